Source: an optimization exercise on an open RTL-to-GDS flow (aim: small area). Production flows keep margins and buffers that such runs may drop.
RTL that was checked went through simulation tests only; none was proved equivalent to the original.
The runs stand in the order in which they began. Some may have run side by side, so a run need not build on the results above it, and the first need not be the original design.
Some runs may be left out. An edit can pass the tests and still lose a function that they never use.
For run 25, only the layout was checked, not whether the RTL still works.
Power figures rest on the tool's default switching activity, not on a simulated workload. No driver is modelled on the clock port, so clocking that relies on it looks cheaper here than on a real chip.

## flow/design.v

```verilog
package mnist_frame_binarizer_pkg;
    localparam int IMG_W      = 28;
    localparam int IMG_H      = 28;
    localparam int CROP_OFF   = 4;
    localparam int CROP_W     = 20;
    localparam int PIX_W      = 8;
    localparam int THRESH     = 128;
    localparam int NET_INPUTS = CROP_W * CROP_W;
    localparam int COL_W = $clog2(IMG_W);
    localparam int ROW_W = $clog2(IMG_H);
    localparam int K_W   = $clog2(NET_INPUTS);
    localparam logic [COL_W-1:0] COL_LAST    = COL_W'(IMG_W - 1);
    localparam logic [ROW_W-1:0] ROW_LAST    = ROW_W'(IMG_H - 1);
    localparam logic [COL_W-1:0] COL_CROP_LO = COL_W'(CROP_OFF);
    localparam logic [COL_W-1:0] COL_CROP_HI = COL_W'(CROP_OFF + CROP_W - 1);
    localparam logic [ROW_W-1:0] ROW_CROP_LO = ROW_W'(CROP_OFF);
    localparam logic [ROW_W-1:0] ROW_CROP_HI = ROW_W'(CROP_OFF + CROP_W - 1);
    localparam logic [PIX_W-1:0] THRESH_V    = PIX_W'(THRESH);
    typedef enum logic {
        FILL = 1'b0,
        HOLD = 1'b1
    } state_t;
endpackage
module mnist_crop_counter
(
    input  logic           clk,
    input  logic           rst_n,
    input  logic           beat,
    input  logic           in_last,
    output logic           in_crop,
    output logic [mnist_frame_binarizer_pkg::K_W-1:0] k_idx,
    output logic           is_final,
    output logic           early_last
);
    logic [mnist_frame_binarizer_pkg::ROW_W-1:0] row_q;
    logic [mnist_frame_binarizer_pkg::COL_W-1:0] col_q;
    logic [mnist_frame_binarizer_pkg::ROW_W-1:0] row_rel;
    logic [mnist_frame_binarizer_pkg::COL_W-1:0] col_rel;
    always_comb begin
        in_crop    = (row_q >= mnist_frame_binarizer_pkg::ROW_CROP_LO) && (row_q <= mnist_frame_binarizer_pkg::ROW_CROP_HI) &&
                     (col_q >= mnist_frame_binarizer_pkg::COL_CROP_LO) && (col_q <= mnist_frame_binarizer_pkg::COL_CROP_HI);
        row_rel    = row_q - mnist_frame_binarizer_pkg::ROW_CROP_LO;
        col_rel    = col_q - mnist_frame_binarizer_pkg::COL_CROP_LO;
        k_idx      = mnist_frame_binarizer_pkg::K_W'(row_rel) * mnist_frame_binarizer_pkg::K_W'(mnist_frame_binarizer_pkg::CROP_W) + mnist_frame_binarizer_pkg::K_W'(col_rel);
        is_final   = (row_q == mnist_frame_binarizer_pkg::ROW_LAST) && (col_q == mnist_frame_binarizer_pkg::COL_LAST);
        early_last = in_last && !is_final;
    end
    always_ff @(posedge clk or negedge rst_n) begin
        if (!rst_n) begin
            row_q <= '0;
            col_q <= '0;
        end else if (beat) begin
            if (is_final || in_last) begin
                row_q <= '0;
                col_q <= '0;
            end else if (col_q == mnist_frame_binarizer_pkg::COL_LAST) begin
                col_q <= '0;
                row_q <= row_q + mnist_frame_binarizer_pkg::ROW_W'(1);
            end else begin
                col_q <= col_q + mnist_frame_binarizer_pkg::COL_W'(1);
            end
        end
    end
endmodule
module mnist_frame_binarizer
(
    input  logic                  clk,
    input  logic                  rst_n,
    input  logic                  in_valid,
    output logic                  in_ready,
    input  logic [mnist_frame_binarizer_pkg::PIX_W-1:0] in_pixel,
    input  logic                  in_last,
    output logic                  out_valid,
    input  logic                  out_ready,
    output logic [mnist_frame_binarizer_pkg::NET_INPUTS-1:0] out_frame,
    output logic                  frame_err
    ,
    output logic [7:0]            err_cnt
);
    mnist_frame_binarizer_pkg::state_t                state_q;
    logic [mnist_frame_binarizer_pkg::NET_INPUTS-1:0] asm_q;
    logic [mnist_frame_binarizer_pkg::NET_INPUTS-1:0] asm_next;
    logic                  beat;
    logic                  pix_bit;
    logic                  in_crop;
    logic [mnist_frame_binarizer_pkg::K_W-1:0]        k_idx;
    logic                  is_final;
    logic                  early_last;
    logic                  frame_done;
    logic                  frame_bad;
    logic                  out_free;
    logic                  out_take;
    assign in_ready = (state_q == mnist_frame_binarizer_pkg::FILL);
    mnist_crop_counter u_cnt (
        .clk        (clk),
        .rst_n      (rst_n),
        .beat       (beat),
        .in_last    (in_last),
        .in_crop    (in_crop),
        .k_idx      (k_idx),
        .is_final   (is_final),
        .early_last (early_last)
    );
    always_comb begin
        asm_next   = asm_q;
        beat       = in_valid && in_ready;
        pix_bit    = (in_pixel >= mnist_frame_binarizer_pkg::THRESH_V);
        frame_done = beat && is_final && in_last;
        frame_bad  = beat && (early_last || (is_final && !in_last));
        out_free   = !out_valid || out_ready;
        out_take   = out_valid && out_ready;
        if (in_crop) begin
            asm_next[k_idx] = pix_bit;
        end
    end
    always_ff @(posedge clk or negedge rst_n) begin
        if (!rst_n) begin
            state_q   <= mnist_frame_binarizer_pkg::FILL;
            asm_q     <= '0;
            out_frame <= '0;
            out_valid <= 1'b0;
            frame_err <= 1'b0;
        end else begin
            frame_err <= 1'b0;
            case (state_q)
                mnist_frame_binarizer_pkg::FILL: begin
                    if (out_take) begin
                        out_valid <= 1'b0;
                    end
                    if (frame_done) begin
                        if (out_free) begin
                            out_frame <= asm_next;
                            out_valid <= 1'b1;
                            asm_q     <= '0;
                        end else begin
                            asm_q   <= asm_next;
                            state_q <= mnist_frame_binarizer_pkg::HOLD;
                        end
                    end else if (frame_bad) begin
                        frame_err <= 1'b1;
                        asm_q     <= '0;
                    end else if (beat) begin
                        asm_q <= asm_next;
                    end
                end
                mnist_frame_binarizer_pkg::HOLD: begin
                    if (out_take) begin
                        out_frame <= asm_q;
                        asm_q     <= '0;
                        state_q   <= mnist_frame_binarizer_pkg::FILL;
                    end
                end
                default: state_q <= mnist_frame_binarizer_pkg::FILL;
            endcase
        end
    end
    always_ff @(posedge clk or negedge rst_n) begin
        if (!rst_n) begin
            err_cnt <= '0;
        end else if (frame_err && (err_cnt != 8'hFF)) begin
            err_cnt <= err_cnt + 8'd1;
        end
    end
endmodule
```

## flow/run.sh

```bash
#!/bin/bash
# synth_recipe.tcl (not shown) runs the flow's synth.tcl, then flattens the netlist and writes it again
# the make line also repeats each setting of config.mk as NAME=value (left out here)
make -C /OpenROAD-flow-scripts/flow DESIGN_CONFIG=/design/flow/config.mk WORK_HOME=/design/flow/orfs CLKGATE_MAP_FILE= SYNTH_SCRIPT=/design/flow/synth_recipe.tcl finish
```

## flow/config.mk

```make
export PLATFORM = sky130hd
export DESIGN_NAME = mnist_frame_binarizer
export DESIGN_NICKNAME = mnist_frame_binarizer
export VERILOG_FILES = /design/flow/design.v
export SDC_FILE = /design/flow/constraint.sdc
export NUM_CORES = 4
export LEC_CHECK = 0
export CAP_MARGIN = 20
export CORE_MARGIN = 2
export CORE_UTILIZATION = 40
export SLEW_MARGIN = 20
```

## flow/constraint.sdc

```tcl
create_clock -name core_clock -period 6.5 [get_ports {clk}]
set_input_delay 1.3000 -clock core_clock [delete_from_list [all_inputs] [get_ports {clk}]]
set_output_delay 1.3000 -clock core_clock [all_outputs]
set_load 0.01 [all_outputs]
```

==> results of run 1 <==
==> per-stage QoR <==
step                      setup slack (ps)  cells
final                                  474   6491
after global routing                   448   6482
after CTS                              720   6479
after detailed placement               754   6314
after global placement                 807   6314
after floorplan                       2050   4580
==> sequential cells by signal, summed over array words and instances (netlist names) <==
name         cells
asm_q          400
err_cnt          8
frame_err        1
out_frame      400
out_valid        1
state_q          1
u_cnt.col_q      5
u_cnt.row_q      5
==> worst max-delay path, stage by stage, from the launching register on <==
cell	delay [ps]
dfrtp_1	480
inv_1	190
ha_1	320
inv_1	120
ha_1	250
ha_1	220
fa_1	860
a21bo_2	290
o22a_1	280
nand3_1	340
nand4_1	490
nor2_1	1160
o211ai_1	460
a22oi_1	290
o21ai_0	110
==> cell usage after synthesis (6+ instances only) <==
library cell | count | area (µm²)
o32ai_1 | 7 | 61.3
a21o_1 | 10 | 75.1
a22oi_1 | 24 | 180
nor2_1 | 340 | 1280
clkbuf_1 | 373 | 1400
or3_1 | 71 | 444
a211oi_1 | 59 | 443
a31oi_1 | 110 | 688
inv_1 | 39 | 146
o21ai_1 | 69 | 345
o21ai_0 | 597 | 2990
o41ai_1 | 8 | 70.1
nand2_1 | 452 | 1700
buf_4 | 7 | 52.6
a22o_1 | 7 | 61.3
o31ai_1 | 52 | 390
o22ai_1 | 41 | 257
nor2b_1 | 6 | 37.5
o2bb2ai_1 | 8 | 70.1
a32oi_1 | 29 | 254
o211ai_1 | 299 | 2240
o311ai_0 | 179 | 1570
o211a_1 | 6 | 60.1
o311ai_1 | 28 | 245
nand3_1 | 160 | 801
o2111ai_1 | 8 | 70.1
dfrtp_1 | 821 | 20500
and2_1 | 9 | 56.3
buf_2 | 37 | 185
a221o_1 | 16 | 160
nand4_1 | 52 | 325
ha_1 | 25 | 313
a2111oi_0 | 11 | 96.3
a21oi_2 | 7 | 61.3
and3_1 | 19 | 119
mux2i_1 | 8 | 80.1
a21oi_1 | 351 | 1760
nor4_1 | 18 | 113
xnor2_1 | 10 | 87.6
nor3_1 | 56 | 280
buf_1 | 19 | 71.3
==> path summary, 6_finish.rpt <==
kind / from / endpoint / slack [ps]
hold / removal: asm_q[326]$_DFFE_PN0P_ / out_frame[326]$_DFFE_PN0P_ / 490
setup reg to reg: u_cnt.row_q[2]$_DFFE_PN0P_ / out_frame[91]$_DFFE_PN0P_ / 470
hold reg to reg: asm_q[326]$_DFFE_PN0P_ / out_frame[326]$_DFFE_PN0P_ / 490
min in group asynchronous: rst_n / err_cnt[4]$_DFFE_PN0P_ / 620
max in group asynchronous: rst_n / out_frame[198]$_DFFE_PN0P_ / 4470
setup / recovery: u_cnt.row_q[2]$_DFFE_PN0P_ / out_frame[91]$_DFFE_PN0P_ / 470
==> power by group through the flow <==
stage | registers, mW | clock network (mW) | logic, mW
3_5_place_dp | 5.27 | 0 | 3.38
2_1_floorplan | 5.28 | 0 | 1.45
4_1_cts | 5.18 | 5.61 | 3.39
3_3_place_gp | 5.27 | 0 | 3.37
5_1_grt | 5.18 | 5.83 | 3.62
6_report | 5.18 | 5.60 | 3.68
==> routing by layer <==
metal	up-vias	wire (µm)	GRT usage (%)	share of wire, %
met2	3354	93200	58.1	41
met5	-	95	0	0.042
li1	18300	-	-	-
met1	22300	87100	54.9	38
met4	14	17800	27.9	7.8
met3	779	30100	14.5	13
==> layout make-up <==
cell class	count	share of cell area, %
clock inverters	29	0.850
flip-flops and latches	821	39.3
multi-input cells	3280	37.1
inverters	40	0.287
diodes	9	0.0431
clock buffers	136	5.24
well taps	1380	3.30
repair buffers	796	13.8
==> cells by family (layout without fill, tap and decap cells) <==
| group | count (synthesis) | in the layout | synth area share [%] |
|---|---|---|---|
| AO/OA/AOI/OAI | 1994 | 1994 | 30.9 |
| XOR/XNOR | 22 | 22 | 0.697 |
| adder cells (fa/ha/maj) | 27 | 27 | 0.847 |
| buffers and inverters | 479 | 1001 | 4.54 |
| flip-flops | 821 | 821 | 49.3 |
| multiplexers | 14 | 14 | 0.390 |
| other | 0 | 9 | 0 |
| AND/OR/NAND/NOR | 1223 | 1223 | 13.3 |
==> metrics.log, run 1 <==
[metrics] count of flip-flops with a built-in enable after synthesis: 0
[metrics] type of destination of the critical path: flip-flop
[metrics] synthesized area: 41700 µm²
[metrics] count of cell types in the netlist: 99
[metrics] P_int: just over 9 mW
[metrics] worst relative slew slack: between 10 and 15%
[metrics] Placement Cell Area: 49000 µm²
[metrics] data arrival time at the worst-slack endpoint: roughly 6600 ps
[metrics] async set-reset flop share out of synthesis: 100%
[metrics] Layout fillers: approximately 10000
[metrics] Vias per Instance: 6.89
[metrics] net switching fraction of the power: between 30 and 40%
[metrics] pin count of the biggest net entering global routing: between 150 and 200
[metrics] Total Wirelength: 228000 µm
[metrics] placeable core area: 103000 µm²
[metrics] Overflow after GRT: 0
[metrics] count of hold-fix buffers inserted at cts: 0
[metrics] part of the Yosys area used for sequential elements: between 40% and 50%
[metrics] Placer Congestion: 1.03
[metrics] Die Span Y: 327 µm
[metrics] sequential power share: 35.8%
[metrics] sum of negative setup slack: 0 ps
[metrics] Synthesized Nets: 4620
[metrics] DIE WIDTH: 327 µm
[metrics] clock latency at the later pin of the worst-skew pair: just over 700 ps
[metrics] number of remaining DRC errors: 0
[metrics] average instance area after synthesis: 9.09 µm²
[metrics] layout cell share with drive strength beyond 1: between 10 and 15%
[metrics] Sink Count: approximately 820
[metrics] DR iter-0 viols: about 6400
[metrics] final clock period utilization by the worst path: 92.7%
[metrics] required time of the worst setup path: ~7000 ps
[metrics] count of pins on the block boundary: 424
[metrics] min Tclk post-route: 6030 ps
[metrics] count of endpoints failing hold in the final timing report: 0
[metrics] clock power share: 38.7%
[metrics] cts bufs inserted: 94
[metrics] cts repair resizes: 0
[metrics] via count of the first global-routing pass: between 40000 and 50000
[metrics] classification of the worst-slack hold path: reg2reg
[metrics] actual transition at the worst max-transition pin: 1320 ps
[metrics] total routing usage reported by global routing: a little over two fifths
[metrics] largest fanout on the critical path: 11
[metrics] commonest non-fill, non-tap cells in the layout: 820 x dfrtp_1, 593 x o21ai_0, 450 x nand2_1
[metrics] # port buffers: roughly 420
[metrics] number of rows in the core area: 118
[metrics] NumNets Final: approximately 5100
[metrics] number of antenna violations at the first check in global routing: 17
[metrics] commonest register cell after synthesis: dfrtp_1
[metrics] utilization after layout: 50.6%
[metrics] post-route cell area: 52300 µm²
[metrics] Worst Skew: ~47 ps
[metrics] unrepaired setup endpoints after global routing: no
[metrics] Pins Over Slew Limit: 0
[metrics] total power density per cell area: 277 nW/µm²
[metrics] area overhead of the layout relative to synthesis: 25.5%
[metrics] CTS H-tree depth: 3
[metrics] cell count after synthesis: 4580
[metrics] first-pass detailed-route iteration total: 6
[metrics] area occupied by registers: slightly above 20000 µm²
[metrics] starting density of the core: approximately two fifths
[metrics] critical path type: reg2reg
[metrics] worst hold slack: 487 ps
[metrics] Clock transition at path regs: 60 ps
[metrics] number of cell instances on the worst register-to-register path: 14
[metrics] most frequent standard cell in the layout excluding fill and tap cells: dfrtp_1
[metrics] instance count along the most critical hold path: 1
[metrics] routed via count: 44700
[metrics] maximum number of buffers from clock root to sink: 3
[metrics] count of state elements after synthesis: a little over 800
[metrics] post-DP HPWL: 158000 µm
[metrics] final count of negative-setup-slack endpoints: 0
[metrics] number of nets still failing antenna checks after routing: 0
[metrics] Yosys Warn Count: 2
[metrics] Max Fclk: roughly 170 MHz
[metrics] die area: 107000 µm²
[metrics] reported leakage power: 20.5 nW
[metrics] WL/cell: 35.2 µm
[metrics] fraction of power consumed by combinational cells: about a quarter
[metrics] post-CTS setup repair buffer count: 0
[metrics] maximum VDD drop: 0.176 mV
[metrics] kind of start point of the critical path: flip-flop
[metrics] area used by multi-input combinational logic: 19400 µm²
[metrics] overall power: 14.5 mW
[metrics] Root Driver: clkbuf_16
[metrics] clock tree from TritonCTS: done
[metrics] P_sw: approximately 5.3 mW
[metrics] run status: no timing/DRC/antenna violations
[metrics] max-cap violations: 0
[metrics] wire length of the first global-routing pass: about 320000 µm
==> run 2: changes to the inputs <==
==> flow/design.v (replaced) <==
package mnist_frame_binarizer_pkg;
    localparam int IMG_W      = 28;
    localparam int IMG_H      = 28;
    localparam int CROP_OFF   = 4;
    localparam int CROP_W     = 20;
    localparam int PIX_W      = 8;
    localparam int THRESH     = 128;
    localparam int NET_INPUTS = CROP_W * CROP_W;
    localparam int COL_W = $clog2(IMG_W);
    localparam int ROW_W = $clog2(IMG_H);
    localparam int K_W   = $clog2(NET_INPUTS);
    localparam logic [COL_W-1:0] COL_LAST    = COL_W'(IMG_W - 1);
    localparam logic [ROW_W-1:0] ROW_LAST    = ROW_W'(IMG_H - 1);
    localparam logic [COL_W-1:0] COL_CROP_LO = COL_W'(CROP_OFF);
    localparam logic [COL_W-1:0] COL_CROP_HI = COL_W'(CROP_OFF + CROP_W - 1);
    localparam logic [ROW_W-1:0] ROW_CROP_LO = ROW_W'(CROP_OFF);
    localparam logic [ROW_W-1:0] ROW_CROP_HI = ROW_W'(CROP_OFF + CROP_W - 1);
    localparam logic [PIX_W-1:0] THRESH_V    = PIX_W'(THRESH);
    typedef enum logic {
        FILL = 1'b0,
        HOLD = 1'b1
    } state_t;
endpackage
module mnist_crop_counter
(
    input  logic           clk,
    input  logic           rst_n,
    input  logic           beat,
    input  logic           in_last,
    output logic           in_crop,
    output logic           is_final
);
    logic [mnist_frame_binarizer_pkg::ROW_W-1:0] row_q;
    logic [mnist_frame_binarizer_pkg::COL_W-1:0] col_q;
    always_comb begin
        in_crop  = (row_q >= mnist_frame_binarizer_pkg::ROW_CROP_LO) && (row_q <= mnist_frame_binarizer_pkg::ROW_CROP_HI) &&
                   (col_q >= mnist_frame_binarizer_pkg::COL_CROP_LO) && (col_q <= mnist_frame_binarizer_pkg::COL_CROP_HI);
        is_final = (row_q == mnist_frame_binarizer_pkg::ROW_LAST) && (col_q == mnist_frame_binarizer_pkg::COL_LAST);
    end
    always_ff @(posedge clk or negedge rst_n) begin
        if (!rst_n) begin
            row_q <= '0;
            col_q <= '0;
        end else if (beat) begin
            if (is_final || in_last) begin
                row_q <= '0;
                col_q <= '0;
            end else if (col_q == mnist_frame_binarizer_pkg::COL_LAST) begin
                col_q <= '0;
                row_q <= row_q + mnist_frame_binarizer_pkg::ROW_W'(1);
            end else begin
                col_q <= col_q + mnist_frame_binarizer_pkg::COL_W'(1);
            end
        end
    end
endmodule
module mnist_frame_binarizer
(
    input  logic                  clk,
    input  logic                  rst_n,
    input  logic                  in_valid,
    output logic                  in_ready,
    input  logic [mnist_frame_binarizer_pkg::PIX_W-1:0] in_pixel,
    input  logic                  in_last,
    output logic                  out_valid,
    input  logic                  out_ready,
    output logic [mnist_frame_binarizer_pkg::NET_INPUTS-1:0] out_frame,
    output logic                  frame_err
    ,
    output logic [7:0]            err_cnt
);
    logic                  hold_q;
    logic [mnist_frame_binarizer_pkg::NET_INPUTS-1:0] asm_q;
    logic                  beat;
    logic                  pix_bit;
    logic                  in_crop;
    logic                  is_final;
    logic                  frame_done;
    logic                  out_free;
    logic                  out_take;
    logic                  load;
    assign in_ready = !hold_q;
    mnist_crop_counter u_cnt (
        .clk      (clk),
        .rst_n    (rst_n),
        .beat     (beat),
        .in_last  (in_last),
        .in_crop  (in_crop),
        .is_final (is_final)
    );
    always_comb begin
        beat       = in_valid && !hold_q;
        pix_bit    = (in_pixel >= mnist_frame_binarizer_pkg::THRESH_V);
        frame_done = beat && is_final && in_last;
        out_free   = !out_valid || out_ready;
        out_take   = out_valid && out_ready;
        load       = (frame_done && out_free) || (hold_q && out_take);
    end
    always_ff @(posedge clk) begin
        if (beat && in_crop) begin
            asm_q <= {pix_bit, asm_q[mnist_frame_binarizer_pkg::NET_INPUTS-1:1]};
        end
        if (load) begin
            out_frame <= asm_q;
        end
    end
    always_ff @(posedge clk or negedge rst_n) begin
        if (!rst_n) begin
            hold_q    <= 1'b0;
            out_valid <= 1'b0;
            frame_err <= 1'b0;
        end else begin
            hold_q    <= hold_q ? !out_ready : (frame_done && !out_free);
            out_valid <= load || (out_valid && !out_ready);
            frame_err <= beat && (in_last != is_final);
        end
    end
    always_ff @(posedge clk or negedge rst_n) begin
        if (!rst_n) begin
            err_cnt <= '0;
        end else if (frame_err && (err_cnt != 8'hFF)) begin
            err_cnt <= err_cnt + 8'd1;
        end
    end
endmodule
==> run 2 against run 1 <==
  * Maximum frequency grew 72%
  * Die area shrank 39%
  * Via count shrank 76%
  * Final area shrank 36%
  * Setup slack gained 2500 ps
  * Worst hold slack lost 66 ps
  * Flip-flop and latch count is the same
  * Highest routed layer is now met4
==> metrics.log, run 2 <==
[metrics] instance count along the most critical hold path: 0 (was 1)
[metrics] Critical Path End: out_frame[118]$_DFFE_PP_ (was out_frame[91]$_DFFE_PN0P_)
[metrics] delay of the slowest cell on the worst path: 600 ps (was 1160 ps)
[metrics] setup slack, reg-to-reg: 3310 ps (was 470 ps)
[metrics] Clock transition at path regs: 60 ps (about the same)
[metrics] via count of the first global-routing pass: 10500 (was 42100)
[metrics] cts bufs inserted: 82 (was 94)
[metrics] count of endpoints failing hold in the final timing report: 0 (unchanged)
[metrics] kind of start point of the critical path: primary input (was flip-flop)
[metrics] Placement Cell Area: 30700 µm² (was 49000 µm²)
[metrics] post-DP HPWL: 28600 µm (was 158000 µm)
[metrics] largest fanout on the critical path: 127 (was 11)
[metrics] Worst Setup SP: in_valid (was u_cnt.row_q[2]$_DFFE_PN0P_)
[metrics] Placer Congestion: 0.795 (was 1.03)
[metrics] Max Fclk: 285 MHz (was 166 MHz)
[metrics] count of pins on the block boundary: 424 (unchanged)
[metrics] run status: no timing/DRC/antenna violations (unchanged)
[metrics] count of cell types in the netlist: 41 (was 99)
[metrics] post-route cell area: 33400 µm² (was 52300 µm²)
[metrics] final count of negative-setup-slack endpoints: 0 (unchanged)
[metrics] total routing usage reported by global routing: 13.5% (was 41.8%)
[metrics] Yosys Warn Count: 2 (unchanged)
[metrics] CTS H-tree depth: 3 (unchanged)
[metrics] most repeated cell in the gate-level netlist after synthesis: edfxtp_1 (was dfrtp_1)
[metrics] sum of negative setup slack: 0 ps (unchanged)
[metrics] unrepaired setup endpoints after global routing: no (unchanged)
[metrics] cell types with the largest area share after synthesis: edfxtp_1 95%, dfrtp_1 2.1%, ha_1 0.30% (was dfrtp_1 49%, o21ai_0 7.2%, o211ai_1 5.4%)
[metrics] commonest cells in the netlist: 800 x edfxtp_1, 21 x dfrtp_1, 12 x inv_1, 10 x o21ai_0, 8 x nand3_1 (was 821 x dfrtp_1, 597 x o21ai_0, 452 x nand2_1, 373 x clkbuf_1, 351 x a21oi_1)
[metrics] clock tree from TritonCTS: done (unchanged)
[metrics] reported leakage power: 10.8 nW (was 20.5 nW)
[metrics] Root Driver: clkbuf_16 (unchanged)
[metrics] count of hold-fix buffers inserted at cts: 0 (unchanged)
[metrics] cell count after synthesis: 927 (was 4580)
[metrics] async set-reset flop share out of synthesis: 2.56% (was 100%)
[metrics] total power density per cell area: 318 nW/µm² (was 277 nW/µm²)
[metrics] max-cap violations: 0 (unchanged)
[metrics] clock latency at the later pin of the worst-skew pair: 620 ps (was 720 ps)
[metrics] # port buffers: 416 (unchanged)
[metrics] NumNets Final: 1454 (was 5073)
[metrics] DR iter-0 viols: 777 (was 6428)
[metrics] required time of the worst setup path: 6750 ps (was 7020 ps)
[metrics] placeable core area: 62700 µm² (was 103000 µm²)
[metrics] actual transition at the worst max-transition pin: 988 ps (was 1320 ps)
[metrics] critical path type: in2reg (was reg2reg)
[metrics] first-pass detailed-route iteration total: 4 (was 6)
[metrics] synthesized area: 25300 µm² (was 41700 µm²)
[metrics] Layout fillers: 4796 (was 9836)
[metrics] data arrival time at the worst-slack endpoint: 3750 ps (was 6550 ps)
[metrics] cts repair resizes: 0 (unchanged)
[metrics] number of cell instances on the worst register-to-register path: 6 (was 14)
[metrics] layout cell share with drive strength beyond 1: 9.85% (was 12.4%)
[metrics] maximum number of buffers from clock root to sink: 3 (unchanged)
[metrics] registers with the highest flip-flop counts: asm_q: 400 flops, out_frame: 400 flops, err_cnt: 8 flops (unchanged)
[metrics] critical path depth in cells: 6 (was 14)
[metrics] Synthesized Nets: 946 (was 4620)
[metrics] number of remaining DRC errors: 0 (unchanged)
[metrics] Die Span Y: 255 µm (was 327 µm)
[metrics] Slowest-stage cell, CP: clkdlybuf4s50_1 (was nor2_1)
[metrics] routed via count: 10600 (was 44700)
[metrics] Largest delay share family, worst path: buffers and inverters (was simple AND/OR/NAND/NOR gates)
[metrics] maximum VDD drop: 0.215 mV (was 0.176 mV)
[metrics] WL/cell: 19.4 µm (was 35.2 µm)
[metrics] worst hold slack: 420 ps (was 487 ps)
[metrics] terminus of the critical flop-to-flop path: out_frame[118]$_DFFE_PP_ (was out_frame[91]$_DFFE_PN0P_)
[metrics] number of nets still failing antenna checks after routing: 0 (unchanged)
[metrics] most frequent standard cell in the layout excluding fill and tap cells: edfxtp_1 (was dfrtp_1)
[metrics] count of state elements after synthesis: 821 (unchanged)
[metrics] average instance area after synthesis: 27.2 µm² (was 9.09 µm²)
[metrics] post-CTS setup repair buffer count: 0 (unchanged)
[metrics] Overflow after GRT: 0 (unchanged)
[metrics] pin count of the biggest net entering global routing: 149 (was 165)
[metrics] min Tclk post-route: 3510 ps (was 6030 ps)
[metrics] Vias per Instance: 4.50 (was 6.89)
[metrics] number of buffer and inverter instances along the worst setup path: 3 (was 2)
[metrics] starting density of the core: 40.3% (about the same)
[metrics] cells traversed along the worst timing path: clkdlybuf4s50_1 -> nand2b_4 -> or4_4 -> a21oi_4 -> buf_4 -> buf_12 (was inv_1 -> ha_1 -> inv_1 -> ha_1 -> ha_1 -> fa_1 -> a21bo_2 -> o22a_1 -> nand3_1 -> nand4_1 -> nor2_1 -> o211ai_1 -> a22oi_1 -> o21ai_0)
[metrics] wire length of the first global-routing pass: 65600 µm (was 322000 µm)
[metrics] antenna diode instance count: 0 (was 9)
[metrics] worst relative slew slack: 34.1% (was 11.5%)
[metrics] Worst Skew: 22.7 ps (was 46.9 ps)
[metrics] commonest non-fill, non-tap cells in the layout: 800 x edfxtp_1, 415 x clkdlybuf4s50_1, 83 x clkbuf_16 (was 820 x dfrtp_1, 593 x o21ai_0, 450 x nand2_1)
[metrics] area overhead of the layout relative to synthesis: 32.3% (was 25.5%)
[metrics] number of antenna violations at the first check in global routing: 1 (was 17)
[metrics] Sink Count: 821 (unchanged)
[metrics] count of flip-flops with a built-in enable after synthesis: 800 (was 0)
[metrics] Crit Reg-Reg Startpoint: u_cnt.col_q[0]$_DFFE_PN0P_ (was u_cnt.row_q[2]$_DFFE_PN0P_)
[metrics] number of rows in the core area: 92 (was 118)
[metrics] commonest register cell after synthesis: edfxtp_1 (was dfrtp_1)
[metrics] DIE WIDTH: 255 µm (was 327 µm)
[metrics] type of destination of the critical path: flip-flop (unchanged)
[metrics] part of the Yosys area used for sequential elements: 97.2% (was 49.3%)
[metrics] final clock period utilization by the worst path: 53.9% (was 92.7%)
[metrics] Synth area leader: edfxtp_1 (was dfrtp_1)
[metrics] die area: 65200 µm² (was 107000 µm²)
[metrics] top-area cell type share of the netlist area: 95.1% (was 49.3%)
[metrics] Total Wirelength: 45700 µm (was 228000 µm)
[metrics] Pins Over Slew Limit: 0 (unchanged)
[metrics] classification of the worst-slack hold path: reg2reg (unchanged)
## run 2: cell count changes in the layout (fill, tap and decap cells not counted), sizes merged, moves of 341 or more
cell and delta:
o21ai -657, nand2 -449, a21oi -354, nor2 -341, buf -368, edfxtp +800
dfrtp -800
## run 2: cell type report
class | count | area, µm² | share of cell area [%]
flip-flops and latches | 821 | 24500 | 73.5
multi-input cells | 90 | 678 | 2.03
well taps | 846 | 1060 | 3.17
inverters | 12 | 45.0 | 0.135
clock buffers | 96 | 2170 | 6.48
repair buffers | 428 | 4340 | 13.0
clock inverters | 56 | 588 | 1.76
## run 2: cells by family (layout without fill, tap and decap cells)
kind of cell / count (synthesis) / in the layout / share of synthesized area (%)
flip-flops: 821 / 821 / 97.2
AND/OR/NAND/NOR: 48 / 48 / 1.25
AO/OA/AOI/OAI: 28 / 28 / 0.684
buffers and inverters: 16 / 592 / 0.248
adder cells (fa/ha/maj): 6 / 6 / 0.297
XOR/XNOR: 4 / 4 / 0.139
multiplexers: 4 / 4 / 0.168
## run 2: per-layer routing
layer  vias to the layer above  global-route usage [%]  wire (µm)
met5                         -                       0          0
met4                         0                    4.85        901
met3                        62                    6.88       5520
met2                       394                    20.2      21000
met1                      5324                    16.9      18200
li1                       4788                       -          -
## run 2: through the flow
stage	instances	total power, mW	util [%]	worst slack, ps
2_1_floorplan	927	5.94	-	-8240
3_3_place_gp	2197	6.00	48.9	2410
3_5_place_dp	2197	6.00	48.9	2350
4_1_cts	2349	10.8	53.3	3030
5_1_grt	2349	11.0	53.3	2860
6_report	2349	10.6	53.3	2990
## run 2: how the worst min path moves through the flow
stage,startpoint,slack (ps),end
floorplan,asm_q[0]$_DFFE_PP_,400,out_frame[0]$_DFFE_PP_
global placement,asm_q[0]$_DFFE_PP_,410,out_frame[0]$_DFFE_PP_
detailed placement,asm_q[0]$_DFFE_PP_,410,out_frame[0]$_DFFE_PP_
CTS,asm_q[0]$_DFFE_PP_,420,out_frame[0]$_DFFE_PP_
global route,asm_q[0]$_DFFE_PP_,440,out_frame[0]$_DFFE_PP_
finish,asm_q[0]$_DFFE_PP_,420,out_frame[0]$_DFFE_PP_
## run 2: where the power goes
group / leakage, nW / switching [mW] / internal, mW / total [mW]
Clock: 1.35 / 1.96 / 2.77 / 4.73
Combinational: 1.99 / 0.0491 / 0.0601 / 0.109
Sequential: 7.47 / 0.0375 / 5.74 / 5.78
Total: 10.8 / 2.04 / 8.58 / 10.6
==> run 3: changes to the inputs <==
--- a/flow/config.mk
+++ b/flow/config.mk
@@ -7,5 +7,7 @@
 export LEC_CHECK = 0
 export CAP_MARGIN = 20
 export CORE_MARGIN = 2
-export CORE_UTILIZATION = 40
+export CORE_UTILIZATION = 60
+export CTS_BUF_LIST = sky130_fd_sc_hd__clkbuf_4 sky130_fd_sc_hd__clkbuf_8
+export CTS_CLUSTER_SIZE = 30
 export SLEW_MARGIN = 20
==> run 3 against run 2 <==
  * First-iteration DRC count up 28%
  * Sequential share of layout area up 1.7 points
  * Maximum frequency rose by 5.9%
  * Count of clock-buffer cells in the layout increased by 92
  * Utilization grew 25 points
  * Cell count shrank 11%
  * Critical endpoint is now out_frame[323]$_DFFE_PP_
  * Die area decreased by 33%
  * Wire length up 2.4%
  * Final area fell by 2.2%
  * Highest routed layer unchanged
  * Flip-flop and latch count is the same
  * Global-route usage is 8.4 points higher
==> metrics.log, run 3 <==
[metrics] total routing usage reported by global routing: 21.9% (was 13.5%)
[metrics] instance count along the most critical hold path: 0 (unchanged)
[metrics] Min-Delay Endpoint: out_frame[0]$_DFFE_PP_ (unchanged)
[metrics] Crit Reg-Reg Startpoint: u_cnt.col_q[0]$_DFFE_PN0P_ (unchanged)
[metrics] count of flip-flops with a built-in enable after synthesis: 800 (unchanged)
[metrics] DIE WIDTH: 209 µm (was 255 µm)
[metrics] most repeated cell in the gate-level netlist after synthesis: edfxtp_1 (unchanged)
[metrics] largest fanout on the critical path: 100 (was 127)
[metrics] registers with the highest flip-flop counts: asm_q: 400 flops, out_frame: 400 flops, err_cnt: 8 flops (unchanged)
[metrics] Die Span Y: 209 µm (was 255 µm)
[metrics] largest family of logic cells by synthesized area: simple AND/OR/NAND/NOR gates (unchanged)
[metrics] part of the Yosys area used for sequential elements: 97.2% (unchanged)
[metrics] terminus of the critical flop-to-flop path: out_frame[323]$_DFFE_PP_ (was out_frame[118]$_DFFE_PP_)
[metrics] actual transition at the worst max-transition pin: 1040 ps (was 988 ps)
[metrics] unrepaired setup endpoints after global routing: no (unchanged)
[metrics] placeable core area: 41800 µm² (was 62700 µm²)
[metrics] Overflow after GRT: 0 (unchanged)
[metrics] Layout fillers: 2163 (was 4796)
[metrics] area overhead of the layout relative to synthesis: 29.4% (was 32.3%)
[metrics] synthesized area: 25300 µm² (unchanged)
[metrics] count of pins on the block boundary: 424 (unchanged)
[metrics] max-cap violations: 0 (unchanged)
[metrics] async set-reset flop share out of synthesis: 2.56% (unchanged)
[metrics] count of cell types in the netlist: 41 (unchanged)
[metrics] required time of the worst setup path: 6870 ps (was 6750 ps)
[metrics] number of cell instances on the worst register-to-register path: 5 (was 6)
[metrics] min Tclk post-route: 3310 ps (was 3510 ps)
[metrics] top-area cell type share of the netlist area: 95.1% (unchanged)
[metrics] Placement Cell Area: 30200 µm² (was 30700 µm²)
[metrics] area fraction in compound gates after synthesis: 0.684% (unchanged)
[metrics] number of remaining DRC errors: 0 (unchanged)
[metrics] routed via count: 10800 (was 10600)
[metrics] data arrival time at the worst-slack endpoint: 3680 ps (was 3750 ps)
[metrics] post-route non-filler standard cell count: 2100 (was 2349)
[metrics] number of antenna violations at the first check in global routing: 0 (was 1)
[metrics] starting density of the core: 60.5% (was 40.3%)
[metrics] NumNets Final: 1498 (was 1454)
[metrics] net switching fraction of the power: 19.2% (about the same)
[metrics] Root Driver: clkbuf_8 (was clkbuf_16)
[metrics] Total Wirelength: 46800 µm (was 45700 µm)
[metrics] Cell Count Post-Placement: 1886 (was 2197)
[metrics] adder-cell area share of the yosys netlist: 0.297% (unchanged)
[metrics] count of hold-fix buffers inserted at cts: 0 (unchanged)
[metrics] via count of the first global-routing pass: 10900 (was 10500)
[metrics] post-DP HPWL: 29300 µm (was 28600 µm)
[metrics] Sink Count: 821 (unchanged)
[metrics] clock latency at the later pin of the worst-skew pair: 750 ps (was 620 ps)
[metrics] antenna diode instance count: 0 (unchanged)
[metrics] hold wc startpoint: asm_q[0]$_DFFE_PP_ (unchanged)
[metrics] clock tree from TritonCTS: done (unchanged)
[metrics] fraction of power consumed by combinational cells: 1.1% (was 1.0%)
[metrics] first-pass detailed-route iteration total: 5 (was 4)
[metrics] final clock period utilization by the worst path: 50.9% (was 53.9%)
[metrics] setup slack, reg-to-reg: 3410 ps (was 3310 ps)
[metrics] overall power: 10.0 mW (was 10.6 mW)
[metrics] post-CTS setup repair buffer count: 0 (unchanged)
[metrics] P_sw: 1.92 mW (was 2.04 mW)
[metrics] maximum number of buffers from clock root to sink: 3 (unchanged)
[metrics] type of destination of the critical path: flip-flop (unchanged)
[metrics] Synth area leader: edfxtp_1 (unchanged)
[metrics] Vias per Instance: 5.16 (was 4.50)
[metrics] cts bufs inserted: 130 (was 82)
[metrics] commonest non-fill, non-tap cells in the layout: 800 x edfxtp_1, 416 x clkdlybuf4s50_1, 137 x clkbuf_8 (was 800 x edfxtp_1, 415 x clkdlybuf4s50_1, 83 x clkbuf_16)
[metrics] P_int: 8.10 mW (was 8.58 mW)
[metrics] cell count after synthesis: 927 (unchanged)
[metrics] Synthesized Nets: 946 (unchanged)
[metrics] count of endpoints failing hold in the final timing report: 0 (unchanged)
[metrics] Yosys Warn Count: 2 (unchanged)
[metrics] cell types with the largest area share after synthesis: edfxtp_1 95%, dfrtp_1 2.1%, ha_1 0.30% (unchanged)
[metrics] most frequent standard cell in the layout excluding fill and tap cells: edfxtp_1 (unchanged)
[metrics] simple-gate share of the synthesized area: 1.25% (unchanged)
[metrics] run status: no timing/DRC/antenna violations (unchanged)
[metrics] mux cell area share after synthesis: 0.168% (unchanged)
[metrics] Max Fclk: 302 MHz (was 285 MHz)
[metrics] kind of start point of the critical path: primary input (unchanged)
[metrics] worst relative slew slack: 30.7% (was 34.1%)
[metrics] number of nets still failing antenna checks after routing: 0 (unchanged)
[metrics] maximum VDD drop: 0.216 mV (was 0.215 mV)
[metrics] die area: 43700 µm² (was 65200 µm²)
[metrics] classification of the worst-slack hold path: reg2reg (unchanged)
[metrics] WL/cell: 22.3 µm (was 19.4 µm)
[metrics] Worst Skew: 22.9 ps (was 22.7 ps)
[metrics] reported leakage power: 10.7 nW (was 10.8 nW)
[metrics] pin count of the biggest net entering global routing: 177 (was 149)
[metrics] pre-CTS WS: 2450 ps (was 2350 ps)
[metrics] post-route cell area: 32700 µm² (was 33400 µm²)
[metrics] # port buffers: 416 (unchanged)
[metrics] DR iter-0 viols: 991 (was 777)
[metrics] sequential power share: 57.7% (was 54.4%)
[metrics] setup ws final: 3190 ps (was 2990 ps)
[metrics] Placer Congestion: 0.766 (was 0.795)
[metrics] count of state elements after synthesis: 821 (unchanged)
[metrics] number of rows in the core area: 75 (was 92)
[metrics] final count of negative-setup-slack endpoints: 0 (unchanged)
[metrics] utilization after layout: 78.3% (was 53.3%)
[metrics] critical path type: in2reg (unchanged)
[metrics] commonest cells in the netlist: 800 x edfxtp_1, 21 x dfrtp_1, 12 x inv_1, 10 x o21ai_0, 8 x nand3_1 (unchanged)
[metrics] Clock transition at path regs: 60 ps (about the same)
[metrics] cts repair resizes: 0 (unchanged)
[metrics] clock power share: 41.2% (was 44.5%)
[metrics] total power density per cell area: 307 nW/µm² (was 318 nW/µm²)
[metrics] Pins Over Slew Limit: 0 (unchanged)
[metrics] CTS H-tree depth: 4 (was 3)
[metrics] layout cell share with drive strength beyond 1: 14.0% (was 9.85%)
[metrics] commonest register cell after synthesis: edfxtp_1 (unchanged)
[metrics] xor and xnor area share after synthesis: 0.139% (unchanged)
[metrics] wire length of the first global-routing pass: 68200 µm (was 65600 µm)
[metrics] average instance area after synthesis: 27.2 µm² (unchanged)
-- run 3: cell counts after synthesis --
Identical to the previous run, type by type.
-- run 3: per-stage QoR --
step                setup TNS (ps)  hold slack (ps)
floorplan                 -4265100              400
global placement                 0              414
detailed placement               0              429
CTS                              0              437
global route                     0              436
finish                           0              431
-- run 3: routing by layer --
| metal | vias to the layer above | wire length (µm) | track usage [%] |
|---|---|---|---|
| met5 | - | 0 | 0 |
| met4 | 0 | 1030 | 7.93 |
| met3 | 78 | 5710 | 12.4 |
| met2 | 426 | 21800 | 32.0 |
| met1 | 5471 | 18300 | 27.8 |
| li1 | 4869 | - | - |
-- run 3: power groups by stage --
stage / Clock, mW / Sequential [mW] / Combinational [mW]
2_1_floorplan: 0 / 5.89 / 0.0495
3_3_place_gp: 0 / 5.89 / 0.106
3_5_place_dp: 0 / 5.89 / 0.109
4_1_cts: 4.24 / 5.78 / 0.111
5_1_grt: 4.46 / 5.78 / 0.120
6_report: 4.13 / 5.78 / 0.109
-- run 3: final cells by class --
cell class | instances | area, µm² | share of cell area (%)
clock buffer | 188 | 2270 | 6.94
inverter | 12 | 45.0 | 0.138
tap | 539 | 674 | 2.06
sequential | 821 | 24500 | 75.1
multi-input combinational | 90 | 678 | 2.07
timing repair buffer | 424 | 4300 | 13.2
clock inverter | 26 | 173 | 0.528
-- run 3: logic make-up after synthesis --
| group | count (synthesis) |
|---|---|
| flip-flops | 821 |
| AND/OR/NAND/NOR | 48 |
| AO/OA/AOI/OAI | 28 |
| buffers and inverters | 16 |
| adder cells (fa/ha/maj) | 6 |
| XOR/XNOR | 4 |
| multiplexers | 4 |
-- run 3: how the worst max path moves through the flow --
stage	start	end	slack, ps	cells past startpoint
2_1_floorplan	in_valid	asm_q[0]$_DFFE_PP_	-8240	4
3_3_place_gp	in_valid	out_frame[323]$_DFFE_PP_	2480	5
5_1_grt	in_valid	out_frame[330]$_DFFE_PP_	3160	5
4_1_cts	in_valid	out_frame[327]$_DFFE_PP_	3260	5
6_report	in_valid	out_frame[323]$_DFFE_PP_	3190	5
3_5_place_dp	in_valid	out_frame[323]$_DFFE_PP_	2450	5
-- run 3: worst max-delay path: stages --
cell and delay (ps):
clkdlybuf4s50_1 610, nand2b_4 130, or4_4 450, a21oi_4 570, buf_12 470
==> run 4: changes to the inputs <==
==> flow/flow/run.sh (new file) <==
#!/bin/bash
# Standard layout, but with the smallest buffer on every input and output port.
set -euo pipefail
export BUFFER_PORTS_ARGS="-buffer_cell sky130_fd_sc_hd__buf_1"
bash standard.sh > standard.log 2>&1
==> flow/standard.sh (new file) <==
#!/bin/bash
# synth_recipe.tcl (not shown) runs the flow's synth.tcl, then flattens the netlist and writes it again
# the make line also repeats each setting of config.mk as NAME=value (left out here)
make -C /OpenROAD-flow-scripts/flow DESIGN_CONFIG=/design/flow/config.mk WORK_HOME=/design/flow/orfs CLKGATE_MAP_FILE= SYNTH_SCRIPT=/design/flow/synth_recipe.tcl "${@:-finish}"
removed: flow/run.sh
==> run 4 against run 3 <==
  * Cell count up 0.29%
  * Clock skew down 6.5 ps
  * Final area down 8.5%
  * First-iteration DRC count up 3.3%
  * Count of clock-buffer cells in the layout down 32
  * Critical path depth up 1
  * Clock power down 5.3%
==> metrics.log, run 4 <==
[metrics] run status: no timing/DRC/antenna violations (unchanged)
[metrics] count of pins on the block boundary: 424 (unchanged)
[metrics] maximum VDD drop: 0.194 mV (was 0.216 mV)
[metrics] Sink Count: 821 (unchanged)
[metrics] count of endpoints failing hold in the final timing report: 0 (unchanged)
[metrics] commonest cells in the netlist: 800 x edfxtp_1, 21 x dfrtp_1, 12 x inv_1, 10 x o21ai_0, 8 x nand3_1 (unchanged)
[metrics] worst hold slack: 438 ps (was 431 ps)
[metrics] Max Fclk: 308 MHz (was 302 MHz)
[metrics] Placement Cell Area: 27600 µm² (was 30200 µm²)
[metrics] routed via count: 10800 (about the same)
[metrics] total routing usage reported by global routing: 20.7% (was 21.9%)
[metrics] min Tclk post-route: 3240 ps (was 3310 ps)
[metrics] largest fanout on the critical path: 193 (was 100)
[metrics] Placer Congestion: 0.784 (was 0.766)
[metrics] cts repair resizes: 0 (unchanged)
[metrics] layout cell share with drive strength beyond 1: 12.4% (was 14.0%)
[metrics] delay of the slowest cell on the worst path: 740 ps (was 610 ps)
[metrics] post-DP HPWL: 27900 µm (was 29300 µm)
[metrics] critical path type: in2reg (unchanged)
[metrics] count of state elements after synthesis: 821 (unchanged)
[metrics] setup ws final: 3260 ps (was 3190 ps)
[metrics] pin count of the biggest net entering global routing: 194 (was 177)
[metrics] post-route cell area: 29900 µm² (was 32700 µm²)
[metrics] average instance area after synthesis: 27.2 µm² (unchanged)
[metrics] area overhead of the layout relative to synthesis: 18.5% (was 29.4%)
[metrics] registers with the highest flip-flop counts: asm_q: 400 flops, out_frame: 400 flops, err_cnt: 8 flops (unchanged)
[metrics] via count of the first global-routing pass: 10800 (was 10900)
[metrics] post-route non-filler standard cell count: 2106 (was 2100)
[metrics] reported leakage power: 9.50 nW (was 10.7 nW)
[metrics] overall power: 9.77 mW (was 10.0 mW)
[metrics] Slowest-stage cell, CP: buf_12 (was clkdlybuf4s50_1)
[metrics] part of the Yosys area used for sequential elements: 97.2% (unchanged)
[metrics] number of nets still failing antenna checks after routing: 0 (unchanged)
[metrics] Yosys Warn Count: 2 (unchanged)
[metrics] Largest delay share family, worst path: buffers and inverters (unchanged)
[metrics] synthesized area: 25300 µm² (unchanged)
[metrics] antenna diode instance count: 0 (unchanged)
[metrics] cell count after synthesis: 927 (unchanged)
[metrics] starting density of the core: 60.5% (unchanged)
[metrics] actual transition at the worst max-transition pin: 1180 ps (was 1040 ps)
[metrics] # port buffers: 416 (unchanged)
[metrics] cells traversed along the worst timing path: buf_1 -> nand2b_4 -> a221oi_2 -> nor4b_4 -> buf_12 -> buf_4 (was clkdlybuf4s50_1 -> nand2b_4 -> or4_4 -> a21oi_4 -> buf_12)
[metrics] most repeated cell in the gate-level netlist after synthesis: edfxtp_1 (unchanged)
[metrics] number of antenna violations at the first check in global routing: 0 (unchanged)
[metrics] first-pass detailed-route iteration total: 5 (unchanged)
[metrics] Clock transition at path regs: 60 ps (about the same)
[metrics] die area: 43700 µm² (unchanged)
[metrics] count of hold-fix buffers inserted at cts: 0 (unchanged)
[metrics] cts bufs inserted: 121 (was 130)
[metrics] Overflow after GRT: 0 (unchanged)
[metrics] Die Span Y: 209 µm (unchanged)
[metrics] most frequent standard cell in the layout excluding fill and tap cells: edfxtp_1 (unchanged)
[metrics] cell types with the largest area share after synthesis: edfxtp_1 95%, dfrtp_1 2.1%, ha_1 0.30% (unchanged)
[metrics] Layout fillers: 2608 (was 2163)
[metrics] commonest non-fill, non-tap cells in the layout: 800 x edfxtp_1, 416 x buf_1, 124 x clkbuf_8 (was 800 x edfxtp_1, 416 x clkdlybuf4s50_1, 137 x clkbuf_8)
[metrics] NumNets Final: 1488 (was 1498)
[metrics] max-cap violations: 0 (unchanged)
[metrics] total power density per cell area: 327 nW/µm² (was 307 nW/µm²)
[metrics] CTS H-tree depth: 3 (was 4)
[metrics] Total Wirelength: 45500 µm (was 46800 µm)
[metrics] count of cell types in the netlist: 41 (unchanged)
[metrics] commonest register cell after synthesis: edfxtp_1 (unchanged)
[metrics] post-CTS setup repair buffer count: 0 (unchanged)
[metrics] Pins Over Slew Limit: 0 (unchanged)
[metrics] area occupied by registers: 24500 µm² (unchanged)
[metrics] clock tree from TritonCTS: done (unchanged)
[metrics] wire length of the first global-routing pass: 66000 µm (was 68200 µm)
[metrics] Root Driver: clkbuf_8 (unchanged)
[metrics] sum of negative setup slack: 0 ps (unchanged)
[metrics] final clock period utilization by the worst path: 49.9% (was 50.9%)
[metrics] clock latency at the later pin of the worst-skew pair: 680 ps (was 750 ps)
[metrics] pre-CTS WS: 2460 ps (was 2450 ps)
[metrics] maximum number of buffers from clock root to sink: 3 (unchanged)
[metrics] async set-reset flop share out of synthesis: 2.56% (unchanged)
[metrics] DIE WIDTH: 209 µm (unchanged)
[metrics] count of flip-flops with a built-in enable after synthesis: 800 (unchanged)
[metrics] top-area cell type share of the netlist area: 95.1% (unchanged)
[metrics] number of rows in the core area: 75 (unchanged)
[metrics] classification of the worst-slack hold path: reg2reg (unchanged)
[metrics] Synth area leader: edfxtp_1 (unchanged)
[metrics] type of destination of the critical path: flip-flop (unchanged)
[metrics] data arrival time at the worst-slack endpoint: 3590 ps (was 3680 ps)
[metrics] kind of start point of the critical path: primary input (unchanged)
[metrics] Worst Skew: 16.4 ps (was 22.9 ps)
[metrics] worst relative slew slack: 21.5% (was 30.7%)
[metrics] DR iter-0 viols: 1024 (was 991)
[metrics] utilization after layout: 71.6% (was 78.3%)
[metrics] Cell Count Post-Placement: 1885 (was 1886)
[metrics] WL/cell: 21.6 µm (was 22.3 µm)
[metrics] Synthesized Nets: 946 (unchanged)
[metrics] number of buffer and inverter instances along the worst setup path: 3 (was 2)
[metrics] number of remaining DRC errors: 0 (unchanged)
[metrics] unrepaired setup endpoints after global routing: no (unchanged)
[metrics] placeable core area: 41800 µm² (unchanged)
[metrics] final count of negative-setup-slack endpoints: 0 (unchanged)
[metrics] Vias per Instance: 5.11 (was 5.16)
[metrics] required time of the worst setup path: 6850 ps (was 6870 ps)
[metrics] area used by multi-input combinational logic: 678 µm² (unchanged)
-- run 4: cell count changes in the layout (fill, tap and decap cells not counted), sizes merged --
cell           before  now
clkinv             20   58
bufinv              2    3
clkdlybuf4s50     416    0
inv                12   13
buf                 8  423
clkinvlp            4    3
clkbuf            188  156
-- run 4: worst register-to-register path, stage by stage, from the launching register on --
cell and delay, ps:
dfrtp_1 380, ha_1 340, nand4b_4 220, or4_4 590, a21oi_4 340, buf_12 630
-- run 4: where the power goes --
group          internal [mW]  total [mW]  leakage (nW)  switching, mW
Combinational         0.0371      0.0857         0.822         0.0486
Sequential              5.74        5.78          7.47         0.0314
Clock                   2.07        3.91          1.21           1.84
Total                   7.85        9.77          9.50           1.92
-- run 4: cell families after synthesis --
kind of cell	share of synthesized area, %
AO/OA/AOI/OAI	0.684
XOR/XNOR	0.139
adder cells (fa/ha/maj)	0.297
buffers and inverters	0.248
flip-flops	97.2
multiplexers	0.168
AND/OR/NAND/NOR	1.25
-- run 4: cell type report --
cell class,instances,area share [%]
multi-input cells,90,2.27
flip-flops and latches,821,82.1
well taps,539,2.25
repair buffers,423,5.56
clock buffers,156,6.51
clock inverters,65,1.19
inverters,12,0.151
-- run 4: worst paths after layout --
path,startpoint,endpoint,slack (ps),depth (start not counted)
setup / recovery,in_valid,asm_q[124]$_DFFE_PP_,3260,6
hold / removal,asm_q[94]$_DFFE_PP_,asm_q[93]$_DFFE_PP_,440,0
setup reg to reg,u_cnt.col_q[0]$_DFFE_PN0P_,out_frame[158]$_DFFE_PP_,3290,5
hold reg to reg,asm_q[94]$_DFFE_PP_,asm_q[93]$_DFFE_PP_,440,0
max in group asynchronous,rst_n,err_cnt[5]$_DFFE_PN0P_,5670,2
min in group asynchronous,rst_n,u_cnt.row_q[0]$_DFFE_PN0P_,590,2
-- run 4: metal layers --
| layer | vias up | track usage (%) | part of all wire [%] |
|---|---|---|---|
| met4 | 0 | 8.18 | 2.5 |
| met3 | 74 | 9.33 | 11 |
| met1 | 5424 | 27.4 | 40 |
| met5 | - | 0 | 0 |
| met2 | 389 | 30.7 | 46 |
| li1 | 4874 | - | - |
==> run 5: changes to the inputs <==
==> flow/config.mk (replaced) <==
export PLATFORM = sky130hd
export DESIGN_NAME = mnist_frame_binarizer
export DESIGN_NICKNAME = mnist_frame_binarizer
export VERILOG_FILES = /design/flow/design.v
export SDC_FILE = /design/flow/constraint.sdc
export NUM_CORES = 4
export LEC_CHECK = 0
export CAP_MARGIN = 0
export CORE_MARGIN = 2
export CORE_UTILIZATION = 75
export CTS_BUF_LIST = sky130_fd_sc_hd__clkbuf_16
export CTS_CLUSTER_DIAMETER = 200
export CTS_CLUSTER_SIZE = 30
export SLEW_MARGIN = 0
==> run 5 against run 4 <==
  * Die area decreased by 20%
  * Setup slack worse by 350 ps
  * Register-to-register slack got worse by 290 ps
  * Largest power group unchanged
  * Highest routed layer unchanged
==> metrics.log, run 5 <==
[metrics] Layout fillers: 1293 (was 2608)
[metrics] via count of the first global-routing pass: 10700 (was 10800)
[metrics] cells traversed along the worst timing path: buf_1 -> nand2b_4 -> a221oi_2 -> nor4b_4 -> buf_4 -> buf_4 (was buf_1 -> nand2b_4 -> a221oi_2 -> nor4b_4 -> buf_12 -> buf_4)
[metrics] Min-Delay Endpoint: asm_q[386]$_DFFE_PP_ (was asm_q[93]$_DFFE_PP_)
[metrics] post-route cell area: 28400 µm² (was 29900 µm²)
[metrics] first-pass detailed-route iteration total: 5 (unchanged)
[metrics] synthesized area: 25300 µm² (unchanged)
[metrics] commonest register cell after synthesis: edfxtp_1 (unchanged)
[metrics] hold wc startpoint: asm_q[387]$_DFFE_PP_ (was asm_q[94]$_DFFE_PP_)
[metrics] part of the Yosys area used for sequential elements: 97.2% (unchanged)
[metrics] clock latency at the later pin of the worst-skew pair: 610 ps (was 680 ps)
[metrics] Synth area leader: edfxtp_1 (unchanged)
[metrics] actual transition at the worst max-transition pin: 927 ps (was 1180 ps)
[metrics] total power density per cell area: 289 nW/µm² (was 327 nW/µm²)
[metrics] commonest cells in the netlist: 800 x edfxtp_1, 21 x dfrtp_1, 12 x inv_1, 10 x o21ai_0, 8 x nand3_1 (unchanged)
[metrics] async set-reset flop share out of synthesis: 2.56% (unchanged)
[metrics] count of state elements after synthesis: 821 (unchanged)
[metrics] most repeated cell in the gate-level netlist after synthesis: edfxtp_1 (unchanged)
[metrics] post-CTS setup repair buffer count: 0 (unchanged)
[metrics] count of cell types in the netlist: 41 (unchanged)
[metrics] max-cap violations: 0 (unchanged)
[metrics] area fraction in compound gates after synthesis: 0.684% (unchanged)
[metrics] WL/cell: 26.8 µm (was 21.6 µm)
[metrics] antenna diode instance count: 0 (unchanged)
[metrics] number of cell instances on the worst register-to-register path: 5 (unchanged)
[metrics] instance count along the most critical hold path: 0 (unchanged)
[metrics] number of rows in the core area: 67 (was 75)
[metrics] critical path type: in2reg (unchanged)
[metrics] largest fanout on the critical path: 53 (was 193)
[metrics] cell count after synthesis: 927 (unchanged)
[metrics] count of pins on the block boundary: 424 (unchanged)
[metrics] placeable core area: 33400 µm² (was 41800 µm²)
[metrics] CTS H-tree depth: 1 (was 3)
[metrics] total routing usage reported by global routing: 28.5% (was 20.7%)
[metrics] count of hold-fix buffers inserted at cts: 0 (unchanged)
[metrics] area used by multi-input combinational logic: 678 µm² (unchanged)
[metrics] final clock period utilization by the worst path: 55.3% (was 49.9%)
[metrics] Crit Reg-Reg Startpoint: u_cnt.col_q[0]$_DFFE_PN0P_ (unchanged)
[metrics] fraction of met2 tracks used by global routing: 48.2% (was 30.7%)
[metrics] routed via count: 10800 (about the same)
[metrics] maximum number of buffers from clock root to sink: 3 (unchanged)
[metrics] min Tclk post-route: 3590 ps (was 3240 ps)
[metrics] NumNets Final: 1399 (was 1488)
[metrics] data arrival time at the worst-slack endpoint: 3840 ps (was 3590 ps)
[metrics] die area: 35200 µm² (was 43700 µm²)
[metrics] Die Span Y: 187 µm (was 209 µm)
[metrics] post-route non-filler standard cell count: 1839 (was 2106)
[metrics] cell with the most instances on the worst path: buf_4
[metrics] DR iter-0 viols: 1232 (was 1024)
[metrics] Placer Congestion: 0.785 (was 0.784)
[metrics] starting density of the core: 75.7% (was 60.5%)
[metrics] Worst Setup SP: in_valid (unchanged)
[metrics] wire length of the first global-routing pass: 72100 µm (was 66000 µm)
[metrics] Clock transition at path regs: 110 ps (was 60 ps)
[metrics] number of remaining DRC errors: 0 (unchanged)
[metrics] most frequent standard cell in the layout excluding fill and tap cells: edfxtp_1 (unchanged)
[metrics] Max Fclk: 278 MHz (was 308 MHz)
[metrics] average instance area after synthesis: 27.2 µm² (unchanged)
[metrics] reported leakage power: 8.75 nW (was 9.50 nW)
[metrics] cell types with the largest area share after synthesis: edfxtp_1 95%, dfrtp_1 2.1%, ha_1 0.30% (unchanged)
[metrics] Placement Cell Area: 27500 µm² (was 27600 µm²)
[metrics] unrepaired setup endpoints after global routing: no (unchanged)
[metrics] cts repair resizes: 0 (unchanged)
[metrics] largest family of logic cells by synthesized area: simple AND/OR/NAND/NOR gates (unchanged)
[metrics] sum of negative setup slack: 0 ps (unchanged)
[metrics] cts bufs inserted: 31 (was 121)
[metrics] post-DP HPWL: 28400 µm (was 27900 µm)
[metrics] registers with the highest flip-flop counts: asm_q: 400 flops, out_frame: 400 flops, err_cnt: 8 flops (unchanged)
[metrics] top-area cell type share of the netlist area: 95.1% (unchanged)
[metrics] Yosys Warn Count: 2 (unchanged)
[metrics] Largest delay share family, worst path: buffers and inverters (unchanged)
[metrics] maximum VDD drop: 0.327 mV (was 0.194 mV)
[metrics] Vias per Instance: 5.86 (was 5.11)
[metrics] DIE WIDTH: 187 µm (was 209 µm)
[metrics] Slowest-stage cell, CP: buf_4 (was buf_12)
[metrics] layout cell share with drive strength beyond 1: 3.59% (was 12.4%)
[metrics] type of destination of the critical path: flip-flop (unchanged)
[metrics] simple-gate share of the synthesized area: 1.25% (unchanged)
[metrics] global routing met1 resource utilization: 37.2% (was 27.4%)
[metrics] count of endpoints failing hold in the final timing report: 0 (unchanged)
[metrics] Overflow after GRT: 0 (unchanged)
[metrics] kind of start point of the critical path: primary input (unchanged)
[metrics] number of buffer and inverter instances along the worst setup path: 3 (unchanged)
[metrics] area occupied by registers: 24500 µm² (unchanged)
[metrics] area overhead of the layout relative to synthesis: 12.3% (was 18.5%)
[metrics] Cell Count Post-Placement: 1795 (was 1885)
[metrics] commonest non-fill, non-tap cells in the layout: 800 x edfxtp_1, 416 x buf_1, 31 x clkbuf_16 (was 800 x edfxtp_1, 416 x buf_1, 124 x clkbuf_8)
[metrics] GR Layer Usage met3: 7.95% (was 9.33%)
[metrics] worst relative slew slack: 38.2% (was 21.5%)
[metrics] Sink Count: 821 (unchanged)
[metrics] layer with the highest usage after global routing: met2 (unchanged)
[metrics] delay of the slowest cell on the worst path: 680 ps (was 740 ps)
[metrics] setup slack, reg-to-reg: 3000 ps (was 3290 ps)
[metrics] required time of the worst setup path: 6750 ps (was 6850 ps)
[metrics] Total Wirelength: 49200 µm (was 45500 µm)
[metrics] Pins Over Slew Limit: 0 (unchanged)
[metrics] classification of the worst-slack hold path: reg2reg (unchanged)
[metrics] number of antenna violations at the first check in global routing: 0 (unchanged)
[metrics] mux cell area share after synthesis: 0.168% (unchanged)
[metrics] Worst Skew: 25.2 ps (was 16.4 ps)
[metrics] count of flip-flops with a built-in enable after synthesis: 800 (unchanged)
[metrics] number of nets still failing antenna checks after routing: 0 (unchanged)
[metrics] Synthesized Nets: 946 (unchanged)
[metrics] Root Driver: clkbuf_16 (was clkbuf_8)
[metrics] clock tree from TritonCTS: done (unchanged)
[metrics] terminus of the critical flop-to-flop path: out_frame[264]$_DFFE_PP_ (was out_frame[158]$_DFFE_PP_)
[metrics] adder-cell area share of the yosys netlist: 0.297% (unchanged)
[metrics] run status: no timing/DRC/antenna violations (unchanged)
[metrics] # port buffers: 416 (unchanged)
[metrics] pin count of the biggest net entering global routing: 154 (was 194)
[metrics] final count of negative-setup-slack endpoints: 0 (unchanged)
[metrics] xor and xnor area share after synthesis: 0.139% (unchanged)
[run 5: cell counts after synthesis]
Identical to the previous run, type by type.
[run 5: cell type report]
class | count | area share (%)
clock buffer | 31 | 2.74
timing repair buffer | 424 | 5.94
multi-input combinational | 90 | 2.39
clock inverter | 13 | 0.229
tap | 448 | 1.98
sequential | 821 | 86.6
inverter | 12 | 0.159
[run 5: cell families (layout without fill, tap and decap cells)]
kind of cell / Yosys count / count (layout)
AOI/OAI and AO/OA: 28 / 28
xor gates and xnor gates: 4 / 4
adders and majority gates: 6 / 6
buffers and inverters: 16 / 480
DFF: 821 / 821
muxes: 4 / 4
and+or+nand+nor: 48 / 48
[run 5: worst max path at each step]
stage,to,slack (ps),cells after the start
6_report,asm_q[175]$_DFFE_PP_,2910,6
5_1_grt,asm_q[164]$_DFFE_PP_,2790,6
4_1_cts,asm_q[175]$_DFFE_PP_,2930,6
3_5_place_dp,asm_q[177]$_DFFE_PP_,2480,6
3_3_place_gp,out_frame[302]$_DFFE_PP_,2600,5
2_1_floorplan,asm_q[0]$_DFFE_PP_,-8240,4
[run 5: routing by layer]
layer,wire length (µm),vias to the layer above
met5,0,-
li1,-,4611
met1,17300,5507
met2,25200,583
met4,1580,0
met3,5070,74
[run 5: per-stage QoR]
stage	total power, mW	setup WS (ps)	util, %	hold WS [ps]
2_1_floorplan	5.94	-8240	-	400
3_3_place_gp	5.97	2600	82.5	405
3_5_place_dp	5.98	2480	82.5	408
4_1_cts	8.21	2930	85.0	447
5_1_grt	8.37	2790	85.0	459
6_report	8.18	2910	85.0	447
[run 5: worst register-to-register path, cell delays in order (launching register included)]
cell	delay [ps]
dfrtp_1	430
ha_1	380
nand4b_4	230
or4_4	600
a21oi_4	670
buf_12	550
[run 5: power by group]
group	switching (mW)	total, mW	leakage [nW]	internal, mW
Combinational	0.0573	0.0948	0.830	0.0375
Sequential	0.0372	5.77	7.47	5.73
Clock	1.44	2.31	0.456	0.877
Total	1.53	8.18	8.75	6.65
==> run 6: changes to the inputs <==
--- a/flow/config.mk
+++ b/flow/config.mk
@@ -7,7 +7,7 @@
 export LEC_CHECK = 0
 export CAP_MARGIN = 0
 export CORE_MARGIN = 2
-export CORE_UTILIZATION = 75
+export CORE_UTILIZATION = 60
 export CTS_BUF_LIST = sky130_fd_sc_hd__clkbuf_16
 export CTS_CLUSTER_DIAMETER = 200
 export CTS_CLUSTER_SIZE = 30
==> run 6 against run 5 <==
  * Die area is 24% higher
  * Count of clock-buffer cells in the layout stayed put
  * Clock power hardly changed
  * Setup slack better by 300 ps
  * Utilization shrank 17 points
  * Cell count increased by 4.9%
  * Global-route usage decreased by 9.0 points
  * Worst hold slack worse by 4.5 ps
  * Critical path type unchanged
  * Critical endpoint is now asm_q[49]$_DFFE_PP_
==> metrics.log, run 6 <==
[metrics] run status: no timing/DRC/antenna violations (unchanged)
[metrics] wire length of the first global-routing pass: 62600 µm (was 72100 µm)
[metrics] critical path type: in2reg (unchanged)
[metrics] starting density of the core: 60.5% (was 75.7%)
[metrics] largest fanout on the critical path: 193 (was 53)
[metrics] kind of start point of the critical path: primary input (unchanged)
[metrics] part of the Yosys area used for sequential elements: 97.2% (unchanged)
[metrics] actual transition at the worst max-transition pin: 1200 ps (was 927 ps)
[metrics] total routing usage reported by global routing: 19.5% (was 28.5%)
[metrics] most repeated cell in the gate-level netlist after synthesis: edfxtp_1 (unchanged)
[metrics] routed via count: 10100 (was 10800)
[metrics] cells traversed along the worst timing path: buf_1 -> nand2b_4 -> a221oi_2 -> nor4b_4 -> buf_12 -> buf_4 (was buf_1 -> nand2b_4 -> a221oi_2 -> nor4b_4 -> buf_4 -> buf_4)
[metrics] number of antenna violations at the first check in global routing: 0 (unchanged)
[metrics] clock latency at the later pin of the worst-skew pair: 620 ps (was 610 ps)
[metrics] Synthesized Nets: 946 (unchanged)
[metrics] data arrival time at the worst-slack endpoint: 3590 ps (was 3840 ps)
[metrics] worst relative slew slack: 20.3% (was 38.2%)
[metrics] area used by multi-input combinational logic: 678 µm² (unchanged)
[metrics] clock power share: 28.1% (was 28.3%)
[metrics] count of pins on the block boundary: 424 (unchanged)
[metrics] Pins Over Slew Limit: 0 (unchanged)
[metrics] cts bufs inserted: 31 (unchanged)
[metrics] commonest non-fill, non-tap cells in the layout: 800 x edfxtp_1, 416 x buf_1, 31 x clkbuf_16 (unchanged)
[metrics] layer with the highest usage after global routing: met2 (unchanged)
[metrics] Synth area leader: edfxtp_1 (unchanged)
[metrics] Yosys Warn Count: 2 (unchanged)
[metrics] post-DP HPWL: 27900 µm (was 28400 µm)
[metrics] Worst Skew: 23.3 ps (was 25.2 ps)
[metrics] placeable core area: 41800 µm² (was 33400 µm²)
[metrics] pre-CTS WS: 2460 ps (was 2480 ps)
[metrics] area occupied by registers: 24500 µm² (unchanged)
[metrics] maximum VDD drop: 0.227 mV (was 0.327 mV)
[metrics] number of rows in the core area: 75 (was 67)
[metrics] classification of the worst-slack hold path: reg2reg (unchanged)
[metrics] fraction of power consumed by combinational cells: 1.0% (was 1.2%)
[metrics] required time of the worst setup path: 6790 ps (was 6750 ps)
[metrics] die area: 43700 µm² (was 35200 µm²)
[metrics] count of hold-fix buffers inserted at cts: 0 (unchanged)
[metrics] min Tclk post-route: 3290 ps (was 3590 ps)
[metrics] critical path depth in cells: 6 (unchanged)
[metrics] DR iter-0 viols: 998 (was 1232)
[metrics] unrepaired setup endpoints after global routing: no (unchanged)
[metrics] Die Span Y: 209 µm (was 187 µm)
[metrics] top-area cell type share of the netlist area: 95.1% (unchanged)
[metrics] final clock period utilization by the worst path: 50.6% (was 55.3%)
[metrics] instance count along the most critical hold path: 0 (unchanged)
[metrics] total power density per cell area: 286 nW/µm² (was 289 nW/µm²)
[metrics] maximum number of buffers from clock root to sink: 3 (unchanged)
[metrics] net switching fraction of the power: 18.4% (was 18.7%)
[metrics] global routing met1 resource utilization: 26.3% (was 37.2%)
[metrics] count of cell types in the netlist: 41 (unchanged)
[metrics] first-pass detailed-route iteration total: 4 (was 5)
[metrics] # port buffers: 416 (unchanged)
[metrics] Clock transition at path regs: 100 ps (was 110 ps)
[metrics] commonest register cell after synthesis: edfxtp_1 (unchanged)
[metrics] final count of negative-setup-slack endpoints: 0 (unchanged)
[metrics] layout cell share with drive strength beyond 1: 3.53% (was 3.59%)
[metrics] cell count after synthesis: 927 (unchanged)
[metrics] number of remaining DRC errors: 0 (unchanged)
[metrics] number of nets still failing antenna checks after routing: 0 (unchanged)
[metrics] Largest delay share family, worst path: buffers and inverters (unchanged)
[metrics] synthesized area: 25300 µm² (unchanged)
[metrics] Placer Congestion: 0.784 (was 0.785)
[metrics] average instance area after synthesis: 27.2 µm² (unchanged)
[metrics] Max Fclk: 304 MHz (was 278 MHz)
[metrics] clock tree from TritonCTS: done (unchanged)
[metrics] async set-reset flop share out of synthesis: 2.56% (unchanged)
[metrics] utilization after layout: 68.1% (was 85.0%)
[metrics] post-CTS setup repair buffer count: 0 (unchanged)
[metrics] area overhead of the layout relative to synthesis: 12.7% (was 12.3%)
[metrics] Layout fillers: 2674 (was 1293)
[metrics] registers with the highest flip-flop counts: asm_q: 400 flops, out_frame: 400 flops, err_cnt: 8 flops (unchanged)
[metrics] max-cap violations: 0 (unchanged)
[metrics] DIE WIDTH: 209 µm (was 187 µm)
[metrics] via count of the first global-routing pass: 9916 (was 10700)
[metrics] sequential power share: 70.8% (was 70.5%)
[metrics] cts repair resizes: 0 (unchanged)
[metrics] NumNets Final: 1398 (was 1399)
[metrics] antenna diode instance count: 0 (unchanged)
[metrics] P_sw: 1.50 mW (was 1.53 mW)
[metrics] Total Wirelength: 43400 µm (was 49200 µm)
[metrics] pin count of the biggest net entering global routing: 194 (was 154)
[metrics] type of destination of the critical path: flip-flop (unchanged)
[metrics] reported leakage power: 8.74 nW (was 8.75 nW)
[metrics] count of state elements after synthesis: 821 (unchanged)
[metrics] number of cell instances on the worst register-to-register path: 5 (unchanged)
[metrics] most frequent standard cell in the layout excluding fill and tap cells: edfxtp_1 (unchanged)
[metrics] fraction of met2 tracks used by global routing: 30.1% (was 48.2%)
[metrics] Overflow after GRT: 0 (unchanged)
[metrics] cell types with the largest area share after synthesis: edfxtp_1 95%, dfrtp_1 2.1%, ha_1 0.30% (unchanged)
[metrics] CTS H-tree depth: 1 (unchanged)
[metrics] delay of the slowest cell on the worst path: 750 ps (was 680 ps)
[metrics] commonest cells in the netlist: 800 x edfxtp_1, 21 x dfrtp_1, 12 x inv_1, 10 x o21ai_0, 8 x nand3_1 (unchanged)
[metrics] Sink Count: 821 (unchanged)
[metrics] Vias per Instance: 5.25 (was 5.86)
[metrics] GR Layer Usage met3: 7.92% (was 7.95%)
[metrics] number of buffer and inverter instances along the worst setup path: 3 (unchanged)
[metrics] WL/cell: 22.5 µm (was 26.8 µm)
[metrics] Root Driver: clkbuf_16 (unchanged)
[metrics] count of flip-flops with a built-in enable after synthesis: 800 (unchanged)
[metrics] P_int: 6.65 mW (about the same)
[metrics] count of endpoints failing hold in the final timing report: 0 (unchanged)
[metrics] setup ws final: 3210 ps (was 2910 ps)
[metrics] Slowest-stage cell, CP: buf_12 (was buf_4)
-- run 6: final timing paths --
path	slack (ps)	startpoint	endpoint
worst max-delay path	3210	in_valid	asm_q[49]$_DFFE_PP_
worst min-delay path	440	asm_q[49]$_DFFE_PP_	out_frame[49]$_DFFE_PP_
worst max register to register	3260	u_cnt.col_q[0]$_DFFE_PN0P_	out_frame[9]$_DFFE_PP_
worst min register to register	440	asm_q[49]$_DFFE_PP_	out_frame[49]$_DFFE_PP_
max in group asynchronous	5620	rst_n	u_cnt.col_q[1]$_DFFE_PN0P_
min in group asynchronous	640	rst_n	err_cnt[7]$_DFFE_PN0P_
-- run 6: final cells by class --
cell class	count	area share, %
flip-flops and latches	821	86.3
repair buffers	423	5.85
clock inverters	13	0.229
clock buffers	31	2.73
inverters	12	0.158
well taps	539	2.37
multi-input cells	90	2.38
-- run 6: cells by family after synthesis --
logic type / share of synthesized area, %
adder cells (fa/ha/maj): 0.297
buffers and inverters: 0.248
AND/OR/NAND/NOR: 1.25
multiplexers: 0.168
XOR/XNOR: 0.139
AO/OA/AOI/OAI: 0.684
flip-flops: 97.2
-- run 6: layer usage --
| metal | vias to the layer above | share of wire, % |
|---|---|---|
| li1 | 4612 | - |
| met1 | 5196 | 40 |
| met2 | 275 | 47 |
| met3 | 51 | 11 |
| met4 | 0 | 2.2 |
| met5 | - | 0 |
-- run 6: power by group through the flow --
stage / Clock [mW] / Combinational (mW) / Sequential (mW)
6_report: 2.29 / 0.0854 / 5.77
5_1_grt: 2.53 / 0.0976 / 5.77
4_1_cts: 2.38 / 0.0867 / 5.77
3_5_place_dp: 0 / 0.0865 / 5.89
3_3_place_gp: 0 / 0.0827 / 5.89
2_1_floorplan: 0 / 0.0495 / 5.89
-- run 6: through the flow --
stage                     instance area (µm²)   TNS, ps  hold WS [ps]  cells  power (mW)
after global routing                    28500         0           451   1929        8.40
final                                   28500         0           443   1929        8.14
after floorplan                         25300  -4265100           400    927        5.94
after CTS                               28500         0           446   1929        8.23
after detailed placement                27600         0           413   1885        5.97
after global placement                  27600         0           419   1885        5.97
==> run 7: changes to the inputs <==
--- a/flow/design.v
+++ b/flow/design.v
@@ -30,27 +30,38 @@
     output logic           in_crop,
     output logic           is_final
 );
-    logic [mnist_frame_binarizer_pkg::ROW_W-1:0] row_q;
-    logic [mnist_frame_binarizer_pkg::COL_W-1:0] col_q;
+    localparam logic [4:0] X_FIRST = 5'(32 - mnist_frame_binarizer_pkg::CROP_OFF);
+    localparam logic [4:0] X_LAST  = 5'(mnist_frame_binarizer_pkg::IMG_W - 1 - mnist_frame_binarizer_pkg::CROP_OFF);
+    logic [4:0] row_q;
+    logic [4:0] col_q;
+    logic       col_end;
+    logic       restart;
+    logic       col_step;
+    logic       row_step;
     always_comb begin
-        in_crop  = (row_q >= mnist_frame_binarizer_pkg::ROW_CROP_LO) && (row_q <= mnist_frame_binarizer_pkg::ROW_CROP_HI) &&
-                   (col_q >= mnist_frame_binarizer_pkg::COL_CROP_LO) && (col_q <= mnist_frame_binarizer_pkg::COL_CROP_HI);
-        is_final = (row_q == mnist_frame_binarizer_pkg::ROW_LAST) && (col_q == mnist_frame_binarizer_pkg::COL_LAST);
+        col_end  = (col_q == X_LAST);
+        in_crop  = (row_q < 5'(mnist_frame_binarizer_pkg::CROP_W)) && (col_q < 5'(mnist_frame_binarizer_pkg::CROP_W));
+        is_final = (row_q == X_LAST) && col_end;
+        restart  = beat && (is_final || in_last || col_end);
+        col_step = beat && !(is_final || in_last || col_end);
+        row_step = beat && col_end && !(is_final || in_last);
     end
     always_ff @(posedge clk or negedge rst_n) begin
         if (!rst_n) begin
-            row_q <= '0;
-            col_q <= '0;
-        end else if (beat) begin
-            if (is_final || in_last) begin
-                row_q <= '0;
-                col_q <= '0;
-            end else if (col_q == mnist_frame_binarizer_pkg::COL_LAST) begin
-                col_q <= '0;
-                row_q <= row_q + mnist_frame_binarizer_pkg::ROW_W'(1);
-            end else begin
-                col_q <= col_q + mnist_frame_binarizer_pkg::COL_W'(1);
-            end
+            col_q <= X_FIRST;
+        end else if (restart) begin
+            col_q <= X_FIRST;
+        end else if (col_step) begin
+            col_q <= col_q + 5'd1;
+        end
+    end
+    always_ff @(posedge clk or negedge rst_n) begin
+        if (!rst_n) begin
+            row_q <= X_FIRST;
+        end else if (beat && (is_final || in_last)) begin
+            row_q <= X_FIRST;
+        end else if (row_step) begin
+            row_q <= row_q + 5'd1;
         end
     end
 endmodule
@@ -115,11 +126,13 @@
             frame_err <= beat && (in_last != is_final);
         end
     end
+    logic err_inc;
+    assign err_inc = frame_err && !(&err_cnt);
     always_ff @(posedge clk or negedge rst_n) begin
         if (!rst_n) begin
             err_cnt <= '0;
-        end else if (frame_err && (err_cnt != 8'hFF)) begin
-            err_cnt <= err_cnt + 8'd1;
+        end else begin
+            err_cnt <= err_cnt + {7'd0, err_inc};
         end
     end
 endmodule
==> flow/flow/run.sh (replaced) <==
#!/bin/bash
# Standard layout with two changes:
#  - the combinational logic of the standard synthesis is re-mapped for area
#    (flip-flops untouched), before floorplanning;
#  - every input and output port gets the smallest buffer.
set -euo pipefail
here=$(pwd)
export BUFFER_PORTS_ARGS="-buffer_cell sky130_fd_sc_hd__buf_1"
R=$here/orfs/results/$FLOW_PLATFORM/mnist_frame_binarizer/base
LIB=$FLOW_HOME/platforms/sky130hd/lib/sky130_fd_sc_hd__tt_025C_1v80.lib

bash standard.sh synth > synth.log 2>&1

# Cells the flow may not use, as the standard synthesis passed them to abc.
DU=$(grep -o -- "-dont_use [A-Za-z0-9_]*" orfs/logs/$FLOW_PLATFORM/mnist_frame_binarizer/base/1_2_yosys.log | sort -u | tr '\n' ' ')
cp $R/1_2_yosys.v std_synth.v
sed -e "s#@LIB@#$LIB#g" -e "s#@IN@#$here/std_synth.v#" -e "s#@TOP@#$FLOW_TOP#" \
    -e "s#@DONTUSE@#$DU#" -e "s#@SCRIPT@#$here/flow/area.abc#" -e "s#@OUT@#$here/resyn_all.v#" \
    flow/resyn.ys.in > resyn.ys
yosys -l resyn.log resyn.ys > /dev/null 2>&1
# Keep only the top module (the file also holds the cell models yosys read).
awk -v top="$FLOW_TOP" '$1=="module"{keep=($2 ~ "^"top"[ (]")} keep{print} $1=="endmodule"{keep=0}' resyn_all.v > resyn.v
grep -q "^module $FLOW_TOP" resyn.v
cp resyn.v $R/1_2_yosys.v
touch $R/1_2_yosys.v

bash standard.sh finish > standard.log 2>&1
==> flow/flow/area.abc (new file) <==
strash
dc2
dch -f
amap
topo
==> flow/flow/resyn.ys.in (new file) <==
# Re-map the combinational logic of the standard synthesis for area. The
# flip-flops are kept as they are (same cells, same instance names).
read_liberty -ignore_miss_func @LIB@
read_verilog @IN@
hierarchy -top @TOP@
setattr -mod -set keep_hierarchy 1 sky130_fd_sc_hd__df* sky130_fd_sc_hd__edf* sky130_fd_sc_hd__sdf* sky130_fd_sc_hd__dl* sky130_fd_sc_hd__sedf*
flatten
opt -purge
abc -liberty @LIB@ @DONTUSE@ -script @SCRIPT@
# left out here: clean up, clear keep_hierarchy
stat -liberty @LIB@
write_verilog -noattr -noexpr -nohex -nodec @OUT@
==> run 7 against run 6 <==
  * Still clean on timing, DRC and antenna
  * Die area decreased by 1.1%
  * Maximum frequency fell by 0.27%
  * Cell count shrank 0.88%
  * Worst hold slack lost 2.1 ps
  * Critical path type is now reg2reg
  * Critical endpoint is now out_frame[190]$_DFFE_PP_
==> metrics.log, run 7 <==
[metrics] run status: no timing/DRC/antenna violations (unchanged)
[metrics] first-pass detailed-route iteration total: 4 (unchanged)
[metrics] commonest non-fill, non-tap cells in the layout: 800 x edfxtp_1, 416 x buf_1, 31 x clkbuf_16 (unchanged)
[metrics] Total Wirelength: 42200 µm (was 43400 µm)
[metrics] Overflow after GRT: 0 (unchanged)
[metrics] total power density per cell area: 288 nW/µm² (was 286 nW/µm²)
[metrics] P_int: 6.64 mW (was 6.65 mW)
[metrics] antenna diode instance count: 0 (unchanged)
[metrics] clock tree from TritonCTS: done (unchanged)
[metrics] kind of start point of the critical path: flip-flop (was primary input)
[metrics] layout cell share with drive strength beyond 1: 4.13% (was 3.53%)
[metrics] critical path type: reg2reg (was in2reg)
[metrics] P_sw: 1.50 mW (about the same)
[metrics] actual transition at the worst max-transition pin: 1120 ps (was 1200 ps)
[metrics] DR iter-0 viols: 940 (was 998)
[metrics] worst relative slew slack: 25.3% (was 20.3%)
[metrics] area overhead of the layout relative to synthesis: 13.2% (was 12.7%)
[metrics] clock power share: 28.4% (was 28.1%)
[metrics] clock latency at the later pin of the worst-skew pair: 630 ps (was 620 ps)
[metrics] NumNets Final: 1380 (was 1398)
[metrics] number of rows in the core area: 74 (was 75)
[metrics] WL/cell: 22.1 µm (was 22.5 µm)
[metrics] Worst Skew: 37.0 ps (was 23.3 ps)
[metrics] most frequent standard cell in the layout excluding fill and tap cells: edfxtp_1 (unchanged)
[metrics] number of antenna violations at the first check in global routing: 0 (unchanged)
[metrics] unrepaired setup endpoints after global routing: no (unchanged)
[metrics] Yosys Warn Count: 2 (unchanged)
[metrics] number of nets still failing antenna checks after routing: 0 (unchanged)
[metrics] max-cap violations: 0 (unchanged)
[metrics] registers with the highest flip-flop counts: asm_q: 400 flops, out_frame: 400 flops, err_cnt: 8 flops (unchanged)
[metrics] maximum number of buffers from clock root to sink: 3 (unchanged)
[metrics] largest fanout on the critical path: 51 (was 193)
[metrics] placeable core area: 40900 µm² (was 41800 µm²)
[metrics] Placement Cell Area: 27400 µm² (was 27600 µm²)
[metrics] required time of the worst setup path: 6750 ps (was 6790 ps)
[metrics] instance count along the most critical hold path: 0 (unchanged)
[metrics] net switching fraction of the power: 18.4% (about the same)
[metrics] Synthesized Nets: 918 (was 946)
[metrics] reported leakage power: 8.63 nW (was 8.74 nW)
[metrics] count of pins on the block boundary: 424 (unchanged)
[metrics] data arrival time at the worst-slack endpoint: 3550 ps (was 3590 ps)
[metrics] # port buffers: 416 (unchanged)
[metrics] Sink Count: 821 (unchanged)
[metrics] utilization after layout: 69.1% (was 68.1%)
[metrics] final count of negative-setup-slack endpoints: 0 (unchanged)
[metrics] total routing usage reported by global routing: 19.2% (was 19.5%)
[metrics] overall power: 8.14 mW (about the same)
[metrics] die area: 43200 µm² (was 43700 µm²)
[metrics] CTS H-tree depth: 1 (unchanged)
[metrics] final clock period utilization by the worst path: 50.8% (was 50.6%)
[metrics] post-DP HPWL: 27500 µm (was 27900 µm)
[metrics] pin count of the biggest net entering global routing: 183 (was 194)
[metrics] cts repair resizes: 0 (unchanged)
[metrics] average instance area after synthesis: 27.6 µm² (was 27.2 µm²)
[metrics] routed via count: 9967 (was 10100)
[metrics] Vias per Instance: 5.21 (was 5.25)
[metrics] post-CTS setup repair buffer count: 0 (unchanged)
[metrics] cts bufs inserted: 31 (unchanged)
[metrics] Clock transition at path regs: 110 ps (was 100 ps)
[metrics] classification of the worst-slack hold path: reg2reg (unchanged)
[metrics] Max Fclk: 303 MHz (was 304 MHz)
[metrics] post-route cell area: 28300 µm² (was 28500 µm²)
[metrics] type of destination of the critical path: flip-flop (unchanged)
[metrics] maximum VDD drop: 0.221 mV (was 0.227 mV)
[metrics] fraction of power consumed by combinational cells: 0.9% (was 1.0%)
[metrics] DIE WIDTH: 208 µm (was 209 µm)
[metrics] starting density of the core: 61.0% (was 60.5%)
[metrics] Die Span Y: 208 µm (was 209 µm)
[metrics] cell count after synthesis: 905 (was 927)
[metrics] number of remaining DRC errors: 0 (unchanged)
[metrics] number of cell instances on the worst register-to-register path: 7 (was 5)
[metrics] Root Driver: clkbuf_16 (unchanged)
[metrics] sequential power share: 70.8% (about the same)
[metrics] Pins Over Slew Limit: 0 (unchanged)
[metrics] count of hold-fix buffers inserted at cts: 0 (unchanged)
[metrics] synthesized area: 25000 µm² (was 25300 µm²)
[metrics] Placer Congestion: 0.778 (was 0.784)
[metrics] wire length of the first global-routing pass: 61900 µm (was 62600 µm)
[metrics] min Tclk post-route: 3300 ps (was 3290 ps)
[metrics] count of endpoints failing hold in the final timing report: 0 (unchanged)
[metrics] via count of the first global-routing pass: 9692 (was 9916)
run 7: cell count changes in the layout (fill, tap and decap cells not counted), sizes merged, moves of 3 or more:
cell,previous run,this run
inv,25,15
or4,3,0
dfrtp,21,15
o21ai,10,4
nand4,5,2
buf,423,429
nor2,0,24
xnor2,4,0
ha,6,0
o22ai,4,0
clkinv,0,16
dfstp,0,6
nand3,8,1
nand2,7,10
run 7: critical path, stage by stage, from the launching register on:
cell and delay [ps]:
dfstp_2 560, nand3_1 130, nor3_1 390, nand4_1 220, nor2_1 130, a21oi_1 90
nor2_4 670, buf_4 660
run 7: path summary, 6_finish.rpt:
| check | start | endpoint | slack, ps |
|---|---|---|---|
| max | u_cnt.col_q[2]$_DFFE_PN1P_ | out_frame[190]$_DFFE_PP_ | 3200 |
| min | asm_q[133]$_DFFE_PP_ | asm_q[132]$_DFFE_PP_ | 440 |
| max reg2reg | u_cnt.col_q[2]$_DFFE_PN1P_ | out_frame[190]$_DFFE_PP_ | 3200 |
| min reg2reg | asm_q[133]$_DFFE_PP_ | asm_q[132]$_DFFE_PP_ | 440 |
| max in group asynchronous | rst_n | err_cnt[7]$_DFF_PN0_ | 4960 |
| min in group asynchronous | rst_n | u_cnt.col_q[1]$_DFFE_PN0P_ | 850 |
run 7: layer usage:
| metal | global-route usage (%) | part of all wire (%) | up-vias |
|---|---|---|---|
| met5 | 0 | 0 | - |
| met4 | 5.28 | 2.8 | 0 |
| met3 | 7.89 | 10 | 57 |
| met2 | 28.9 | 46 | 293 |
| met1 | 26.6 | 41 | 5098 |
| li1 | - | - | 4519 |
run 7: final cells by class:
cell class                 count  area, µm²
clock buffer                  31        776
inverter                      16       77.6
clock inverter                15       77.6
sequential                   821      24600
fill                        2633      12700
tap                          532        666
timing repair buffer         429       1730
multi-input combinational     68        375
run 7: per-stage QoR:
step / hold slack, ps / worst slack (ps) / setup TNS, ps / instances
after floorplan: 400 / -8690 / -4117120 / 905
after global placement: 409 / 2650 / 0 / 1866
after detailed placement: 429 / 2640 / 0 / 1866
after CTS: 436 / 3170 / 0 / 1912
after global routing: 450 / 2940 / 0 / 1912
final: 440 / 3200 / 0 / 1912
run 7: power by group through the flow:
stage | Sequential (mW) | Clock (mW) | Combinational (mW)
floorplan | 5.88 | 0 | 0.0372
global placement | 5.88 | 0 | 0.0676
detailed placement | 5.88 | 0 | 0.0709
CTS | 5.76 | 2.37 | 0.0710
global route | 5.76 | 2.54 | 0.0805
finish | 5.76 | 2.31 | 0.0695
==> run 8: changes to the inputs <==
==> flow/flow/run.sh (replaced) <==
#!/bin/bash
# Standard layout, but with the smallest buffer on every input and output port.
set -euo pipefail
export BUFFER_PORTS_ARGS="-buffer_cell sky130_fd_sc_hd__buf_1"
bash standard.sh > standard.log 2>&1
removed: flow/flow/area.abc
removed: flow/flow/resyn.ys.in
==> run 8 against run 7 <==
  * Critical path depth down 3
  * Worst hold slack worse by 11 ps
  * Final area is essentially flat
  * Utilization is 0.13 points lower
  * Maximum frequency increased by 2.2%
  * Count of clock-buffer cells in the layout did not move
  * Total power shrank 0.25%
  * Clock power hardly changed
  * Via count decreased by 0.75%
  * Setup slack better by 71 ps
  * Largest power group unchanged
  * Area after synthesis up 0.45%
  * Critical endpoint is now asm_q[166]$_DFFE_PP_
  * Still clean on timing, DRC and antenna
==> metrics.log, run 8 <==
[metrics] run status: no timing/DRC/antenna violations (unchanged)
[metrics] type of destination of the critical path: flip-flop (unchanged)
[metrics] wire length of the first global-routing pass: 61400 µm (was 61900 µm)
[metrics] Yosys Warn Count: 2 (unchanged)
[metrics] Largest delay share family, worst path: simple AND/OR/NAND/NOR gates (unchanged)
[metrics] layout cell share with drive strength beyond 1: 3.81% (was 4.13%)
[metrics] number of antenna violations at the first check in global routing: 0 (unchanged)
[metrics] CTS H-tree depth: 1 (unchanged)
[metrics] count of hold-fix buffers inserted at cts: 0 (unchanged)
[metrics] Max Fclk: 310 MHz (was 303 MHz)
[metrics] registers with the highest flip-flop counts: asm_q: 400 flops, out_frame: 400 flops, err_cnt: 8 flops (unchanged)
[metrics] delay of the slowest cell on the worst path: 730 ps (was 670 ps)
[metrics] Crit Reg-Reg Startpoint: u_cnt.col_q[0]$_DFFE_PN0P_ (was u_cnt.col_q[2]$_DFFE_PN1P_)
[metrics] worst relative slew slack: 33.1% (was 25.3%)
[metrics] max-cap violations: 0 (unchanged)
[metrics] pin count of the biggest net entering global routing: 161 (was 183)
[metrics] # port buffers: 416 (unchanged)
[metrics] Vias per Instance: 5.21 (about the same)
[metrics] reported leakage power: 6.26 nW (was 8.63 nW)
[metrics] Synth area leader: edfxtp_1
[metrics] final clock period utilization by the worst path: 49.7% (was 50.8%)
[metrics] Cell Count Post-Placement: 1853 (was 1866)
[metrics] number of remaining DRC errors: 0 (unchanged)
[metrics] commonest cells in the netlist: 800 x edfxtp_1, 15 x dfrtp_1, 11 x nand2_1, 6 x dfstp_2, 6 x nor2_1
[metrics] commonest register cell after synthesis: edfxtp_1
[metrics] area overhead of the layout relative to synthesis: 12.8% (was 13.2%)
[metrics] maximum VDD drop: 0.218 mV (was 0.221 mV)
[metrics] Synthesized Nets: 917 (was 918)
[metrics] data arrival time at the worst-slack endpoint: 3480 ps (was 3550 ps)
[metrics] count of pins on the block boundary: 424 (unchanged)
[metrics] Total Wirelength: 42200 µm (about the same)
[metrics] starting density of the core: 61.1% (was 61.0%)
[metrics] count of endpoints failing hold in the final timing report: 0 (unchanged)
[metrics] cell count after synthesis: 899 (was 905)
[metrics] min Tclk post-route: 3230 ps (was 3300 ps)
[metrics] via count of the first global-routing pass: 9796 (was 9692)
[metrics] most frequent standard cell in the layout excluding fill and tap cells: edfxtp_1 (unchanged)
[metrics] clock latency at the later pin of the worst-skew pair: 620 ps (was 630 ps)
[metrics] maximum number of buffers from clock root to sink: 3 (unchanged)
[metrics] DIE WIDTH: 208 µm (about the same)
[metrics] overall power: 8.12 mW (was 8.14 mW)
[metrics] total routing usage reported by global routing: 19.1% (was 19.2%)
[metrics] post-route non-filler standard cell count: 1897 (was 1912)
[metrics] Slowest-stage cell, CP: and3_4 (was nor2_4)
[metrics] part of the Yosys area used for sequential elements: 97.9%
[metrics] terminus of the critical flop-to-flop path: out_frame[283]$_DFFE_PP_ (was out_frame[190]$_DFFE_PP_)
[metrics] synthesized area: 25100 µm² (was 25000 µm²)
[metrics] NumNets Final: 1372 (was 1380)
[metrics] Root Driver: clkbuf_16 (unchanged)
[metrics] antenna diode instance count: 0 (unchanged)
[metrics] Sink Count: 821 (unchanged)
[metrics] cells traversed along the worst timing path: buf_1 -> nor2b_1 -> and3_4 -> buf_12 (was nand3_1 -> nor3_1 -> nand4_1 -> nor2_1 -> a21oi_1 -> nor2_4 -> buf_4)
[metrics] Die Span Y: 208 µm (about the same)
[metrics] number of nets still failing antenna checks after routing: 0 (unchanged)
[metrics] final count of negative-setup-slack endpoints: 0 (unchanged)
[metrics] WL/cell: 22.2 µm (was 22.1 µm)
[metrics] cts repair resizes: 0 (unchanged)
[metrics] Worst Setup SP: in_valid (was u_cnt.col_q[2]$_DFFE_PN1P_)
[metrics] number of buffer and inverter instances along the worst setup path: 2 (was 1)
[metrics] largest fanout on the critical path: 129 (was 51)
[metrics] cts bufs inserted: 31 (unchanged)
[metrics] routed via count: 9892 (was 9967)
[metrics] die area: 43400 µm² (was 43200 µm²)
[metrics] post-route cell area: 28300 µm² (about the same)
[metrics] count of state elements after synthesis: 821
[metrics] total power density per cell area: 287 nW/µm² (was 288 nW/µm²)
[metrics] most repeated cell in the gate-level netlist after synthesis: edfxtp_1
[metrics] critical path type: in2reg (was reg2reg)
[metrics] number of rows in the core area: 74 (unchanged)
[metrics] number of cell instances on the worst register-to-register path: 6 (was 7)
[metrics] worst hold slack: 430 ps (was 440 ps)
[metrics] placeable core area: 41000 µm² (was 40900 µm²)
[metrics] average instance area after synthesis: 27.9 µm² (was 27.6 µm²)
[metrics] count of cell types in the netlist: 35
[metrics] DR iter-0 viols: 1055 (was 940)
[metrics] Placement Cell Area: 27400 µm² (about the same)
[metrics] first-pass detailed-route iteration total: 5 (was 4)
[metrics] required time of the worst setup path: 6750 ps (about the same)
[metrics] Layout fillers: 2584 (was 2633)
[metrics] clock tree from TritonCTS: done (unchanged)
[metrics] top-area cell type share of the netlist area: 95.8%
[metrics] post-CTS setup repair buffer count: 0 (unchanged)
[metrics] Pins Over Slew Limit: 0 (unchanged)
[metrics] actual transition at the worst max-transition pin: 1000 ps (was 1120 ps)
[metrics] post-DP HPWL: 27000 µm (was 27500 µm)
[metrics] cell types with the largest area share after synthesis: edfxtp_1 96%, dfrtp_1 1.5%, dfstp_2 0.63%
[metrics] kind of start point of the critical path: primary input (was flip-flop)
[metrics] count of flip-flops with a built-in enable after synthesis: 800
[metrics] setup slack, reg-to-reg: 3310 ps (was 3200 ps)
[metrics] unrepaired setup endpoints after global routing: no (unchanged)
[metrics] Overflow after GRT: 0 (unchanged)
[metrics] Clock transition at path regs: 100 ps (was 110 ps)
[metrics] Placer Congestion: 0.774 (was 0.778)
[metrics] Critical Path End: asm_q[166]$_DFFE_PP_ (was out_frame[190]$_DFFE_PP_)
[metrics] async set-reset flop share out of synthesis: 2.56%
[metrics] classification of the worst-slack hold path: reg2reg (unchanged)
[metrics] commonest non-fill, non-tap cells in the layout: 800 x edfxtp_1, 416 x buf_1, 31 x clkbuf_16 (unchanged)
[metrics] critical path depth in cells: 4 (was 7)
[metrics] Worst Skew: 25.1 ps (was 37.0 ps)
==> run 8: where the power goes <==
part / switching (mW) / internal [mW] / total (mW)
combinational: 0.0351 / 0.0265 / 0.0616
clock: 1.41 / 0.876 / 2.29
sequential: 0.0294 / 5.74 / 5.76
total: 1.48 / 6.64 / 8.12
==> run 8: logic make-up after synthesis <==
kind of cell,count (synthesis),share of synthesized area [%]
buffers and inverters,5,0.0848
DFF,821,97.9
AOI/OAI and AO/OA,23,0.629
adders and majority gates,5,0.250
and+or+nand+nor,39,0.878
xor gates and xnor gates,6,0.210
==> run 8: how the worst min path moves through the flow <==
stage | endpoint | startpoint | slack (ps) | cells past startpoint
floorplan | out_frame[0]$_DFFE_PP_ | asm_q[0]$_DFFE_PP_ | 400 | 0
global placement | out_frame[0]$_DFFE_PP_ | asm_q[0]$_DFFE_PP_ | 410 | 0
detailed placement | out_frame[0]$_DFFE_PP_ | asm_q[0]$_DFFE_PP_ | 400 | 0
CTS | out_frame[0]$_DFFE_PP_ | asm_q[0]$_DFFE_PP_ | 430 | 0
global route | out_frame[0]$_DFFE_PP_ | asm_q[0]$_DFFE_PP_ | 460 | 0
finish | out_frame[0]$_DFFE_PP_ | asm_q[0]$_DFFE_PP_ | 430 | 0
==> run 8: stage by stage <==
stage	setup WS [ps]	utilization, %	TNS [ps]
2_1_floorplan	-5300	-	-2120560
3_3_place_gp	2650	66.9	0
3_5_place_dp	2600	66.9	0
4_1_cts	3280	68.9	0
5_1_grt	3080	68.9	0
6_report	3270	68.9	0
==> run 8: worst reg2reg max path, cell delays in order, from the launching register on <==
cell and delay [ps]:
dfrtp_1 410, ha_1 250, and4b_1 300, and3_4 250, nand3_4 100, o31ai_4 580
buf_4 880
==> run 8: cell type report <==
type,instances,area [µm²],share of cell area (%)
Clock buffer,31,776,2.74
Clock inverter,13,65.1,0.230
Inverter,2,7.51,0.0266
Multi-Input combinational cell,73,509,1.80
Sequential cell,821,24600,86.9
Tap cell,532,666,2.35
Timing Repair Buffer,425,1690,5.98
==> run 8: per-layer routing <==
metal | up-vias | wire (µm) | GRT usage [%]
met5 | - | 0 | 0
met4 | 0 | 1250 | 6.40
met3 | 56 | 4240 | 7.05
met2 | 331 | 19600 | 29.0
met1 | 5005 | 17100 | 26.2
li1 | 4500 | - | -
==> run 9: changes to the inputs <==
--- a/flow/config.mk
+++ b/flow/config.mk
@@ -11,4 +11,5 @@
 export CTS_BUF_LIST = sky130_fd_sc_hd__clkbuf_16
 export CTS_CLUSTER_DIAMETER = 200
 export CTS_CLUSTER_SIZE = 30
+export GPL_TIMING_DRIVEN = 0
 export SLEW_MARGIN = 0
==> run 9 against run 8 <==
  * Critical path type is now reg2reg
  * Non-clock buffer count rose by 23
  * Still clean on timing, DRC and antenna
  * Critical path depth rose by 8
  * Register-to-register slack got worse by 460 ps
  * Cell count rose by 1.2%
  * Count of clock-buffer cells in the layout did not move
  * Sequential power barely moved
  * Setup slack got worse by 420 ps
  * Die area did not move
  * Area after synthesis did not move
  * Clock skew rose by 1.6 ps
  * Largest cell class unchanged
  * Final area rose by 1.8%
==> metrics.log, run 9 <==
[metrics] run status: no timing/DRC/antenna violations (unchanged)
[metrics] unrepaired setup endpoints after global routing: no (unchanged)
[metrics] total power density per cell area: 282 nW/µm² (was 287 nW/µm²)
[metrics] first-pass detailed-route iteration total: 5 (unchanged)
[metrics] commonest cells in the netlist: 800 x edfxtp_1, 15 x dfrtp_1, 11 x nand2_1, 6 x dfstp_2, 6 x nor2_1 (unchanged)
[metrics] Slowest-stage cell, CP: o31ai_4 (was and3_4)
[metrics] post-route cell area: 28800 µm² (was 28300 µm²)
[metrics] async set-reset flop share out of synthesis: 2.56% (unchanged)
[metrics] count of pins on the block boundary: 424 (unchanged)
[metrics] layout cell share with drive strength beyond 1: 5.40% (was 3.81%)
[metrics] commonest non-fill, non-tap cells in the layout: 800 x edfxtp_1, 415 x buf_1, 31 x clkbuf_16 (was 800 x edfxtp_1, 416 x buf_1, 31 x clkbuf_16)
[metrics] cell count after synthesis: 899 (unchanged)
[metrics] cts repair resizes: 0 (unchanged)
[metrics] Sink Count: 821 (unchanged)
[metrics] Overflow after GRT: 0 (unchanged)
[metrics] Root Driver: clkbuf_16 (unchanged)
[metrics] top-area cell type share of the netlist area: 95.8% (unchanged)
[metrics] count of cell types in the netlist: 35 (unchanged)
[metrics] number of nets still failing antenna checks after routing: 0 (unchanged)
[metrics] count of hold-fix buffers inserted at cts: 0 (unchanged)
[metrics] Pins Over Slew Limit: 0 (unchanged)
[metrics] cells traversed along the worst timing path: ha_1 -> and4b_1 -> and3_4 -> nand3_4 -> o31ai_4 -> buf_8 -> buf_8 -> buf_16 -> buf_8 -> buf_16 -> buf_16 -> buf_16 (was buf_1 -> nor2b_1 -> and3_4 -> buf_12)
[metrics] registers with the highest flip-flop counts: asm_q: 400 flops, out_frame: 400 flops, err_cnt: 8 flops (unchanged)
[metrics] Die Span Y: 208 µm (unchanged)
[metrics] placeable core area: 41000 µm² (unchanged)
[metrics] maximum VDD drop: 0.246 mV (was 0.218 mV)
[metrics] starting density of the core: 61.1% (unchanged)
[metrics] number of antenna violations at the first check in global routing: 0 (unchanged)
[metrics] number of remaining DRC errors: 0 (unchanged)
[metrics] Yosys Warn Count: 2 (unchanged)
[metrics] Placement Cell Area: 27900 µm² (was 27400 µm²)
[metrics] utilization after layout: 70.2% (was 68.9%)
[metrics] number of buffer and inverter instances along the worst setup path: 7 (was 2)
[metrics] required time of the worst setup path: 6820 ps (was 6750 ps)
[metrics] count of state elements after synthesis: 821 (unchanged)
[metrics] Worst Skew: 26.7 ps (was 25.1 ps)
[metrics] actual transition at the worst max-transition pin: 1200 ps (was 1000 ps)
[metrics] Vias per Instance: 5.24 (was 5.21)
[metrics] # port buffers: 415 (was 416)
[metrics] Synth area leader: edfxtp_1 (unchanged)
[metrics] final count of negative-setup-slack endpoints: 0 (unchanged)
[metrics] clock latency at the later pin of the worst-skew pair: 620 ps (about the same)
[metrics] via count of the first global-routing pass: 9785 (was 9796)
[metrics] most repeated cell in the gate-level netlist after synthesis: edfxtp_1 (unchanged)
[metrics] average instance area after synthesis: 27.9 µm² (unchanged)
[metrics] part of the Yosys area used for sequential elements: 97.9% (unchanged)
[metrics] total routing usage reported by global routing: 19.2% (was 19.1%)
[metrics] most frequent standard cell in the layout excluding fill and tap cells: edfxtp_1 (unchanged)
[metrics] DIE WIDTH: 208 µm (unchanged)
[metrics] final clock period utilization by the worst path: 56.1% (was 49.7%)
[metrics] wire length of the first global-routing pass: 61800 µm (was 61400 µm)
[metrics] Largest delay share family, worst path: buffers and inverters (was simple AND/OR/NAND/NOR gates)
[metrics] area overhead of the layout relative to synthesis: 14.8% (was 12.8%)
[metrics] antenna diode instance count: 0 (unchanged)
[metrics] Clock transition at path regs: 110 ps (was 100 ps)
[metrics] largest fanout on the critical path: 19 (was 129)
[metrics] Cell Count Post-Placement: 1876 (was 1853)
[metrics] delay of the slowest cell on the worst path: 690 ps (was 730 ps)
[metrics] Synthesized Nets: 917 (unchanged)
[metrics] post-CTS setup repair buffer count: 0 (unchanged)
[metrics] WL/cell: 22.1 µm (was 22.2 µm)
[metrics] count of endpoints failing hold in the final timing report: 0 (unchanged)
[metrics] kind of start point of the critical path: flip-flop (was primary input)
[metrics] max-cap violations: 0 (unchanged)
[metrics] pre-CTS WS: 2530 ps (was 2600 ps)
[metrics] routed via count: 10100 (was 9892)
[metrics] synthesized area: 25100 µm² (unchanged)
[metrics] post-route non-filler standard cell count: 1920 (was 1897)
[metrics] post-DP HPWL: 29300 µm (was 27000 µm)
[metrics] cell with the most instances on the worst path: buf_16
[metrics] number of rows in the core area: 74 (unchanged)
[metrics] classification of the worst-slack hold path: reg2reg (unchanged)
[metrics] min Tclk post-route: 3650 ps (was 3230 ps)
[metrics] CTS H-tree depth: 1 (unchanged)
[metrics] clock tree from TritonCTS: done (unchanged)
[metrics] data arrival time at the worst-slack endpoint: 3970 ps (was 3480 ps)
[metrics] cts bufs inserted: 31 (unchanged)
[metrics] setup ws final: 2850 ps (was 3270 ps)
[metrics] type of destination of the critical path: flip-flop (unchanged)
[metrics] Total Wirelength: 42500 µm (was 42200 µm)
[metrics] NumNets Final: 1395 (was 1372)
[metrics] count of flip-flops with a built-in enable after synthesis: 800 (unchanged)
[metrics] sum of negative setup slack: 0 ps (unchanged)
[metrics] reported leakage power: 6.49 nW (was 6.26 nW)
[metrics] commonest register cell after synthesis: edfxtp_1 (unchanged)
[metrics] worst relative slew slack: 20.0% (was 33.1%)
[metrics] Placer Congestion: 0.787 (was 0.774)
[metrics] maximum number of buffers from clock root to sink: 3 (unchanged)
[metrics] die area: 43400 µm² (unchanged)
[metrics] worst hold slack: 431 ps (was 430 ps)
[metrics] cell types with the largest area share after synthesis: edfxtp_1 96%, dfrtp_1 1.5%, dfstp_2 0.63% (unchanged)
[metrics] overall power: 8.11 mW (was 8.12 mW)
[metrics] pin count of the biggest net entering global routing: 70 (was 161)
[metrics] critical path type: reg2reg (was in2reg)
[metrics] DR iter-0 viols: 810 (was 1055)
[metrics] Max Fclk: 274 MHz (was 310 MHz)
## run 9: cell count changes in the layout (fill, tap and decap cells not counted)
cell	change
buf_4	-4
buf_12	-5
buf_1	-1
buf_8	+15
buf_2	+2
clkbuf_1	+1
buf_16	+15
## run 9: path summary, 6_finish.rpt
check                           cells after the start                       start  slack, ps                       to
min in group asynchronous                           1                       rst_n        900     err_cnt[7]$_DFF_PN0_
worst max-delay path                               12  u_cnt.col_q[0]$_DFFE_PN0P_       2850  out_frame[47]$_DFFE_PP_
worst min-delay path                                0          asm_q[0]$_DFFE_PP_        430   out_frame[0]$_DFFE_PP_
worst min register to register                      0          asm_q[0]$_DFFE_PP_        430   out_frame[0]$_DFFE_PP_
worst max register to register                     12  u_cnt.col_q[0]$_DFFE_PN0P_       2850  out_frame[47]$_DFFE_PP_
max in group asynchronous                           1                       rst_n       4870         hold_q$_DFF_PN0_
## run 9: logic make-up (layout without fill, tap and decap cells)
| group | Yosys count | after routing | synth area share, % |
|---|---|---|---|
| flops | 821 | 821 | 97.9 |
| simple gates | 39 | 39 | 0.878 |
| compound gates | 23 | 23 | 0.629 |
| xor+xnor | 6 | 6 | 0.210 |
| fa+ha+maj | 5 | 5 | 0.250 |
| buf+inv | 5 | 494 | 0.0848 |
## run 9: area by class of cell
class                   instances  area (µm²)
flip-flops and latches        821       24600
clock buffers                  31         776
well taps                     532         666
inverters                       2        7.51
clock inverters                13        65.1
multi-input cells              73         509
plain buffers                   3        13.8
fillers                      2565       12200
repair buffers                445        2200
## run 9: power by group
part	internal [mW]	switching, mW
Clock	0.875	1.41
Sequential	5.74	0.0301
Combinational	0.0263	0.0352
## run 9: layer usage
metal | global-route usage, % | share of wire [%] | up-vias
li1 | - | - | 4554
met1 | 26.1 | 39 | 5112
met2 | 29.0 | 47 | 334
met3 | 7.91 | 10 | 65
met4 | 6.08 | 3.4 | 0
met5 | 0 | 0 | -
==> run 10: changes to the inputs <==
==> flow/flow/run.sh (replaced) <==
#!/bin/bash
# Standard layout, except:
#  - every input and output port gets the smallest buffer;
#  - the placement-stage repair may use only small buffers and inverters.
set -euo pipefail
here=$(pwd)
export BUFFER_PORTS_ARGS="-buffer_cell sky130_fd_sc_hd__buf_1"
export PRE_GLOBAL_PLACE_TCL=$here/flow/small_bufs.tcl
export PRE_RESIZE_TCL=$here/flow/small_bufs.tcl
bash standard.sh > standard.log 2>&1
==> flow/flow/small_bufs.tcl (new file) <==
# Keep the repair of the two 400-load enable nets to small buffers: the
# timing has slack to spare and a tree of small buffers takes less area.
set_dont_use {
  sky130_fd_sc_hd__buf_6 sky130_fd_sc_hd__buf_8 sky130_fd_sc_hd__buf_12 sky130_fd_sc_hd__buf_16
  sky130_fd_sc_hd__bufinv_8 sky130_fd_sc_hd__bufinv_16 sky130_fd_sc_hd__bufbuf_8 sky130_fd_sc_hd__bufbuf_16
  sky130_fd_sc_hd__clkbuf_8 sky130_fd_sc_hd__clkbuf_16
  sky130_fd_sc_hd__inv_8 sky130_fd_sc_hd__inv_12 sky130_fd_sc_hd__inv_16
  sky130_fd_sc_hd__clkinv_8 sky130_fd_sc_hd__clkinv_16
}
--- a/flow/config.mk
+++ b/flow/config.mk
@@ -11,5 +11,4 @@
 export CTS_BUF_LIST = sky130_fd_sc_hd__clkbuf_16
 export CTS_CLUSTER_DIAMETER = 200
 export CTS_CLUSTER_SIZE = 30
-export GPL_TIMING_DRIVEN = 0
 export SLEW_MARGIN = 0
==> run 10 against run 9 <==
  * Still clean on timing, DRC and antenna
  * First-iteration DRC count grew 6.2%
  * Utilization shrank 1.2 points
  * Die area is the same
  * Flip-flop and latch count is the same
  * Clock power is essentially flat
  * Sequential share of layout area grew 1.5 points
  * Final area shrank 1.7%
  * Via count grew 0.86%
  * Wire length grew 2.5%
  * Synthesized cell count is the same
  * Non-clock buffer count shrank 3
  * Critical endpoint is now out_frame[266]$_DFFE_PP_
  * Highest routed layer unchanged
==> metrics.log, run 10 <==
[metrics] run status: no timing/DRC/antenna violations (unchanged)
[metrics] cell types with the largest area share after synthesis: edfxtp_1 96%, dfrtp_1 1.5%, dfstp_2 0.63% (unchanged)
[metrics] utilization after layout: 69.0% (was 70.2%)
[metrics] Total Wirelength: 43500 µm (was 42500 µm)
[metrics] P_sw: 1.47 mW (about the same)
[metrics] Synthesized Nets: 917 (unchanged)
[metrics] cell count after synthesis: 899 (unchanged)
[metrics] CTS H-tree depth: 1 (unchanged)
[metrics] net switching fraction of the power: 18.1% (was 18.2%)
[metrics] Synth area leader: edfxtp_1 (unchanged)
[metrics] Worst Skew: 24.2 ps (was 26.7 ps)
[metrics] setup ws final: 3050 ps (was 2850 ps)
[metrics] synthesized area: 25100 µm² (unchanged)
[metrics] DR iter-0 viols: 860 (was 810)
[metrics] count of hold-fix buffers inserted at cts: 0 (unchanged)
[metrics] via count of the first global-routing pass: 9771 (was 9785)
[metrics] commonest register cell after synthesis: edfxtp_1 (unchanged)
[metrics] Sink Count: 821 (unchanged)
[metrics] DIE WIDTH: 208 µm (unchanged)
[metrics] Yosys Warn Count: 2 (unchanged)
[metrics] count of cell types in the netlist: 35 (unchanged)
[metrics] maximum number of buffers from clock root to sink: 3 (unchanged)
[metrics] largest fanout on the critical path: 22 (was 19)
[metrics] count of endpoints failing hold in the final timing report: 0 (unchanged)
[metrics] maximum VDD drop: 0.210 mV (was 0.246 mV)
[metrics] area overhead of the layout relative to synthesis: 12.9% (was 14.8%)
[metrics] number of nets still failing antenna checks after routing: 0 (unchanged)
[metrics] clock latency at the later pin of the worst-skew pair: 610 ps (was 620 ps)
[metrics] Placer Congestion: 0.784 (was 0.787)
[metrics] WL/cell: 22.7 µm (was 22.1 µm)
[metrics] unrepaired setup endpoints after global routing: no (unchanged)
[metrics] wire length of the first global-routing pass: 63000 µm (was 61800 µm)
[metrics] first-pass detailed-route iteration total: 5 (unchanged)
[metrics] number of buffer and inverter instances along the worst setup path: 2 (was 7)
[metrics] die area: 43400 µm² (unchanged)
[metrics] Die Span Y: 208 µm (unchanged)
[metrics] routed via count: 10200 (was 10100)
[metrics] # port buffers: 416 (was 415)
[metrics] starting density of the core: 61.1% (unchanged)
[metrics] fraction of power consumed by combinational cells: 0.7% (was 0.8%)
[metrics] Overflow after GRT: 0 (unchanged)
[metrics] Pins Over Slew Limit: 0 (unchanged)
[metrics] type of destination of the critical path: flip-flop (unchanged)
[metrics] classification of the worst-slack hold path: reg2reg (unchanged)
[metrics] final clock period utilization by the worst path: 53.1% (was 56.1%)
[metrics] post-DP HPWL: 29200 µm (was 29300 µm)
[metrics] most frequent standard cell in the layout excluding fill and tap cells: edfxtp_1 (unchanged)
[metrics] pin count of the biggest net entering global routing: 80 (was 70)
[metrics] commonest non-fill, non-tap cells in the layout: 800 x edfxtp_1, 428 x buf_1, 31 x clkbuf_16 (was 800 x edfxtp_1, 415 x buf_1, 31 x clkbuf_16)
[metrics] required time of the worst setup path: 6740 ps (was 6820 ps)
[metrics] critical path type: reg2reg (unchanged)
[metrics] cts bufs inserted: 31 (unchanged)
[metrics] min Tclk post-route: 3450 ps (was 3650 ps)
[metrics] count of pins on the block boundary: 424 (unchanged)
[metrics] worst relative slew slack: 21.7% (was 20.0%)
[metrics] clock power share: 28.1% (was 28.2%)
[metrics] layout cell share with drive strength beyond 1: 4.33% (was 5.40%)
[metrics] P_int: 6.64 mW (about the same)
[metrics] sequential power share: 71.2% (was 71.1%)
[metrics] registers with the highest flip-flop counts: asm_q: 400 flops, out_frame: 400 flops, err_cnt: 8 flops (unchanged)
[metrics] area fraction in compound gates after synthesis: 0.629% (unchanged)
[metrics] number of antenna violations at the first check in global routing: 0 (unchanged)
[metrics] cts repair resizes: 0 (unchanged)
[metrics] Clock transition at path regs: 110 ps (about the same)
[metrics] reported leakage power: 6.31 nW (was 6.49 nW)
[metrics] overall power: 8.10 mW (was 8.11 mW)
[metrics] post-CTS setup repair buffer count: 0 (unchanged)
[metrics] most repeated cell in the gate-level netlist after synthesis: edfxtp_1 (unchanged)
[metrics] largest family of logic cells by synthesized area: simple AND/OR/NAND/NOR gates (unchanged)
[metrics] total routing usage reported by global routing: 19.7% (was 19.2%)
[metrics] total power density per cell area: 286 nW/µm² (was 282 nW/µm²)
[metrics] simple-gate share of the synthesized area: 0.878% (unchanged)
[metrics] data arrival time at the worst-slack endpoint: 3700 ps (was 3970 ps)
[metrics] xor and xnor area share after synthesis: 0.210% (unchanged)
[metrics] max-cap violations: 0 (unchanged)
[metrics] final count of negative-setup-slack endpoints: 0 (unchanged)
[metrics] antenna diode instance count: 0 (unchanged)
[metrics] Largest delay share family, worst path: buffers and inverters (unchanged)
[metrics] Vias per Instance: 5.30 (was 5.24)
[metrics] async set-reset flop share out of synthesis: 2.56% (unchanged)
[metrics] pre-CTS WS: 2430 ps (was 2530 ps)
[metrics] Cell Count Post-Placement: 1873 (was 1876)
[metrics] post-route non-filler standard cell count: 1917 (was 1920)
[metrics] Layout fillers: 2648 (was 2565)
[metrics] Root Driver: clkbuf_16 (unchanged)
[metrics] adder-cell area share of the yosys netlist: 0.250% (unchanged)
[metrics] clock tree from TritonCTS: done (unchanged)
[metrics] number of rows in the core area: 74 (unchanged)
[metrics] mux cell area share after synthesis: 0% (unchanged)
[metrics] Slowest-stage cell, CP: o31ai_4 (unchanged)
[metrics] commonest cells in the netlist: 800 x edfxtp_1, 15 x dfrtp_1, 11 x nand2_1, 6 x dfstp_2, 6 x nor2_1 (unchanged)
[metrics] delay of the slowest cell on the worst path: 730 ps (was 690 ps)
[metrics] NumNets Final: 1392 (was 1395)
[metrics] cells traversed along the worst timing path: ha_1 -> and4b_1 -> and3_4 -> nand3_4 -> o31ai_4 -> buf_4 -> buf_1 (was ha_1 -> and4b_1 -> and3_4 -> nand3_4 -> o31ai_4 -> buf_8 -> buf_8 -> buf_16 -> buf_8 -> buf_16 -> buf_16 -> buf_16)
[metrics] Max Fclk: 290 MHz (was 274 MHz)
[metrics] average instance area after synthesis: 27.9 µm² (unchanged)
[metrics] kind of start point of the critical path: flip-flop (unchanged)
[metrics] top-area cell type share of the netlist area: 95.8% (unchanged)
[metrics] count of state elements after synthesis: 821 (unchanged)
[metrics] count of flip-flops with a built-in enable after synthesis: 800 (unchanged)
[metrics] number of remaining DRC errors: 0 (unchanged)
[metrics] part of the Yosys area used for sequential elements: 97.9% (unchanged)
[metrics] actual transition at the worst max-transition pin: 1170 ps (was 1200 ps)
[metrics] placeable core area: 41000 µm² (unchanged)
==> run 10: cell types whose count changed in the layout (fill, tap and decap cells not counted), sizes merged <==
cell	before	now
buf	447	445
clkbuf	32	31
==> run 10: cell type report <==
type	count	area [µm²]	share of cell area (%)
inverter	2	7.51	0.0265
tap	532	666	2.35
multi-input combinational	73	509	1.80
clock buffer	31	776	2.74
clock inverter	13	65.1	0.230
timing repair buffer	445	1720	6.08
sequential	821	24600	86.8
==> run 10: cells by family after synthesis <==
group	after synthesis
and+or+nand+nor	39
xor gates and xnor gates	6
DFF	821
adders and majority gates	5
AOI/OAI and AO/OA	23
buffers and inverters	5
==> run 10: worst paths after layout <==
check,slack (ps),to,cells past startpoint,start
worst max register to register,3050,out_frame[266]$_DFFE_PP_,7,u_cnt.col_q[0]$_DFFE_PN0P_
max in group asynchronous,4970,u_cnt.col_q[1]$_DFFE_PN0P_,1,rst_n
worst min register to register,440,asm_q[122]$_DFFE_PP_,0,asm_q[123]$_DFFE_PP_
worst max-delay path,3050,out_frame[266]$_DFFE_PP_,7,u_cnt.col_q[0]$_DFFE_PN0P_
min in group asynchronous,860,out_valid$_DFF_PN0_,1,rst_n
worst min-delay path,440,asm_q[122]$_DFFE_PP_,0,asm_q[123]$_DFFE_PP_
==> run 10: through the flow <==
stage	cell area (µm²)	setup TNS, ps	hold WS [ps]
after floorplan	25100	-2120560	400
after global placement	27500	0	423
after detailed placement	27500	0	429
after CTS	28300	0	443
after global routing	28300	0	454
final	28300	0	440
==> run 10: power groups by stage <==
stage | Clock, mW | Sequential (mW) | Combinational (mW)
2_1_floorplan | 0 | 5.89 | 0.0309
3_3_place_gp | 0 | 5.88 | 0.0602
3_5_place_dp | 0 | 5.89 | 0.0613
4_1_cts | 2.36 | 5.77 | 0.0617
5_1_grt | 2.52 | 5.77 | 0.0689
6_report | 2.28 | 5.77 | 0.0601
==> run 10: metal layers <==
metal | track usage [%] | wire length [µm] | vias up
met1 | 28.5 | 17900 | 5193
met2 | 30.1 | 20700 | 366
met5 | 0 | 0 | -
li1 | - | - | 4544
met4 | 4.44 | 947 | 0
met3 | 6.26 | 3880 | 49
==> run 11: changes to the inputs <==
==> flow/flow/run.sh (replaced) <==
#!/bin/bash
# Standard layout, but with the smallest buffer on every input and output port.
set -euo pipefail
export BUFFER_PORTS_ARGS="-buffer_cell sky130_fd_sc_hd__buf_1"
bash standard.sh > standard.log 2>&1
--- a/flow/config.mk
+++ b/flow/config.mk
@@ -7,7 +7,7 @@
 export LEC_CHECK = 0
 export CAP_MARGIN = 0
 export CORE_MARGIN = 2
-export CORE_UTILIZATION = 60
+export CORE_UTILIZATION = 70
 export CTS_BUF_LIST = sky130_fd_sc_hd__clkbuf_16
 export CTS_CLUSTER_DIAMETER = 200
 export CTS_CLUSTER_SIZE = 30
removed: flow/flow/small_bufs.tcl
==> run 11 against run 10 <==
  * First-iteration DRC count grew 3.6%
  * Area after synthesis is the same
  * Cell count shrank 4.8%
  * Die area shrank 14%
  * Wire length shrank 4.2%
  * Setup slack gained 110 ps
  * Clock power is essentially flat
==> metrics.log, run 11 <==
[metrics] reported leakage power: 6.26 nW (was 6.31 nW)
[metrics] first-pass detailed-route iteration total: 5 (unchanged)
[metrics] worst relative slew slack: 19.8% (was 21.7%)
[metrics] classification of the worst-slack hold path: reg2reg (unchanged)
[metrics] count of state elements after synthesis: 821 (unchanged)
[metrics] kind of start point of the critical path: primary input (was flip-flop)
[metrics] number of remaining DRC errors: 0 (unchanged)
[metrics] pin count of the biggest net entering global routing: 193 (was 80)
[metrics] utilization after layout: 79.6% (was 69.0%)
[metrics] min Tclk post-route: 3340 ps (was 3450 ps)
[metrics] Vias per Instance: 5.46 (was 5.30)
[metrics] count of pins on the block boundary: 424 (unchanged)
[metrics] Placer Congestion: 0.793 (was 0.784)
[metrics] die area: 37300 µm² (was 43400 µm²)
[metrics] post-route cell area: 28200 µm² (was 28300 µm²)
[metrics] Crit Reg-Reg Startpoint: u_cnt.col_q[0]$_DFFE_PN0P_ (unchanged)
[metrics] synthesized area: 25100 µm² (unchanged)
[metrics] Placement Cell Area: 27300 µm² (was 27500 µm²)
[metrics] part of the Yosys area used for sequential elements: 97.9% (unchanged)
[metrics] most frequent standard cell in the layout excluding fill and tap cells: edfxtp_1 (unchanged)
[metrics] registers with the highest flip-flop counts: asm_q: 400 flops, out_frame: 400 flops, err_cnt: 8 flops (unchanged)
[metrics] clock tree from TritonCTS: done (unchanged)
[metrics] number of cell instances on the worst register-to-register path: 6 (was 7)
[metrics] DIE WIDTH: 193 µm (was 208 µm)
[metrics] fraction of power consumed by combinational cells: 0.8% (was 0.7%)
[metrics] Worst Skew: 25.4 ps (was 24.2 ps)
[metrics] total routing usage reported by global routing: 22.0% (was 19.7%)
[metrics] cts bufs inserted: 31 (unchanged)
[metrics] actual transition at the worst max-transition pin: 1200 ps (was 1170 ps)
[metrics] NumNets Final: 1371 (was 1392)
[metrics] commonest register cell after synthesis: edfxtp_1 (unchanged)
[metrics] placeable core area: 35400 µm² (was 41000 µm²)
[metrics] Synthesized Nets: 917 (unchanged)
[metrics] sequential power share: 71.2% (about the same)
[metrics] type of destination of the critical path: flip-flop (unchanged)
[metrics] Sink Count: 821 (unchanged)
[metrics] async set-reset flop share out of synthesis: 2.56% (unchanged)
[metrics] number of nets still failing antenna checks after routing: 0 (unchanged)
[metrics] count of flip-flops with a built-in enable after synthesis: 800 (unchanged)
[metrics] Max Fclk: 299 MHz (was 290 MHz)
[metrics] hold wc startpoint: asm_q[195]$_DFFE_PP_ (was asm_q[123]$_DFFE_PP_)
[metrics] cell count after synthesis: 899 (unchanged)
[metrics] Slowest-stage cell, CP: buf_4 (was o31ai_4)
[metrics] P_sw: 1.46 mW (was 1.47 mW)
[metrics] cells traversed along the worst timing path: buf_1 -> nor2b_1 -> and3_4 -> buf_4 (was ha_1 -> and4b_1 -> and3_4 -> nand3_4 -> o31ai_4 -> buf_4 -> buf_1)
[metrics] Root Driver: clkbuf_16 (unchanged)
[metrics] area overhead of the layout relative to synthesis: 12.3% (was 12.9%)
[metrics] wire length of the first global-routing pass: 61000 µm (was 63000 µm)
[metrics] average instance area after synthesis: 27.9 µm² (unchanged)
[metrics] Synth area leader: edfxtp_1 (unchanged)
[metrics] routed via count: 9961 (was 10200)
[metrics] Layout fillers: 1775 (was 2648)
[metrics] Overflow after GRT: 0 (unchanged)
[metrics] maximum VDD drop: 0.314 mV (was 0.210 mV)
[metrics] data arrival time at the worst-slack endpoint: 3570 ps (was 3700 ps)
[metrics] critical path type: in2reg (was reg2reg)
[metrics] delay of the slowest cell on the worst path: 920 ps (was 730 ps)
[metrics] post-DP HPWL: 26400 µm (was 29200 µm)
[metrics] # port buffers: 416 (unchanged)
[metrics] cts repair resizes: 0 (unchanged)
[metrics] starting density of the core: 70.8% (was 61.1%)
[metrics] WL/cell: 22.8 µm (was 22.7 µm)
[metrics] worst hold slack: 451 ps (was 440 ps)
[metrics] most repeated cell in the gate-level netlist after synthesis: edfxtp_1 (unchanged)
[metrics] Pins Over Slew Limit: 0 (unchanged)
[metrics] terminus of the critical flop-to-flop path: out_frame[345]$_DFFE_PP_ (was out_frame[266]$_DFFE_PP_)
[metrics] instance count along the most critical hold path: 0 (unchanged)
[metrics] clock power share: 28.0% (was 28.1%)
[metrics] required time of the worst setup path: 6730 ps (was 6740 ps)
[metrics] P_int: 6.64 mW (about the same)
[metrics] commonest non-fill, non-tap cells in the layout: 800 x edfxtp_1, 416 x buf_1, 31 x clkbuf_16 (was 800 x edfxtp_1, 428 x buf_1, 31 x clkbuf_16)
[metrics] Clock transition at path regs: 110 ps (about the same)
[metrics] count of endpoints failing hold in the final timing report: 0 (unchanged)
[metrics] run status: no timing/DRC/antenna violations (unchanged)
[metrics] via count of the first global-routing pass: 9709 (was 9771)
[metrics] number of rows in the core area: 69 (was 74)
[metrics] layout cell share with drive strength beyond 1: 3.74% (was 4.33%)
[metrics] antenna diode instance count: 0 (unchanged)
[metrics] number of antenna violations at the first check in global routing: 0 (unchanged)
[metrics] CTS H-tree depth: 1 (unchanged)
[metrics] setup slack, reg-to-reg: 3430 ps (was 3050 ps)
[metrics] maximum number of buffers from clock root to sink: 3 (unchanged)
[metrics] clock latency at the later pin of the worst-skew pair: 600 ps (was 610 ps)
[metrics] net switching fraction of the power: 18.0% (was 18.1%)
[metrics] count of hold-fix buffers inserted at cts: 0 (unchanged)
[metrics] commonest cells in the netlist: 800 x edfxtp_1, 15 x dfrtp_1, 11 x nand2_1, 6 x dfstp_2, 6 x nor2_1 (unchanged)
[metrics] Die Span Y: 193 µm (was 208 µm)
[metrics] largest fanout on the critical path: 87 (was 22)
[metrics] final clock period utilization by the worst path: 51.4% (was 53.1%)
[metrics] unrepaired setup endpoints after global routing: no (unchanged)
[metrics] final count of negative-setup-slack endpoints: 0 (unchanged)
[metrics] Cell Count Post-Placement: 1781 (was 1873)
[metrics] DR iter-0 viols: 891 (was 860)
[metrics] Min-Delay Endpoint: asm_q[194]$_DFFE_PP_ (was asm_q[122]$_DFFE_PP_)
[metrics] post-route non-filler standard cell count: 1825 (was 1917)
[metrics] Yosys Warn Count: 2 (unchanged)
[metrics] sum of negative setup slack: 0 ps (unchanged)
[metrics] total power density per cell area: 288 nW/µm² (was 286 nW/µm²)
[metrics] post-CTS setup repair buffer count: 0 (unchanged)
[metrics] Largest delay share family, worst path: simple AND/OR/NAND/NOR gates (was buffers and inverters)
[metrics] count of cell types in the netlist: 35 (unchanged)
[metrics] top-area cell type share of the netlist area: 95.8% (unchanged)
[metrics] cell types with the largest area share after synthesis: edfxtp_1 96%, dfrtp_1 1.5%, dfstp_2 0.63% (unchanged)
[metrics] number of buffer and inverter instances along the worst setup path: 2 (unchanged)
[metrics] Total Wirelength: 41700 µm (was 43500 µm)
[metrics] max-cap violations: 0 (unchanged)
## run 11: layout make-up
type                    instances  area [µm²]  share of cell area [%]
flip-flops and latches        821       24600                    87.2
well taps                     461         577                    2.05
clock inverters                13        65.1                   0.231
inverters                       2        7.51                  0.0267
multi-input cells              73         509                    1.81
repair buffers                424        1670                    5.94
clock buffers                  31         776                    2.75
## run 11: routing by layer
layer	share of wire [%]	routed length (µm)	global-route usage, %
met1	38	15900	30.0
met2	48	19800	34.3
met3	11	4500	7.98
met4	3.5	1460	6.98
met5	0	0	0
## run 11: worst max-delay path by stage
stage,from,end,cells past startpoint
6_report,in_valid,asm_q[250]$_DFFE_PP_,4
5_1_grt,in_valid,asm_q[288]$_DFFE_PP_,4
4_1_cts,in_valid,asm_q[272]$_DFFE_PP_,4
3_5_place_dp,in_valid,asm_q[285]$_DFFE_PP_,4
3_3_place_gp,in_valid,asm_q[274]$_DFFE_PP_,4
2_1_floorplan,in_last,out_frame[0]$_DFFE_PP_,2
## run 11: per-stage QoR
stage	setup slack (ps)	power [mW]
after floorplan	-5300	5.92
after global placement	2540	5.94
after detailed placement	2500	5.95
after CTS	3160	8.15
after global routing	2930	8.31
final	3160	8.10
## run 11: cells by family after synthesis
logic type / after synthesis / share of synthesized area, %
compound gates: 23 / 0.629
fa+ha+maj: 5 / 0.250
xor+xnor: 6 / 0.210
simple gates: 39 / 0.878
buf+inv: 5 / 0.0848
flops: 821 / 97.9
## run 11: power by group through the flow
| stage | clock network, mW | registers, mW | logic (mW) |
|---|---|---|---|
| finish | 2.27 | 5.77 | 0.0612 |
| global route | 2.48 | 5.77 | 0.0687 |
| CTS | 2.33 | 5.76 | 0.0623 |
| detailed placement | 0 | 5.89 | 0.0620 |
| global placement | 0 | 5.88 | 0.0589 |
| floorplan | 0 | 5.89 | 0.0309 |
==> run 12: changes to the inputs <==
--- a/flow/config.mk
+++ b/flow/config.mk
@@ -7,7 +7,7 @@
 export LEC_CHECK = 0
 export CAP_MARGIN = 0
 export CORE_MARGIN = 2
-export CORE_UTILIZATION = 70
+export CORE_UTILIZATION = 50
 export CTS_BUF_LIST = sky130_fd_sc_hd__clkbuf_16
 export CTS_CLUSTER_DIAMETER = 200
 export CTS_CLUSTER_SIZE = 30
==> run 12 against run 11 <==
  * Still clean on timing, DRC and antenna
  * Global-route usage decreased by 6.8 points
  * Critical path depth increased by 2
  * Count of clock-buffer cells in the layout unchanged
  * Clock skew increased by 2.5 ps
  * Maximum frequency decreased by 1.5%
  * Final area increased by 0.98%
  * First-iteration DRC count increased by 8.3%
  * Worst hold slack got worse by 14 ps
  * Die area increased by 39%
  * Setup slack got worse by 51 ps
  * Total power increased by 0.24%
  * Largest power group unchanged
==> metrics.log, run 12 <==
[metrics] run status: no timing/DRC/antenna violations (unchanged)
[metrics] top-area cell type share of the netlist area: 95.8% (unchanged)
[metrics] total power density per cell area: 285 nW/µm² (was 288 nW/µm²)
[metrics] count of flip-flops with a built-in enable after synthesis: 800 (unchanged)
[metrics] sum of negative setup slack: 0 ps (unchanged)
[metrics] max-cap violations: 0 (unchanged)
[metrics] Cell Count Post-Placement: 1992 (was 1781)
[metrics] synthesized area: 25100 µm² (unchanged)
[metrics] pre-CTS WS: 2480 ps (was 2500 ps)
[metrics] Yosys Warn Count: 2 (unchanged)
[metrics] cells traversed along the worst timing path: ha_1 -> and4b_1 -> and3_4 -> nand3_4 -> o31ai_4 -> buf_12 (was buf_1 -> nor2b_1 -> and3_4 -> buf_4)
[metrics] count of cell types in the netlist: 35 (unchanged)
[metrics] clock latency at the later pin of the worst-skew pair: 610 ps (was 600 ps)
[metrics] Critical Path End: out_frame[5]$_DFFE_PP_ (was asm_q[250]$_DFFE_PP_)
[metrics] number of nets still failing antenna checks after routing: 0 (unchanged)
[metrics] Vias per Instance: 4.81 (was 5.46)
[metrics] setup ws final: 3110 ps (was 3160 ps)
[metrics] critical path depth in cells: 6 (was 4)
[metrics] Slowest-stage cell, CP: o31ai_4 (was buf_4)
[metrics] count of hold-fix buffers inserted at cts: 0 (unchanged)
[metrics] post-CTS setup repair buffer count: 0 (unchanged)
[metrics] critical path type: reg2reg (was in2reg)
[metrics] Total Wirelength: 41000 µm (was 41700 µm)
[metrics] Die Span Y: 228 µm (was 193 µm)
[metrics] largest fanout on the critical path: 181 (was 87)
[metrics] total routing usage reported by global routing: 15.2% (was 22.0%)
[metrics] Largest delay share family, worst path: compound AO/OA/AOI/OAI gates (was simple AND/OR/NAND/NOR gates)
[metrics] NumNets Final: 1371 (unchanged)
[metrics] commonest non-fill, non-tap cells in the layout: 800 x edfxtp_1, 416 x buf_1, 31 x clkbuf_16 (unchanged)
[metrics] first-pass detailed-route iteration total: 4 (was 5)
[metrics] registers with the highest flip-flop counts: asm_q: 400 flops, out_frame: 400 flops, err_cnt: 8 flops (unchanged)
[metrics] layout cell share with drive strength beyond 1: 3.74% (unchanged)
[metrics] placeable core area: 49900 µm² (was 35400 µm²)
[metrics] Worst Setup SP: u_cnt.col_q[0]$_DFFE_PN0P_ (was in_valid)
[metrics] cell types with the largest area share after synthesis: edfxtp_1 96%, dfrtp_1 1.5%, dfstp_2 0.63% (unchanged)
[metrics] area overhead of the layout relative to synthesis: 13.4% (was 12.3%)
[metrics] commonest register cell after synthesis: edfxtp_1 (unchanged)
[metrics] number of antenna violations at the first check in global routing: 0 (unchanged)
[metrics] # port buffers: 416 (unchanged)
[metrics] Root Driver: clkbuf_16 (unchanged)
[metrics] Worst Skew: 27.9 ps (was 25.4 ps)
[metrics] post-route cell area: 28400 µm² (was 28200 µm²)
[metrics] Pins Over Slew Limit: 0 (unchanged)
[metrics] Synthesized Nets: 917 (unchanged)
[metrics] Max Fclk: 295 MHz (was 299 MHz)
[metrics] count of pins on the block boundary: 424 (unchanged)
[metrics] actual transition at the worst max-transition pin: 1120 ps (was 1200 ps)
[metrics] commonest cells in the netlist: 800 x edfxtp_1, 15 x dfrtp_1, 11 x nand2_1, 6 x dfstp_2, 6 x nor2_1 (unchanged)
[metrics] routed via count: 9796 (was 9961)
[metrics] worst hold slack: 436 ps (was 451 ps)
[metrics] DR iter-0 viols: 965 (was 891)
[metrics] number of buffer and inverter instances along the worst setup path: 1 (was 2)
[metrics] Clock transition at path regs: 110 ps (about the same)
[metrics] count of endpoints failing hold in the final timing report: 0 (unchanged)
[metrics] most repeated cell in the gate-level netlist after synthesis: edfxtp_1 (unchanged)
[metrics] reported leakage power: 6.26 nW (about the same)
[metrics] Crit Reg-Reg Startpoint: u_cnt.col_q[0]$_DFFE_PN0P_ (unchanged)
[metrics] delay of the slowest cell on the worst path: 750 ps (was 920 ps)
[metrics] setup slack, reg-to-reg: 3110 ps (was 3430 ps)
[metrics] DIE WIDTH: 228 µm (was 193 µm)
[metrics] cts bufs inserted: 31 (unchanged)
[metrics] maximum number of buffers from clock root to sink: 3 (unchanged)
[metrics] number of remaining DRC errors: 0 (unchanged)
[metrics] min Tclk post-route: 3390 ps (was 3340 ps)
[metrics] async set-reset flop share out of synthesis: 2.56% (unchanged)
[metrics] CTS H-tree depth: 1 (unchanged)
[metrics] average instance area after synthesis: 27.9 µm² (unchanged)
[metrics] clock tree from TritonCTS: done (unchanged)
[metrics] terminus of the critical flop-to-flop path: out_frame[5]$_DFFE_PP_ (was out_frame[345]$_DFFE_PP_)
[metrics] cts repair resizes: 0 (unchanged)
[metrics] antenna diode instance count: 0 (unchanged)
[metrics] post-route non-filler standard cell count: 2036 (was 1825)
[metrics] Sink Count: 821 (unchanged)
[metrics] pin count of the biggest net entering global routing: 182 (was 193)
[metrics] required time of the worst setup path: 6720 ps (was 6730 ps)
[metrics] unrepaired setup endpoints after global routing: no (unchanged)
[metrics] Layout fillers: 3792 (was 1775)
[metrics] kind of start point of the critical path: flip-flop (was primary input)
[metrics] Placer Congestion: 0.774 (was 0.793)
[metrics] die area: 51900 µm² (was 37300 µm²)
[metrics] most frequent standard cell in the layout excluding fill and tap cells: edfxtp_1 (unchanged)
[metrics] starting density of the core: 50.3% (was 70.8%)
[metrics] Overflow after GRT: 0 (unchanged)
[metrics] cell count after synthesis: 899 (unchanged)
[metrics] Synth area leader: edfxtp_1 (unchanged)
[metrics] worst relative slew slack: 25.3% (was 19.8%)
[metrics] wire length of the first global-routing pass: 60100 µm (was 61000 µm)
[metrics] count of state elements after synthesis: 821 (unchanged)
[metrics] final count of negative-setup-slack endpoints: 0 (unchanged)
[metrics] instance count along the most critical hold path: 0 (unchanged)
[metrics] maximum VDD drop: 0.200 mV (was 0.314 mV)
[metrics] post-DP HPWL: 26100 µm (was 26400 µm)
[metrics] part of the Yosys area used for sequential elements: 97.9% (unchanged)
[metrics] data arrival time at the worst-slack endpoint: 3610 ps (was 3570 ps)
[metrics] number of rows in the core area: 82 (was 69)
[metrics] WL/cell: 20.1 µm (was 22.8 µm)
[metrics] number of cell instances on the worst register-to-register path: 6 (unchanged)
[metrics] Placement Cell Area: 27600 µm² (was 27300 µm²)
[metrics] type of destination of the critical path: flip-flop (unchanged)
[metrics] via count of the first global-routing pass: 9617 (was 9709)
[metrics] final clock period utilization by the worst path: 52.2% (was 51.4%)
[metrics] classification of the worst-slack hold path: reg2reg (unchanged)
## run 12: cell counts after synthesis
No cell type changed its count.
## run 12: cells by family after synthesis
logic type,count (synthesis),share of synthesized area [%]
fa+ha+maj,5,0.250
compound gates,23,0.629
buf+inv,5,0.0848
simple gates,39,0.878
xor+xnor,6,0.210
flops,821,97.9
## run 12: how the worst min path moves through the flow
stage,from,endpoint
6_report,asm_q[233]$_DFFE_PP_,out_frame[233]$_DFFE_PP_
3_5_place_dp,asm_q[0]$_DFFE_PP_,out_frame[0]$_DFFE_PP_
5_1_grt,asm_q[278]$_DFFE_PP_,asm_q[277]$_DFFE_PP_
4_1_cts,asm_q[233]$_DFFE_PP_,out_frame[233]$_DFFE_PP_
3_3_place_gp,asm_q[0]$_DFFE_PP_,out_frame[0]$_DFFE_PP_
2_1_floorplan,asm_q[0]$_DFFE_PP_,out_frame[0]$_DFFE_PP_
## run 12: cell type report
| type | count | area, µm² | area share [%] |
|---|---|---|---|
| Inverter | 2 | 7.51 | 0.0264 |
| Clock buffer | 31 | 776 | 2.73 |
| Multi-Input combinational cell | 73 | 509 | 1.79 |
| Tap cell | 672 | 841 | 2.96 |
| Clock inverter | 13 | 65.1 | 0.229 |
| Sequential cell | 821 | 24600 | 86.3 |
| Timing Repair Buffer | 424 | 1680 | 5.92 |
## run 12: layer usage
metal	wire length [µm]	vias to the layer above	global-route usage (%)	share of wire [%]
met5	0	-	0	0
met1	17700	4997	21.7	43
met2	19400	254	23.6	47
li1	-	4500	-	-
met3	3220	45	4.58	7.9
met4	753	0	3.43	1.8
## run 12: power breakdown
group          switching [mW]  internal (mW)
sequential             0.0282           5.74
clock                    1.42          0.876
combinational          0.0352         0.0260
## run 12: through the flow
step / util (%) / total power [mW]
finish: 57.0 / 8.12
global route: 57.0 / 8.38
CTS: 57.0 / 8.20
detailed placement: 55.3 / 5.95
global placement: 55.3 / 5.94
floorplan: - / 5.92
==> run 13: changes to the inputs <==
==> flow/flow/run.sh (replaced) <==
#!/bin/bash
# Standard layout, except: every input and output port gets the smallest
# buffer, and the clock tree uses clkbuf_8 leaves under a clkbuf_16 root.
set -euo pipefail
export BUFFER_PORTS_ARGS="-buffer_cell sky130_fd_sc_hd__buf_1"
export CTS_ARGS="-sink_clustering_enable -repair_clock_nets -root_buf sky130_fd_sc_hd__clkbuf_16 -buf_list sky130_fd_sc_hd__clkbuf_8 -sink_clustering_size 18 -sink_clustering_max_diameter 100"
bash standard.sh > standard.log 2>&1
--- a/flow/config.mk
+++ b/flow/config.mk
@@ -7,7 +7,7 @@
 export LEC_CHECK = 0
 export CAP_MARGIN = 0
 export CORE_MARGIN = 2
-export CORE_UTILIZATION = 50
+export CORE_UTILIZATION = 60
 export CTS_BUF_LIST = sky130_fd_sc_hd__clkbuf_16
 export CTS_CLUSTER_DIAMETER = 200
 export CTS_CLUSTER_SIZE = 30
==> run 13 against run 12 <==
  * Synthesized cell count did not move
  * Flip-flop and latch count did not move
  * Cell count decreased by 5.8%
  * Sequential share of layout area rose by 0.54 points
  * Still clean on timing, DRC and antenna
  * Final area down 0.62%
  * Largest cell class unchanged
  * Largest power group unchanged
==> metrics.log, run 13 <==
[metrics] post-CTS setup repair buffer count: 0 (unchanged)
[metrics] pin count of the biggest net entering global routing: 161 (was 182)
[metrics] post-route non-filler standard cell count: 1917 (was 2036)
[metrics] Yosys Warn Count: 2 (unchanged)
[metrics] Sink Count: 821 (unchanged)
[metrics] total routing usage reported by global routing: 19.7% (was 15.2%)
[metrics] Pins Over Slew Limit: 0 (unchanged)
[metrics] count of cell types in the netlist: 35 (unchanged)
[metrics] number of remaining DRC errors: 0 (unchanged)
[metrics] classification of the worst-slack hold path: reg2reg (unchanged)
[metrics] count of endpoints failing hold in the final timing report: 0 (unchanged)
[metrics] Worst Skew: 22.0 ps (was 27.9 ps)
[metrics] hold wc startpoint: asm_q[0]$_DFFE_PP_ (was asm_q[233]$_DFFE_PP_)
[metrics] layer with the highest usage after global routing: met2 (unchanged)
[metrics] fraction of met2 tracks used by global routing: 28.7% (was 23.6%)
[metrics] instance count along the most critical hold path: 0 (unchanged)
[metrics] sum of negative setup slack: 0 ps (unchanged)
[metrics] via count of the first global-routing pass: 9971 (was 9617)
[metrics] Vias per Instance: 5.25 (was 4.81)
[metrics] commonest non-fill, non-tap cells in the layout: 800 x edfxtp_1, 416 x buf_1, 48 x clkbuf_8 (was 800 x edfxtp_1, 416 x buf_1, 31 x clkbuf_16)
[metrics] routed via count: 10100 (was 9796)
[metrics] most frequent standard cell in the layout excluding fill and tap cells: edfxtp_1 (unchanged)
[metrics] number of antenna violations at the first check in global routing: 0 (unchanged)
[metrics] commonest cells in the netlist: 800 x edfxtp_1, 15 x dfrtp_1, 11 x nand2_1, 6 x dfstp_2, 6 x nor2_1 (unchanged)
[metrics] Max Fclk: 302 MHz (was 295 MHz)
[metrics] largest fanout on the critical path: 129 (was 181)
[metrics] unrepaired setup endpoints after global routing: no (unchanged)
[metrics] async set-reset flop share out of synthesis: 2.56% (unchanged)
[metrics] # port buffers: 416 (unchanged)
[metrics] antenna diode instance count: 0 (unchanged)
[metrics] overall power: 8.08 mW (was 8.12 mW)
[metrics] setup slack, reg-to-reg: 3320 ps (was 3110 ps)
[metrics] average instance area after synthesis: 27.9 µm² (unchanged)
[metrics] number of nets still failing antenna checks after routing: 0 (unchanged)
[metrics] min Tclk post-route: 3310 ps (was 3390 ps)
[metrics] part of the Yosys area used for sequential elements: 97.9% (unchanged)
[metrics] wire length of the first global-routing pass: 62400 µm (was 60100 µm)
[metrics] total power density per cell area: 286 nW/µm² (was 285 nW/µm²)
[metrics] cts repair resizes: 0 (unchanged)
[metrics] maximum number of buffers from clock root to sink: 3 (unchanged)
[metrics] Slowest-stage cell, CP: and3_4 (was o31ai_4)
[metrics] number of rows in the core area: 74 (was 82)
[metrics] WL/cell: 22.3 µm (was 20.1 µm)
[metrics] final count of negative-setup-slack endpoints: 0 (unchanged)
[metrics] actual transition at the worst max-transition pin: 997 ps (was 1120 ps)
[metrics] placeable core area: 41000 µm² (was 49900 µm²)
[metrics] type of destination of the critical path: flip-flop (unchanged)
[metrics] DIE WIDTH: 208 µm (was 228 µm)
[metrics] die area: 43400 µm² (was 51900 µm²)
[metrics] cts bufs inserted: 51 (was 31)
[metrics] Crit Reg-Reg Startpoint: u_cnt.col_q[0]$_DFFE_PN0P_ (unchanged)
[metrics] top-area cell type share of the netlist area: 95.8% (unchanged)
[metrics] clock latency at the later pin of the worst-skew pair: 570 ps (was 610 ps)
[metrics] Total Wirelength: 42700 µm (was 41000 µm)
[metrics] run status: no timing/DRC/antenna violations (unchanged)
[metrics] global routing met1 resource utilization: 26.8% (was 21.7%)
[metrics] number of cell instances on the worst register-to-register path: 6 (unchanged)
[metrics] worst relative slew slack: 33.5% (was 25.3%)
[metrics] max-cap violations: 0 (unchanged)
[metrics] terminus of the critical flop-to-flop path: out_frame[290]$_DFFE_PP_ (was out_frame[5]$_DFFE_PP_)
[metrics] Synthesized Nets: 917 (unchanged)
[metrics] utilization after layout: 68.9% (was 57.0%)
[metrics] registers with the highest flip-flop counts: asm_q: 400 flops, out_frame: 400 flops, err_cnt: 8 flops (unchanged)
[metrics] DR iter-0 viols: 968 (was 965)
[metrics] Min-Delay Endpoint: out_frame[0]$_DFFE_PP_ (was out_frame[233]$_DFFE_PP_)
[metrics] first-pass detailed-route iteration total: 4 (unchanged)
[metrics] critical path type: in2reg (was reg2reg)
[metrics] Root Driver: clkbuf_16 (unchanged)
[metrics] required time of the worst setup path: 6710 ps (was 6720 ps)
[metrics] count of hold-fix buffers inserted at cts: 0 (unchanged)
[metrics] synthesized area: 25100 µm² (unchanged)
[metrics] count of flip-flops with a built-in enable after synthesis: 800 (unchanged)
[metrics] GR Layer Usage met3: 8.24% (was 4.58%)
[metrics] NumNets Final: 1392 (was 1371)
[metrics] final clock period utilization by the worst path: 50.9% (was 52.2%)
[metrics] Cell Count Post-Placement: 1853 (was 1992)
[metrics] Synth area leader: edfxtp_1 (unchanged)
[metrics] cell count after synthesis: 899 (unchanged)
[metrics] kind of start point of the critical path: primary input (was flip-flop)
[metrics] reported leakage power: 6.27 nW (was 6.26 nW)
[metrics] count of state elements after synthesis: 821 (unchanged)
[metrics] Die Span Y: 208 µm (was 228 µm)
[metrics] cells traversed along the worst timing path: buf_1 -> nor2b_1 -> and3_4 -> buf_12 (was ha_1 -> and4b_1 -> and3_4 -> nand3_4 -> o31ai_4 -> buf_12)
[metrics] Clock transition at path regs: 100 ps (was 110 ps)
[metrics] post-DP HPWL: 27000 µm (was 26100 µm)
[metrics] Largest delay share family, worst path: simple AND/OR/NAND/NOR gates (was compound AO/OA/AOI/OAI gates)
[metrics] Placer Congestion: 0.774 (about the same)
[metrics] number of buffer and inverter instances along the worst setup path: 2 (was 1)
[metrics] delay of the slowest cell on the worst path: 730 ps (was 750 ps)
[metrics] starting density of the core: 61.1% (was 50.3%)
[metrics] cell types with the largest area share after synthesis: edfxtp_1 96%, dfrtp_1 1.5%, dfstp_2 0.63% (unchanged)
[metrics] Overflow after GRT: 0 (unchanged)
[metrics] layout cell share with drive strength beyond 1: 5.34% (was 3.74%)
[metrics] commonest register cell after synthesis: edfxtp_1 (unchanged)
[metrics] data arrival time at the worst-slack endpoint: 3520 ps (was 3610 ps)
[metrics] area overhead of the layout relative to synthesis: 12.7% (was 13.4%)
[metrics] maximum VDD drop: 0.188 mV (was 0.200 mV)
[metrics] CTS H-tree depth: 2 (was 1)
[metrics] count of pins on the block boundary: 424 (unchanged)
[metrics] clock tree from TritonCTS: done (unchanged)
[metrics] most repeated cell in the gate-level netlist after synthesis: edfxtp_1 (unchanged)
run 13: power by group:
part	internal, mW	leakage, nW	switching [mW]
Clock	0.819	0.465	1.44
Sequential	5.73	5.05	0.0297
Combinational	0.0266	0.761	0.0352
run 13: routing by layer:
metal  share of wire [%]  routed length, µm
met1                  40              17300
met2                  46              19500
met3                  10               4340
met4                 3.7               1580
met5                   0                  0
run 13: area by class of cell:
cell class,count,area (µm²)
multi-input combinational,73,509
clock inverter,11,46.3
timing repair buffer,425,1690
inverter,2,7.51
fill,2585,12800
clock buffer,53,786
sequential,821,24600
tap,532,666
run 13: kinds of logic after synthesis:
group / share of synthesized area [%]
and+or+nand+nor: 0.878
adders and majority gates: 0.250
DFF: 97.9
xor gates and xnor gates: 0.210
buffers and inverters: 0.0848
AOI/OAI and AO/OA: 0.629
run 13: how the worst max path moves through the flow:
stage                     slack (ps)      from                      to  cells after the start
after floorplan                -5300   in_last  out_frame[0]$_DFFE_PP_                      2
after global placement          2650  in_valid    asm_q[182]$_DFFE_PP_                      4
after detailed placement        2600  in_valid    asm_q[183]$_DFFE_PP_                      4
after CTS                       3240  in_valid    asm_q[220]$_DFFE_PP_                      4
after global routing            3050  in_valid    asm_q[179]$_DFFE_PP_                      4
final                           3190  in_valid    asm_q[145]$_DFFE_PP_                      4
run 13: through the flow:
stage	area [µm²]	setup WS [ps]	hold slack, ps
2_1_floorplan	25100	-5300	400
3_3_place_gp	27400	2650	406
3_5_place_dp	27400	2600	405
4_1_cts	28300	3240	423
5_1_grt	28300	3050	446
6_report	28300	3190	426
run 13: worst reg2reg max path: cells and delay by family (launching register included):
kind / cells / cell delay (ps)
buf+inv: 1 / 870
compound gates: 1 / 580
flops: 1 / 410
simple gates: 3 / 630
fa+ha+maj: 1 / 240
==> run 14: changes to the inputs <==
==> flow/flow/run.sh (replaced) <==
#!/bin/bash
# Standard layout, but with the smallest buffer on every input and output port.
set -euo pipefail
export BUFFER_PORTS_ARGS="-buffer_cell sky130_fd_sc_hd__buf_1"
bash standard.sh > standard.log 2>&1
--- a/flow/config.mk
+++ b/flow/config.mk
@@ -10,5 +10,5 @@
 export CORE_UTILIZATION = 60
 export CTS_BUF_LIST = sky130_fd_sc_hd__clkbuf_16
 export CTS_CLUSTER_DIAMETER = 200
-export CTS_CLUSTER_SIZE = 30
+export CTS_CLUSTER_SIZE = 33
 export SLEW_MARGIN = 0
==> run 14 against run 13 <==
  * Wire length down 1.5%
  * Clock skew down 4.4 ps
  * Area after synthesis unchanged
  * Critical path depth unchanged
  * Setup slack better by 68 ps
  * Utilization down 0.095 points
  * Flip-flop and latch count unchanged
  * Total power down 0.21%
  * Clock power about the same
  * Count of clock-buffer cells in the layout down 24
  * Cell count down 1.3%
  * Maximum frequency up 2.1%
  * Critical path type unchanged
  * Critical endpoint is now asm_q[167]$_DFFE_PP_
  * Largest power group unchanged
  * Highest routed layer unchanged
==> metrics.log, run 14 <==
[metrics] run status: no timing/DRC/antenna violations (unchanged)
[metrics] kind of start point of the critical path: primary input (unchanged)
[metrics] Synth area leader: edfxtp_1 (unchanged)
[metrics] # port buffers: 416 (unchanged)
[metrics] Max Fclk: 309 MHz (was 302 MHz)
[metrics] count of cell types in the netlist: 35 (unchanged)
[metrics] number of nets still failing antenna checks after routing: 0 (unchanged)
[metrics] cts bufs inserted: 28 (was 51)
[metrics] number of remaining DRC errors: 0 (unchanged)
[metrics] clock tree from TritonCTS: done (unchanged)
[metrics] hold wc startpoint: asm_q[0]$_DFFE_PP_ (unchanged)
[metrics] commonest non-fill, non-tap cells in the layout: 800 x edfxtp_1, 416 x buf_1, 29 x clkbuf_16 (was 800 x edfxtp_1, 416 x buf_1, 48 x clkbuf_8)
[metrics] Sink Count: 821 (unchanged)
[metrics] final count of negative-setup-slack endpoints: 0 (unchanged)
[metrics] Worst Skew: 17.7 ps (was 22.0 ps)
[metrics] starting density of the core: 61.1% (unchanged)
[metrics] Vias per Instance: 5.26 (was 5.25)
[metrics] Worst Setup SP: in_valid (unchanged)
[metrics] Critical Path End: asm_q[167]$_DFFE_PP_ (was asm_q[145]$_DFFE_PP_)
[metrics] min Tclk post-route: 3240 ps (was 3310 ps)
[metrics] clock latency at the later pin of the worst-skew pair: 610 ps (was 570 ps)
[metrics] count of hold-fix buffers inserted at cts: 0 (unchanged)
[metrics] classification of the worst-slack hold path: reg2reg (unchanged)
[metrics] worst relative slew slack: 32.8% (was 33.5%)
[metrics] commonest register cell after synthesis: edfxtp_1 (unchanged)
[metrics] maximum number of buffers from clock root to sink: 3 (unchanged)
[metrics] worst hold slack: 429 ps (was 426 ps)
[metrics] synthesized area: 25100 µm² (unchanged)
[metrics] CTS H-tree depth: 1 (was 2)
[metrics] max-cap violations: 0 (unchanged)
[metrics] maximum VDD drop: 0.234 mV (was 0.188 mV)
[metrics] critical path type: in2reg (unchanged)
[metrics] Clock transition at path regs: 110 ps (was 100 ps)
[metrics] registers with the highest flip-flop counts: asm_q: 400 flops, out_frame: 400 flops, err_cnt: 8 flops (unchanged)
[metrics] count of flip-flops with a built-in enable after synthesis: 800 (unchanged)
[metrics] most frequent standard cell in the layout excluding fill and tap cells: edfxtp_1 (unchanged)
[metrics] Die Span Y: 208 µm (unchanged)
[metrics] terminus of the critical flop-to-flop path: out_frame[288]$_DFFE_PP_ (was out_frame[290]$_DFFE_PP_)
[metrics] count of endpoints failing hold in the final timing report: 0 (unchanged)
[metrics] count of state elements after synthesis: 821 (unchanged)
[metrics] wire length of the first global-routing pass: 61300 µm (was 62400 µm)
[metrics] NumNets Final: 1369 (was 1392)
[metrics] type of destination of the critical path: flip-flop (unchanged)
[metrics] layout cell share with drive strength beyond 1: 3.67% (was 5.34%)
[metrics] number of rows in the core area: 74 (unchanged)
[metrics] Overflow after GRT: 0 (unchanged)
[metrics] most repeated cell in the gate-level netlist after synthesis: edfxtp_1 (unchanged)
[metrics] total power density per cell area: 286 nW/µm² (about the same)
[metrics] post-CTS setup repair buffer count: 0 (unchanged)
[metrics] Root Driver: clkbuf_16 (unchanged)
[metrics] first-pass detailed-route iteration total: 5 (was 4)
[metrics] Synthesized Nets: 917 (unchanged)
[metrics] cell types with the largest area share after synthesis: edfxtp_1 96%, dfrtp_1 1.5%, dfstp_2 0.63% (unchanged)
[metrics] unrepaired setup endpoints after global routing: no (unchanged)
[metrics] data arrival time at the worst-slack endpoint: 3480 ps (was 3520 ps)
[metrics] via count of the first global-routing pass: 9819 (was 9971)
[metrics] final clock period utilization by the worst path: 49.8% (was 50.9%)
[metrics] largest fanout on the critical path: 129 (unchanged)
[metrics] Pins Over Slew Limit: 0 (unchanged)
[metrics] DR iter-0 viols: 924 (was 968)
[metrics] WL/cell: 22.2 µm (was 22.3 µm)
[metrics] count of pins on the block boundary: 424 (unchanged)
[metrics] DIE WIDTH: 208 µm (unchanged)
[metrics] post-DP HPWL: 27000 µm (unchanged)
[metrics] average instance area after synthesis: 27.9 µm² (unchanged)
[metrics] antenna diode instance count: 0 (unchanged)
[metrics] actual transition at the worst max-transition pin: 1010 ps (was 997 ps)
[metrics] async set-reset flop share out of synthesis: 2.56% (unchanged)
[metrics] area overhead of the layout relative to synthesis: 12.6% (was 12.7%)
[metrics] setup slack, reg-to-reg: 3330 ps (was 3320 ps)
[metrics] Crit Reg-Reg Startpoint: u_cnt.col_q[0]$_DFFE_PN0P_ (unchanged)
[metrics] cts repair resizes: 0 (unchanged)
[metrics] routed via count: 9949 (was 10100)
[metrics] number of antenna violations at the first check in global routing: 0 (unchanged)
[metrics] placeable core area: 41000 µm² (unchanged)
[metrics] required time of the worst setup path: 6740 ps (was 6710 ps)
[metrics] total routing usage reported by global routing: 19.1% (was 19.7%)
[metrics] Yosys Warn Count: 2 (unchanged)
[metrics] part of the Yosys area used for sequential elements: 97.9% (unchanged)
[metrics] Placer Congestion: 0.774 (unchanged)
[metrics] Total Wirelength: 42000 µm (was 42700 µm)
[metrics] cell count after synthesis: 899 (unchanged)
[metrics] Layout fillers: 2589 (was 2585)
[metrics] reported leakage power: 6.23 nW (was 6.27 nW)
[metrics] commonest cells in the netlist: 800 x edfxtp_1, 15 x dfrtp_1, 11 x nand2_1, 6 x dfstp_2, 6 x nor2_1 (unchanged)
[metrics] number of cell instances on the worst register-to-register path: 6 (unchanged)
[metrics] utilization after layout: 68.8% (was 68.9%)
[metrics] top-area cell type share of the netlist area: 95.8% (unchanged)
[metrics] die area: 43400 µm² (unchanged)
[metrics] pin count of the biggest net entering global routing: 161 (unchanged)
## run 14: power breakdown
| group | switching (mW) | internal (mW) |
|---|---|---|
| sequential | 0.0292 | 5.74 |
| clock | 1.39 | 0.854 |
| combinational | 0.0351 | 0.0265 |
| total | 1.45 | 6.62 |
## run 14: how the worst min path moves through the flow
stage / end / cells past startpoint
2_1_floorplan: out_frame[0]$_DFFE_PP_ / 0
3_3_place_gp: out_frame[0]$_DFFE_PP_ / 0
3_5_place_dp: out_frame[0]$_DFFE_PP_ / 0
4_1_cts: out_frame[0]$_DFFE_PP_ / 0
5_1_grt: out_frame[239]$_DFFE_PP_ / 0
6_report: out_frame[0]$_DFFE_PP_ / 0
## run 14: cells by family after synthesis
kind of cell	synth area share (%)
and+or+nand+nor	0.878
buffers and inverters	0.0848
adders and majority gates	0.250
xor gates and xnor gates	0.210
AOI/OAI and AO/OA	0.629
DFF	97.9
## run 14: per-layer routing
metal  vias up  track usage (%)  wire, µm
met3        64             6.85      4210
met4         0             6.77      1410
met1      5043             26.4     17100
met2       352             28.6     19300
met5         -                0         0
li1       4490                -         -
## run 14: per-stage QoR
stage	setup WS, ps	TNS (ps)	instances	cell area, µm²	power (mW)
after floorplan	-5300	-2120560	899	25100	5.92
after global placement	2650	0	1853	27400	5.94
after detailed placement	2600	0	1853	27400	5.95
after CTS	3270	0	1893	28200	8.14
after global routing	3080	0	1893	28200	8.31
final	3260	0	1893	28200	8.07
## run 14: critical path, stage by stage
cell     delay, ps
buf_1          130
nor2b_1        600
and3_4         720
buf_12         580
## run 14: area by class of cell
type | instances | area (µm²) | share of cell area, %
well taps | 532 | 666 | 2.36
repair buffers | 425 | 1690 | 5.99
flip-flops and latches | 821 | 24600 | 87.0
inverters | 2 | 7.51 | 0.0266
clock inverters | 11 | 67.6 | 0.239
clock buffers | 29 | 726 | 2.57
multi-input cells | 73 | 509 | 1.80
==> run 15: changes to the inputs <==
--- a/flow/config.mk
+++ b/flow/config.mk
@@ -7,8 +7,8 @@
 export LEC_CHECK = 0
 export CAP_MARGIN = 0
 export CORE_MARGIN = 2
-export CORE_UTILIZATION = 60
+export CORE_UTILIZATION = 70
 export CTS_BUF_LIST = sky130_fd_sc_hd__clkbuf_16
 export CTS_CLUSTER_DIAMETER = 200
-export CTS_CLUSTER_SIZE = 33
+export CTS_CLUSTER_SIZE = 31
 export SLEW_MARGIN = 0
==> run 15 against run 14 <==
  * Critical endpoint is now asm_q[134]$_DFFE_PP_
  * Sequential share of layout area is 0.21 points higher
  * Area after synthesis stayed put
  * Register-to-register slack better by 80 ps
  * Non-clock buffer count is 1 lower
  * Wire length is 2.7% lower
  * First-iteration DRC count is 13% lower
  * Highest routed layer unchanged
  * Clock skew is 2.8 ps higher
  * Synthesized cell count stayed put
  * Flip-flop and latch count stayed put
  * Cell count is 3.6% lower
  * Die area is 14% lower
==> metrics.log, run 15 <==
[metrics] antenna diode instance count: 0 (unchanged)
[metrics] min Tclk post-route: 3370 ps (was 3240 ps)
[metrics] number of nets still failing antenna checks after routing: 0 (unchanged)
[metrics] count of pins on the block boundary: 424 (unchanged)
[metrics] clock latency at the later pin of the worst-skew pair: 590 ps (was 610 ps)
[metrics] via count of the first global-routing pass: 9611 (was 9819)
[metrics] fraction of met2 tracks used by global routing: 33.3% (was 28.6%)
[metrics] required time of the worst setup path: 6710 ps (was 6740 ps)
[metrics] reported leakage power: 6.25 nW (was 6.23 nW)
[metrics] most repeated cell in the gate-level netlist after synthesis: edfxtp_1 (unchanged)
[metrics] global routing met1 resource utilization: 29.8% (was 26.4%)
[metrics] commonest cells in the netlist: 800 x edfxtp_1, 15 x dfrtp_1, 11 x nand2_1, 6 x dfstp_2, 6 x nor2_1 (unchanged)
[metrics] count of state elements after synthesis: 821 (unchanged)
[metrics] Yosys Warn Count: 2 (unchanged)
[metrics] Worst Skew: 20.4 ps (was 17.7 ps)
[metrics] largest fanout on the critical path: 87 (was 129)
[metrics] run status: no timing/DRC/antenna violations (unchanged)
[metrics] Worst Setup SP: in_valid (unchanged)
[metrics] sequential power share: 71.5% (about the same)
[metrics] Cell Count Post-Placement: 1781 (was 1853)
[metrics] layout cell share with drive strength beyond 1: 3.74% (was 3.67%)
[metrics] clock tree from TritonCTS: done (unchanged)
[metrics] post-route non-filler standard cell count: 1824 (was 1893)
[metrics] Slowest-stage cell, CP: buf_4 (was and3_4)
[metrics] starting density of the core: 70.8% (was 61.1%)
[metrics] DIE WIDTH: 193 µm (was 208 µm)
[metrics] data arrival time at the worst-slack endpoint: 3580 ps (was 3480 ps)
[metrics] Total Wirelength: 40900 µm (was 42000 µm)
[metrics] cell types with the largest area share after synthesis: edfxtp_1 96%, dfrtp_1 1.5%, dfstp_2 0.63% (unchanged)
[metrics] average instance area after synthesis: 27.9 µm² (unchanged)
[metrics] cells traversed along the worst timing path: buf_1 -> nor2b_1 -> and3_4 -> buf_4 (was buf_1 -> nor2b_1 -> and3_4 -> buf_12)
[metrics] die area: 37300 µm² (was 43400 µm²)
[metrics] P_sw: 1.43 mW (was 1.45 mW)
[metrics] WL/cell: 22.4 µm (was 22.2 µm)
[metrics] delay of the slowest cell on the worst path: 910 ps (was 720 ps)
[metrics] area occupied by registers: 24600 µm² (unchanged)
[metrics] classification of the worst-slack hold path: reg2reg (unchanged)
[metrics] Max Fclk: 297 MHz (was 309 MHz)
[metrics] Vias per Instance: 5.45 (was 5.26)
[metrics] Sink Count: 821 (unchanged)
[metrics] DR iter-0 viols: 807 (was 924)
[metrics] registers with the highest flip-flop counts: asm_q: 400 flops, out_frame: 400 flops, err_cnt: 8 flops (unchanged)
[metrics] Placement Cell Area: 27300 µm² (was 27400 µm²)
[metrics] post-CTS setup repair buffer count: 0 (unchanged)
[metrics] actual transition at the worst max-transition pin: 1200 ps (was 1010 ps)
[metrics] synthesized area: 25100 µm² (unchanged)
[metrics] commonest register cell after synthesis: edfxtp_1 (unchanged)
[metrics] part of the Yosys area used for sequential elements: 97.9% (unchanged)
[metrics] final count of negative-setup-slack endpoints: 0 (unchanged)
[metrics] wire length of the first global-routing pass: 59800 µm (was 61300 µm)
[metrics] post-route cell area: 28200 µm² (about the same)
[metrics] post-DP HPWL: 26400 µm (was 27000 µm)
[metrics] final clock period utilization by the worst path: 51.8% (was 49.8%)
[metrics] pin count of the biggest net entering global routing: 193 (was 161)
[metrics] most frequent standard cell in the layout excluding fill and tap cells: edfxtp_1 (unchanged)
[metrics] Synth area leader: edfxtp_1 (unchanged)
[metrics] Largest delay share family, worst path: simple AND/OR/NAND/NOR gates (unchanged)
[metrics] number of antenna violations at the first check in global routing: 0 (unchanged)
[metrics] unrepaired setup endpoints after global routing: no (unchanged)
[metrics] number of remaining DRC errors: 0 (unchanged)
[metrics] layer with the highest usage after global routing: met2 (unchanged)
[metrics] commonest non-fill, non-tap cells in the layout: 800 x edfxtp_1, 416 x buf_1, 31 x clkbuf_16 (was 800 x edfxtp_1, 416 x buf_1, 29 x clkbuf_16)
[metrics] count of cell types in the netlist: 35 (unchanged)
[metrics] area overhead of the layout relative to synthesis: 12.3% (was 12.6%)
[metrics] Overflow after GRT: 0 (unchanged)
[metrics] count of hold-fix buffers inserted at cts: 0 (unchanged)
[metrics] cell count after synthesis: 899 (unchanged)
[metrics] Die Span Y: 193 µm (was 208 µm)
[metrics] area used by multi-input combinational logic: 509 µm² (unchanged)
[metrics] # port buffers: 416 (unchanged)
[metrics] fraction of power consumed by combinational cells: 0.8% (about the same)
[metrics] first-pass detailed-route iteration total: 5 (unchanged)
[metrics] Synthesized Nets: 917 (unchanged)
[metrics] max-cap violations: 0 (unchanged)
[metrics] hold wc startpoint: asm_q[201]$_DFFE_PP_ (was asm_q[0]$_DFFE_PP_)
[metrics] total power density per cell area: 287 nW/µm² (was 286 nW/µm²)
[metrics] top-area cell type share of the netlist area: 95.8% (unchanged)
[metrics] placeable core area: 35400 µm² (was 41000 µm²)
[metrics] worst relative slew slack: 19.7% (was 32.8%)
[metrics] kind of start point of the critical path: primary input (unchanged)
[metrics] number of rows in the core area: 69 (was 74)
[metrics] net switching fraction of the power: 17.8% (was 18.0%)
[metrics] routed via count: 9942 (was 9949)
[metrics] GR Layer Usage met3: 7.78% (was 6.85%)
[metrics] maximum VDD drop: 0.310 mV (was 0.234 mV)
[metrics] worst hold slack: 447 ps (was 429 ps)
[metrics] total routing usage reported by global routing: 21.6% (was 19.1%)
[metrics] count of endpoints failing hold in the final timing report: 0 (unchanged)
[metrics] number of buffer and inverter instances along the worst setup path: 2 (unchanged)
[metrics] cts repair resizes: 0 (unchanged)
[metrics] async set-reset flop share out of synthesis: 2.56% (unchanged)
[metrics] count of flip-flops with a built-in enable after synthesis: 800 (unchanged)
[metrics] Placer Congestion: 0.793 (was 0.774)
[metrics] cts bufs inserted: 30 (was 28)
[metrics] Clock transition at path regs: 100 ps (was 110 ps)
[metrics] critical path type: in2reg (unchanged)
[metrics] Crit Reg-Reg Startpoint: u_cnt.col_q[0]$_DFFE_PN0P_ (unchanged)
[metrics] Layout fillers: 1753 (was 2589)
[metrics] NumNets Final: 1370 (was 1369)
[metrics] type of destination of the critical path: flip-flop (unchanged)
[metrics] clock power share: 27.8% (about the same)
[metrics] Root Driver: clkbuf_16 (unchanged)
[metrics] P_int: 6.63 mW (was 6.62 mW)
[metrics] CTS H-tree depth: 1 (unchanged)
[metrics] Pins Over Slew Limit: 0 (unchanged)
[metrics] maximum number of buffers from clock root to sink: 3 (unchanged)
## run 15: layout make-up
type | count | share of cell area (%)
Clock buffer | 31 | 2.76
Inverter | 2 | 0.0267
Timing Repair Buffer | 424 | 5.94
Sequential cell | 821 | 87.2
Clock inverter | 12 | 0.204
Multi-Input combinational cell | 73 | 1.81
Tap cell | 461 | 2.05
## run 15: cell families (layout without fill, tap and decap cells)
group / count (synthesis) / in the layout / synth area share, %
compound gates: 23 / 23 / 0.629
fa+ha+maj: 5 / 5 / 0.250
buf+inv: 5 / 469 / 0.0848
simple gates: 39 / 39 / 0.878
xor+xnor: 6 / 6 / 0.210
flops: 821 / 821 / 97.9
## run 15: path summary, 6_finish.rpt
check                      depth (start not counted)                        to  slack (ps)
max                                                4      asm_q[134]$_DFFE_PP_        3130
min                                                0  out_frame[201]$_DFFE_PP_         450
max reg2reg                                        6  out_frame[332]$_DFFE_PP_        3410
min reg2reg                                        0  out_frame[201]$_DFFE_PP_         450
max in group asynchronous                          1      err_cnt[0]$_DFF_PN0_        4930
min in group asynchronous                          1      err_cnt[1]$_DFF_PN0_         890
## run 15: per-stage QoR
| stage | power (mW) | setup TNS (ps) | util, % | setup slack, ps |
|---|---|---|---|---|
| after global routing | 8.29 | 0 | 79.5 | 2910 |
| after detailed placement | 5.95 | 0 | 77.2 | 2500 |
| final | 8.07 | 0 | 79.5 | 3130 |
| after floorplan | 5.92 | -2120560 | - | -5300 |
| after global placement | 5.94 | 0 | 77.2 | 2540 |
| after CTS | 8.12 | 0 | 79.5 | 3140 |
## run 15: power by group through the flow
| stage | clock [mW] | combinational [mW] | sequential (mW) |
|---|---|---|---|
| after floorplan | 0 | 0.0309 | 5.89 |
| after global placement | 0 | 0.0589 | 5.88 |
| after detailed placement | 0 | 0.0620 | 5.89 |
| after CTS | 2.29 | 0.0623 | 5.76 |
| after global routing | 2.45 | 0.0688 | 5.77 |
| final | 2.24 | 0.0614 | 5.77 |
## run 15: routing by layer
metal / vias to the layer above / routed length, µm
met4: 0 / 1370
met3: 63 / 4440
met2: 416 / 19400
met5: - / 0
li1: 4493 / -
met1: 4970 / 15700
## run 15: worst reg2reg max path, cell delays in order, from the launching register on
cell,delay [ps]
dfrtp_1,410
ha_1,250
and4b_1,310
and3_4,250
nand3_4,90
o31ai_4,440
buf_12,610
==> run 16: changes to the inputs <==
==> flow/flow/run.sh (replaced) <==
#!/bin/bash
# Standard layout with two changes:
#  - the combinational logic of the standard synthesis is re-mapped for area
#    (flip-flops untouched), before floorplanning;
#  - every input and output port gets the smallest buffer;
#  - the placement-stage repair may use only small buffers and inverters.
set -euo pipefail
here=$(pwd)
export BUFFER_PORTS_ARGS="-buffer_cell sky130_fd_sc_hd__buf_1"
export PRE_GLOBAL_PLACE_TCL=$here/flow/small_bufs.tcl
export PRE_RESIZE_TCL=$here/flow/small_bufs.tcl
R=$here/orfs/results/$FLOW_PLATFORM/mnist_frame_binarizer/base
LIB=$FLOW_HOME/platforms/sky130hd/lib/sky130_fd_sc_hd__tt_025C_1v80.lib

bash standard.sh synth > synth.log 2>&1

# Cells the flow may not use, as the standard synthesis passed them to abc.
DU=$(grep -o -- "-dont_use [A-Za-z0-9_]*" orfs/logs/$FLOW_PLATFORM/mnist_frame_binarizer/base/1_2_yosys.log | sort -u | tr '\n' ' ')
cp $R/1_2_yosys.v std_synth.v
sed -e "s#@LIB@#$LIB#g" -e "s#@IN@#$here/std_synth.v#" -e "s#@TOP@#$FLOW_TOP#" \
    -e "s#@DONTUSE@#$DU#" -e "s#@SCRIPT@#$here/flow/area.abc#" -e "s#@OUT@#$here/resyn_all.v#" \
    flow/resyn.ys.in > resyn.ys
yosys -l resyn.log resyn.ys > /dev/null 2>&1
# Keep only the top module (the file also holds the cell models yosys read).
awk -v top="$FLOW_TOP" '$1=="module"{keep=($2 ~ "^"top"[ (]")} keep{print} $1=="endmodule"{keep=0}' resyn_all.v > resyn.v
grep -q "^module $FLOW_TOP" resyn.v
cp resyn.v $R/1_2_yosys.v
touch $R/1_2_yosys.v

bash standard.sh finish > standard.log 2>&1
==> flow/flow/area.abc (new file) <==
strash
dc2
dch -f
amap
topo
==> flow/flow/resyn.ys.in (new file) <==
# Re-map the combinational logic of the standard synthesis for area. The
# flip-flops are kept as they are (same cells, same instance names).
read_liberty -ignore_miss_func @LIB@
read_verilog @IN@
hierarchy -top @TOP@
setattr -mod -set keep_hierarchy 1 sky130_fd_sc_hd__df* sky130_fd_sc_hd__edf* sky130_fd_sc_hd__sdf* sky130_fd_sc_hd__dl* sky130_fd_sc_hd__sedf*
flatten
opt -purge
abc -liberty @LIB@ @DONTUSE@ -script @SCRIPT@
# left out here: clean up, clear keep_hierarchy
stat -liberty @LIB@
write_verilog -noattr -noexpr -nohex -nodec @OUT@
==> flow/flow/small_bufs.tcl (new file) <==
# Keep the repair of the two 400-load enable nets to small buffers: the
# timing has slack to spare and a tree of small buffers takes less area.
set_dont_use {
  sky130_fd_sc_hd__buf_6 sky130_fd_sc_hd__buf_8 sky130_fd_sc_hd__buf_12 sky130_fd_sc_hd__buf_16
  sky130_fd_sc_hd__bufinv_8 sky130_fd_sc_hd__bufinv_16 sky130_fd_sc_hd__bufbuf_8 sky130_fd_sc_hd__bufbuf_16
  sky130_fd_sc_hd__clkbuf_8 sky130_fd_sc_hd__clkbuf_16
  sky130_fd_sc_hd__inv_8 sky130_fd_sc_hd__inv_12 sky130_fd_sc_hd__inv_16
  sky130_fd_sc_hd__clkinv_8 sky130_fd_sc_hd__clkinv_16
}
--- a/flow/config.mk
+++ b/flow/config.mk
@@ -10,5 +10,5 @@
 export CORE_UTILIZATION = 70
 export CTS_BUF_LIST = sky130_fd_sc_hd__clkbuf_16
 export CTS_CLUSTER_DIAMETER = 200
-export CTS_CLUSTER_SIZE = 31
+export CTS_CLUSTER_SIZE = 30
 export SLEW_MARGIN = 0
==> run 16 against run 15 <==
  * First-iteration DRC count up 15%
  * Utilization increased by 0.12 points
  * Largest power group unchanged
  * Largest cell class unchanged
  * Worst hold slack lost 16 ps
  * Total power grew 0.27%
  * Count of clock-buffer cells in the layout stayed put
  * Global-route usage increased by 0.92 points
  * Critical path depth rose by 4
  * Die area down 0.44%
  * Sequential power barely moved
  * Critical endpoint is now out_frame[211]$_DFFE_PP_
  * Setup slack got worse by 180 ps
  * Maximum frequency down 5.1%
  * Clock skew grew 3.1 ps
==> metrics.log, run 16 <==
[metrics] area occupied by registers: 24600 µm² (unchanged)
[metrics] worst relative slew slack: 31.6% (was 19.7%)
[metrics] number of remaining DRC errors: 0 (unchanged)
[metrics] area used by multi-input combinational logic: 375 µm² (was 509 µm²)
[metrics] total routing usage reported by global routing: 22.5% (was 21.6%)
[metrics] final clock period utilization by the worst path: 54.6% (was 51.8%)
[metrics] post-route cell area: 28100 µm² (was 28200 µm²)
[metrics] DIE WIDTH: 193 µm (about the same)
[metrics] data arrival time at the worst-slack endpoint: 3790 ps (was 3580 ps)
[metrics] Placement Cell Area: 27300 µm² (about the same)
[metrics] max-cap violations: 0 (unchanged)
[metrics] area overhead of the layout relative to synthesis: 12.7% (was 12.3%)
[metrics] clock latency at the later pin of the worst-skew pair: 600 ps (was 590 ps)
[metrics] actual transition at the worst max-transition pin: 1030 ps (was 1200 ps)
[metrics] Vias per Instance: 5.47 (was 5.45)
[metrics] min Tclk post-route: 3550 ps (was 3370 ps)
[metrics] number of rows in the core area: 69 (unchanged)
[metrics] Die Span Y: 193 µm (about the same)
[metrics] Pins Over Slew Limit: 0 (unchanged)
[metrics] WL/cell: 22.9 µm (was 22.4 µm)
[metrics] number of antenna violations at the first check in global routing: 0 (unchanged)
[metrics] setup ws final: 2950 ps (was 3130 ps)
[metrics] largest fanout on the critical path: 36 (was 87)
[metrics] run status: no timing/DRC/antenna violations (unchanged)
[metrics] post-DP HPWL: 28400 µm (was 26400 µm)
[metrics] unrepaired setup endpoints after global routing: no (unchanged)
[metrics] via count of the first global-routing pass: 9692 (was 9611)
[metrics] final count of negative-setup-slack endpoints: 0 (unchanged)
[metrics] required time of the worst setup path: 6740 ps (was 6710 ps)
[metrics] cts repair resizes: 0 (unchanged)
[metrics] starting density of the core: 70.7% (was 70.8%)
[metrics] Overflow after GRT: 0 (unchanged)
[metrics] CTS H-tree depth: 1 (unchanged)
[metrics] antenna diode instance count: 0 (unchanged)
[metrics] cell count after synthesis: 905 (was 899)
[metrics] type of destination of the critical path: flip-flop (unchanged)
[metrics] NumNets Final: 1392 (was 1370)
[metrics] DR iter-0 viols: 930 (was 807)
[metrics] average instance area after synthesis: 27.6 µm² (was 27.9 µm²)
[metrics] worst hold slack: 431 ps (was 447 ps)
[metrics] synthesized area: 25000 µm² (was 25100 µm²)
[metrics] registers with the highest flip-flop counts: asm_q: 400 flops, out_frame: 400 flops, err_cnt: 8 flops (unchanged)
[metrics] first-pass detailed-route iteration total: 5 (unchanged)
[metrics] Root Driver: clkbuf_16 (unchanged)
[metrics] cts bufs inserted: 31 (was 30)
[metrics] pin count of the biggest net entering global routing: 80 (was 193)
[metrics] Synthesized Nets: 918 (was 917)
[metrics] clock tree from TritonCTS: done (unchanged)
[metrics] critical path type: reg2reg (was in2reg)
[metrics] Sink Count: 821 (unchanged)
[metrics] count of pins on the block boundary: 424 (unchanged)
[metrics] wire length of the first global-routing pass: 60100 µm (was 59800 µm)
[metrics] maximum number of buffers from clock root to sink: 3 (unchanged)
[metrics] # port buffers: 416 (unchanged)
[metrics] kind of start point of the critical path: flip-flop (was primary input)
[metrics] maximum VDD drop: 0.302 mV (was 0.310 mV)
[metrics] Placer Congestion: 0.798 (was 0.793)
[metrics] layout cell share with drive strength beyond 1: 4.46% (was 3.74%)
[metrics] placeable core area: 35300 µm² (was 35400 µm²)
[metrics] number of nets still failing antenna checks after routing: 0 (unchanged)
[metrics] classification of the worst-slack hold path: reg2reg (unchanged)
[metrics] count of endpoints failing hold in the final timing report: 0 (unchanged)
[metrics] post-CTS setup repair buffer count: 0 (unchanged)
[metrics] most frequent standard cell in the layout excluding fill and tap cells: edfxtp_1 (unchanged)
[metrics] Yosys Warn Count: 2 (unchanged)
[metrics] Total Wirelength: 42400 µm (was 40900 µm)
[metrics] count of hold-fix buffers inserted at cts: 0 (unchanged)
[metrics] Layout fillers: 1735 (was 1753)
[metrics] pre-CTS WS: 2350 ps (was 2500 ps)
[metrics] Max Fclk: 282 MHz (was 297 MHz)
[metrics] die area: 37200 µm² (was 37300 µm²)
[metrics] commonest non-fill, non-tap cells in the layout: 800 x edfxtp_1, 422 x buf_1, 31 x clkbuf_16 (was 800 x edfxtp_1, 416 x buf_1, 31 x clkbuf_16)
[metrics] reported leakage power: 8.64 nW (was 6.25 nW)
[metrics] Worst Skew: 23.5 ps (was 20.4 ps)
[metrics] Clock transition at path regs: 110 ps (was 100 ps)
[metrics] routed via count: 10100 (was 9942)
[metrics] total power density per cell area: 288 nW/µm² (was 287 nW/µm²)
[run 16: changes by cell type in the layout (fill, tap and decap cells not counted), moves of 3 or more]
cell      change
clkinv_1     +14
buf_1         +6
o21ai_1       -4
nor2_1       +16
xor2_1        -4
buf_2         +9
nand3_1       -3
buf_12        -4
buf_4         +5
nor3_1        +3
ha_1          -5
[run 16: metal layers]
metal,wire (µm),track usage (%),up-vias
li1,-,-,4541
met1,16600,32.6,5126
met2,20500,35.1,425
met3,4600,7.16,41
met4,624,4.32,0
met5,0,0,-
[run 16: layout make-up]
type,count,area share (%)
Inverter,16,0.276
Sequential cell,821,87.3
Multi-Input combinational cell,68,1.33
Timing Repair Buffer,441,6.05
Clock buffer,31,2.76
Tap cell,461,2.05
Clock inverter,13,0.231
[run 16: path summary, 6_finish.rpt]
check | cells after the start | slack [ps] | endpoint | startpoint
setup / recovery | 8 | 2950 | out_frame[211]$_DFFE_PP_ | u_cnt.col_q[2]$_DFFE_PN1P_
hold / removal | 0 | 430 | asm_q[133]$_DFFE_PP_ | asm_q[134]$_DFFE_PP_
setup reg to reg | 8 | 2950 | out_frame[211]$_DFFE_PP_ | u_cnt.col_q[2]$_DFFE_PN1P_
hold reg to reg | 0 | 430 | asm_q[133]$_DFFE_PP_ | asm_q[134]$_DFFE_PP_
max in group asynchronous | 1 | 5440 | err_cnt[4]$_DFF_PN0_ | rst_n
min in group asynchronous | 1 | 680 | err_cnt[6]$_DFF_PN0_ | rst_n
[run 16: through the flow]
step	TNS (ps)	util (%)	cells	power, mW
detailed placement	0	77.3	1807	5.95
CTS	0	79.7	1851	8.14
global placement	0	77.3	1807	5.95
floorplan	-4117120	-	905	5.92
global route	0	79.7	1851	8.31
finish	0	79.7	1851	8.09
[run 16: power by group]
part           internal, mW  switching (mW)  leakage (nW)
Sequential             5.74          0.0241          7.44
Combinational        0.0248          0.0469         0.745
Clock                 0.875            1.38         0.456
[run 16: worst max-delay path: stages (launching register included)]
cell,delay (ps)
dfstp_2,560
nand3_1,130
nor3_1,400
nand4_1,230
nor2_1,130
a21oi_1,80
nor2_4,520
buf_4,560
buf_1,540
==> run 17: changes to the inputs <==
--- a/flow/flow/run.sh
+++ b/flow/flow/run.sh
@@ -7,6 +7,8 @@
 set -euo pipefail
 here=$(pwd)
 export BUFFER_PORTS_ARGS="-buffer_cell sky130_fd_sc_hd__buf_1"
+# The standard clock tree settings, without dummy loads on the leaf nets.
+export CTS_ARGS="-sink_clustering_enable -repair_clock_nets -sink_clustering_size 30 -sink_clustering_max_diameter 200 -buf_list sky130_fd_sc_hd__clkbuf_16 -dont_use_dummy_load"
 export PRE_GLOBAL_PLACE_TCL=$here/flow/small_bufs.tcl
 export PRE_RESIZE_TCL=$here/flow/small_bufs.tcl
 R=$here/orfs/results/$FLOW_PLATFORM/mnist_frame_binarizer/base
==> run 17 against run 16 <==
  * Still clean
  * Wire length is 0.31% lower
  * Cell count is 0.65% lower
  * Non-clock buffer count increased by 1
  * First-iteration DRC count decreased by 3.4%
==> metrics.log, run 17 <==
[metrics] maximum VDD drop: 0.241 mV (was 0.302 mV)
[metrics] post-CTS setup repair buffer count: 0 (unchanged)
[metrics] commonest non-fill, non-tap cells in the layout: 800 x edfxtp_1, 423 x buf_1, 31 x clkbuf_16 (was 800 x edfxtp_1, 422 x buf_1, 31 x clkbuf_16)
[metrics] starting density of the core: 70.7% (unchanged)
[metrics] Placer Congestion: 0.798 (unchanged)
[metrics] type of destination of the critical path: flip-flop (unchanged)
[metrics] Min-Delay Endpoint: asm_q[133]$_DFFE_PP_ (unchanged)
[metrics] Sink Count: 821 (unchanged)
[metrics] sequential power share: 71.7% (was 71.2%)
[metrics] pin count of the biggest net entering global routing: 80 (unchanged)
[metrics] number of rows in the core area: 69 (unchanged)
[metrics] most frequent standard cell in the layout excluding fill and tap cells: edfxtp_1 (unchanged)
[metrics] area overhead of the layout relative to synthesis: 12.5% (was 12.7%)
[metrics] setup ws final: 2960 ps (was 2950 ps)
[metrics] clock tree from TritonCTS: done (unchanged)
[metrics] average instance area after synthesis: 27.6 µm² (unchanged)
[metrics] clock power share: 27.4% (was 27.9%)
[metrics] Synthesized Nets: 918 (unchanged)
[metrics] number of antenna violations at the first check in global routing: 0 (unchanged)
[metrics] WL/cell: 23.0 µm (was 22.9 µm)
[metrics] worst relative slew slack: 30.6% (was 31.6%)
[metrics] kind of start point of the critical path: flip-flop (unchanged)
[metrics] min Tclk post-route: 3540 ps (was 3550 ps)
[metrics] cts repair resizes: 0 (unchanged)
[metrics] antenna diode instance count: 0 (unchanged)
[metrics] Yosys Warn Count: 2 (unchanged)
[metrics] CTS H-tree depth: 1 (unchanged)
[metrics] instance count along the most critical hold path: 0 (unchanged)
[metrics] post-DP HPWL: 28400 µm (unchanged)
[metrics] Crit Reg-Reg Startpoint: u_cnt.col_q[2]$_DFFE_PN1P_ (unchanged)
[metrics] Placement Cell Area: 27300 µm² (unchanged)
[metrics] Max Fclk: 283 MHz (was 282 MHz)
[metrics] count of pins on the block boundary: 424 (unchanged)
[metrics] fraction of power consumed by combinational cells: 0.9% (about the same)
[metrics] NumNets Final: 1393 (was 1392)
[metrics] Clock transition at path regs: 110 ps (about the same)
[metrics] die area: 37200 µm² (unchanged)
[metrics] data arrival time at the worst-slack endpoint: 3780 ps (was 3790 ps)
[metrics] Total Wirelength: 42300 µm (was 42400 µm)
[metrics] max-cap violations: 0 (unchanged)
[metrics] P_int: 6.62 mW (was 6.64 mW)
[metrics] post-route non-filler standard cell count: 1839 (was 1851)
[metrics] pre-CTS WS: 2350 ps (unchanged)
[metrics] DIE WIDTH: 193 µm (unchanged)
[metrics] critical path type: reg2reg (unchanged)
[metrics] count of hold-fix buffers inserted at cts: 0 (unchanged)
[metrics] registers with the highest flip-flop counts: asm_q: 400 flops, out_frame: 400 flops, err_cnt: 8 flops (unchanged)
[metrics] layout cell share with drive strength beyond 1: 4.43% (was 4.46%)
[metrics] unrepaired setup endpoints after global routing: no (unchanged)
[metrics] post-route cell area: 28100 µm² (about the same)
[metrics] Largest delay share family, worst path: simple AND/OR/NAND/NOR gates (unchanged)
[metrics] synthesized area: 25000 µm² (unchanged)
[metrics] hold wc startpoint: asm_q[134]$_DFFE_PP_ (unchanged)
[metrics] number of cell instances on the worst register-to-register path: 8 (unchanged)
[metrics] Layout fillers: 1752 (was 1735)
[metrics] delay of the slowest cell on the worst path: 560 ps (about the same)
[metrics] routed via count: 10100 (about the same)
[metrics] required time of the worst setup path: 6740 ps (about the same)
[metrics] net switching fraction of the power: 17.6% (was 18.0%)
[metrics] setup slack, reg-to-reg: 2960 ps (was 2950 ps)
[metrics] final count of negative-setup-slack endpoints: 0 (unchanged)
[metrics] number of nets still failing antenna checks after routing: 0 (unchanged)
[metrics] Die Span Y: 193 µm (unchanged)
[metrics] P_sw: 1.42 mW (was 1.45 mW)
[metrics] final clock period utilization by the worst path: 54.4% (was 54.6%)
[metrics] classification of the worst-slack hold path: reg2reg (unchanged)
[metrics] total power density per cell area: 286 nW/µm² (was 288 nW/µm²)
[metrics] total routing usage reported by global routing: 22.4% (was 22.5%)
[metrics] cts bufs inserted: 31 (unchanged)
[metrics] cell count after synthesis: 905 (unchanged)
[metrics] via count of the first global-routing pass: 9688 (was 9692)
[metrics] worst hold slack: 397 ps (was 431 ps)
[metrics] reported leakage power: 8.57 nW (was 8.64 nW)
[metrics] maximum number of buffers from clock root to sink: 3 (unchanged)
[metrics] Overflow after GRT: 0 (unchanged)
[metrics] largest fanout on the critical path: 36 (unchanged)
[metrics] Cell Count Post-Placement: 1807 (unchanged)
[metrics] Vias per Instance: 5.51 (was 5.47)
[metrics] terminus of the critical flop-to-flop path: out_frame[212]$_DFFE_PP_ (was out_frame[211]$_DFFE_PP_)
[metrics] Slowest-stage cell, CP: dfstp_2 (unchanged)
[metrics] number of remaining DRC errors: 0 (unchanged)
[metrics] Root Driver: clkbuf_16 (unchanged)
[metrics] number of buffer and inverter instances along the worst setup path: 2 (unchanged)
[metrics] actual transition at the worst max-transition pin: 1040 ps (was 1030 ps)
[metrics] wire length of the first global-routing pass: 59900 µm (was 60100 µm)
[metrics] cells traversed along the worst timing path: nand3_1 -> nor3_1 -> nand4_1 -> nor2_1 -> a21oi_1 -> nor2_4 -> buf_4 -> buf_1 (unchanged)
[metrics] placeable core area: 35300 µm² (unchanged)
[metrics] # port buffers: 416 (unchanged)
[metrics] count of endpoints failing hold in the final timing report: 0 (unchanged)
[metrics] Worst Skew: 47.2 ps (was 23.5 ps)
[metrics] DR iter-0 viols: 898 (was 930)
[metrics] Pins Over Slew Limit: 0 (unchanged)
[metrics] first-pass detailed-route iteration total: 5 (unchanged)
[metrics] run status: no timing/DRC/antenna violations (unchanged)
[metrics] clock latency at the later pin of the worst-skew pair: 590 ps (was 600 ps)
run 17: metrics by stage:
step / utilization, % / setup TNS [ps] / power [mW]
6_report: 79.5 / 0 / 8.03
5_1_grt: 79.5 / 0 / 8.26
4_1_cts: 79.5 / 0 / 8.08
3_5_place_dp: 77.3 / 0 / 5.95
3_3_place_gp: 77.3 / 0 / 5.95
2_1_floorplan: - / -4117120 / 5.92
run 17: how the worst max path moves through the flow:
stage / cells after the start / end / from / slack [ps]
after CTS: 8 / out_frame[212]$_DFFE_PP_ / u_cnt.col_q[2]$_DFFE_PN1P_ / 2960
after detailed placement: 9 / out_frame[172]$_DFFE_PP_ / in_valid / 2350
after global placement: 9 / out_frame[169]$_DFFE_PP_ / in_valid / 2450
final: 8 / out_frame[212]$_DFFE_PP_ / u_cnt.col_q[2]$_DFFE_PN1P_ / 2960
after floorplan: 4 / asm_q[0]$_DFFE_PP_ / in_valid / -8690
after global routing: 8 / out_frame[212]$_DFFE_PP_ / u_cnt.col_q[2]$_DFFE_PN1P_ / 2640
run 17: area by class of cell:
cell class,count,area (µm²),share of cell area [%]
well taps,461,577,2.05
inverters,16,77.6,0.276
clock buffers,31,776,2.76
multi-input cells,68,375,1.34
flip-flops and latches,821,24600,87.5
repair buffers,442,1720,6.11
run 17: power groups by stage:
stage                     registers [mW]  clock network [mW]  logic, mW
after floorplan                     5.88                   0     0.0372
after global placement              5.88                   0     0.0676
after detailed placement            5.88                   0     0.0707
after CTS                           5.76                2.25     0.0715
after global routing                5.77                2.41     0.0817
final                               5.76                2.20     0.0725
run 17: per-layer routing:
layer  share of wire (%)  wire [µm]  global-route usage, %  vias up
met3                  11       4440                   7.38       42
met2                  48      20400                   34.9      417
met1                  40      16800                   32.3     5151
met4                 1.5        622                   4.32        0
li1                    -          -                      -     4525
met5                   0          0                      0        -
==> run 18: changes to the inputs <==
==> flow/flow/run.sh (replaced) <==
#!/bin/bash
# Standard layout, but with the smallest buffer on every input and output port.
set -euo pipefail
export BUFFER_PORTS_ARGS="-buffer_cell sky130_fd_sc_hd__buf_1"
# The standard clock tree settings, without dummy loads on the leaf nets.
export CTS_ARGS="-sink_clustering_enable -repair_clock_nets -sink_clustering_size 31 -sink_clustering_max_diameter 200 -buf_list sky130_fd_sc_hd__clkbuf_16 -dont_use_dummy_load"
bash standard.sh > standard.log 2>&1
--- a/flow/config.mk
+++ b/flow/config.mk
@@ -10,5 +10,5 @@
 export CORE_UTILIZATION = 70
 export CTS_BUF_LIST = sky130_fd_sc_hd__clkbuf_16
 export CTS_CLUSTER_DIAMETER = 200
-export CTS_CLUSTER_SIZE = 30
+export CTS_CLUSTER_SIZE = 31
 export SLEW_MARGIN = 0
removed: flow/flow/area.abc
removed: flow/flow/resyn.ys.in
removed: flow/flow/small_bufs.tcl
==> run 18 against run 17 <==
  * Wire length down 3.4%
  * Area after synthesis up 0.45%
  * First-iteration DRC count down 7.8%
  * Synthesized cell count down 0.66%
  * Die area up 0.44%
  * Total power down 0.50%
  * Critical path depth down 4
  * Highest routed layer unchanged
  * Via count down 2.3%
  * Count of clock-buffer cells in the layout down 1
==> metrics.log, run 18 <==
[metrics] area overhead of the layout relative to synthesis: 12.0% (was 12.5%)
[metrics] cts repair resizes: 0 (unchanged)
[metrics] Root Driver: clkbuf_16 (unchanged)
[metrics] count of hold-fix buffers inserted at cts: 0 (unchanged)
[metrics] WL/cell: 22.5 µm (was 23.0 µm)
[metrics] wire length of the first global-routing pass: 59800 µm (was 59900 µm)
[metrics] reported leakage power: 6.17 nW (was 8.57 nW)
[metrics] cell count after synthesis: 899 (was 905)
[metrics] count of pins on the block boundary: 424 (unchanged)
[metrics] most frequent standard cell in the layout excluding fill and tap cells: edfxtp_1 (unchanged)
[metrics] antenna diode instance count: 0 (unchanged)
[metrics] cts bufs inserted: 30 (was 31)
[metrics] CTS H-tree depth: 1 (unchanged)
[metrics] total routing usage reported by global routing: 21.6% (was 22.4%)
[metrics] max-cap violations: 0 (unchanged)
[metrics] NumNets Final: 1370 (was 1393)
[metrics] post-DP HPWL: 26400 µm (was 28400 µm)
[metrics] average instance area after synthesis: 27.9 µm² (was 27.6 µm²)
[metrics] Pins Over Slew Limit: 0 (unchanged)
[metrics] commonest non-fill, non-tap cells in the layout: 800 x edfxtp_1, 416 x buf_1, 30 x clkbuf_16 (was 800 x edfxtp_1, 423 x buf_1, 31 x clkbuf_16)
[metrics] min Tclk post-route: 3400 ps (was 3540 ps)
[metrics] most repeated cell in the gate-level netlist after synthesis: edfxtp_1
[metrics] count of state elements after synthesis: roughly 800
[metrics] Worst Setup SP: in_valid (was u_cnt.col_q[2]$_DFFE_PN1P_)
[metrics] top-area cell type share of the netlist area: between 90% and 100%
[metrics] total power density per cell area: 285 nW/µm² (was 286 nW/µm²)
[metrics] setup ws final: 3100 ps (was 2960 ps)
[metrics] Critical Path End: asm_q[131]$_DFFE_PP_ (was out_frame[212]$_DFFE_PP_)
[metrics] clock tree from TritonCTS: done (unchanged)
[metrics] DR iter-0 viols: 828 (was 898)
[metrics] number of remaining DRC errors: 0 (unchanged)
[metrics] pre-CTS WS: 2500 ps (was 2350 ps)
[metrics] number of rows in the core area: 69 (unchanged)
[metrics] area occupied by registers: 24600 µm² (unchanged)
[metrics] placeable core area: 35400 µm² (was 35300 µm²)
[metrics] synthesized area: 25100 µm² (was 25000 µm²)
[metrics] Total Wirelength: 40800 µm (was 42300 µm)
[metrics] DIE WIDTH: 193 µm (about the same)
[metrics] terminus of the critical flop-to-flop path: out_frame[357]$_DFFE_PP_ (was out_frame[212]$_DFFE_PP_)
[metrics] area used by multi-input combinational logic: 509 µm² (was 375 µm²)
[metrics] metal1 wirelength: 15500 µm (was 16800 µm)
[metrics] final count of negative-setup-slack endpoints: 0 (unchanged)
[metrics] commonest cells in the netlist: 800 x edfxtp_1, 15 x dfrtp_1, 11 x nand2_1, 6 x dfstp_2, 6 x nor2_1
[metrics] # port buffers: 416 (unchanged)
[metrics] layout cell share with drive strength beyond 1: 3.63% (was 4.43%)
[metrics] sum of negative setup slack: 0 ps (unchanged)
[metrics] WL met2: 19300 µm (was 20400 µm)
[metrics] hold wc startpoint: asm_q[131]$_DFFE_PP_ (was asm_q[134]$_DFFE_PP_)
[metrics] actual transition at the worst max-transition pin: 1200 ps (was 1040 ps)
[metrics] Placement Cell Area: 27300 µm² (about the same)
[metrics] Synth area leader: edfxtp_1
[metrics] unrepaired setup endpoints after global routing: no (unchanged)
[metrics] Sink Count: 821 (unchanged)
[metrics] Yosys Warn Count: 2 (unchanged)
[metrics] required time of the worst setup path: 6670 ps (was 6740 ps)
[metrics] Vias per Instance: 5.47 (was 5.51)
[metrics] kind of start point of the critical path: primary input (was flip-flop)
[metrics] utilization after layout: 79.3% (was 79.5%)
[metrics] setup slack, reg-to-reg: 3430 ps (was 2960 ps)
[metrics] Layout fillers: 1762 (was 1752)
[metrics] number of nets still failing antenna checks after routing: 0 (unchanged)
[metrics] routed via count: 9898 (was 10100)
[metrics] largest fanout on the critical path: 87 (was 36)
[metrics] cells traversed along the worst timing path: buf_1 -> nor2b_1 -> and3_4 -> buf_4 (was nand3_1 -> nor3_1 -> nand4_1 -> nor2_1 -> a21oi_1 -> nor2_4 -> buf_4 -> buf_1)
[metrics] data arrival time at the worst-slack endpoint: 3580 ps (was 3780 ps)
[metrics] worst relative slew slack: 19.8% (was 30.6%)
[metrics] Die Span Y: 193 µm (about the same)
[metrics] final clock period utilization by the worst path: 52.3% (was 54.4%)
[metrics] number of cell instances on the worst register-to-register path: 6 (was 8)
[metrics] delay of the slowest cell on the worst path: 900 ps (was 560 ps)
[metrics] Clock transition at path regs: 110 ps (about the same)
[metrics] maximum VDD drop: 0.294 mV (was 0.241 mV)
[metrics] post-route cell area: 28100 µm² (about the same)
[metrics] count of cell types in the netlist: 35
[metrics] overall power: 7.99 mW (was 8.03 mW)
[metrics] Overflow after GRT: 0 (unchanged)
[metrics] Placer Congestion: 0.793 (was 0.798)
[metrics] Synthesized Nets: 917 (was 918)
[metrics] classification of the worst-slack hold path: reg2reg (unchanged)
[metrics] count of flip-flops with a built-in enable after synthesis: 800
[metrics] run status: no timing/DRC/antenna violations (unchanged)
[metrics] post-CTS setup repair buffer count: 0 (unchanged)
[metrics] pin count of the biggest net entering global routing: 193 (was 80)
[metrics] cell types with the largest area share after synthesis: edfxtp_1 96%, dfrtp_1 1.5%, dfstp_2 0.63%
[metrics] amount of wire on met3 after detailed routing: 4580 µm (was 4440 µm)
[metrics] type of destination of the critical path: flip-flop (unchanged)
[metrics] Crit Reg-Reg Startpoint: u_cnt.col_q[0]$_DFFE_PN0P_ (was u_cnt.col_q[2]$_DFFE_PN1P_)
[metrics] critical path type: in2reg (was reg2reg)
[metrics] number of antenna violations at the first check in global routing: 0 (unchanged)
[metrics] Slowest-stage cell, CP: buf_4 (was dfstp_2)
[metrics] async set-reset flop share out of synthesis: 2.56%
[metrics] maximum number of buffers from clock root to sink: 3 (unchanged)
[metrics] part of the Yosys area used for sequential elements: between 90% and 100%
[metrics] commonest register cell after synthesis: edfxtp_1
[metrics] Max Fclk: 294 MHz (was 283 MHz)
[metrics] first-pass detailed-route iteration total: 5 (unchanged)
[metrics] registers with the highest flip-flop counts: asm_q: 400 flops, out_frame: 400 flops, err_cnt: 8 flops (unchanged)
[metrics] count of endpoints failing hold in the final timing report: 0 (unchanged)
[metrics] via count of the first global-routing pass: 9621 (was 9688)
[metrics] clock latency at the later pin of the worst-skew pair: 590 ps (about the same)
[metrics] starting density of the core: 70.8% (was 70.7%)
[metrics] Worst Skew: 41.6 ps (was 47.2 ps)
[metrics] die area: 37300 µm² (was 37200 µm²)
[metrics] highest metal used: met4 (unchanged)
[run 18: logic make-up (layout without fill, tap and decap cells)]
kind of cell | after synthesis | in the layout | synth area share (%)
xor+xnor | 6 | 6 | 0.210
compound gates | 23 | 23 | 0.629
simple gates | 39 | 39 | 0.878
buf+inv | 5 | 456 | 0.0848
flops | 821 | 821 | 97.9
fa+ha+maj | 5 | 5 | 0.250
[run 18: stage by stage]
stage	hold WS (ps)	std cells
2_1_floorplan	400	899
3_3_place_gp	406	1781
3_5_place_dp	421	1781
4_1_cts	440	1811
5_1_grt	437	1811
6_report	430	1811
[run 18: final cells by class]
| type | count | share of cell area (%) |
|---|---|---|
| inverter | 2 | 0.0267 |
| multi-input combinational | 73 | 1.81 |
| sequential | 821 | 87.5 |
| tap | 461 | 2.05 |
| timing repair buffer | 424 | 5.95 |
| clock buffer | 30 | 2.67 |
[run 18: report_power, final]
part / switching, mW / total (mW) / internal [mW] / leakage, nW
clock network: 1.34 / 2.17 / 0.830 / 0.370
logic: 0.0354 / 0.0613 / 0.0258 / 0.753
registers: 0.0309 / 5.77 / 5.74 / 5.05
[run 18: worst min-delay path by stage]
stage                               endpoint  slack (ps)  cells after the start
floorplan             out_frame[0]$_DFFE_PP_         400                      0
global placement      out_frame[0]$_DFFE_PP_         410                      0
detailed placement    out_frame[0]$_DFFE_PP_         420                      0
CTS                 out_frame[134]$_DFFE_PP_         440                      0
global route        out_frame[134]$_DFFE_PP_         440                      0
finish                  asm_q[130]$_DFFE_PP_         430                      0
[run 18: critical path: cells and delay by family]
kind / cells / cell delay, ps
buffers and inverters: 2 / 1030
and+or+nand+nor: 2 / 1180
[run 18: metal layers]
layer  GRT usage [%]  vias to the layer above
met4            6.45                        0
met2            33.5                      411
met3            7.88                       63
li1                -                     4484
met5               0                        -
met1            29.7                     4940
==> run 19: changes to the inputs <==
==> flow/flow/run.sh (replaced) <==
#!/bin/bash
# Standard layout, but with the smallest buffer on every input and output port.
set -euo pipefail
export BUFFER_PORTS_ARGS="-buffer_cell sky130_fd_sc_hd__buf_1"
# The standard clock tree settings, without dummy loads on the leaf nets.
export CTS_ARGS="-sink_clustering_enable -repair_clock_nets -sink_clustering_size 34 -sink_clustering_max_diameter 200 -buf_list sky130_fd_sc_hd__clkbuf_16 -dont_use_dummy_load"
bash standard.sh > standard.log 2>&1
--- a/flow/config.mk
+++ b/flow/config.mk
@@ -10,5 +10,5 @@
 export CORE_UTILIZATION = 70
 export CTS_BUF_LIST = sky130_fd_sc_hd__clkbuf_16
 export CTS_CLUSTER_DIAMETER = 200
-export CTS_CLUSTER_SIZE = 31
+export CTS_CLUSTER_SIZE = 34
 export SLEW_MARGIN = 0
==> run 19 against run 18 <==
  * Count of clock-buffer cells in the layout fell by 2
  * Critical endpoint is now asm_q[291]$_DFFE_PP_
  * Sequential share of layout area increased by 0.16 points
  * Via count up 0.27%
  * Total power is 0.81% lower
  * Clock skew up 29 ps
  * Setup slack improved by 44 ps
  * Worst hold slack better by 23 ps
  * Register-to-register slack lost 50 ps
  * Cell count is 0.11% lower
==> metrics.log, run 19 <==
[metrics] post-DP HPWL: 26400 µm (unchanged)
[metrics] kind of start point of the critical path: primary input (unchanged)
[metrics] reported leakage power: 6.15 nW (was 6.17 nW)
[metrics] Synthesized Nets: 917 (unchanged)
[metrics] count of cell types in the netlist: 35 (unchanged)
[metrics] number of rows in the core area: 69 (unchanged)
[metrics] fraction of power consumed by combinational cells: 0.8% (about the same)
[metrics] final clock period utilization by the worst path: 51.6% (was 52.3%)
[metrics] Vias per Instance: 5.49 (was 5.47)
[metrics] net switching fraction of the power: 17.5% (about the same)
[metrics] final count of negative-setup-slack endpoints: 0 (unchanged)
[metrics] NumNets Final: 1368 (was 1370)
[metrics] Pins Over Slew Limit: 0 (unchanged)
[metrics] largest fanout on the critical path: 87 (unchanged)
[metrics] placeable core area: 35400 µm² (unchanged)
[metrics] Overflow after GRT: 0 (unchanged)
[metrics] most frequent standard cell in the layout excluding fill and tap cells: edfxtp_1 (unchanged)
[metrics] Sink Count: 821 (unchanged)
[metrics] Die Span Y: 193 µm (unchanged)
[metrics] cell count after synthesis: 899 (unchanged)
[metrics] sum of negative setup slack: 0 ps (unchanged)
[metrics] Slowest-stage cell, CP: buf_4 (unchanged)
[metrics] type of destination of the critical path: flip-flop (unchanged)
[metrics] via count of the first global-routing pass: 9640 (was 9621)
[metrics] clock power share: 26.5% (was 27.1%)
[metrics] min Tclk post-route: 3360 ps (was 3400 ps)
[metrics] maximum number of buffers from clock root to sink: 3 (unchanged)
[metrics] Yosys Warn Count: 2 (unchanged)
[metrics] DR iter-0 viols: 795 (was 828)
[metrics] number of antenna violations at the first check in global routing: 0 (unchanged)
[metrics] count of pins on the block boundary: 424 (unchanged)
[metrics] wire length of the first global-routing pass: 59700 µm (was 59800 µm)
[metrics] most repeated cell in the gate-level netlist after synthesis: edfxtp_1 (unchanged)
[metrics] synthesized area: 25100 µm² (unchanged)
[metrics] average instance area after synthesis: 27.9 µm² (unchanged)
[metrics] P_sw: 1.39 mW (was 1.40 mW)
[metrics] count of endpoints failing hold in the final timing report: 0 (unchanged)
[metrics] Worst Skew: 70.5 ps (was 41.6 ps)
[metrics] pin count of the biggest net entering global routing: 193 (unchanged)
[metrics] worst relative slew slack: 18.6% (was 19.8%)
[metrics] Synth area leader: edfxtp_1 (unchanged)
[metrics] commonest register cell after synthesis: edfxtp_1 (unchanged)
[metrics] async set-reset flop share out of synthesis: 2.56% (unchanged)
[metrics] cells traversed along the worst timing path: buf_1 -> nor2b_1 -> and3_4 -> buf_4 (unchanged)
[metrics] top-area cell type share of the netlist area: 95.8% (unchanged)
[metrics] cell types with the largest area share after synthesis: edfxtp_1 96%, dfrtp_1 1.5%, dfstp_2 0.63% (unchanged)
[metrics] part of the Yosys area used for sequential elements: 97.9% (unchanged)
[metrics] sequential power share: 72.7% (was 72.1%)
[metrics] post-route non-filler standard cell count: 1809 (was 1811)
[metrics] total routing usage reported by global routing: 21.6% (about the same)
[metrics] registers with the highest flip-flop counts: asm_q: 400 flops, out_frame: 400 flops, err_cnt: 8 flops (unchanged)
[metrics] DIE WIDTH: 193 µm (unchanged)
[metrics] count of state elements after synthesis: 821 (unchanged)
[metrics] commonest cells in the netlist: 800 x edfxtp_1, 15 x dfrtp_1, 11 x nand2_1, 6 x dfstp_2, 6 x nor2_1 (unchanged)
[metrics] post-CTS setup repair buffer count: 0 (unchanged)
[metrics] count of flip-flops with a built-in enable after synthesis: 800 (unchanged)
[metrics] number of remaining DRC errors: 0 (unchanged)
[metrics] count of hold-fix buffers inserted at cts: 0 (unchanged)
[metrics] commonest non-fill, non-tap cells in the layout: 800 x edfxtp_1, 416 x buf_1, 28 x clkbuf_16 (was 800 x edfxtp_1, 416 x buf_1, 30 x clkbuf_16)
[metrics] Max Fclk: 298 MHz (was 294 MHz)
[metrics] layout cell share with drive strength beyond 1: 3.49% (was 3.63%)
[metrics] Root Driver: clkbuf_16 (unchanged)
[metrics] WL/cell: 22.5 µm (about the same)
[metrics] max-cap violations: 0 (unchanged)
[metrics] starting density of the core: 70.8% (unchanged)
[metrics] number of nets still failing antenna checks after routing: 0 (unchanged)
[metrics] classification of the worst-slack hold path: reg2reg (unchanged)
[metrics] unrepaired setup endpoints after global routing: no (unchanged)
[metrics] CTS H-tree depth: 1 (unchanged)
[metrics] cts repair resizes: 0 (unchanged)
[metrics] critical path type: in2reg (unchanged)
[metrics] total power density per cell area: 283 nW/µm² (was 285 nW/µm²)
[metrics] clock tree from TritonCTS: done (unchanged)
[metrics] # port buffers: 416 (unchanged)
[metrics] overall power: 7.93 mW (was 7.99 mW)
[metrics] Clock transition at path regs: 110 ps (about the same)
[metrics] P_int: 6.54 mW (was 6.59 mW)
[metrics] maximum VDD drop: 0.379 mV (was 0.294 mV)
[metrics] required time of the worst setup path: 6720 ps (was 6670 ps)
[metrics] Placer Congestion: 0.793 (unchanged)
[metrics] actual transition at the worst max-transition pin: 1220 ps (was 1200 ps)
[metrics] routed via count: 9925 (was 9898)
[metrics] cts bufs inserted: 28 (was 30)
[metrics] Cell Count Post-Placement: 1781 (unchanged)
[metrics] antenna diode instance count: 0 (unchanged)
[metrics] number of buffer and inverter instances along the worst setup path: 2 (unchanged)
[metrics] Total Wirelength: 40800 µm (about the same)
[metrics] run status: no timing/DRC/antenna violations (unchanged)
[metrics] die area: 37300 µm² (unchanged)
[metrics] delay of the slowest cell on the worst path: 880 ps (was 900 ps)
[metrics] first-pass detailed-route iteration total: 5 (unchanged)
[metrics] area overhead of the layout relative to synthesis: 11.8% (was 12.0%)
[metrics] Largest delay share family, worst path: simple AND/OR/NAND/NOR gates (unchanged)
[metrics] data arrival time at the worst-slack endpoint: 3570 ps (was 3580 ps)
[metrics] clock latency at the later pin of the worst-skew pair: 600 ps (was 590 ps)
==> run 19: cell families after synthesis <==
| group | Yosys count | share of synthesized area, % |
|---|---|---|
| DFF | 821 | 97.9 |
| and+or+nand+nor | 39 | 0.878 |
| AOI/OAI and AO/OA | 23 | 0.629 |
| xor gates and xnor gates | 6 | 0.210 |
| buffers and inverters | 5 | 0.0848 |
| adders and majority gates | 5 | 0.250 |
==> run 19: path summary, 6_finish.rpt <==
kind                                       startpoint                    endpoint  slack (ps)  depth (start not counted)
max in group asynchronous                       rst_n  u_cnt.row_q[0]$_DFFE_PN0P_        4860                          1
min in group asynchronous                       rst_n         out_valid$_DFF_PN0_         890                          1
setup / recovery                             in_valid        asm_q[291]$_DFFE_PP_        3140                          4
hold reg to reg                  asm_q[300]$_DFFE_PP_    out_frame[300]$_DFFE_PP_         450                          0
hold / removal                   asm_q[300]$_DFFE_PP_    out_frame[300]$_DFFE_PP_         450                          0
setup reg to reg           u_cnt.col_q[0]$_DFFE_PN0P_    out_frame[332]$_DFFE_PP_        3380                          6
==> run 19: power by group through the flow <==
stage	registers, mW	clock network [mW]	logic, mW
finish	5.77	2.10	0.0611
global route	5.77	2.31	0.0687
CTS	5.77	2.16	0.0623
detailed placement	5.89	0	0.0620
global placement	5.88	0	0.0589
floorplan	5.89	0	0.0309
==> run 19: per-layer routing <==
metal  up-vias  share of wire, %  global-route usage [%]
met5         -                 0                       0
met4         0               3.5                    7.15
met3        59                11                    7.83
met2       398                47                    33.6
met1      4994                38                    29.4
li1       4474                 -                       -
==> run 19: layout make-up <==
class                   count  area [µm²]
repair buffers            424        1670
fillers                  1796        7370
inverters                   2        7.51
well taps                 461         577
clock buffers              28         701
multi-input cells          73         509
flip-flops and latches    821       24600
==> run 19: through the flow <==
stage                     setup slack [ps]  hold WS [ps]  cell area [µm²]  utilization, %
after detailed placement              2500           421            27300            77.2
after global routing                  2930           466            28000            79.2
after global placement                2540           406            27300            77.2
after CTS                             3160           450            28000            79.2
after floorplan                      -5300           400            25100               -
final                                 3140           453            28000            79.2
==> run 20: changes to the inputs <==
==> flow/flow/run.sh (replaced) <==
#!/bin/bash
# Standard layout with these changes:
#  - the combinational logic of the standard synthesis is re-mapped for area
#    (flip-flops untouched), before floorplanning;
#  - every input and output port gets the smallest buffer;
set -euo pipefail
here=$(pwd)
export BUFFER_PORTS_ARGS="-buffer_cell sky130_fd_sc_hd__buf_1"
# The standard clock tree settings, without dummy loads on the leaf nets.
export CTS_ARGS="-sink_clustering_enable -repair_clock_nets -sink_clustering_size 34 -sink_clustering_max_diameter 200 -buf_list sky130_fd_sc_hd__clkbuf_16 -dont_use_dummy_load"
R=$here/orfs/results/$FLOW_PLATFORM/mnist_frame_binarizer/base
LIB=$FLOW_HOME/platforms/sky130hd/lib/sky130_fd_sc_hd__tt_025C_1v80.lib

bash standard.sh synth > synth.log 2>&1

# Cells the flow may not use, as the standard synthesis passed them to abc.
DU=$(grep -o -- "-dont_use [A-Za-z0-9_]*" orfs/logs/$FLOW_PLATFORM/mnist_frame_binarizer/base/1_2_yosys.log | sort -u | tr '\n' ' ')
cp $R/1_2_yosys.v std_synth.v
sed -e "s#@LIB@#$LIB#g" -e "s#@IN@#$here/std_synth.v#" -e "s#@TOP@#$FLOW_TOP#" \
    -e "s#@DONTUSE@#$DU#" -e "s#@SCRIPT@#$here/flow/area.abc#" -e "s#@OUT@#$here/resyn_all.v#" \
    flow/resyn.ys.in > resyn.ys
yosys -l resyn.log resyn.ys > /dev/null 2>&1
# Keep only the top module (the file also holds the cell models yosys read).
awk -v top="$FLOW_TOP" '$1=="module"{keep=($2 ~ "^"top"[ (]")} keep{print} $1=="endmodule"{keep=0}' resyn_all.v > resyn.v
grep -q "^module $FLOW_TOP" resyn.v
cp resyn.v $R/1_2_yosys.v
touch $R/1_2_yosys.v

bash standard.sh finish > standard.log 2>&1
==> flow/flow/area.abc (new file) <==
strash
dc2
dch -f
amap
topo
==> flow/flow/resyn.ys.in (new file) <==
# Re-map the combinational logic of the standard synthesis for area. The
# flip-flops are kept as they are (same cells, same instance names).
read_liberty -ignore_miss_func @LIB@
read_verilog @IN@
hierarchy -top @TOP@
setattr -mod -set keep_hierarchy 1 sky130_fd_sc_hd__df* sky130_fd_sc_hd__edf* sky130_fd_sc_hd__sdf* sky130_fd_sc_hd__dl* sky130_fd_sc_hd__sedf*
flatten
opt -purge
abc -liberty @LIB@ @DONTUSE@ -script @SCRIPT@
# left out here: clean up, clear keep_hierarchy
stat -liberty @LIB@
write_verilog -noattr -noexpr -nohex -nodec @OUT@
==> run 20 against run 19 <==
  * Setup slack improved by 38 ps
  * Count of clock-buffer cells in the layout did not move
  * Clock skew barely moved
  * Non-clock buffer count up 2
  * Final area barely moved
  * Global-route usage grew 0.33 points
  * Die area is 0.44% lower
  * Wire length is 1.9% higher
  * Critical path type is now reg2reg
==> metrics.log, run 20 <==
[metrics] final clock period utilization by the worst path: 51.1% (was 51.6%)
[metrics] classification of the worst-slack hold path: reg2reg (unchanged)
[metrics] worst relative slew slack: 25.2% (was 18.6%)
[metrics] DR iter-0 viols: 884 (was 795)
[metrics] Worst Skew: 70.8 ps (was 70.5 ps)
[metrics] number of remaining DRC errors: 0 (unchanged)
[metrics] count of hold-fix buffers inserted at cts: 0 (unchanged)
[metrics] DIE WIDTH: 193 µm (about the same)
[metrics] count of pins on the block boundary: 424 (unchanged)
[metrics] utilization after layout: 79.3% (was 79.2%)
[metrics] Placer Congestion: 0.760 (was 0.793)
[metrics] Sink Count: 821 (unchanged)
[metrics] wire length of the first global-routing pass: 58800 µm (was 59700 µm)
[metrics] Total Wirelength: 41600 µm (was 40800 µm)
[metrics] Die Span Y: 193 µm (about the same)
[metrics] layout cell share with drive strength beyond 1: 3.61% (was 3.49%)
[metrics] clock tree from TritonCTS: done (unchanged)
[metrics] instance count along the most critical hold path: 0 (unchanged)
[metrics] number of nets still failing antenna checks after routing: 0 (unchanged)
[metrics] cell count after synthesis: 905 (was 899)
[metrics] WL/cell: 22.8 µm (was 22.5 µm)
[metrics] Overflow after GRT: 0 (unchanged)
[metrics] antenna diode instance count: 0 (unchanged)
[metrics] CTS H-tree depth: 1 (unchanged)
[metrics] count of endpoints failing hold in the final timing report: 0 (unchanged)
[metrics] routed via count: 9980 (was 9925)
[metrics] pin count of the biggest net entering global routing: 158 (was 193)
[metrics] min Tclk post-route: 3320 ps (was 3360 ps)
[metrics] starting density of the core: 70.7% (was 70.8%)
[metrics] post-DP HPWL: 27300 µm (was 26400 µm)
[metrics] run status: no timing/DRC/antenna violations (unchanged)
[metrics] die area: 37200 µm² (was 37300 µm²)
[metrics] unrepaired setup endpoints after global routing: no (unchanged)
[metrics] post-CTS setup repair buffer count: 0 (unchanged)
[metrics] largest fanout on the critical path: 112 (was 87)
[metrics] reported leakage power: 8.49 nW (was 6.15 nW)
[metrics] max-cap violations: 0 (unchanged)
[metrics] cts bufs inserted: 28 (unchanged)
[metrics] placeable core area: 35300 µm² (was 35400 µm²)
[metrics] maximum VDD drop: 0.232 mV (was 0.379 mV)
[metrics] area overhead of the layout relative to synthesis: 12.2% (was 11.8%)
[metrics] Pins Over Slew Limit: 0 (unchanged)
[metrics] commonest non-fill, non-tap cells in the layout: 800 x edfxtp_1, 416 x buf_1, 28 x clkbuf_16 (unchanged)
[metrics] data arrival time at the worst-slack endpoint: 3550 ps (was 3570 ps)
[metrics] most frequent standard cell in the layout excluding fill and tap cells: edfxtp_1 (unchanged)
[metrics] synthesized area: 25000 µm² (was 25100 µm²)
[metrics] type of destination of the critical path: flip-flop (unchanged)
[metrics] Clock transition at path regs: 120 ps (was 110 ps)
[metrics] required time of the worst setup path: 6730 ps (was 6720 ps)
[metrics] registers with the highest flip-flop counts: asm_q: 400 flops, out_frame: 400 flops, err_cnt: 8 flops (unchanged)
[metrics] kind of start point of the critical path: flip-flop (was primary input)
[metrics] number of rows in the core area: 69 (unchanged)
[metrics] Root Driver: clkbuf_16 (unchanged)
[metrics] number of cell instances on the worst register-to-register path: 7 (was 6)
[metrics] cts repair resizes: 0 (unchanged)
[metrics] critical path type: reg2reg (was in2reg)
[metrics] Layout fillers: 1735 (was 1796)
[metrics] average instance area after synthesis: 27.6 µm² (was 27.9 µm²)
[metrics] via count of the first global-routing pass: 9513 (was 9640)
[metrics] overall power: 7.94 mW (was 7.93 mW)
[metrics] Vias per Instance: 5.48 (was 5.49)
[metrics] number of antenna violations at the first check in global routing: 0 (unchanged)
[metrics] maximum number of buffers from clock root to sink: 3 (unchanged)
[metrics] clock latency at the later pin of the worst-skew pair: 590 ps (was 600 ps)
[metrics] worst hold slack: 379 ps (was 453 ps)
[metrics] final count of negative-setup-slack endpoints: 0 (unchanged)
[metrics] # port buffers: 416 (unchanged)
[metrics] total power density per cell area: 283 nW/µm² (about the same)
[metrics] Yosys Warn Count: 2 (unchanged)
[metrics] total routing usage reported by global routing: 21.9% (was 21.6%)
[metrics] NumNets Final: 1374 (was 1368)
[metrics] actual transition at the worst max-transition pin: 1120 ps (was 1220 ps)
[metrics] first-pass detailed-route iteration total: 4 (was 5)
[metrics] Synthesized Nets: 918 (was 917)
[metrics] Max Fclk: 301 MHz (was 298 MHz)
run 20: metrics by stage:
stage / area (µm²) / std cells / setup TNS, ps / setup slack, ps
floorplan: 25000 / 905 / -4117120 / -8690
global placement: 27300 / 1792 / 0 / 2640
detailed placement: 27300 / 1792 / 0 / 2600
CTS: 28000 / 1820 / 0 / 3140
global route: 28000 / 1820 / 0 / 2950
finish: 28000 / 1820 / 0 / 3180
run 20: critical path, stage by stage, from the launching register on:
cell and delay (ps):
dfstp_2 560, nand3_1 130, nor3_1 370, nand4_1 220, nor2_1 130, a21oi_1 80
nor2_4 800, buf_12 530
run 20: per-layer routing:
layer  vias to the layer above  routed length (µm)  track usage, %
li1                       4490                   -               -
met1                      5051               16000            31.1
met2                       387               20000            33.7
met3                        52                4450            7.06
met4                         0                1190            6.52
met5                         -                   0               0
run 20: area by class of cell:
class	count	area (µm²)	share of cell area (%)
tap	461	577	2.06
timing repair buffer	426	1710	6.11
multi-input combinational	68	375	1.34
inverter	16	77.6	0.277
clock buffer	28	701	2.50
sequential	821	24600	87.7
run 20: worst paths after layout:
| check | from | endpoint | slack (ps) |
|---|---|---|---|
| worst max register to register | u_cnt.col_q[2]$_DFFE_PN1P_ | out_frame[59]$_DFFE_PP_ | 3180 |
| worst min-delay path | asm_q[399]$_DFFE_PP_ | out_frame[399]$_DFFE_PP_ | 380 |
| max in group asynchronous | rst_n | err_cnt[4]$_DFF_PN0_ | 4850 |
| worst max-delay path | u_cnt.col_q[2]$_DFFE_PN1P_ | out_frame[59]$_DFFE_PP_ | 3180 |
| worst min register to register | asm_q[399]$_DFFE_PP_ | out_frame[399]$_DFFE_PP_ | 380 |
| min in group asynchronous | rst_n | err_cnt[1]$_DFF_PN0_ | 890 |
run 20: where the power goes:
part           internal, mW  switching [mW]
Sequential             5.74          0.0221
Combinational        0.0247          0.0464
Clock                 0.779            1.33
==> run 21: changes to the inputs <==
--- a/flow/flow/run.sh
+++ b/flow/flow/run.sh
@@ -3,11 +3,14 @@
 #  - the combinational logic of the standard synthesis is re-mapped for area
 #    (flip-flops untouched), before floorplanning;
 #  - every input and output port gets the smallest buffer;
+#  - the placement-stage repair may use only small buffers and inverters.
 set -euo pipefail
 here=$(pwd)
 export BUFFER_PORTS_ARGS="-buffer_cell sky130_fd_sc_hd__buf_1"
 # The standard clock tree settings, without dummy loads on the leaf nets.
 export CTS_ARGS="-sink_clustering_enable -repair_clock_nets -sink_clustering_size 34 -sink_clustering_max_diameter 200 -buf_list sky130_fd_sc_hd__clkbuf_16 -dont_use_dummy_load"
+export PRE_GLOBAL_PLACE_TCL=$here/flow/small_bufs.tcl
+export PRE_RESIZE_TCL=$here/flow/small_bufs.tcl
 R=$here/orfs/results/$FLOW_PLATFORM/mnist_frame_binarizer/base
 LIB=$FLOW_HOME/platforms/sky130hd/lib/sky130_fd_sc_hd__tt_025C_1v80.lib
 
==> flow/flow/small_bufs.tcl (new file) <==
# Keep the repair of the two 400-load enable nets to small buffers: the
# timing has slack to spare and a tree of small buffers takes less area.
set_dont_use {
  sky130_fd_sc_hd__buf_6 sky130_fd_sc_hd__buf_8 sky130_fd_sc_hd__buf_12 sky130_fd_sc_hd__buf_16
  sky130_fd_sc_hd__bufinv_8 sky130_fd_sc_hd__bufinv_16 sky130_fd_sc_hd__bufbuf_8 sky130_fd_sc_hd__bufbuf_16
  sky130_fd_sc_hd__clkbuf_8 sky130_fd_sc_hd__clkbuf_16
  sky130_fd_sc_hd__inv_8 sky130_fd_sc_hd__inv_12 sky130_fd_sc_hd__inv_16
  sky130_fd_sc_hd__clkinv_8 sky130_fd_sc_hd__clkinv_16
}
==> run 21 against run 20 <==
  * Total power is 0.13% higher
  * First-iteration DRC count shrank 2.8%
  * Non-clock buffer count is 15 higher
  * Via count grew 0.74%
  * Critical path depth grew 1
  * Clock skew down 1.0 ps
  * Die area did not move
  * Setup slack worse by 210 ps
  * Utilization about the same
  * Count of clock-buffer cells in the layout stayed put
  * Highest routed layer unchanged
==> metrics.log, run 21 <==
[metrics] terminus of the critical flop-to-flop path: out_frame[221]$_DFFE_PP_ (was out_frame[59]$_DFFE_PP_)
[metrics] Yosys Warn Count: 2 (unchanged)
[metrics] most frequent standard cell in the layout excluding fill and tap cells: edfxtp_1 (unchanged)
[metrics] first-pass detailed-route iteration total: 5 (was 4)
[metrics] reported leakage power: 8.53 nW (was 8.49 nW)
[metrics] final count of negative-setup-slack endpoints: 0 (unchanged)
[metrics] maximum VDD drop: 0.243 mV (was 0.232 mV)
[metrics] number of antenna violations at the first check in global routing: 0 (unchanged)
[metrics] Cell Count Post-Placement: 1807 (was 1792)
[metrics] fraction of met2 tracks used by global routing: 34.8% (was 33.7%)
[metrics] Worst Skew: 69.7 ps (was 70.8 ps)
[metrics] post-route cell area: 28000 µm² (about the same)
[metrics] kind of start point of the critical path: flip-flop (unchanged)
[metrics] number of nets still failing antenna checks after routing: 0 (unchanged)
[metrics] hold wc startpoint: asm_q[390]$_DFFE_PP_ (was asm_q[399]$_DFFE_PP_)
[metrics] Crit Reg-Reg Startpoint: u_cnt.col_q[2]$_DFFE_PN1P_ (unchanged)
[metrics] instance count along the most critical hold path: 0 (unchanged)
[metrics] registers with the highest flip-flop counts: asm_q: 400 flops, out_frame: 400 flops, err_cnt: 8 flops (unchanged)
[metrics] actual transition at the worst max-transition pin: 1160 ps (was 1120 ps)
[metrics] Clock transition at path regs: 120 ps (about the same)
[metrics] number of rows in the core area: 69 (unchanged)
[metrics] # port buffers: 416 (unchanged)
[metrics] Placement Cell Area: 27300 µm² (about the same)
[metrics] final clock period utilization by the worst path: 54.3% (was 51.1%)
[metrics] utilization after layout: 79.3% (about the same)
[metrics] die area: 37200 µm² (unchanged)
[metrics] max-cap violations: 0 (unchanged)
[metrics] Total Wirelength: 42400 µm (was 41600 µm)
[metrics] Sink Count: 821 (unchanged)
[metrics] placeable core area: 35300 µm² (unchanged)
[metrics] count of endpoints failing hold in the final timing report: 0 (unchanged)
[metrics] cell count after synthesis: 905 (unchanged)
[metrics] run status: no timing/DRC/antenna violations (unchanged)
[metrics] overall power: 7.95 mW (was 7.94 mW)
[metrics] average instance area after synthesis: 27.6 µm² (unchanged)
[metrics] Layout fillers: 1784 (was 1735)
[metrics] count of hold-fix buffers inserted at cts: 0 (unchanged)
[metrics] setup slack, reg-to-reg: 2970 ps (was 3180 ps)
[metrics] classification of the worst-slack hold path: reg2reg (unchanged)
[metrics] Overflow after GRT: 0 (unchanged)
[metrics] CTS H-tree depth: 1 (unchanged)
[metrics] sum of negative setup slack: 0 ps (unchanged)
[metrics] count of pins on the block boundary: 424 (unchanged)
[metrics] unrepaired setup endpoints after global routing: no (unchanged)
[metrics] clock latency at the later pin of the worst-skew pair: 590 ps (about the same)
[metrics] GR Layer Usage met3: 7.36% (was 7.06%)
[metrics] critical path type: reg2reg (unchanged)
[metrics] layout cell share with drive strength beyond 1: 4.15% (was 3.61%)
[metrics] min Tclk post-route: 3530 ps (was 3320 ps)
[metrics] Min-Delay Endpoint: out_frame[390]$_DFFE_PP_ (was out_frame[399]$_DFFE_PP_)
[metrics] DR iter-0 viols: 859 (was 884)
[metrics] number of remaining DRC errors: 0 (unchanged)
[metrics] clock tree from TritonCTS: done (unchanged)
[metrics] NumNets Final: 1389 (was 1374)
[metrics] synthesized area: 25000 µm² (unchanged)
[metrics] Pins Over Slew Limit: 0 (unchanged)
[metrics] setup ws final: 2970 ps (was 3180 ps)
[metrics] largest fanout on the critical path: 36 (was 112)
[metrics] worst relative slew slack: 22.4% (was 25.2%)
[metrics] commonest non-fill, non-tap cells in the layout: 800 x edfxtp_1, 423 x buf_1, 28 x clkbuf_16 (was 800 x edfxtp_1, 416 x buf_1, 28 x clkbuf_16)
[metrics] post-route non-filler standard cell count: 1836 (was 1820)
[metrics] via count of the first global-routing pass: 9579 (was 9513)
[metrics] pin count of the biggest net entering global routing: 80 (was 158)
[metrics] Root Driver: clkbuf_16 (unchanged)
[metrics] WL/cell: 23.1 µm (was 22.8 µm)
[metrics] Synthesized Nets: 918 (unchanged)
[metrics] layer with the highest usage after global routing: met2 (unchanged)
[metrics] maximum number of buffers from clock root to sink: 3 (unchanged)
[metrics] data arrival time at the worst-slack endpoint: 3760 ps (was 3550 ps)
[metrics] Placer Congestion: 0.798 (was 0.760)
[metrics] total power density per cell area: 284 nW/µm² (was 283 nW/µm²)
[metrics] type of destination of the critical path: flip-flop (unchanged)
[metrics] DIE WIDTH: 193 µm (unchanged)
[metrics] Vias per Instance: 5.48 (about the same)
[metrics] Die Span Y: 193 µm (unchanged)
[metrics] total routing usage reported by global routing: 22.2% (was 21.9%)
[metrics] cts repair resizes: 0 (unchanged)
[metrics] required time of the worst setup path: 6730 ps (about the same)
[metrics] post-DP HPWL: 28400 µm (was 27300 µm)
[metrics] pre-CTS WS: 2350 ps (was 2600 ps)
[metrics] area overhead of the layout relative to synthesis: 12.1% (was 12.2%)
[metrics] worst hold slack: 366 ps (was 379 ps)
[metrics] starting density of the core: 70.7% (unchanged)
[metrics] routed via count: 10100 (was 9980)
[metrics] wire length of the first global-routing pass: 59400 µm (was 58800 µm)
[metrics] post-CTS setup repair buffer count: 0 (unchanged)
[metrics] number of cell instances on the worst register-to-register path: 8 (was 7)
[metrics] cts bufs inserted: 28 (unchanged)
[metrics] Max Fclk: 283 MHz (was 301 MHz)
[metrics] global routing met1 resource utilization: 31.7% (was 31.1%)
==> run 21: cell types whose count changed in the layout (fill, tap and decap cells not counted), sizes merged <==
cell and change:
buf +15, diode +1
==> run 21: worst max path at each step <==
stage               slack, ps                        from                  endpoint  depth (start not counted)
finish                   2970  u_cnt.col_q[2]$_DFFE_PN1P_  out_frame[221]$_DFFE_PP_                          8
global route             2640  u_cnt.col_q[2]$_DFFE_PN1P_  out_frame[221]$_DFFE_PP_                          8
CTS                      2970  u_cnt.col_q[2]$_DFFE_PN1P_  out_frame[221]$_DFFE_PP_                          8
detailed placement       2350                    in_valid  out_frame[172]$_DFFE_PP_                          9
global placement         2450                    in_valid  out_frame[169]$_DFFE_PP_                          9
floorplan               -8690                    in_valid        asm_q[0]$_DFFE_PP_                          4
==> run 21: final cells by class <==
type | count | area (µm²) | share of cell area (%)
inverters | 16 | 77.6 | 0.277
multi-input cells | 68 | 375 | 1.34
flip-flops and latches | 821 | 24600 | 87.7
diodes | 1 | 2.50 | 0.00894
well taps | 461 | 577 | 2.06
clock buffers | 28 | 701 | 2.50
repair buffers | 441 | 1700 | 6.08
==> run 21: power breakdown <==
group	switching, mW	leakage (nW)	internal, mW	total (mW)
logic	0.0457	0.742	0.0247	0.0704
clock network	1.34	0.345	0.780	2.12
registers	0.0239	7.44	5.74	5.76
total	1.41	8.53	6.54	7.95
==> run 21: critical path: stages, from the launching register on <==
cell and delay, ps:
dfstp_2 560, nand3_1 130, nor3_1 400, nand4_1 230, nor2_1 130, a21oi_1 80
nor2_4 520, buf_4 560, buf_1 530
==> run 21: metal layers <==
layer  vias to the layer above  share of wire (%)
met4                         0                1.7
met3                        44                 10
li1                       4514                  -
met2                       411                 48
met1                      5085                 40
met5                         -                  0
==> run 22: changes to the inputs <==
==> flow/flow/run.sh (replaced) <==
#!/bin/bash
# Standard layout, but with the smallest buffer on every input and output port.
set -euo pipefail
export BUFFER_PORTS_ARGS="-buffer_cell sky130_fd_sc_hd__buf_1"
# The standard clock tree settings, without dummy loads on the leaf nets.
export CTS_ARGS="-sink_clustering_enable -repair_clock_nets -sink_clustering_size 34 -sink_clustering_max_diameter 200 -buf_list sky130_fd_sc_hd__clkbuf_16 -dont_use_dummy_load"
bash standard.sh > standard.log 2>&1
--- a/flow/config.mk
+++ b/flow/config.mk
@@ -7,7 +7,7 @@
 export LEC_CHECK = 0
 export CAP_MARGIN = 0
 export CORE_MARGIN = 2
-export CORE_UTILIZATION = 70
+export CORE_UTILIZATION = 80
 export CTS_BUF_LIST = sky130_fd_sc_hd__clkbuf_16
 export CTS_CLUSTER_DIAMETER = 200
 export CTS_CLUSTER_SIZE = 34
removed: flow/flow/area.abc
removed: flow/flow/resyn.ys.in
removed: flow/flow/small_bufs.tcl
==> run 22 against run 21 <==
  * The flow now stops in detailed placement
  * Area after synthesis increased by 0.45%
  * Synthesized cell count shrank 0.66%
==> metrics.log, run 22 <==
[metrics] # port buffers: 416 (unchanged)
[metrics] starting density of the core: 81.5% (was 70.7%)
[metrics] cell types with the largest area share after synthesis: edfxtp_1 96%, dfrtp_1 1.5%, dfstp_2 0.63%
[metrics] async set-reset flop share out of synthesis: ~2.6%
[metrics] run status: aborted with a tool error (was no timing/DRC/antenna violations)
[metrics] Yosys Warn Count: 2 (unchanged)
[metrics] synthesized area: 25100 µm² (was 25000 µm²)
[metrics] DIE WIDTH: 181 µm (was 193 µm)
[metrics] top-area cell type share of the netlist area: a little over nine tenths
[metrics] commonest register cell after synthesis: edfxtp_1
[metrics] count of cell types in the netlist: 35
[metrics] number of rows in the core area: 64 (was 69)
[metrics] failing step: detailed placement
[metrics] part of the Yosys area used for sequential elements: 97.9%
[metrics] cell count after synthesis: 899 (was 905)
[metrics] count of state elements after synthesis: 821
[metrics] Synth area leader: edfxtp_1
[metrics] Synthesized Nets: 917 (was 918)
[metrics] commonest cells in the netlist: 800 x edfxtp_1, 15 x dfrtp_1, 11 x nand2_1, 6 x dfstp_2, 6 x nor2_1
[metrics] tool error: Error: detail_place.tcl, 38 bad optional access
[metrics] count of pins on the block boundary: 424 (unchanged)
[metrics] most repeated cell in the gate-level netlist after synthesis: edfxtp_1
[metrics] count of flip-flops with a built-in enable after synthesis: 800
[metrics] Placer Congestion: 0.803 (was 0.798)
[metrics] average instance area after synthesis: 27.9 µm² (was 27.6 µm²)
[metrics] Die Span Y: 181 µm (was 193 µm)
run 22: cell families after synthesis:
group,Yosys count,share of synthesized area (%)
fa+ha+maj,5,0.250
buf+inv,5,0.0848
flops,821,97.9
xor+xnor,6,0.210
simple gates,39,0.878
compound gates,23,0.629
run 22: power groups by stage:
stage | clock network (mW) | registers [mW] | logic (mW)
after global placement | 0 | 5.88 | 0.0588
after floorplan | 0 | 5.89 | 0.0309
run 22: worst min-delay path by stage:
| stage | endpoint | slack [ps] | cells past startpoint |
|---|---|---|---|
| after global placement | out_frame[0]$_DFFE_PP_ | 410 | 0 |
| after floorplan | out_frame[0]$_DFFE_PP_ | 400 | 0 |
run 22: through the flow:
| stage | setup TNS [ps] | hold slack (ps) | instance area [µm²] |
|---|---|---|---|
| floorplan | -2120560 | 400 | 25100 |
| global placement | 0 | 405 | 27300 |
==> run 23: changes to the inputs <==
==> flow/flow/run.sh (replaced) <==
#!/bin/bash
# Standard layout with these changes:
#  - the combinational logic of the standard synthesis is re-mapped for area
#    (flip-flops untouched), before floorplanning;
#  - every input and output port gets the smallest buffer;
set -euo pipefail
here=$(pwd)
export BUFFER_PORTS_ARGS="-buffer_cell sky130_fd_sc_hd__buf_1"
# The standard clock tree settings, without dummy loads on the leaf nets.
export CTS_ARGS="-sink_clustering_enable -repair_clock_nets -sink_clustering_size 34 -sink_clustering_max_diameter 200 -buf_list sky130_fd_sc_hd__clkbuf_16 -dont_use_dummy_load"
R=$here/orfs/results/$FLOW_PLATFORM/mnist_frame_binarizer/base
LIB=$FLOW_HOME/platforms/sky130hd/lib/sky130_fd_sc_hd__tt_025C_1v80.lib

bash standard.sh synth > synth.log 2>&1

# Cells the flow may not use, as the standard synthesis passed them to abc.
DU=$(grep -o -- "-dont_use [A-Za-z0-9_]*" orfs/logs/$FLOW_PLATFORM/mnist_frame_binarizer/base/1_2_yosys.log | sort -u | tr '\n' ' ')
cp $R/1_2_yosys.v std_synth.v
sed -e "s#@LIB@#$LIB#g" -e "s#@IN@#$here/std_synth.v#" -e "s#@TOP@#$FLOW_TOP#" \
    -e "s#@DONTUSE@#$DU#" -e "s#@SCRIPT@#$here/flow/area.abc#" -e "s#@OUT@#$here/resyn_all.v#" \
    flow/resyn.ys.in > resyn.ys
yosys -l resyn.log resyn.ys > /dev/null 2>&1
# Keep only the top module (the file also holds the cell models yosys read).
awk -v top="$FLOW_TOP" '$1=="module"{keep=($2 ~ "^"top"[ (]")} keep{print} $1=="endmodule"{keep=0}' resyn_all.v > resyn.v
grep -q "^module $FLOW_TOP" resyn.v
cp resyn.v $R/1_2_yosys.v
touch $R/1_2_yosys.v

bash standard.sh finish > standard.log 2>&1
==> flow/flow/area.abc (new file) <==
strash
dc2
dch -f
amap
topo
==> flow/flow/resyn.ys.in (new file) <==
# Re-map the combinational logic of the standard synthesis for area. The
# flip-flops are kept as they are (same cells, same instance names).
read_liberty -ignore_miss_func @LIB@
read_verilog @IN@
hierarchy -top @TOP@
setattr -mod -set keep_hierarchy 1 sky130_fd_sc_hd__df* sky130_fd_sc_hd__edf* sky130_fd_sc_hd__sdf* sky130_fd_sc_hd__dl* sky130_fd_sc_hd__sedf*
flatten
opt -purge
abc -liberty @LIB@ @DONTUSE@ -script @SCRIPT@
# left out here: clean up, clear keep_hierarchy
stat -liberty @LIB@
write_verilog -noattr -noexpr -nohex -nodec @OUT@
==> run 23 against run 22 <==
  * The flow again stops in detailed placement
  * Synthesized cell count increased by 0.67%
  * Area after synthesis decreased by 0.45%
==> metrics.log, run 23 <==
[metrics] number of rows in the core area: 64 (unchanged)
[metrics] failing step: detailed placement (unchanged)
[metrics] run status: aborted with a tool error (unchanged)
[metrics] DIE WIDTH: 181 µm (about the same)
[metrics] Placer Congestion: 0.800 (was 0.803)
[metrics] Synthesized Nets: 918 (was 917)
[metrics] starting density of the core: 81.4% (was 81.5%)
[metrics] Yosys Warn Count: 2 (unchanged)
[metrics] post-DP HPWL: 38200 µm
[metrics] tool error: [ERROR DPL-0033] detailed placement checks failed during check placement. (was Error: detail_place.tcl, 38 bad optional access)
[metrics] average instance area after synthesis: 27.6 µm² (was 27.9 µm²)
[metrics] cell count after synthesis: 905 (was 899)
[metrics] synthesized area: 25000 µm² (was 25100 µm²)
[metrics] Die Span Y: 181 µm (about the same)
[metrics] # port buffers: 416 (unchanged)
[metrics] count of pins on the block boundary: 424 (unchanged)
## run 23: worst max-delay path by stage
stage | slack, ps | endpoint | start
after floorplan | -8690 | asm_q[0]$_DFFE_PP_ | in_valid
after global placement | 2820 | out_frame[28]$_DFFE_PP_ | in_valid
## run 23: power by group through the flow
stage | registers [mW] | logic, mW | clock network (mW)
global placement | 5.88 | 0.0665 | 0
floorplan | 5.88 | 0.0372 | 0
## run 23: per-stage QoR
stage          hold WS [ps]  cell area [µm²]  TNS [ps]  setup WS, ps  total power [mW]
2_1_floorplan           400            25000  -4117120         -8690              5.92
3_3_place_gp            402            27200         0          2820              5.94
==> run 24: changes to the inputs <==
==> flow/flow/run.sh (replaced) <==
#!/bin/bash
# Standard layout, but with the smallest buffer on every input and output port.
set -euo pipefail
export BUFFER_PORTS_ARGS="-buffer_cell sky130_fd_sc_hd__buf_1"
# The standard clock tree settings, without dummy loads on the leaf nets.
export CTS_ARGS="-sink_clustering_enable -repair_clock_nets -sink_clustering_size 34 -sink_clustering_max_diameter 200 -buf_list sky130_fd_sc_hd__clkbuf_16 -dont_use_dummy_load"
bash standard.sh > standard.log 2>&1
--- a/flow/config.mk
+++ b/flow/config.mk
@@ -7,8 +7,9 @@
 export LEC_CHECK = 0
 export CAP_MARGIN = 0
 export CORE_MARGIN = 2
-export CORE_UTILIZATION = 80
+export CORE_UTILIZATION = 70
 export CTS_BUF_LIST = sky130_fd_sc_hd__clkbuf_16
 export CTS_CLUSTER_DIAMETER = 200
 export CTS_CLUSTER_SIZE = 34
+export PLACE_DENSITY = 0.85
 export SLEW_MARGIN = 0
removed: flow/flow/area.abc
removed: flow/flow/resyn.ys.in
==> run 24 against run 23 <==
  * Now clean on timing, DRC and antenna
  * Area after synthesis is 0.45% higher
  * Synthesized cell count is 0.66% lower
==> metrics.log, run 24 <==
[metrics] run status: no timing/DRC/antenna violations (was aborted with a tool error)
[metrics] cell count after synthesis: 899 (was 905)
[metrics] required time of the worst setup path: 6710 ps
[metrics] total routing usage reported by global routing: 23.8%
[metrics] registers with the highest flip-flop counts: asm_q: 400 flops, out_frame: 400 flops, err_cnt: 8 flops
[metrics] post-DP HPWL: 28000 µm (was 38200 µm)
[metrics] reported leakage power: 6.15 nW
[metrics] Clock transition at path regs: approximately 120 ps
[metrics] number of buffer and inverter instances along the worst setup path: 2
[metrics] adder-cell area share of the yosys netlist: less than 1%
[metrics] number of cell instances on the worst register-to-register path: 7
[metrics] starting density of the core: 70.8% (was 81.4%)
[metrics] xor and xnor area share after synthesis: less than 1%
[metrics] Synth area leader: edfxtp_1
[metrics] number of antenna violations at the first check in global routing: 0
[metrics] count of hold-fix buffers inserted at cts: 0
[metrics] kind of start point of the critical path: flip-flop
[metrics] DIE WIDTH: 193 µm (was 181 µm)
[metrics] count of cell types in the netlist: 35
[metrics] routed via count: 10200
[metrics] data arrival time at the worst-slack endpoint: 3590 ps
[metrics] Synthesized Nets: 917 (was 918)
[metrics] count of flip-flops with a built-in enable after synthesis: 800
[metrics] terminus of the critical flop-to-flop path: out_frame[280]$_DFFE_PP_
[metrics] Sink Count: just over 800
[metrics] via count of the first global-routing pass: 10200
[metrics] Total Wirelength: between 40000 and 50000 µm
[metrics] Slowest-stage cell, CP: buf_12
[metrics] delay of the slowest cell on the worst path: 610 ps
[metrics] unrepaired setup endpoints after global routing: no
[metrics] average instance area after synthesis: 27.9 µm² (was 27.6 µm²)
[metrics] commonest non-fill, non-tap cells in the layout: 800 x edfxtp_1, 416 x buf_1, 28 x clkbuf_16
[metrics] first-pass detailed-route iteration total: 5
[metrics] Crit Reg-Reg Startpoint: u_cnt.col_q[0]$_DFFE_PN0P_
[metrics] mux cell area share after synthesis: 0%
[metrics] CTS H-tree depth: 1
[metrics] min Tclk post-route: 3380 ps
[metrics] cells traversed along the worst timing path: ha_1 -> and4b_1 -> and3_4 -> nand3_4 -> o31ai_4 -> buf_4 -> buf_12
[metrics] DR iter-0 viols: 1056
[metrics] commonest cells in the netlist: 800 x edfxtp_1, 15 x dfrtp_1, 11 x nand2_1, 6 x dfstp_2, 6 x nor2_1
[metrics] classification of the worst-slack hold path: reg2reg
[metrics] count of endpoints failing hold in the final timing report: 0
[metrics] most frequent standard cell in the layout excluding fill and tap cells: edfxtp_1
[metrics] critical path type: reg2reg
[metrics] final count of negative-setup-slack endpoints: 0
[metrics] post-CTS setup repair buffer count: 0
[metrics] Yosys Warn Count: 2 (unchanged)
[metrics] antenna diode instance count: 0
[metrics] Overflow after GRT: 0
[metrics] largest family of logic cells by synthesized area: simple AND/OR/NAND/NOR gates
[metrics] Max Fclk: approximately 300 MHz
[metrics] instance count along the most critical hold path: 0
[metrics] largest fanout on the critical path: 188
[metrics] area overhead of the layout relative to synthesis: 11.8%
[metrics] cell types with the largest area share after synthesis: edfxtp_1 96%, dfrtp_1 1.5%, dfstp_2 0.63%
[metrics] Die Span Y: 193 µm (was 181 µm)
[metrics] worst hold slack: 414 ps
[metrics] hold wc startpoint: asm_q[318]$_DFFE_PP_
[metrics] final clock period utilization by the worst path: between 50% and 60%
[metrics] simple-gate share of the synthesized area: less than 1%
[metrics] number of rows in the core area: 69 (was 64)
[metrics] WL/cell: 24.6 µm
[metrics] async set-reset flop share out of synthesis: about 2.6%
[metrics] die area: about 37000 µm²
[metrics] total power density per cell area: 284 nW/µm²
[metrics] wire length of the first global-routing pass: roughly 66000 µm
[metrics] commonest register cell after synthesis: edfxtp_1
[metrics] Pins Over Slew Limit: 0
[metrics] actual transition at the worst max-transition pin: 1140 ps
[metrics] Min-Delay Endpoint: out_frame[318]$_DFFE_PP_
[metrics] pin count of the biggest net entering global routing: 189
[metrics] Root Driver: clkbuf_16
[metrics] layout cell share with drive strength beyond 1: between 3 and 4%
[metrics] area fraction in compound gates after synthesis: less than 1%
[metrics] cts bufs inserted: 28
[metrics] Largest delay share family, worst path: buffers and inverters
[metrics] type of destination of the critical path: flip-flop
[metrics] most repeated cell in the gate-level netlist after synthesis: edfxtp_1
[metrics] NumNets Final: 1368
[metrics] Placer Congestion: 0.814 (was 0.800)
[metrics] Placement Cell Area: 27300 µm²
[metrics] Worst Skew: 61.4 ps
[metrics] count of state elements after synthesis: 821
[metrics] clock latency at the later pin of the worst-skew pair: 580 ps
[metrics] setup slack, reg-to-reg: 3120 ps
[metrics] Vias per Instance: roughly 5.6
[metrics] synthesized area: 25100 µm² (was 25000 µm²)
[metrics] cts repair resizes: 0
[metrics] number of nets still failing antenna checks after routing: 0
[metrics] utilization after layout: roughly four fifths
[metrics] overall power: 7.96 mW
[metrics] # port buffers: 416 (unchanged)
[metrics] number of remaining DRC errors: 0
[metrics] maximum VDD drop: 0.339 mV
[metrics] count of pins on the block boundary: 424 (unchanged)
[metrics] post-route cell area: 28000 µm²
[metrics] part of the Yosys area used for sequential elements: 97.9%
[metrics] top-area cell type share of the netlist area: 95.8%
[metrics] worst relative slew slack: 24.2%
[metrics] clock tree from TritonCTS: done
[metrics] placeable core area: 35400 µm²
[metrics] maximum number of buffers from clock root to sink: 3
[metrics] max-cap violations: 0
==> run 24: cells by family after synthesis <==
logic type | Yosys count
AND/OR/NAND/NOR | 39
adder cells (fa/ha/maj) | 5
XOR/XNOR | 6
AO/OA/AOI/OAI | 23
buffers and inverters | 5
flip-flops | 821
==> run 24: worst max path at each step <==
stage | from | to | slack (ps) | cells past startpoint
5_1_grt | u_cnt.col_q[0]$_DFFE_PN0P_ | out_frame[280]$_DFFE_PP_ | 3010 | 7
3_3_place_gp | in_valid | asm_q[221]$_DFFE_PP_ | 2670 | 4
6_report | u_cnt.col_q[0]$_DFFE_PN0P_ | out_frame[280]$_DFFE_PP_ | 3120 | 7
4_1_cts | u_cnt.col_q[0]$_DFFE_PN0P_ | out_frame[125]$_DFFE_PP_ | 3220 | 7
3_5_place_dp | in_valid | asm_q[366]$_DFFE_PP_ | 2620 | 4
2_1_floorplan | in_last | out_frame[0]$_DFFE_PP_ | -5300 | 2
==> run 24: worst register-to-register path: stages, from the launching register on <==
cell	delay, ps
dfrtp_1	440
ha_1	270
and4b_1	330
and3_4	260
nand3_4	90
o31ai_4	250
buf_4	420
buf_12	620
==> run 24: layout make-up <==
class	count	area [µm²]
timing repair buffer	424	1680
clock buffer	28	701
fill	1674	7360
tap	461	577
multi-input combinational	73	509
sequential	821	24600
inverter	2	7.51
==> run 24: where the power goes <==
group,internal [mW],switching (mW)
Combinational,0.0264,0.0372
Clock,0.779,1.35
Sequential,5.74,0.0311
Total,6.54,1.42
==> run 24: per-layer routing <==
| metal | vias to the layer above | track usage [%] | part of all wire, % |
|---|---|---|---|
| met4 | 0 | 5.48 | 2.2 |
| met5 | - | 0 | 0 |
| met1 | 5174 | 31.3 | 36 |
| li1 | 4481 | - | - |
| met3 | 60 | 6.45 | 9.6 |
| met2 | 487 | 40.8 | 52 |
==> run 24: per-stage QoR <==
| step | worst slack [ps] | setup TNS (ps) | cells |
|---|---|---|---|
| 2_1_floorplan | -5300 | -2120560 | 899 |
| 3_3_place_gp | 2670 | 0 | 1781 |
| 3_5_place_dp | 2620 | 0 | 1781 |
| 4_1_cts | 3220 | 0 | 1809 |
| 5_1_grt | 3010 | 0 | 1809 |
| 6_report | 3120 | 0 | 1809 |
==> run 25: changes to the inputs <==
--- a/flow/design.v
+++ b/flow/design.v
@@ -35,33 +35,32 @@
     logic [4:0] row_q;
     logic [4:0] col_q;
     logic       col_end;
-    logic       restart;
-    logic       col_step;
-    logic       row_step;
+    logic       row_end;
+    logic       col_clr;
+    logic       row_clr;
+    logic [5:0] col_t;
+    logic [5:0] row_t;
     always_comb begin
         col_end  = (col_q == X_LAST);
+        row_end  = (row_q == X_LAST);
         in_crop  = (row_q < 5'(mnist_frame_binarizer_pkg::CROP_W)) && (col_q < 5'(mnist_frame_binarizer_pkg::CROP_W));
-        is_final = (row_q == X_LAST) && col_end;
-        restart  = beat && (is_final || in_last || col_end);
-        col_step = beat && !(is_final || in_last || col_end);
-        row_step = beat && col_end && !(is_final || in_last);
+        is_final = row_end && col_end;
+        col_clr  = beat && (in_last || col_end);
+        col_t[0] = beat && !(in_last || col_end);
+        row_clr  = beat && (in_last || is_final);
+        row_t[0] = beat && col_end && !(in_last || row_end);
+        for (int i = 0; i < 5; i++) begin
+            col_t[i+1] = col_t[i] && col_q[i];
+            row_t[i+1] = row_t[i] && row_q[i];
+        end
     end
     always_ff @(posedge clk or negedge rst_n) begin
         if (!rst_n) begin
             col_q <= X_FIRST;
-        end else if (restart) begin
-            col_q <= X_FIRST;
-        end else if (col_step) begin
-            col_q <= col_q + 5'd1;
-        end
-    end
-    always_ff @(posedge clk or negedge rst_n) begin
-        if (!rst_n) begin
             row_q <= X_FIRST;
-        end else if (beat && (is_final || in_last)) begin
-            row_q <= X_FIRST;
-        end else if (row_step) begin
-            row_q <= row_q + 5'd1;
+        end else begin
+            col_q <= col_clr ? X_FIRST : (col_q ^ col_t[4:0]);
+            row_q <= row_clr ? X_FIRST : (row_q ^ row_t[4:0]);
         end
     end
 endmodule
--- a/flow/config.mk
+++ b/flow/config.mk
@@ -11,5 +11,4 @@
 export CTS_BUF_LIST = sky130_fd_sc_hd__clkbuf_16
 export CTS_CLUSTER_DIAMETER = 200
 export CTS_CLUSTER_SIZE = 34
-export PLACE_DENSITY = 0.85
 export SLEW_MARGIN = 0
==> run 25 against run 24 <==
  * Cell count fell by 0.55%
  * Die area hardly changed
  * Critical path depth fell by 2
  * Area after synthesis is essentially flat
  * Still clean on timing, DRC and antenna
  * Utilization barely moved
==> metrics.log, run 25 <==
[metrics] final clock period utilization by the worst path: 51.6% (was 52.0%)
[metrics] area overhead of the layout relative to synthesis: 11.8% (about the same)
[metrics] simple-gate share of the synthesized area: 0.684% (was 0.878%)
[metrics] Synthesized Nets: 914 (was 917)
[metrics] final count of negative-setup-slack endpoints: 0 (unchanged)
[metrics] post-CTS setup repair buffer count: 0 (unchanged)
[metrics] adder-cell area share of the yosys netlist: 0.549% (was 0.250%)
[metrics] maximum VDD drop: 0.345 mV (was 0.339 mV)
[metrics] P_int: 6.54 mW (about the same)
[metrics] pin count of the biggest net entering global routing: 159 (was 189)
[metrics] total power density per cell area: 282 nW/µm² (was 284 nW/µm²)
[metrics] count of flip-flops with a built-in enable after synthesis: 800 (unchanged)
[metrics] largest family of logic cells by synthesized area: simple AND/OR/NAND/NOR gates (unchanged)
[metrics] CTS H-tree depth: 1 (unchanged)
[metrics] required time of the worst setup path: 6700 ps (was 6710 ps)
[metrics] cells traversed along the worst timing path: buf_1 -> nor4bb_1 -> nand4_1 -> a21boi_4 -> buf_12 (was ha_1 -> and4b_1 -> and3_4 -> nand3_4 -> o31ai_4 -> buf_4 -> buf_12)
[metrics] Layout fillers: 1790 (was 1674)
[metrics] count of state elements after synthesis: 821 (unchanged)
[metrics] run status: no timing/DRC/antenna violations (unchanged)
[metrics] layout cell share with drive strength beyond 1: 3.59% (was 3.49%)
[metrics] NumNets Final: 1364 (was 1368)
[metrics] net switching fraction of the power: 17.4% (was 17.8%)
[metrics] kind of start point of the critical path: primary input (was flip-flop)
[metrics] commonest register cell after synthesis: edfxtp_1 (unchanged)
[metrics] die area: 37300 µm² (about the same)
[metrics] DIE WIDTH: 193 µm (about the same)
[metrics] top-area cell type share of the netlist area: 95.9% (was 95.8%)
[metrics] commonest non-fill, non-tap cells in the layout: 800 x edfxtp_1, 416 x buf_1, 28 x clkbuf_16 (unchanged)
[metrics] area fraction in compound gates after synthesis: 0.365% (was 0.629%)
[metrics] Root Driver: clkbuf_16 (unchanged)
[metrics] number of antenna violations at the first check in global routing: 0 (unchanged)
[metrics] via count of the first global-routing pass: 9192 (was 10200)
[metrics] Min-Delay Endpoint: out_frame[0]$_DFFE_PP_ (was out_frame[318]$_DFFE_PP_)
[metrics] Total Wirelength: 40500 µm (was 44400 µm)
[metrics] critical path depth in cells: 5 (was 7)
[metrics] number of buffer and inverter instances along the worst setup path: 2 (unchanged)
[metrics] cell count after synthesis: 890 (was 899)
[metrics] count of hold-fix buffers inserted at cts: 0 (unchanged)
[metrics] number of cell instances on the worst register-to-register path: 4 (was 7)
[metrics] largest fanout on the critical path: 158 (was 188)
[metrics] number of nets still failing antenna checks after routing: 0 (unchanged)
[metrics] post-DP HPWL: 26700 µm (was 28000 µm)
[metrics] async set-reset flop share out of synthesis: 2.56% (unchanged)
[metrics] Cell Count Post-Placement: 1771 (was 1781)
[metrics] number of rows in the core area: 69 (unchanged)
[metrics] routed via count: 9728 (was 10200)
[metrics] # port buffers: 416 (unchanged)
[metrics] Slowest-stage cell, CP: a21boi_4 (was buf_12)
[metrics] worst relative slew slack: 27.3% (was 24.2%)
[metrics] Clock transition at path regs: 110 ps (was 120 ps)
[metrics] cts bufs inserted: 28 (unchanged)
[metrics] total routing usage reported by global routing: 21.0% (was 23.8%)
[metrics] type of destination of the critical path: flip-flop (unchanged)
[metrics] Crit Reg-Reg Startpoint: u_cnt.col_q[2]$_DFF_PN1_ (was u_cnt.col_q[0]$_DFFE_PN0P_)
[metrics] number of remaining DRC errors: 0 (unchanged)
[metrics] P_sw: 1.38 mW (was 1.42 mW)
[metrics] worst hold slack: 439 ps (was 414 ps)
[metrics] Sink Count: 821 (unchanged)
[metrics] Placer Congestion: 0.780 (was 0.814)
[metrics] count of endpoints failing hold in the final timing report: 0 (unchanged)
[metrics] first-pass detailed-route iteration total: 4 (was 5)
[metrics] placeable core area: 35400 µm² (unchanged)
[metrics] reported leakage power: 8.57 nW (was 6.15 nW)
[metrics] DR iter-0 viols: 857 (was 1056)
[metrics] Pins Over Slew Limit: 0 (unchanged)
[metrics] Overflow after GRT: 0 (unchanged)
[metrics] setup slack, reg-to-reg: 3510 ps (was 3120 ps)
[metrics] Max Fclk: 298 MHz (was 296 MHz)
[metrics] Worst Skew: 67.7 ps (was 61.4 ps)
[metrics] cell types with the largest area share after synthesis: edfxtp_1 96%, dfrtp_1 1.5%, dfstp_2 0.63% (unchanged)
[metrics] Yosys Warn Count: 2 (unchanged)
[metrics] antenna diode instance count: 0 (unchanged)
[metrics] classification of the worst-slack hold path: reg2reg (unchanged)
[metrics] sequential power share: 72.7% (was 72.4%)
[metrics] unrepaired setup endpoints after global routing: no (unchanged)
[metrics] WL/cell: 22.5 µm (was 24.6 µm)
[metrics] commonest cells in the netlist: 800 x edfxtp_1, 15 x dfrtp_1, 11 x ha_1, 7 x nand2_1, 7 x xnor2_1 (was 800 x edfxtp_1, 15 x dfrtp_1, 11 x nand2_1, 6 x dfstp_2, 6 x nor2_1)
[metrics] count of pins on the block boundary: 424 (unchanged)
[metrics] average instance area after synthesis: 28.2 µm² (was 27.9 µm²)
[metrics] Die Span Y: 193 µm (about the same)
[metrics] cts repair resizes: 0 (unchanged)
[metrics] starting density of the core: 70.8% (about the same)
[metrics] min Tclk post-route: 3350 ps (was 3380 ps)
[metrics] maximum number of buffers from clock root to sink: 3 (unchanged)
[metrics] wire length of the first global-routing pass: 56600 µm (was 65600 µm)
[metrics] registers with the highest flip-flop counts: asm_q: 400 flops, out_frame: 400 flops, err_cnt: 8 flops (unchanged)
[metrics] critical path type: in2reg (was reg2reg)
[metrics] post-route non-filler standard cell count: 1799 (was 1809)
[metrics] hold wc startpoint: asm_q[0]$_DFFE_PP_ (was asm_q[318]$_DFFE_PP_)
[metrics] actual transition at the worst max-transition pin: 1090 ps (was 1140 ps)
[metrics] clock tree from TritonCTS: done (unchanged)
[metrics] xor and xnor area share after synthesis: 0.280% (was 0.210%)
[metrics] count of cell types in the netlist: 30 (was 35)
[metrics] terminus of the critical flop-to-flop path: out_frame[45]$_DFFE_PP_ (was out_frame[280]$_DFFE_PP_)
[metrics] most repeated cell in the gate-level netlist after synthesis: edfxtp_1 (unchanged)
[metrics] overall power: 7.91 mW (was 7.96 mW)
[metrics] Largest delay share family, worst path: buffers and inverters (unchanged)
[metrics] fraction of power consumed by combinational cells: 0.8% (about the same)
[metrics] data arrival time at the worst-slack endpoint: 3560 ps (was 3590 ps)
[metrics] Vias per Instance: 5.41 (was 5.64)
[metrics] clock power share: 26.5% (was 26.8%)
[metrics] Synth area leader: edfxtp_1 (unchanged)
[metrics] most frequent standard cell in the layout excluding fill and tap cells: edfxtp_1 (unchanged)
[metrics] mux cell area share after synthesis: 0% (unchanged)
[metrics] utilization after layout: 79.2% (about the same)
[metrics] delay of the slowest cell on the worst path: 690 ps (was 610 ps)
[metrics] synthesized area: 25100 µm² (about the same)
[metrics] instance count along the most critical hold path: 0 (unchanged)
[metrics] clock latency at the later pin of the worst-skew pair: 600 ps (was 580 ps)
[metrics] max-cap violations: 0 (unchanged)
[metrics] part of the Yosys area used for sequential elements: 98.0% (was 97.9%)
run 25: changes by cell type after synthesis, sizes merged, moves of 3 or more:
cell	previous run	this run
ha	5	11
a21oi	5	1
nand2	11	7
nand3	5	2
xnor2	2	7
xor2	4	1
nor2	6	2
run 25: layer usage:
metal  vias to the layer above  routed length [µm]  GRT usage, %
li1                       4434                   -             -
met1                      4892               15200          27.7
met2                       338               19700          33.6
met3                        64                4390          7.66
met4                         0                1230          6.03
met5                         -                   0             0
run 25: cell families after synthesis:
kind of cell	after synthesis
adders and majority gates	11
buffers and inverters	7
xor gates and xnor gates	8
and+or+nand+nor	29
AOI/OAI and AO/OA	14
DFF	821
run 25: power groups by stage:
stage               sequential [mW]  clock [mW]  combinational, mW
floorplan                      5.88           0             0.0314
global placement               5.88           0             0.0592
detailed placement             5.88           0             0.0617
CTS                            5.76        2.15             0.0621
global route                   5.76        2.31             0.0695
finish                         5.76        2.10             0.0606
run 25: how the worst max path moves through the flow:
stage | endpoint | slack (ps) | from
2_1_floorplan | out_frame[0]$_DFFE_PP_ | -2330 | in_valid
3_3_place_gp | out_frame[4]$_DFFE_PP_ | 2640 | in_valid
3_5_place_dp | out_frame[0]$_DFFE_PP_ | 2560 | in_valid
4_1_cts | out_frame[8]$_DFFE_PP_ | 3200 | in_valid
5_1_grt | out_frame[88]$_DFFE_PP_ | 3050 | in_valid
6_report | out_frame[45]$_DFFE_PP_ | 3150 | in_valid
run 25: metrics by stage:
stage          setup TNS [ps]  setup slack [ps]  area (µm²)
2_1_floorplan        -1443300             -2330       25100
3_3_place_gp                0              2640       27300
3_5_place_dp                0              2560       27300
4_1_cts                     0              3200       28000
5_1_grt                     0              3050       28000
6_report                    0              3150       28000
run 25: worst reg2reg max path, cell delays in order, from the launching register on:
cell      delay [ps]
dfstp_2          560
and4b_2          300
nand4_1          230
a21boi_4         690
buf_12           610
run 25: area by class of cell:
type	count	area [µm²]	area share, %
clock buffers	28	701	2.50
inverters	4	15.0	0.0536
multi-input cells	62	497	1.77
flip-flops and latches	821	24600	87.6
well taps	461	577	2.06
repair buffers	423	1680	5.98
==> run 26: changes to the inputs <==
--- a/flow/design.v
+++ b/flow/design.v
@@ -35,32 +35,33 @@
     logic [4:0] row_q;
     logic [4:0] col_q;
     logic       col_end;
-    logic       row_end;
-    logic       col_clr;
-    logic       row_clr;
-    logic [5:0] col_t;
-    logic [5:0] row_t;
+    logic       restart;
+    logic       col_step;
+    logic       row_step;
     always_comb begin
         col_end  = (col_q == X_LAST);
-        row_end  = (row_q == X_LAST);
         in_crop  = (row_q < 5'(mnist_frame_binarizer_pkg::CROP_W)) && (col_q < 5'(mnist_frame_binarizer_pkg::CROP_W));
-        is_final = row_end && col_end;
-        col_clr  = beat && (in_last || col_end);
-        col_t[0] = beat && !(in_last || col_end);
-        row_clr  = beat && (in_last || is_final);
-        row_t[0] = beat && col_end && !(in_last || row_end);
-        for (int i = 0; i < 5; i++) begin
-            col_t[i+1] = col_t[i] && col_q[i];
-            row_t[i+1] = row_t[i] && row_q[i];
+        is_final = (row_q == X_LAST) && col_end;
+        restart  = beat && (is_final || in_last || col_end);
+        col_step = beat && !(is_final || in_last || col_end);
+        row_step = beat && col_end && !(is_final || in_last);
+    end
+    always_ff @(posedge clk or negedge rst_n) begin
+        if (!rst_n) begin
+            col_q <= X_FIRST;
+        end else if (restart) begin
+            col_q <= X_FIRST;
+        end else if (col_step) begin
+            col_q <= col_q + 5'd1;
         end
     end
     always_ff @(posedge clk or negedge rst_n) begin
         if (!rst_n) begin
-            col_q <= X_FIRST;
             row_q <= X_FIRST;
-        end else begin
-            col_q <= col_clr ? X_FIRST : (col_q ^ col_t[4:0]);
-            row_q <= row_clr ? X_FIRST : (row_q ^ row_t[4:0]);
+        end else if (beat && (is_final || in_last)) begin
+            row_q <= X_FIRST;
+        end else if (row_step) begin
+            row_q <= row_q + 5'd1;
         end
     end
 endmodule
==> flow/flow/run.sh (replaced) <==
#!/bin/bash
# Standard layout with these changes:
#  - the combinational logic of the standard synthesis is re-mapped for area
#    (flip-flops untouched), before floorplanning;
#  - every input and output port gets the smallest buffer;
set -euo pipefail
here=$(pwd)
export BUFFER_PORTS_ARGS="-buffer_cell sky130_fd_sc_hd__buf_1"
# The standard clock tree settings, without dummy loads on the leaf nets.
export CTS_ARGS="-sink_clustering_enable -repair_clock_nets -sink_clustering_size 33 -sink_clustering_max_diameter 200 -buf_list sky130_fd_sc_hd__clkbuf_16 -dont_use_dummy_load"
R=$here/orfs/results/$FLOW_PLATFORM/mnist_frame_binarizer/base
LIB=$FLOW_HOME/platforms/sky130hd/lib/sky130_fd_sc_hd__tt_025C_1v80.lib

bash standard.sh synth > synth.log 2>&1

# Cells the flow may not use, as the standard synthesis passed them to abc.
DU=$(grep -o -- "-dont_use [A-Za-z0-9_]*" orfs/logs/$FLOW_PLATFORM/mnist_frame_binarizer/base/1_2_yosys.log | sort -u | tr '\n' ' ')
cp $R/1_2_yosys.v std_synth.v
sed -e "s#@LIB@#$LIB#g" -e "s#@IN@#$here/std_synth.v#" -e "s#@TOP@#$FLOW_TOP#" \
    -e "s#@DONTUSE@#$DU#" -e "s#@SCRIPT@#$here/flow/area.abc#" -e "s#@OUT@#$here/resyn_all.v#" \
    flow/resyn.ys.in > resyn.ys
yosys -l resyn.log resyn.ys > /dev/null 2>&1
# Keep only the top module (the file also holds the cell models yosys read).
awk -v top="$FLOW_TOP" '$1=="module"{keep=($2 ~ "^"top"[ (]")} keep{print} $1=="endmodule"{keep=0}' resyn_all.v > resyn.v
grep -q "^module $FLOW_TOP" resyn.v
cp resyn.v $R/1_2_yosys.v
touch $R/1_2_yosys.v

bash standard.sh finish > standard.log 2>&1
==> flow/flow/area.abc (new file) <==
strash
dc2
dch -f
amap
topo
==> flow/flow/resyn.ys.in (new file) <==
# Re-map the combinational logic of the standard synthesis for area. The
# flip-flops are kept as they are (same cells, same instance names).
read_liberty -ignore_miss_func @LIB@
read_verilog @IN@
hierarchy -top @TOP@
setattr -mod -set keep_hierarchy 1 sky130_fd_sc_hd__df* sky130_fd_sc_hd__edf* sky130_fd_sc_hd__sdf* sky130_fd_sc_hd__dl* sky130_fd_sc_hd__sedf*
flatten
opt -purge
abc -liberty @LIB@ @DONTUSE@ -script @SCRIPT@
# left out here: clean up, clear keep_hierarchy
stat -liberty @LIB@
write_verilog -noattr -noexpr -nohex -nodec @OUT@
--- a/flow/config.mk
+++ b/flow/config.mk
@@ -10,5 +10,5 @@
 export CORE_UTILIZATION = 70
 export CTS_BUF_LIST = sky130_fd_sc_hd__clkbuf_16
 export CTS_CLUSTER_DIAMETER = 200
-export CTS_CLUSTER_SIZE = 34
+export CTS_CLUSTER_SIZE = 33
 export SLEW_MARGIN = 0
==> run 26 against run 25 <==
  * Area after synthesis decreased by 0.39%
  * Setup slack improved by 50 ps
  * Flip-flop and latch count unchanged
  * Synthesized cell count up 1.7%
  * Critical endpoint is now out_frame[53]$_DFFE_PP_
==> metrics.log, run 26 <==
[metrics] number of cell instances on the worst register-to-register path: 7 (was 4)
[metrics] Placer Congestion: 0.760 (was 0.780)
[metrics] required time of the worst setup path: 6730 ps (was 6700 ps)
[metrics] number of antenna violations at the first check in global routing: 0 (unchanged)
[metrics] Worst Skew: 24.4 ps (was 67.7 ps)
[metrics] number of rows in the core area: 69 (unchanged)
[metrics] routed via count: 9978 (was 9728)
[metrics] pin count of the biggest net entering global routing: 158 (was 159)
[metrics] Total Wirelength: 41800 µm (was 40500 µm)
[metrics] NumNets Final: 1374 (was 1364)
[metrics] critical path type: reg2reg (was in2reg)
[metrics] kind of start point of the critical path: flip-flop (was primary input)
[metrics] instance count along the most critical hold path: 0 (unchanged)
[metrics] max-cap violations: 0 (unchanged)
[metrics] Crit Reg-Reg Startpoint: u_cnt.col_q[2]$_DFFE_PN1P_ (was u_cnt.col_q[2]$_DFF_PN1_)
[metrics] Root Driver: clkbuf_16 (unchanged)
[metrics] clock tree from TritonCTS: done (unchanged)
[metrics] post-route cell area: 28000 µm² (about the same)
[metrics] unrepaired setup endpoints after global routing: no (unchanged)
[metrics] total power density per cell area: 283 nW/µm² (was 282 nW/µm²)
[metrics] reported leakage power: 8.49 nW (was 8.57 nW)
[metrics] maximum VDD drop: 0.231 mV (was 0.345 mV)
[metrics] cells traversed along the worst timing path: nand3_1 -> nor3_1 -> nand4_1 -> nor2_1 -> a21oi_1 -> nor2_4 -> buf_12 (was buf_1 -> nor4bb_1 -> nand4_1 -> a21boi_4 -> buf_12)
[metrics] cts repair resizes: 0 (unchanged)
[metrics] worst relative slew slack: 25.6% (was 27.3%)
[metrics] post-DP HPWL: 27300 µm (was 26700 µm)
[metrics] placeable core area: 35300 µm² (was 35400 µm²)
[metrics] clock latency at the later pin of the worst-skew pair: 590 ps (was 600 ps)
[metrics] antenna diode instance count: 0 (unchanged)
[metrics] number of remaining DRC errors: 0 (unchanged)
[metrics] DIE WIDTH: 193 µm (about the same)
[metrics] Yosys Warn Count: 2 (unchanged)
[metrics] count of hold-fix buffers inserted at cts: 0 (unchanged)
[metrics] Sink Count: 821 (unchanged)
[metrics] Largest delay share family, worst path: simple AND/OR/NAND/NOR gates (was buffers and inverters)
[metrics] final clock period utilization by the worst path: 50.8% (was 51.6%)
[metrics] sum of negative setup slack: 0 ps (unchanged)
[metrics] Die Span Y: 193 µm (about the same)
[metrics] die area: 37200 µm² (was 37300 µm²)
[metrics] cell count after synthesis: 905 (was 890)
[metrics] most frequent standard cell in the layout excluding fill and tap cells: edfxtp_1 (unchanged)
[metrics] hold wc startpoint: asm_q[107]$_DFFE_PP_ (was asm_q[0]$_DFFE_PP_)
[metrics] setup slack, reg-to-reg: 3200 ps (was 3510 ps)
[metrics] Layout fillers: 1750 (was 1790)
[metrics] min Tclk post-route: 3300 ps (was 3350 ps)
[metrics] Clock transition at path regs: 110 ps (about the same)
[metrics] number of nets still failing antenna checks after routing: 0 (unchanged)
[metrics] delay of the slowest cell on the worst path: 810 ps (was 690 ps)
[metrics] commonest non-fill, non-tap cells in the layout: 800 x edfxtp_1, 416 x buf_1, 28 x clkbuf_16 (unchanged)
[metrics] Overflow after GRT: 0 (unchanged)
[metrics] via count of the first global-routing pass: 9488 (was 9192)
[metrics] Synthesized Nets: 918 (was 914)
[metrics] WL/cell: 23.0 µm (was 22.5 µm)
[metrics] run status: no timing/DRC/antenna violations (unchanged)
[metrics] # port buffers: 416 (unchanged)
[metrics] type of destination of the critical path: flip-flop (unchanged)
[metrics] cts bufs inserted: 28 (unchanged)
[metrics] registers with the highest flip-flop counts: asm_q: 400 flops, out_frame: 400 flops, err_cnt: 8 flops (unchanged)
[metrics] maximum number of buffers from clock root to sink: 3 (unchanged)
[metrics] DR iter-0 viols: 817 (was 857)
[metrics] overall power: 7.94 mW (was 7.91 mW)
[metrics] count of pins on the block boundary: 424 (unchanged)
[metrics] number of buffer and inverter instances along the worst setup path: 1 (was 2)
[metrics] final count of negative-setup-slack endpoints: 0 (unchanged)
[metrics] average instance area after synthesis: 27.6 µm² (was 28.2 µm²)
[metrics] CTS H-tree depth: 1 (unchanged)
[metrics] layout cell share with drive strength beyond 1: 3.61% (was 3.59%)
[metrics] terminus of the critical flop-to-flop path: out_frame[53]$_DFFE_PP_ (was out_frame[45]$_DFFE_PP_)
[metrics] Slowest-stage cell, CP: nor2_4 (was a21boi_4)
[metrics] Vias per Instance: 5.48 (was 5.41)
[metrics] Max Fclk: 303 MHz (was 298 MHz)
[metrics] classification of the worst-slack hold path: reg2reg (unchanged)
[metrics] Min-Delay Endpoint: asm_q[106]$_DFFE_PP_ (was out_frame[0]$_DFFE_PP_)
[metrics] area overhead of the layout relative to synthesis: 12.2% (was 11.8%)
[metrics] synthesized area: 25000 µm² (was 25100 µm²)
[metrics] Placement Cell Area: 27300 µm² (about the same)
[metrics] wire length of the first global-routing pass: 58600 µm (was 56600 µm)
[metrics] first-pass detailed-route iteration total: 4 (unchanged)
[metrics] total routing usage reported by global routing: 21.9% (was 21.0%)
[metrics] largest fanout on the critical path: 112 (was 158)
[metrics] data arrival time at the worst-slack endpoint: 3530 ps (was 3560 ps)
[metrics] post-CTS setup repair buffer count: 0 (unchanged)
[metrics] starting density of the core: 70.7% (was 70.8%)
[metrics] Pins Over Slew Limit: 0 (unchanged)
[metrics] actual transition at the worst max-transition pin: 1120 ps (was 1090 ps)
[metrics] count of endpoints failing hold in the final timing report: 0 (unchanged)
run 26: cell types whose count changed in the layout (fill, tap and decap cells not counted), sizes merged, moves of 4 or more:
cell | previous run | this run
nor2 | 2 | 24
clkinv | 0 | 16
ha | 11 | 0
xnor2 | 7 | 0
a21oi | 1 | 7
inv | 4 | 0
run 26: worst max path at each step:
stage                     cells after the start                      end  slack (ps)                       start
after global placement                        8   out_frame[0]$_DFFE_PP_        2640                    in_valid
after global routing                          7  out_frame[53]$_DFFE_PP_        2990  u_cnt.col_q[2]$_DFFE_PN1P_
after detailed placement                      8   out_frame[0]$_DFFE_PP_        2600                    in_valid
after floorplan                               4       asm_q[0]$_DFFE_PP_       -8690                    in_valid
final                                         7  out_frame[53]$_DFFE_PP_        3200  u_cnt.col_q[2]$_DFFE_PN1P_
after CTS                                     7   out_frame[6]$_DFFE_PP_        3180  u_cnt.col_q[2]$_DFFE_PN1P_
run 26: cell type report:
| type | instances | area [µm²] | area share [%] |
|---|---|---|---|
| sequential | 821 | 24600 | 87.7 |
| timing repair buffer | 426 | 1710 | 6.11 |
| clock buffer | 28 | 701 | 2.50 |
| tap | 461 | 577 | 2.06 |
| multi-input combinational | 68 | 375 | 1.34 |
| inverter | 16 | 77.6 | 0.277 |
run 26: worst reg2reg max path: stages, from the launching register on:
cell and delay (ps):
dfstp_2 560, nand3_1 120, nor3_1 380, nand4_1 220, nor2_1 120, a21oi_1 80, nor2_4 810, buf_12 550
run 26: layer usage:
metal | vias to the layer above | part of all wire, % | GRT usage (%)
met5 | - | 0 | 0
met4 | 0 | 2.9 | 6.46
met3 | 60 | 11 | 7.31
met2 | 368 | 48 | 33.7
met1 | 5070 | 38 | 30.9
li1 | 4480 | - | -
run 26: metrics by stage:
stage	setup WS (ps)	std cells	hold WS (ps)	utilization (%)
2_1_floorplan	-8690	905	400	-
3_3_place_gp	2640	1792	423	77.3
3_5_place_dp	2600	1792	429	77.3
4_1_cts	3180	1820	449	79.3
5_1_grt	2990	1820	459	79.3
6_report	3200	1820	449	79.3
run 26: power breakdown:
part / switching (mW) / internal, mW
Sequential: 0.0217 / 5.74
Clock: 1.33 / 0.779
Combinational: 0.0463 / 0.0247
==> run 27: changes to the inputs <==
==> flow/flow/area.abc (replaced) <==
&get -n
&deepsyn -T 20 -S 1
&put
dch -f
amap
==> run 27 against run 26 <==
  * Synthesized cell count decreased by 0.99%
  * Cell count decreased by 0.49%
  * Total power about the same
  * Area after synthesis decreased by 0.17%
  * Die area decreased by 0.16%
  * Sequential share of layout area increased by 0.086 points
  * Still clean on timing, DRC and antenna
==> metrics.log, run 27 <==
[metrics] number of remaining DRC errors: 0 (unchanged)
[metrics] Sink Count: 821 (unchanged)
[metrics] min Tclk post-route: 4020 ps (was 3300 ps)
[metrics] type of destination of the critical path: flip-flop (unchanged)
[metrics] largest fanout on the critical path: 95 (was 112)
[metrics] count of pins on the block boundary: 424 (unchanged)
[metrics] Yosys Warn Count: 2 (unchanged)
[metrics] routed via count: 9857 (was 9978)
[metrics] critical path type: in2reg (was reg2reg)
[metrics] data arrival time at the worst-slack endpoint: 4240 ps (was 3530 ps)
[metrics] cell count after synthesis: 896 (was 905)
[metrics] cells traversed along the worst timing path: buf_1 -> nand2_8 -> clkinv_1 -> and3_4 -> nand2_2 -> clkinv_2 -> and3_4 -> and2_4 -> nand2_2 -> clkinv_2 -> nand2_2 -> nand2_1 -> nor2_2 -> a22oi_2 -> nor2_4 -> buf_12 (was nand3_1 -> nor3_1 -> nand4_1 -> nor2_1 -> a21oi_1 -> nor2_4 -> buf_12)
[metrics] Layout fillers: 1781 (was 1750)
[metrics] Die Span Y: 193 µm (about the same)
[metrics] cell with the most instances on the worst path: nand2_2
[metrics] classification of the worst-slack hold path: reg2reg (unchanged)
[metrics] wire length of the first global-routing pass: 56000 µm (was 58600 µm)
[metrics] Vias per Instance: 5.44 (was 5.48)
[metrics] Synthesized Nets: 909 (was 918)
[metrics] die area: 37100 µm² (was 37200 µm²)
[metrics] Max Fclk: 249 MHz (was 303 MHz)
[metrics] max-cap violations: 0 (unchanged)
[metrics] starting density of the core: 70.6% (was 70.7%)
[metrics] critical path depth in cells: 16 (was 7)
[metrics] WL/cell: 22.0 µm (was 23.0 µm)
[metrics] pre-CTS WS: 1870 ps (was 2600 ps)
[metrics] Worst Skew: 19.2 ps (was 24.4 ps)
[metrics] area overhead of the layout relative to synthesis: 12.3% (was 12.2%)
[metrics] post-route cell area: 28000 µm² (about the same)
[metrics] Total Wirelength: 39800 µm (was 41800 µm)
[metrics] total routing usage reported by global routing: 20.8% (was 21.9%)
[metrics] actual transition at the worst max-transition pin: 1160 ps (was 1120 ps)
[metrics] worst relative slew slack: 22.7% (was 25.6%)
[metrics] placeable core area: 35300 µm² (unchanged)
[metrics] maximum number of buffers from clock root to sink: 3 (unchanged)
[metrics] CTS H-tree depth: 1 (unchanged)
[metrics] reported leakage power: 6.10 nW (was 8.49 nW)
[metrics] registers with the highest flip-flop counts: asm_q: 400 flops, out_frame: 400 flops, err_cnt: 8 flops (unchanged)
[metrics] count of endpoints failing hold in the final timing report: 0 (unchanged)
[metrics] number of rows in the core area: 69 (unchanged)
[metrics] number of nets still failing antenna checks after routing: 0 (unchanged)
[metrics] via count of the first global-routing pass: 9259 (was 9488)
[metrics] antenna diode instance count: 0 (unchanged)
[metrics] Crit Reg-Reg Startpoint: hold_q$_DFF_PN0_ (was u_cnt.col_q[2]$_DFFE_PN1P_)
[metrics] number of cell instances on the worst register-to-register path: 16 (was 7)
[metrics] Worst Setup SP: in_valid (was u_cnt.col_q[2]$_DFFE_PN1P_)
[metrics] kind of start point of the critical path: primary input (was flip-flop)
[metrics] average instance area after synthesis: 27.8 µm² (was 27.6 µm²)
[metrics] Pins Over Slew Limit: 0 (unchanged)
[metrics] Slowest-stage cell, CP: nor2_4 (unchanged)
[metrics] instance count along the most critical hold path: 0 (unchanged)
[metrics] Clock transition at path regs: 110 ps (about the same)
[metrics] first-pass detailed-route iteration total: 4 (unchanged)
[metrics] number of antenna violations at the first check in global routing: 0 (unchanged)
[metrics] terminus of the critical flop-to-flop path: out_frame[192]$_DFFE_PP_ (was out_frame[53]$_DFFE_PP_)
[metrics] setup ws final: 2480 ps (was 3200 ps)
[metrics] DR iter-0 viols: 914 (was 817)
[metrics] Overflow after GRT: 0 (unchanged)
[metrics] most frequent standard cell in the layout excluding fill and tap cells: edfxtp_1 (unchanged)
[metrics] sum of negative setup slack: 0 ps (unchanged)
[metrics] final clock period utilization by the worst path: 61.8% (was 50.8%)
[metrics] Placement Cell Area: 27300 µm² (about the same)
[metrics] synthesized area: 24900 µm² (was 25000 µm²)
[metrics] cts repair resizes: 0 (unchanged)
[metrics] maximum VDD drop: 0.285 mV (was 0.231 mV)
[metrics] cts bufs inserted: 28 (unchanged)
[metrics] required time of the worst setup path: 6720 ps (was 6730 ps)
[metrics] run status: no timing/DRC/antenna violations (unchanged)
[metrics] clock latency at the later pin of the worst-skew pair: 580 ps (was 590 ps)
[metrics] commonest non-fill, non-tap cells in the layout: 800 x edfxtp_1, 416 x buf_1, 28 x clkbuf_16 (unchanged)
[metrics] Largest delay share family, worst path: simple AND/OR/NAND/NOR gates (unchanged)
[metrics] Critical Path End: out_frame[192]$_DFFE_PP_ (was out_frame[53]$_DFFE_PP_)
[metrics] post-CTS setup repair buffer count: 0 (unchanged)
[metrics] pin count of the biggest net entering global routing: 206 (was 158)
[metrics] final count of negative-setup-slack endpoints: 0 (unchanged)
[metrics] setup slack, reg-to-reg: 2740 ps (was 3200 ps)
[metrics] Root Driver: clkbuf_16 (unchanged)
[metrics] clock tree from TritonCTS: done (unchanged)
[metrics] layout cell share with drive strength beyond 1: 4.22% (was 3.61%)
[metrics] NumNets Final: 1365 (was 1374)
[metrics] # port buffers: 416 (unchanged)
[metrics] unrepaired setup endpoints after global routing: no (unchanged)
[metrics] number of buffer and inverter instances along the worst setup path: 5 (was 1)
[metrics] count of hold-fix buffers inserted at cts: 0 (unchanged)
[metrics] post-DP HPWL: 25900 µm (was 27300 µm)
[metrics] DIE WIDTH: 193 µm (about the same)
[metrics] Placer Congestion: 0.788 (was 0.760)
[metrics] utilization after layout: 79.2% (was 79.3%)
[metrics] total power density per cell area: 283 nW/µm² (about the same)
[metrics] delay of the slowest cell on the worst path: 750 ps (was 810 ps)
==> run 27: final cells by class <==
class                      count  area, µm²  area share [%]
clock buffer                  28        701            2.51
sequential                   821      24600            87.8
multi-input combinational     62        374            1.34
tap                          461        577            2.06
timing repair buffer         426       1710            6.12
inverter                      13       51.3           0.183
==> run 27: power by group <==
| group | switching [mW] | internal (mW) |
|---|---|---|
| clock network | 1.33 | 0.780 |
| logic | 0.0409 | 0.0255 |
| registers | 0.0222 | 5.73 |
| total | 1.39 | 6.54 |
==> run 27: metrics by stage <==
| step | instances | total power [mW] | hold WS [ps] |
|---|---|---|---|
| after CTS | 1811 | 7.97 | 432 |
| final | 1811 | 7.93 | 431 |
| after global placement | 1783 | 5.94 | 418 |
| after floorplan | 896 | 5.91 | 400 |
| after global routing | 1811 | 8.14 | 452 |
| after detailed placement | 1783 | 5.94 | 405 |
==> run 27: metal layers <==
metal / global-route usage [%] / up-vias / wire length [µm]
li1: - / 4451 / -
met1: 30.1 / 4990 / 15500
met2: 33.1 / 364 / 19700
met3: 4.98 / 52 / 3810
met4: 5.17 / 0 / 867
met5: 0 / - / 0
==> run 27: how the worst min path moves through the flow <==
stage,startpoint,end,slack (ps)
final,asm_q[0]$_DFFE_PP_,out_frame[0]$_DFFE_PP_,430
after global routing,asm_q[265]$_DFFE_PP_,asm_q[264]$_DFFE_PP_,450
after CTS,asm_q[0]$_DFFE_PP_,out_frame[0]$_DFFE_PP_,430
after detailed placement,asm_q[0]$_DFFE_PP_,out_frame[0]$_DFFE_PP_,410
after global placement,asm_q[0]$_DFFE_PP_,out_frame[0]$_DFFE_PP_,420
after floorplan,asm_q[0]$_DFFE_PP_,out_frame[0]$_DFFE_PP_,400
==> run 28: changes to the inputs <==
--- a/flow/flow/run.sh
+++ b/flow/flow/run.sh
@@ -3,9 +3,13 @@
 #  - the combinational logic of the standard synthesis is re-mapped for area
 #    (flip-flops untouched), before floorplanning;
 #  - every input and output port gets the smallest buffer;
+#  - the placement-stage repair may use only small buffers and inverters;
+#  - the clock tree has no dummy loads.
 set -euo pipefail
 here=$(pwd)
 export BUFFER_PORTS_ARGS="-buffer_cell sky130_fd_sc_hd__buf_1"
+export PRE_GLOBAL_PLACE_TCL=$here/flow/small_bufs.tcl
+export PRE_RESIZE_TCL=$here/flow/small_bufs.tcl
 # The standard clock tree settings, without dummy loads on the leaf nets.
 export CTS_ARGS="-sink_clustering_enable -repair_clock_nets -sink_clustering_size 33 -sink_clustering_max_diameter 200 -buf_list sky130_fd_sc_hd__clkbuf_16 -dont_use_dummy_load"
 R=$here/orfs/results/$FLOW_PLATFORM/mnist_frame_binarizer/base
==> flow/flow/small_bufs.tcl (new file) <==
# Keep the repair of the two 400-load enable nets to small buffers: the
# timing has slack to spare and a tree of small buffers takes less area.
set_dont_use {
  sky130_fd_sc_hd__buf_6 sky130_fd_sc_hd__buf_8 sky130_fd_sc_hd__buf_12 sky130_fd_sc_hd__buf_16
  sky130_fd_sc_hd__bufinv_8 sky130_fd_sc_hd__bufinv_16 sky130_fd_sc_hd__bufbuf_8 sky130_fd_sc_hd__bufbuf_16
  sky130_fd_sc_hd__clkbuf_8 sky130_fd_sc_hd__clkbuf_16
  sky130_fd_sc_hd__inv_8 sky130_fd_sc_hd__inv_12 sky130_fd_sc_hd__inv_16
  sky130_fd_sc_hd__clkinv_8 sky130_fd_sc_hd__clkinv_16
}
==> run 28 against run 27 <==
  * Via count rose by 1.2%
  * Clock power barely moved
  * Global-route usage rose by 0.38 points
  * Synthesized cell count did not move
  * Register-to-register slack barely moved
  * Largest power group unchanged
  * Flip-flop and latch count did not move
  * Sequential share of layout area barely moved
  * Clock skew rose by 8.0 ps
  * Die area did not move
  * Non-clock buffer count rose by 14
==> metrics.log, run 28 <==
[metrics] antenna diode instance count: 0 (unchanged)
[metrics] actual transition at the worst max-transition pin: 1100 ps (was 1160 ps)
[metrics] Sink Count: 821 (unchanged)
[metrics] clock latency at the later pin of the worst-skew pair: 590 ps (was 580 ps)
[metrics] Worst Skew: 27.2 ps (was 19.2 ps)
[metrics] Placer Congestion: 0.792 (was 0.788)
[metrics] Die Span Y: 193 µm (unchanged)
[metrics] commonest non-fill, non-tap cells in the layout: 800 x edfxtp_1, 417 x buf_1, 28 x clkbuf_16 (was 800 x edfxtp_1, 416 x buf_1, 28 x clkbuf_16)
[metrics] most frequent standard cell in the layout excluding fill and tap cells: edfxtp_1 (unchanged)
[metrics] number of cell instances on the worst register-to-register path: 16 (unchanged)
[metrics] worst relative slew slack: 26.3% (was 22.7%)
[metrics] NumNets Final: 1379 (was 1365)
[metrics] post-CTS setup repair buffer count: 0 (unchanged)
[metrics] Crit Reg-Reg Startpoint: hold_q$_DFF_PN0_ (unchanged)
[metrics] largest fanout on the critical path: 33 (was 95)
[metrics] kind of start point of the critical path: primary input (unchanged)
[metrics] starting density of the core: 70.6% (unchanged)
[metrics] instance count along the most critical hold path: 0 (unchanged)
[metrics] count of endpoints failing hold in the final timing report: 0 (unchanged)
[metrics] final count of negative-setup-slack endpoints: 0 (unchanged)
[metrics] Min-Delay Endpoint: asm_q[121]$_DFFE_PP_ (was out_frame[0]$_DFFE_PP_)
[metrics] Synthesized Nets: 909 (unchanged)
[metrics] # port buffers: 416 (unchanged)
[metrics] max-cap violations: 0 (unchanged)
[metrics] DIE WIDTH: 193 µm (unchanged)
[metrics] pin count of the biggest net entering global routing: 82 (was 206)
[metrics] CTS H-tree depth: 1 (unchanged)
[metrics] maximum number of buffers from clock root to sink: 3 (unchanged)
[metrics] required time of the worst setup path: 6720 ps (about the same)
[metrics] reported leakage power: 6.16 nW (was 6.10 nW)
[metrics] layout cell share with drive strength beyond 1: 5.13% (was 4.22%)
[metrics] critical path type: in2reg (unchanged)
[metrics] type of destination of the critical path: flip-flop (unchanged)
[metrics] overall power: 7.92 mW (was 7.93 mW)
[metrics] count of pins on the block boundary: 424 (unchanged)
[metrics] unrepaired setup endpoints after global routing: no (unchanged)
[metrics] WL/cell: 22.2 µm (was 22.0 µm)
[metrics] sum of negative setup slack: 0 ps (unchanged)
[metrics] cts repair resizes: 0 (unchanged)
[metrics] Yosys Warn Count: 2 (unchanged)
[metrics] hold wc startpoint: asm_q[122]$_DFFE_PP_ (was asm_q[0]$_DFFE_PP_)
[metrics] area overhead of the layout relative to synthesis: 12.2% (was 12.3%)
[metrics] number of rows in the core area: 69 (unchanged)
[metrics] wire length of the first global-routing pass: 56700 µm (was 56000 µm)
[metrics] first-pass detailed-route iteration total: 5 (was 4)
[metrics] synthesized area: 24900 µm² (unchanged)
[metrics] setup slack, reg-to-reg: 2740 ps (about the same)
[metrics] Layout fillers: 1797 (was 1781)
[metrics] clock tree from TritonCTS: done (unchanged)
[metrics] Clock transition at path regs: 110 ps (about the same)
[metrics] area occupied by registers: 24600 µm² (unchanged)
[metrics] Max Fclk: 248 MHz (was 249 MHz)
[metrics] total routing usage reported by global routing: 21.2% (was 20.8%)
[metrics] die area: 37100 µm² (unchanged)
[metrics] total power density per cell area: 283 nW/µm² (about the same)
[metrics] Overflow after GRT: 0 (unchanged)
[metrics] post-route non-filler standard cell count: 1825 (was 1811)
[metrics] number of nets still failing antenna checks after routing: 0 (unchanged)
[metrics] final clock period utilization by the worst path: 62.1% (was 61.8%)
[metrics] cell count after synthesis: 896 (unchanged)
[metrics] area used by multi-input combinational logic: 374 µm² (unchanged)
[metrics] via count of the first global-routing pass: 9419 (was 9259)
[metrics] number of remaining DRC errors: 0 (unchanged)
[metrics] Root Driver: clkbuf_16 (unchanged)
[metrics] registers with the highest flip-flop counts: asm_q: 400 flops, out_frame: 400 flops, err_cnt: 8 flops (unchanged)
[metrics] routed via count: 9971 (was 9857)
[metrics] min Tclk post-route: 4040 ps (was 4020 ps)
[metrics] post-DP HPWL: 27200 µm (was 25900 µm)
[metrics] classification of the worst-slack hold path: reg2reg (unchanged)
[metrics] run status: no timing/DRC/antenna violations (unchanged)
[metrics] Total Wirelength: 40600 µm (was 39800 µm)
[metrics] maximum VDD drop: 0.271 mV (was 0.285 mV)
[metrics] Pins Over Slew Limit: 0 (unchanged)
[metrics] count of hold-fix buffers inserted at cts: 0 (unchanged)
[metrics] number of antenna violations at the first check in global routing: 0 (unchanged)
[metrics] average instance area after synthesis: 27.8 µm² (unchanged)
[metrics] data arrival time at the worst-slack endpoint: 4260 ps (was 4240 ps)
[metrics] DR iter-0 viols: 826 (was 914)
[metrics] Vias per Instance: 5.46 (was 5.44)
[metrics] Cell Count Post-Placement: 1797 (was 1783)
[metrics] placeable core area: 35300 µm² (unchanged)
[metrics] terminus of the critical flop-to-flop path: out_frame[339]$_DFFE_PP_ (was out_frame[192]$_DFFE_PP_)
[metrics] cts bufs inserted: 28 (unchanged)
## run 28: report_power, final
part | switching [mW] | internal (mW) | total (mW) | leakage (nW)
clock network | 1.32 | 0.778 | 2.10 | 0.345
registers | 0.0210 | 5.73 | 5.76 | 5.04
logic | 0.0399 | 0.0255 | 0.0655 | 0.771
## run 28: routing by layer
metal  global-route usage (%)  routed length (µm)  up-vias
met4                     5.31                 856        0
met3                     5.56                3620       45
li1                         -                   -     4483
met5                        0                   0        -
met2                     33.7               20100      344
met1                     30.2               16000     5099
## run 28: metrics by stage
stage / utilization, % / setup WS (ps) / area (µm²) / hold WS [ps]
floorplan: - / -4810 / 25000 / 400
global placement: 77.2 / 1870 / 27300 / 422
detailed placement: 77.2 / 1810 / 27300 / 429
CTS: 79.2 / 2420 / 28000 / 446
global route: 79.2 / 2190 / 28000 / 446
finish: 79.2 / 2460 / 28000 / 444
## run 28: worst max path at each step
stage | end | cells after the start | from
2_1_floorplan | asm_q[0]$_DFFE_PP_ | 2 | in_valid
3_3_place_gp | out_frame[284]$_DFFE_PP_ | 16 | in_valid
3_5_place_dp | out_frame[288]$_DFFE_PP_ | 16 | in_valid
4_1_cts | out_frame[286]$_DFFE_PP_ | 16 | in_valid
5_1_grt | out_frame[339]$_DFFE_PP_ | 16 | in_valid
6_report | out_frame[339]$_DFFE_PP_ | 16 | in_valid
## run 28: final cells by class
cell class                      instances  share of cell area (%)
Sequential cell                       821                    87.8
Multi-Input combinational cell         62                    1.34
Timing Repair Buffer                  440                    6.08
Clock buffer                           28                    2.51
Inverter                               13                   0.183
Tap cell                              461                    2.06
## run 28: critical path: stages
cell and delay, ps:
buf_1 140, nand2_8 130, clkinv_1 80, and3_4 180, nand2_2 70, clkinv_2 70
and3_4 160, and2_4 160, nand2_2 80, clkinv_2 70, nand2_2 90, nand2_1 80
nor2_2 200, a22oi_2 130, nor2_4 580, buf_2 720
==> run 29: changes to the inputs <==
--- a/flow/config.mk
+++ b/flow/config.mk
@@ -7,7 +7,7 @@
 export LEC_CHECK = 0
 export CAP_MARGIN = 0
 export CORE_MARGIN = 2
-export CORE_UTILIZATION = 70
+export CORE_UTILIZATION = 65
 export CTS_BUF_LIST = sky130_fd_sc_hd__clkbuf_16
 export CTS_CLUSTER_DIAMETER = 200
 export CTS_CLUSTER_SIZE = 33
==> run 29 against run 28 <==
  * Sequential share of layout area shrank 0.29 points
  * Clock power is essentially flat
  * Sequential power is essentially flat
==> metrics.log, run 29 <==
[metrics] required time of the worst setup path: 6740 ps (was 6720 ps)
[metrics] via count of the first global-routing pass: 9390 (was 9419)
[metrics] post-route cell area: 28100 µm² (was 28000 µm²)
[metrics] number of nets still failing antenna checks after routing: 0 (unchanged)
[metrics] Placer Congestion: 0.795 (was 0.792)
[metrics] overall power: 7.93 mW (was 7.92 mW)
[metrics] count of hold-fix buffers inserted at cts: 0 (unchanged)
[metrics] kind of start point of the critical path: primary input (unchanged)
[metrics] run status: no timing/DRC/antenna violations (unchanged)
[metrics] number of remaining DRC errors: 0 (unchanged)
[metrics] layout cell share with drive strength beyond 1: 5.26% (was 5.13%)
[metrics] count of endpoints failing hold in the final timing report: 0 (unchanged)
[metrics] Overflow after GRT: 0 (unchanged)
[metrics] Vias per Instance: 5.26 (was 5.46)
[metrics] starting density of the core: 66.2% (was 70.6%)
[metrics] area overhead of the layout relative to synthesis: 12.6% (was 12.2%)
[metrics] die area: 39900 µm² (was 37100 µm²)
[metrics] placeable core area: 37700 µm² (was 35300 µm²)
[metrics] maximum VDD drop: 0.227 mV (was 0.271 mV)
[metrics] cts bufs inserted: 28 (unchanged)
[metrics] Root Driver: clkbuf_16 (unchanged)
[metrics] DR iter-0 viols: 809 (was 826)
[metrics] synthesized area: 24900 µm² (unchanged)
[metrics] wire length of the first global-routing pass: 57400 µm (was 56700 µm)
[metrics] cts repair resizes: 0 (unchanged)
[metrics] classification of the worst-slack hold path: reg2reg (unchanged)
[metrics] unrepaired setup endpoints after global routing: no (unchanged)
[metrics] critical path type: in2reg (unchanged)
[metrics] pin count of the biggest net entering global routing: 82 (unchanged)
[metrics] Total Wirelength: 41100 µm (was 40600 µm)
[metrics] Yosys Warn Count: 2 (unchanged)
[metrics] reported leakage power: 6.17 nW (was 6.16 nW)
[metrics] final count of negative-setup-slack endpoints: 0 (unchanged)
[metrics] first-pass detailed-route iteration total: 5 (unchanged)
[metrics] actual transition at the worst max-transition pin: 1060 ps (was 1100 ps)
[metrics] cell count after synthesis: 896 (unchanged)
[metrics] Synthesized Nets: 909 (unchanged)
[metrics] final clock period utilization by the worst path: 63.5% (was 62.1%)
[metrics] registers with the highest flip-flop counts: asm_q: 400 flops, out_frame: 400 flops, err_cnt: 8 flops (unchanged)
[metrics] # port buffers: 416 (unchanged)
[metrics] min Tclk post-route: 4130 ps (was 4040 ps)
[metrics] max-cap violations: 0 (unchanged)
[metrics] post-CTS setup repair buffer count: 0 (unchanged)
[metrics] maximum number of buffers from clock root to sink: 3 (unchanged)
[metrics] type of destination of the critical path: flip-flop (unchanged)
[metrics] routed via count: 9895 (was 9971)
[metrics] CTS H-tree depth: 1 (unchanged)
[metrics] Max Fclk: 242 MHz (was 248 MHz)
[metrics] total routing usage reported by global routing: 20.0% (was 21.2%)
[metrics] commonest non-fill, non-tap cells in the layout: 800 x edfxtp_1, 420 x buf_1, 28 x clkbuf_16 (was 800 x edfxtp_1, 417 x buf_1, 28 x clkbuf_16)
[metrics] Sink Count: 821 (unchanged)
[metrics] data arrival time at the worst-slack endpoint: 4370 ps (was 4260 ps)
[metrics] most frequent standard cell in the layout excluding fill and tap cells: edfxtp_1 (unchanged)
[metrics] Die Span Y: 200 µm (was 193 µm)
[metrics] WL/cell: 21.8 µm (was 22.2 µm)
[metrics] count of pins on the block boundary: 424 (unchanged)
[metrics] clock latency at the later pin of the worst-skew pair: 590 ps (about the same)
[metrics] number of antenna violations at the first check in global routing: 0 (unchanged)
[metrics] Clock transition at path regs: 120 ps (was 110 ps)
[metrics] average instance area after synthesis: 27.8 µm² (unchanged)
[metrics] number of rows in the core area: 71 (was 69)
[metrics] NumNets Final: 1384 (was 1379)
[metrics] sum of negative setup slack: 0 ps (unchanged)
[metrics] DIE WIDTH: 200 µm (was 193 µm)
[metrics] Pins Over Slew Limit: 0 (unchanged)
[metrics] worst relative slew slack: 29.6% (was 26.3%)
[metrics] antenna diode instance count: 0 (unchanged)
[metrics] total power density per cell area: 283 nW/µm² (about the same)
[metrics] Placement Cell Area: 27400 µm² (was 27300 µm²)
[metrics] clock tree from TritonCTS: done (unchanged)
[metrics] Worst Skew: 15.8 ps (was 27.2 ps)
[metrics] post-DP HPWL: 27900 µm (was 27200 µm)
[metrics] largest fanout on the critical path: 40 (was 33)
[run 29: cell count changes in the layout (fill, tap and decap cells not counted), sizes merged]
cell / delta
buf: +5
[run 29: worst paths after layout]
path | from | slack (ps) | to | cells past startpoint
worst max register to register | hold_q$_DFF_PN0_ | 2650 | out_frame[335]$_DFFE_PP_ | 16
worst min register to register | asm_q[171]$_DFFE_PP_ | 450 | asm_q[170]$_DFFE_PP_ | 0
worst min-delay path | asm_q[171]$_DFFE_PP_ | 450 | asm_q[170]$_DFFE_PP_ | 0
max in group asynchronous | rst_n | 4810 | err_cnt[4]$_DFF_PN0_ | 2
worst max-delay path | in_valid | 2370 | out_frame[335]$_DFFE_PP_ | 16
min in group asynchronous | rst_n | 500 | hold_q$_DFF_PN0_ | 1
[run 29: report_power, final]
group	internal, mW	total [mW]	switching (mW)
logic	0.0257	0.0642	0.0386
registers	5.73	5.76	0.0206
clock network	0.779	2.11	1.33
[run 29: area by class of cell]
class | count | area [µm²]
clock buffer | 28 | 701
tap | 511 | 639
inverter | 13 | 51.3
sequential | 821 | 24600
multi-input combinational | 62 | 374
timing repair buffer | 445 | 1730
fill | 2161 | 9610
[run 29: routing by layer]
| metal | vias up | track usage, % | wire (µm) |
|---|---|---|---|
| met5 | - | 0 | 0 |
| met1 | 5018 | 28.0 | 16400 |
| met3 | 48 | 7.04 | 4010 |
| met4 | 0 | 5.21 | 1010 |
| li1 | 4493 | - | - |
| met2 | 336 | 31.1 | 19600 |
[run 29: metrics by stage]
stage,cells,hold slack [ps],setup WS (ps),util (%)
floorplan,896,400,-4810,-
global placement,1852,424,1750,72.6
detailed placement,1852,429,1710,72.6
CTS,1880,451,2340,74.5
global route,1880,454,2120,74.5
finish,1880,448,2370,74.5
[run 29: worst max-delay path, cell delays in order]
cell and delay (ps):
buf_1 130, nand2_8 120, clkinv_1 80, and3_4 180
nand2_2 70, clkinv_2 70, and3_4 160, and2_4 160
nand2_2 70, clkinv_2 80, nand2_2 90, nand2_1 80
nor2_2 200, a22oi_2 140, nor2_4 810, buf_4 590
==> run 30: changes to the inputs <==
--- a/flow/config.mk
+++ b/flow/config.mk
@@ -7,7 +7,7 @@
 export LEC_CHECK = 0
 export CAP_MARGIN = 0
 export CORE_MARGIN = 2
-export CORE_UTILIZATION = 65
+export CORE_UTILIZATION = 75
 export CTS_BUF_LIST = sky130_fd_sc_hd__clkbuf_16
 export CTS_CLUSTER_DIAMETER = 200
 export CTS_CLUSTER_SIZE = 33
==> run 30 against run 29 <==
  * The run now fails in clock tree synthesis
  * Synthesized cell count did not move
  * Area after synthesis unchanged
==> metrics.log, run 30 <==
[metrics] post-DP HPWL: 29500 µm (was 27900 µm)
[metrics] run status: aborted with a tool error (was no timing/DRC/antenna violations)
[metrics] post-CTS setup repair buffer count: 0 (unchanged)
[metrics] Sink Count: 821 (unchanged)
[metrics] cell count after synthesis: 896 (unchanged)
[metrics] Cell Count Post-Placement: 1785 (was 1852)
[metrics] cts repair resizes: 0 (unchanged)
[metrics] Placer Congestion: 0.818 (was 0.795)
[metrics] tool error: [ERROR DPL-0033] detailed placement checks failed during check placement.
[metrics] average instance area after synthesis: 27.8 µm² (unchanged)
[metrics] Yosys Warn Count: 2 (unchanged)
[metrics] Synthesized Nets: 909 (unchanged)
[metrics] cts bufs inserted: 28 (unchanged)
[metrics] DIE WIDTH: 186 µm (was 200 µm)
[metrics] count of pins on the block boundary: 424 (unchanged)
[metrics] pre-CTS WS: 1630 ps (was 1710 ps)
[metrics] number of rows in the core area: 66 (was 71)
[metrics] count of hold-fix buffers inserted at cts: 0 (unchanged)
[metrics] synthesized area: 24900 µm² (unchanged)
[metrics] Root Driver: clkbuf_16 (unchanged)
[metrics] maximum number of buffers from clock root to sink: 3 (unchanged)
[metrics] failing step: clock tree synthesis
[metrics] starting density of the core: 76.4% (was 66.2%)
[metrics] Die Span Y: 186 µm (was 200 µm)
[metrics] CTS H-tree depth: 1 (unchanged)
[metrics] # port buffers: 416 (unchanged)
## run 30: stage by stage
step,util [%],area [µm²]
after floorplan,-,25000
after global placement,83.6,27300
after detailed placement,83.6,27300
## run 30: worst min-delay path by stage
stage	from	to	slack, ps
after global placement	asm_q[294]$_DFFE_PP_	out_frame[294]$_DFFE_PP_	420
after detailed placement	asm_q[355]$_DFFE_PP_	out_frame[355]$_DFFE_PP_	430
after floorplan	asm_q[0]$_DFFE_PP_	out_frame[0]$_DFFE_PP_	400
## run 30: power groups by stage
stage / Clock, mW / Sequential [mW] / Combinational, mW
detailed placement: 0 / 5.88 / 0.0665
global placement: 0 / 5.87 / 0.0622
floorplan: 0 / 5.88 / 0.0338

==> port drivers added, routing unchanged <==
The flow's constraints put no driver on any port. The routed layouts listed below were extracted and timed again, unchanged, in two steps.
Step 1 assumes that a clkbuf_16 drives the clock port and a buf_2 every other input.
Step 2, shift: input delay + t, output delay - t, t = (earliest + latest rising clock arrival at the registers) / 2. This alone moves slack from input paths to output paths.
Slacks: no drivers / after step 1 / after step 2; pairs: no drivers / after step 1.
| run | shift t [ns] | setup WS [ns] | hold slack, ns | latest minus earliest clock arrival (ns) | worst data-port slew with drivers (ns) |
|---|---|---|---|---|---|
| run 1 | 0.766 | 0.474 / 0.474 / 0.474 | 0.487 / 0.487 / 0.487 | 0.053 / 0.053 | 0.05 |
| run 2 | 0.659 | 2.994 / 3.014 / 2.355 | 0.420 / 0.420 / 0.420 | 0.025 / 0.025 | 0.04 |
| run 3 | 0.786 | 3.188 / 3.214 / 2.428 | 0.431 / 0.431 / 0.431 | 0.026 / 0.025 | 0.05 |
| run 4 | 0.722 | 3.258 / 3.285 / 2.564 | 0.438 / 0.438 / 0.438 | 0.019 / 0.019 | 0.03 |
| run 5 | 0.648 | 2.906 / 2.920 / 2.272 | 0.447 / 0.447 / 0.447 | 0.026 / 0.026 | 0.05 |
| run 6 | 0.661 | 3.208 / 3.239 / 2.578 | 0.443 / 0.443 / 0.443 | 0.023 / 0.023 | 0.03 |
| run 7 | 0.673 | 3.200 / 3.200 / 2.667 | 0.440 / 0.440 / 0.440 | 0.037 / 0.038 | 0.03 |
| run 8 | 0.657 | 3.271 / 3.298 / 2.642 | 0.430 / 0.430 / 0.430 | 0.025 / 0.025 | 0.03 |
| run 9 | 0.659 | 2.853 / 2.853 / 2.563 | 0.431 / 0.431 / 0.431 | 0.027 / 0.027 | 0.05 |
| run 10 | 0.651 | 3.049 / 3.049 / 2.442 | 0.440 / 0.440 / 0.440 | 0.027 / 0.027 | 0.03 |
| run 11 | 0.645 | 3.159 / 3.191 / 2.546 | 0.451 / 0.451 / 0.451 | 0.027 / 0.027 | 0.03 |
| run 12 | 0.651 | 3.108 / 3.108 / 2.543 | 0.436 / 0.436 / 0.436 | 0.029 / 0.029 | 0.03 |
| run 13 | 0.613 | 3.193 / 3.220 / 2.607 | 0.426 / 0.426 / 0.426 | 0.026 / 0.026 | 0.03 |
| run 14 | 0.658 | 3.260 / 3.291 / 2.633 | 0.429 / 0.429 / 0.429 | 0.025 / 0.024 | 0.03 |
| run 15 | 0.635 | 3.132 / 3.161 / 2.526 | 0.447 / 0.447 / 0.447 | 0.021 / 0.021 | 0.03 |
| run 16 | 0.641 | 2.953 / 2.953 / 2.386 | 0.431 / 0.431 / 0.431 | 0.027 / 0.027 | 0.06 |
| run 17 | 0.623 | 2.962 / 2.962 / 2.396 | 0.397 / 0.397 / 0.397 | 0.050 / 0.051 | 0.06 |
| run 18 | 0.623 | 3.098 / 3.129 / 2.507 | 0.430 / 0.430 / 0.430 | 0.042 / 0.041 | 0.03 |
| run 19 | 0.614 | 3.143 / 3.175 / 2.561 | 0.453 / 0.453 / 0.453 | 0.071 / 0.070 | 0.03 |
| run 20 | 0.612 | 3.181 / 3.181 / 2.648 | 0.379 / 0.379 / 0.379 | 0.072 / 0.072 | 0.03 |
| run 21 | 0.605 | 2.972 / 2.972 / 2.418 | 0.366 / 0.366 / 0.366 | 0.077 / 0.077 | 0.09 |
| run 24 | 0.615 | 3.120 / 3.120 / 2.643 | 0.414 / 0.414 / 0.414 | 0.083 / 0.083 | 0.03 |
| run 25 | 0.615 | 3.145 / 3.171 / 2.556 | 0.439 / 0.439 / 0.439 | 0.069 / 0.069 | 0.03 |
| run 26 | 0.626 | 3.196 / 3.196 / 2.613 | 0.449 / 0.449 / 0.449 | 0.028 / 0.028 | 0.03 |
| run 27 | 0.629 | 2.481 / 2.505 / 1.876 | 0.431 / 0.431 / 0.431 | 0.019 / 0.019 | 0.05 |
| run 28 | 0.629 | 2.462 / 2.485 / 1.856 | 0.444 / 0.444 / 0.444 | 0.029 / 0.029 | 0.05 |
| run 29 | 0.636 | 2.374 / 2.400 / 1.764 | 0.448 / 0.448 / 0.448 | 0.018 / 0.018 | 0.03 |
After both steps every run listed still meets setup and hold. For run 3, which loses most, drivers alone change the setup slack by +0.026 ns; drivers and shift together by -0.760 ns.
